This design comes from an exercise in tuning for small area and a short achievable clock period on the open sky130 flow, not from production work.
At most, simulation tests tie the RTL to the original design; equivalence was not proved.
Order is by start time. A run may have started before the one above it ended, and the first run may already hold edits.
Not every run is shown, and edits may drop behaviour that the tests do not exercise.
Only the layout flow was run in runs 6 to 9, 14 and 16 to 18; the RTL was not checked for function there.
Power is estimated from default activity; no workload was simulated.

[config.mk]
export PLATFORM = sky130hd
export DESIGN_NAME = yaw_tracker_top
export DESIGN_NICKNAME = yaw_tracker_top
export VERILOG_FILES = /design/flow/design.v
export SDC_FILE = /design/flow/constraint.sdc
export NUM_CORES = 4
export LEC_CHECK = 0
export CAP_MARGIN = 20
export CORE_MARGIN = 2
export CORE_UTILIZATION = 40
export SLEW_MARGIN = 20
[run.sh]
#!/bin/bash
# synth_recipe.tcl (not shown) runs the flow's synth.tcl, then flattens the netlist and writes it again
# the make line also repeats each setting of config.mk as NAME=value (left out here)
make -C /OpenROAD-flow-scripts/flow DESIGN_CONFIG=/design/flow/config.mk WORK_HOME=/design/flow/orfs CLKGATE_MAP_FILE= SYNTH_SCRIPT=/design/flow/synth_recipe.tcl finish
[design.v]
`default_nettype none
package angle_pkg;
    typedef logic signed [32-1:0] angle_t;
    typedef struct packed {
        logic signed [(32 - 15)-1:0]  int_deg;
        logic        [15-1:0] frac;
    } angle_fields_t;
    typedef union packed {
        angle_t        value;
        angle_fields_t fields;
    } angle_word_u;
    typedef logic [9-1:0] heading_t;
endpackage
`default_nettype wire
`default_nettype none
package imu_pkg;
    typedef logic signed [16-1:0] rate_t;
endpackage
`default_nettype wire
`timescale 1ns/1ps
`default_nettype none
module gyro_integrator (
    input  logic              clk,
    input  logic              rst_n,
    input  logic              sample_valid,
    input  imu_pkg::rate_t    rate,
    output angle_pkg::angle_t raw_yaw,
    output logic              raw_valid
);
    angle_pkg::angle_t rate_scaled;
    angle_pkg::angle_t acc_q;
    angle_pkg::angle_t acc_next;
    assign rate_scaled = angle_pkg::angle_t'(rate) <<< (15 - 7);
    assign acc_next = acc_q + rate_scaled;
    always_ff @(posedge clk or negedge rst_n) begin
        if (!rst_n) begin
            acc_q <= '0;
        end else if (sample_valid) begin
            acc_q <= acc_next;
        end
    end
    always_ff @(posedge clk or negedge rst_n) begin
        if (!rst_n) begin
            raw_valid <= 1'b0;
        end else begin
            raw_valid <= sample_valid;
        end
    end
    assign raw_yaw = acc_q;
endmodule
`default_nettype wire
`timescale 1ns/1ps
`default_nettype none
module yaw_normalizer (
    input  logic              clk,
    input  logic              rst_n,
    input  logic              raw_valid,
    input  angle_pkg::angle_t raw_yaw,
    input  logic              calibrate,
    output angle_pkg::angle_t norm_yaw,
    output logic              norm_valid
);
    angle_pkg::angle_t offset_q;
    angle_pkg::angle_t s1_diff;
    logic              s1_valid;
    angle_pkg::angle_t rem;
    angle_pkg::angle_t folded;
    always_ff @(posedge clk or negedge rst_n) begin
        if (!rst_n) begin
            offset_q <= '0;
        end else if (raw_valid && calibrate) begin
            offset_q <= raw_yaw;
        end
    end
    always_ff @(posedge clk or negedge rst_n) begin
        if (!rst_n) begin
            s1_diff  <= '0;
            s1_valid <= 1'b0;
        end else begin
            s1_valid <= raw_valid;
            if (raw_valid) begin
                s1_diff <= calibrate ? '0 : (raw_yaw - offset_q);
            end
        end
    end
    always_comb begin
        rem = s1_diff % (32'sd11796480);
        if (rem < 0) begin
            folded = rem + (32'sd11796480);
        end else begin
            folded = rem;
        end
    end
    always_ff @(posedge clk or negedge rst_n) begin
        if (!rst_n) begin
            norm_yaw   <= '0;
            norm_valid <= 1'b0;
        end else begin
            norm_valid <= s1_valid;
            if (s1_valid) begin
                norm_yaw <= folded;
            end
        end
    end
endmodule
`default_nettype wire
`timescale 1ns/1ps
`default_nettype none
module relative_yaw (
    input  logic                clk,
    input  logic                rst_n,
    input  logic                norm_valid,
    input  angle_pkg::angle_t   yaw_a,
    input  angle_pkg::angle_t   yaw_b,
    output angle_pkg::angle_t   rel_yaw,
    output angle_pkg::heading_t heading,
    output logic                out_valid
);
    angle_pkg::angle_t   diff;
    angle_pkg::angle_t   rel_next;
    angle_pkg::angle_word_u a_word;
    angle_pkg::heading_t    heading_next;
    assign diff = yaw_a - yaw_b;
    always_comb begin
        if (diff >= (32'sd5898240)) begin
            rel_next = diff - (32'sd11796480);
        end else if (diff < -(32'sd5898240)) begin
            rel_next = diff + (32'sd11796480);
        end else begin
            rel_next = diff;
        end
    end
    assign a_word.value  = yaw_a;
    assign heading_next = a_word.fields.int_deg[9-1:0];
    always_ff @(posedge clk or negedge rst_n) begin
        if (!rst_n) begin
            rel_yaw   <= '0;
            heading   <= '0;
            out_valid <= 1'b0;
        end else begin
            out_valid <= norm_valid;
            if (norm_valid) begin
                rel_yaw <= rel_next;
                heading <= heading_next;
            end
        end
    end
endmodule
`default_nettype wire
`timescale 1ns/1ps
`default_nettype none
module yaw_tracker_top (
    input  logic                clk,
    input  logic                rst_n,
    input  logic                sample_valid,
    input  logic                calibrate,
    input  imu_pkg::rate_t      rate_a,
    input  imu_pkg::rate_t      rate_b,
    output angle_pkg::angle_t   yaw_a,
    output angle_pkg::angle_t   yaw_b,
    output angle_pkg::angle_t   rel_yaw,
    output angle_pkg::heading_t heading,
    output logic                out_valid
);
    logic              calibrate_q;
    angle_pkg::angle_t raw_yaw_a;
    angle_pkg::angle_t raw_yaw_b;
    logic              raw_valid_a;
    logic              raw_valid_b;
    angle_pkg::angle_t norm_yaw_a;
    angle_pkg::angle_t norm_yaw_b;
    logic              norm_valid_a;
    always_ff @(posedge clk or negedge rst_n) begin
        if (!rst_n) begin
            calibrate_q <= 1'b0;
        end else begin
            calibrate_q <= sample_valid && calibrate;
        end
    end
    gyro_integrator gyro_integrator_a_i (
        .clk          (clk),
        .rst_n        (rst_n),
        .sample_valid (sample_valid),
        .rate         (rate_a),
        .raw_yaw      (raw_yaw_a),
        .raw_valid    (raw_valid_a)
    );
    yaw_normalizer yaw_normalizer_a_i (
        .clk        (clk),
        .rst_n      (rst_n),
        .raw_valid  (raw_valid_a),
        .raw_yaw    (raw_yaw_a),
        .calibrate  (calibrate_q),
        .norm_yaw   (norm_yaw_a),
        .norm_valid (norm_valid_a)
    );
    gyro_integrator gyro_integrator_b_i (
        .clk          (clk),
        .rst_n        (rst_n),
        .sample_valid (sample_valid),
        .rate         (rate_b),
        .raw_yaw      (raw_yaw_b),
        .raw_valid    (raw_valid_b)
    );
    yaw_normalizer yaw_normalizer_b_i (
        .clk        (clk),
        .rst_n      (rst_n),
        .raw_valid  (raw_valid_b),
        .raw_yaw    (raw_yaw_b),
        .calibrate  (calibrate_q),
        .norm_yaw   (norm_yaw_b),
        .norm_valid ()
    );
    relative_yaw relative_yaw_i (
        .clk        (clk),
        .rst_n      (rst_n),
        .norm_valid (norm_valid_a),
        .yaw_a      (norm_yaw_a),
        .yaw_b      (norm_yaw_b),
        .rel_yaw    (rel_yaw),
        .heading    (heading),
        .out_valid  (out_valid)
    );
    always_ff @(posedge clk or negedge rst_n) begin
        if (!rst_n) begin
            yaw_a <= '0;
            yaw_b <= '0;
        end else if (norm_valid_a) begin
            yaw_a <= norm_yaw_a;
            yaw_b <= norm_yaw_b;
        end
    end
endmodule
`default_nettype wire
[constraint.sdc]
create_clock -name core_clock -period 10.0 [get_ports {clk}]
set_input_delay 2.0000 -clock core_clock [delete_from_list [all_inputs] [get_ports {clk}]]
set_output_delay 2.0000 -clock core_clock [all_outputs]
set_load 0.01 [all_outputs]
==> run summary, run 1 <==
----------------------------------------------------
[Worst setup path]
  Data arrival, critical path ... 9.99 ns
  CP Launch Type ... flop
  Slowest cell delay on critical path ... 0.74 ns
  Most numerous cell on the critical path ... a211oi_2
  Critical path peak fanout ... 8
  Crit end category ... flop
  Critical-path cell with the highest stage delay ... or4_1
  Crit path required time ... 10.42 ns
  Worst setup path category ... flop to flop

[Layout]
  # nets final ... 2945
  Fin area ... 26700 um^2
  Filler Cell Count ... 5439
  Area taken by multi-input logic gates ... 15200 um^2
  Fraction of final layout cells sized beyond drive strength 1 ... 15.2%
  Growth of design area from synthesis to finish ... 15.4%
  Diode insertion count for antenna repair ... 0
  Reg area ... 6740 um^2

[Timing]
  Share of the clock period used by the worst path after layout ... 95.7%
  Unrepaired setup endpoints after global routing ... true
  Period minus WS final ... 9.57 ns
  Setup Viol. Count Final ... 0
  Final clock skew ... 0.0248 ns
  Relative slew margins ... 29.3%
  Fin Setup TNS ... 0 ns
  Final Hold Fails ... 0
  Max-slew violation total from the final report ... 0
  Worst hold slack ... 0.481 ns
  Maximum clock frequency ... 0.104 GHz
  Worst Max-Slew Pin Slew ... 1.06 ns

[Clock tree]
  Clock insertion delay at the later pin of the skew report ... 0.56 ns
  Clock net sink count ... 269
  Inserted Clock Buffers ... 34
  Worst-path clk slew ... 0.06 ns
  Hold_buf cts ... 0
  Deepest clock path buffer count ... 3
  Deepest level of the CTS H-tree ... 2
  Root cell of the clock tree ... clkbuf_16
  Clock tree from TritonCTS ... done

[Logic synthesis]
  Proportion of synthesized area in mux cells ... 9.83%
  Fraction of the yosys area taken by sequential cells ... 29.1%
  Count of unique library cells instantiated by Yosys ... 122
  Adder-cell share of the synthesized area ... 7.45%
  Instance count of the mapped netlist ... 2659
  Share of synthesized flip-flops with an asynchronous set or reset ... 100%
  Synth Flop Type ... dfrtp_1
  Seq cells post-synth ... 269
  Synthesized area ... 23100 um^2
  Post-synthesis compound-gate area fraction ... 22.7%
  Xor/xnor share of the synthesized area ... 9.62%
  Avg Synthesized Cell Area ... 8.69 um^2
  Main combinational cell family by area after synthesis ... compound AO/OA/AOI/OAI gates
  Post-synthesis simple-gate area fraction ... 14.7%
  Number of flops mapped to enable cells by yosys ... 0
  Yosys warning count ... 4

[Die]
  Number of placement rows ... 88
  Placeable core area ... 57400 um^2
  Overall die height ... 244 um
  Initial core utilization ... 40.3%
  Floorplan die area ... 59700 um^2
  Die outline width ... 244 um
  Count of pins on the block boundary ... 142

[Route]
  ANT nets after route ... 0
  Vias per cell ... 5.65
  Mean routed wirelength per cell ... 17.4 um
  Number of detailed-route iterations in the first pass ... 5
  Count of routing violations after the opening detailed-route iteration ... 1473
  Via total after detailed routing ... 20200
  Number of design rule violations left after detail routing ... 0
  Wire length reported by the detailed router ... 62200 um

[Hold path]
  Hold Crit Class ... flop to flop

[Placement]
  Dpl hpwl ... 47600 um
  Quantity of I/O buffers inserted on ports ... 117
  Placed Instance Area ... 25300 um^2
  Final Wtd Congestion ... 0.918

[Global routing]
  Via count of the first global-routing pass ... 19500
  Overflow left after global routing ... 0
  Total global-route track usage ... 20.5%
  Initial antenna violation count ... 0
  First-pass GRT wire length ... 102000 um
  Pin count of the biggest net entering global routing ... 170

[Run]
  Max-cap violations ... 0

[Outcome]
  Outcome ... complete, no violations

----------------------------------------------------
## stage by stage
step           util [%]  cells  worst slack, ns
5_1_grt            46.5   3570          -0.0396
3_5_place_dp       44.1   3508            0.333
3_3_place_gp       44.1   3508            0.474
6_report           46.5   3570            0.430
2_1_floorplan         -   2682             1.03
4_1_cts            46.1   3568            0.291
## timing repair
item | in CTS | in global routing
setup endpoints to repair | 0 | 28
gates resized for setup | 0 | 31
setup buffers | 0 | 2
endpoints found under the hold margin | 0 | 0
## cells in the mapped netlist, types with 20 or more instances
cell type | count | area [um^2]
a21o_1 | 21 | 158
a21oi_1 | 182 | 911
a31oi_1 | 27 | 169
and2_1 | 22 | 138
buf_4 | 36 | 270
clkbuf_1 | 82 | 308
dfrtp_1 | 269 | 6730
ha_1 | 124 | 1550
inv_1 | 211 | 792
mux2_2 | 165 | 1860
mux2i_1 | 33 | 330
nand2_1 | 180 | 676
nand2b_1 | 22 | 138
nand3_1 | 56 | 280
nand4_1 | 39 | 244
nor2_1 | 165 | 619
nor3_1 | 67 | 335
nor4_1 | 26 | 163
o211ai_1 | 21 | 158
o21ai_0 | 132 | 661
o21bai_1 | 63 | 473
o22ai_1 | 56 | 350
o31ai_1 | 26 | 195
or3_1 | 20 | 125
xnor2_1 | 205 | 1800
xor2_1 | 43 | 377
## critical path: cells and delay by family, from the launching register on
kind	cells	cell delay [ns]
AO/OA/AOI/OAI	16	4.45
XOR/XNOR	1	0.15
adder cells (fa/ha/maj)	1	0.34
buffers and inverters	3	0.50
flip-flops	1	0.38
multiplexers	2	0.50
AND/OR/NAND/NOR	11	3.10
## placed cells by master (no fill, tap or decap), drive strengths merged, types with 21 or more instances in the layout
| cell | netlist | final |
|---|---|---|
| o21bai | 63 | 63 |
| conb | 1 | 24 |
| and2 | 23 | 23 |
| nand3 | 57 | 57 |
| a21o | 21 | 21 |
| o211ai | 23 | 23 |
| nand2 | 182 | 182 |
| mux2i | 33 | 33 |
| a211oi | 22 | 22 |
| nor3 | 68 | 68 |
| a31oi | 29 | 29 |
| inv | 211 | 213 |
| mux2 | 166 | 166 |
| nand2b | 22 | 22 |
| o21ai | 143 | 143 |
| clkdlybuf4s50 | 0 | 115 |
| o31ai | 27 | 27 |
| dfrtp | 269 | 269 |
| xnor2 | 206 | 206 |
| o22ai | 58 | 58 |
| nor4 | 31 | 31 |
| nand4 | 40 | 40 |
| a21oi | 185 | 185 |
| ha | 124 | 124 |
| xor2 | 43 | 43 |
| clkbuf | 82 | 46 |
| buf | 63 | 93 |
| nor2 | 167 | 167 |
## path summary, 6_finish.rpt
check                      slack (ns)                            from  cells after the start                         endpoint
max                              0.43   yaw_normalizer_a_i.s1_diff[8]                     34  yaw_normalizer_a_i.norm_yaw[26]
min                              0.48  yaw_normalizer_b_i.offset_q[8]                      2   yaw_normalizer_b_i.offset_q[8]
max reg2reg                      0.43   yaw_normalizer_a_i.s1_diff[8]                     34  yaw_normalizer_a_i.norm_yaw[26]
min reg2reg                      0.48  yaw_normalizer_b_i.offset_q[8]                      2   yaw_normalizer_b_i.offset_q[8]
max in group asynchronous        7.10                           rst_n                      2    gyro_integrator_b_i.raw_valid
min in group asynchronous        1.46                           rst_n                      1       relative_yaw_i.rel_yaw[31]
## flip-flops by register name, indices dropped and copies added (netlist names)
signal and cells:
gyro_integrator_a_i.acc_q 24, gyro_integrator_b_i.acc_q 24, relative_yaw_i.rel_yaw 24, yaw_b 24, yaw_normalizer_a_i.norm_yaw 24, yaw_normalizer_a_i.offset_q 24, yaw_normalizer_a_i.s1_diff 24, yaw_normalizer_b_i.norm_yaw 24
yaw_normalizer_b_i.offset_q 24, yaw_normalizer_b_i.s1_diff 24, yaw_a 16, relative_yaw_i.heading 8, calibrate_q 1, gyro_integrator_b_i.raw_valid 1, relative_yaw_i.out_valid 1, yaw_normalizer_a_i.norm_valid 1
yaw_normalizer_a_i.s1_valid 1
## cell families (layout without fill, tap and decap cells)
logic type	after synthesis	in the layout
XOR/XNOR	250	250
flip-flops	269	269
AND/OR/NAND/NOR	686	686
other	1	24
buffers and inverters	357	480
multiplexers	202	202
adder cells (fa/ha/maj)	137	137
AO/OA/AOI/OAI	757	757
## final cells by class
type	count	area share [%]
clock inverter	14	0.671
clock buffer	46	3.66
sequential	269	25.3
inverter	212	2.98
multi-input combinational	2056	56.8
tap	765	3.59
timing repair buffer	208	7.01
## routing by layer
layer	share of wire, %	vias to the layer above	GRT usage [%]
met5	0	-	0
met4	2.2	0	5.67
met3	4.9	80	2.67
met2	44	521	31.9
met1	49	9686	29.8
li1	-	9889	-
Power of run 1 is left out: the tool's default activity adds up to more than one toggle a clock period on the data nets, which glitch-free logic cannot reach.
==> run 2, diff against run 1 <==
==> design.v (replaced) <==
`default_nettype none
package angle_pkg;
    typedef logic signed [32-1:0] angle_t;
    typedef logic [9-1:0] heading_t;
    localparam int LO_W = 10;
    localparam int Q_W  = 14;
    localparam int M_W  = 6;
    localparam int TURN = 45;
endpackage
`default_nettype wire
`default_nettype none
package imu_pkg;
    typedef logic signed [16-1:0] rate_t;
endpackage
`default_nettype wire
`timescale 1ns/1ps
`default_nettype none
module gyro_integrator (
    input  logic                          clk,
    input  logic                          rst_n,
    input  logic                          valid,
    input  logic                          clear,
    input  logic [15:0]                   rate,
    output logic [angle_pkg::LO_W-1:0]    lo,
    output logic [angle_pkg::M_W-1:0]     m
);
    logic [angle_pkg::Q_W-1:0] q;
    logic [15:0] r;
    logic        c;
    logic [angle_pkg::LO_W-1:0] lo_n;
    logic [angle_pkg::Q_W-1:0]  q_n;
    logic        ovp, ovn;
    logic signed [7:0] msum;
    logic signed [7:0] mfold;
    logic [angle_pkg::M_W-1:0] m_n;
    assign r = valid ? rate : 16'd0;
    assign {c, lo_n} = {1'b0, lo} + {1'b0, r[9:0]};
    assign q_n = q + {{8{r[15]}}, r[15:10]} + {13'd0, c};
    assign ovp = ~q[13] & ~r[15] &  q_n[13];
    assign ovn =  q[13] &  r[15] & ~q_n[13];
    always_comb begin
        msum = {2'b00, m} + {{2{r[15]}}, r[15:10]} + {7'd0, c}
             + (ovp ? 8'hfc : ovn ? 8'h04 : 8'h00);
        if (msum < 0)
            mfold = msum + 8'sd45;
        else if (msum >= 8'sd45)
            mfold = msum - 8'sd45;
        else
            mfold = msum;
        m_n = mfold[5:0];
    end
    always_ff @(posedge clk or negedge rst_n) begin
        if (!rst_n) begin
            lo <= '0;
            q  <= '0;
            m  <= '0;
        end else if (clear) begin
            lo <= '0;
            q  <= '0;
            m  <= '0;
        end else begin
            lo <= lo_n;
            q  <= q_n;
            m  <= m_n;
        end
    end
endmodule
`default_nettype wire
`timescale 1ns/1ps
`default_nettype none
`default_nettype wire
`timescale 1ns/1ps
`default_nettype none
module relative_yaw (
    input  logic [angle_pkg::M_W-1:0]  m_a,
    input  logic [angle_pkg::LO_W-1:0] lo_a,
    input  logic [angle_pkg::M_W-1:0]  m_b,
    input  logic [angle_pkg::LO_W-1:0] lo_b,
    output logic [5:0]                 rel_hi,
    output logic [angle_pkg::LO_W-1:0] rel_lo
);
    logic              borrow;
    logic signed [6:0] t;
    logic signed [7:0] d;
    logic signed [6:0] tf;
    assign {borrow, rel_lo} = {1'b0, lo_a} - {1'b0, lo_b};
    assign t = {1'b0, m_a} - {1'b0, m_b} - {6'd0, borrow};
    assign d = {t, rel_lo[9]};
    always_comb begin
        if (d >= 8'sd45)
            tf = t - 7'sd45;
        else if (d < -8'sd45)
            tf = t + 7'sd45;
        else
            tf = t;
        rel_hi = tf[5:0];
    end
endmodule
`default_nettype wire
`timescale 1ns/1ps
`default_nettype none
module yaw_tracker_top (
    input  logic                clk,
    input  logic                rst_n,
    input  logic                sample_valid,
    input  logic                calibrate,
    input  imu_pkg::rate_t      rate_a,
    input  imu_pkg::rate_t      rate_b,
    output angle_pkg::angle_t   yaw_a,
    output angle_pkg::angle_t   yaw_b,
    output angle_pkg::angle_t   rel_yaw,
    output angle_pkg::heading_t heading,
    output logic                out_valid
);
    localparam int LO_W = angle_pkg::LO_W;
    localparam int M_W  = angle_pkg::M_W;
    logic        v0, v1, v2;
    logic        c0, c1;
    logic [15:0] ra0, rb0, ra1, rb1;
    logic [LO_W-1:0] lo_a, lo_b, rel_lo;
    logic [M_W-1:0]  m_a, m_b;
    logic [5:0]      rel_hi;
    logic [LO_W-1:0] ya_lo_q, yb_lo_q, rel_lo_q;
    logic [M_W-1:0]  ya_m_q, yb_m_q;
    logic [5:0]      rel_hi_q;
    always_ff @(posedge clk or negedge rst_n) begin
        if (!rst_n) begin
            v0 <= 1'b0;
            v1 <= 1'b0;
            v2 <= 1'b0;
            c0 <= 1'b0;
            c1 <= 1'b0;
        end else begin
            v0 <= sample_valid;
            v1 <= v0;
            v2 <= v1;
            c0 <= sample_valid && calibrate;
            c1 <= c0;
        end
    end
    always_ff @(posedge clk) begin
        ra0 <= rate_a;
        rb0 <= rate_b;
        ra1 <= ra0;
        rb1 <= rb0;
    end
    gyro_integrator gyro_integrator_a_i (
        .clk   (clk),
        .rst_n (rst_n),
        .valid (v1),
        .clear (c1),
        .rate  (ra1),
        .lo    (lo_a),
        .m     (m_a)
    );
    gyro_integrator gyro_integrator_b_i (
        .clk   (clk),
        .rst_n (rst_n),
        .valid (v1),
        .clear (c1),
        .rate  (rb1),
        .lo    (lo_b),
        .m     (m_b)
    );
    relative_yaw relative_yaw_i (
        .m_a    (m_a),
        .lo_a   (lo_a),
        .m_b    (m_b),
        .lo_b   (lo_b),
        .rel_hi (rel_hi),
        .rel_lo (rel_lo)
    );
    always_ff @(posedge clk or negedge rst_n) begin
        if (!rst_n) begin
            ya_lo_q   <= '0;
            yb_lo_q   <= '0;
            ya_m_q    <= '0;
            yb_m_q    <= '0;
            rel_lo_q  <= '0;
            rel_hi_q  <= '0;
            out_valid <= 1'b0;
        end else begin
            ya_lo_q   <= lo_a;
            yb_lo_q   <= lo_b;
            ya_m_q    <= m_a;
            yb_m_q    <= m_b;
            rel_lo_q  <= rel_lo;
            rel_hi_q  <= rel_hi;
            out_valid <= v2;
        end
    end
    assign yaw_a   = {8'd0, ya_m_q, ya_lo_q, 8'd0};
    assign yaw_b   = {8'd0, yb_m_q, yb_lo_q, 8'd0};
    assign rel_yaw = {{9{rel_hi_q[5]}}, rel_hi_q[4:0], rel_lo_q, 8'd0};
    assign heading = {ya_m_q, ya_lo_q[9:7]};
endmodule
`default_nettype wire
==> run summary, run 2 <==
----------------------------------------------------
[Outcome]
  Outcome ... complete, no violations

[Clock tree]
  Worst-path clk slew ... 0.07 ns (about the same)
  Hold_buf cts ... 0 (unchanged)
  Root cell of the clock tree ... clkbuf_16
  Number of cells upsized or downsized after cts ... 0 (unchanged)
  Deepest level of the CTS H-tree ... 4 (+2)
  Clock net sink count ... 178 (-34%)
  Clock tree from TritonCTS ... done
  Post-CTS setup repair buffer count ... 0 (unchanged)
  Inserted Clock Buffers ... 17 (-50%)
  Deepest clock path buffer count ... 2 (-1)
  Clock insertion delay at the later pin of the skew report ... 0.44 ns (-0.12 ns)

[Layout]
  Fin area ... 11200 um^2 (-58%)
  Post-layout utilization of the core ... 47.8% (+1.3 points)
  Fraction of final layout cells sized beyond drive strength 1 ... 4.93% (-10 points)
  Most common cell after layout, fill and taps aside ... dfrtp_1
  Commonest cells after routing, fill and taps aside ... 114 x dfrtp_1, 100 x clkdlybuf4s50_1, 98 x ha_1
  # nets final ... 1171 (-60%)
  Growth of design area from synthesis to finish ... 18.0%
  Filler Cell Count ... 2163 (-60%)
  Diode insertion count for antenna repair ... 0 (unchanged)

[Worst setup path]
  Critical-path cell with the highest stage delay ... or3_1
  Crit end category ... flop
  Critical path peak fanout ... 13 (+5)
  Critical path destination ... gyro_integrator_a_i.m[3]
  Worst reg2reg path endpoint ... gyro_integrator_a_i.m[3]
  CP Launch Type ... flop
  Most numerous cell on the critical path ... fa_1
  Depth of the most critical reg-to-reg path ... 32 (-5.9%)
  R2R setup slack ... 2.28 ns (+1.85 ns)
  Worst setup path category ... flop to flop
  Slowest cell delay on critical path ... 0.50 ns (-0.24 ns)
  Reg-to-Reg Start ... v1
  Crit path required time ... 10.29 ns (-0.13 ns)
  Crit path from ... v1
  Data arrival, critical path ... 8.01 ns (-1.98 ns)

[Logic synthesis]
  Ranking of synthesized cells by area ... dfrtp_1 30%, dfxtp_1 14%, ha_1 13%
  Most common library cells after synthesis ... 114 x dfrtp_1, 98 x ha_1, 84 x inv_1
  Count leader, synth ... dfrtp_1
  Instance count of the mapped netlist ... 929 (-65%)
  Avg Synthesized Cell Area ... 10.2 um^2 (+17%)
  Synth Flop Type ... dfrtp_1
  Synthesized area ... 9460 um^2 (-59%)
  Cell type with the largest total area after synthesis ... dfrtp_1
  Fraction of the yosys area taken by sequential cells ... 43.7% (+15 points)
  Seq cells post-synth ... 178 (-34%)
  Share of synthesized flip-flops with an asynchronous set or reset ... 64.0% (-36 points)
  Count of unique library cells instantiated by Yosys ... 68 (-44%)
  Number of flops mapped to enable cells by yosys ... 0 (unchanged)
  Yosys warning count ... 3 (-1)
  Fraction of post-synthesis cell area in the top cell type by area ... 30.2% (+1.0 points)

[Global routing]
  Overflow left after global routing ... 0 (unchanged)
  Pin count of the biggest net entering global routing ... 69 (-59%)
  Via count of the first global-routing pass ... 6249 (-68%)
  Total global-route track usage ... 15.3% (-5.2 points)
  Initial antenna violation count ... 0 (unchanged)
  First-pass GRT wire length ... 29900 um (-71%)

[Timing]
  Unrepaired setup endpoints after global routing ... false
  Max-slew violation total from the final report ... 0 (unchanged)
  Setup Viol. Count Final ... 0 (unchanged)
  Final clock skew ... 0.0126 ns (-0.0122 ns)
  Relative slew margins ... 41.7% (+12 points)
  Final Hold Fails ... 0 (unchanged)
  Fin worst setup slack ... 2.28 ns (+1.85 ns)
  Worst Max-Slew Pin Slew ... 0.874 ns (-0.187 ns)
  Maximum clock frequency ... 0.130 GHz (+24%)
  Period minus WS final ... 7.72 ns (-1.85 ns)
  Share of the clock period used by the worst path after layout ... 77.2% (-18 points)
  Fin Setup TNS ... 0 ns (unchanged)

[Route]
  Wire length reported by the detailed router ... 18000 um (-71%)
  Count of routing violations after the opening detailed-route iteration ... 321 (-78%)
  Number of design rule violations left after detail routing ... 0 (unchanged)
  Via total after detailed routing ... 6378 (-68%)
  ANT nets after route ... 0 (unchanged)
  Vias per cell ... 4.71 (-17%)
  Mean routed wirelength per cell ... 13.3 um (-24%)
  Number of detailed-route iterations in the first pass ... 4 (-1)

[Die]
  Overall die height ... 158 um (-35%)
  Die outline width ... 158 um (-35%)
  Number of placement rows ... 56 (-36%)
  Placeable core area ... 23300 um^2 (-59%)
  Count of pins on the block boundary ... 142 (unchanged)
  Initial core utilization ... 40.5% (+0.26 points)
  Floorplan die area ... 24900 um^2 (-58%)

[Placement]
  Quantity of I/O buffers inserted on ports ... 101 (-14%)
  Dpl hpwl ... 13500 um (-72%)
  Final Wtd Congestion ... 0.807 (-12%)
  Placed Instance Area ... 10600 um^2 (-58%)
  Worst setup slack before clock tree synthesis ... 2.30 ns (+1.97 ns)

[Run]
  Max-cap violations ... 0 (unchanged)

[Hold path]
  Hold Crit Class ... flop to flop

----------------------------------------------------
==> run 2: cell types whose count changed in the layout (fill, tap and decap cells not counted), moves of 100 or more <==
cell,before,now
xnor2_1,200,37
o21ai_0,131,31
dfrtp_1,266,114
inv_1,211,84
a21oi_1,180,40
nand2_1,178,51
mux2_2,165,2
==> run 2: logic make-up (layout without fill, tap and decap cells) <==
group                      after synthesis  after routing  synth area share, %
DFF                                    178            178                 43.7
buffers and inverters                  154            221                 8.44
AOI/OAI and AO/OA                      170            170                 12.3
muxes                                    8              8                0.873
xor gates and xnor gates                61             61                 5.65
and+or+nand+nor                        244            244                 12.9
adders and majority gates              113            113                 16.1
other                                    1             40               0.0396
==> run 2: worst min-delay path by stage <==
| stage | cells past startpoint | slack (ns) | to | from |
|---|---|---|---|---|
| after CTS | 0 | 0.33 | ra1[12] | ra0[12] |
| after detailed placement | 0 | 0.31 | ra1[6] | ra0[6] |
| final | 0 | 0.33 | ra1[14] | ra0[14] |
| after global routing | 0 | 0.33 | rb1[13] | rb0[13] |
| after floorplan | 0 | 0.31 | ra1[0] | ra0[0] |
| after global placement | 0 | 0.31 | rb1[10] | rb0[10] |
==> run 2: metal layers <==
metal	up-vias	track usage, %	routed length, um	part of all wire (%)
li1	3242	-	-	-
met1	2979	20.4	8930	50
met2	123	24.1	7950	44
met3	34	3.45	759	4.2
met4	0	6.28	387	2.1
met5	-	0	0	0
==> run 2: cell type report <==
type | instances | area [um^2] | area share [%]
inverters | 85 | 322 | 2.88
flip-flops and latches | 178 | 4130 | 37.0
well taps | 319 | 399 | 3.58
repair buffers | 104 | 1030 | 9.24
clock inverters | 11 | 106 | 0.953
multi-input cells | 636 | 4670 | 41.9
clock buffers | 21 | 493 | 4.42
==> run 2: stage by stage <==
stage | std cells | hold WS, ns
2_1_floorplan | 968 | 0.310
3_3_place_gp | 1322 | 0.311
3_5_place_dp | 1322 | 0.312
4_1_cts | 1354 | 0.329
5_1_grt | 1354 | 0.330
6_report | 1354 | 0.327
==> run 2: worst max-delay path, delay by kind of cell, from the launching register on <==
| family | cells | cell delay [ns] |
|---|---|---|
| AOI/OAI and AO/OA | 16 | 3.82 |
| adders and majority gates | 5 | 1.64 |
| and+or+nand+nor | 5 | 0.95 |
| DFF | 1 | 0.47 |
| xor gates and xnor gates | 2 | 0.37 |
| buffers and inverters | 3 | 0.18 |
| muxes | 1 | 0.16 |
Power of run 2 is not shown: the default activity estimate is doubtful for this run.
==> run 3, diff against run 2 <==
==> design.v (replaced) <==
`default_nettype none
package angle_pkg;
    typedef logic signed [32-1:0] angle_t;
    typedef logic [9-1:0] heading_t;
    localparam int LO_W = 10;
    localparam int Q_W  = 14;
    localparam int M_W  = 6;
    localparam int TURN = 45;
endpackage
`default_nettype wire
`default_nettype none
package imu_pkg;
    typedef logic signed [16-1:0] rate_t;
endpackage
`default_nettype wire
`timescale 1ns/1ps
`default_nettype none
module gyro_integrator (
    input  logic                       clk,
    input  logic                       rst_n,
    input  logic                       clear,
    input  logic [15:0]                rate,
    output logic [angle_pkg::LO_W-1:0] lo,
    output logic [angle_pkg::M_W-1:0]  mb,
    output logic                       c,
    output logic                       ovp,
    output logic                       ovn
);
    logic [15:0] r;
    logic [13:0] q;
    logic [15:0] low_n;
    logic        c16;
    logic [7:0]  hi_p1, hi_m1, hi_n;
    logic        c_n, ovp_n, ovn_n;
    logic [7:0]  ps;
    logic [7:0]  a;
    logic [5:0]  mb_n;
    assign r = rate;
    kadd #(.W(16)) add_low_i (
        .a    ({q[5:0], lo}),
        .b    (r),
        .cin  (1'b0),
        .s    (low_n),
        .cout (c16)
    );
    assign c_n = low_n[10] ^ q[0] ^ r[10];
    kadd #(.W(8)) inc_i (.a(q[13:6]), .b(8'h00), .cin(1'b1), .s(hi_p1), .cout());
    kadd #(.W(8)) dec_i (.a(q[13:6]), .b(8'hff), .cin(1'b0), .s(hi_m1), .cout());
    always_comb begin
        case ({r[15], c16})
            2'b01:   hi_n = hi_p1;
            2'b10:   hi_n = hi_m1;
            default: hi_n = q[13:6];
        endcase
    end
    assign ovp_n = (q[13:6] == 8'h7f) & ~r[15] &  c16;
    assign ovn_n = (q[13:6] == 8'h80) &  r[15] & ~c16;
    assign ps = {{5{ovp}}, ovp | ovn, 1'b0, c} + {{2{r[15]}}, r[15:10]};
    assign a  = {2'b00, mb} + ps;
    fold45 fold_i (.x(a), .m(mb_n));
    always_ff @(posedge clk or negedge rst_n) begin
        if (!rst_n) begin
            lo  <= '0;
            q   <= '0;
            mb  <= '0;
            c   <= 1'b0;
            ovp <= 1'b0;
            ovn <= 1'b0;
        end else if (clear) begin
            lo  <= '0;
            q   <= '0;
            mb  <= '0;
            c   <= 1'b0;
            ovp <= 1'b0;
            ovn <= 1'b0;
        end else begin
            lo  <= low_n[9:0];
            q   <= {hi_n, low_n[15:10]};
            mb  <= mb_n;
            c   <= c_n;
            ovp <= ovp_n;
            ovn <= ovn_n;
        end
    end
endmodule
`default_nettype wire
`timescale 1ns/1ps
`default_nettype none
module fold45 (
    input  logic [7:0] x,
    output logic [5:0] m
);
    logic [7:0] y;
    always_comb begin
        if (x[7])
            y = x + 8'd45;
        else if (x >= 8'd45)
            y = x - 8'd45;
        else
            y = x;
        m = y[5:0];
    end
endmodule
`default_nettype wire
module kadd #(
    parameter int W = 16
) (
    input  logic [W-1:0] a,
    input  logic [W-1:0] b,
    input  logic         cin,
    output logic [W-1:0] s,
    output logic         cout
);
    localparam int L = (W > 16) ? 5 : (W > 8) ? 4 : (W > 4) ? 3 : (W > 2) ? 2 : 1;
    logic [W-1:0] p0;
    logic [W-1:0] gl [0:L];
    logic [W-1:0] pl [0:L];
    assign p0 = a ^ b;
    always_comb begin
        gl[0] = a & b;
        pl[0] = p0;
        gl[0][0] = (a[0] & b[0]) | (p0[0] & cin);
        for (int l = 0; l < L; l++) begin
            for (int i = 0; i < W; i++) begin
                if ((i >> l) & 1) begin
                    gl[l+1][i] = gl[l][i] | (pl[l][i] & gl[l][((i >> l) << l) - 1]);
                    pl[l+1][i] = pl[l][i] & pl[l][((i >> l) << l) - 1];
                end else begin
                    gl[l+1][i] = gl[l][i];
                    pl[l+1][i] = pl[l][i];
                end
            end
        end
    end
    assign s    = p0 ^ {gl[L][W-2:0], cin};
    assign cout = gl[L][W-1];
endmodule
`timescale 1ns/1ps
`default_nettype none
module relative_yaw (
    input  logic [angle_pkg::M_W-1:0]  m_a,
    input  logic [angle_pkg::M_W-1:0]  m_b,
    input  logic                       borrow,
    input  logic                       l9,
    output logic [5:0]                 rel_hi
);
    logic signed [6:0] x0, x1;
    logic [5:0]        r0_lo, r0_hi, r1_lo, r1_hi;
    assign x0 = {1'b0, m_a} - {1'b0, m_b};
    assign x1 = {1'b0, m_a} - {1'b0, m_b} - 7'd1;
    fold_rel fr0 (.t(x0), .r_l0(r0_lo), .r_l1(r0_hi));
    fold_rel fr1 (.t(x1), .r_l0(r1_lo), .r_l1(r1_hi));
    always_comb begin
        case ({borrow, l9})
            2'b00:   rel_hi = r0_lo;
            2'b01:   rel_hi = r0_hi;
            2'b10:   rel_hi = r1_lo;
            default: rel_hi = r1_hi;
        endcase
    end
endmodule
module fold_rel (
    input  logic signed [6:0] t,
    output logic [5:0]        r_l0,
    output logic [5:0]        r_l1
);
    logic signed [6:0] tm, tp;
    assign tm = t - 7'sd45;
    assign tp = t + 7'sd45;
    always_comb begin
        if (t >= 7'sd23)
            r_l0 = tm[5:0];
        else if (t <= -7'sd23)
            r_l0 = tp[5:0];
        else
            r_l0 = t[5:0];
        if (t >= 7'sd22)
            r_l1 = tm[5:0];
        else if (t <= -7'sd24)
            r_l1 = tp[5:0];
        else
            r_l1 = t[5:0];
    end
endmodule
`default_nettype wire
`timescale 1ns/1ps
`default_nettype none
module yaw_tracker_top (
    input  logic                clk,
    input  logic                rst_n,
    input  logic                sample_valid,
    input  logic                calibrate,
    input  imu_pkg::rate_t      rate_a,
    input  imu_pkg::rate_t      rate_b,
    output angle_pkg::angle_t   yaw_a,
    output angle_pkg::angle_t   yaw_b,
    output angle_pkg::angle_t   rel_yaw,
    output angle_pkg::heading_t heading,
    output logic                out_valid
);
    localparam int LO_W = angle_pkg::LO_W;
    localparam int M_W  = angle_pkg::M_W;
    logic        v0, v1, v2;
    logic        c0;
    logic [15:0] ra0, rb0;
    logic [LO_W-1:0] lo_a, lo_b;
    logic [M_W-1:0]  mb_a, mb_b;
    logic            c_a, ovp_a, ovn_a, c_b, ovp_b, ovn_b;
    logic [M_W-1:0]  m_a, m_b;
    logic [LO_W-1:0] ya_lo_1, yb_lo_1;
    logic [M_W-1:0]  ya_m_1, yb_m_1;
    logic [LO_W-1:0] dl;
    logic            borrow;
    logic [5:0]      rel_hi;
    logic [LO_W-1:0] ya_lo_q, yb_lo_q, rel_lo_q;
    logic [M_W-1:0]  ya_m_q, yb_m_q;
    logic [5:0]      rel_hi_q;
    always_ff @(posedge clk or negedge rst_n) begin
        if (!rst_n) begin
            v0 <= 1'b0;
            v1 <= 1'b0;
            v2 <= 1'b0;
            c0 <= 1'b0;
        end else begin
            v0 <= sample_valid;
            v1 <= v0;
            v2 <= v1;
            c0 <= sample_valid && calibrate;
        end
    end
    always_ff @(posedge clk or negedge rst_n) begin
        if (!rst_n) begin
            ra0 <= '0;
            rb0 <= '0;
        end else begin
            ra0 <= sample_valid ? rate_a : 16'd0;
            rb0 <= sample_valid ? rate_b : 16'd0;
        end
    end
    gyro_integrator gyro_integrator_a_i (
        .clk   (clk),
        .rst_n (rst_n),
        .clear (c0),
        .rate  (ra0),
        .lo    (lo_a),
        .mb    (mb_a),
        .c     (c_a),
        .ovp   (ovp_a),
        .ovn   (ovn_a)
    );
    gyro_integrator gyro_integrator_b_i (
        .clk   (clk),
        .rst_n (rst_n),
        .clear (c0),
        .rate  (rb0),
        .lo    (lo_b),
        .mb    (mb_b),
        .c     (c_b),
        .ovp   (ovp_b),
        .ovn   (ovn_b)
    );
    logic [7:0] ma_raw, mb_raw;
    assign ma_raw = {2'b00, mb_a} + {{5{ovp_a}}, ovp_a | ovn_a, 1'b0, c_a};
    assign mb_raw = {2'b00, mb_b} + {{5{ovp_b}}, ovp_b | ovn_b, 1'b0, c_b};
    fold45 fold_a_i (.x(ma_raw), .m(m_a));
    fold45 fold_b_i (.x(mb_raw), .m(m_b));
    always_ff @(posedge clk or negedge rst_n) begin
        if (!rst_n) begin
            ya_lo_1  <= '0;
            yb_lo_1  <= '0;
            ya_m_1   <= '0;
            yb_m_1   <= '0;
        end else begin
            ya_lo_1  <= lo_a;
            yb_lo_1  <= lo_b;
            ya_m_1   <= m_a;
            yb_m_1   <= m_b;
        end
    end
    assign {borrow, dl} = {1'b0, ya_lo_1} - {1'b0, yb_lo_1};
    relative_yaw relative_yaw_i (
        .m_a    (ya_m_1),
        .m_b    (yb_m_1),
        .borrow (borrow),
        .l9     (dl[9]),
        .rel_hi (rel_hi)
    );
    always_ff @(posedge clk or negedge rst_n) begin
        if (!rst_n) begin
            ya_lo_q   <= '0;
            yb_lo_q   <= '0;
            ya_m_q    <= '0;
            yb_m_q    <= '0;
            rel_lo_q  <= '0;
            rel_hi_q  <= '0;
            out_valid <= 1'b0;
        end else begin
            ya_lo_q   <= ya_lo_1;
            yb_lo_q   <= yb_lo_1;
            ya_m_q    <= ya_m_1;
            yb_m_q    <= yb_m_1;
            rel_lo_q  <= dl;
            rel_hi_q  <= rel_hi;
            out_valid <= v2;
        end
    end
    assign yaw_a   = {8'd0, ya_m_q, ya_lo_q, 8'd0};
    assign yaw_b   = {8'd0, yb_m_q, yb_lo_q, 8'd0};
    assign rel_yaw = {{9{rel_hi_q[5]}}, rel_hi_q[4:0], rel_lo_q, 8'd0};
    assign heading = {ya_m_q, ya_lo_q[9:7]};
endmodule
`default_nettype wire
==> run summary, run 3 <==
----------------------------------------------------
[Logic synthesis]
  Instance count of the mapped netlist ... 1216 (+31%)
  Synthesized area ... 11800 um^2 (+25%)
  Synth Flop Type ... dfrtp_1
  Avg Synthesized Cell Area ... 9.70 um^2 (-4.7%)
  Cell type with the largest total area after synthesis ... dfrtp_1
  Yosys warning count ... 11 (+8)
  Number of flops mapped to enable cells by yosys ... 0 (unchanged)
  Most common library cells after synthesis ... 183 x dfrtp_1, 118 x ha_1, 115 x nor2_1
  Count of unique library cells instantiated by Yosys ... 83 (+22%)
  Ranking of synthesized cells by area ... dfrtp_1 39%, ha_1 13%, xnor2_1 4.8%
  Share of synthesized flip-flops with an asynchronous set or reset ... 100% (+36 points)
  Fraction of the yosys area taken by sequential cells ... 38.8% (-4.9 points)
  Count leader, synth ... dfrtp_1
  Seq cells post-synth ... 183 (+2.8%)
  Fraction of post-synthesis cell area in the top cell type by area ... 38.8% (+8.7 points)

[Timing]
  Relative slew margins ... 30.3% (-11 points)
  Fin Setup TNS ... 0 ns (unchanged)
  Worst Max-Slew Pin Slew ... 1.05 ns (+0.171 ns)
  Unrepaired setup endpoints after global routing ... false
  Share of the clock period used by the worst path after layout ... 47.2% (-30 points)
  Max-slew violation total from the final report ... 0 (unchanged)
  Period minus WS final ... 4.72 ns (-3.00 ns)
  Maximum clock frequency ... 0.212 GHz (+64%)
  Final clock skew ... 0.0287 ns (+0.0161 ns)
  Final Hold Fails ... 0 (unchanged)
  Setup Viol. Count Final ... 0 (unchanged)

[Clock tree]
  Deepest clock path buffer count ... 2 (unchanged)
  Clock tree from TritonCTS ... done
  Clock net sink count ... 183 (+2.8%)
  Worst-path clk slew ... 0.08 ns (about the same)
  Clock insertion delay at the later pin of the skew report ... 0.45 ns (about the same)
  Number of cells upsized or downsized after cts ... 0 (unchanged)
  Post-CTS setup repair buffer count ... 0 (unchanged)
  Root cell of the clock tree ... clkbuf_16
  Inserted Clock Buffers ... 17 (unchanged)
  Hold_buf cts ... 0 (unchanged)
  Deepest level of the CTS H-tree ... 4 (unchanged)

[Layout]
  Top Registers ... ra0 x16, rb0 x16
  Commonest cells after routing, fill and taps aside ... 182 x dfrtp_1, 118 x ha_1, 115 x nor2_1
  Growth of design area from synthesis to finish ... 15.1%
  # nets final ... 1456 (+24%)
  Most common cell after layout, fill and taps aside ... dfrtp_1
  Diode insertion count for antenna repair ... 0 (unchanged)
  Fraction of final layout cells sized beyond drive strength 1 ... 5.76% (+0.83 points)

[Route]
  Mean routed wirelength per cell ... 14.2 um (+6.6%)
  Count of routing violations after the opening detailed-route iteration ... 455 (+42%)
  ANT nets after route ... 0 (unchanged)
  Vias per cell ... 5.04 (+7.1%)
  Via total after detailed routing ... 8508 (+33%)
  Number of design rule violations left after detail routing ... 0 (unchanged)
  Wire length reported by the detailed router ... 23900 um (+33%)
  Number of detailed-route iterations in the first pass ... 5 (+1)

[Global routing]
  Overflow left after global routing ... 0 (unchanged)
  Pin count of the biggest net entering global routing ... 78 (+13%)
  Via count of the first global-routing pass ... 8184 (+31%)
  Initial antenna violation count ... 0 (unchanged)
  Total global-route track usage ... 16.0% (+0.71 points)
  First-pass GRT wire length ... 40200 um (+34%)

[Die]
  Number of placement rows ... 62 (+11%)
  Count of pins on the block boundary ... 142 (unchanged)
  Die outline width ... 176 um (+11%)
  Placeable core area ... 28900 um^2 (+24%)
  Overall die height ... 176 um (+11%)
  Initial core utilization ... 40.9% (+0.34 points)
  Floorplan die area ... 30900 um^2 (+24%)

[Placement]
  Quantity of I/O buffers inserted on ports ... 101 (unchanged)
  Final Wtd Congestion ... 0.907 (+12%)
  Dpl hpwl ... 18000 um (+33%)

[Worst setup path]
  Critical-path cell with the highest stage delay ... ha_1
  Critical path peak fanout ... 18 (+5)
  Slowest cell delay on critical path ... 0.64 ns (+0.14 ns)
  Cell-by-cell trace of the critical path ... inv_1 > ha_1 > inv_1 > fa_1 > inv_1 > ha_1 > inv_1 > nor2_1 > nor3_1 > nor4_2 > o22ai_1 > o32ai_2 > o32ai_1 > or3_1 > nand3_1 > nand3_1
  Crit path required time ... 10.31 ns (+0.02 ns)
  Worst setup path category ... flop to flop
  Crit end category ... flop
  Most numerous cell on the critical path ... inv_1
  CP Launch Type ... flop
  Data arrival, critical path ... 5.04 ns (-2.97 ns)

[Run]
  Max-cap violations ... 0 (unchanged)

[Outcome]
  Outcome ... complete, no violations

[Hold path]
  Hold Crit Class ... flop to flop

----------------------------------------------------
==> run 3: routing by layer <==
metal | GRT usage [%] | vias up | part of all wire, %
met2 | 26.2 | 176 | 47
met4 | 4.41 | 0 | 1.4
met3 | 2.71 | 20 | 3.3
li1 | - | 4283 | -
met1 | 22.0 | 4029 | 48
met5 | 0 | - | 0
==> run 3: logic make-up (layout without fill, tap and decap cells) <==
logic type | after synthesis | count (layout) | synth area share [%]
buf+inv | 169 | 217 | 7.30
flops | 183 | 183 | 38.8
xor+xnor | 103 | 103 | 7.95
mux | 6 | 6 | 0.530
other cells | 1 | 40 | 0.0318
compound gates | 277 | 277 | 16.0
fa+ha+maj | 131 | 131 | 14.6
simple gates | 346 | 346 | 14.8
==> run 3: path summary, 6_finish.rpt <==
kind / endpoint / cells after the start / from / slack [ns]
min reg2reg: out_valid / 0 / v2 / 0.36
min: out_valid / 0 / v2 / 0.36
max: rel_hi_q[4] / 16 / ya_m_1[0] / 5.28
min in group asynchronous: ra0[0] / 1 / rst_n / 1.57
max in group asynchronous: yb_m_1[5] / 3 / rst_n / 6.61
max reg2reg: rel_hi_q[4] / 16 / ya_m_1[0] / 5.28
==> run 3: through the flow <==
stage          instances  hold WS, ns  worst slack (ns)  utilization (%)  area, um^2
2_1_floorplan       1255        0.331              6.39                -       11900
3_3_place_gp        1655        0.332              5.50             44.8       12900
3_5_place_dp        1655        0.336              5.37             44.8       12900
4_1_cts             1687        0.356              5.33             47.1       13600
5_1_grt             1687        0.361              4.82             47.1       13600
6_report            1687        0.355              5.28             47.1       13600
==> run 3: final cells by class <==
type	instances	area, um^2
fillers	2743	15300
multi-input cells	903	6510
flip-flops and latches	183	4580
repair buffers	109	1070
well taps	384	480
clock buffers	17	425
inverters	76	285
clock inverters	15	225
==> run 3: critical path, delay by kind of cell (launching register included) <==
| kind | cells | cell delay [ns] |
|---|---|---|
| buffers and inverters | 4 | 0.56 |
| AO/OA/AOI/OAI | 3 | 0.91 |
| AND/OR/NAND/NOR | 6 | 1.36 |
| flip-flops | 1 | 0.38 |
| adder cells (fa/ha/maj) | 3 | 1.39 |
Power of run 3 is left out: the tool's default activity adds up to more than one toggle a clock period on the data nets, which glitch-free logic cannot reach.
==> run 4, diff against run 3 <==
==> flow/run.sh (new file) <==
#!/bin/bash
set -euo pipefail
MARGIN=$(cat flow/margin.txt)
bash standard.sh synth > synth.log 2>&1
bash standard.sh SETUP_SLACK_MARGIN=$MARGIN floorplan > floorplan.log 2>&1
bash standard.sh SETUP_SLACK_MARGIN=$MARGIN place > place.log 2>&1
bash standard.sh SETUP_SLACK_MARGIN=$MARGIN cts > cts.log 2>&1
bash standard.sh SETUP_SLACK_MARGIN=$MARGIN route > route.log 2>&1
bash standard.sh SETUP_SLACK_MARGIN=$MARGIN finish > finish.log 2>&1
==> flow/margin.txt (new file) <==
7.0
==> standard.sh (new file) <==
#!/bin/bash
# synth_recipe.tcl (not shown) runs the flow's synth.tcl, then flattens the netlist and writes it again
# the make line also repeats each setting of config.mk as NAME=value (left out here)
make -C /OpenROAD-flow-scripts/flow DESIGN_CONFIG=/design/flow/config.mk WORK_HOME=/design/flow/orfs CLKGATE_MAP_FILE= SYNTH_SCRIPT=/design/flow/synth_recipe.tcl "${@:-finish}"
removed: run.sh
==> run summary, run 4 <==
----------------------------------------------------
[Timing]
  Final Hold Fails ... 0 (unchanged)
  Relative slew margins ... 51.8% (+22 points)
  Final clock skew ... 0.0143 ns (-0.0144 ns)
  Unrepaired setup endpoints after global routing ... true
  Fin Setup TNS ... 0 ns (unchanged)
  Fin worst setup slack ... 6.56 ns (+1.28 ns)
  Setup Viol. Count Final ... 0 (unchanged)
  Share of the clock period used by the worst path after layout ... 34.4% (-13 points)
  Maximum clock frequency ... 0.291 GHz (+37%)
  Period minus WS final ... 3.44 ns (-1.28 ns)
  Worst Max-Slew Pin Slew ... 0.719 ns (-0.326 ns)
  Max-slew violation total from the final report ... 0 (unchanged)

[Clock tree]
  Clock net sink count ... 183 (unchanged)
  Inserted Clock Buffers ... 17 (unchanged)
  Deepest level of the CTS H-tree ... 4 (unchanged)
  Deepest clock path buffer count ... 2 (unchanged)
  Clock insertion delay at the later pin of the skew report ... 0.43 ns (-0.02 ns)
  Root cell of the clock tree ... clkbuf_16
  Worst-path clk slew ... 0.08 ns (about the same)
  Clock tree from TritonCTS ... done
  Hold_buf cts ... 0 (unchanged)

[Layout]
  # nets final ... 1572 (+8.0%)
  Growth of design area from synthesis to finish ... 30.3%
  Reg area ... 4580 um^2 (about the same)
  Diode insertion count for antenna repair ... 0 (unchanged)
  Area taken by multi-input logic gates ... 7640 um^2 (+17%)
  Commonest cells after routing, fill and taps aside ... 179 x dfrtp_1, 110 x nor2_1, 103 x ha_1
  Top Registers ... ra0 x16, rb0 x16
  Most common cell after layout, fill and taps aside ... dfrtp_1
  Filler Cell Count ... 2532 (-7.7%)
  Fraction of final layout cells sized beyond drive strength 1 ... 28.7% (+23 points)

[Route]
  Count of routing violations after the opening detailed-route iteration ... 590 (+30%)
  Number of design rule violations left after detail routing ... 0 (unchanged)
  ANT nets after route ... 0 (unchanged)
  Number of detailed-route iterations in the first pass ... 5 (unchanged)
  Wire length reported by the detailed router ... 29000 um (+21%)
  Via total after detailed routing ... 9413 (+11%)
  Mean routed wirelength per cell ... 16.1 um (+13%)
  Vias per cell ... 5.22 (+3.5%)

[Global routing]
  Initial antenna violation count ... 1 (+1)
  First-pass GRT wire length ... 45900 um (+14%)
  Overflow left after global routing ... 0 (unchanged)
  Via count of the first global-routing pass ... 8988 (+9.8%)
  Total global-route track usage ... 18.3% (+2.3 points)
  Pin count of the biggest net entering global routing ... 117 (+50%)

[Die]
  Overall die height ... 176 um (unchanged)
  Number of placement rows ... 62 (unchanged)
  Die outline width ... 176 um (unchanged)
  Initial core utilization ... 40.9% (unchanged)
  Floorplan die area ... 30900 um^2 (unchanged)
  Count of pins on the block boundary ... 142 (unchanged)
  Placeable core area ... 28900 um^2 (unchanged)

[Logic synthesis]
  Number of flops mapped to enable cells by yosys ... 0 (unchanged)
  Ranking of synthesized cells by area ... dfrtp_1 39%, ha_1 13%, xnor2_1 4.8%
  Count of unique library cells instantiated by Yosys ... 83 (unchanged)
  Instance count of the mapped netlist ... 1216 (unchanged)
  Synth Flop Type ... dfrtp_1
  Fraction of the yosys area taken by sequential cells ... 38.8% (unchanged)
  Synthesized area ... 11800 um^2 (unchanged)
  Count leader, synth ... dfrtp_1
  Share of synthesized flip-flops with an asynchronous set or reset ... 100% (unchanged)
  Most common library cells after synthesis ... 183 x dfrtp_1, 118 x ha_1, 115 x nor2_1
  Seq cells post-synth ... 183 (unchanged)
  Fraction of post-synthesis cell area in the top cell type by area ... 38.8% (unchanged)
  Avg Synthesized Cell Area ... 9.70 um^2 (unchanged)
  Yosys warning count ... 11 (unchanged)
  Cell type with the largest total area after synthesis ... dfrtp_1

[Worst setup path]
  Slowest cell delay on critical path ... 0.60 ns (-0.04 ns)
  Crit path required time ... 10.30 ns (about the same)
  CP Launch Type ... flop
  Crit end category ... flop
  Critical path peak fanout ... 5 (-13)
  Critical-path cell with the highest stage delay ... fa_2
  Worst setup path category ... flop to flop
  Cell-by-cell trace of the critical path ... inv_2 > ha_4 > inv_2 > fa_2 > inv_4 > ha_4 > inv_6 > xnor2_1 > a21oi_2 > o32ai_2 > a211oi_4 > o32ai_4 > buf_4 > o21bai_1 > a21oi_1 > o31ai_1 > o32a_1
  Data arrival, critical path ... 3.74 ns (-1.30 ns)

[Placement]
  Final Wtd Congestion ... 0.875 (-3.6%)
  Dpl hpwl ... 18800 um (+4.5%)
  Worst setup slack before clock tree synthesis ... 5.98 ns (+0.609 ns)
  Quantity of I/O buffers inserted on ports ... 101 (unchanged)

[Run]
  Max-cap violations ... 0 (unchanged)

[Outcome]
  Outcome ... complete, no violations

[Hold path]
  Hold Crit Class ... flop to flop

----------------------------------------------------
-- run 4: kinds of logic (layout without fill, tap and decap cells) --
logic type | Yosys count | in the layout | share of synthesized area [%]
adders and majority gates | 131 | 131 | 14.6
DFF | 183 | 183 | 38.8
and+or+nand+nor | 346 | 346 | 14.8
xor gates and xnor gates | 103 | 104 | 7.95
other | 1 | 40 | 0.0318
buffers and inverters | 169 | 331 | 7.30
muxes | 6 | 6 | 0.530
AOI/OAI and AO/OA | 277 | 278 | 16.0
-- run 4: routing by layer --
metal | track usage, % | up-vias | wire, um
met4 | 4.82 | 0 | 614
met3 | 2.60 | 64 | 1120
met5 | 0 | - | 0
met1 | 24.0 | 4553 | 12700
li1 | - | 4514 | -
met2 | 31.8 | 282 | 14600
-- run 4: worst max-delay path: cells and delay by family (launching register included) --
family	cells	cell delay, ns
compound gates	8	1.42
xor+xnor	1	0.15
buf+inv	5	0.43
flops	1	0.40
fa+ha+maj	3	0.91
-- run 4: metrics by stage --
stage / cell area, um^2 / util, % / hold slack [ns] / cells
after floorplan: 12200 / - / 0.331 / 1255
after global placement: 13100 / 45.5 / 0.332 / 1654
after detailed placement: 13100 / 45.5 / 0.335 / 1654
after CTS: 14400 / 50.0 / 0.354 / 1751
after global routing: 15400 / 53.3 / 0.360 / 1803
final: 15400 / 53.3 / 0.353 / 1803
-- run 4: timing repair --
item,in CTS,in global routing
setup endpoints to repair,177,65
pin swaps,70,80
cloned,2,3
gates resized for setup,352,133
setup buffers,63,49
-- run 4: worst paths after layout --
kind	start	end	slack [ns]	cells after the start
max	ya_m_1[0]	rel_hi_q[2]	6.56	17
min	v1	v2	0.35	0
max reg2reg	ya_m_1[0]	rel_hi_q[2]	6.56	17
min reg2reg	v1	v2	0.35	0
max in group asynchronous	rst_n	gyro_integrator_b_i.ovp	7.37	2
min in group asynchronous	rst_n	rel_lo_q[1]	1.53	1
-- run 4: area by class of cell --
type                       count  share of cell area [%]
multi-input combinational    905                    49.7
sequential                   183                    29.8
timing repair buffer         223                    11.5
tap                          384                    3.12
clock buffer                  18                    2.86
inverter                      76                    1.90
clock inverter                14                    1.14
Power of run 4 is left out for the same reason.
==> run 5, diff against run 4 <==
--- a/design.v
+++ b/design.v
@@ -139,48 +139,46 @@
 `default_nettype none
 module relative_yaw (
     input  logic [angle_pkg::M_W-1:0]  m_a,
+    input  logic [angle_pkg::LO_W-1:0] lo_a,
     input  logic [angle_pkg::M_W-1:0]  m_b,
-    input  logic                       borrow,
-    input  logic                       l9,
-    output logic [5:0]                 rel_hi
+    input  logic [angle_pkg::LO_W-1:0] lo_b,
+    output logic [5:0]                 rel_hi,
+    output logic [angle_pkg::LO_W-1:0] rel_lo
 );
-    logic signed [6:0] x0, x1;
-    logic [5:0]        r0_lo, r0_hi, r1_lo, r1_hi;
-    assign x0 = {1'b0, m_a} - {1'b0, m_b};
-    assign x1 = {1'b0, m_a} - {1'b0, m_b} - 7'd1;
-    fold_rel fr0 (.t(x0), .r_l0(r0_lo), .r_l1(r0_hi));
-    fold_rel fr1 (.t(x1), .r_l0(r1_lo), .r_l1(r1_hi));
+    logic              borrow, l9;
+    logic signed [6:0] y;
+    logic              ge22, ge23, ge24, le22, le23, le24;
+    logic              sub45, add45;
+    logic [6:0]        k;
+    logic [6:0]        r;
+    assign {borrow, rel_lo} = {1'b0, lo_a} - {1'b0, lo_b};
+    assign l9 = rel_lo[9];
+    assign y = {1'b0, m_a} - {1'b0, m_b};
+    assign ge22 = y >=  7'sd22;
+    assign ge23 = y >=  7'sd23;
+    assign ge24 = y >=  7'sd24;
+    assign le22 = y <= -7'sd22;
+    assign le23 = y <= -7'sd23;
+    assign le24 = y <= -7'sd24;
     always_comb begin
-        case ({borrow, l9})
-            2'b00:   rel_hi = r0_lo;
-            2'b01:   rel_hi = r0_hi;
-            2'b10:   rel_hi = r1_lo;
-            default: rel_hi = r1_hi;
+        if (borrow) begin
+            sub45 = ge24 | (ge23 & l9);
+            add45 = le23 | (le22 & ~l9);
+        end else begin
+            sub45 = ge23 | (ge22 & l9);
+            add45 = le24 | (le23 & ~l9);
+        end
+        case ({sub45, add45, borrow})
+            3'b100:  k = 7'h53;    
+            3'b101:  k = 7'h52;    
+            3'b010:  k = 7'h2d;    
+            3'b011:  k = 7'h2c;    
+            3'b001:  k = 7'h7f;    
+            default: k = 7'h00;
         endcase
     end
-endmodule
-module fold_rel (
-    input  logic signed [6:0] t,
-    output logic [5:0]        r_l0,
-    output logic [5:0]        r_l1
-);
-    logic signed [6:0] tm, tp;
-    assign tm = t - 7'sd45;
-    assign tp = t + 7'sd45;
-    always_comb begin
-        if (t >= 7'sd23)
-            r_l0 = tm[5:0];
-        else if (t <= -7'sd23)
-            r_l0 = tp[5:0];
-        else
-            r_l0 = t[5:0];
-        if (t >= 7'sd22)
-            r_l1 = tm[5:0];
-        else if (t <= -7'sd24)
-            r_l1 = tp[5:0];
-        else
-            r_l1 = t[5:0];
-    end
+    assign r      = y + k;
+    assign rel_hi = r[5:0];
 endmodule
 `default_nettype wire
 `timescale 1ns/1ps
@@ -210,7 +208,6 @@
     logic [LO_W-1:0] ya_lo_1, yb_lo_1;
     logic [M_W-1:0]  ya_m_1, yb_m_1;
     logic [LO_W-1:0] dl;
-    logic            borrow;
     logic [5:0]      rel_hi;
     logic [LO_W-1:0] ya_lo_q, yb_lo_q, rel_lo_q;
     logic [M_W-1:0]  ya_m_q, yb_m_q;
@@ -277,13 +274,13 @@
             yb_m_1   <= m_b;
         end
     end
-    assign {borrow, dl} = {1'b0, ya_lo_1} - {1'b0, yb_lo_1};
     relative_yaw relative_yaw_i (
         .m_a    (ya_m_1),
+        .lo_a   (ya_lo_1),
         .m_b    (yb_m_1),
-        .borrow (borrow),
-        .l9     (dl[9]),
-        .rel_hi (rel_hi)
+        .lo_b   (yb_lo_1),
+        .rel_hi (rel_hi),
+        .rel_lo (dl)
     );
     always_ff @(posedge clk or negedge rst_n) begin
         if (!rst_n) begin
==> run summary, run 5 <==
----------------------------------------------------
[Route]
  Via total after detailed routing ... 7850 (-17%)
  Vias per cell ... 4.98 (-4.6%)
  Number of design rule violations left after detail routing ... 0 (unchanged)
  Count of routing violations after the opening detailed-route iteration ... 352 (-40%)
  ANT nets after route ... 0 (unchanged)
  Mean routed wirelength per cell ... 14.5 um (-9.6%)
  Wire length reported by the detailed router ... 22900 um (-21%)
  Number of detailed-route iterations in the first pass ... 4 (-1)

[Logic synthesis]
  Ranking of synthesized cells by area ... dfrtp_1 42%, ha_1 13%, xnor2_1 4.4%
  Seq cells post-synth ... 183 (unchanged)
  Most common library cells after synthesis ... 183 x dfrtp_1, 117 x ha_1, 95 x nor2_1
  Number of flops mapped to enable cells by yosys ... 0 (unchanged)
  Instance count of the mapped netlist ... 1063 (-13%)
  Fraction of the yosys area taken by sequential cells ... 41.5% (+2.7 points)
  Count of unique library cells instantiated by Yosys ... 80 (-3.6%)
  Post-synthesis simple-gate area fraction ... 13.4% (-1.4 points)
  Yosys warning count ... 10 (-1)
  Share of synthesized flip-flops with an asynchronous set or reset ... 100% (unchanged)
  Avg Synthesized Cell Area ... 10.4 um^2 (+6.9%)
  Xor/xnor share of the synthesized area ... 6.92% (-1.0 points)
  Main combinational cell family by area after synthesis ... adder cells
  Proportion of synthesized area in mux cells ... 2.15% (+1.6 points)
  Cell type with the largest total area after synthesis ... dfrtp_1
  Adder-cell share of the synthesized area ... 15.6% (+1.0 points)
  Synth Flop Type ... dfrtp_1
  Count leader, synth ... dfrtp_1
  Post-synthesis compound-gate area fraction ... 12.6% (-3.3 points)
  Synthesized area ... 11000 um^2 (-6.6%)
  Fraction of post-synthesis cell area in the top cell type by area ... 41.5% (+2.7 points)

[Layout]
  Filler Cell Count ... 2417 (-4.5%)
  Fraction of final layout cells sized beyond drive strength 1 ... 25.7% (-2.9 points)
  Most common cell after layout, fill and taps aside ... dfrtp_1
  Commonest cells after routing, fill and taps aside ... 179 x dfrtp_1, 105 x ha_1, 90 x nor2_1
  Top Registers ... ra0 x16, rb0 x16
  # nets final ... 1388 (-12%)
  Diode insertion count for antenna repair ... 0 (unchanged)
  Reg area ... 4580 um^2 (unchanged)
  Growth of design area from synthesis to finish ... 24.4%
  Area taken by multi-input logic gates ... 6410 um^2 (-16%)

[Timing]
  Unrepaired setup endpoints after global routing ... true
  Fin Setup TNS ... 0 ns (unchanged)
  Max-slew violation total from the final report ... 0 (unchanged)
  Maximum clock frequency ... 0.288 GHz (-1.1%)
  Share of the clock period used by the worst path after layout ... 34.8% (+0.37 points)
  Setup Viol. Count Final ... 0 (unchanged)
  Period minus WS final ... 3.48 ns (+0.0370 ns)
  Worst Max-Slew Pin Slew ... 0.815 ns (+0.0956 ns)
  Final Hold Fails ... 0 (unchanged)
  Relative slew margins ... 45.7% (-6.1 points)
  Final clock skew ... 0.0141 ns (-0.000218 ns)

[Clock tree]
  Root cell of the clock tree ... clkbuf_16
  Deepest clock path buffer count ... 2 (unchanged)
  Deepest level of the CTS H-tree ... 4 (unchanged)
  Clock insertion delay at the later pin of the skew report ... 0.44 ns (about the same)
  Clock net sink count ... 183 (unchanged)
  Inserted Clock Buffers ... 17 (unchanged)
  Worst-path clk slew ... 0.07 ns (about the same)
  Clock tree from TritonCTS ... done
  Hold_buf cts ... 0 (unchanged)

[Global routing]
  Initial antenna violation count ... 0 (-1)
  Overflow left after global routing ... 0 (unchanged)
  Via count of the first global-routing pass ... 7592 (-16%)
  First-pass GRT wire length ... 36900 um (-19%)
  Total global-route track usage ... 16.0% (-2.3 points)
  Pin count of the biggest net entering global routing ... 116 (-0.85%)

[Die]
  Count of pins on the block boundary ... 142 (unchanged)
  Number of placement rows ... 60 (-3.2%)
  Die outline width ... 170 um (-3.3%)
  Overall die height ... 170 um (-3.3%)
  Floorplan die area ... 28900 um^2 (-6.4%)
  Placeable core area ... 27000 um^2 (-6.3%)
  Initial core utilization ... 40.8% (-0.099 points)

[Worst setup path]
  Data arrival, critical path ... 3.84 ns (+0.10 ns)
  Critical path peak fanout ... 4 (-1)
  Crit path required time ... 10.36 ns (+0.06 ns)
  Crit end category ... flop
  Reg-to-Reg Start ... yb_m_1[1]
  Worst setup path category ... flop to flop
  CP Launch Type ... flop
  Crit path from ... yb_m_1[1]

[Run]
  Max-cap violations ... 0 (unchanged)

[Hold path]
  Start point of the worst hold path ... v0
  Hold Crit Class ... flop to flop

[Placement]
  Final Wtd Congestion ... 0.802 (-8.3%)
  Quantity of I/O buffers inserted on ports ... 101 (unchanged)
  Dpl hpwl ... 15600 um (-17%)

[Outcome]
  Outcome ... complete, no violations

----------------------------------------------------
-- run 5: cell count changes in the layout (fill, tap and decap cells not counted), moves of 9 or more --
| cell | before | now |
|---|---|---|
| buf_4 | 100 | 63 |
| nor2_1 | 110 | 90 |
| o21ai_2 | 19 | 5 |
| a21oi_1 | 39 | 26 |
| nand2_1 | 43 | 30 |
| o211ai_1 | 14 | 5 |
| o21ai_1 | 13 | 4 |
-- run 5: logic make-up after synthesis --
logic type	count (synthesis)
multiplexers	22
AND/OR/NAND/NOR	288
AO/OA/AOI/OAI	201
XOR/XNOR	84
other	1
buffers and inverters	154
adder cells (fa/ha/maj)	130
flip-flops	183
-- run 5: final timing paths --
path	end	slack (ns)	depth (start not counted)
min in group asynchronous	yb_lo_q[3]	1.61	1
setup reg to reg	rel_hi_q[4]	6.52	15
setup / recovery	rel_hi_q[4]	6.52	15
hold reg to reg	v1	0.35	0
max in group asynchronous	c0	7.34	2
hold / removal	v1	0.35	0
-- run 5: layer usage --
| layer | global-route usage [%] | up-vias | part of all wire (%) |
|---|---|---|---|
| li1 | - | 3886 | - |
| met1 | 20.9 | 3776 | 47 |
| met2 | 27.2 | 170 | 48 |
| met3 | 3.37 | 18 | 4.1 |
| met4 | 3.90 | 0 | 1.2 |
| met5 | 0 | - | 0 |
-- run 5: worst max-delay path, stage by stage, from the launching register on --
cell	delay (ns)
dfrtp_1	0.39
inv_2	0.07
ha_1	0.29
nor2b_1	0.14
o31a_1	0.27
or4_4	0.44
and3_4	0.21
nor3_2	0.11
a211o_1	0.21
a32oi_1	0.13
ha_2	0.22
buf_6	0.11
fa_2	0.37
a21o_1	0.20
a21oi_2	0.13
xnor2_1	0.12
-- run 5: through the flow --
step / worst slack [ns] / std cells / hold slack (ns) / instance area (um^2) / util, %
6_report: 6.52 / 1576 / 0.348 / 13700 / 50.7
4_1_cts: 6.55 / 1557 / 0.353 / 13300 / 49.0
3_3_place_gp: 6.25 / 1470 / 0.333 / 12200 / 45.3
5_1_grt: 6.36 / 1576 / 0.361 / 13700 / 50.7
2_1_floorplan: 6.79 / 1102 / 0.331 / 11300 / -
3_5_place_dp: 6.23 / 1470 / 0.335 / 12200 / 45.3
-- run 5: area by class of cell --
type | instances | share of cell area, %
multi-input cells | 766 | 46.7
flip-flops and latches | 183 | 33.4
repair buffers | 176 | 9.88
well taps | 341 | 3.11
clock buffers | 17 | 3.10
inverters | 78 | 2.14
clock inverters | 15 | 1.61
-- run 5: timing repair --
action                                  in CTS  in global routing
setup buffers                               55                 18
gates cloned                                 0                  1
gates resized for setup                    283                103
endpoints found under the setup margin     200                127
pin swaps                                   52                 45
Power of run 5 is not shown: the default activity estimate is doubtful for this run.
==> run 6, diff against run 5 <==
--- a/design.v
+++ b/design.v
@@ -135,50 +135,46 @@
     assign s    = p0 ^ {gl[L][W-2:0], cin};
     assign cout = gl[L][W-1];
 endmodule
+module csa #(
+    parameter int W = 8
+) (
+    input  logic [W-1:0] a,
+    input  logic [W-1:0] b,
+    input  logic [W-1:0] c,
+    output logic [W-1:0] s,
+    output logic [W-1:0] cy
+);
+    assign s  = a ^ b ^ c;
+    assign cy = (a & b) | (a & c) | (b & c);
+endmodule
 `timescale 1ns/1ps
 `default_nettype none
 module relative_yaw (
-    input  logic [angle_pkg::M_W-1:0]  m_a,
-    input  logic [angle_pkg::LO_W-1:0] lo_a,
-    input  logic [angle_pkg::M_W-1:0]  m_b,
-    input  logic [angle_pkg::LO_W-1:0] lo_b,
-    output logic [5:0]                 rel_hi,
-    output logic [angle_pkg::LO_W-1:0] rel_lo
+    input  logic [6:0] t,
+    input  logic       l9,
+    output logic [5:0] rel_hi
 );
-    logic              borrow, l9;
-    logic signed [6:0] y;
-    logic              ge22, ge23, ge24, le22, le23, le24;
+    logic signed [6:0] ts;
+    logic [6:0]        tm, tp;
     logic              sub45, add45;
-    logic [6:0]        k;
-    logic [6:0]        r;
-    assign {borrow, rel_lo} = {1'b0, lo_a} - {1'b0, lo_b};
-    assign l9 = rel_lo[9];
-    assign y = {1'b0, m_a} - {1'b0, m_b};
-    assign ge22 = y >=  7'sd22;
-    assign ge23 = y >=  7'sd23;
-    assign ge24 = y >=  7'sd24;
-    assign le22 = y <= -7'sd22;
-    assign le23 = y <= -7'sd23;
-    assign le24 = y <= -7'sd24;
+    assign ts = t;
+    assign tm = t - 7'd45;
+    assign tp = t + 7'd45;
     always_comb begin
-        if (borrow) begin
-            sub45 = ge24 | (ge23 & l9);
-            add45 = le23 | (le22 & ~l9);
+        if (l9) begin
+            sub45 = ts >= 7'sd22;
+            add45 = ts <= -7'sd24;
         end else begin
-            sub45 = ge23 | (ge22 & l9);
-            add45 = le24 | (le23 & ~l9);
+            sub45 = ts >= 7'sd23;
+            add45 = ts <= -7'sd23;
         end
-        case ({sub45, add45, borrow})
-            3'b100:  k = 7'h53;    
-            3'b101:  k = 7'h52;    
-            3'b010:  k = 7'h2d;    
-            3'b011:  k = 7'h2c;    
-            3'b001:  k = 7'h7f;    
-            default: k = 7'h00;
-        endcase
+        if (sub45)
+            rel_hi = tm[5:0];
+        else if (add45)
+            rel_hi = tp[5:0];
+        else
+            rel_hi = t[5:0];
     end
-    assign r      = y + k;
-    assign rel_hi = r[5:0];
 endmodule
 `default_nettype wire
 `timescale 1ns/1ps
@@ -208,6 +204,8 @@
     logic [LO_W-1:0] ya_lo_1, yb_lo_1;
     logic [M_W-1:0]  ya_m_1, yb_m_1;
     logic [LO_W-1:0] dl;
+    logic            l_borrow;
+    logic [6:0]      t_1;
     logic [5:0]      rel_hi;
     logic [LO_W-1:0] ya_lo_q, yb_lo_q, rel_lo_q;
     logic [M_W-1:0]  ya_m_q, yb_m_q;
@@ -261,26 +259,43 @@
     assign mb_raw = {2'b00, mb_b} + {{5{ovp_b}}, ovp_b | ovn_b, 1'b0, c_b};
     fold45 fold_a_i (.x(ma_raw), .m(m_a));
     fold45 fold_b_i (.x(mb_raw), .m(m_b));
+    logic [9:0] lo_diff;
+    logic       lo_borrow;
+    logic [6:0] t_n;
+    assign {lo_borrow, lo_diff} = {1'b0, lo_a} - {1'b0, lo_b};
+    logic [6:0] pa, pb;
+    assign pa  = {{4{ovp_a}}, ovp_a | ovn_a, 1'b0, c_a};
+    assign pb  = {{4{ovp_b}}, ovp_b | ovn_b, 1'b0, c_b};
+    logic [6:0] t_s1, t_c1, t_s2, t_c2;
+    csa #(.W(7)) t_csa1_i (.a({1'b0, mb_a}), .b({1'b1, ~mb_b}), .c(pa), .s(t_s1), .cy(t_c1));
+    csa #(.W(7)) t_csa2_i (.a(t_s1), .b({t_c1[5:0], 1'b1}), .c(~pb), .s(t_s2), .cy(t_c2));
+    kadd #(.W(7)) t_add_i (
+        .a    (t_s2),
+        .b    ({t_c2[5:0], 1'b0}),
+        .cin  (~lo_borrow),
+        .s    (t_n),
+        .cout ()
+    );
     always_ff @(posedge clk or negedge rst_n) begin
         if (!rst_n) begin
             ya_lo_1  <= '0;
             yb_lo_1  <= '0;
             ya_m_1   <= '0;
             yb_m_1   <= '0;
+            t_1      <= '0;
         end else begin
             ya_lo_1  <= lo_a;
             yb_lo_1  <= lo_b;
             ya_m_1   <= m_a;
             yb_m_1   <= m_b;
+            t_1      <= t_n;
         end
     end
+    assign {l_borrow, dl} = {1'b0, ya_lo_1} - {1'b0, yb_lo_1};
     relative_yaw relative_yaw_i (
-        .m_a    (ya_m_1),
-        .lo_a   (ya_lo_1),
-        .m_b    (yb_m_1),
-        .lo_b   (yb_lo_1),
-        .rel_hi (rel_hi),
-        .rel_lo (dl)
+        .t      (t_1),
+        .l9     (dl[9]),
+        .rel_hi (rel_hi)
     );
     always_ff @(posedge clk or negedge rst_n) begin
         if (!rst_n) begin
==> run summary, run 6 <==
----------------------------------------------------
[Logic synthesis]
  Seq cells post-synth ... 190 (+3.8%)
  Count leader, synth ... dfrtp_1
  Count of unique library cells instantiated by Yosys ... 63 (-21%)
  Most common library cells after synthesis ... 190 x dfrtp_1, 128 x ha_1, 98 x nor2_1
  Cell type with the largest total area after synthesis ... dfrtp_1
  Avg Synthesized Cell Area ... 10.3 um^2 (-0.52%)
  Number of flops mapped to enable cells by yosys ... 0 (unchanged)
  Ranking of synthesized cells by area ... dfrtp_1 41%, ha_1 14%, xnor2_1 4.2%
  Fraction of the yosys area taken by sequential cells ... 41.5% (-0.059 points)
  Instance count of the mapped netlist ... 1111 (+4.5%)
  Synthesized area ... 11500 um^2 (+4.0%)
  Yosys warning count ... 13 (+3)
  Share of synthesized flip-flops with an asynchronous set or reset ... 100% (unchanged)
  Fraction of post-synthesis cell area in the top cell type by area ... 41.5% (-0.059 points)
  Synth Flop Type ... dfrtp_1

[Timing]
  Final clock skew ... 0.0145 ns (+0.000400 ns)
  Max-slew violation total from the final report ... 0 (unchanged)
  Period minus WS final ... 3.28 ns (-0.196 ns)
  Fin Setup TNS ... 0 ns (unchanged)
  Relative slew margins ... 52.6% (+6.9 points)
  Maximum clock frequency ... 0.305 GHz (+6.0%)
  Setup Viol. Count Final ... 0 (unchanged)
  Fin worst setup slack ... 6.72 ns (+0.196 ns)
  Worst hold slack ... 0.350 ns (+0.00109 ns)
  Unrepaired setup endpoints after global routing ... true
  Final Hold Fails ... 0 (unchanged)
  Worst Max-Slew Pin Slew ... 0.703 ns (-0.112 ns)
  Share of the clock period used by the worst path after layout ... 32.8% (-2.0 points)

[Route]
  Count of routing violations after the opening detailed-route iteration ... 360 (+2.3%)
  Wire length reported by the detailed router ... 23300 um (+1.8%)
  ANT nets after route ... 0 (unchanged)
  Mean routed wirelength per cell ... 14.2 um (-2.2%)
  Vias per cell ... 4.93 (-1.1%)
  Number of detailed-route iterations in the first pass ... 5 (+1)
  Number of design rule violations left after detail routing ... 0 (unchanged)
  Via total after detailed routing ... 8077 (+2.9%)

[Power and ir drop]
  Int Power ... 2.67 mW
  Switch share ... 42.6%
  P_leak ... 6.75 nW
  Clk pwr share ... 15.0%
  Combinational Power Share ... 56.6%
  Largest voltage drop on the vdd net ... 151 uV
  Net Sw Power ... 1.98 mW
  Power density relative to cell area ... 332 nW/um^2
  Sequential group share of total power ... 28.4%

[Die]
  Floorplan die area ... 30000 um^2 (+3.9%)
  Initial core utilization ... 40.9% (+0.13 points)
  Count of pins on the block boundary ... 142 (unchanged)
  Number of placement rows ... 61 (+1.7%)
  Overall die height ... 173 um (+1.9%)
  Placeable core area ... 28000 um^2 (+3.6%)
  Die outline width ... 173 um (+1.9%)

[Clock tree]
  Root cell of the clock tree ... clkbuf_16
  Deepest clock path buffer count ... 2 (unchanged)
  Clock tree from TritonCTS ... done
  Deepest level of the CTS H-tree ... 4 (unchanged)
  Clock net sink count ... 190 (+3.8%)
  Worst-path clk slew ... 0.08 ns (about the same)
  Inserted Clock Buffers ... 17 (unchanged)
  Hold_buf cts ... 0 (unchanged)
  Clock insertion delay at the later pin of the skew report ... 0.44 ns (about the same)

[Worst setup path]
  Crit path required time ... 10.36 ns (about the same)
  Critical path peak fanout ... 5 (+1)
  Reg-to-Reg Start ... gyro_integrator_b_i.ovp
  CP Launch Type ... flop
  R2R setup slack ... 6.72 ns (+0.20 ns)
  Depth of the most critical reg-to-reg path ... 14 (-1)
  Crit end category ... flop
  Worst reg2reg path endpoint ... gyro_integrator_b_i.mb[1]
  Worst setup path category ... flop to flop
  Data arrival, critical path ... 3.64 ns (-0.20 ns)

[Layout]
  Most common cell after layout, fill and taps aside ... dfrtp_1
  Growth of design area from synthesis to finish ... 22.0%
  Top Registers ... ra0 x16, rb0 x16
  Fraction of final layout cells sized beyond drive strength 1 ... 20.5% (-5.2 points)
  Diode insertion count for antenna repair ... 0 (unchanged)
  # nets final ... 1436 (+3.5%)
  Filler Cell Count ... 2616 (+8.2%)
  Commonest cells after routing, fill and taps aside ... 184 x dfrtp_1, 116 x ha_1, 95 x nor2_1

[Placement]
  Dpl hpwl ... 16500 um (+5.6%)
  Quantity of I/O buffers inserted on ports ... 101 (unchanged)
  Final Wtd Congestion ... 0.849 (+5.8%)
  Worst setup slack before clock tree synthesis ... 6.21 ns (-0.0184 ns)

[Global routing]
  Overflow left after global routing ... 0 (unchanged)
  First-pass GRT wire length ... 38300 um (+3.8%)
  Pin count of the biggest net entering global routing ... 115 (-0.86%)
  Initial antenna violation count ... 0 (unchanged)
  Total global-route track usage ... 15.6% (-0.40 points)
  Via count of the first global-routing pass ... 7864 (+3.6%)

[Hold path]
  Hold Crit Class ... flop to flop
  Hold path endpoint ... yb_m_q[1]
  Start point of the worst hold path ... yb_m_1[1]
  Hold Path Depth ... 0 (unchanged)

[Run]
  Max-cap violations ... 0 (unchanged)

[Outcome]
  Outcome ... complete, no violations

----------------------------------------------------
-- run 6: cell types whose count changed after synthesis, sizes merged, moves of 6 or more --
cell and change:
nor4 +6, nand3 -10, ha +11, dfrtp +7
a21oi +12, inv +14, xor2 +6, mux2 -6
fa +10, nand2 +11
-- run 6: worst max-delay path, stage by stage, from the launching register on --
cell and delay [ns]:
dfrtp_2 0.41, or2_4 0.26, ha_4 0.30, a21oi_4 0.06
o21ai_1 0.21, nor2_1 0.10, ha_1 0.34, a21oi_2 0.21
o21ai_4 0.10, xnor2_2 0.18, o211ai_1 0.46, buf_4 0.20
mux2i_1 0.17, mux2i_1 0.10, nor2_1 0.10
-- run 6: repair_timing --
action | in CTS | in global routing
endpoints found under the setup margin | 216 | 63
resized for setup | 321 | 76
setup buffers | 34 | 18
pin swaps | 35 | 50
-- run 6: how the worst max path moves through the flow --
stage	depth (start not counted)	startpoint	to	slack, ns
finish	14	gyro_integrator_b_i.ovp	gyro_integrator_b_i.mb[1]	6.72
global route	13	gyro_integrator_b_i.ovp	gyro_integrator_b_i.mb[4]	6.57
CTS	14	gyro_integrator_b_i.ovp	gyro_integrator_b_i.mb[4]	6.83
detailed placement	2	rst_n	yb_m_1[4]	6.21
global placement	2	rst_n	yb_m_q[4]	6.24
floorplan	12	gyro_integrator_a_i.ovp	gyro_integrator_a_i.mb[4]	6.82
-- run 6: area by class of cell --
class	count	area, um^2	share of cell area, %
Multi-Input combinational cell	793	6570	47.0
Sequential cell	190	4760	34.1
Timing Repair Buffer	155	1220	8.71
Tap cell	378	473	3.38
Clock buffer	17	425	3.04
Inverter	92	345	2.47
Clock inverter	15	191	1.37
-- run 6: routing by layer --
metal	vias to the layer above	track usage [%]	routed length (um)
li1	3978	-	-
met1	3924	20.8	10900
met2	152	26.1	11300
met3	23	3.09	782
met4	0	3.81	291
met5	-	0	0
-- run 6: per-stage QoR --
stage / power (mW) / util [%] / std cells / area, um^2
after floorplan: 3.06 / - / 1150 / 11700
after CTS: 4.51 / 48.2 / 1622 / 13500
after global routing: 5.10 / 49.9 / 1640 / 14000
after detailed placement: 3.72 / 45.2 / 1556 / 12700
final: 4.65 / 49.9 / 1640 / 14000
after global placement: 3.65 / 45.2 / 1556 / 12700
-- run 6: cells by family (layout without fill, tap and decap cells) --
family,after synthesis,after routing,share of synthesized area [%]
buffers and inverters,167,279,7.40
xor gates and xnor gates,87,87,6.65
and+or+nand+nor,295,295,13.0
DFF,190,190,41.5
adders and majority gates,153,153,18.2
AOI/OAI and AO/OA,204,204,12.0
other,1,40,0.0327
muxes,14,14,1.27
-- run 6: power groups by stage --
stage                     combinational, mW  sequential (mW)  clock [mW]
after global routing                   2.99             1.36       0.748
after floorplan                        1.77             1.30           0
after CTS                              2.48             1.32       0.717
final                                  2.63             1.32       0.696
after detailed placement               2.38             1.35           0
after global placement                 2.31             1.34           0
==> run 7, diff against run 6 <==
--- a/design.v
+++ b/design.v
@@ -32,8 +32,6 @@
     logic        c16;
     logic [7:0]  hi_p1, hi_m1, hi_n;
     logic        c_n, ovp_n, ovn_n;
-    logic [7:0]  ps;
-    logic [7:0]  a;
     logic [5:0]  mb_n;
     assign r = rate;
     kadd #(.W(16)) add_low_i (
@@ -55,9 +53,12 @@
     end
     assign ovp_n = (q[13:6] == 8'h7f) & ~r[15] &  c16;
     assign ovn_n = (q[13:6] == 8'h80) &  r[15] & ~c16;
-    assign ps = {{5{ovp}}, ovp | ovn, 1'b0, c} + {{2{r[15]}}, r[15:10]};
-    assign a  = {2'b00, mb} + ps;
-    fold45 fold_i (.x(a), .m(mb_n));
+    addfold45 fold_i (
+        .a ({2'b00, mb}),
+        .b ({{5{ovp}}, ovp | ovn, 1'b0, c}),
+        .c ({{2{r[15]}}, r[15:10]}),
+        .m (mb_n)
+    );
     always_ff @(posedge clk or negedge rst_n) begin
         if (!rst_n) begin
             lo  <= '0;
@@ -86,19 +87,27 @@
 `default_nettype wire
 `timescale 1ns/1ps
 `default_nettype none
-module fold45 (
-    input  logic [7:0] x,
+module addfold45 (
+    input  logic [7:0] a,
+    input  logic [7:0] b,
+    input  logic [7:0] c,
     output logic [5:0] m
 );
-    logic [7:0] y;
+    logic [7:0] s1, c1, s2, c2, s3, c3;
+    logic [7:0] u, up, um;
+    csa #(.W(8)) csa_u_i  (.a(a),  .b(b),             .c(c),     .s(s1), .cy(c1));
+    csa #(.W(8)) csa_up_i (.a(s1), .b({c1[6:0], 1'b0}), .c(8'd45), .s(s2), .cy(c2));
+    csa #(.W(8)) csa_um_i (.a(s1), .b({c1[6:0], 1'b0}), .c(8'hd3), .s(s3), .cy(c3));
+    kadd #(.W(8)) add_u_i  (.a(s1), .b({c1[6:0], 1'b0}), .cin(1'b0), .s(u),  .cout());
+    kadd #(.W(8)) add_up_i (.a(s2), .b({c2[6:0], 1'b0}), .cin(1'b0), .s(up), .cout());
+    kadd #(.W(8)) add_um_i (.a(s3), .b({c3[6:0], 1'b0}), .cin(1'b0), .s(um), .cout());
     always_comb begin
-        if (x[7])
-            y = x + 8'd45;
-        else if (x >= 8'd45)
-            y = x - 8'd45;
+        if (u[7])
+            m = up[5:0];
+        else if (um[7])
+            m = u[5:0];
         else
-            y = x;
-        m = y[5:0];
+            m = um[5:0];
     end
 endmodule
 `default_nettype wire
@@ -254,11 +263,18 @@
         .ovp   (ovp_b),
         .ovn   (ovn_b)
     );
-    logic [7:0] ma_raw, mb_raw;
-    assign ma_raw = {2'b00, mb_a} + {{5{ovp_a}}, ovp_a | ovn_a, 1'b0, c_a};
-    assign mb_raw = {2'b00, mb_b} + {{5{ovp_b}}, ovp_b | ovn_b, 1'b0, c_b};
-    fold45 fold_a_i (.x(ma_raw), .m(m_a));
-    fold45 fold_b_i (.x(mb_raw), .m(m_b));
+    addfold45 fold_a_i (
+        .a ({2'b00, mb_a}),
+        .b ({{5{ovp_a}}, ovp_a | ovn_a, 1'b0, c_a}),
+        .c (8'd0),
+        .m (m_a)
+    );
+    addfold45 fold_b_i (
+        .a ({2'b00, mb_b}),
+        .b ({{5{ovp_b}}, ovp_b | ovn_b, 1'b0, c_b}),
+        .c (8'd0),
+        .m (m_b)
+    );
     logic [9:0] lo_diff;
     logic       lo_borrow;
     logic [6:0] t_n;
--- a/flow/run.sh
+++ b/flow/run.sh
@@ -1,7 +1,7 @@
 #!/bin/bash
 set -euo pipefail
 MARGIN=$(cat flow/margin.txt)
-bash standard.sh synth > synth.log 2>&1
+bash standard.sh ADDER_MAP_FILE= synth > synth.log 2>&1
 bash standard.sh SETUP_SLACK_MARGIN=$MARGIN floorplan > floorplan.log 2>&1
 bash standard.sh SETUP_SLACK_MARGIN=$MARGIN place > place.log 2>&1
 bash standard.sh SETUP_SLACK_MARGIN=$MARGIN cts > cts.log 2>&1
==> run summary, run 7 <==
----------------------------------------------------
[Outcome]
  Outcome ... complete, no violations

[Power and ir drop]
  P_leak ... 5.94 nW (-12%)
  Power density relative to cell area ... 322 nW/um^2 (-3.1%)
  Largest voltage drop on the vdd net ... 131 uV (-13%)

[Worst setup path]
  Critical-path cell with the highest stage delay ... dfrtp_2
  Crit path required time ... 8.00 ns (-2.36 ns)
  R2R setup slack ... 7.04 ns (+0.32 ns)
  Data arrival, critical path ... 1.11 ns (-2.53 ns)
  Critical path peak fanout ... 5 (unchanged)
  Cell family with the largest share of critical-path delay ... flip-flops
  Crit end category ... output port
  Worst setup path category ... flop to output port
  Slowest cell delay on critical path ... 0.42 ns (-0.04 ns)
  Number of buffers and inverters on the critical path ... 2 (+1)
  CP Launch Type ... flop
  Most numerous cell on the critical path ... buf_6
  Cell-by-cell trace of the critical path ... buf_6 > buf_6

[Die]
  Placeable core area ... 27900 um^2 (-0.27%)
  Overall die height ... 173 um (-0.16%)
  Number of placement rows ... 61 (unchanged)
  Count of pins on the block boundary ... 142 (unchanged)
  Floorplan die area ... 29900 um^2 (-0.32%)
  Initial core utilization ... 40.9% (about the same)
  Die outline width ... 173 um (-0.16%)

[Logic synthesis]
  Post-synthesis compound-gate area fraction ... 14.7% (+2.7 points)
  Proportion of synthesized area in mux cells ... 2.33% (+1.1 points)
  Most common library cells after synthesis ... 190 x dfrtp_1, 141 x nor2_1, 104 x xnor2_1
  Xor/xnor share of the synthesized area ... 12.9% (+6.2 points)
  Seq cells post-synth ... 190 (unchanged)
  Count of unique library cells instantiated by Yosys ... 79 (+25%)
  Post-synthesis simple-gate area fraction ... 17.9% (+4.9 points)
  Yosys warning count ... 13 (unchanged)
  Synthesized area ... 11400 um^2 (-0.33%)
  Fraction of post-synthesis cell area in the top cell type by area ... 41.6% (+0.14 points)
  Number of flops mapped to enable cells by yosys ... 0 (unchanged)
  Ranking of synthesized cells by area ... dfrtp_1 42%, xnor2_1 8.0%, nor2_1 4.6%
  Adder-cell share of the synthesized area ... 3.45% (-15 points)
  Share of synthesized flip-flops with an asynchronous set or reset ... 100% (unchanged)
  Count leader, synth ... dfrtp_1
  Fraction of the yosys area taken by sequential cells ... 41.6% (+0.14 points)
  Avg Synthesized Cell Area ... 9.19 um^2 (-11%)
  Synth Flop Type ... dfrtp_1
  Main combinational cell family by area after synthesis ... simple AND/OR/NAND/NOR gates
  Cell type with the largest total area after synthesis ... dfrtp_1
  Instance count of the mapped netlist ... 1243 (+12%)

[Clock tree]
  Deepest clock path buffer count ... 2 (unchanged)
  Clock net sink count ... 190 (unchanged)
  Inserted Clock Buffers ... 17 (unchanged)
  Clock tree from TritonCTS ... done
  Worst-path clk slew ... 0.08 ns (about the same)
  Root cell of the clock tree ... clkbuf_16
  Clock insertion delay at the later pin of the skew report ... 0.44 ns (about the same)
  Deepest level of the CTS H-tree ... 4 (unchanged)

[Global routing]
  Total global-route track usage ... 17.0% (+1.4 points)
  Via count of the first global-routing pass ... 8307 (+5.6%)
  Overflow left after global routing ... 0 (unchanged)
  Pin count of the biggest net entering global routing ... 111 (-3.5%)
  Initial antenna violation count ... 0 (unchanged)
  First-pass GRT wire length ... 41700 um (+8.8%)

[Timing]
  Fin Setup TNS ... 0 ns (unchanged)
  Final clock skew ... 0.0113 ns (-0.00327 ns)
  Period minus WS final ... 3.11 ns (-0.172 ns)
  Share of the clock period used by the worst path after layout ... 31.1% (-1.7 points)
  Worst Max-Slew Pin Slew ... 0.782 ns (+0.0788 ns)
  Max-slew violation total from the final report ... 0 (unchanged)
  Relative slew margins ... 47.9% (-4.8 points)
  Final Hold Fails ... 0 (unchanged)
  Setup Viol. Count Final ... 0 (unchanged)
  Maximum clock frequency ... 0.322 GHz (+5.5%)
  Unrepaired setup endpoints after global routing ... true

[Layout]
  Most common cell after layout, fill and taps aside ... dfrtp_1
  Filler Cell Count ... 2684 (+2.6%)
  Reg area ... 4800 um^2 (+0.84%)
  Diode insertion count for antenna repair ... 0 (unchanged)
  Top Registers ... ra0 x16, rb0 x16
  # nets final ... 1386 (-3.5%)
  Commonest cells after routing, fill and taps aside ... 158 x dfrtp_1, 139 x nor2_1, 99 x xnor2_1
  Fin area ... 13700 um^2 (-2.3%)
  Growth of design area from synthesis to finish ... 19.6%
  Post-layout utilization of the core ... 48.9% (-0.99 points)
  Area taken by multi-input logic gates ... 6350 um^2 (-3.3%)
  Fraction of final layout cells sized beyond drive strength 1 ... 20.1% (-0.42 points)

[Placement]
  Quantity of I/O buffers inserted on ports ... 101 (unchanged)
  Dpl hpwl ... 16900 um (+3.0%)
  Final Wtd Congestion ... 0.846 (-0.37%)
  Placed Instance Area ... 12400 um^2 (-2.1%)

[Hold path]
  Hold Crit Class ... flop to flop

[Route]
  Via total after detailed routing ... 8863 (+9.7%)
  Number of detailed-route iterations in the first pass ... 6 (+1)
  Vias per cell ... 5.09 (+3.4%)
  ANT nets after route ... 0 (unchanged)
  Number of design rule violations left after detail routing ... 0 (unchanged)
  Count of routing violations after the opening detailed-route iteration ... 657 (+83%)
  Wire length reported by the detailed router ... 25800 um (+11%)
  Mean routed wirelength per cell ... 14.8 um (+4.5%)

[Run]
  Max-cap violations ... 0 (unchanged)

----------------------------------------------------
run 7: changes by cell type after synthesis, moves of 29 or more:
cell	delta
ha_1	-128
inv_1	-57
nor2_1	+43
maj3_1	+34
clkbuf_1	+29
xnor2_1	+49
nand2_1	+40
run 7: path summary, 6_finish.rpt:
path,start,endpoint,cells after the start
max,rel_hi_q[5],rel_yaw[31],2
min,ya_m_1[2],ya_m_q[2],0
max reg2reg,gyro_integrator_b_i.ovp,gyro_integrator_b_i.mb[2],10
min reg2reg,ya_m_1[2],ya_m_q[2],0
max in group asynchronous,rst_n,gyro_integrator_b_i.mb[3],2
min in group asynchronous,rst_n,v0,1
run 7: where the power goes:
part,switching (mW),total [mW],internal [mW]
Sequential,0.302,1.37,1.07
Combinational,1.19,2.29,1.10
Clock,0.360,0.733,0.373
Total,1.85,4.40,2.55
run 7: cells by family after synthesis:
kind of cell | after synthesis
mux | 26
xor+xnor | 164
fa+ha+maj | 39
simple gates | 418
flops | 190
buf+inv | 154
compound gates | 251
other cells | 1
run 7: cell type report:
class,count,area share (%)
well taps,378,3.46
flip-flops and latches,190,35.1
clock buffers,17,3.11
repair buffers,164,9.15
inverters,37,1.02
clock inverters,15,1.65
multi-input cells,940,46.5
run 7: metal layers:
layer  routed length (um)  vias to the layer above  share of wire [%]  global-route usage (%)
li1                     -                     4388                  -                       -
met1                12100                     4231                 47                    23.1
met2                12200                      220                 47                    27.5
met3                 1270                       24                4.9                    3.69
met4                  306                        0                1.2                    4.27
met5                    0                        -                  0                       0
run 7: what timing repair did:
item | 4_1_cts | 5_1_grt
endpoints found under the setup margin | 185 | 99
hold buffers | 0 | 0
resized for setup | 317 | 65
setup buffers | 19 | 41
pin swaps | 5 | 16
gates cloned | 2 | 0
run 7: stage by stage:
stage          setup WS, ns  total power, mW  hold WS [ns]  cells
5_1_grt                6.85             4.76         0.357   1741
2_1_floorplan          7.21             2.94         0.331   1282
3_3_place_gp           6.22             3.46         0.331   1647
3_5_place_dp           6.17             3.50         0.335   1647
4_1_cts                6.87             4.23         0.349   1700
6_report               6.89             4.40         0.344   1741
==> run 8, diff against run 7 <==
--- a/design.v
+++ b/design.v
@@ -219,6 +219,7 @@
     logic [LO_W-1:0] ya_lo_q, yb_lo_q, rel_lo_q;
     logic [M_W-1:0]  ya_m_q, yb_m_q;
     logic [5:0]      rel_hi_q;
+    logic            rel_sgn_n_q;
     always_ff @(posedge clk or negedge rst_n) begin
         if (!rst_n) begin
             v0 <= 1'b0;
@@ -334,7 +335,14 @@
     end
     assign yaw_a   = {8'd0, ya_m_q, ya_lo_q, 8'd0};
     assign yaw_b   = {8'd0, yb_m_q, yb_lo_q, 8'd0};
-    assign rel_yaw = {{9{rel_hi_q[5]}}, rel_hi_q[4:0], rel_lo_q, 8'd0};
+    always_ff @(posedge clk or negedge rst_n) begin
+        if (!rst_n) begin
+            rel_sgn_n_q <= 1'b1;
+        end else begin
+            rel_sgn_n_q <= ~rel_hi[5];
+        end
+    end
+    assign rel_yaw = {{4{~rel_sgn_n_q}}, {5{rel_hi_q[5]}}, rel_hi_q[4:0], rel_lo_q, 8'd0};
     assign heading = {ya_m_q, ya_lo_q[9:7]};
 endmodule
 `default_nettype wire
==> flow/run.sh (replaced) <==
#!/bin/bash
set -euo pipefail
MARGIN=$(cat flow/margin.txt)
bash standard.sh ADDER_MAP_FILE= synth > synth.log 2>&1
bash standard.sh SETUP_SLACK_MARGIN=$MARGIN floorplan > floorplan.log 2>&1
bash standard.sh SETUP_SLACK_MARGIN=$MARGIN "BUFFER_PORTS_ARGS=-buffer_cell sky130_fd_sc_hd__buf_1" place > place.log 2>&1
bash standard.sh SETUP_SLACK_MARGIN=$MARGIN cts > cts.log 2>&1
bash standard.sh SETUP_SLACK_MARGIN=$MARGIN route > route.log 2>&1
bash standard.sh SETUP_SLACK_MARGIN=$MARGIN finish > finish.log 2>&1
==> run summary, run 8 <==
----------------------------------------------------
[Clock tree]
  Deepest level of the CTS H-tree ... 4 (unchanged)
  Inserted Clock Buffers ... 17 (unchanged)
  Deepest clock path buffer count ... 2 (unchanged)
  Clock net sink count ... 191 (+0.53%)
  Clock tree from TritonCTS ... done
  Hold_buf cts ... 0 (unchanged)
  Clock insertion delay at the later pin of the skew report ... 0.45 ns (about the same)
  Root cell of the clock tree ... clkbuf_16
  Worst-path clk slew ... 0.09 ns (about the same)

[Logic synthesis]
  Instance count of the mapped netlist ... 1273 (+2.4%)
  Synth Flop Type ... dfrtp_1
  Share of synthesized flip-flops with an asynchronous set or reset ... 100% (unchanged)
  Count of unique library cells instantiated by Yosys ... 77 (-2.5%)
  Most common library cells after synthesis ... 190 x dfrtp_1, 143 x nor2_1, 107 x xnor2_1
  Ranking of synthesized cells by area ... dfrtp_1 41%, xnor2_1 8.1%, xor2_1 4.7%
  Synthesized area ... 11600 um^2 (+1.9%)
  Seq cells post-synth ... 191 (+0.53%)
  Avg Synthesized Cell Area ... 9.14 um^2 (-0.53%)
  Number of flops mapped to enable cells by yosys ... 0 (unchanged)
  Cell type with the largest total area after synthesis ... dfrtp_1
  Count leader, synth ... dfrtp_1
  Fraction of post-synthesis cell area in the top cell type by area ... 40.9% (-0.77 points)
  Yosys warning count ... 13 (unchanged)
  Fraction of the yosys area taken by sequential cells ... 41.1% (-0.54 points)

[Worst setup path]
  Cell family with the largest share of critical-path delay ... flip-flops
  Slowest cell delay on critical path ... 0.53 ns (+0.11 ns)
  Cell-by-cell trace of the critical path ... inv_2 > clkbuf_2
  Reg-to-Reg Start ... gyro_integrator_a_i.mb[0]
  Worst reg2reg path endpoint ... gyro_integrator_a_i.mb[3]
  Worst setup path category ... flop to output port
  Crit path required time ... 8.00 ns (about the same)
  Depth of the most critical reg-to-reg path ... 10 (unchanged)
  Critical path peak fanout ... 4 (-1)
  Data arrival, critical path ... 1.14 ns (+0.03 ns)
  Crit end category ... output port
  Critical-path cell with the highest stage delay ... dfstp_2
  R2R setup slack ... 7.08 ns (+0.04 ns)
  CP Launch Type ... flop
  Number of buffers and inverters on the critical path ... 2 (unchanged)

[Layout]
  Growth of design area from synthesis to finish ... 16.7%
  Diode insertion count for antenna repair ... 0 (unchanged)
  Fin area ... 13600 um^2 (-0.65%)
  Filler Cell Count ... 2682 (-0.075%)
  Commonest cells after routing, fill and taps aside ... 161 x dfrtp_1, 139 x nor2_1, 101 x xnor2_1
  Fraction of final layout cells sized beyond drive strength 1 ... 15.9% (-4.2 points)
  # nets final ... 1396 (+0.72%)
  Top Registers ... ra0 x16, rb0 x16
  Most common cell after layout, fill and taps aside ... dfrtp_1

[Route]
  Wire length reported by the detailed router ... 25700 um (-0.38%)
  Vias per cell ... 5.18 (+1.8%)
  Via total after detailed routing ... 9104 (+2.7%)
  ANT nets after route ... 0 (unchanged)
  Count of routing violations after the opening detailed-route iteration ... 609 (-7.3%)
  Number of detailed-route iterations in the first pass ... 5 (-1)
  Number of design rule violations left after detail routing ... 0 (unchanged)
  Mean routed wirelength per cell ... 14.6 um (-1.3%)

[Global routing]
  Via count of the first global-routing pass ... 8365 (+0.70%)
  Pin count of the biggest net entering global routing ... 79 (-29%)
  GR met3 Demand/Resource ... 2.22% (-1.5 points)
  Overflow left after global routing ... 0 (unchanged)
  First-pass GRT wire length ... 42100 um (+1.0%)
  Total global-route track usage ... 16.9% (-0.064 points)
  Initial antenna violation count ... 0 (unchanged)
  Met1 Track Usage GR ... 22.6% (-0.52 points)
  GR Layer Usage met2 ... 28.7% (+1.3 points)
  Busiest metal layer after global routing ... met2

[Power and ir drop]
  P_leak ... 5.71 nW (-3.8%)
  Largest voltage drop on the vdd net ... 143 uV (+8.9%)
  Power density relative to cell area ... 320 nW/um^2 (-0.56%)

[Placement]
  Placed Instance Area ... 12000 um^2 (-3.5%)
  Dpl hpwl ... 17200 um (+1.6%)
  Quantity of I/O buffers inserted on ports ... 101 (unchanged)
  Final Wtd Congestion ... 0.841 (-0.52%)

[Die]
  Floorplan die area ... 30500 um^2 (+1.8%)
  Initial core utilization ... 40.5% (-0.35 points)
  Die outline width ... 175 um (+0.91%)
  Count of pins on the block boundary ... 142 (unchanged)
  Placeable core area ... 28700 um^2 (+2.8%)
  Number of placement rows ... 62 (+1.6%)
  Overall die height ... 175 um (+0.91%)

[Timing]
  Setup Viol. Count Final ... 0 (unchanged)
  Worst Max-Slew Pin Slew ... 0.743 ns (-0.0387 ns)
  Max-slew violation total from the final report ... 0 (unchanged)
  Maximum clock frequency ... 0.319 GHz (-0.94%)
  Fin Setup TNS ... 0 ns (unchanged)
  Worst hold slack ... 0.342 ns (-0.00246 ns)
  Unrepaired setup endpoints after global routing ... true
  Period minus WS final ... 3.14 ns (+0.0296 ns)
  Relative slew margins ... 50.4% (+2.6 points)
  Final Hold Fails ... 0 (unchanged)
  Final clock skew ... 0.0157 ns (+0.00442 ns)
  Share of the clock period used by the worst path after layout ... 31.4% (+0.30 points)

[Hold path]
  Hold path endpoint ... ya_m_q[1]
  Hold Path Depth ... 0 (unchanged)
  Start point of the worst hold path ... ya_m_1[1]
  Hold Crit Class ... flop to flop

[Run]
  Max-cap violations ... 0 (unchanged)

[Outcome]
  Outcome ... complete, no violations

----------------------------------------------------
==> run 8: cell count changes in the layout (fill, tap and decap cells not counted), sizes merged, moves of 5 or more <==
| cell | previous run | this run |
|---|---|---|
| buf | 130 | 146 |
| xor2 | 57 | 63 |
| nor2b | 25 | 17 |
| nand2b | 20 | 25 |
| clkdlybuf4s50 | 34 | 0 |
| clkbuf | 17 | 27 |
| a21oi | 60 | 73 |
| a211o | 1 | 6 |
| mux2 | 5 | 0 |
==> run 8: power by group <==
part	internal (mW)	switching [mW]
logic	1.02	1.12
clock network	0.363	0.394
registers	1.08	0.367
==> run 8: area by class of cell <==
type,count,area [um^2],share of cell area [%]
repair buffers,156,906,6.67
clock buffers,17,425,3.13
well taps,384,480,3.54
clock inverters,15,246,1.82
flip-flops and latches,191,4830,35.5
multi-input cells,964,6580,48.4
inverters,30,116,0.857
==> run 8: worst max path at each step <==
stage                                   start                         to  slack (ns)  cells past startpoint
CTS                               rel_sgn_n_q                rel_yaw[31]        6.85                      2
global route                      rel_sgn_n_q                rel_yaw[30]        6.82                      2
detailed placement                      rst_n  gyro_integrator_b_i.lo[3]        6.21                      2
finish                            rel_sgn_n_q                rel_yaw[30]        6.86                      2
floorplan           gyro_integrator_a_i.mb[4]  gyro_integrator_a_i.mb[2]        7.21                     12
global placement                        rst_n  gyro_integrator_b_i.lo[1]        6.20                      2
==> run 8: metal layers <==
layer,vias to the layer above,share of wire (%)
met3,24,3.6
li1,4465,-
met2,223,48
met1,4392,47
met5,-,0
met4,0,1.5
==> run 8: what timing repair did <==
action	in CTS	in global routing
resized for setup	51	89
pin swaps	7	13
endpoints found under the setup margin	164	54
setup buffers	18	29
gates cloned	1	2
==> run 8: metrics by stage <==
stage / total power [mW] / utilization, % / worst slack, ns / std cells
after floorplan: 2.98 / - / 7.21 / 1312
after global placement: 3.30 / 41.7 / 6.20 / 1675
after detailed placement: 3.34 / 41.7 / 6.21 / 1675
after CTS: 4.19 / 45.2 / 6.85 / 1726
after global routing: 4.69 / 47.3 / 6.82 / 1757
final: 4.35 / 47.3 / 6.86 / 1757
==> run 8: worst reg2reg max path, stage by stage, from the launching register on <==
cell       delay [ns]
dfrtp_2          0.55
maj3_1           0.49
maj3_1           0.38
nand2_1          0.09
o21ai_2          0.08
a21oi_2          0.23
o2111ai_1        0.13
and3_4           0.25
and4_1           0.17
or3_1            0.30
a21oi_1          0.17
==> run 8: logic make-up (layout without fill, tap and decap cells) <==
group | Yosys count | after routing | synth area share [%]
mux | 22 | 22 | 1.89
flops | 191 | 191 | 41.1
simple gates | 425 | 425 | 17.9
xor+xnor | 174 | 174 | 13.7
fa+ha+maj | 36 | 37 | 3.16
other cells | 1 | 40 | 0.0322
buf+inv | 158 | 218 | 7.15
compound gates | 266 | 266 | 15.1
==> run 9, diff against run 8 <==
--- a/config.mk
+++ b/config.mk
@@ -7,5 +7,5 @@
 export LEC_CHECK = 0
 export CAP_MARGIN = 20
 export CORE_MARGIN = 2
-export CORE_UTILIZATION = 40
+export CORE_UTILIZATION = 55
 export SLEW_MARGIN = 20
==> run summary, run 9 <==
----------------------------------------------------
[Logic synthesis]
  Number of flops mapped to enable cells by yosys ... 0 (unchanged)
  Main combinational cell family by area after synthesis ... simple AND/OR/NAND/NOR gates
  Most common library cells after synthesis ... 190 x dfrtp_1, 143 x nor2_1, 107 x xnor2_1
  Post-synthesis compound-gate area fraction ... 15.1% (unchanged)
  Ranking of synthesized cells by area ... dfrtp_1 41%, xnor2_1 8.1%, xor2_1 4.7%
  Count leader, synth ... dfrtp_1
  Count of unique library cells instantiated by Yosys ... 77 (unchanged)
  Fraction of post-synthesis cell area in the top cell type by area ... 40.9% (unchanged)
  Adder-cell share of the synthesized area ... 3.16% (unchanged)
  Seq cells post-synth ... 191 (unchanged)
  Proportion of synthesized area in mux cells ... 1.89% (unchanged)
  Post-synthesis simple-gate area fraction ... 17.9% (unchanged)
  Instance count of the mapped netlist ... 1273 (unchanged)
  Cell type with the largest total area after synthesis ... dfrtp_1
  Avg Synthesized Cell Area ... 9.14 um^2 (unchanged)
  Synth Flop Type ... dfrtp_1
  Xor/xnor share of the synthesized area ... 13.7% (unchanged)
  Fraction of the yosys area taken by sequential cells ... 41.1% (unchanged)
  Yosys warning count ... 13 (unchanged)
  Share of synthesized flip-flops with an asynchronous set or reset ... 100% (unchanged)
  Synthesized area ... 11600 um^2 (unchanged)

[Timing]
  Final Hold Fails ... 0 (unchanged)
  Maximum clock frequency ... 0.320 GHz (+0.32%)
  Max-slew violation total from the final report ... 0 (unchanged)
  Unrepaired setup endpoints after global routing ... true
  Worst Max-Slew Pin Slew ... 0.761 ns (+0.0174 ns)
  Setup Viol. Count Final ... 0 (unchanged)
  Fin Setup TNS ... 0 ns (unchanged)
  Relative slew margins ... 49.3% (-1.2 points)
  Share of the clock period used by the worst path after layout ... 31.3% (-0.10 points)
  Final clock skew ... 0.0131 ns (-0.00261 ns)
  Period minus WS final ... 3.13 ns (-0.0101 ns)

[Worst setup path]
  CP Launch Type ... flop
  Critical path peak fanout ... 4 (unchanged)
  Crit path required time ... 8.00 ns (about the same)
  Worst setup path category ... flop to output port
  Data arrival, critical path ... 1.13 ns (about the same)
  Critical-path cell with the highest stage delay ... dfstp_2
  Cell-by-cell trace of the critical path ... inv_2 > clkbuf_2
  Slowest cell delay on critical path ... 0.53 ns (about the same)
  Crit end category ... output port
  R2R setup slack ... 7.09 ns (about the same)

[Power and ir drop]
  Sequential group share of total power ... 33.2% (-0.2 points)
  Clk pwr share ... 16.2% (-1.2 points)
  Power density relative to cell area ... 321 nW/um^2 (+0.14%)
  Net Sw Power ... 1.85 mW (-1.8%)
  P_leak ... 5.70 nW (-0.22%)
  Int Power ... 2.48 mW (+0.40%)
  Combinational Power Share ... 50.6% (+1.4 points)
  Largest voltage drop on the vdd net ... 165 uV (+15%)
  Overall power ... 4.32 mW (-0.55%)
  Switch share ... 42.7% (-0.54 points)

[Layout]
  Reg area ... 4840 um^2 (+0.18%)
  Top Registers ... ra0 x16, rb0 x16
  Fraction of final layout cells sized beyond drive strength 1 ... 16.2% (+0.30 points)
  Filler Cell Count ... 1756 (-35%)
  Growth of design area from synthesis to finish ... 15.9%
  Post-layout utilization of the core ... 64.6% (+17 points)
  # nets final ... 1395 (-0.072%)
  Commonest cells after routing, fill and taps aside ... 162 x dfrtp_1, 139 x nor2_1, 98 x xnor2_1
  Diode insertion count for antenna repair ... 0 (unchanged)
  Most common cell after layout, fill and taps aside ... dfrtp_1
  Area taken by multi-input logic gates ... 6620 um^2 (+0.68%)

[Global routing]
  Via count of the first global-routing pass ... 8085 (-3.3%)
  First-pass GRT wire length ... 40300 um (-4.4%)
  Pin count of the biggest net entering global routing ... 65 (-18%)
  Initial antenna violation count ... 0 (unchanged)
  Overflow left after global routing ... 0 (unchanged)
  Total global-route track usage ... 22.5% (+5.6 points)

[Route]
  ANT nets after route ... 0 (unchanged)
  Via total after detailed routing ... 8957 (-1.6%)
  Number of design rule violations left after detail routing ... 0 (unchanged)
  Vias per cell ... 5.44 (+5.0%)
  Number of detailed-route iterations in the first pass ... 5 (unchanged)
  Wire length reported by the detailed router ... 25400 um (-1.5%)
  Mean routed wirelength per cell ... 15.4 um (+5.1%)
  Count of routing violations after the opening detailed-route iteration ... 555 (-8.9%)

[Placement]
  Quantity of I/O buffers inserted on ports ... 101 (unchanged)
  Final Wtd Congestion ... 0.860 (+2.2%)
  Dpl hpwl ... 16900 um (-1.9%)

[Die]
  Die outline width ... 149 um (-14%)
  Count of pins on the block boundary ... 142 (unchanged)
  Overall die height ... 149 um (-14%)
  Placeable core area ... 20900 um^2 (-27%)
  Floorplan die area ... 22300 um^2 (-27%)
  Number of placement rows ... 53 (-15%)
  Initial core utilization ... 55.7% (+15 points)

[Clock tree]
  Hold_buf cts ... 0 (unchanged)
  Deepest level of the CTS H-tree ... 4 (unchanged)
  Clock tree from TritonCTS ... done
  Worst-path clk slew ... 0.07 ns (-0.02 ns)
  Root cell of the clock tree ... clkbuf_16
  Inserted Clock Buffers ... 17 (unchanged)
  Clock insertion delay at the later pin of the skew report ... 0.44 ns (about the same)
  Clock net sink count ... 191 (unchanged)
  Deepest clock path buffer count ... 2 (unchanged)

[Outcome]
  Outcome ... complete, no violations

[Run]
  Max-cap violations ... 0 (unchanged)

[Hold path]
  Hold Crit Class ... flop to flop

----------------------------------------------------
run 9: cell counts after synthesis:
No cell type changed its count.
run 9: repair_timing:
item,in CTS,in global routing
resized for setup,50,105
pin swaps,6,21
cloned,1,2
endpoints found under the setup margin,93,99
setup buffers,15,30
run 9: power by group through the flow:
stage                     clock (mW)  sequential, mW  combinational (mW)
after floorplan                    0            1.31                1.67
after global placement             0            1.44                1.86
after detailed placement           0            1.45                1.88
after CTS                      0.720            1.42                1.99
after global routing           0.745            1.49                2.43
final                          0.702            1.43                2.19
run 9: final timing paths:
kind                                                start                         to  depth (start not counted)
worst min-delay path                            ya_m_1[0]                  ya_m_q[0]                          0
worst max register to register  gyro_integrator_a_i.lo[0]   gyro_integrator_a_i.q[6]                         11
worst max-delay path                          rel_sgn_n_q                rel_yaw[30]                          2
max in group asynchronous                           rst_n  gyro_integrator_b_i.mb[3]                          3
min in group asynchronous                           rst_n                 ya_lo_q[2]                          1
worst min register to register                  ya_m_1[0]                  ya_m_q[0]                          0
run 9: final cells by class:
cell class                      instances  area share, %
Clock buffer                           17           3.15
Clock inverter                         15           1.46
Inverter                               30          0.863
Multi-Input combinational cell        963           49.1
Sequential cell                       191           35.9
Tap cell                              275           2.55
Timing Repair Buffer                  156           7.01
run 9: logic make-up after synthesis:
family          Yosys count
simple gates            425
compound gates          266
flops                   191
xor+xnor                174
buf+inv                 158
fa+ha+maj                36
mux                      22
other cells               1
run 9: critical path: cells and delay by family, from the launching register on:
family                 cells  cell delay [ns]
buffers and inverters      2             0.17
flip-flops                 1             0.53
run 9: through the flow:
step / instance area (um^2) / instances / setup slack (ns) / hold slack [ns]
6_report: 13500 / 1647 / 6.87 / 0.347
4_1_cts: 12800 / 1615 / 6.86 / 0.348
3_5_place_dp: 11800 / 1567 / 6.15 / 0.335
5_1_grt: 13500 / 1647 / 6.79 / 0.353
2_1_floorplan: 11800 / 1312 / 7.21 / 0.331
3_3_place_gp: 11800 / 1567 / 6.18 / 0.332
run 9: layer usage:
metal | share of wire (%) | global-route usage, % | wire length, um
met1 | 46 | 30.9 | 11600
met2 | 49 | 37.5 | 12500
met3 | 3.5 | 2.74 | 888
met4 | 1.6 | 6.48 | 405
met5 | 0 | 0 | 0
==> run 10, diff against run 9 <==
--- a/design.v
+++ b/design.v
@@ -161,7 +161,8 @@
 module relative_yaw (
     input  logic [6:0] t,
     input  logic       l9,
-    output logic [5:0] rel_hi
+    output logic [5:0] rel_hi,
+    output logic       sign
 );
     logic signed [6:0] ts;
     logic [6:0]        tm, tp;
@@ -184,6 +185,7 @@
         else
             rel_hi = t[5:0];
     end
+    assign sign = (sub45 & tm[5]) | (~sub45 & add45 & tp[5]) | (~sub45 & ~add45 & t[5]);
 endmodule
 `default_nettype wire
 `timescale 1ns/1ps
@@ -214,12 +216,13 @@
     logic [M_W-1:0]  ya_m_1, yb_m_1;
     logic [LO_W-1:0] dl;
     logic            l_borrow;
+    logic            rel_sgn;
     logic [6:0]      t_1;
     logic [5:0]      rel_hi;
     logic [LO_W-1:0] ya_lo_q, yb_lo_q, rel_lo_q;
     logic [M_W-1:0]  ya_m_q, yb_m_q;
     logic [5:0]      rel_hi_q;
-    logic            rel_sgn_n_q;
+    logic            rel_sgn_q;
     always_ff @(posedge clk or negedge rst_n) begin
         if (!rst_n) begin
             v0 <= 1'b0;
@@ -312,7 +315,8 @@
     relative_yaw relative_yaw_i (
         .t      (t_1),
         .l9     (dl[9]),
-        .rel_hi (rel_hi)
+        .rel_hi (rel_hi),
+        .sign   (rel_sgn)
     );
     always_ff @(posedge clk or negedge rst_n) begin
         if (!rst_n) begin
@@ -337,12 +341,12 @@
     assign yaw_b   = {8'd0, yb_m_q, yb_lo_q, 8'd0};
     always_ff @(posedge clk or negedge rst_n) begin
         if (!rst_n) begin
-            rel_sgn_n_q <= 1'b1;
+            rel_sgn_q <= 1'b0;
         end else begin
-            rel_sgn_n_q <= ~rel_hi[5];
+            rel_sgn_q <= rel_sgn;
         end
     end
-    assign rel_yaw = {{4{~rel_sgn_n_q}}, {5{rel_hi_q[5]}}, rel_hi_q[4:0], rel_lo_q, 8'd0};
+    assign rel_yaw = {{4{rel_sgn_q}}, {5{rel_hi_q[5]}}, rel_hi_q[4:0], rel_lo_q, 8'd0};
     assign heading = {ya_m_q, ya_lo_q[9:7]};
 endmodule
 `default_nettype wire
==> flow/margin.txt (replaced) <==
7.3
--- a/config.mk
+++ b/config.mk
@@ -7,5 +7,5 @@
 export LEC_CHECK = 0
 export CAP_MARGIN = 20
 export CORE_MARGIN = 2
-export CORE_UTILIZATION = 55
+export CORE_UTILIZATION = 40
 export SLEW_MARGIN = 20
==> run summary, run 10 <==
----------------------------------------------------
[Timing]
  Fin worst setup slack ... 6.99 ns (+0.119 ns)
  Final Hold Fails ... 0 (unchanged)
  Worst Max-Slew Pin Slew ... 0.803 ns (+0.0419 ns)
  Max-slew violation total from the final report ... 0 (unchanged)
  Setup Viol. Count Final ... 0 (unchanged)
  Relative slew margins ... 46.5% (-2.8 points)
  Final clock skew ... 0.0148 ns (+0.00172 ns)
  Period minus WS final ... 3.01 ns (-0.119 ns)
  Fin Setup TNS ... 0 ns (unchanged)
  Unrepaired setup endpoints after global routing ... true
  Maximum clock frequency ... 0.332 GHz (+3.9%)
  Worst hold slack ... 0.347 ns (+0.000548 ns)
  Share of the clock period used by the worst path after layout ... 30.1% (-1.2 points)

[Placement]
  Quantity of I/O buffers inserted on ports ... 101 (unchanged)
  Dpl hpwl ... 19000 um (+13%)
  Placed Instance Area ... 12300 um^2 (+3.6%)
  Final Wtd Congestion ... 0.841 (-2.2%)
  Worst setup slack before clock tree synthesis ... 6.25 ns (+0.100 ns)

[Logic synthesis]
  Synth Flop Type ... dfrtp_1
  Yosys warning count ... 13 (unchanged)
  Fraction of the yosys area taken by sequential cells ... 40.2% (-0.85 points)
  Count of unique library cells instantiated by Yosys ... 86 (+12%)
  Avg Synthesized Cell Area ... 9.16 um^2 (+0.21%)
  Seq cells post-synth ... 191 (unchanged)
  Synthesized area ... 11900 um^2 (+2.1%)
  Cell type with the largest total area after synthesis ... dfrtp_1
  Ranking of synthesized cells by area ... dfrtp_1 40%, xnor2_1 7.0%, xor2_1 4.0%
  Most common library cells after synthesis ... 191 x dfrtp_1, 113 x nor2_1, 95 x xnor2_1
  Count leader, synth ... dfrtp_1
  Number of flops mapped to enable cells by yosys ... 0 (unchanged)
  Fraction of post-synthesis cell area in the top cell type by area ... 40.2% (-0.63 points)
  Instance count of the mapped netlist ... 1297 (+1.9%)
  Share of synthesized flip-flops with an asynchronous set or reset ... 100% (unchanged)

[Route]
  Vias per cell ... 5.40 (-0.63%)
  Number of detailed-route iterations in the first pass ... 5 (unchanged)
  Mean routed wirelength per cell ... 16.3 um (+5.6%)
  Via total after detailed routing ... 10000 (+12%)
  Wire length reported by the detailed router ... 30200 um (+19%)
  Count of routing violations after the opening detailed-route iteration ... 637 (+15%)
  ANT nets after route ... 0 (unchanged)
  Number of design rule violations left after detail routing ... 0 (unchanged)

[Hold path]
  Hold Path Depth ... 0 (unchanged)
  Hold Crit Class ... flop to flop

[Layout]
  Most common cell after layout, fill and taps aside ... dfrtp_1
  Filler Cell Count ... 2715 (+55%)
  # nets final ... 1490 (+6.8%)
  Reg area ... 4830 um^2 (about the same)
  Commonest cells after routing, fill and taps aside ... 155 x dfrtp_1, 109 x nor2_1, 109 x buf_4
  Diode insertion count for antenna repair ... 0 (unchanged)
  Growth of design area from synthesis to finish ... 23.0%
  Fraction of final layout cells sized beyond drive strength 1 ... 26.2% (+10 points)
  Fin area ... 14600 um^2 (+8.4%)
  Top Registers ... ra0 x16, rb0 x16
  Area taken by multi-input logic gates ... 6950 um^2 (+4.9%)

[Worst setup path]
  Slowest cell delay on critical path ... 0.41 ns (-0.12 ns)
  Cell-by-cell trace of the critical path ... buf_2
  Critical-path cell with the highest stage delay ... dfrtp_1
  Number of buffers and inverters on the critical path ... 1 (-1)
  Crit end category ... output port
  CP Launch Type ... flop
  Cell family with the largest share of critical-path delay ... flip-flops
  Crit path required time ... 8.00 ns (about the same)
  Worst setup path category ... flop to output port
  Critical path peak fanout ... 5 (+1)
  Data arrival, critical path ... 1.01 ns (-0.12 ns)
  Critical Path Stages ... 1 (-1)
  Depth of the most critical reg-to-reg path ... 11 (unchanged)

[Power and ir drop]
  P_leak ... 6.30 nW (+10%)
  Largest voltage drop on the vdd net ... 158 uV (-4.0%)
  Power density relative to cell area ... 324 nW/um^2 (+1.2%)

[Clock tree]
  Deepest level of the CTS H-tree ... 4 (unchanged)
  Hold_buf cts ... 0 (unchanged)
  Root cell of the clock tree ... clkbuf_16
  Inserted Clock Buffers ... 17 (unchanged)
  Clock insertion delay at the later pin of the skew report ... 0.45 ns (about the same)
  Worst-path clk slew ... 0.08 ns (about the same)
  Deepest clock path buffer count ... 2 (unchanged)
  Clock net sink count ... 191 (unchanged)
  Clock tree from TritonCTS ... done

[Die]
  Die outline width ... 176 um (+18%)
  Number of placement rows ... 63 (+19%)
  Initial core utilization ... 40.3% (-15 points)
  Overall die height ... 176 um (+18%)
  Floorplan die area ... 31100 um^2 (+39%)
  Placeable core area ... 29500 um^2 (+41%)
  Count of pins on the block boundary ... 142 (unchanged)

[Global routing]
  Via count of the first global-routing pass ... 9471 (+17%)
  Overflow left after global routing ... 0 (unchanged)
  Initial antenna violation count ... 1 (+1)
  Busiest metal layer after global routing ... met2
  First-pass GRT wire length ... 47500 um (+18%)
  GR met3 Demand/Resource ... 3.42% (+0.68 points)
  Total global-route track usage ... 19.1% (-3.4 points)
  Pin count of the biggest net entering global routing ... 73 (+12%)
  GR Layer Usage met2 ... 31.8% (-5.7 points)
  Met1 Track Usage GR ... 24.5% (-6.4 points)

[Outcome]
  Outcome ... complete, no violations

[Run]
  Max-cap violations ... 0 (unchanged)

----------------------------------------------------
## run 10: worst register-to-register path, stage by stage (launching register included)
cell	delay, ns
dfrtp_2	0.43
buf_6	0.12
or3b_4	0.42
nand3_4	0.09
or3b_4	0.38
a221o_1	0.36
a32oi_4	0.32
buf_6	0.15
nand2_4	0.06
o32a_1	0.31
a31oi_1	0.20
a41o_1	0.11
## run 10: final cells by class
| type | instances | area share [%] |
|---|---|---|
| multi-input cells | 983 | 47.5 |
| flip-flops and latches | 191 | 33.1 |
| repair buffers | 225 | 10.7 |
| well taps | 390 | 3.34 |
| clock buffers | 18 | 3.00 |
| clock inverters | 13 | 1.39 |
| inverters | 36 | 0.950 |
## run 10: timing repair
item,4_1_cts,5_1_grt
pin swaps,28,53
setup buffers,76,37
gates resized for setup,113,129
endpoints found under the setup margin,243,112
cloned,3,1
## run 10: cell families after synthesis
family,count (synthesis),synth area share [%]
AOI/OAI and AO/OA,317,17.8
xor gates and xnor gates,152,11.6
adders and majority gates,39,3.30
buffers and inverters,162,7.07
DFF,191,40.2
muxes,23,1.99
other,1,0.0316
and+or+nand+nor,412,18.0
## run 10: final timing paths
path	slack [ns]	endpoint	startpoint
max	6.99	rel_yaw[27]	rel_hi_q[5]
min in group asynchronous	1.52	rel_lo_q[0]	rst_n
max reg2reg	6.99	gyro_integrator_a_i.mb[1]	gyro_integrator_a_i.mb[4]
min reg2reg	0.35	ya_m_q[5]	ya_m_1[5]
min	0.35	ya_m_q[5]	ya_m_1[5]
max in group asynchronous	7.54	gyro_integrator_a_i.mb[0]	rst_n
## run 10: layer usage
layer	wire length [um]	up-vias
met4	913	0
met5	0	-
met1	13300	4888
li1	-	4797
met3	1390	60
met2	14600	285
## run 10: power breakdown
group          internal (mW)  leakage (nW)  switching (mW)
combinational           1.23          3.63            1.35
clock                  0.411         0.312           0.333
sequential              1.08          2.35           0.333
## run 10: stage by stage
stage / utilization, % / total power [mW] / cells
2_1_floorplan: - / 3.06 / 1336
3_3_place_gp: 41.6 / 3.44 / 1708
3_5_place_dp: 41.6 / 3.48 / 1708
4_1_cts: 47.4 / 4.48 / 1818
5_1_grt: 49.6 / 5.09 / 1856
6_report: 49.6 / 4.74 / 1856
==> run 11, diff against run 10 <==
==> flow/margin.txt (replaced) <==
7.0
==> run summary, run 11 <==
----------------------------------------------------
[Outcome]
  Outcome ... complete, no violations

[Timing]
  Unrepaired setup endpoints after global routing ... true
  Share of the clock period used by the worst path after layout ... 30.5% (+0.44 points)
  Setup Viol. Count Final ... 0 (unchanged)
  Maximum clock frequency ... 0.327 GHz (-1.5%)
  Final Hold Fails ... 0 (unchanged)
  Max-slew violation total from the final report ... 0 (unchanged)
  Period minus WS final ... 3.05 ns (+0.0444 ns)
  Relative slew margins ... 45.0% (-1.4 points)
  Worst hold slack ... 0.343 ns (-0.00392 ns)
  Worst Max-Slew Pin Slew ... 0.817 ns (+0.0141 ns)
  Fin Setup TNS ... 0 ns (unchanged)
  Final clock skew ... 0.0122 ns (-0.00263 ns)
  Fin worst setup slack ... 6.95 ns (-0.0444 ns)

[Placement]
  Placed Instance Area ... 12300 um^2 (-0.13%)
  Quantity of I/O buffers inserted on ports ... 101 (unchanged)
  Dpl hpwl ... 18900 um (-0.50%)
  Final Wtd Congestion ... 0.845 (+0.49%)
  Worst setup slack before clock tree synthesis ... 6.51 ns (+0.258 ns)

[Worst setup path]
  Critical path peak fanout ... 8 (+3)
  Data arrival, critical path ... 3.40 ns (+2.39 ns)
  Worst setup path category ... flop to flop
  Crit end category ... flop
  Worst reg2reg path endpoint ... gyro_integrator_a_i.mb[3]
  Crit path required time ... 10.35 ns (+2.35 ns)
  R2R setup slack ... 6.95 ns (-0.04 ns)
  Depth of the most critical reg-to-reg path ... 11 (unchanged)
  Reg-to-Reg Start ... gyro_integrator_a_i.ovp
  CP Launch Type ... flop

[Clock tree]
  Clock insertion delay at the later pin of the skew report ... 0.44 ns (about the same)
  Deepest level of the CTS H-tree ... 4 (unchanged)
  Deepest clock path buffer count ... 2 (unchanged)
  Clock net sink count ... 191 (unchanged)
  Inserted Clock Buffers ... 17 (unchanged)
  Clock tree from TritonCTS ... done
  Hold_buf cts ... 0 (unchanged)
  Root cell of the clock tree ... clkbuf_16
  Worst-path clk slew ... 0.08 ns (about the same)

[Logic synthesis]
  Fraction of post-synthesis cell area in the top cell type by area ... 40.2% (unchanged)
  Synthesized area ... 11900 um^2 (unchanged)
  Count of unique library cells instantiated by Yosys ... 86 (unchanged)
  Avg Synthesized Cell Area ... 9.16 um^2 (unchanged)
  Seq cells post-synth ... 191 (unchanged)
  Fraction of the yosys area taken by sequential cells ... 40.2% (unchanged)
  Instance count of the mapped netlist ... 1297 (unchanged)
  Most common library cells after synthesis ... 191 x dfrtp_1, 113 x nor2_1, 95 x xnor2_1
  Cell type with the largest total area after synthesis ... dfrtp_1
  Share of synthesized flip-flops with an asynchronous set or reset ... 100% (unchanged)
  Ranking of synthesized cells by area ... dfrtp_1 40%, xnor2_1 7.0%, xor2_1 4.0%
  Number of flops mapped to enable cells by yosys ... 0 (unchanged)
  Yosys warning count ... 13 (unchanged)
  Synth Flop Type ... dfrtp_1
  Count leader, synth ... dfrtp_1

[Global routing]
  Total global-route track usage ... 17.6% (-1.5 points)
  Initial antenna violation count ... 1 (unchanged)
  Via count of the first global-routing pass ... 8821 (-6.9%)
  First-pass GRT wire length ... 44500 um (-6.3%)
  Overflow left after global routing ... 0 (unchanged)
  Pin count of the biggest net entering global routing ... 127 (+74%)

[Layout]
  Commonest cells after routing, fill and taps aside ... 168 x dfrtp_1, 110 x nor2_1, 95 x xnor2_1
  Post-layout utilization of the core ... 46.2% (-3.3 points)
  Fraction of final layout cells sized beyond drive strength 1 ... 14.4% (-12 points)
  Top Registers ... ra0 x16, rb0 x16
  Diode insertion count for antenna repair ... 0 (unchanged)
  # nets final ... 1415 (-5.0%)
  Growth of design area from synthesis to finish ... 14.7%
  Most common cell after layout, fill and taps aside ... dfrtp_1
  Fin area ... 13600 um^2 (-6.7%)

[Route]
  Via total after detailed routing ... 9585 (-4.4%)
  ANT nets after route ... 0 (unchanged)
  Number of design rule violations left after detail routing ... 0 (unchanged)
  Mean routed wirelength per cell ... 15.7 um (-3.5%)
  Count of routing violations after the opening detailed-route iteration ... 668 (+4.9%)
  Number of detailed-route iterations in the first pass ... 5 (unchanged)
  Vias per cell ... 5.38 (-0.47%)
  Wire length reported by the detailed router ... 28000 um (-7.3%)

[Hold path]
  Start point of the worst hold path ... yb_m_1[3]
  Hold Path Depth ... 0 (unchanged)
  Hold path endpoint ... yb_m_q[3]
  Hold Crit Class ... flop to flop

[Die]
  Placeable core area ... 29500 um^2 (unchanged)
  Initial core utilization ... 40.3% (unchanged)
  Overall die height ... 176 um (unchanged)
  Number of placement rows ... 63 (unchanged)
  Die outline width ... 176 um (unchanged)
  Count of pins on the block boundary ... 142 (unchanged)
  Floorplan die area ... 31100 um^2 (unchanged)

[Power and ir drop]
  Largest voltage drop on the vdd net ... 179 uV (+13%)
  P_leak ... 5.69 nW (-9.6%)
  Power density relative to cell area ... 320 nW/um^2 (-1.3%)

[Run]
  Max-cap violations ... 0 (unchanged)

----------------------------------------------------
run 11: layout make-up:
cell class              count  area [um^2]
inverters                  36          139
fillers                  2851        15800
well taps                 390          488
clock inverters            12          143
clock buffers              20          467
repair buffers            150          911
multi-input cells         983         6670
flip-flops and latches    191         4810
run 11: worst max-delay path, cell delays in order, from the launching register on:
cell and delay (ns):
dfrtp_2 0.46, clkbuf_16 0.16, maj3_2 0.35, and2_4 0.16
or3b_4 0.36, a221o_1 0.39, a32oi_4 0.26, buf_12 0.16
nand4_1 0.19, a211oi_2 0.31, o21ai_1 0.09, o31ai_1 0.07
run 11: where the power goes:
group          internal (mW)  switching, mW
logic                   1.01           1.23
clock network          0.375          0.325
registers               1.08          0.347
run 11: cell families after synthesis:
group | count (synthesis) | synth area share (%)
compound gates | 317 | 17.8
xor+xnor | 152 | 11.6
fa+ha+maj | 39 | 3.30
buf+inv | 162 | 7.07
flops | 191 | 40.2
mux | 23 | 1.99
other cells | 1 | 0.0316
simple gates | 412 | 18.0
run 11: worst max path at each step:
stage	start	to	slack (ns)	cells after the start
final	gyro_integrator_a_i.ovp	gyro_integrator_a_i.mb[3]	6.95	11
after global routing	gyro_integrator_a_i.ovn	gyro_integrator_a_i.mb[2]	6.84	9
after CTS	gyro_integrator_a_i.ovp	gyro_integrator_a_i.mb[2]	6.98	11
after detailed placement	gyro_integrator_a_i.ovp	gyro_integrator_a_i.mb[2]	6.51	10
after global placement	rst_n	rb0[15]	6.57	2
after floorplan	gyro_integrator_b_i.mb[3]	gyro_integrator_b_i.mb[3]	7.06	10
run 11: layer usage:
layer	vias to the layer above	routed length, um	global-route usage, %
li1	4643	-	-
met1	4622	12900	23.8
met2	280	13400	29.0
met3	40	1090	2.39
met4	0	556	6.10
met5	-	0	0
run 11: stage by stage:
step | std cells | power, mW
after CTS | 1753 | 4.28
after global routing | 1782 | 4.72
final | 1782 | 4.37
after floorplan | 1336 | 3.05
after detailed placement | 1708 | 3.49
after global placement | 1708 | 3.45
run 11: repair_timing:
action	CTS	global route
setup buffers	11	27
resized for setup	44	69
endpoints found under the setup margin	25	178
pin swaps	11	20
gates cloned	2	2
==> run 12, diff against run 11 <==
==> flow/margin.txt (replaced) <==
6.8
==> run summary, run 12 <==
----------------------------------------------------
[Outcome]
  Outcome ... complete, no violations

[Layout]
  Top Registers ... ra0 x16, rb0 x16
  Most common cell after layout, fill and taps aside ... dfrtp_1
  Post-layout utilization of the core ... 44.5% (-1.7 points)
  # nets final ... 1383 (-2.3%)
  Growth of design area from synthesis to finish ... 10.5%
  Fraction of final layout cells sized beyond drive strength 1 ... 8.46% (-5.9 points)
  Commonest cells after routing, fill and taps aside ... 179 x dfrtp_1, 112 x nor2_1, 100 x buf_1
  Filler Cell Count ... 2879 (+0.98%)
  Diode insertion count for antenna repair ... 0 (unchanged)

[Global routing]
  Initial antenna violation count ... 1 (unchanged)
  Overflow left after global routing ... 0 (unchanged)
  Via count of the first global-routing pass ... 8766 (-0.62%)
  First-pass GRT wire length ... 44000 um (-1.1%)
  Total global-route track usage ... 17.4% (-0.20 points)
  Pin count of the biggest net entering global routing ... 127 (unchanged)

[Logic synthesis]
  Synth Flop Type ... dfrtp_1
  Avg Synthesized Cell Area ... 9.16 um^2 (unchanged)
  Seq cells post-synth ... 191 (unchanged)
  Fraction of the yosys area taken by sequential cells ... 40.2% (unchanged)
  Yosys warning count ... 13 (unchanged)
  Most common library cells after synthesis ... 191 x dfrtp_1, 113 x nor2_1, 95 x xnor2_1
  Synthesized area ... 11900 um^2 (unchanged)
  Share of synthesized flip-flops with an asynchronous set or reset ... 100% (unchanged)
  Count of unique library cells instantiated by Yosys ... 86 (unchanged)
  Instance count of the mapped netlist ... 1297 (unchanged)
  Fraction of post-synthesis cell area in the top cell type by area ... 40.2% (unchanged)
  Count leader, synth ... dfrtp_1
  Number of flops mapped to enable cells by yosys ... 0 (unchanged)
  Cell type with the largest total area after synthesis ... dfrtp_1
  Ranking of synthesized cells by area ... dfrtp_1 40%, xnor2_1 7.0%, xor2_1 4.0%

[Clock tree]
  Clock insertion delay at the later pin of the skew report ... 0.44 ns (about the same)
  Clock net sink count ... 191 (unchanged)
  Deepest level of the CTS H-tree ... 4 (unchanged)
  Worst-path clk slew ... 0.08 ns (about the same)
  Inserted Clock Buffers ... 17 (unchanged)
  Clock tree from TritonCTS ... done
  Root cell of the clock tree ... clkbuf_16
  Deepest clock path buffer count ... 2 (unchanged)

[Timing]
  Fin Setup TNS ... 0 ns (unchanged)
  Final Hold Fails ... 0 (unchanged)
  Unrepaired setup endpoints after global routing ... true
  Worst hold slack ... 0.341 ns (-0.00231 ns)
  Maximum clock frequency ... 0.324 GHz (-0.94%)
  Final clock skew ... 0.0119 ns (-0.000221 ns)
  Max-slew violation total from the final report ... 0 (unchanged)
  Share of the clock period used by the worst path after layout ... 30.8% (+0.29 points)
  Period minus WS final ... 3.08 ns (+0.0291 ns)
  Relative slew margins ... 35.7% (-9.4 points)
  Setup Viol. Count Final ... 0 (unchanged)
  Worst Max-Slew Pin Slew ... 0.965 ns (+0.148 ns)

[Worst setup path]
  Crit end category ... flop
  R2R setup slack ... 6.92 ns (-0.03 ns)
  Data arrival, critical path ... 3.38 ns (-0.02 ns)
  Worst setup path category ... flop to flop
  Critical path peak fanout ... 11 (+3)
  Crit path required time ... 10.30 ns (-0.05 ns)
  CP Launch Type ... flop

[Die]
  Placeable core area ... 29500 um^2 (unchanged)
  Floorplan die area ... 31100 um^2 (unchanged)
  Number of placement rows ... 63 (unchanged)
  Count of pins on the block boundary ... 142 (unchanged)
  Die outline width ... 176 um (unchanged)
  Initial core utilization ... 40.3% (unchanged)
  Overall die height ... 176 um (unchanged)

[Route]
  Count of routing violations after the opening detailed-route iteration ... 663 (-0.75%)
  ANT nets after route ... 0 (unchanged)
  Vias per cell ... 5.33 (-0.88%)
  Number of design rule violations left after detail routing ... 0 (unchanged)
  Mean routed wirelength per cell ... 15.3 um (-2.4%)
  Wire length reported by the detailed router ... 26800 um (-4.1%)
  Via total after detailed routing ... 9330 (-2.7%)
  Number of detailed-route iterations in the first pass ... 5 (unchanged)

[Run]
  Max-cap violations ... 0 (unchanged)

[Power and ir drop]
  P_leak ... 5.44 nW (-4.5%)
  Largest voltage drop on the vdd net ... 179 uV (about the same)
  Power density relative to cell area ... 323 nW/um^2 (+0.94%)
  Overall power ... 4.24 mW (-2.8%)

[Placement]
  Final Wtd Congestion ... 0.845 (unchanged)
  Dpl hpwl ... 18900 um (unchanged)
  Quantity of I/O buffers inserted on ports ... 101 (unchanged)

[Hold path]
  Hold Crit Class ... flop to flop

----------------------------------------------------
[run 12: cell counts after synthesis]
No cell type changed its count.
[run 12: timing repair]
item,CTS,global route
gates cloned,0,2
pin swaps,2,4
setup endpoints to repair,14,19
gates resized for setup,15,23
setup buffers,2,6
hold buffers,0,0
[run 12: critical path, stage by stage (launching register included)]
cell	delay [ns]
dfrtp_2	0.44
buf_12	0.15
xor3_2	0.39
and2_4	0.17
or3b_1	0.40
a221o_1	0.36
a32oi_4	0.25
buf_12	0.16
nand4_1	0.18
a21oi_2	0.23
o21a_1	0.16
nor3_2	0.04
[run 12: kinds of logic after synthesis]
family / synth area share (%)
AND/OR/NAND/NOR: 18.0
AO/OA/AOI/OAI: 17.8
flip-flops: 40.2
buffers and inverters: 7.07
XOR/XNOR: 11.6
adder cells (fa/ha/maj): 3.30
multiplexers: 1.99
other: 0.0316
[run 12: worst paths after layout]
path | endpoint | depth (start not counted) | from
setup / recovery | gyro_integrator_a_i.mb[2] | 11 | gyro_integrator_a_i.ovp
hold / removal | yb_m_q[3] | 0 | yb_m_1[3]
setup reg to reg | gyro_integrator_a_i.mb[2] | 11 | gyro_integrator_a_i.ovp
hold reg to reg | yb_m_q[3] | 0 | yb_m_1[3]
max in group asynchronous | rel_hi_q[1] | 2 | rst_n
min in group asynchronous | ra0[0] | 1 | rst_n
[run 12: area by class of cell]
class / instances / area, um^2 / area share (%)
clock inverters: 12 / 143 / 1.09
multi-input cells: 983 / 6500 / 49.6
flip-flops and latches: 191 / 4800 / 36.5
inverters: 36 / 135 / 1.03
well taps: 390 / 488 / 3.72
repair buffers: 118 / 591 / 4.50
clock buffers: 20 / 467 / 3.56
[run 12: metrics by stage]
| stage | std cells | area, um^2 | setup slack [ns] |
|---|---|---|---|
| after detailed placement | 1708 | 12300 | 6.51 |
| final | 1750 | 13100 | 6.92 |
| after floorplan | 1336 | 12000 | 7.06 |
| after CTS | 1742 | 12900 | 6.83 |
| after global placement | 1708 | 12300 | 6.57 |
| after global routing | 1750 | 13100 | 6.77 |
[run 12: where the power goes]
group / switching, mW / leakage (nW) / internal [mW]
Clock: 0.325 / 0.301 / 0.375
Combinational: 1.16 / 2.75 / 0.946
Sequential: 0.364 / 2.38 / 1.07
Total: 1.85 / 5.44 / 2.39
[run 12: metal layers]
layer | GRT usage, % | routed length [um] | part of all wire, % | up-vias
met5 | 0 | 0 | 0 | -
met4 | 6.34 | 495 | 1.8 | 0
met3 | 2.48 | 970 | 3.6 | 36
met2 | 28.5 | 12800 | 48 | 220
met1 | 23.5 | 12500 | 47 | 4489
li1 | - | - | - | 4585
==> run 13, diff against run 12 <==
--- a/config.mk
+++ b/config.mk
@@ -8,4 +8,5 @@
 export CAP_MARGIN = 20
 export CORE_MARGIN = 2
 export CORE_UTILIZATION = 40
+export CTS_BUF_LIST = sky130_fd_sc_hd__clkbuf_4 sky130_fd_sc_hd__clkbuf_8
 export SLEW_MARGIN = 20
==> run summary, run 13 <==
----------------------------------------------------
[Die]
  Floorplan die area ... 31100 um^2 (unchanged)
  Overall die height ... 176 um (unchanged)
  Initial core utilization ... 40.3% (unchanged)
  Count of pins on the block boundary ... 142 (unchanged)
  Placeable core area ... 29500 um^2 (unchanged)
  Number of placement rows ... 63 (unchanged)
  Die outline width ... 176 um (unchanged)

[Worst setup path]
  Depth of the most critical reg-to-reg path ... 9 (-2)
  R2R setup slack ... 6.93 ns (+0.02 ns)
  Reg-to-Reg Start ... gyro_integrator_a_i.c
  Slowest cell delay on critical path ... 0.62 ns (+0.18 ns)
  Critical path peak fanout ... 23 (+12)
  Worst setup path category ... flop to flop
  Most numerous cell on the critical path ... a31oi_1
  CP Launch Type ... flop
  Data arrival, critical path ... 3.44 ns (+0.06 ns)
  Critical Path Stages ... 9 (-2)
  Crit path required time ... 10.38 ns (+0.08 ns)
  Cell family with the largest share of critical-path delay ... compound AO/OA/AOI/OAI gates
  Worst reg2reg path endpoint ... gyro_integrator_a_i.mb[1]
  Critical-path cell with the highest stage delay ... dfrtp_4
  Cell-by-cell trace of the critical path ... maj3_1 > a21oi_1 > a211oi_2 > or2_2 > or3_1 > and2_1 > a31oi_1 > a31oi_1 > a41o_1
  Crit end category ... flop
  Number of buffers and inverters on the critical path ... 0 (-2)

[Logic synthesis]
  Share of synthesized flip-flops with an asynchronous set or reset ... 100% (unchanged)
  Number of flops mapped to enable cells by yosys ... 0 (unchanged)
  Instance count of the mapped netlist ... 1297 (unchanged)
  Yosys warning count ... 13 (unchanged)
  Cell type with the largest total area after synthesis ... dfrtp_1
  Fraction of the yosys area taken by sequential cells ... 40.2% (unchanged)
  Most common library cells after synthesis ... 191 x dfrtp_1, 113 x nor2_1, 95 x xnor2_1
  Avg Synthesized Cell Area ... 9.16 um^2 (unchanged)
  Seq cells post-synth ... 191 (unchanged)
  Fraction of post-synthesis cell area in the top cell type by area ... 40.2% (unchanged)
  Synthesized area ... 11900 um^2 (unchanged)
  Synth Flop Type ... dfrtp_1
  Count of unique library cells instantiated by Yosys ... 86 (unchanged)
  Count leader, synth ... dfrtp_1
  Ranking of synthesized cells by area ... dfrtp_1 40%, xnor2_1 7.0%, xor2_1 4.0%

[Placement]
  Cell total after placement ... 1708 (unchanged)
  Dpl hpwl ... 18900 um (unchanged)
  Final Wtd Congestion ... 0.845 (unchanged)
  Quantity of I/O buffers inserted on ports ... 101 (unchanged)
  Worst setup slack before clock tree synthesis ... 6.51 ns (unchanged)

[Global routing]
  Initial antenna violation count ... 1 (unchanged)
  Pin count of the biggest net entering global routing ... 127 (unchanged)
  Total global-route track usage ... 17.3% (-0.067 points)
  Overflow left after global routing ... 0 (unchanged)
  Via count of the first global-routing pass ... 8701 (-0.74%)
  First-pass GRT wire length ... 43800 um (-0.52%)

[Timing]
  Final Hold Fails ... 0 (unchanged)
  Unrepaired setup endpoints after global routing ... true
  Relative slew margins ... 35.6% (-0.066 points)
  Worst Max-Slew Pin Slew ... 0.966 ns (+0.000994 ns)
  Final clock skew ... 0.0216 ns (+0.00968 ns)
  Worst hold slack ... 0.343 ns (+0.00153 ns)
  Fin Setup TNS ... 0 ns (unchanged)
  Setup Viol. Count Final ... 0 (unchanged)
  Maximum clock frequency ... 0.326 GHz (+0.53%)
  Share of the clock period used by the worst path after layout ... 30.7% (-0.16 points)
  Fin worst setup slack ... 6.93 ns (+0.0162 ns)
  Period minus WS final ... 3.07 ns (-0.0162 ns)
  Max-slew violation total from the final report ... 0 (unchanged)

[Route]
  Mean routed wirelength per cell ... 15.3 um (-0.17%)
  Number of detailed-route iterations in the first pass ... 5 (unchanged)
  Number of design rule violations left after detail routing ... 0 (unchanged)
  Count of routing violations after the opening detailed-route iteration ... 632 (-4.7%)
  ANT nets after route ... 0 (unchanged)
  Vias per cell ... 5.32 (-0.30%)
  Wire length reported by the detailed router ... 26800 um (about the same)
  Via total after detailed routing ... 9313 (-0.18%)

[Power and ir drop]
  Power density relative to cell area ... 315 nW/um^2 (-2.6%)
  Largest voltage drop on the vdd net ... 136 uV (-24%)
  P_leak ... 5.35 nW (-1.5%)

[Clock tree]
  Inserted Clock Buffers ... 17 (unchanged)
  Deepest level of the CTS H-tree ... 4 (unchanged)
  Clock insertion delay at the later pin of the skew report ... 0.49 ns (+0.05 ns)
  Clock tree from TritonCTS ... done
  Deepest clock path buffer count ... 2 (unchanged)
  Root cell of the clock tree ... clkbuf_8
  Worst-path clk slew ... 0.10 ns (+0.02 ns)
  Clock net sink count ... 191 (unchanged)

[Layout]
  # nets final ... 1385 (+0.14%)
  Commonest cells after routing, fill and taps aside ... 176 x dfrtp_1, 112 x nor2_1, 100 x buf_1
  Top Registers ... ra0 x16, rb0 x16
  Diode insertion count for antenna repair ... 0 (unchanged)
  Non-filler instance count after layout ... 1752 (+0.11%)
  Filler Cell Count ... 2905 (+0.90%)
  Post-layout utilization of the core ... 43.9% (-0.65 points)
  Fraction of final layout cells sized beyond drive strength 1 ... 8.81% (+0.35 points)
  Most common cell after layout, fill and taps aside ... dfrtp_1
  Growth of design area from synthesis to finish ... 8.86%

[Outcome]
  Outcome ... complete, no violations

[Run]
  Max-cap violations ... 0 (unchanged)

[Hold path]
  Hold Crit Class ... flop to flop
  Start point of the worst hold path ... yb_m_1[3]
  Hold path endpoint ... yb_m_q[3]
  Hold Path Depth ... 0 (unchanged)

----------------------------------------------------
==> run 13: cell counts after synthesis <==
Identical to the previous run, type by type.
==> run 13: worst max path at each step <==
stage | startpoint | end | slack [ns]
4_1_cts | gyro_integrator_b_i.ovp | gyro_integrator_b_i.mb[3] | 6.82
5_1_grt | ra0[0] | gyro_integrator_a_i.q[11] | 6.77
6_report | gyro_integrator_a_i.c | gyro_integrator_a_i.mb[1] | 6.93
3_3_place_gp | rst_n | rb0[15] | 6.57
2_1_floorplan | gyro_integrator_b_i.mb[3] | gyro_integrator_b_i.mb[3] | 7.06
3_5_place_dp | gyro_integrator_a_i.ovp | gyro_integrator_a_i.mb[2] | 6.51
==> run 13: metrics by stage <==
step	total power, mW	instance area (um^2)
floorplan	3.05	12000
global placement	3.45	12300
detailed placement	3.49	12300
CTS	4.06	12800
global route	4.42	12900
finish	4.07	12900
==> run 13: per-layer routing <==
layer	vias to the layer above	part of all wire (%)	GRT usage [%]
met4	0	1.9	6.30
li1	4594	-	-
met5	-	0	0
met3	32	3.3	2.50
met1	4477	47	23.4
met2	210	47	28.4
==> run 13: what timing repair did <==
item | in CTS | in global routing
gates resized for setup | 16 | 27
hold buffers | 0 | 0
pin swaps | 3 | 3
setup endpoints to repair | 14 | 19
setup buffers | 1 | 10
cloned | 0 | 1
==> run 13: cell families (layout without fill, tap and decap cells) <==
group | count (synthesis) | count (layout) | synth area share, %
adder cells (fa/ha/maj) | 39 | 39 | 3.30
buffers and inverters | 162 | 188 | 7.07
other | 1 | 40 | 0.0316
AO/OA/AOI/OAI | 317 | 317 | 17.8
AND/OR/NAND/NOR | 412 | 412 | 18.0
flip-flops | 191 | 191 | 40.2
XOR/XNOR | 152 | 152 | 11.6
multiplexers | 23 | 23 | 1.99
==> run 13: report_power, final <==
group	internal, mW	switching (mW)
Clock	0.228	0.303
Sequential	1.07	0.365
Combinational	0.947	1.16
Total	2.25	1.83
==> run 13: layout make-up <==
type | instances | area (um^2) | area share [%]
clock inverter | 12 | 143 | 1.10
multi-input combinational | 983 | 6500 | 50.3
tap | 390 | 488 | 3.77
timing repair buffer | 120 | 586 | 4.53
sequential | 191 | 4800 | 37.1
clock buffer | 20 | 275 | 2.13
inverter | 36 | 135 | 1.04
==> run 14, diff against run 13 <==
--- a/design.v
+++ b/design.v
@@ -22,9 +22,9 @@
     input  logic [15:0]                rate,
     output logic [angle_pkg::LO_W-1:0] lo,
     output logic [angle_pkg::M_W-1:0]  mb,
-    output logic                       c,
-    output logic                       ovp,
-    output logic                       ovn
+    output logic                       p3,
+    output logic                       p2,
+    output logic                       p0
 );
     logic [15:0] r;
     logic [13:0] q;
@@ -55,7 +55,7 @@
     assign ovn_n = (q[13:6] == 8'h80) &  r[15] & ~c16;
     addfold45 fold_i (
         .a ({2'b00, mb}),
-        .b ({{5{ovp}}, ovp | ovn, 1'b0, c}),
+        .b ({{5{p3}}, p2, 1'b0, p0}),
         .c ({{2{r[15]}}, r[15:10]}),
         .m (mb_n)
     );
@@ -64,23 +64,23 @@
             lo  <= '0;
             q   <= '0;
             mb  <= '0;
-            c   <= 1'b0;
-            ovp <= 1'b0;
-            ovn <= 1'b0;
+            p3  <= 1'b0;
+            p2  <= 1'b0;
+            p0  <= 1'b0;
         end else if (clear) begin
             lo  <= '0;
             q   <= '0;
             mb  <= '0;
-            c   <= 1'b0;
-            ovp <= 1'b0;
-            ovn <= 1'b0;
+            p3  <= 1'b0;
+            p2  <= 1'b0;
+            p0  <= 1'b0;
         end else begin
             lo  <= low_n[9:0];
             q   <= {hi_n, low_n[15:10]};
             mb  <= mb_n;
-            c   <= c_n;
-            ovp <= ovp_n;
-            ovn <= ovn_n;
+            p3  <= ovp_n;
+            p2  <= ovp_n | ovn_n;
+            p0  <= c_n;
         end
     end
 endmodule
@@ -210,7 +210,7 @@
     logic [15:0] ra0, rb0;
     logic [LO_W-1:0] lo_a, lo_b;
     logic [M_W-1:0]  mb_a, mb_b;
-    logic            c_a, ovp_a, ovn_a, c_b, ovp_b, ovn_b;
+    logic            p3_a, p2_a, p0_a, p3_b, p2_b, p0_b;
     logic [M_W-1:0]  m_a, m_b;
     logic [LO_W-1:0] ya_lo_1, yb_lo_1;
     logic [M_W-1:0]  ya_m_1, yb_m_1;
@@ -252,9 +252,9 @@
         .rate  (ra0),
         .lo    (lo_a),
         .mb    (mb_a),
-        .c     (c_a),
-        .ovp   (ovp_a),
-        .ovn   (ovn_a)
+        .p3    (p3_a),
+        .p2    (p2_a),
+        .p0    (p0_a)
     );
     gyro_integrator gyro_integrator_b_i (
         .clk   (clk),
@@ -263,19 +263,19 @@
         .rate  (rb0),
         .lo    (lo_b),
         .mb    (mb_b),
-        .c     (c_b),
-        .ovp   (ovp_b),
-        .ovn   (ovn_b)
+        .p3    (p3_b),
+        .p2    (p2_b),
+        .p0    (p0_b)
     );
     addfold45 fold_a_i (
         .a ({2'b00, mb_a}),
-        .b ({{5{ovp_a}}, ovp_a | ovn_a, 1'b0, c_a}),
+        .b ({{5{p3_a}}, p2_a, 1'b0, p0_a}),
         .c (8'd0),
         .m (m_a)
     );
     addfold45 fold_b_i (
         .a ({2'b00, mb_b}),
-        .b ({{5{ovp_b}}, ovp_b | ovn_b, 1'b0, c_b}),
+        .b ({{5{p3_b}}, p2_b, 1'b0, p0_b}),
         .c (8'd0),
         .m (m_b)
     );
@@ -284,8 +284,8 @@
     logic [6:0] t_n;
     assign {lo_borrow, lo_diff} = {1'b0, lo_a} - {1'b0, lo_b};
     logic [6:0] pa, pb;
-    assign pa  = {{4{ovp_a}}, ovp_a | ovn_a, 1'b0, c_a};
-    assign pb  = {{4{ovp_b}}, ovp_b | ovn_b, 1'b0, c_b};
+    assign pa  = {{4{p3_a}}, p2_a, 1'b0, p0_a};
+    assign pb  = {{4{p3_b}}, p2_b, 1'b0, p0_b};
     logic [6:0] t_s1, t_c1, t_s2, t_c2;
     csa #(.W(7)) t_csa1_i (.a({1'b0, mb_a}), .b({1'b1, ~mb_b}), .c(pa), .s(t_s1), .cy(t_c1));
     csa #(.W(7)) t_csa2_i (.a(t_s1), .b({t_c1[5:0], 1'b1}), .c(~pb), .s(t_s2), .cy(t_c2));
--- a/config.mk
+++ b/config.mk
@@ -8,5 +8,5 @@
 export CAP_MARGIN = 20
 export CORE_MARGIN = 2
 export CORE_UTILIZATION = 40
-export CTS_BUF_LIST = sky130_fd_sc_hd__clkbuf_4 sky130_fd_sc_hd__clkbuf_8
+export CTS_BUF_LIST = sky130_fd_sc_hd__clkbuf_8
 export SLEW_MARGIN = 20
==> run summary, run 14 <==
----------------------------------------------------
[Timing]
  Final Hold Fails ... 0 (unchanged)
  Share of the clock period used by the worst path after layout ... 31.5% (+0.86 points)
  Relative slew margins ... 48.2% (+13 points)
  Period minus WS final ... 3.15 ns (+0.0863 ns)
  Final clock skew ... 0.0230 ns (+0.00139 ns)
  Setup Viol. Count Final ... 0 (unchanged)
  Worst Max-Slew Pin Slew ... 0.777 ns (-0.188 ns)
  Worst hold slack ... 0.356 ns (+0.0138 ns)
  Max-slew violation total from the final report ... 0 (unchanged)
  Fin Setup TNS ... 0 ns (unchanged)
  Unrepaired setup endpoints after global routing ... true
  Maximum clock frequency ... 0.317 GHz (-2.7%)

[Run]
  Max-cap violations ... 0 (unchanged)

[Worst setup path]
  Data arrival, critical path ... 3.50 ns (+0.06 ns)
  Critical path peak fanout ... 6 (-74%)
  Worst reg2reg path endpoint ... gyro_integrator_b_i.q[9]
  Crit path required time ... 10.34 ns (-0.04 ns)
  CP Launch Type ... flop
  Crit path from ... rb0[0]
  R2R setup slack ... 6.85 ns (-0.09 ns)
  Reg-to-Reg Start ... rb0[0]
  Depth of the most critical reg-to-reg path ... 12 (+3)
  Worst setup path category ... flop to flop
  Crit end category ... flop

[Power and ir drop]
  P_leak ... 5.40 nW (+0.83%)
  Net Sw Power ... 1.89 mW (+3.3%)
  Sequential group share of total power ... 34.6% (-0.7 points)
  Clk pwr share ... 12.9% (about the same)
  Int Power ... 2.32 mW (+3.3%)
  Power density relative to cell area ... 317 nW/um^2 (+0.59%)
  Switch share ... 44.8% (about the same)
  Combinational Power Share ... 52.5% (+0.9 points)
  Largest voltage drop on the vdd net ... 103 uV (-24%)

[Die]
  Count of pins on the block boundary ... 142 (unchanged)
  Initial core utilization ... 40.7% (+0.35 points)
  Floorplan die area ... 30600 um^2 (-1.5%)
  Overall die height ... 175 um (-0.75%)
  Die outline width ... 175 um (-0.75%)
  Placeable core area ... 28800 um^2 (-2.4%)
  Number of placement rows ... 62 (-1.6%)

[Global routing]
  First-pass GRT wire length ... 40800 um (-6.8%)
  Via count of the first global-routing pass ... 8251 (-5.2%)
  Pin count of the biggest net entering global routing ... 81 (-36%)
  Overflow left after global routing ... 0 (unchanged)
  Total global-route track usage ... 16.3% (-1.0 points)
  Initial antenna violation count ... 0 (-1)

[Logic synthesis]
  Fraction of post-synthesis cell area in the top cell type by area ... 40.9% (+0.63 points)
  Seq cells post-synth ... 191 (unchanged)
  Share of synthesized flip-flops with an asynchronous set or reset ... 100% (unchanged)
  Yosys warning count ... 13 (unchanged)
  Count of unique library cells instantiated by Yosys ... 86 (unchanged)
  Cell type with the largest total area after synthesis ... dfrtp_1
  Ranking of synthesized cells by area ... dfrtp_1 41%, xnor2_1 8.6%, nor2_1 4.0%
  Synthesized area ... 11700 um^2 (-1.5%)
  Count leader, synth ... dfrtp_1
  Synth Flop Type ... dfrtp_1
  Number of flops mapped to enable cells by yosys ... 0 (unchanged)
  Instance count of the mapped netlist ... 1266 (-2.4%)
  Most common library cells after synthesis ... 191 x dfrtp_1, 126 x nor2_1, 115 x xnor2_1
  Fraction of the yosys area taken by sequential cells ... 40.9% (+0.63 points)
  Avg Synthesized Cell Area ... 9.24 um^2 (+0.87%)

[Route]
  Via total after detailed routing ... 9085 (-2.4%)
  ANT nets after route ... 0 (unchanged)
  Count of routing violations after the opening detailed-route iteration ... 703 (+11%)
  Wire length reported by the detailed router ... 25400 um (-5.3%)
  Number of design rule violations left after detail routing ... 0 (unchanged)
  Mean routed wirelength per cell ... 14.6 um (-4.5%)
  Vias per cell ... 5.22 (-1.7%)
  Number of detailed-route iterations in the first pass ... 5 (unchanged)

[Placement]
  Dpl hpwl ... 17500 um (-7.6%)
  Quantity of I/O buffers inserted on ports ... 101 (unchanged)
  Final Wtd Congestion ... 0.849 (+0.49%)

[Layout]
  # nets final ... 1378 (-0.51%)
  Top Registers ... ra0 x16, rb0 x16
  Diode insertion count for antenna repair ... 0 (unchanged)
  Fraction of final layout cells sized beyond drive strength 1 ... 14.1% (+5.3 points)
  Commonest cells after routing, fill and taps aside ... 159 x dfrtp_1, 125 x nor2_1, 111 x xnor2_1
  Growth of design area from synthesis to finish ... 13.5%
  Post-layout utilization of the core ... 46.1% (+2.3 points)
  Most common cell after layout, fill and taps aside ... dfrtp_1

[Clock tree]
  Root cell of the clock tree ... clkbuf_8
  Clock insertion delay at the later pin of the skew report ... 0.48 ns (about the same)
  Deepest clock path buffer count ... 2 (unchanged)
  Deepest level of the CTS H-tree ... 4 (unchanged)
  Clock tree from TritonCTS ... done
  Inserted Clock Buffers ... 17 (unchanged)
  Clock net sink count ... 191 (unchanged)
  Worst-path clk slew ... 0.13 ns (+0.03 ns)

[Hold path]
  Hold Crit Class ... flop to flop
  Hold path endpoint ... yb_m_q[1]
  Hold Path Depth ... 0 (unchanged)
  Start point of the worst hold path ... yb_m_1[1]

[Outcome]
  Outcome ... complete, no violations

----------------------------------------------------
==> run 14: cell type report <==
cell class | count | area [um^2]
fillers | 2748 | 15500
multi-input cells | 958 | 6690
flip-flops and latches | 191 | 4830
repair buffers | 144 | 717
well taps | 384 | 480
clock buffers | 18 | 248
clock inverters | 14 | 200
inverters | 30 | 113
==> run 14: metrics by stage <==
stage,setup WS [ns],instances,instance area (um^2),total power [mW]
final,6.85,1739,13300,4.21
after global routing,6.65,1739,13300,4.55
after CTS,6.74,1707,12800,4.09
after detailed placement,5.98,1668,12000,3.43
after global placement,6.07,1668,12000,3.39
after floorplan,6.98,1305,11800,3.02
==> run 14: power by group through the flow <==
stage                     clock network, mW  registers, mW  logic [mW]
after CTS                             0.564           1.44        2.09
after global placement                    0           1.44        1.95
final                                 0.544           1.45        2.21
after global routing                  0.594           1.51        2.45
after detailed placement                  0           1.45        1.98
after floorplan                           0           1.30        1.72
==> run 14: worst max path at each step <==
| stage | endpoint | cells after the start |
|---|---|---|
| final | gyro_integrator_b_i.q[9] | 12 |
| after CTS | gyro_integrator_a_i.mb[1] | 10 |
| after global routing | gyro_integrator_a_i.mb[1] | 10 |
| after global placement | gyro_integrator_a_i.mb[1] | 10 |
| after floorplan | gyro_integrator_b_i.q[1] | 10 |
| after detailed placement | gyro_integrator_a_i.mb[1] | 10 |
==> run 14: per-layer routing <==
layer	vias up	GRT usage [%]	part of all wire, %
met3	25	2.42	4.1
met1	4385	22.3	47
met4	0	6.39	1.5
met2	244	26.1	47
li1	4431	-	-
met5	-	0	0
==> run 14: cell families after synthesis <==
| family | synth area share, % |
|---|---|
| other | 0.0321 |
| muxes | 2.92 |
| buffers and inverters | 6.94 |
| adders and majority gates | 3.26 |
| DFF | 40.9 |
| AOI/OAI and AO/OA | 14.8 |
| xor gates and xnor gates | 12.7 |
| and+or+nand+nor | 18.5 |
==> run 14: repair_timing <==
| action | 4_1_cts | 5_1_grt |
|---|---|---|
| setup buffers | 7 | 32 |
| gates cloned | 0 | 0 |
| gates resized for setup | 47 | 59 |
| pin swaps | 5 | 20 |
| setup endpoints to repair | 51 | 43 |
| hold buffers | 0 | 0 |
==> run 14: critical path: stages (launching register included) <==
cell	delay (ns)
dfrtp_2	0.48
a31oi_4	0.22
o31ai_2	0.10
maj3_2	0.36
a41o_1	0.27
o32ai_2	0.33
a31oi_2	0.16
maj3_2	0.38
buf_2	0.19
buf_4	0.14
mux2i_1	0.16
xor2_1	0.17
nor2_1	0.05
==> run 15, diff against run 14 <==
==> design.v: back to that of run 10 <==
==> run summary, run 15 <==
----------------------------------------------------
[Timing]
  Period minus WS final ... 3.07 ns (-0.0863 ns)
  Worst Max-Slew Pin Slew ... 0.966 ns (+0.188 ns)
  Max-slew violation total from the final report ... 0 (unchanged)
  Maximum clock frequency ... 0.326 GHz (+2.8%)
  Setup Viol. Count Final ... 0 (unchanged)
  Unrepaired setup endpoints after global routing ... true
  Fin Setup TNS ... 0 ns (unchanged)
  Relative slew margins ... 35.6% (-13 points)
  Final Hold Fails ... 0 (unchanged)
  Share of the clock period used by the worst path after layout ... 30.7% (-0.86 points)
  Final clock skew ... 0.0216 ns (-0.00139 ns)

[Worst setup path]
  Worst setup path category ... flop to flop
  Critical path peak fanout ... 23 (+17)
  CP Launch Type ... flop
  Data arrival, critical path ... 3.44 ns (-0.06 ns)
  Crit path required time ... 10.38 ns (+0.04 ns)
  Crit end category ... flop

[Route]
  Wire length reported by the detailed router ... 26800 um (+5.5%)
  Mean routed wirelength per cell ... 15.3 um (+4.8%)
  Number of design rule violations left after detail routing ... 0 (unchanged)
  ANT nets after route ... 0 (unchanged)
  Count of routing violations after the opening detailed-route iteration ... 632 (-10%)
  Vias per cell ... 5.32 (+1.7%)
  Via total after detailed routing ... 9313 (+2.5%)
  Number of detailed-route iterations in the first pass ... 5 (unchanged)

[Die]
  Placeable core area ... 29500 um^2 (+2.4%)
  Floorplan die area ... 31100 um^2 (+1.5%)
  Initial core utilization ... 40.3% (-0.35 points)
  Number of placement rows ... 63 (+1.6%)
  Die outline width ... 176 um (+0.76%)
  Overall die height ... 176 um (+0.76%)
  Count of pins on the block boundary ... 142 (unchanged)

[Logic synthesis]
  Fraction of post-synthesis cell area in the top cell type by area ... 40.2% (-0.63 points)
  Fraction of the yosys area taken by sequential cells ... 40.2% (-0.63 points)
  Synth Flop Type ... dfrtp_1
  Seq cells post-synth ... 191 (unchanged)
  Ranking of synthesized cells by area ... dfrtp_1 40%, xnor2_1 7.0%, xor2_1 4.0%
  Avg Synthesized Cell Area ... 9.16 um^2 (-0.87%)
  Yosys warning count ... 13 (unchanged)
  Share of synthesized flip-flops with an asynchronous set or reset ... 100% (unchanged)
  Instance count of the mapped netlist ... 1297 (+2.4%)
  Count of unique library cells instantiated by Yosys ... 86 (unchanged)
  Cell type with the largest total area after synthesis ... dfrtp_1
  Most common library cells after synthesis ... 191 x dfrtp_1, 113 x nor2_1, 95 x xnor2_1
  Number of flops mapped to enable cells by yosys ... 0 (unchanged)
  Synthesized area ... 11900 um^2 (+1.6%)
  Count leader, synth ... dfrtp_1

[Placement]
  Dpl hpwl ... 18900 um (+8.3%)
  Final Wtd Congestion ... 0.845 (-0.48%)
  Quantity of I/O buffers inserted on ports ... 101 (unchanged)

[Hold path]
  Hold Crit Class ... flop to flop

[Power and ir drop]
  Power density relative to cell area ... 315 nW/um^2 (-0.59%)
  Largest voltage drop on the vdd net ... 136 uV (+31%)
  P_leak ... 5.35 nW (-0.83%)

[Clock tree]
  Deepest clock path buffer count ... 2 (unchanged)
  Worst-path clk slew ... 0.10 ns (-0.03 ns)
  Hold_buf cts ... 0 (unchanged)
  Deepest level of the CTS H-tree ... 4 (unchanged)
  Clock tree from TritonCTS ... done
  Clock net sink count ... 191 (unchanged)
  Inserted Clock Buffers ... 17 (unchanged)
  Root cell of the clock tree ... clkbuf_8
  Clock insertion delay at the later pin of the skew report ... 0.49 ns (about the same)

[Layout]
  Commonest cells after routing, fill and taps aside ... 176 x dfrtp_1, 112 x nor2_1, 100 x buf_1
  Most common cell after layout, fill and taps aside ... dfrtp_1
  Filler Cell Count ... 2905 (+5.7%)
  Fraction of final layout cells sized beyond drive strength 1 ... 8.81% (-5.3 points)
  Post-layout utilization of the core ... 43.9% (-2.3 points)
  # nets final ... 1385 (+0.51%)
  Diode insertion count for antenna repair ... 0 (unchanged)
  Growth of design area from synthesis to finish ... 8.86%
  Top Registers ... ra0 x16, rb0 x16

[Global routing]
  Initial antenna violation count ... 1 (+1)
  Overflow left after global routing ... 0 (unchanged)
  Via count of the first global-routing pass ... 8701 (+5.5%)
  Total global-route track usage ... 17.3% (+1.0 points)
  First-pass GRT wire length ... 43800 um (+7.3%)
  Pin count of the biggest net entering global routing ... 127 (+57%)

[Outcome]
  Outcome ... complete, no violations

[Run]
  Max-cap violations ... 0 (unchanged)

----------------------------------------------------
-- run 15: cell types whose count changed after synthesis, sizes merged, moves of 12 or more --
| cell | change |
|---|---|
| o21ai | +21 |
| xnor2 | -21 |
| a21oi | +15 |
| nand2 | -15 |
| nor2 | -13 |
| nor2b | -12 |
-- run 15: repair_timing --
action,4_1_cts,5_1_grt
setup endpoints to repair,14,19
endpoints found under the hold margin,0,0
pin swaps,3,3
gates cloned,0,1
setup buffers,1,10
resized for setup,16,27
-- run 15: where the power goes --
part | switching, mW | internal, mW
Sequential | 0.365 | 1.07
Clock | 0.303 | 0.228
Combinational | 1.16 | 0.947
-- run 15: final cells by class --
cell class,count,area (um^2),share of cell area (%)
Timing Repair Buffer,120,586,4.53
Clock buffer,20,275,2.13
Sequential cell,191,4800,37.1
Inverter,36,135,1.04
Multi-Input combinational cell,983,6500,50.3
Tap cell,390,488,3.77
Clock inverter,12,143,1.10
-- run 15: final timing paths --
path	from	endpoint	slack [ns]	cells past startpoint
max in group asynchronous	rst_n	rb0[12]	7.13	2
min	yb_m_1[3]	yb_m_q[3]	0.34	0
min reg2reg	yb_m_1[3]	yb_m_q[3]	0.34	0
max	gyro_integrator_a_i.c	gyro_integrator_a_i.mb[1]	6.93	9
max reg2reg	gyro_integrator_a_i.c	gyro_integrator_a_i.mb[1]	6.93	9
min in group asynchronous	rst_n	ra0[0]	1.66	1
-- run 15: cell families (layout without fill, tap and decap cells) --
family	Yosys count	in the layout	synth area share [%]
simple gates	412	412	18.0
compound gates	317	317	17.8
flops	191	191	40.2
buf+inv	162	188	7.07
xor+xnor	152	152	11.6
fa+ha+maj	39	39	3.30
mux	23	23	1.99
other cells	1	40	0.0316
-- run 15: critical path, cell delays in order, from the launching register on --
cell and delay (ns):
dfrtp_4 0.62, maj3_1 0.39, a21oi_1 0.35, a211oi_2 0.11, or2_2 0.30, or3_1 0.42
and2_1 0.24, a31oi_1 0.20, a31oi_1 0.11, a41o_1 0.22
-- run 15: per-layer routing --
layer / share of wire (%) / up-vias / track usage, %
li1: - / 4594 / -
met5: 0 / - / 0
met3: 3.3 / 32 / 2.50
met2: 47 / 210 / 28.4
met1: 47 / 4477 / 23.4
met4: 1.9 / 0 / 6.30
-- run 15: stage by stage --
step / power (mW) / hold slack, ns / cells / setup WS [ns] / instance area (um^2)
CTS: 4.06 / 0.350 / 1741 / 6.82 / 12800
global placement: 3.45 / 0.334 / 1708 / 6.57 / 12300
global route: 4.42 / 0.354 / 1752 / 6.77 / 12900
finish: 4.07 / 0.343 / 1752 / 6.93 / 12900
detailed placement: 3.49 / 0.336 / 1708 / 6.51 / 12300
floorplan: 3.05 / 0.331 / 1336 / 7.06 / 12000
==> run 16, diff against run 15 <==
--- a/design.v
+++ b/design.v
@@ -32,6 +32,8 @@
     logic        c16;
     logic [7:0]  hi_p1, hi_m1, hi_n;
     logic        c_n, ovp_n, ovn_n;
+    logic [7:0]  ps;
+    logic [7:0]  a;
     logic [5:0]  mb_n;
     assign r = rate;
     kadd #(.W(16)) add_low_i (
@@ -53,12 +55,9 @@
     end
     assign ovp_n = (q[13:6] == 8'h7f) & ~r[15] &  c16;
     assign ovn_n = (q[13:6] == 8'h80) &  r[15] & ~c16;
-    addfold45 fold_i (
-        .a ({2'b00, mb}),
-        .b ({{5{ovp}}, ovp | ovn, 1'b0, c}),
-        .c ({{2{r[15]}}, r[15:10]}),
-        .m (mb_n)
-    );
+    assign ps = {{5{ovp}}, ovp | ovn, 1'b0, c} + {{2{r[15]}}, r[15:10]};
+    assign a  = {2'b00, mb} + ps;
+    fold45 fold_i (.x(a), .m(mb_n));
     always_ff @(posedge clk or negedge rst_n) begin
         if (!rst_n) begin
             lo  <= '0;
@@ -87,27 +86,19 @@
 `default_nettype wire
 `timescale 1ns/1ps
 `default_nettype none
-module addfold45 (
-    input  logic [7:0] a,
-    input  logic [7:0] b,
-    input  logic [7:0] c,
+module fold45 (
+    input  logic [7:0] x,
     output logic [5:0] m
 );
-    logic [7:0] s1, c1, s2, c2, s3, c3;
-    logic [7:0] u, up, um;
-    csa #(.W(8)) csa_u_i  (.a(a),  .b(b),             .c(c),     .s(s1), .cy(c1));
-    csa #(.W(8)) csa_up_i (.a(s1), .b({c1[6:0], 1'b0}), .c(8'd45), .s(s2), .cy(c2));
-    csa #(.W(8)) csa_um_i (.a(s1), .b({c1[6:0], 1'b0}), .c(8'hd3), .s(s3), .cy(c3));
-    kadd #(.W(8)) add_u_i  (.a(s1), .b({c1[6:0], 1'b0}), .cin(1'b0), .s(u),  .cout());
-    kadd #(.W(8)) add_up_i (.a(s2), .b({c2[6:0], 1'b0}), .cin(1'b0), .s(up), .cout());
-    kadd #(.W(8)) add_um_i (.a(s3), .b({c3[6:0], 1'b0}), .cin(1'b0), .s(um), .cout());
+    logic [7:0] y;
     always_comb begin
-        if (u[7])
-            m = up[5:0];
-        else if (um[7])
-            m = u[5:0];
+        if (x[7])
+            y = x + 8'd45;
+        else if (x >= 8'd45)
+            y = x - 8'd45;
         else
-            m = um[5:0];
+            y = x;
+        m = y[5:0];
     end
 endmodule
 `default_nettype wire
@@ -144,48 +135,52 @@
     assign s    = p0 ^ {gl[L][W-2:0], cin};
     assign cout = gl[L][W-1];
 endmodule
-module csa #(
-    parameter int W = 8
-) (
-    input  logic [W-1:0] a,
-    input  logic [W-1:0] b,
-    input  logic [W-1:0] c,
-    output logic [W-1:0] s,
-    output logic [W-1:0] cy
-);
-    assign s  = a ^ b ^ c;
-    assign cy = (a & b) | (a & c) | (b & c);
-endmodule
 `timescale 1ns/1ps
 `default_nettype none
 module relative_yaw (
-    input  logic [6:0] t,
-    input  logic       l9,
-    output logic [5:0] rel_hi,
-    output logic       sign
+    input  logic [angle_pkg::M_W-1:0]  m_a,
+    input  logic [angle_pkg::LO_W-1:0] lo_a,
+    input  logic [angle_pkg::M_W-1:0]  m_b,
+    input  logic [angle_pkg::LO_W-1:0] lo_b,
+    output logic [5:0]                 rel_hi,
+    output logic                       sign,
+    output logic [angle_pkg::LO_W-1:0] rel_lo
 );
-    logic signed [6:0] ts;
-    logic [6:0]        tm, tp;
+    logic              borrow, l9;
+    logic signed [6:0] y;
+    logic              ge22, ge23, ge24, le22, le23, le24;
     logic              sub45, add45;
-    assign ts = t;
-    assign tm = t - 7'd45;
-    assign tp = t + 7'd45;
+    logic [6:0]        k;
+    logic [6:0]        r;
+    assign {borrow, rel_lo} = {1'b0, lo_a} - {1'b0, lo_b};
+    assign l9 = rel_lo[9];
+    assign y = {1'b0, m_a} - {1'b0, m_b};
+    assign ge22 = y >=  7'sd22;
+    assign ge23 = y >=  7'sd23;
+    assign ge24 = y >=  7'sd24;
+    assign le22 = y <= -7'sd22;
+    assign le23 = y <= -7'sd23;
+    assign le24 = y <= -7'sd24;
     always_comb begin
-        if (l9) begin
-            sub45 = ts >= 7'sd22;
-            add45 = ts <= -7'sd24;
+        if (borrow) begin
+            sub45 = ge24 | (ge23 & l9);
+            add45 = le23 | (le22 & ~l9);
         end else begin
-            sub45 = ts >= 7'sd23;
-            add45 = ts <= -7'sd23;
+            sub45 = ge23 | (ge22 & l9);
+            add45 = le24 | (le23 & ~l9);
         end
-        if (sub45)
-            rel_hi = tm[5:0];
-        else if (add45)
-            rel_hi = tp[5:0];
-        else
-            rel_hi = t[5:0];
+        case ({sub45, add45, borrow})
+            3'b100:  k = 7'h53;    
+            3'b101:  k = 7'h52;    
+            3'b010:  k = 7'h2d;    
+            3'b011:  k = 7'h2c;    
+            3'b001:  k = 7'h7f;    
+            default: k = 7'h00;
+        endcase
     end
-    assign sign = (sub45 & tm[5]) | (~sub45 & add45 & tp[5]) | (~sub45 & ~add45 & t[5]);
+    assign r      = y + k;
+    assign rel_hi = r[5:0];
+    assign sign   = r[6];
 endmodule
 `default_nettype wire
 `timescale 1ns/1ps
@@ -215,14 +210,11 @@
     logic [LO_W-1:0] ya_lo_1, yb_lo_1;
     logic [M_W-1:0]  ya_m_1, yb_m_1;
     logic [LO_W-1:0] dl;
-    logic            l_borrow;
-    logic            rel_sgn;
-    logic [6:0]      t_1;
     logic [5:0]      rel_hi;
     logic [LO_W-1:0] ya_lo_q, yb_lo_q, rel_lo_q;
     logic [M_W-1:0]  ya_m_q, yb_m_q;
     logic [5:0]      rel_hi_q;
-    logic            rel_sgn_q;
+    logic            rel_sgn, rel_sgn_q;
     always_ff @(posedge clk or negedge rst_n) begin
         if (!rst_n) begin
             v0 <= 1'b0;
@@ -267,56 +259,32 @@
         .ovp   (ovp_b),
         .ovn   (ovn_b)
     );
-    addfold45 fold_a_i (
-        .a ({2'b00, mb_a}),
-        .b ({{5{ovp_a}}, ovp_a | ovn_a, 1'b0, c_a}),
-        .c (8'd0),
-        .m (m_a)
-    );
-    addfold45 fold_b_i (
-        .a ({2'b00, mb_b}),
-        .b ({{5{ovp_b}}, ovp_b | ovn_b, 1'b0, c_b}),
-        .c (8'd0),
-        .m (m_b)
-    );
-    logic [9:0] lo_diff;
-    logic       lo_borrow;
-    logic [6:0] t_n;
-    assign {lo_borrow, lo_diff} = {1'b0, lo_a} - {1'b0, lo_b};
-    logic [6:0] pa, pb;
-    assign pa  = {{4{ovp_a}}, ovp_a | ovn_a, 1'b0, c_a};
-    assign pb  = {{4{ovp_b}}, ovp_b | ovn_b, 1'b0, c_b};
-    logic [6:0] t_s1, t_c1, t_s2, t_c2;
-    csa #(.W(7)) t_csa1_i (.a({1'b0, mb_a}), .b({1'b1, ~mb_b}), .c(pa), .s(t_s1), .cy(t_c1));
-    csa #(.W(7)) t_csa2_i (.a(t_s1), .b({t_c1[5:0], 1'b1}), .c(~pb), .s(t_s2), .cy(t_c2));
-    kadd #(.W(7)) t_add_i (
-        .a    (t_s2),
-        .b    ({t_c2[5:0], 1'b0}),
-        .cin  (~lo_borrow),
-        .s    (t_n),
-        .cout ()
-    );
+    logic [7:0] ma_raw, mb_raw;
+    assign ma_raw = {2'b00, mb_a} + {{5{ovp_a}}, ovp_a | ovn_a, 1'b0, c_a};
+    assign mb_raw = {2'b00, mb_b} + {{5{ovp_b}}, ovp_b | ovn_b, 1'b0, c_b};
+    fold45 fold_a_i (.x(ma_raw), .m(m_a));
+    fold45 fold_b_i (.x(mb_raw), .m(m_b));
     always_ff @(posedge clk or negedge rst_n) begin
         if (!rst_n) begin
             ya_lo_1  <= '0;
             yb_lo_1  <= '0;
             ya_m_1   <= '0;
             yb_m_1   <= '0;
-            t_1      <= '0;
         end else begin
             ya_lo_1  <= lo_a;
             yb_lo_1  <= lo_b;
             ya_m_1   <= m_a;
             yb_m_1   <= m_b;
-            t_1      <= t_n;
         end
     end
-    assign {l_borrow, dl} = {1'b0, ya_lo_1} - {1'b0, yb_lo_1};
     relative_yaw relative_yaw_i (
-        .t      (t_1),
-        .l9     (dl[9]),
+        .m_a    (ya_m_1),
+        .lo_a   (ya_lo_1),
+        .m_b    (yb_m_1),
+        .lo_b   (yb_lo_1),
         .rel_hi (rel_hi),
-        .sign   (rel_sgn)
+        .sign   (rel_sgn),
+        .rel_lo (dl)
     );
     always_ff @(posedge clk or negedge rst_n) begin
         if (!rst_n) begin
==> flow/margin.txt (replaced) <==
7.0
--- a/config.mk
+++ b/config.mk
@@ -5,6 +5,7 @@
 export SDC_FILE = /design/flow/constraint.sdc
 export NUM_CORES = 4
 export LEC_CHECK = 0
+export ABC_AREA = 1
 export CAP_MARGIN = 20
 export CORE_MARGIN = 2
 export CORE_UTILIZATION = 40
==> run summary, run 16 <==
----------------------------------------------------
[Timing]
  Unrepaired setup endpoints after global routing ... true
  Relative slew margins ... 36.3% (+0.71 points)
  Fin worst setup slack ... 6.97 ns (+0.0382 ns)
  Maximum clock frequency ... 0.330 GHz (+1.3%)
  Final Hold Fails ... 0 (unchanged)
  Share of the clock period used by the worst path after layout ... 30.3% (-0.38 points)
  Final clock skew ... 0.0197 ns (-0.00193 ns)
  Setup Viol. Count Final ... 0 (unchanged)
  Fin Setup TNS ... 0 ns (unchanged)
  Worst Max-Slew Pin Slew ... 0.954 ns (-0.0121 ns)
  Period minus WS final ... 3.03 ns (-0.0382 ns)
  Max-slew violation total from the final report ... 0 (unchanged)

[Logic synthesis]
  Fraction of the yosys area taken by sequential cells ... 43.0% (+2.7 points)
  Ranking of synthesized cells by area ... dfrtp_1 43%, nand2_1 12%, inv_1 7.7%
  Post-synthesis simple-gate area fraction ... 30.0% (+12 points)
  Most common library cells after synthesis ... 337 x nand2_1, 219 x inv_1, 184 x dfrtp_1
  Synthesized area ... 10700 um^2 (-9.8%)
  Yosys warning count ... 10 (-3)
  Seq cells post-synth ... 184 (-3.7%)
  Count of unique library cells instantiated by Yosys ... 49 (-43%)
  Avg Synthesized Cell Area ... 7.52 um^2 (-18%)
  Cell type with the largest total area after synthesis ... dfrtp_1
  Xor/xnor share of the synthesized area ... 4.74% (-6.8 points)
  Post-synthesis compound-gate area fraction ... 9.34% (-8.5 points)
  Main combinational cell family by area after synthesis ... simple AND/OR/NAND/NOR gates
  Instance count of the mapped netlist ... 1426 (+9.9%)
  Synth Flop Type ... dfrtp_1
  Number of flops mapped to enable cells by yosys ... 0 (unchanged)
  Proportion of synthesized area in mux cells ... 0% (-2.0 points)
  Fraction of post-synthesis cell area in the top cell type by area ... 43.0% (+2.7 points)
  Count leader, synth ... nand2_1
  Share of synthesized flip-flops with an asynchronous set or reset ... 100% (unchanged)
  Adder-cell share of the synthesized area ... 0% (-3.3 points)

[Global routing]
  First-pass GRT wire length ... 35700 um (-18%)
  Total global-route track usage ... 15.6% (-1.8 points)
  Busiest metal layer after global routing ... met2
  GR met3 Demand/Resource ... 2.77% (+0.27 points)
  GR Layer Usage met2 ... 25.9% (-2.5 points)
  Initial antenna violation count ... 0 (-1)
  Met1 Track Usage GR ... 21.2% (-2.2 points)
  Via count of the first global-routing pass ... 7778 (-11%)
  Pin count of the biggest net entering global routing ... 156 (+23%)
  Overflow left after global routing ... 0 (unchanged)

[Hold path]
  Hold Crit Class ... flop to flop

[Layout]
  Area taken by multi-input logic gates ... 4900 um^2 (-25%)
  Top Registers ... ra0 x16, rb0 x16
  Commonest cells after routing, fill and taps aside ... 337 x nand2_1, 220 x inv_1, 182 x dfrtp_1
  Most common cell after layout, fill and taps aside ... nand2_1
  Fraction of final layout cells sized beyond drive strength 1 ... 13.8% (+5.0 points)
  Diode insertion count for antenna repair ... 0 (unchanged)
  Reg area ... 4610 um^2 (-4.1%)
  # nets final ... 1547 (+12%)
  Fin area ... 11700 um^2 (-9.5%)
  Filler Cell Count ... 2599 (-11%)
  Growth of design area from synthesis to finish ... 9.20%

[Clock tree]
  Deepest clock path buffer count ... 2 (unchanged)
  Clock net sink count ... 184 (-3.7%)
  Clock tree from TritonCTS ... done
  Root cell of the clock tree ... clkbuf_8
  Clock insertion delay at the later pin of the skew report ... 0.47 ns (-0.02 ns)
  Inserted Clock Buffers ... 17 (unchanged)
  Worst-path clk slew ... 0.11 ns (about the same)
  Deepest level of the CTS H-tree ... 4 (unchanged)
  Post-CTS setup repair buffer count ... 0 (-1)

[Worst setup path]
  Critical path peak fanout ... 5 (-78%)
  Worst setup path category ... flop to output port
  CP Launch Type ... flop
  Data arrival, critical path ... 1.03 ns (-2.41 ns)
  Crit end category ... output port
  Cell family with the largest share of critical-path delay ... flip-flops
  Number of buffers and inverters on the critical path ... 1 (+1)
  Worst reg2reg path endpoint ... gyro_integrator_a_i.q[11]
  Reg-to-Reg Start ... gyro_integrator_a_i.lo[1]
  R2R setup slack ... 7.40 ns (+0.47 ns)
  Slowest cell delay on critical path ... 0.42 ns (-0.20 ns)
  Cell-by-cell trace of the critical path ... buf_2
  Crit path from ... rel_hi_q[5]
  Depth of the most critical reg-to-reg path ... 15 (+6)
  Critical Path Stages ... 1 (-8)
  Critical path destination ... rel_yaw[27]
  Crit path required time ... 8.00 ns (-2.38 ns)
  Critical-path cell with the highest stage delay ... dfrtp_1

[Placement]
  Dpl hpwl ... 15700 um (-17%)
  Placed Instance Area ... 11200 um^2 (-8.9%)
  Quantity of I/O buffers inserted on ports ... 101 (unchanged)
  Final Wtd Congestion ... 0.812 (-3.9%)
  Worst setup slack before clock tree synthesis ... 6.80 ns (+0.294 ns)

[Route]
  Vias per cell ... 4.56 (-14%)
  Number of design rule violations left after detail routing ... 0 (unchanged)
  Number of detailed-route iterations in the first pass ... 4 (-1)
  Count of routing violations after the opening detailed-route iteration ... 392 (-38%)
  Wire length reported by the detailed router ... 20900 um (-22%)
  ANT nets after route ... 0 (unchanged)
  Mean routed wirelength per cell ... 11.2 um (-27%)
  Via total after detailed routing ... 8473 (-9.0%)

[Die]
  Number of placement rows ... 59 (-6.3%)
  Count of pins on the block boundary ... 142 (unchanged)
  Overall die height ... 168 um (-4.9%)
  Placeable core area ... 26200 um^2 (-11%)
  Initial core utilization ... 40.9% (+0.60 points)
  Die outline width ... 168 um (-4.9%)
  Floorplan die area ... 28100 um^2 (-9.6%)

[Outcome]
  Outcome ... complete, no violations

[Run]
  Max-cap violations ... 0 (unchanged)

----------------------------------------------------
run 16: cell types whose count changed after synthesis, sizes merged, moves of 17 or more:
cell,delta
or3,-17
o21ai,+22
mux2i,-18
xnor2,-84
nand2b,-17
nand2,+318
and2,-52
clkbuf,-45
maj3,-39
nand3,+61
inv,+194
nor2,+52
run 16: how the worst min path moves through the flow:
stage	start	end	slack, ns	cells after the start
6_report	v1	v2	0.35	0
4_1_cts	v1	v2	0.35	0
3_5_place_dp	v1	v2	0.34	0
2_1_floorplan	v2	out_valid	0.33	0
3_3_place_gp	v0	v1	0.34	0
5_1_grt	v1	v2	0.36	0
run 16: cells by family (layout without fill, tap and decap cells):
logic type | Yosys count | count (layout)
flip-flops | 184 | 184
AND/OR/NAND/NOR | 696 | 696
AO/OA/AOI/OAI | 182 | 182
other | 1 | 40
buffers and inverters | 305 | 364
XOR/XNOR | 58 | 58
run 16: per-layer routing:
layer	wire, um	part of all wire (%)
met1	10300	49
met2	9790	47
met3	605	2.9
met4	203	0.97
met5	0	0
run 16: layout make-up:
class,count,area share (%)
Clock buffer,17,2.00
Clock inverter,15,1.51
Inverter,230,7.42
Multi-Input combinational cell,976,41.9
Sequential cell,184,39.4
Tap cell,335,3.58
Timing Repair Buffer,102,4.27
run 16: metrics by stage:
step                      hold WS (ns)  cells  utilization, %
after floorplan                  0.331   1465               -
after global placement           0.336   1827            42.6
after detailed placement         0.336   1827            42.6
after CTS                        0.351   1859            44.3
after global routing             0.358   1859            44.7
final                            0.347   1859            44.7
run 16: what timing repair did:
item / in CTS / in global routing
hold buffers: 0 / 0
pin swaps: 0 / 0
setup endpoints to repair: 41 / 88
resized for setup: 9 / 64
Power of run 16 is not shown: the default activity estimate is doubtful for this run.
==> run 17, diff against run 16 <==
==> flow/margin.txt (replaced) <==
6.8
==> run summary, run 17 <==
----------------------------------------------------
[Global routing]
  Total global-route track usage ... 15.6% (about the same)
  Pin count of the biggest net entering global routing ... 156 (unchanged)
  First-pass GRT wire length ... 35700 um (about the same)
  Via count of the first global-routing pass ... 7771 (-0.090%)
  Initial antenna violation count ... 0 (unchanged)
  Overflow left after global routing ... 0 (unchanged)

[Worst setup path]
  R2R setup slack ... 7.16 ns (-0.24 ns)
  Crit end category ... output port
  Critical path peak fanout ... 5 (unchanged)
  Critical path destination ... rel_yaw[25]
  Cell-by-cell trace of the critical path ... buf_1
  Data arrival, critical path ... 1.04 ns (about the same)
  Number of buffers and inverters on the critical path ... 1 (unchanged)
  Cell family with the largest share of critical-path delay ... flip-flops
  Crit path required time ... 8.00 ns (about the same)
  Slowest cell delay on critical path ... 0.41 ns (about the same)
  Depth of the most critical reg-to-reg path ... 15 (unchanged)
  Critical-path cell with the highest stage delay ... dfrtp_1
  Crit path from ... rel_hi_q[5]
  CP Launch Type ... flop
  Reg-to-Reg Start ... gyro_integrator_b_i.lo[1]
  Worst reg2reg path endpoint ... gyro_integrator_b_i.q[11]
  Critical Path Stages ... 1 (unchanged)
  Worst setup path category ... flop to output port

[Die]
  Placeable core area ... 26200 um^2 (unchanged)
  Floorplan die area ... 28100 um^2 (unchanged)
  Die outline width ... 168 um (unchanged)
  Overall die height ... 168 um (unchanged)
  Count of pins on the block boundary ... 142 (unchanged)
  Number of placement rows ... 59 (unchanged)
  Initial core utilization ... 40.9% (unchanged)

[Route]
  Count of routing violations after the opening detailed-route iteration ... 408 (+4.1%)
  Vias per cell ... 4.56 (about the same)
  Via total after detailed routing ... 8478 (+0.059%)
  Mean routed wirelength per cell ... 11.2 um (about the same)
  Number of detailed-route iterations in the first pass ... 5 (+1)
  Wire length reported by the detailed router ... 20900 um (about the same)
  Number of design rule violations left after detail routing ... 0 (unchanged)
  ANT nets after route ... 0 (unchanged)

[Logic synthesis]
  Seq cells post-synth ... 184 (unchanged)
  Synth Flop Type ... dfrtp_1
  Most common library cells after synthesis ... 337 x nand2_1, 219 x inv_1, 184 x dfrtp_1
  Instance count of the mapped netlist ... 1426 (unchanged)
  Fraction of the yosys area taken by sequential cells ... 43.0% (unchanged)
  Fraction of post-synthesis cell area in the top cell type by area ... 43.0% (unchanged)
  Yosys warning count ... 10 (unchanged)
  Ranking of synthesized cells by area ... dfrtp_1 43%, nand2_1 12%, inv_1 7.7%
  Number of flops mapped to enable cells by yosys ... 0 (unchanged)
  Synthesized area ... 10700 um^2 (unchanged)
  Cell type with the largest total area after synthesis ... dfrtp_1
  Count leader, synth ... nand2_1
  Count of unique library cells instantiated by Yosys ... 49 (unchanged)
  Avg Synthesized Cell Area ... 7.52 um^2 (unchanged)
  Share of synthesized flip-flops with an asynchronous set or reset ... 100% (unchanged)

[Layout]
  Fraction of final layout cells sized beyond drive strength 1 ... 9.38% (-4.4 points)
  Growth of design area from synthesis to finish ... 8.08%
  # nets final ... 1547 (unchanged)
  Top Registers ... ra0 x16, rb0 x16
  Non-filler instance count after layout ... 1859 (unchanged)
  Most common cell after layout, fill and taps aside ... nand2_1
  Post-layout utilization of the core ... 44.2% (-0.46 points)
  Commonest cells after routing, fill and taps aside ... 337 x nand2_1, 220 x inv_1, 184 x dfrtp_1
  Diode insertion count for antenna repair ... 0 (unchanged)

[Timing]
  Fin Setup TNS ... 0 ns (unchanged)
  Worst Max-Slew Pin Slew ... 0.933 ns (-0.0203 ns)
  Final Hold Fails ... 0 (unchanged)
  Share of the clock period used by the worst path after layout ... 30.4% (+0.13 points)
  Unrepaired setup endpoints after global routing ... false
  Worst hold slack ... 0.343 ns (-0.00412 ns)
  Relative slew margins ... 37.7% (+1.4 points)
  Period minus WS final ... 3.04 ns (+0.0131 ns)
  Maximum clock frequency ... 0.329 GHz (-0.43%)
  Max-slew violation total from the final report ... 0 (unchanged)
  Final clock skew ... 0.0179 ns (-0.00174 ns)
  Setup Viol. Count Final ... 0 (unchanged)

[Placement]
  Final Wtd Congestion ... 0.812 (unchanged)
  Dpl hpwl ... 15700 um (unchanged)
  Cell total after placement ... 1827 (unchanged)
  Quantity of I/O buffers inserted on ports ... 101 (unchanged)

[Clock tree]
  Clock tree from TritonCTS ... done
  Root cell of the clock tree ... clkbuf_8
  Inserted Clock Buffers ... 17 (unchanged)
  Clock insertion delay at the later pin of the skew report ... 0.47 ns (about the same)
  Deepest level of the CTS H-tree ... 4 (unchanged)
  Deepest clock path buffer count ... 2 (unchanged)
  Worst-path clk slew ... 0.11 ns (about the same)
  Post-CTS setup repair buffer count ... 0 (unchanged)
  Clock net sink count ... 184 (unchanged)
  Hold_buf cts ... 0 (unchanged)

[Hold path]
  Hold Crit Class ... flop to flop

[Outcome]
  Outcome ... complete, no violations

[Run]
  Max-cap violations ... 0 (unchanged)

----------------------------------------------------
## run 17: cell types whose count changed in the layout (fill, tap and decap cells not counted)
cell | previous run | this run
buf_2 | 5 | 0
buf_6 | 3 | 0
nor2b_1 | 0 | 1
nor2_2 | 8 | 9
dfrtp_1 | 182 | 184
dfrtp_2 | 2 | 0
buf_1 | 38 | 99
nand3_2 | 18 | 15
nand3_1 | 62 | 65
nor2_4 | 3 | 2
clkbuf_2 | 54 | 1
nor2b_2 | 1 | 0
## run 17: worst min path at each step
stage / start / to / slack (ns) / cells past startpoint
2_1_floorplan: v2 / out_valid / 0.33 / 0
3_3_place_gp: v0 / v1 / 0.34 / 0
3_5_place_dp: v1 / v2 / 0.34 / 0
4_1_cts: v1 / v2 / 0.35 / 0
5_1_grt: v1 / v2 / 0.36 / 0
6_report: v1 / v2 / 0.34 / 0
## run 17: per-layer routing
metal,routed length (um),GRT usage (%)
met1,10300,21.2
met2,9750,25.9
met3,623,2.77
met4,197,3.71
met5,0,0
## run 17: through the flow
step | area, um^2 | worst slack [ns]
floorplan | 10900 | 7.38
global placement | 11200 | 6.83
detailed placement | 11200 | 6.80
CTS | 11600 | 6.93
global route | 11600 | 6.83
finish | 11600 | 6.96
## run 17: final cells by class
cell class	count	area, um^2
Sequential cell	184	4600
Multi-Input combinational cell	976	4880
Fill cell	2623	14600
Inverter	230	868
Timing Repair Buffer	102	404
Clock buffer	17	234
Clock inverter	15	176
Tap cell	335	419
## run 17: timing repair
action	4_1_cts	5_1_grt
hold endpoints to repair	0	0
resized for setup	0	1
setup endpoints to repair	0	2
## run 17: logic make-up after synthesis
| family | after synthesis | share of synthesized area (%) |
|---|---|---|
| AO/OA/AOI/OAI | 182 | 9.34 |
| XOR/XNOR | 58 | 4.74 |
| buffers and inverters | 305 | 12.9 |
| flip-flops | 184 | 43.0 |
| other | 1 | 0.0350 |
| AND/OR/NAND/NOR | 696 | 30.0 |
Power of run 17 is not shown: the default activity estimate is doubtful for this run.
==> run 18, diff against run 17 <==
--- a/design.v
+++ b/design.v
@@ -18,13 +18,11 @@
 module gyro_integrator (
     input  logic                       clk,
     input  logic                       rst_n,
+    input  logic                       valid,
     input  logic                       clear,
     input  logic [15:0]                rate,
     output logic [angle_pkg::LO_W-1:0] lo,
-    output logic [angle_pkg::M_W-1:0]  mb,
-    output logic                       c,
-    output logic                       ovp,
-    output logic                       ovn
+    output logic [angle_pkg::M_W-1:0]  m
 );
     logic [15:0] r;
     logic [13:0] q;
@@ -34,8 +32,8 @@
     logic        c_n, ovp_n, ovn_n;
     logic [7:0]  ps;
     logic [7:0]  a;
-    logic [5:0]  mb_n;
-    assign r = rate;
+    logic [5:0]  m_n;
+    assign r = valid ? rate : 16'd0;
     kadd #(.W(16)) add_low_i (
         .a    ({q[5:0], lo}),
         .b    (r),
@@ -55,31 +53,22 @@
     end
     assign ovp_n = (q[13:6] == 8'h7f) & ~r[15] &  c16;
     assign ovn_n = (q[13:6] == 8'h80) &  r[15] & ~c16;
-    assign ps = {{5{ovp}}, ovp | ovn, 1'b0, c} + {{2{r[15]}}, r[15:10]};
-    assign a  = {2'b00, mb} + ps;
-    fold45 fold_i (.x(a), .m(mb_n));
+    assign ps = {{5{ovp_n}}, ovp_n | ovn_n, 1'b0, c_n} + {{2{r[15]}}, r[15:10]};
+    assign a  = {2'b00, m} + ps;
+    fold45 fold_i (.x(a), .m(m_n));
     always_ff @(posedge clk or negedge rst_n) begin
         if (!rst_n) begin
             lo  <= '0;
             q   <= '0;
-            mb  <= '0;
-            c   <= 1'b0;
-            ovp <= 1'b0;
-            ovn <= 1'b0;
+            m   <= '0;
         end else if (clear) begin
             lo  <= '0;
             q   <= '0;
-            mb  <= '0;
-            c   <= 1'b0;
-            ovp <= 1'b0;
-            ovn <= 1'b0;
+            m   <= '0;
         end else begin
             lo  <= low_n[9:0];
             q   <= {hi_n, low_n[15:10]};
-            mb  <= mb_n;
-            c   <= c_n;
-            ovp <= ovp_n;
-            ovn <= ovn_n;
+            m   <= m_n;
         end
     end
 endmodule
@@ -204,8 +193,6 @@
     logic        c0;
     logic [15:0] ra0, rb0;
     logic [LO_W-1:0] lo_a, lo_b;
-    logic [M_W-1:0]  mb_a, mb_b;
-    logic            c_a, ovp_a, ovn_a, c_b, ovp_b, ovn_b;
     logic [M_W-1:0]  m_a, m_b;
     logic [LO_W-1:0] ya_lo_1, yb_lo_1;
     logic [M_W-1:0]  ya_m_1, yb_m_1;
@@ -228,42 +215,28 @@
             c0 <= sample_valid && calibrate;
         end
     end
-    always_ff @(posedge clk or negedge rst_n) begin
-        if (!rst_n) begin
-            ra0 <= '0;
-            rb0 <= '0;
-        end else begin
-            ra0 <= sample_valid ? rate_a : 16'd0;
-            rb0 <= sample_valid ? rate_b : 16'd0;
-        end
+    always_ff @(posedge clk) begin
+        ra0 <= rate_a;
+        rb0 <= rate_b;
     end
     gyro_integrator gyro_integrator_a_i (
         .clk   (clk),
         .rst_n (rst_n),
+        .valid (v0),
         .clear (c0),
         .rate  (ra0),
         .lo    (lo_a),
-        .mb    (mb_a),
-        .c     (c_a),
-        .ovp   (ovp_a),
-        .ovn   (ovn_a)
+        .m     (m_a)
     );
     gyro_integrator gyro_integrator_b_i (
         .clk   (clk),
         .rst_n (rst_n),
+        .valid (v0),
         .clear (c0),
         .rate  (rb0),
         .lo    (lo_b),
-        .mb    (mb_b),
-        .c     (c_b),
-        .ovp   (ovp_b),
-        .ovn   (ovn_b)
+        .m     (m_b)
     );
-    logic [7:0] ma_raw, mb_raw;
-    assign ma_raw = {2'b00, mb_a} + {{5{ovp_a}}, ovp_a | ovn_a, 1'b0, c_a};
-    assign mb_raw = {2'b00, mb_b} + {{5{ovp_b}}, ovp_b | ovn_b, 1'b0, c_b};
-    fold45 fold_a_i (.x(ma_raw), .m(m_a));
-    fold45 fold_b_i (.x(mb_raw), .m(m_b));
     always_ff @(posedge clk or negedge rst_n) begin
         if (!rst_n) begin
             ya_lo_1  <= '0;
==> flow/margin.txt (replaced) <==
7.0
==> run summary, run 18 <==
----------------------------------------------------
[Die]
  Count of pins on the block boundary ... 142 (unchanged)
  Number of placement rows ... 57 (-3.4%)
  Placeable core area ... 24300 um^2 (-7.2%)
  Overall die height ... 161 um (-3.8%)
  Floorplan die area ... 26000 um^2 (-7.4%)
  Die outline width ... 161 um (-3.8%)
  Initial core utilization ... 40.7% (-0.17 points)

[Worst setup path]
  Crit end category ... flop
  Worst reg2reg path endpoint ... gyro_integrator_b_i.m[3]
  CP Launch Type ... flop
  Worst setup path category ... flop to flop
  Critical-path cell with the highest stage delay ... dfrtp_4
  R2R setup slack ... 6.46 ns (-0.70 ns)
  Most numerous cell on the critical path ... nand2_1
  Reg-to-Reg Start ... v0
  Crit path required time ... 10.34 ns (+2.34 ns)
  Critical path peak fanout ... 8 (+3)
  Depth of the most critical reg-to-reg path ... 29 (+14)
  Slowest cell delay on critical path ... 0.51 ns (+0.10 ns)
  Data arrival, critical path ... 3.87 ns (+2.83 ns)

[Layout]
  Fin area ... 13400 um^2 (+15%)
  Fraction of final layout cells sized beyond drive strength 1 ... 35.8% (+26 points)
  Post-layout utilization of the core ... 54.9% (+11 points)
  Most common cell after layout, fill and taps aside ... nand2_1
  Reg area ... 4300 um^2 (-6.6%)
  Filler Cell Count ... 2186 (-17%)
  # nets final ... 1583 (+2.3%)
  Growth of design area from synthesis to finish ... 34.9%
  Top Registers ... ra0 x16, rb0 x16
  Commonest cells after routing, fill and taps aside ... 243 x nand2_1, 159 x inv_1, 144 x dfrtp_1
  Area taken by multi-input logic gates ... 5910 um^2 (+21%)
  Diode insertion count for antenna repair ... 0 (unchanged)

[Placement]
  Quantity of I/O buffers inserted on ports ... 101 (unchanged)
  Placed Instance Area ... 10300 um^2 (-7.3%)
  Final Wtd Congestion ... 0.832 (+2.5%)
  Dpl hpwl ... 15200 um (-3.6%)
  Worst setup slack before clock tree synthesis ... 5.90 ns (-0.902 ns)

[Route]
  Number of detailed-route iterations in the first pass ... 5 (unchanged)
  ANT nets after route ... 0 (unchanged)
  Count of routing violations after the opening detailed-route iteration ... 528 (+29%)
  Via total after detailed routing ... 9036 (+6.6%)
  Number of design rule violations left after detail routing ... 0 (unchanged)
  Mean routed wirelength per cell ... 13.1 um (+17%)
  Wire length reported by the detailed router ... 24700 um (+18%)
  Vias per cell ... 4.80 (+5.2%)

[Power and ir drop]
  Int Power ... 2.36 mW
  Power density relative to cell area ... 340 nW/um^2
  Combinational Power Share ... 62.9%
  Switch share ... 48.2%
  Clk pwr share ... 11.3%
  Net Sw Power ... 2.19 mW
  P_leak ... 6.86 nW
  Sequential group share of total power ... 25.9%
  Largest voltage drop on the vdd net ... 263 uV

[Logic synthesis]
  Synthesized area ... 9910 um^2 (-7.6%)
  Number of flops mapped to enable cells by yosys ... 0 (unchanged)
  Instance count of the mapped netlist ... 1334 (-6.5%)
  Count leader, synth ... nand2_1
  Count of unique library cells instantiated by Yosys ... 52 (+6.1%)
  Yosys warning count ... 10 (unchanged)
  Fraction of post-synthesis cell area in the top cell type by area ... 36.9% (-6.1 points)
  Avg Synthesized Cell Area ... 7.43 um^2 (-1.2%)
  Share of synthesized flip-flops with an asynchronous set or reset ... 82.0% (-18 points)
  Fraction of the yosys area taken by sequential cells ... 43.3% (+0.39 points)
  Seq cells post-synth ... 178 (-3.3%)
  Ranking of synthesized cells by area ... dfrtp_1 37%, nand2_1 14%, inv_1 7.1%
  Cell type with the largest total area after synthesis ... dfrtp_1
  Synth Flop Type ... dfrtp_1
  Most common library cells after synthesis ... 357 x nand2_1, 188 x inv_1, 146 x dfrtp_1

[Timing]
  Final Hold Fails ... 0 (unchanged)
  Share of the clock period used by the worst path after layout ... 35.4% (+4.9 points)
  Maximum clock frequency ... 0.283 GHz (-14%)
  Period minus WS final ... 3.54 ns (+0.494 ns)
  Fin worst setup slack ... 6.46 ns (-0.494 ns)
  Max-slew violation total from the final report ... 0 (unchanged)
  Relative slew margins ... 64.3% (+27 points)
  Worst hold slack ... 0.359 ns (+0.0152 ns)
  Fin Setup TNS ... 0 ns (unchanged)
  Final clock skew ... 0.0176 ns (-0.000380 ns)
  Setup Viol. Count Final ... 0 (unchanged)
  Unrepaired setup endpoints after global routing ... true
  Worst Max-Slew Pin Slew ... 0.533 ns (-0.400 ns)

[Clock tree]
  Clock tree from TritonCTS ... done
  Hold_buf cts ... 0 (unchanged)
  Clock insertion delay at the later pin of the skew report ... 0.47 ns (about the same)
  Clock net sink count ... 178 (-3.3%)
  Worst-path clk slew ... 0.11 ns (about the same)
  Deepest level of the CTS H-tree ... 4 (unchanged)
  Inserted Clock Buffers ... 17 (unchanged)
  Deepest clock path buffer count ... 2 (unchanged)
  Root cell of the clock tree ... clkbuf_8

[Global routing]
  Initial antenna violation count ... 0 (unchanged)
  Total global-route track usage ... 18.3% (+2.8 points)
  Pin count of the biggest net entering global routing ... 60 (-62%)
  Overflow left after global routing ... 0 (unchanged)
  First-pass GRT wire length ... 38700 um (+8.5%)
  Via count of the first global-routing pass ... 8336 (+7.3%)

[Hold path]
  Start point of the worst hold path ... v1
  Hold path endpoint ... v2
  Hold Path Depth ... 0 (unchanged)
  Hold Crit Class ... flop to flop

[Outcome]
  Outcome ... complete, no violations

[Run]
  Max-cap violations ... 0 (unchanged)

----------------------------------------------------
## run 18: cell count changes after synthesis, sizes merged, moves of 8 or more
cell and change:
dfrtp -38, o21ai -38, inv -33, dfxtp +32, xor2 -27, nor2 -15
nor3 +13, nand2 +10, nand3 +8
## run 18: logic make-up after synthesis
group           synth area share [%]
other cells                   0.0379
simple gates                    32.2
compound gates                  9.12
xor+xnor                        2.51
buf+inv                         12.8
flops                           43.3
## run 18: what timing repair did
item                                    CTS  global route
cloned                                    5             0
endpoints found under the setup margin  108           142
pin swaps                                69           110
gates resized for setup                 234           234
setup buffers                            82            32
## run 18: per-stage QoR
step           power [mW]  instances
6_report             4.54       1884
5_1_grt              4.92       1884
4_1_cts              4.08       1852
3_5_place_dp         3.07       1733
3_3_place_gp         3.05       1733
2_1_floorplan        2.70       1373
## run 18: layout make-up
cell class | instances | share of cell area, %
multi-input cells | 930 | 44.2
inverters | 198 | 5.60
repair buffers | 222 | 11.7
clock inverters | 15 | 1.47
clock buffers | 17 | 1.75
well taps | 324 | 3.03
flip-flops and latches | 178 | 32.2
## run 18: per-layer routing
layer | global-route usage, % | vias to the layer above | share of wire, %
met4 | 6.25 | 0 | 2.3
met2 | 32.2 | 222 | 50
met3 | 2.98 | 43 | 3.9
met1 | 22.9 | 4220 | 44
li1 | - | 4551 | -
met5 | 0 | - | 0
## run 18: power by group through the flow
stage               clock network (mW)  registers (mW)  logic (mW)
floorplan                            0            1.16        1.54
global placement                     0            1.17        1.88
detailed placement                   0            1.18        1.90
CTS                              0.527            1.17        2.39
global route                     0.555            1.21        3.16
finish                           0.512            1.18        2.86
## run 18: how the worst max path moves through the flow
stage / from / end / slack, ns / depth (start not counted)
6_report: v0 / gyro_integrator_b_i.m[3] / 6.46 / 29
4_1_cts: v0 / gyro_integrator_b_i.m[5] / 6.62 / 30
3_3_place_gp: v0 / gyro_integrator_a_i.m[3] / 5.97 / 27
2_1_floorplan: v0 / gyro_integrator_b_i.m[3] / 7.01 / 29
5_1_grt: v0 / gyro_integrator_b_i.m[3] / 6.24 / 29
3_5_place_dp: v0 / gyro_integrator_a_i.m[3] / 5.90 / 27
## run 18: critical path, delay by kind of cell, from the launching register on
family                 cells  cell delay (ns)
AOI/OAI and AO/OA          2             0.41
buffers and inverters      3             0.47
DFF                        1             0.51
and+or+nand+nor           24             1.99
==> run 19, diff against run 18 <==
--- a/design.v
+++ b/design.v
@@ -22,7 +22,10 @@
     input  logic                       clear,
     input  logic [15:0]                rate,
     output logic [angle_pkg::LO_W-1:0] lo,
-    output logic [angle_pkg::M_W-1:0]  m
+    output logic [angle_pkg::M_W-1:0]  mb,
+    output logic                       c,
+    output logic                       ovp,
+    output logic                       ovn
 );
     logic [15:0] r;
     logic [13:0] q;
@@ -32,7 +35,7 @@
     logic        c_n, ovp_n, ovn_n;
     logic [7:0]  ps;
     logic [7:0]  a;
-    logic [5:0]  m_n;
+    logic [5:0]  mb_n;
     assign r = valid ? rate : 16'd0;
     kadd #(.W(16)) add_low_i (
         .a    ({q[5:0], lo}),
@@ -53,22 +56,31 @@
     end
     assign ovp_n = (q[13:6] == 8'h7f) & ~r[15] &  c16;
     assign ovn_n = (q[13:6] == 8'h80) &  r[15] & ~c16;
-    assign ps = {{5{ovp_n}}, ovp_n | ovn_n, 1'b0, c_n} + {{2{r[15]}}, r[15:10]};
-    assign a  = {2'b00, m} + ps;
-    fold45 fold_i (.x(a), .m(m_n));
+    assign ps = {{5{ovp}}, ovp | ovn, 1'b0, c} + {{2{r[15]}}, r[15:10]};
+    assign a  = {2'b00, mb} + ps;
+    fold45 fold_i (.x(a), .m(mb_n));
     always_ff @(posedge clk or negedge rst_n) begin
         if (!rst_n) begin
             lo  <= '0;
             q   <= '0;
-            m   <= '0;
+            mb  <= '0;
+            c   <= 1'b0;
+            ovp <= 1'b0;
+            ovn <= 1'b0;
         end else if (clear) begin
             lo  <= '0;
             q   <= '0;
-            m   <= '0;
+            mb  <= '0;
+            c   <= 1'b0;
+            ovp <= 1'b0;
+            ovn <= 1'b0;
         end else begin
             lo  <= low_n[9:0];
             q   <= {hi_n, low_n[15:10]};
-            m   <= m_n;
+            mb  <= mb_n;
+            c   <= c_n;
+            ovp <= ovp_n;
+            ovn <= ovn_n;
         end
     end
 endmodule
@@ -193,6 +205,8 @@
     logic        c0;
     logic [15:0] ra0, rb0;
     logic [LO_W-1:0] lo_a, lo_b;
+    logic [M_W-1:0]  mb_a, mb_b;
+    logic            c_a, ovp_a, ovn_a, c_b, ovp_b, ovn_b;
     logic [M_W-1:0]  m_a, m_b;
     logic [LO_W-1:0] ya_lo_1, yb_lo_1;
     logic [M_W-1:0]  ya_m_1, yb_m_1;
@@ -226,7 +240,10 @@
         .clear (c0),
         .rate  (ra0),
         .lo    (lo_a),
-        .m     (m_a)
+        .mb    (mb_a),
+        .c     (c_a),
+        .ovp   (ovp_a),
+        .ovn   (ovn_a)
     );
     gyro_integrator gyro_integrator_b_i (
         .clk   (clk),
@@ -235,8 +252,16 @@
         .clear (c0),
         .rate  (rb0),
         .lo    (lo_b),
-        .m     (m_b)
+        .mb    (mb_b),
+        .c     (c_b),
+        .ovp   (ovp_b),
+        .ovn   (ovn_b)
     );
+    logic [7:0] ma_raw, mb_raw;
+    assign ma_raw = {2'b00, mb_a} + {{5{ovp_a}}, ovp_a | ovn_a, 1'b0, c_a};
+    assign mb_raw = {2'b00, mb_b} + {{5{ovp_b}}, ovp_b | ovn_b, 1'b0, c_b};
+    fold45 fold_a_i (.x(ma_raw), .m(m_a));
+    fold45 fold_b_i (.x(mb_raw), .m(m_b));
     always_ff @(posedge clk or negedge rst_n) begin
         if (!rst_n) begin
             ya_lo_1  <= '0;
==> run summary, run 19 <==
----------------------------------------------------
[Logic synthesis]
  Fraction of post-synthesis cell area in the top cell type by area ... 36.0% (-0.85 points)
  Count of unique library cells instantiated by Yosys ... 52 (unchanged)
  Seq cells post-synth ... 184 (+3.4%)
  Yosys warning count ... 10 (unchanged)
  Count leader, synth ... nand2_1
  Post-synthesis simple-gate area fraction ... 30.8% (-1.4 points)
  Fraction of the yosys area taken by sequential cells ... 42.1% (-1.2 points)
  Post-synthesis compound-gate area fraction ... 9.46% (+0.34 points)
  Number of flops mapped to enable cells by yosys ... 0 (unchanged)
  Cell type with the largest total area after synthesis ... dfrtp_1
  Avg Synthesized Cell Area ... 7.17 um^2 (-3.5%)
  Share of synthesized flip-flops with an asynchronous set or reset ... 82.6% (+0.59 points)
  Adder-cell share of the synthesized area ... 0% (unchanged)
  Xor/xnor share of the synthesized area ... 3.97% (+1.5 points)
  Proportion of synthesized area in mux cells ... 0% (unchanged)
  Ranking of synthesized cells by area ... dfrtp_1 36%, nand2_1 14%, inv_1 8.0%
  Instance count of the mapped netlist ... 1473 (+10%)
  Most common library cells after synthesis ... 404 x nand2_1, 225 x inv_1, 154 x nor2_1
  Synth Flop Type ... dfrtp_1
  Main combinational cell family by area after synthesis ... simple AND/OR/NAND/NOR gates
  Synthesized area ... 10600 um^2 (+6.6%)

[Layout]
  Top Registers ... ra0 x16, rb0 x16
  Most common cell after layout, fill and taps aside ... nand2_1
  Commonest cells after routing, fill and taps aside ... 397 x nand2_1, 225 x inv_1, 149 x nor2_1, 149 x dfrtp_1, 94 x nand3_1
  Diode insertion count for antenna repair ... 0 (unchanged)
  # nets final ... 1600 (+1.1%)
  Non-filler instance count after layout ... 1912 (+1.5%)
  Growth of design area from synthesis to finish ... 10.2%
  Fraction of final layout cells sized beyond drive strength 1 ... 11.6% (-24 points)

[Die]
  Placeable core area ... 26000 um^2 (+6.8%)
  Die outline width ... 166 um (+3.2%)
  Floorplan die area ... 27700 um^2 (+6.4%)
  Overall die height ... 166 um (+3.2%)
  Initial core utilization ... 40.6% (-0.11 points)
  Number of placement rows ... 59 (+3.5%)
  Count of pins on the block boundary ... 142 (unchanged)

[Worst setup path]
  CP Launch Type ... flop
  Critical path peak fanout ... 5 (-3)
  Cell family with the largest share of critical-path delay ... flip-flops
  Reg-to-Reg Start ... v0
  Critical-path cell with the highest stage delay ... dfrtp_1
  Critical path destination ... rel_yaw[26]
  Crit path from ... rel_hi_q[5]
  Crit path required time ... 8.00 ns (-2.34 ns)
  Worst setup path category ... flop to output port
  Slowest cell delay on critical path ... 0.41 ns (-0.10 ns)
  Critical Path Stages ... 1 (-97%)
  Depth of the most critical reg-to-reg path ... 21 (-28%)
  Number of buffers and inverters on the critical path ... 1 (-2)
  R2R setup slack ... 7.23 ns (+0.77 ns)
  Cell-by-cell trace of the critical path ... buf_2
  Data arrival, critical path ... 1.02 ns (-2.85 ns)
  Crit end category ... output port
  Worst reg2reg path endpoint ... gyro_integrator_a_i.mb[2]

[Clock tree]
  Deepest level of the CTS H-tree ... 4 (unchanged)
  Worst-path clk slew ... 0.10 ns (about the same)
  Clock insertion delay at the later pin of the skew report ... 0.47 ns (about the same)
  Clock tree from TritonCTS ... done
  Clock net sink count ... 184 (+3.4%)
  Root cell of the clock tree ... clkbuf_8
  Deepest clock path buffer count ... 2 (unchanged)
  Inserted Clock Buffers ... 17 (unchanged)

[Global routing]
  Via count of the first global-routing pass ... 8257 (-0.95%)
  First-pass GRT wire length ... 37800 um (-2.5%)
  Pin count of the biggest net entering global routing ... 74 (+23%)
  Overflow left after global routing ... 0 (unchanged)
  Initial antenna violation count ... 0 (unchanged)
  Total global-route track usage ... 16.4% (-1.9 points)

[Hold path]
  Start point of the worst hold path ... v1
  Hold Path Depth ... 0 (unchanged)
  Hold Crit Class ... flop to flop

[Route]
  Count of routing violations after the opening detailed-route iteration ... 497 (-5.9%)
  Number of detailed-route iterations in the first pass ... 5 (unchanged)
  Wire length reported by the detailed router ... 22700 um (-8.2%)
  Mean routed wirelength per cell ... 11.9 um (-9.6%)
  Via total after detailed routing ... 8874 (-1.8%)
  ANT nets after route ... 0 (unchanged)
  Number of design rule violations left after detail routing ... 0 (unchanged)
  Vias per cell ... 4.64 (-3.2%)

[Timing]
  Share of the clock period used by the worst path after layout ... 30.2% (-5.1 points)
  Max-slew violation total from the final report ... 0 (unchanged)
  Relative slew margins ... 31.0% (-33 points)
  Final Hold Fails ... 0 (unchanged)
  Final clock skew ... 0.0150 ns (-0.00254 ns)
  Maximum clock frequency ... 0.331 GHz (+17%)
  Period minus WS final ... 3.02 ns (-0.515 ns)
  Worst Max-Slew Pin Slew ... 1.03 ns (+0.500 ns)
  Fin Setup TNS ... 0 ns (unchanged)
  Fin worst setup slack ... 6.98 ns (+0.515 ns)
  Unrepaired setup endpoints after global routing ... true
  Setup Viol. Count Final ... 0 (unchanged)

[Placement]
  Final Wtd Congestion ... 0.824 (-0.95%)
  Worst setup slack before clock tree synthesis ... 6.82 ns (+0.917 ns)
  Cell total after placement ... 1876 (+8.3%)
  Quantity of I/O buffers inserted on ports ... 101 (unchanged)
  Dpl hpwl ... 16800 um (+11%)

[Power and ir drop]
  Power density relative to cell area ... 332 nW/um^2 (-2.4%)
  Overall power ... 3.86 mW (-15%)
  Combinational Power Share ... 56.1% (-6.8 points)
  Largest voltage drop on the vdd net ... 247 uV (-6.0%)
  P_leak ... 6.37 nW (-7.2%)
  Int Power ... 1.96 mW (-17%)
  Sequential group share of total power ... 30.6% (+4.7 points)
  Net Sw Power ... 1.91 mW (-13%)
  Clk pwr share ... 13.3% (+2.0 points)
  Switch share ... 49.3% (+1.2 points)

[Run]
  Max-cap violations ... 0 (unchanged)

[Outcome]
  Outcome ... complete, no violations

----------------------------------------------------
run 19: cell count changes after synthesis, moves of 19 or more:
cell / change
nand2_1: +47
o21ai_0: +19
inv_1: +37
nor2_1: +20
run 19: what timing repair did:
action                                  in CTS  in global routing
pin swaps                                    0                  3
gates cloned                                 0                  2
hold buffers                                 0                  0
setup buffers                                0                  2
endpoints found under the setup margin      74                105
gates resized for setup                      7                 76
run 19: kinds of logic after synthesis:
group | after synthesis
AO/OA/AOI/OAI | 176
flip-flops | 184
AND/OR/NAND/NOR | 749
other | 1
buffers and inverters | 316
XOR/XNOR | 47
run 19: power by group through the flow:
stage	Sequential (mW)	Clock, mW	Combinational (mW)
2_1_floorplan	1.19	0	1.70
3_3_place_gp	1.20	0	2.07
3_5_place_dp	1.20	0	2.11
4_1_cts	1.18	0.538	2.12
5_1_grt	1.22	0.574	2.50
6_report	1.18	0.516	2.17
run 19: layer usage:
layer  global-route usage (%)  wire, um
met1                     21.7     10700
met2                     27.9     11000
met3                     3.30       845
met4                     3.71       195
met5                        0         0
run 19: worst min-delay path by stage:
stage / end / slack (ns)
CTS: v2 / 0.36
global placement: v2 / 0.34
floorplan: out_valid / 0.33
global route: v2 / 0.37
finish: v2 / 0.36
detailed placement: v2 / 0.34
run 19: metrics by stage:
stage	utilization, %	hold WS [ns]	instance area (um^2)
final	44.8	0.360	11600
after global routing	44.8	0.367	11600
after CTS	43.9	0.363	11400
after detailed placement	42.3	0.339	11000
after global placement	42.3	0.337	11000
after floorplan	-	0.331	10700
run 19: area by class of cell:
class                           instances  area, um^2
Sequential cell                       184        4450
Multi-Input combinational cell       1012        4890
Tap cell                              335         419
Clock inverter                         14         165
Inverter                              241         905
Fill cell                            2650       14400
Timing Repair Buffer                  108         557
Clock buffer                           18         248
==> run 20, diff against run 19 <==
--- a/flow/run.sh
+++ b/flow/run.sh
@@ -1,7 +1,19 @@
 #!/bin/bash
+# Standard ORFS layout with these changes, all in how the layout is made:
+#  - synthesis skips the full/half-adder extraction (ADDER_MAP_FILE empty) and
+#    maps the logic with ABC's standard-cell mapper under a delay target
+#    (flow/abc_map.script). Everything else in synthesis is synth_recipe.tcl and
+#    ORFS's synth.tcl unchanged, so the flip-flops and their names are the
+#    standard synthesis's;
+#  - every port still gets a buffer, but a plain buf_1 rather than a delay cell;
 set -euo pipefail
+W=$(pwd)
 MARGIN=$(cat flow/margin.txt)
-bash standard.sh ADDER_MAP_FILE= synth > synth.log 2>&1
+sed "s|log_cmd abc {\*}\$abc_args|log_cmd abc -script $W/flow/abc_map.script {*}[lrange \$abc_args 2 end]|" \
+    "$FLOW_HOME/scripts/synth.tcl" > "$W/synth_body.tcl"
+grep -q "abc_map.script" "$W/synth_body.tcl"
+{ head -n 1 synth_recipe.tcl; echo "source $W/synth_body.tcl"; tail -n +3 synth_recipe.tcl; } > "$W/synth_own.tcl"
+bash standard.sh ADDER_MAP_FILE= SYNTH_SCRIPT="$W/synth_own.tcl" synth > synth.log 2>&1
 bash standard.sh SETUP_SLACK_MARGIN=$MARGIN floorplan > floorplan.log 2>&1
 bash standard.sh SETUP_SLACK_MARGIN=$MARGIN "BUFFER_PORTS_ARGS=-buffer_cell sky130_fd_sc_hd__buf_1" place > place.log 2>&1
 bash standard.sh SETUP_SLACK_MARGIN=$MARGIN cts > cts.log 2>&1
==> flow/abc_map.script (new file) <==
strash
dch
map -D 2000
topo
stime -c
buffer -c
upsize -c
dnsize -c
==> run summary, run 20 <==
----------------------------------------------------
[Outcome]
  Outcome ... complete, no violations

[Logic synthesis]
  Fraction of post-synthesis cell area in the top cell type by area ... 37.3% (+1.3 points)
  Share of synthesized flip-flops with an asynchronous set or reset ... 82.6% (unchanged)
  Count leader, synth ... nor2_1
  Synthesized area ... 10200 um^2 (-3.4%)
  Ranking of synthesized cells by area ... dfrtp_1 37%, nor2_1 6.9%, nand2_1 6.4%
  Fraction of the yosys area taken by sequential cells ... 43.6% (+1.5 points)
  Instance count of the mapped netlist ... 1242 (-16%)
  Yosys warning count ... 10 (unchanged)
  Most common library cells after synthesis ... 187 x nor2_1, 173 x nand2_1, 159 x inv_1
  Number of flops mapped to enable cells by yosys ... 0 (unchanged)
  Count of unique library cells instantiated by Yosys ... 75 (+44%)
  Avg Synthesized Cell Area ... 8.21 um^2 (+15%)
  Cell type with the largest total area after synthesis ... dfrtp_1
  Synth Flop Type ... dfrtp_1
  Seq cells post-synth ... 184 (unchanged)

[Timing]
  Max-slew violation total from the final report ... 0 (unchanged)
  Final Hold Fails ... 0 (unchanged)
  Relative slew margins ... 26.4% (-4.6 points)
  Maximum clock frequency ... 0.317 GHz (-4.2%)
  Final clock skew ... 0.0180 ns (+0.00293 ns)
  Worst hold slack ... 0.362 ns (+0.00205 ns)
  Share of the clock period used by the worst path after layout ... 31.5% (+1.3 points)
  Worst Max-Slew Pin Slew ... 1.10 ns (+0.0693 ns)
  Period minus WS final ... 3.15 ns (+0.131 ns)
  Unrepaired setup endpoints after global routing ... true
  Setup Viol. Count Final ... 0 (unchanged)
  Fin Setup TNS ... 0 ns (unchanged)

[Global routing]
  Total global-route track usage ... 16.4% (-0.052 points)
  Via count of the first global-routing pass ... 7573 (-8.3%)
  Overflow left after global routing ... 0 (unchanged)
  Pin count of the biggest net entering global routing ... 81 (+9.5%)
  Initial antenna violation count ... 0 (unchanged)
  First-pass GRT wire length ... 34900 um (-7.6%)

[Layout]
  Non-filler instance count after layout ... 1773 (-7.3%)
  Commonest cells after routing, fill and taps aside ... 173 x nor2_1, 152 x inv_1, 149 x dfrtp_1
  Most common cell after layout, fill and taps aside ... nor2_1
  Top Registers ... ra0 x16, rb0 x16
  Growth of design area from synthesis to finish ... 27.0%
  Fin area ... 13000 um^2 (+11%)
  # nets final ... 1466 (-8.4%)
  Fraction of final layout cells sized beyond drive strength 1 ... 30.8% (+19 points)
  Diode insertion count for antenna repair ... 0 (unchanged)

[Route]
  Count of routing violations after the opening detailed-route iteration ... 329 (-34%)
  Via total after detailed routing ... 8475 (-4.5%)
  Number of design rule violations left after detail routing ... 0 (unchanged)
  Vias per cell ... 4.78 (+3.0%)
  ANT nets after route ... 0 (unchanged)
  Number of detailed-route iterations in the first pass ... 5 (unchanged)
  Mean routed wirelength per cell ... 13.1 um (+11%)
  Wire length reported by the detailed router ... 23300 um (+2.5%)

[Placement]
  Cell total after placement ... 1642 (-12%)
  Dpl hpwl ... 14600 um (-13%)
  Quantity of I/O buffers inserted on ports ... 101 (unchanged)
  Placed Instance Area ... 10600 um^2 (-3.3%)
  Final Wtd Congestion ... 0.844 (+2.4%)

[Clock tree]
  Root cell of the clock tree ... clkbuf_8
  Inserted Clock Buffers ... 17 (unchanged)
  Clock insertion delay at the later pin of the skew report ... 0.48 ns (about the same)
  Clock net sink count ... 184 (unchanged)
  Hold_buf cts ... 0 (unchanged)
  Deepest clock path buffer count ... 2 (unchanged)
  Worst-path clk slew ... 0.10 ns (about the same)
  Deepest level of the CTS H-tree ... 4 (unchanged)
  Clock tree from TritonCTS ... done

[Worst setup path]
  Critical path peak fanout ... 5 (unchanged)
  Slowest cell delay on critical path ... 0.46 ns (+0.05 ns)
  Cell-by-cell trace of the critical path ... inv_2 > nor2_2 > nor3_4 > nor2_4 > o21ai_4 > buf_6 > xor2_4 > nand3_2 > nor3_2 > nand2_2 > o211ai_4 > o21ai_1 > nand3_1 > nand3_4 > a31oi_4 > nor2_1 > o21bai_1 > nand2_1
  Number of buffers and inverters on the critical path ... 2 (+1)
  Data arrival, critical path ... 3.52 ns (+2.50 ns)
  Worst setup path category ... flop to flop
  CP Launch Type ... flop
  Critical-path cell with the highest stage delay ... dfrtp_2
  Crit path required time ... 10.37 ns (+2.37 ns)
  Cell family with the largest share of critical-path delay ... simple AND/OR/NAND/NOR gates
  Crit end category ... flop

[Die]
  Die outline width ... 164 um (-1.7%)
  Overall die height ... 164 um (-1.7%)
  Floorplan die area ... 26800 um^2 (-3.3%)
  Initial core utilization ... 40.6% (about the same)
  Placeable core area ... 25100 um^2 (-3.4%)
  Number of placement rows ... 58 (-1.7%)
  Count of pins on the block boundary ... 142 (unchanged)

[Run]
  Max-cap violations ... 0 (unchanged)

[Hold path]
  Hold Crit Class ... flop to flop

----------------------------------------------------
## run 20: changes by cell type after synthesis, sizes merged, moves of 6 or more
cell / change
a21oi: +30
and2: +7
and3: +8
inv: -69
nand2: -234
nand3: -67
nand4: -12
nor2: +38
nor3: +6
o21a: +7
o21ai: +13
xnor2: +14
## run 20: repair_timing
item                                    4_1_cts  5_1_grt
resized for setup                            50      251
endpoints found under the setup margin      161      178
setup buffers                                34       59
cloned                                        2        4
pin swaps                                    32       82
## run 20: logic make-up (layout without fill, tap and decap cells)
kind of cell | after synthesis | count (layout) | share of synthesized area (%)
simple gates | 497 | 498 | 22.7
compound gates | 249 | 249 | 15.7
buf+inv | 245 | 406 | 11.8
flops | 184 | 184 | 43.6
xor+xnor | 63 | 63 | 5.96
fa+ha+maj | 2 | 2 | 0.221
other cells | 1 | 40 | 0.0368
mux | 1 | 1 | 0.0981
## run 20: path summary, 6_finish.rpt
path,start,endpoint,slack (ns),cells after the start
max reg2reg,yb_m_1[1],rel_hi_q[4],6.85,18
max,yb_m_1[1],rel_hi_q[4],6.85,18
min in group asynchronous,rst_n,rel_lo_q[6],1.68,2
min reg2reg,v2,out_valid,0.36,0
min,v2,out_valid,0.36,0
max in group asynchronous,rst_n,v0,7.29,3
## run 20: area by class of cell
class / instances / area [um^2]
fillers: 2308 / 12200
repair inverters: 2 / 10.0
multi-input cells: 853 / 5580
clock buffers: 18 / 248
well taps: 330 / 413
clock inverters: 14 / 175
flip-flops and latches: 184 / 4450
inverters: 172 / 669
repair buffers: 200 / 1410
## run 20: through the flow
stage / util, % / setup slack [ns]
2_1_floorplan: - / 7.38
3_3_place_gp: 42.3 / 5.98
3_5_place_dp: 42.3 / 5.94
4_1_cts: 46.1 / 6.94
5_1_grt: 51.6 / 6.69
6_report: 51.6 / 6.85
## run 20: per-layer routing
layer  global-route usage, %  part of all wire [%]
met5                       0                     0
met4                    5.90                   1.5
met3                    3.00                   3.3
met2                    28.9                    52
met1                    19.9                    43
Power of run 20 is not shown: the default activity estimate is doubtful for this run.
==> run 21, diff against run 20 <==
==> flow/run.sh (replaced) <==
#!/bin/bash
set -euo pipefail
MARGIN=$(cat flow/margin.txt)
bash standard.sh ADDER_MAP_FILE= synth > synth.log 2>&1
bash standard.sh SETUP_SLACK_MARGIN=$MARGIN floorplan > floorplan.log 2>&1
bash standard.sh SETUP_SLACK_MARGIN=$MARGIN "BUFFER_PORTS_ARGS=-buffer_cell sky130_fd_sc_hd__buf_1" place > place.log 2>&1
bash standard.sh SETUP_SLACK_MARGIN=$MARGIN cts > cts.log 2>&1
bash standard.sh SETUP_SLACK_MARGIN=$MARGIN route > route.log 2>&1
bash standard.sh SETUP_SLACK_MARGIN=$MARGIN finish > finish.log 2>&1
==> flow/margin.txt (replaced) <==
6.8
removed: flow/abc_map.script
==> run summary, run 21 <==
----------------------------------------------------
[Layout]
  Fraction of final layout cells sized beyond drive strength 1 ... 7.05% (-24 points)
  Post-layout utilization of the core ... 44.1% (-7.5 points)
  Diode insertion count for antenna repair ... 0 (unchanged)
  # nets final ... 1598 (+9.0%)
  Area taken by multi-input logic gates ... 4820 um^2 (-14%)
  Reg area ... 4450 um^2 (about the same)
  Growth of design area from synthesis to finish ... 8.50%
  Top Registers ... ra0 x16, rb0 x16
  Most common cell after layout, fill and taps aside ... nand2_1
  Filler Cell Count ... 2677 (+16%)
  Fin area ... 11500 um^2 (-12%)
  Commonest cells after routing, fill and taps aside ... 404 x nand2_1, 225 x inv_1, 153 x nor2_1

[Route]
  Wire length reported by the detailed router ... 22400 um (-3.8%)
  Number of detailed-route iterations in the first pass ... 6 (+1)
  Via total after detailed routing ... 8846 (+4.4%)
  Number of design rule violations left after detail routing ... 0 (unchanged)
  Vias per cell ... 4.63 (-3.1%)
  Mean routed wirelength per cell ... 11.7 um (-11%)
  Count of routing violations after the opening detailed-route iteration ... 529 (+61%)
  ANT nets after route ... 0 (unchanged)

[Clock tree]
  Clock tree from TritonCTS ... done
  Deepest level of the CTS H-tree ... 4 (unchanged)
  Clock insertion delay at the later pin of the skew report ... 0.47 ns (about the same)
  Inserted Clock Buffers ... 17 (unchanged)
  Deepest clock path buffer count ... 2 (unchanged)
  Root cell of the clock tree ... clkbuf_8
  Clock net sink count ... 184 (unchanged)
  Worst-path clk slew ... 0.10 ns (about the same)

[Logic synthesis]
  Count leader, synth ... nand2_1
  Seq cells post-synth ... 184 (unchanged)
  Most common library cells after synthesis ... 404 x nand2_1, 225 x inv_1, 154 x nor2_1
  Synthesized area ... 10600 um^2 (+3.5%)
  Yosys warning count ... 10 (unchanged)
  Synth Flop Type ... dfrtp_1
  Instance count of the mapped netlist ... 1473 (+19%)
  Cell type with the largest total area after synthesis ... dfrtp_1
  Avg Synthesized Cell Area ... 7.17 um^2 (-13%)
  Number of flops mapped to enable cells by yosys ... 0 (unchanged)
  Share of synthesized flip-flops with an asynchronous set or reset ... 82.6% (unchanged)
  Ranking of synthesized cells by area ... dfrtp_1 36%, nand2_1 14%, inv_1 8.0%
  Count of unique library cells instantiated by Yosys ... 52 (-31%)
  Fraction of post-synthesis cell area in the top cell type by area ... 36.0% (-1.3 points)
  Fraction of the yosys area taken by sequential cells ... 42.1% (-1.5 points)

[Worst setup path]
  CP Launch Type ... flop
  Critical path peak fanout ... 5 (unchanged)
  Number of buffers and inverters on the critical path ... 1 (-1)
  Crit path required time ... 8.00 ns (-2.37 ns)
  Cell-by-cell trace of the critical path ... buf_1
  Worst setup path category ... flop to output port
  Crit end category ... output port
  Cell family with the largest share of critical-path delay ... flip-flops
  Critical-path cell with the highest stage delay ... dfrtp_1
  Slowest cell delay on critical path ... 0.40 ns (-0.06 ns)
  Data arrival, critical path ... 1.03 ns (-2.49 ns)

[Power and ir drop]
  Combinational Power Share ... 55.5%
  P_leak ... 6.18 nW
  Overall power ... 3.81 mW
  Largest voltage drop on the vdd net ... 244 uV
  Power density relative to cell area ... 333 nW/um^2
  Clk pwr share ... 13.6%
  Sequential group share of total power ... 31.0%
  Net Sw Power ... 1.89 mW
  Int Power ... 1.92 mW
  Switch share ... 49.6%

[Global routing]
  Total global-route track usage ... 16.4% (+0.057 points)
  Overflow left after global routing ... 0 (unchanged)
  First-pass GRT wire length ... 37800 um (+8.3%)
  Pin count of the biggest net entering global routing ... 74 (-8.6%)
  Initial antenna violation count ... 0 (unchanged)
  Via count of the first global-routing pass ... 8260 (+9.1%)

[Die]
  Count of pins on the block boundary ... 142 (unchanged)
  Die outline width ... 166 um (+1.7%)
  Initial core utilization ... 40.6% (about the same)
  Overall die height ... 166 um (+1.7%)
  Number of placement rows ... 59 (+1.7%)
  Floorplan die area ... 27700 um^2 (+3.4%)
  Placeable core area ... 26000 um^2 (+3.5%)

[Placement]
  Worst setup slack before clock tree synthesis ... 6.82 ns (+0.875 ns)
  Quantity of I/O buffers inserted on ports ... 101 (unchanged)
  Placed Instance Area ... 11000 um^2 (+3.4%)
  Final Wtd Congestion ... 0.824 (-2.3%)
  Dpl hpwl ... 16800 um (+15%)

[Timing]
  Unrepaired setup endpoints after global routing ... false
  Fin worst setup slack ... 6.97 ns (+0.119 ns)
  Final Hold Fails ... 0 (unchanged)
  Relative slew margins ... 33.0% (+6.6 points)
  Setup Viol. Count Final ... 0 (unchanged)
  Fin Setup TNS ... 0 ns (unchanged)
  Share of the clock period used by the worst path after layout ... 30.3% (-1.2 points)
  Final clock skew ... 0.0143 ns (-0.00363 ns)
  Period minus WS final ... 3.03 ns (-0.119 ns)
  Max-slew violation total from the final report ... 0 (unchanged)
  Worst Max-Slew Pin Slew ... 1.01 ns (-0.0968 ns)
  Maximum clock frequency ... 0.330 GHz (+3.9%)

[Outcome]
  Outcome ... complete, no violations

[Hold path]
  Hold Crit Class ... flop to flop

[Run]
  Max-cap violations ... 0 (unchanged)

----------------------------------------------------
run 21: cell families (layout without fill, tap and decap cells):
kind of cell,count (synthesis),count (layout),synth area share (%)
AO/OA/AOI/OAI,176,176,9.46
XOR/XNOR,47,47,3.97
buffers and inverters,316,379,13.6
flip-flops,184,184,42.1
other,1,40,0.0355
AND/OR/NAND/NOR,749,749,30.8
run 21: cell type report:
cell class / count / share of cell area (%)
clock inverters: 14 / 1.44
clock buffers: 18 / 2.16
flip-flops and latches: 184 / 38.8
repair buffers: 106 / 3.93
inverters: 241 / 7.90
well taps: 335 / 3.66
multi-input cells: 1012 / 42.1
run 21: per-stage QoR:
stage               hold slack [ns]  instances
floorplan                     0.331       1512
global placement              0.337       1876
detailed placement            0.339       1876
CTS                           0.363       1908
global route                  0.367       1910
finish                        0.360       1910
run 21: final timing paths:
kind                                             end  slack (ns)        start  depth (start not counted)
max                                      rel_yaw[26]        6.97  rel_hi_q[5]                          1
min                                               v2        0.36           v1                          0
max reg2reg                gyro_integrator_a_i.mb[2]        7.18           v0                         20
min reg2reg                                       v2        0.36           v1                          0
max in group asynchronous                 ya_lo_q[6]        7.36        rst_n                          2
min in group asynchronous                 yb_lo_1[3]        1.38        rst_n                          1
run 21: routing by layer:
metal	track usage, %	up-vias	share of wire [%]
li1	-	4674	-
met1	21.7	4001	48
met2	27.9	156	48
met3	3.30	15	3.3
met4	3.71	0	0.84
met5	0	-	0
run 21: repair_timing:
item | CTS | global route
endpoints found under the setup margin | 0 | 30
gates resized for setup | 0 | 6
hold buffers | 0 | 0
setup buffers | 0 | 1
run 21: power by group through the flow:
stage               clock network (mW)  logic [mW]  registers (mW)
floorplan                            0        1.70            1.19
global placement                     0        2.07            1.20
detailed placement                   0        2.11            1.20
CTS                              0.538        2.12            1.18
global route                     0.574        2.45            1.22
finish                           0.516        2.11            1.18
==> run 22, diff against run 21 <==
--- a/config.mk
+++ b/config.mk
@@ -8,6 +8,7 @@
 export ABC_AREA = 1
 export CAP_MARGIN = 20
 export CORE_MARGIN = 2
-export CORE_UTILIZATION = 40
+export CORE_UTILIZATION = 65
 export CTS_BUF_LIST = sky130_fd_sc_hd__clkbuf_8
+export PLACE_DENSITY = 0.75
 export SLEW_MARGIN = 20
==> run summary, run 22 <==
----------------------------------------------------
[Worst setup path]
  Depth of the most critical reg-to-reg path ... 20 (unchanged)
  Cell-by-cell trace of the critical path ... buf_1
  Slowest cell delay on critical path ... 0.40 ns (about the same)
  CP Launch Type ... flop
  Critical path peak fanout ... 5 (unchanged)
  Worst reg2reg path endpoint ... gyro_integrator_b_i.mb[4]
  Cell family with the largest share of critical-path delay ... flip-flops
  Reg-to-Reg Start ... gyro_integrator_b_i.ovp
  Crit end category ... output port
  R2R setup slack ... 7.19 ns (about the same)
  Data arrival, critical path ... 1.02 ns (about the same)
  Crit path required time ... 8.00 ns (about the same)
  Critical-path cell with the highest stage delay ... dfrtp_1
  Number of buffers and inverters on the critical path ... 1 (unchanged)
  Worst setup path category ... flop to output port

[Layout]
  Fraction of final layout cells sized beyond drive strength 1 ... 6.92% (-0.13 points)
  Post-layout utilization of the core ... 70.9% (+27 points)
  Commonest cells after routing, fill and taps aside ... 404 x nand2_1, 228 x inv_1, 153 x nor2_1
  # nets final ... 1599 (+0.063%)
  Filler Cell Count ... 1404 (-48%)
  Most common cell after layout, fill and taps aside ... nand2_1
  Diode insertion count for antenna repair ... 0 (unchanged)
  Top Registers ... ra0 x16, rb0 x16
  Growth of design area from synthesis to finish ... 6.71%

[Placement]
  Final Wtd Congestion ... 0.880 (+6.9%)
  Dpl hpwl ... 15700 um (-6.3%)
  Quantity of I/O buffers inserted on ports ... 101 (unchanged)

[Timing]
  Worst Max-Slew Pin Slew ... 0.857 ns (-0.148 ns)
  Fin Setup TNS ... 0 ns (unchanged)
  Final Hold Fails ... 0 (unchanged)
  Setup Viol. Count Final ... 0 (unchanged)
  Share of the clock period used by the worst path after layout ... 30.2% (-0.15 points)
  Unrepaired setup endpoints after global routing ... false
  Period minus WS final ... 3.02 ns (-0.0147 ns)
  Max-slew violation total from the final report ... 0 (unchanged)
  Relative slew margins ... 42.8% (+9.9 points)
  Maximum clock frequency ... 0.331 GHz (+0.49%)
  Final clock skew ... 0.0200 ns (+0.00571 ns)

[Logic synthesis]
  Ranking of synthesized cells by area ... dfrtp_1 36%, nand2_1 14%, inv_1 8.0%
  Instance count of the mapped netlist ... 1473 (unchanged)
  Share of synthesized flip-flops with an asynchronous set or reset ... 82.6% (unchanged)
  Avg Synthesized Cell Area ... 7.17 um^2 (unchanged)
  Synthesized area ... 10600 um^2 (unchanged)
  Seq cells post-synth ... 184 (unchanged)
  Count of unique library cells instantiated by Yosys ... 52 (unchanged)
  Fraction of the yosys area taken by sequential cells ... 42.1% (unchanged)
  Count leader, synth ... nand2_1
  Synth Flop Type ... dfrtp_1
  Number of flops mapped to enable cells by yosys ... 0 (unchanged)
  Fraction of post-synthesis cell area in the top cell type by area ... 36.0% (unchanged)
  Most common library cells after synthesis ... 404 x nand2_1, 225 x inv_1, 154 x nor2_1
  Cell type with the largest total area after synthesis ... dfrtp_1
  Yosys warning count ... 10 (unchanged)

[Global routing]
  Pin count of the biggest net entering global routing ... 65 (-12%)
  Total global-route track usage ... 24.8% (+8.3 points)
  Via count of the first global-routing pass ... 7981 (-3.4%)
  Overflow left after global routing ... 0 (unchanged)
  Initial antenna violation count ... 0 (unchanged)
  First-pass GRT wire length ... 35400 um (-6.2%)

[Route]
  Vias per cell ... 5.01 (+8.2%)
  Mean routed wirelength per cell ... 11.7 um (-0.25%)
  Wire length reported by the detailed router ... 21000 um (-6.4%)
  Number of design rule violations left after detail routing ... 0 (unchanged)
  Number of detailed-route iterations in the first pass ... 6 (unchanged)
  ANT nets after route ... 0 (unchanged)
  Via total after detailed routing ... 8976 (+1.5%)
  Count of routing violations after the opening detailed-route iteration ... 456 (-14%)

[Clock tree]
  Inserted Clock Buffers ... 17 (unchanged)
  Root cell of the clock tree ... clkbuf_8
  Deepest clock path buffer count ... 2 (unchanged)
  Deepest level of the CTS H-tree ... 4 (unchanged)
  Worst-path clk slew ... 0.09 ns (about the same)
  Hold_buf cts ... 0 (unchanged)
  Clock net sink count ... 184 (unchanged)
  Clock tree from TritonCTS ... done
  Clock insertion delay at the later pin of the skew report ... 0.46 ns (about the same)

[Die]
  Initial core utilization ... 66.5% (+26 points)
  Number of placement rows ... 46 (-22%)
  Overall die height ... 131 um (-21%)
  Placeable core area ... 15900 um^2 (-39%)
  Count of pins on the block boundary ... 142 (unchanged)
  Floorplan die area ... 17300 um^2 (-38%)
  Die outline width ... 131 um (-21%)

[Hold path]
  Hold path endpoint ... out_valid
  Hold Crit Class ... flop to flop
  Hold Path Depth ... 0 (unchanged)
  Start point of the worst hold path ... v2

[Power and ir drop]
  Switch share ... 48.9% (-0.68 points)
  Power density relative to cell area ... 333 nW/um^2 (about the same)
  P_leak ... 6.16 nW (-0.22%)
  Int Power ... 1.92 mW (-0.25%)
  Largest voltage drop on the vdd net ... 240 uV (-1.8%)
  Combinational Power Share ... 56.3% (+0.8 points)
  Sequential group share of total power ... 31.5% (+0.5 points)
  Net Sw Power ... 1.83 mW (-2.9%)
  Clk pwr share ... 12.3% (-1.3 points)

[Outcome]
  Outcome ... complete, no violations

[Run]
  Max-cap violations ... 0 (unchanged)

----------------------------------------------------
[run 22: cell count changes in the layout (fill, tap and decap cells not counted)]
cell | previous run | this run
inv_1 | 225 | 228
clkinv_8 | 3 | 0
clkinv_4 | 0 | 2
clkinvlp_4 | 0 | 2
inv_12 | 1 | 0
buf_4 | 3 | 4
clkbuf_8 | 18 | 20
inv_6 | 5 | 4
inv_8 | 5 | 1
[run 22: logic make-up (layout without fill, tap and decap cells)]
| group | Yosys count | count (layout) | synth area share [%] |
|---|---|---|---|
| xor gates and xnor gates | 47 | 47 | 3.97 |
| DFF | 184 | 184 | 42.1 |
| buffers and inverters | 316 | 380 | 13.6 |
| other | 1 | 40 | 0.0355 |
| AOI/OAI and AO/OA | 176 | 176 | 9.46 |
| and+or+nand+nor | 749 | 749 | 30.8 |
[run 22: power groups by stage]
stage,Combinational (mW),Sequential (mW),Clock (mW)
2_1_floorplan,1.70,1.19,0
5_1_grt,2.43,1.22,0.507
3_3_place_gp,2.04,1.19,0
4_1_cts,2.10,1.18,0.472
3_5_place_dp,2.09,1.19,0
6_report,2.11,1.18,0.460
[run 22: final cells by class]
cell class                      instances  area [um^2]  share of cell area, %
Clock buffer                           20          275                   2.44
Multi-Input combinational cell       1012         4820                   42.8
Inverter                              241          905                   8.03
Timing Repair Buffer                  107          458                   4.07
Tap cell                              216          270                   2.40
Sequential cell                       184         4450                   39.5
Clock inverter                         12         90.1                  0.800
[run 22: worst register-to-register path: stages (launching register included)]
cell and delay, ns:
dfrtp_1 0.56, nor2_2 0.25, xor2_1 0.20, nand2_1 0.14, nand2_2 0.11, xor2_2 0.20
nand2_1 0.09, inv_1 0.10, nor2_1 0.05, nand2_2 0.09, nand3_2 0.10, nand2_1 0.07
nand2_1 0.05, nand2_1 0.13, nand2_2 0.11, nand2_4 0.11, inv_2 0.05, nor2_1 0.13
nand2_1 0.06, nand2_1 0.05, nor2_1 0.04
[run 22: worst max path at each step]
stage                            start                         to  slack (ns)  cells past startpoint
2_1_floorplan              rel_hi_q[5]                rel_yaw[24]        7.42                      1
3_3_place_gp                     rst_n                  yb_m_q[5]        6.69                      2
3_5_place_dp                     rst_n                  yb_m_1[5]        6.66                      2
4_1_cts                             v0  gyro_integrator_b_i.mb[4]        6.95                     23
5_1_grt        gyro_integrator_b_i.ovp  gyro_integrator_b_i.mb[4]        6.81                     20
6_report                   rel_hi_q[5]                rel_yaw[26]        6.98                      1
[run 22: metal layers]
layer  wire, um  global-route usage (%)
met3        949                    4.01
met4        178                    5.13
met1       9610                    33.6
met2      10200                    42.3
met5          0                       0
[run 22: timing repair]
item	in CTS	in global routing
endpoints found under the setup margin	0	29
gates resized for setup	0	6
setup buffers	0	1
[run 22: per-stage QoR]
step | cells | power (mW) | area (um^2) | setup slack, ns | hold WS (ns)
2_1_floorplan | 1512 | 2.89 | 10700 | 7.42 | 0.331
3_3_place_gp | 1758 | 3.23 | 10900 | 6.69 | 0.334
3_5_place_dp | 1758 | 3.29 | 10900 | 6.66 | 0.336
4_1_cts | 1790 | 3.75 | 11200 | 6.95 | 0.359
5_1_grt | 1792 | 4.16 | 11300 | 6.81 | 0.364
6_report | 1792 | 3.75 | 11300 | 6.98 | 0.356
==> run 23, diff against run 22 <==
--- a/config.mk
+++ b/config.mk
@@ -8,7 +8,7 @@
 export ABC_AREA = 1
 export CAP_MARGIN = 20
 export CORE_MARGIN = 2
-export CORE_UTILIZATION = 65
+export CORE_UTILIZATION = 75
 export CTS_BUF_LIST = sky130_fd_sc_hd__clkbuf_8
-export PLACE_DENSITY = 0.75
+export PLACE_DENSITY = 0.85
 export SLEW_MARGIN = 20
==> run summary, run 23 <==
----------------------------------------------------
[Timing]
  Final clock skew ... 0.0178 ns (-0.00221 ns)
  Fin Setup TNS ... 0 ns (unchanged)
  Period minus WS final ... 3.04 ns (+0.0256 ns)
  Relative slew margins ... 34.6% (-8.2 points)
  Setup Viol. Count Final ... 0 (unchanged)
  Max-slew violation total from the final report ... 0 (unchanged)
  Share of the clock period used by the worst path after layout ... 30.4% (+0.26 points)
  Worst hold slack ... 0.356 ns (+0.000806 ns)
  Worst Max-Slew Pin Slew ... 0.979 ns (+0.122 ns)
  Maximum clock frequency ... 0.329 GHz (-0.84%)
  Final Hold Fails ... 0 (unchanged)
  Unrepaired setup endpoints after global routing ... false

[Clock tree]
  Clock insertion delay at the later pin of the skew report ... 0.48 ns (+0.02 ns)
  Worst-path clk slew ... 0.09 ns (about the same)
  Clock tree from TritonCTS ... done
  Clock net sink count ... 184 (unchanged)
  Inserted Clock Buffers ... 17 (unchanged)
  Deepest clock path buffer count ... 2 (unchanged)
  Root cell of the clock tree ... clkbuf_8
  Deepest level of the CTS H-tree ... 4 (unchanged)

[Logic synthesis]
  Cell type with the largest total area after synthesis ... dfrtp_1
  Count leader, synth ... nand2_1
  Seq cells post-synth ... 184 (unchanged)
  Instance count of the mapped netlist ... 1473 (unchanged)
  Number of flops mapped to enable cells by yosys ... 0 (unchanged)
  Avg Synthesized Cell Area ... 7.17 um^2 (unchanged)
  Share of synthesized flip-flops with an asynchronous set or reset ... 82.6% (unchanged)
  Synth Flop Type ... dfrtp_1
  Most common library cells after synthesis ... 404 x nand2_1, 225 x inv_1, 154 x nor2_1
  Ranking of synthesized cells by area ... dfrtp_1 36%, nand2_1 14%, inv_1 8.0%
  Yosys warning count ... 10 (unchanged)
  Fraction of post-synthesis cell area in the top cell type by area ... 36.0% (unchanged)
  Count of unique library cells instantiated by Yosys ... 52 (unchanged)
  Fraction of the yosys area taken by sequential cells ... 42.1% (unchanged)
  Synthesized area ... 10600 um^2 (unchanged)

[Worst setup path]
  Crit path from ... rel_hi_q[5]
  Critical path destination ... rel_yaw[25]
  Crit end category ... output port
  Number of buffers and inverters on the critical path ... 1 (unchanged)
  Slowest cell delay on critical path ... 0.40 ns (about the same)
  Crit path required time ... 8.00 ns (about the same)
  CP Launch Type ... flop
  Critical path peak fanout ... 5 (unchanged)
  Critical Path Stages ... 1 (unchanged)
  Depth of the most critical reg-to-reg path ... 19 (-5.0%)
  Data arrival, critical path ... 1.04 ns (+0.02 ns)
  Cell family with the largest share of critical-path delay ... flip-flops
  Critical-path cell with the highest stage delay ... dfrtp_1
  Worst setup path category ... flop to output port
  Worst reg2reg path endpoint ... gyro_integrator_a_i.q[7]
  Reg-to-Reg Start ... v0
  R2R setup slack ... 7.12 ns (-0.07 ns)
  Cell-by-cell trace of the critical path ... buf_1

[Global routing]
  Total global-route track usage ... 30.5% (+5.8 points)
  First-pass GRT wire length ... 36300 um (+2.4%)
  Overflow left after global routing ... 0 (unchanged)
  Via count of the first global-routing pass ... 8573 (+7.4%)
  Pin count of the biggest net entering global routing ... 73 (+12%)
  Initial antenna violation count ... 1 (+1)

[Die]
  Initial core utilization ... 76.3% (+9.9 points)
  Overall die height ... 123 um (-6.7%)
  Number of placement rows ... 43 (-6.5%)
  Count of pins on the block boundary ... 142 (unchanged)
  Die outline width ... 123 um (-6.7%)
  Floorplan die area ... 15000 um^2 (-13%)
  Placeable core area ... 13800 um^2 (-13%)

[Layout]
  Top Registers ... ra0 x16, rb0 x16
  Fraction of final layout cells sized beyond drive strength 1 ... 6.55% (-0.37 points)
  Diode insertion count for antenna repair ... 0 (unchanged)
  Commonest cells after routing, fill and taps aside ... 404 x nand2_1, 230 x inv_1, 154 x nor2_1
  Most common cell after layout, fill and taps aside ... nand2_1
  Growth of design area from synthesis to finish ... 6.00%
  Filler Cell Count ... 1008 (-28%)
  # nets final ... 1596 (-0.19%)

[Power and ir drop]
  Largest voltage drop on the vdd net ... 184 uV (-23%)
  Power density relative to cell area ... 342 nW/um^2 (+2.6%)
  P_leak ... 6.15 nW (-0.19%)

[Outcome]
  Outcome ... complete, no violations

[Route]
  Number of design rule violations left after detail routing ... 0 (unchanged)
  Via total after detailed routing ... 9286 (+3.5%)
  ANT nets after route ... 0 (unchanged)
  Wire length reported by the detailed router ... 21700 um (+3.6%)
  Mean routed wirelength per cell ... 12.4 um (+5.9%)
  Number of detailed-route iterations in the first pass ... 5 (-1)
  Count of routing violations after the opening detailed-route iteration ... 561 (+23%)
  Vias per cell ... 5.30 (+5.8%)

[Run]
  Max-cap violations ... 0 (unchanged)

[Placement]
  Final Wtd Congestion ... 0.899 (+2.1%)
  Dpl hpwl ... 16100 um (+2.7%)
  Quantity of I/O buffers inserted on ports ... 101 (unchanged)

[Hold path]
  Hold Crit Class ... flop to flop

----------------------------------------------------
==> run 23: cell families after synthesis <==
group / synth area share, %
buffers and inverters: 13.6
other: 0.0355
flip-flops: 42.1
XOR/XNOR: 3.97
AO/OA/AOI/OAI: 9.46
AND/OR/NAND/NOR: 30.8
==> run 23: how the worst min path moves through the flow <==
stage,start,slack [ns],to,depth (start not counted)
finish,v2,0.36,out_valid,0
global route,v2,0.36,out_valid,0
CTS,v2,0.36,out_valid,0
detailed placement,v2,0.35,out_valid,0
global placement,v1,0.33,v2,0
floorplan,v2,0.33,out_valid,0
==> run 23: power by group <==
group	internal [mW]	total (mW)	switching, mW
Clock	0.209	0.474	0.265
Sequential	1.01	1.18	0.172
Combinational	0.707	2.16	1.46
Total	1.93	3.82	1.89
==> run 23: per-stage QoR <==
stage / utilization (%) / instance area (um^2) / power (mW) / std cells / setup WS, ns
final: 80.9 / 11200 / 3.82 / 1753 / 6.96
after global routing: 80.9 / 11200 / 4.21 / 1753 / 6.83
after CTS: 80.8 / 11200 / 3.80 / 1753 / 6.94
after detailed placement: 78.1 / 10800 / 3.32 / 1721 / 6.90
after global placement: 78.1 / 10800 / 3.22 / 1721 / 6.92
after floorplan: - / 10700 / 2.89 / 1512 / 7.42
==> run 23: per-layer routing <==
| layer | share of wire, % | GRT usage [%] |
|---|---|---|
| met5 | 0.069 | 0 |
| met4 | 2.6 | 13.1 |
| met3 | 6.0 | 5.99 |
| met2 | 50 | 53.3 |
| met1 | 42 | 36.8 |
==> run 23: area by class of cell <==
cell class                      count  area [um^2]  share of cell area [%]
Clock buffer                       19          262                    2.34
Clock inverter                     13          106                   0.950
Inverter                          241          905                    8.08
Multi-Input combinational cell   1012         4830                    43.2
Sequential cell                   184         4440                    39.7
Tap cell                          180          225                    2.01
Timing Repair Buffer              104          418                    3.73
==> run 23: repair_timing <==
action                     in CTS  in global routing
hold buffers                    0                  0
setup buffers                   0                  0
resized for setup               0                  6
setup endpoints to repair       0                 30
==> run 24, diff against run 23 <==
--- a/design.v
+++ b/design.v
@@ -145,6 +145,7 @@
     input  logic [angle_pkg::LO_W-1:0] lo_b,
     output logic [5:0]                 rel_hi,
     output logic                       sign,
+    output logic                       sign3,
     output logic [angle_pkg::LO_W-1:0] rel_lo
 );
     logic              borrow, l9;
@@ -181,7 +182,10 @@
     end
     assign r      = y + k;
     assign rel_hi = r[5:0];
+    logic [7:0] r8;
     assign sign   = r[6];
+    assign r8     = {y[6], y} + {k[6], k};
+    assign sign3  = r8[7];
 endmodule
 `default_nettype wire
 `timescale 1ns/1ps
@@ -215,7 +219,7 @@
     logic [LO_W-1:0] ya_lo_q, yb_lo_q, rel_lo_q;
     logic [M_W-1:0]  ya_m_q, yb_m_q;
     logic [5:0]      rel_hi_q;
-    logic            rel_sgn, rel_sgn_q;
+    logic            rel_sgn, rel_sgn_q, rel_sgn3, rel_sgn3_q;
     always_ff @(posedge clk or negedge rst_n) begin
         if (!rst_n) begin
             v0 <= 1'b0;
@@ -282,6 +286,7 @@
         .lo_b   (yb_lo_1),
         .rel_hi (rel_hi),
         .sign   (rel_sgn),
+        .sign3  (rel_sgn3),
         .rel_lo (dl)
     );
     always_ff @(posedge clk or negedge rst_n) begin
@@ -307,12 +312,14 @@
     assign yaw_b   = {8'd0, yb_m_q, yb_lo_q, 8'd0};
     always_ff @(posedge clk or negedge rst_n) begin
         if (!rst_n) begin
-            rel_sgn_q <= 1'b0;
+            rel_sgn_q  <= 1'b0;
+            rel_sgn3_q <= 1'b0;
         end else begin
-            rel_sgn_q <= rel_sgn;
+            rel_sgn_q  <= rel_sgn;
+            rel_sgn3_q <= rel_sgn3;
         end
     end
-    assign rel_yaw = {{4{rel_sgn_q}}, {5{rel_hi_q[5]}}, rel_hi_q[4:0], rel_lo_q, 8'd0};
+    assign rel_yaw = {{3{rel_sgn3_q}}, {3{rel_sgn_q}}, {3{rel_hi_q[5]}}, rel_hi_q[4:0], rel_lo_q, 8'd0};
     assign heading = {ya_m_q, ya_lo_q[9:7]};
 endmodule
 `default_nettype wire
--- a/config.mk
+++ b/config.mk
@@ -8,7 +8,7 @@
 export ABC_AREA = 1
 export CAP_MARGIN = 20
 export CORE_MARGIN = 2
-export CORE_UTILIZATION = 75
+export CORE_UTILIZATION = 65
 export CTS_BUF_LIST = sky130_fd_sc_hd__clkbuf_8
-export PLACE_DENSITY = 0.85
+export PLACE_DENSITY = 0.75
 export SLEW_MARGIN = 20
==> run summary, run 24 <==
----------------------------------------------------
[Worst setup path]
  CP Launch Type ... flop
  R2R setup slack ... 7.12 ns (about the same)
  Number of buffers and inverters on the critical path ... 1 (unchanged)
  Critical path peak fanout ... 3 (-2)
  Critical-path cell with the highest stage delay ... dfrtp_1
  Cell-by-cell trace of the critical path ... buf_1
  Crit end category ... output port
  Crit path required time ... 8.00 ns (about the same)
  Worst setup path category ... flop to output port
  Cell family with the largest share of critical-path delay ... flip-flops
  Worst reg2reg path endpoint ... gyro_integrator_b_i.mb[3]
  Reg-to-Reg Start ... gyro_integrator_b_i.ovp
  Slowest cell delay on critical path ... 0.40 ns (about the same)
  Depth of the most critical reg-to-reg path ... 22 (+3)
  Data arrival, critical path ... 0.99 ns (-0.05 ns)

[Placement]
  Cell total after placement ... 1753 (+1.9%)
  Quantity of I/O buffers inserted on ports ... 101 (unchanged)
  Dpl hpwl ... 15400 um (-4.4%)
  Final Wtd Congestion ... 0.885 (-1.5%)

[Hold path]
  Hold path endpoint ... v2
  Hold Path Depth ... 0 (unchanged)
  Start point of the worst hold path ... v1
  Hold Crit Class ... flop to flop

[Logic synthesis]
  Avg Synthesized Cell Area ... 7.12 um^2 (-0.59%)
  Synth Flop Type ... dfrtp_1
  Share of synthesized flip-flops with an asynchronous set or reset ... 82.7% (+0.094 points)
  Count leader, synth ... nand2_1
  Number of flops mapped to enable cells by yosys ... 0 (unchanged)
  Count of unique library cells instantiated by Yosys ... 47 (-9.6%)
  Ranking of synthesized cells by area ... dfrtp_1 37%, nand2_1 15%, inv_1 7.8%
  Synthesized area ... 10500 um^2 (-1.0%)
  Cell type with the largest total area after synthesis ... dfrtp_1
  Yosys warning count ... 10 (unchanged)
  Seq cells post-synth ... 185 (+0.54%)
  Fraction of the yosys area taken by sequential cells ... 42.8% (+0.66 points)
  Fraction of post-synthesis cell area in the top cell type by area ... 36.6% (+0.60 points)
  Instance count of the mapped netlist ... 1467 (-0.41%)
  Most common library cells after synthesis ... 425 x nand2_1, 216 x inv_1, 153 x dfrtp_1

[Timing]
  Share of the clock period used by the worst path after layout ... 29.9% (-0.55 points)
  Maximum clock frequency ... 0.335 GHz (+1.8%)
  Max-slew violation total from the final report ... 0 (unchanged)
  Setup Viol. Count Final ... 0 (unchanged)
  Relative slew margins ... 37.7% (+3.1 points)
  Period minus WS final ... 2.99 ns (-0.0548 ns)
  Final clock skew ... 0.0167 ns (-0.00110 ns)
  Fin Setup TNS ... 0 ns (unchanged)
  Worst Max-Slew Pin Slew ... 0.935 ns (-0.0447 ns)
  Unrepaired setup endpoints after global routing ... false
  Final Hold Fails ... 0 (unchanged)

[Clock tree]
  Clock net sink count ... 185 (+0.54%)
  Clock insertion delay at the later pin of the skew report ... 0.47 ns (about the same)
  Clock tree from TritonCTS ... done
  Deepest level of the CTS H-tree ... 4 (unchanged)
  Worst-path clk slew ... 0.09 ns (about the same)
  Inserted Clock Buffers ... 17 (unchanged)
  Deepest clock path buffer count ... 2 (unchanged)
  Root cell of the clock tree ... clkbuf_8
  Hold_buf cts ... 0 (unchanged)

[Die]
  Placeable core area ... 15800 um^2 (+14%)
  Die outline width ... 131 um (+6.7%)
  Count of pins on the block boundary ... 142 (unchanged)
  Overall die height ... 131 um (+6.7%)
  Initial core utilization ... 66.0% (-10 points)
  Number of placement rows ... 46 (+7.0%)
  Floorplan die area ... 17100 um^2 (+14%)

[Global routing]
  Total global-route track usage ... 25.0% (-5.5 points)
  First-pass GRT wire length ... 34100 um (-6.0%)
  Pin count of the biggest net entering global routing ... 78 (+6.8%)
  Overflow left after global routing ... 0 (unchanged)
  Initial antenna violation count ... 0 (-1)
  Via count of the first global-routing pass ... 7724 (-9.9%)

[Route]
  Number of design rule violations left after detail routing ... 0 (unchanged)
  Wire length reported by the detailed router ... 20800 um (-4.2%)
  ANT nets after route ... 0 (unchanged)
  Vias per cell ... 5.02 (-5.1%)
  Via total after detailed routing ... 8989 (-3.2%)
  Mean routed wirelength per cell ... 11.6 um (-6.1%)
  Count of routing violations after the opening detailed-route iteration ... 424 (-24%)
  Number of detailed-route iterations in the first pass ... 5 (unchanged)

[Layout]
  # nets final ... 1596 (unchanged)
  Commonest cells after routing, fill and taps aside ... 425 x nand2_1, 220 x inv_1, 152 x dfrtp_1
  Growth of design area from synthesis to finish ... 7.65%
  Top Registers ... ra0 x16, rb0 x16
  Non-filler instance count after layout ... 1789 (+2.1%)
  Fraction of final layout cells sized beyond drive strength 1 ... 4.96% (-1.6 points)
  Diode insertion count for antenna repair ... 0 (unchanged)
  Most common cell after layout, fill and taps aside ... nand2_1

[Power and ir drop]
  P_leak ... 6.24 nW (+1.5%)
  Largest voltage drop on the vdd net ... 238 uV (+29%)
  Power density relative to cell area ... 340 nW/um^2 (-0.33%)

[Outcome]
  Outcome ... complete, no violations

[Run]
  Max-cap violations ... 0 (unchanged)

----------------------------------------------------
[run 24: cell count changes in the layout (fill, tap and decap cells not counted), sizes merged, moves of 5 or more]
cell | before | now
o21ai | 81 | 76
nor2 | 163 | 153
nand3 | 109 | 114
a21oi | 62 | 69
nand2 | 423 | 433
inv | 247 | 234
[run 24: cell type report]
cell class | count | area (um^2)
multi-input cells | 1024 | 4810
fillers | 1367 | 4580
flip-flops and latches | 185 | 4470
inverters | 224 | 841
repair buffers | 108 | 469
well taps | 216 | 270
clock buffers | 17 | 234
clock inverters | 15 | 153
[run 24: per-layer routing]
layer,part of all wire [%],GRT usage (%),up-vias,routed length [um]
met5,0,0,-,0
met4,1.2,7.57,0,257
met3,4.2,3.75,25,881
met2,48,42.9,205,10000
met1,46,33.0,4073,9660
li1,-,-,4686,-
[run 24: how the worst max path moves through the flow]
stage | startpoint | end | slack, ns | cells after the start
global route | rst_n | v0 | 6.82 | 2
floorplan | rel_hi_q[5] | rel_yaw[24] | 7.45 | 1
CTS | v0 | gyro_integrator_b_i.q[11] | 6.73 | 17
detailed placement | rst_n | gyro_integrator_b_i.mb[2] | 6.12 | 2
finish | rel_sgn3_q | rel_yaw[31] | 7.01 | 1
global placement | rst_n | gyro_integrator_b_i.mb[1] | 6.12 | 2
[run 24: metrics by stage]
stage | setup WS (ns) | hold slack (ns) | power (mW) | cell area, um^2 | util (%)
floorplan | 7.45 | 0.331 | 2.91 | 10600 | -
global placement | 6.12 | 0.333 | 3.25 | 10800 | 68.0
detailed placement | 6.12 | 0.335 | 3.31 | 10800 | 68.0
CTS | 6.73 | 0.347 | 3.81 | 11200 | 70.5
global route | 6.82 | 0.355 | 4.27 | 11300 | 71.1
finish | 7.01 | 0.342 | 3.83 | 11300 | 71.1
[run 24: what timing repair did]
item | in CTS | in global routing
gates cloned | 0 | 1
endpoints found under the hold margin | 0 | 0
pin swaps | 0 | 1
setup buffers | 0 | 3
endpoints found under the setup margin | 85 | 35
resized for setup | 2 | 13
[run 24: worst reg2reg max path, cell delays in order (launching register included)]
cell	delay, ns
dfrtp_1	0.57
nor2_4	0.27
nor2_2	0.08
o21ai_0	0.26
nand3_1	0.16
nand2_1	0.10
inv_1	0.05
nand2_1	0.11
nand2_1	0.08
nand2_1	0.08
nand2_1	0.05
nand2_1	0.11
nand2_1	0.08
nand2_2	0.10
nand3b_4	0.13
nand2_1	0.11
inv_2	0.06
nand2_4	0.09
nand2_1	0.06
nand2_1	0.06
nand2_1	0.05
nand2_1	0.07
nor2_1	0.04
[run 24: power breakdown]
part	leakage, nW	switching, mW	internal, mW
sequential	2.14	0.176	1.03
clock	0.215	0.272	0.225
combinational	3.88	1.39	0.736
[run 24: cell families (layout without fill, tap and decap cells)]
group / count (synthesis) / after routing / synth area share, %
DFF: 185 / 185 / 42.8
AOI/OAI and AO/OA: 176 / 176 / 9.42
other: 1 / 40 / 0.0359
and+or+nand+nor: 754 / 754 / 30.3
xor gates and xnor gates: 54 / 54 / 4.53
buffers and inverters: 297 / 364 / 13.0
==> run 25, diff against run 24 <==
--- a/config.mk
+++ b/config.mk
@@ -9,6 +9,7 @@
 export CAP_MARGIN = 20
 export CORE_MARGIN = 2
 export CORE_UTILIZATION = 65
-export CTS_BUF_LIST = sky130_fd_sc_hd__clkbuf_8
+export CTS_BUF_LIST = sky130_fd_sc_hd__clkbuf_4 sky130_fd_sc_hd__clkbuf_8
+export CTS_CLUSTER_DIAMETER = 60
 export PLACE_DENSITY = 0.75
 export SLEW_MARGIN = 20
==> run summary, run 25 <==
----------------------------------------------------
[Global routing]
  Met1 Track Usage GR ... 33.1% (+0.079 points)
  GR met3 Demand/Resource ... 3.54% (-0.20 points)
  First-pass GRT wire length ... 34000 um (-0.14%)
  Pin count of the biggest net entering global routing ... 78 (unchanged)
  Busiest metal layer after global routing ... met2
  GR Layer Usage met2 ... 43.0% (+0.092 points)
  Overflow left after global routing ... 0 (unchanged)
  Via count of the first global-routing pass ... 7703 (-0.27%)
  Initial antenna violation count ... 0 (unchanged)
  Total global-route track usage ... 24.9% (-0.061 points)

[Timing]
  Period minus WS final ... 2.99 ns (-0.00158 ns)
  Final Hold Fails ... 0 (unchanged)
  Maximum clock frequency ... 0.335 GHz (about the same)
  Worst Max-Slew Pin Slew ... 0.933 ns (-0.00200 ns)
  Unrepaired setup endpoints after global routing ... false
  Fin Setup TNS ... 0 ns (unchanged)
  Share of the clock period used by the worst path after layout ... 29.9% (about the same)
  Relative slew margins ... 37.8% (+0.13 points)
  Setup Viol. Count Final ... 0 (unchanged)
  Max-slew violation total from the final report ... 0 (unchanged)
  Final clock skew ... 0.0177 ns (+0.000981 ns)

[Outcome]
  Outcome ... complete, no violations

[Die]
  Count of pins on the block boundary ... 142 (unchanged)
  Initial core utilization ... 66.0% (unchanged)
  Number of placement rows ... 46 (unchanged)
  Placeable core area ... 15800 um^2 (unchanged)
  Floorplan die area ... 17100 um^2 (unchanged)
  Die outline width ... 131 um (unchanged)
  Overall die height ... 131 um (unchanged)

[Power and ir drop]
  Switch share ... 47.9% (-0.22 points)
  Largest voltage drop on the vdd net ... 237 uV (-0.12%)
  Clk pwr share ... 13.3% (+0.3 points)
  P_leak ... 6.24 nW (about the same)
  Sequential group share of total power ... 31.3% (about the same)
  Power density relative to cell area ... 341 nW/um^2 (+0.19%)
  Overall power ... 3.84 mW (+0.33%)
  Combinational Power Share ... 55.4% (-0.2 points)
  Net Sw Power ... 1.84 mW (-0.13%)
  Int Power ... 2.00 mW (+0.75%)

[Logic synthesis]
  Main combinational cell family by area after synthesis ... simple AND/OR/NAND/NOR gates
  Count of unique library cells instantiated by Yosys ... 47 (unchanged)
  Synth Flop Type ... dfrtp_1
  Synthesized area ... 10500 um^2 (unchanged)
  Share of synthesized flip-flops with an asynchronous set or reset ... 82.7% (unchanged)
  Adder-cell share of the synthesized area ... 0% (unchanged)
  Fraction of post-synthesis cell area in the top cell type by area ... 36.6% (unchanged)
  Fraction of the yosys area taken by sequential cells ... 42.8% (unchanged)
  Cell type with the largest total area after synthesis ... dfrtp_1
  Instance count of the mapped netlist ... 1467 (unchanged)
  Xor/xnor share of the synthesized area ... 4.53% (unchanged)
  Count leader, synth ... nand2_1
  Most common library cells after synthesis ... 425 x nand2_1, 216 x inv_1, 153 x dfrtp_1
  Yosys warning count ... 10 (unchanged)
  Avg Synthesized Cell Area ... 7.12 um^2 (unchanged)
  Post-synthesis compound-gate area fraction ... 9.42% (unchanged)
  Seq cells post-synth ... 185 (unchanged)
  Number of flops mapped to enable cells by yosys ... 0 (unchanged)
  Proportion of synthesized area in mux cells ... 0% (unchanged)
  Post-synthesis simple-gate area fraction ... 30.3% (unchanged)
  Ranking of synthesized cells by area ... dfrtp_1 37%, nand2_1 15%, inv_1 7.8%

[Clock tree]
  Clock insertion delay at the later pin of the skew report ... 0.47 ns (about the same)
  Inserted Clock Buffers ... 17 (unchanged)
  Clock net sink count ... 185 (unchanged)
  Deepest level of the CTS H-tree ... 4 (unchanged)
  Deepest clock path buffer count ... 2 (unchanged)
  Root cell of the clock tree ... clkbuf_8
  Clock tree from TritonCTS ... done
  Worst-path clk slew ... 0.10 ns (about the same)

[Route]
  Mean routed wirelength per cell ... 11.6 um (-0.29%)
  ANT nets after route ... 0 (unchanged)
  Vias per cell ... 5.02 (-0.16%)
  Wire length reported by the detailed router ... 20700 um (-0.29%)
  Number of design rule violations left after detail routing ... 0 (unchanged)
  Number of detailed-route iterations in the first pass ... 5 (unchanged)
  Via total after detailed routing ... 8975 (-0.16%)
  Count of routing violations after the opening detailed-route iteration ... 410 (-3.3%)

[Worst setup path]
  Cell family with the largest share of critical-path delay ... flip-flops
  Cell-by-cell trace of the critical path ... buf_1
  CP Launch Type ... flop
  Data arrival, critical path ... 0.99 ns (about the same)
  Worst setup path category ... flop to output port
  Critical path peak fanout ... 3 (unchanged)
  Critical-path cell with the highest stage delay ... dfrtp_1
  Crit path required time ... 8.00 ns (about the same)
  Crit end category ... output port
  Slowest cell delay on critical path ... 0.40 ns (about the same)
  Number of buffers and inverters on the critical path ... 1 (unchanged)

[Placement]
  Final Wtd Congestion ... 0.885 (unchanged)
  Quantity of I/O buffers inserted on ports ... 101 (unchanged)
  Dpl hpwl ... 15400 um (unchanged)

[Run]
  Max-cap violations ... 0 (unchanged)

[Layout]
  # nets final ... 1596 (unchanged)
  Growth of design area from synthesis to finish ... 7.79%
  Filler Cell Count ... 1364 (-0.22%)
  Diode insertion count for antenna repair ... 0 (unchanged)
  Most common cell after layout, fill and taps aside ... nand2_1
  Fraction of final layout cells sized beyond drive strength 1 ... 5.21% (+0.25 points)
  Post-layout utilization of the core ... 71.2% (+0.095 points)
  Top Registers ... ra0 x16, rb0 x16
  Commonest cells after routing, fill and taps aside ... 425 x nand2_1, 216 x inv_1, 152 x dfrtp_1

[Hold path]
  Hold Crit Class ... flop to flop

----------------------------------------------------
[run 25: cell counts after synthesis]
Identical to the previous run, type by type.
[run 25: worst reg2reg max path, delay by kind of cell (launching register included)]
kind | cells | cell delay, ns
buffers and inverters | 2 | 0.11
flip-flops | 1 | 0.57
AND/OR/NAND/NOR | 19 | 1.83
AO/OA/AOI/OAI | 1 | 0.25
[run 25: timing repair]
action                     4_1_cts  5_1_grt
setup endpoints to repair       85       35
hold buffers                     0        0
setup buffers                    0        3
resized for setup                2       13
pin swaps                        0        1
cloned                           0        1
[run 25: path summary, 6_finish.rpt]
| kind | cells past startpoint | slack, ns | from | to |
|---|---|---|---|---|
| max | 1 | 7.01 | rel_sgn3_q | rel_yaw[31] |
| min | 0 | 0.34 | v1 | v2 |
| max reg2reg | 22 | 7.12 | gyro_integrator_b_i.ovp | gyro_integrator_b_i.mb[3] |
| min reg2reg | 0 | 0.34 | v1 | v2 |
| max in group asynchronous | 2 | 7.11 | rst_n | v0 |
| min in group asynchronous | 1 | 1.67 | rst_n | rel_lo_q[3] |
[run 25: power by group through the flow]
| stage | clock (mW) | combinational (mW) | sequential [mW] |
|---|---|---|---|
| after floorplan | 0 | 1.69 | 1.21 |
| after global placement | 0 | 2.03 | 1.21 |
| after detailed placement | 0 | 2.09 | 1.22 |
| after CTS | 0.520 | 2.10 | 1.20 |
| after global routing | 0.553 | 2.48 | 1.24 |
| final | 0.511 | 2.13 | 1.20 |
[run 25: layer usage]
metal	vias to the layer above	wire length [um]
met5	-	0
met4	0	235
met3	21	936
met2	214	10000
met1	4053	9570
li1	4687	-
[run 25: metrics by stage]
stage / hold WS (ns) / area [um^2] / setup WS (ns) / cells
after detailed placement: 0.335 / 10800 / 6.12 / 1753
after floorplan: 0.331 / 10600 / 7.45 / 1506
after CTS: 0.347 / 11200 / 6.73 / 1785
after global routing: 0.355 / 11300 / 6.81 / 1789
after global placement: 0.333 / 10800 / 6.12 / 1753
final: 0.342 / 11300 / 7.01 / 1789
[run 25: area by class of cell]
type | count | area, um^2 | share of cell area [%]
Inverter | 224 | 841 | 7.46
Sequential cell | 185 | 4470 | 39.7
Tap cell | 216 | 270 | 2.40
Clock buffer | 21 | 264 | 2.34
Clock inverter | 11 | 138 | 1.22
Timing Repair Buffer | 108 | 469 | 4.16
Multi-Input combinational cell | 1024 | 4810 | 42.7
[run 25: kinds of logic after synthesis]
logic type,count (synthesis)
compound gates,176
simple gates,754
flops,185
other cells,1
xor+xnor,54
buf+inv,297
==> run 26, diff against run 25 <==
==> flow/run.sh (replaced) <==
#!/bin/bash
set -euo pipefail
MARGIN=$(cat flow/margin.txt)
bash standard.sh ADDER_MAP_FILE= synth > synth.log 2>&1
bash standard.sh SETUP_SLACK_MARGIN=$MARGIN floorplan > floorplan.log 2>&1
bash standard.sh SETUP_SLACK_MARGIN=$MARGIN "BUFFER_PORTS_ARGS=-buffer_cell sky130_fd_sc_hd__buf_1" place > place.log 2>&1
bash standard.sh SETUP_SLACK_MARGIN=$MARGIN "CTS_ARGS=$(cat flow/cts_args.txt)" cts > cts.log 2>&1
bash standard.sh SETUP_SLACK_MARGIN=$MARGIN route > route.log 2>&1
bash standard.sh SETUP_SLACK_MARGIN=$MARGIN finish > finish.log 2>&1
==> flow/cts_args.txt (new file) <==
-sink_clustering_enable -repair_clock_nets -buf_list sky130_fd_sc_hd__clkbuf_8 -dont_use_dummy_load
--- a/config.mk
+++ b/config.mk
@@ -9,7 +9,6 @@
 export CAP_MARGIN = 20
 export CORE_MARGIN = 2
 export CORE_UTILIZATION = 65
-export CTS_BUF_LIST = sky130_fd_sc_hd__clkbuf_4 sky130_fd_sc_hd__clkbuf_8
-export CTS_CLUSTER_DIAMETER = 60
+export CTS_BUF_LIST = sky130_fd_sc_hd__clkbuf_8
 export PLACE_DENSITY = 0.75
 export SLEW_MARGIN = 20
==> run summary, run 26 <==
----------------------------------------------------
[Power and ir drop]
  Power density relative to cell area ... 335 nW/um^2 (-1.9%)
  Clk pwr share ... 10.0% (-3.3 points)
  Largest voltage drop on the vdd net ... 238 uV (about the same)
  Int Power ... 1.92 mW (-4.0%)
  Switch share ... 48.3% (+0.43 points)
  Combinational Power Share ... 57.6% (+2.2 points)
  P_leak ... 6.15 nW (-1.3%)
  Net Sw Power ... 1.80 mW (-2.3%)
  Sequential group share of total power ... 32.4% (+1.1 points)

[Die]
  Count of pins on the block boundary ... 142 (unchanged)
  Overall die height ... 131 um (unchanged)
  Number of placement rows ... 46 (unchanged)
  Floorplan die area ... 17100 um^2 (unchanged)
  Placeable core area ... 15800 um^2 (unchanged)
  Die outline width ... 131 um (unchanged)
  Initial core utilization ... 66.0% (unchanged)

[Global routing]
  Pin count of the biggest net entering global routing ... 78 (unchanged)
  Initial antenna violation count ... 0 (unchanged)
  Total global-route track usage ... 25.0% (+0.035 points)
  Via count of the first global-routing pass ... 7651 (-0.68%)
  Overflow left after global routing ... 0 (unchanged)
  First-pass GRT wire length ... 34000 um (-0.12%)

[Placement]
  Final Wtd Congestion ... 0.885 (unchanged)
  Placed Instance Area ... 10800 um^2 (unchanged)
  Cell total after placement ... 1753 (unchanged)
  Quantity of I/O buffers inserted on ports ... 101 (unchanged)
  Dpl hpwl ... 15400 um (unchanged)

[Layout]
  # nets final ... 1597 (+0.063%)
  Non-filler instance count after layout ... 1775 (-0.78%)
  Fraction of final layout cells sized beyond drive strength 1 ... 4.36% (-0.85 points)
  Commonest cells after routing, fill and taps aside ... 425 x nand2_1, 216 x inv_1, 152 x dfrtp_1
  Diode insertion count for antenna repair ... 0 (unchanged)
  Reg area ... 4470 um^2 (unchanged)
  Post-layout utilization of the core ... 70.3% (-0.92 points)
  Fin area ... 11100 um^2 (-1.3%)
  Top Registers ... ra0 x16, rb0 x16
  Growth of design area from synthesis to finish ... 6.41%
  Filler Cell Count ... 1390 (+1.9%)
  Most common cell after layout, fill and taps aside ... nand2_1
  Area taken by multi-input logic gates ... 4830 um^2 (+0.31%)

[Clock tree]
  Deepest clock path buffer count ... 2 (unchanged)
  Clock net sink count ... 185 (unchanged)
  Root cell of the clock tree ... clkbuf_8
  Worst-path clk slew ... 0.09 ns (about the same)
  Clock tree from TritonCTS ... done
  Hold_buf cts ... 0 (unchanged)
  Clock insertion delay at the later pin of the skew report ... 0.47 ns (about the same)
  Inserted Clock Buffers ... 17 (unchanged)
  Deepest level of the CTS H-tree ... 4 (unchanged)

[Route]
  Count of routing violations after the opening detailed-route iteration ... 436 (+6.3%)
  Mean routed wirelength per cell ... 11.7 um (+0.65%)
  ANT nets after route ... 0 (unchanged)
  Number of design rule violations left after detail routing ... 0 (unchanged)
  Vias per cell ... 5.02 (about the same)
  Wire length reported by the detailed router ... 20700 um (-0.14%)
  Number of detailed-route iterations in the first pass ... 7 (+2)
  Via total after detailed routing ... 8912 (-0.70%)

[Timing]
  Final clock skew ... 0.0339 ns (+0.0162 ns)
  Setup Viol. Count Final ... 0 (unchanged)
  Max-slew violation total from the final report ... 0 (unchanged)
  Share of the clock period used by the worst path after layout ... 29.9% (+0.048 points)
  Relative slew margins ... 37.8% (-0.043 points)
  Worst Max-Slew Pin Slew ... 0.933 ns (+0.000640 ns)
  Final Hold Fails ... 0 (unchanged)
  Fin Setup TNS ... 0 ns (unchanged)
  Unrepaired setup endpoints after global routing ... false
  Maximum clock frequency ... 0.334 GHz (-0.16%)
  Period minus WS final ... 2.99 ns (+0.00482 ns)

[Logic synthesis]
  Ranking of synthesized cells by area ... dfrtp_1 37%, nand2_1 15%, inv_1 7.8%
  Count of unique library cells instantiated by Yosys ... 47 (unchanged)
  Cell type with the largest total area after synthesis ... dfrtp_1
  Fraction of the yosys area taken by sequential cells ... 42.8% (unchanged)
  Synth Flop Type ... dfrtp_1
  Most common library cells after synthesis ... 425 x nand2_1, 216 x inv_1, 153 x dfrtp_1
  Seq cells post-synth ... 185 (unchanged)
  Share of synthesized flip-flops with an asynchronous set or reset ... 82.7% (unchanged)
  Instance count of the mapped netlist ... 1467 (unchanged)
  Number of flops mapped to enable cells by yosys ... 0 (unchanged)
  Yosys warning count ... 10 (unchanged)
  Avg Synthesized Cell Area ... 7.12 um^2 (unchanged)
  Synthesized area ... 10500 um^2 (unchanged)
  Count leader, synth ... nand2_1
  Fraction of post-synthesis cell area in the top cell type by area ... 36.6% (unchanged)

[Worst setup path]
  Cell-by-cell trace of the critical path ... buf_1
  CP Launch Type ... flop
  Data arrival, critical path ... 0.99 ns (about the same)
  Crit path required time ... 8.00 ns (about the same)
  Critical-path cell with the highest stage delay ... dfrtp_1
  Critical path peak fanout ... 1 (-2)
  Cell family with the largest share of critical-path delay ... flip-flops
  Number of buffers and inverters on the critical path ... 1 (unchanged)
  Worst setup path category ... flop to output port
  Crit end category ... output port
  Slowest cell delay on critical path ... 0.39 ns (about the same)

[Outcome]
  Outcome ... complete, no violations

[Run]
  Max-cap violations ... 0 (unchanged)

[Hold path]
  Hold Crit Class ... flop to flop

----------------------------------------------------
==> run 26: cell counts after synthesis <==
No cell type changed its count.
==> run 26: cells by family (layout without fill, tap and decap cells) <==
group                  count (synthesis)  in the layout  synth area share [%]
XOR/XNOR                              54             54                  4.53
other                                  1             40                0.0359
AND/OR/NAND/NOR                      754            754                  30.3
AO/OA/AOI/OAI                        176            176                  9.42
buffers and inverters                297            350                  13.0
flip-flops                           185            185                  42.8
==> run 26: final timing paths <==
check	cells past startpoint	endpoint	slack, ns	start
max	1	yaw_b[8]	7.01	yb_lo_q[0]
max in group asynchronous	2	gyro_integrator_b_i.mb[4]	7.10	rst_n
min in group asynchronous	1	rel_lo_q[3]	1.66	rst_n
min reg2reg	0	v2	0.33	v1
min	0	v2	0.33	v1
max reg2reg	22	gyro_integrator_b_i.mb[3]	7.11	gyro_integrator_b_i.ovp
==> run 26: power by group through the flow <==
stage	clock, mW	sequential (mW)	combinational [mW]
2_1_floorplan	0	1.21	1.69
3_3_place_gp	0	1.21	2.03
3_5_place_dp	0	1.22	2.09
4_1_cts	0.382	1.20	2.10
5_1_grt	0.413	1.25	2.50
6_report	0.372	1.20	2.15
==> run 26: through the flow <==
step | hold slack, ns | total power, mW | setup slack [ns]
after global routing | 0.333 | 4.16 | 6.80
after floorplan | 0.331 | 2.91 | 7.45
after detailed placement | 0.335 | 3.31 | 6.12
after global placement | 0.333 | 3.25 | 6.12
after CTS | 0.328 | 3.68 | 6.74
final | 0.326 | 3.72 | 7.01
==> run 26: area by class of cell <==
type / instances / share of cell area [%]
inverters: 224 / 7.56
flip-flops and latches: 185 / 40.2
well taps: 216 / 2.43
multi-input cells: 1024 / 43.4
repair buffers: 109 / 4.29
clock buffers: 17 / 2.10
==> run 26: layer usage <==
layer	share of wire [%]	track usage, %	routed length [um]	vias to the layer above
li1	-	-	-	4671
met1	47	33.2	9750	4035
met2	48	42.4	9940	178
met3	3.5	3.87	728	28
met4	1.5	7.63	302	0
met5	0	0	0	-
==> run 26: repair_timing <==
| item | 4_1_cts | 5_1_grt |
|---|---|---|
| gates cloned | 0 | 1 |
| setup buffers | 0 | 4 |
| gates resized for setup | 2 | 16 |
| pin swaps | 0 | 1 |
| endpoints found under the setup margin | 85 | 34 |

[re-timing with driven ports]
In the flow no input, the clock included, has a driving cell. The finished layouts below were timed again as built, in two steps.
Step 1 (the two cells are an assumption about what drives the block):
set clk [get_ports {clk}]
set_driving_cell -lib_cell sky130_fd_sc_hd__clkbuf_16 $clk
set_driving_cell -lib_cell sky130_fd_sc_hd__buf_2 [delete_from_list [all_inputs] $clk]
Step 2 times the ports against the registers' clock, not the clock port: input delays grow and output delays shrink by t, the midpoint of the rising clock arrivals with the driver on.
Slacks: no drivers / after step 1 / after step 2; pairs: no drivers / after step 1.
run | t, ns | setup slack, ns | worst setup path at the end | pins driven straight from the clock port
run 1 | 0.598 | 0.430 / 0.430 / 0.430 | register to register | 1
run 2 | 0.478 | 2.278 / 2.278 / 2.278 | register to register | 1
run 3 | 0.490 | 5.278 / 5.278 / 5.278 | register to register | 1
run 4 | 0.472 | 6.560 / 6.560 / 6.560 | register to register | 1
run 5 | 0.480 | 6.523 / 6.523 / 6.523 | register to register | 1
run 6 | 0.484 | 6.719 / 6.719 / 6.719 | register to register | 1
run 7 | 0.488 | 6.891 / 6.840 / 6.930 | input, reset recovery | 1
run 8 | 0.494 | 6.862 / 6.812 / 6.875 | input, reset recovery | 1
run 9 | 0.483 | 6.872 / 6.823 / 6.807 | input, reset recovery | 1
run 10 | 0.488 | 6.991 / 6.945 / 6.992 | register to register | 1
run 11 | 0.484 | 6.946 / 6.946 / 6.897 | input, reset recovery | 1
run 12 | 0.483 | 6.917 / 6.917 / 6.684 | input, reset recovery | 1
run 13 | 0.520 | 6.933 / 6.901 / 6.633 | input, reset recovery | 1
run 14 | 0.514 | 6.847 / 6.847 / 6.616 | input, reset recovery | 1
run 15 | 0.520 | 6.933 / 6.901 / 6.633 | input, reset recovery | 1
run 16 | 0.502 | 6.972 / 6.927 / 6.850 | input, reset recovery | 1
run 17 | 0.504 | 6.958 / 6.914 / 6.877 | input, reset recovery | 1
run 18 | 0.504 | 6.464 / 6.464 / 6.464 | register to register | 1
run 19 | 0.504 | 6.979 / 6.938 / 6.811 | input, reset recovery | 1
run 20 | 0.518 | 6.848 / 6.848 / 6.795 | input, reset recovery | 1
run 21 | 0.503 | 6.967 / 6.927 / 6.867 | input, reset recovery | 1
run 22 | 0.491 | 6.982 / 6.942 / 6.754 | input, reset recovery | 1
run 23 | 0.514 | 6.956 / 6.916 / 6.973 | input, reset recovery | 1
run 24 | 0.502 | 7.011 / 6.971 / 6.626 | input, reset recovery | 1
run 25 | 0.499 | 7.013 / 6.972 / 6.621 | input, reset recovery | 1
run 26 | 0.495 | 7.008 / 6.967 / 6.615 | input, reset recovery | 1
After both steps setup and hold are still met in every run listed. For run 26, which loses most, drivers alone change the setup slack by -0.041 ns; drivers and shift together by -0.393 ns. Setup slack includes reset recovery checks.
